This is an optimization exercise on Yosys and OpenROAD, whose aim is small area, a short achievable clock period and few clock cycles per item, not a production implementation. Where RTL was checked, it was by simulation tests only, not by an equivalence proof against the original. Order is by start time. A run may have started before the one above it ended, and the first run may already hold edits. Not every run is shown, and edits may drop behaviour that the tests do not exercise. No functional check of the RTL was part of runs 2 to 5, 7, 8, 10, 11, 13, 15, 16, 18, 24, 27 and 28. No activity file was given, so power comes from the tool's default toggle rates.

[design/flow/run.sh]
#!/bin/bash
# synth_recipe.tcl (not shown) runs the flow's synth.tcl, then flattens the netlist and writes it again
# the make line also repeats each setting of config.mk as NAME=value (left out here)
make -C /OpenROAD-flow-scripts/flow DESIGN_CONFIG=/design/flow/config.mk WORK_HOME=/design/flow/orfs CLKGATE_MAP_FILE= SYNTH_SCRIPT=/design/flow/synth_recipe.tcl finish
[design/flow/config.mk]
export PLATFORM = sky130hd
export DESIGN_NAME = point_in_polygon_crossing_unit
export DESIGN_NICKNAME = point_in_polygon_crossing_unit
export VERILOG_FILES = /design/flow/design.v
export SDC_FILE = /design/flow/constraint.sdc
export NUM_CORES = 4
export LEC_CHECK = 0
export CAP_MARGIN = 20
export CORE_MARGIN = 2
export CORE_UTILIZATION = 40
export SLEW_MARGIN = 20
[design/flow/design.v]
package pipcu_pkg;
  localparam int unsigned COORD_BITS_DEFAULT = 32;
  localparam int unsigned QUEUE_DEPTH = 2;
  typedef struct packed {
    logic full;
    logic empty;
  } fifo_stat_t;
endpackage
module pipcu_front #(
  parameter int unsigned CoordBits = 32
) (
  input  logic signed [CoordBits-1:0]   point_x_i,
  input  logic signed [CoordBits-1:0]   point_y_i,
  input  logic signed [CoordBits-1:0]   start_x_i,
  input  logic signed [CoordBits-1:0]   start_y_i,
  input  logic signed [CoordBits-1:0]   end_x_i,
  input  logic signed [CoordBits-1:0]   end_y_i,
  input  logic                          last_edge_i,
  output logic [4*(CoordBits+1)+1:0]    edge_o
);
  localparam int unsigned W = CoordBits + 1;
  logic [W-1:0] dif_a;   
  logic [W-1:0] dif_b;   
  logic [W-1:0] dif_c;   
  logic [W-1:0] dif_d;   
  logic         start_ge;
  logic         end_lt;
  logic         straddle;
  assign dif_a = {point_x_i[CoordBits-1], point_x_i} - {start_x_i[CoordBits-1], start_x_i};
  assign dif_b = {point_y_i[CoordBits-1], point_y_i} - {start_y_i[CoordBits-1], start_y_i};
  assign dif_c = {end_x_i[CoordBits-1], end_x_i} - {start_x_i[CoordBits-1], start_x_i};
  assign dif_d = {end_y_i[CoordBits-1], end_y_i} - {start_y_i[CoordBits-1], start_y_i};
  assign start_ge = (start_y_i >= point_y_i);
  assign end_lt   = (end_y_i < point_y_i);
  assign straddle = (start_ge == end_lt);
  assign edge_o = {last_edge_i, straddle, dif_a, dif_b, dif_c, dif_d};
endmodule
module pipcu_fifo #(
  parameter int unsigned Width = 1,
  parameter int unsigned Depth = 2
) (
  input  logic                 clk_i,
  input  logic                 rst_ni,
  input  logic                 push_i,
  input  logic [Width-1:0]     data_i,
  input  logic                 pop_i,
  output logic [Width-1:0]     data_o,
  output pipcu_pkg::fifo_stat_t stat_o
);
  localparam int unsigned PtrW = (Depth > 1) ? $clog2(Depth) : 1;
  localparam int unsigned CntW = $clog2(Depth + 1);
  logic [Width-1:0] mem_q [Depth];
  logic [PtrW-1:0]  wr_ptr_q, wr_ptr_d;
  logic [PtrW-1:0]  rd_ptr_q, rd_ptr_d;
  logic [CntW-1:0]  count_q, count_d;
  logic             push_fire;
  logic             pop_fire;
  assign stat_o.full  = (count_q == CntW'(Depth));
  assign stat_o.empty = (count_q == '0);
  assign push_fire    = push_i && !stat_o.full;
  assign pop_fire     = pop_i && !stat_o.empty;
  assign data_o       = mem_q[rd_ptr_q];
  always_comb begin
    wr_ptr_d = wr_ptr_q;
    rd_ptr_d = rd_ptr_q;
    count_d  = count_q;
    if (push_fire) begin
      wr_ptr_d = (wr_ptr_q == PtrW'(Depth - 1)) ? '0 : wr_ptr_q + 1'b1;
    end
    if (pop_fire) begin
      rd_ptr_d = (rd_ptr_q == PtrW'(Depth - 1)) ? '0 : rd_ptr_q + 1'b1;
    end
    if (push_fire && !pop_fire) begin
      count_d = count_q + 1'b1;
    end else if (pop_fire && !push_fire) begin
      count_d = count_q - 1'b1;
    end
  end
  always_ff @(posedge clk_i or negedge rst_ni) begin
    if (!rst_ni) begin
      wr_ptr_q <= '0;
      rd_ptr_q <= '0;
      count_q  <= '0;
    end else begin
      wr_ptr_q <= wr_ptr_d;
      rd_ptr_q <= rd_ptr_d;
      count_q  <= count_d;
    end
  end
  always_ff @(posedge clk_i) begin
    if (push_fire) begin
      mem_q[wr_ptr_q] <= data_i;
    end
  end
endmodule
module pipcu_back #(
  parameter int unsigned CoordBits = 32
) (
  input  logic                          clk_i,
  input  logic                          rst_ni,
  input  logic                          edge_valid_i,
  input  logic [4*(CoordBits+1)+1:0]    edge_i,
  output logic                          edge_take_o,
  input  pipcu_pkg::fifo_stat_t         res_stat_i,
  output logic                          res_push_o,
  output logic                          res_bit_o
);
  localparam int unsigned W  = CoordBits + 1;    
  localparam int unsigned L  = W / 2;            
  localparam int unsigned H  = W - L;            
  localparam int unsigned PH = W + H;            
  localparam int unsigned PL = W + L + 1;        
  localparam int unsigned NW = 2 * W;            
  logic               in_last;
  logic               in_strad;
  logic signed [W-1:0] op_a, op_b, op_c, op_d;
  logic signed [H-1:0] d_hi, c_hi;
  logic signed [L:0]   d_lo, c_lo;
  logic                 s1_valid_q, s1_valid_d;
  logic                 s1_last_q;
  logic                 s1_strad_q;
  logic                 s1_dneg_q;
  logic signed [PH-1:0] p_adh_q, p_bch_q;
  logic signed [PL-1:0] p_adl_q, p_bcl_q;
  logic                 parity_q, parity_d;
  logic              s1_load;
  logic              retire;
  logic [PH:0]       hi_diff;
  logic [PL:0]       lo_diff;
  logic [NW-1:0]     hi_ext;
  logic [NW-1:0]     lo_ext;
  logic [NW-1:0]     cross_n;
  logic              toggle;
  assign in_last  = edge_i[4*W+1];
  assign in_strad = edge_i[4*W];
  assign op_a     = edge_i[4*W-1:3*W];
  assign op_b     = edge_i[3*W-1:2*W];
  assign op_c     = edge_i[2*W-1:W];
  assign op_d     = edge_i[W-1:0];
  assign d_hi = op_d[W-1:L];
  assign c_hi = op_c[W-1:L];
  assign d_lo = {1'b0, op_d[L-1:0]};
  assign c_lo = {1'b0, op_c[L-1:0]};
  assign retire      = s1_valid_q && !(s1_last_q && res_stat_i.full);
  assign s1_load     = !s1_valid_q || retire;
  assign edge_take_o = s1_load && edge_valid_i;
  assign s1_valid_d  = s1_load ? edge_valid_i : s1_valid_q;
  always_ff @(posedge clk_i or negedge rst_ni) begin
    if (!rst_ni) begin
      s1_valid_q <= 1'b0;
      parity_q   <= 1'b0;
    end else begin
      s1_valid_q <= s1_valid_d;
      parity_q   <= parity_d;
    end
  end
  always_ff @(posedge clk_i) begin
    if (edge_take_o) begin
      s1_last_q  <= in_last;
      s1_strad_q <= in_strad;
      s1_dneg_q  <= op_d[W-1];
      p_adh_q    <= op_a * d_hi;
      p_bch_q    <= op_b * c_hi;
      p_adl_q    <= op_a * d_lo;
      p_bcl_q    <= op_b * c_lo;
    end
  end
  assign hi_diff = {p_adh_q[PH-1], p_adh_q} - {p_bch_q[PH-1], p_bch_q};
  assign lo_diff = {p_adl_q[PL-1], p_adl_q} - {p_bcl_q[PL-1], p_bcl_q};
  assign hi_ext  = {{(NW-PH-1){hi_diff[PH]}}, hi_diff};
  assign lo_ext  = {{(NW-PL-1){lo_diff[PL]}}, lo_diff};
  assign cross_n = (hi_ext << L) + lo_ext;
  assign toggle = s1_strad_q && (cross_n != '0) && (cross_n[NW-1] != s1_dneg_q);
  always_comb begin
    parity_d = parity_q;
    if (retire) begin
      parity_d = s1_last_q ? 1'b0 : (parity_q ^ toggle);
    end
  end
  assign res_push_o = retire && s1_last_q;
  assign res_bit_o  = parity_q ^ toggle;
endmodule
module point_in_polygon_crossing_unit #(
  parameter int unsigned CoordBits = pipcu_pkg::COORD_BITS_DEFAULT
) (
  input  logic                        clk_i,
  input  logic                        rst_ni,
  input  logic                        push,
  output logic                        full,
  input  logic signed [CoordBits-1:0] point_x_i,
  input  logic signed [CoordBits-1:0] point_y_i,
  input  logic signed [CoordBits-1:0] start_x_i,
  input  logic signed [CoordBits-1:0] start_y_i,
  input  logic signed [CoordBits-1:0] end_x_i,
  input  logic signed [CoordBits-1:0] end_y_i,
  input  logic                        last_edge_i,
  output logic                        empty,
  input  logic                        pop,
  output logic                        inside_res_o
);
  localparam int unsigned EdgeW = 4 * (CoordBits + 1) + 2;
  logic [EdgeW-1:0] front_edge;
  logic [EdgeW-1:0] queue_edge;
  pipcu_pkg::fifo_stat_t edge_stat;
  pipcu_pkg::fifo_stat_t res_stat;
  logic             edge_take;
  logic             res_push;
  logic             res_bit;
  pipcu_front #(
    .CoordBits (CoordBits)
  ) u_front (
    .point_x_i   (point_x_i),
    .point_y_i   (point_y_i),
    .start_x_i   (start_x_i),
    .start_y_i   (start_y_i),
    .end_x_i     (end_x_i),
    .end_y_i     (end_y_i),
    .last_edge_i (last_edge_i),
    .edge_o      (front_edge)
  );
  pipcu_fifo #(
    .Width (EdgeW),
    .Depth (pipcu_pkg::QUEUE_DEPTH)
  ) u_edge_queue (
    .clk_i  (clk_i),
    .rst_ni (rst_ni),
    .push_i (push),
    .data_i (front_edge),
    .pop_i  (edge_take),
    .data_o (queue_edge),
    .stat_o (edge_stat)
  );
  pipcu_back #(
    .CoordBits (CoordBits)
  ) u_back (
    .clk_i        (clk_i),
    .rst_ni       (rst_ni),
    .edge_valid_i (!edge_stat.empty),
    .edge_i       (queue_edge),
    .edge_take_o  (edge_take),
    .res_stat_i   (res_stat),
    .res_push_o   (res_push),
    .res_bit_o    (res_bit)
  );
  pipcu_fifo #(
    .Width (1),
    .Depth (pipcu_pkg::QUEUE_DEPTH)
  ) u_res_queue (
    .clk_i  (clk_i),
    .rst_ni (rst_ni),
    .push_i (res_push),
    .data_i (res_bit),
    .pop_i  (pop),
    .data_o (inside_res_o),
    .stat_o (res_stat)
  );
  assign full  = edge_stat.full;
  assign empty = res_stat.empty;
endmodule
[design/flow/constraint.sdc]
create_clock -name core_clock -period 10.0 [get_ports {clk_i}]
set_input_delay 2.0000 -clock core_clock [delete_from_list [all_inputs] [get_ports {clk_i}]]
set_output_delay 2.0000 -clock core_clock [all_outputs]
set_load 0.01 [all_outputs]
==> flow_metrics.env, run 1 <==
export IMPL_outcome="complete, no violations"
export IMPL_critical_path_slowest_cell="o32ai_1"
export IMPL_vias=80000
export IMPL_path_buf_inv=5
export IMPL_path_common_cell="fa_1"
export IMPL_syn_nets=14300
export IMPL_grt_pass1_vias=84400
export IMPL_core_area_um2=259000
export IMPL_gp_congestion=0.995
export IMPL_path_depth=25
export IMPL_cpLargestDelayFamily="compound AO/OA/AOI/OAI gates"
export IMPL_cp_endpoint="u_back.p_adl_q[48]"
export IMPL_drv_slew=0
export IMPL_finalCritPeriodShare_pct=95.0
export IMPL_met2_usage_pct=41.9
export IMPL_grt_pass1_wl_mm=537
export IMPL_initial_utilization_pct=40.2
export IMPL_yosys_area_top_type="fa_1"
export IMPL_start_kind="register"
export IMPL_synthAdderAreaFrac_pct=49.4
export IMPL_grt_busiest_layer="met2"
export IMPL_synth_comb_area_leader="adder cells"
export IMPL_grt_ovfl_total=0
export IMPL_ctsHtreeMaxLevel=3
export IMPL_drive_gt1_share_pct=5.33
export IMPL_num_io_pins=200
export IMPL_synthMuxAreaShare_pct=2.45
export IMPL_die_x_um=514
export IMPL_synthTopCellsByArea="fa_1 40%, edfxtp_1 14%, ha_1 9.4%"
export IMPL_cts_buffers=70
export IMPL_portBuffers=199
export IMPL_die_h_um=514
export IMPL_syn_inst=11300
export IMPL_syn_avg_cell_area_um2=9.24
export IMPL_cts_sinks=483
export IMPL_row_count=187
export IMPL_antenna_found_initial=17
export IMPL_cp_arrival_ns=9.91
export IMPL_crit_path_max_incr_delay_ns=0.93
export IMPL_drcViolationCount=0
export IMPL_synth_edff_count=473
export IMPL_synth_compound_area_share_pct=7.88
export IMPL_synthSimpleGateAreaFrac_pct=12.9
export IMPL_reg2regPathDepth=25
export IMPL_dp_hpwl_mm=303
export IMPL_cp_max_fo=21
export IMPL_async_reset_ff_share_pct=2.07
export IMPL_min_period_ns=9.50
export IMPL_timing_rr_start="u_edge_queue.rd_ptr_q"
export IMPL_grt_total_usage_pct=27.4
export IMPL_clock_latency_ns=0.71
export IMPL_drt_iter0_markers=6459
export IMPL_holdBufCountCts=0
export IMPL_first_pass_iters=8
export IMPL_hp_class="reg -> reg"
export IMPL_ys_seq_area_share_pct=13.9
export IMPL_worst_slew_pin_slew_ns=1.24
export IMPL_rrSetupSlack_ns=0.50
export IMPL_synth_yosys_warnings=3
export IMPL_final_nets=14400
export IMPL_synth_area_um2=104000
export IMPL_grt_met1_usage_pct=35.1
export IMPL_max_cap_viol_count=0
export IMPL_area_growth_pct=9.15
export IMPL_cts_tree="done"
export IMPL_wire_per_inst_um=24.1
export IMPL_viasPerCell=5.39
export IMPL_rsz0062_at_grt="no"
export IMPL_synth_xor_area_share_pct=3.26
export IMPL_clk_pin_slew_ns=0.06
export IMPL_grt_max_degree=100
export IMPL_critPathLaunch="u_edge_queue.rd_ptr_q"
export IMPL_cts_setup_buffers=0
export IMPL_finalWirelength_mm=357
export IMPL_worstSetupEndpointType="register"
export IMPL_postRouteAntennaNets=0
export IMPL_fin_tns_setup_ns=0
export IMPL_final_hold_viol_count=0
export IMPL_ys_seq_elements=483
export IMPL_r2r_end="u_back.p_adl_q[48]"
export IMPL_critPathRequiredTime_ns=10.41
export IMPL_clock_skew_ns=0.0556
export IMPL_cts_path_max_buffers=3
export IMPL_synth_top_flop_cell="edfxtp_1"
export IMPL_setup_viol=0
export IMPL_cts_resized=0
export IMPL_yosysUniqueCellTypes=95
export IMPL_crit_type="reg -> reg"
export IMPL_slew_headroom_pct=15.1
export IMPL_grt_use_met3_pct=5.12
export IMPL_ctsRootBufferMaster="clkbuf_16"
export IMPL_fmax_mhz=105
export IMPL_dieArea_um2=265000
export IMPL_yosys_area_top_type_share_pct=40.0
-- cells by family after synthesis --
group                    count (synthesis)
buffers and inverters                 2819
AO/OA/AOI/OAI                         1260
XOR/XNOR                               388
adder cells (fa/ha/maj)               2866
flip-flops                             483
multiplexers                           241
AND/OR/NAND/NOR                       3216
-- per-stage QoR --
step / utilization, % / hold WS, ns / setup slack (ns) / cells / cell area [um^2]
global route: 43.9 / 0.506 / 0.153 / 14800 / 114000
detailed placement: 42.9 / 0.477 / 0.500 / 14700 / 111000
floorplan: - / 0.455 / 1.72 / 11300 / 104000
finish: 43.9 / 0.496 / 0.500 / 14800 / 114000
CTS: 43.9 / 0.494 / 0.461 / 14800 / 114000
global placement: 42.9 / 0.470 / 0.228 / 14700 / 111000
-- layer usage --
layer / wire length [um] / part of all wire (%)
met5: 115 / 0.032
met4: 31300 / 8.8
met3: 27400 / 7.7
met2: 157000 / 44
met1: 142000 / 40
-- worst min-delay path by stage --
stage | cells past startpoint | to | slack (ns) | startpoint
finish | 1 | u_res_queue.rd_ptr_q | 0.50 | u_res_queue.rd_ptr_q
global route | 1 | u_res_queue.rd_ptr_q | 0.51 | u_res_queue.rd_ptr_q
CTS | 1 | u_res_queue.rd_ptr_q | 0.49 | u_res_queue.rd_ptr_q
detailed placement | 1 | u_res_queue.rd_ptr_q | 0.48 | u_res_queue.rd_ptr_q
global placement | 1 | u_res_queue.wr_ptr_q | 0.47 | u_res_queue.wr_ptr_q
floorplan | 1 | u_res_queue.rd_ptr_q | 0.45 | u_res_queue.rd_ptr_q
-- layout by cell type (no fill, tap or decap), types with 21 or more instances in the layout --
| master | instances |
|---|---|
| a21o_1 | 196 |
| nor2_1 | 1113 |
| a211oi_1 | 37 |
| o21bai_1 | 52 |
| o21a_1 | 82 |
| or2_2 | 30 |
| inv_1 | 2389 |
| nor2b_1 | 77 |
| o211ai_1 | 23 |
| nor3_1 | 89 |
| a31oi_1 | 47 |
| nand4_1 | 64 |
| mux2i_2 | 27 |
| nand2b_1 | 86 |
| xor2_1 | 88 |
| clkbuf_16 | 71 |
| nand3_1 | 87 |
| mux2i_4 | 21 |
| and2_1 | 53 |
| fa_1 | 2084 |
| nand2_1 | 1500 |
| and3_1 | 27 |
| o21ai_0 | 220 |
| edfxtp_1 | 473 |
| mux2i_1 | 78 |
| mux2_2 | 115 |
| xnor2_1 | 296 |
| ha_1 | 782 |
| a21oi_1 | 381 |
| clkdlybuf4s50_1 | 199 |
| buf_4 | 252 |
-- layout make-up --
cell class / count / area [um^2]
diodes: 2 / 5.00
multi-input cells: 7971 / 79600
inverters: 2391 / 8980
clock inverters: 43 / 539
well taps: 3402 / 4260
fillers: 25100 / 146000
clock buffers: 84 / 1850
repair buffers: 462 / 4080
flip-flops and latches: 483 / 14500
-- state kept, by name, indices dropped and copies added (netlist names) --
register / count
u_edge_queue.rd_ptr_q: 1
u_edge_queue.count_q: 2
u_edge_queue.wr_ptr_q: 1
u_back.s1_dneg_q: 1
u_back.p_bch_q: 50
u_res_queue.mem_q: 2
u_back.s1_valid_q: 1
u_back.s1_last_q: 1
u_back.parity_q: 1
u_back.p_adl_q: 50
u_res_queue.rd_ptr_q: 1
u_edge_queue.mem_q: 268
u_back.p_adh_q: 50
u_res_queue.wr_ptr_q: 1
u_back.p_bcl_q: 50
u_res_queue.count_q: 2
u_back.s1_strad_q: 1
-- synth_stat cells (all sizes together), types with 12 or more instances --
| master | number |
|---|---|
| a2111oi | 12 |
| a211oi | 39 |
| a21boi | 24 |
| a21o | 196 |
| a21oi | 382 |
| a31oi | 47 |
| a41oi | 13 |
| and2 | 53 |
| and3 | 28 |
| buf | 36 |
| clkbuf | 392 |
| edfxtp | 473 |
| fa | 2084 |
| ha | 782 |
| inv | 2391 |
| mux2 | 115 |
| mux2i | 126 |
| nand2 | 1500 |
| nand2b | 86 |
| nand3 | 87 |
| nand4 | 64 |
| nor2 | 1114 |
| nor2b | 77 |
| nor3 | 89 |
| nor3b | 13 |
| nor4 | 14 |
| o2111ai | 14 |
| o211ai | 25 |
| o21a | 82 |
| o21ai | 242 |
| o21bai | 52 |
| o311ai | 17 |
| o31ai | 14 |
| o41ai | 12 |
| or2 | 34 |
| or3 | 19 |
| xnor2 | 299 |
| xor2 | 89 |
Testbench counts, summed over its fixed seeds: cycles 16,880, items 16,856.
Power of run 1 is not shown: default switching activity piles up to over one toggle a cycle in this logic, so the estimate is an artifact.
==> inputs of run 2 (changes only) <==
==> design/flow/design.v (replaced) <==
package pipcu_pkg;
  localparam int unsigned COORD_BITS_DEFAULT = 32;
  localparam int unsigned QUEUE_DEPTH = 3;
  typedef struct packed {
    logic full;
    logic empty;
  } fifo_stat_t;
endpackage
module pipcu_front #(
  parameter int unsigned CoordBits = 32
) (
  input  logic signed [CoordBits-1:0] point_x_i,
  input  logic signed [CoordBits-1:0] point_y_i,
  input  logic signed [CoordBits-1:0] start_x_i,
  input  logic signed [CoordBits-1:0] start_y_i,
  input  logic signed [CoordBits-1:0] end_x_i,
  input  logic signed [CoordBits-1:0] end_y_i,
  output logic signed [CoordBits:0]   dif_a_o,   
  output logic signed [CoordBits:0]   dif_b_o,   
  output logic signed [CoordBits:0]   dif_c_o,   
  output logic signed [CoordBits:0]   dif_d_o    
);
  assign dif_a_o = {point_x_i[CoordBits-1], point_x_i} - {start_x_i[CoordBits-1], start_x_i};
  assign dif_b_o = {point_y_i[CoordBits-1], point_y_i} - {start_y_i[CoordBits-1], start_y_i};
  assign dif_c_o = {end_x_i[CoordBits-1], end_x_i} - {start_x_i[CoordBits-1], start_x_i};
  assign dif_d_o = {end_y_i[CoordBits-1], end_y_i} - {start_y_i[CoordBits-1], start_y_i};
endmodule
module pipcu_fifo #(
  parameter int unsigned Depth = 3
) (
  input  logic                  clk_i,
  input  logic                  rst_ni,
  input  logic                  push_i,
  input  logic                  data_i,
  input  logic                  pop_i,
  output logic                  data_o,
  output logic [$clog2(Depth+1)-1:0] count_o,
  output pipcu_pkg::fifo_stat_t stat_o
);
  localparam int unsigned PtrW = (Depth > 1) ? $clog2(Depth) : 1;
  localparam int unsigned CntW = $clog2(Depth + 1);
  logic [Depth-1:0] mem_q;
  logic [PtrW-1:0]  wr_ptr_q;
  logic [PtrW-1:0]  rd_ptr_q;
  logic [CntW-1:0]  count_q;
  logic             pop_fire;
  assign stat_o.full  = (count_q == CntW'(Depth));
  assign stat_o.empty = (count_q == '0);
  assign count_o      = count_q;
  assign pop_fire     = pop_i && !stat_o.empty;
  assign data_o       = mem_q[rd_ptr_q];
  always_ff @(posedge clk_i or negedge rst_ni) begin
    if (!rst_ni) begin
      wr_ptr_q <= '0;
      rd_ptr_q <= '0;
      count_q  <= '0;
    end else begin
      if (push_i) begin
        wr_ptr_q <= (wr_ptr_q == PtrW'(Depth - 1)) ? '0 : wr_ptr_q + 1'b1;
      end
      if (pop_fire) begin
        rd_ptr_q <= (rd_ptr_q == PtrW'(Depth - 1)) ? '0 : rd_ptr_q + 1'b1;
      end
      if (push_i && !pop_fire) begin
        count_q <= count_q + 1'b1;
      end else if (pop_fire && !push_i) begin
        count_q <= count_q - 1'b1;
      end
    end
  end
  always_ff @(posedge clk_i) begin
    if (push_i) begin
      mem_q[wr_ptr_q] <= data_i;
    end
  end
endmodule
module pipcu_back #(
  parameter int unsigned CoordBits = 32
) (
  input  logic                        clk_i,
  input  logic                        rst_ni,
  input  logic                        edge_valid_i,
  input  logic                        edge_last_i,
  input  logic signed [CoordBits:0]   dif_a_i,
  input  logic signed [CoordBits:0]   dif_b_i,
  input  logic signed [CoordBits:0]   dif_c_i,
  input  logic signed [CoordBits:0]   dif_d_i,
  output logic                        busy_o,    
  output logic                        res_push_o,
  output logic                        res_bit_o
);
  localparam int unsigned W  = CoordBits + 1;    
  localparam int unsigned RW = W + 1;            
  logic                 valid_q;
  logic                 last_q;
  logic                 first_q;
  logic [6:0]           cnt_q;
  logic signed [RW-1:0] r1_q, r2_q;
  logic signed [W-1:0]  c_q, d_q;
  logic                 parity_q;
  logic signed [RW-1:0] t1, t2;
  logic                 cneg, dneg;
  logic                 t1z, t2z, r1z, r2z, czero;
  logic                 q1, q2;
  logic                 straddle;
  logic                 decided;
  logic                 tog;
  logic                 load;
  logic                 retire;
  assign cneg = c_q[W-1];
  assign dneg = d_q[W-1];
  assign t1   = r1_q - RW'(c_q);
  assign t2   = r2_q - RW'(d_q);
  assign t1z  = (t1 == '0);
  assign t2z  = (t2 == '0);
  assign r1z  = (r1_q == '0);
  assign r2z  = (r2_q == '0);
  assign czero = (c_q == '0);
  assign q1 = cneg ? (t1[RW-1] | t1z) : !t1[RW-1];
  assign q2 = dneg ? (t2[RW-1] | t2z) : !t2[RW-1];
  assign straddle = (r2_q[RW-1] | r2z) == (!t2[RW-1] & !t2z);
  always_comb begin
    decided = 1'b1;
    tog     = 1'b0;
    if (first_q && !straddle) begin
      tog = 1'b0;
    end else if (first_q && czero) begin
      tog = r1_q[RW-1];                        
    end else if (first_q && !r1z && (r1_q[RW-1] != cneg)) begin
      tog = !cneg;                             
    end else if (r1z && r2z) begin
      tog = 1'b0;                              
    end else if (r1z) begin
      tog = !cneg;                             
    end else if (r2z) begin
      tog = cneg;                              
    end else if (q1 != q2) begin
      tog = q1 ^ !cneg;
    end else if (cnt_q[6] && cnt_q[0]) begin
      tog = 1'b0;                              
    end else begin
      decided = 1'b0;
    end
  end
  assign retire = valid_q && decided;
  assign load   = !valid_q || decided;
  assign busy_o = valid_q && !decided;
  always_ff @(posedge clk_i or negedge rst_ni) begin
    if (!rst_ni) begin
      valid_q  <= 1'b0;
      parity_q <= 1'b0;
    end else begin
      if (load) begin
        valid_q <= edge_valid_i;
      end
      if (retire) begin
        parity_q <= last_q ? 1'b0 : (parity_q ^ tog);
      end
    end
  end
  always_ff @(posedge clk_i) begin
    if (load) begin
      last_q  <= edge_last_i;
      first_q <= 1'b1;
      cnt_q   <= '0;
      r1_q    <= RW'(dif_a_i);
      r2_q    <= RW'(dif_b_i);
      c_q     <= dif_c_i;
      d_q     <= dif_d_i;
    end else begin
      first_q <= 1'b0;
      cnt_q   <= cnt_q + 1'b1;
      r1_q    <= (q1 ? t1 : r1_q) <<< 1;
      r2_q    <= (q2 ? t2 : r2_q) <<< 1;
    end
  end
  assign res_push_o = retire && last_q;
  assign res_bit_o  = parity_q ^ tog;
endmodule
module point_in_polygon_crossing_unit #(
  parameter int unsigned CoordBits = pipcu_pkg::COORD_BITS_DEFAULT
) (
  input  logic                        clk_i,
  input  logic                        rst_ni,
  input  logic                        push,
  output logic                        full,
  input  logic signed [CoordBits-1:0] point_x_i,
  input  logic signed [CoordBits-1:0] point_y_i,
  input  logic signed [CoordBits-1:0] start_x_i,
  input  logic signed [CoordBits-1:0] start_y_i,
  input  logic signed [CoordBits-1:0] end_x_i,
  input  logic signed [CoordBits-1:0] end_y_i,
  input  logic                        last_edge_i,
  output logic                        empty,
  input  logic                        pop,
  output logic                        inside_res_o
);
  localparam int unsigned ResDepth = pipcu_pkg::QUEUE_DEPTH;
  localparam int unsigned CntW     = $clog2(ResDepth + 1);
  logic signed [CoordBits:0] dif_a, dif_b, dif_c, dif_d;
  logic                      busy;
  logic                      res_room;
  logic                      res_push;
  logic                      res_bit;
  logic [CntW-1:0]           res_count;
  pipcu_pkg::fifo_stat_t     res_stat;
  pipcu_front #(
    .CoordBits (CoordBits)
  ) u_front (
    .point_x_i (point_x_i),
    .point_y_i (point_y_i),
    .start_x_i (start_x_i),
    .start_y_i (start_y_i),
    .end_x_i   (end_x_i),
    .end_y_i   (end_y_i),
    .dif_a_o   (dif_a),
    .dif_b_o   (dif_b),
    .dif_c_o   (dif_c),
    .dif_d_o   (dif_d)
  );
  assign res_room = (res_count <= CntW'(ResDepth - 2));
  assign full     = busy || !res_room;
  pipcu_back #(
    .CoordBits (CoordBits)
  ) u_back (
    .clk_i        (clk_i),
    .rst_ni       (rst_ni),
    .edge_valid_i (push && res_room),
    .edge_last_i  (last_edge_i),
    .dif_a_i      (dif_a),
    .dif_b_i      (dif_b),
    .dif_c_i      (dif_c),
    .dif_d_i      (dif_d),
    .busy_o       (busy),
    .res_push_o   (res_push),
    .res_bit_o    (res_bit)
  );
  pipcu_fifo #(
    .Depth (ResDepth)
  ) u_res_queue (
    .clk_i   (clk_i),
    .rst_ni  (rst_ni),
    .push_i  (res_push),
    .data_i  (res_bit),
    .pop_i   (pop),
    .data_o  (inside_res_o),
    .count_o (res_count),
    .stat_o  (res_stat)
  );
  assign empty = res_stat.empty;
endmodule
==> run 2 against run 1 <==
Compared with the run above: hold slack worse by 0.022 ns; sequential share of layout area up 6.6 points; critical path depth shrank 7; clock-buffer cell count fell by 67; sequential cell count decreased by 329; first-iteration DRC count down 87%; setup slack improved by 1.7 ns; register-to-register slack gained 3.4 ns.
==> flow_metrics.env, run 2 <==
export IMPL_dp_hpwl_mm=38.8
export IMPL_rrSetupSlack_ns=3.92
export IMPL_min_period_ns=7.84
export IMPL_die_h_um=208
export IMPL_whs_path_depth=1
export IMPL_setup_slack_ns=2.16
export IMPL_yosys_area_top_type="ha_1"
export IMPL_final_nets=2597
export IMPL_vias=15400
export IMPL_clock_skew_ns=0.0156
export IMPL_area_growth_pct=18.8
export IMPL_top_regs="u_back.r1_q x34, u_back.r2_q x34"
export IMPL_max_cap_viol_count=0
export IMPL_dpl_worst_slack_ns=2.71
export IMPL_r2r_end="u_back.r1_q[19]"
export IMPL_holdBufCountCts=0
export IMPL_grt_ovfl_total=0
export IMPL_drive_gt1_share_pct=3.31
export IMPL_worstSetupEndpointType="output pin"
export IMPL_synth_area_um2=16600
export IMPL_ys_seq_area_share_pct=23.0
export IMPL_ctsRootBufferMaster="clkbuf_16"
export IMPL_wire_per_inst_um=17.3
export IMPL_postRouteAntennaNets=0
export IMPL_initial_utilization_pct=40.7
export IMPL_ys_top_cells_by_count="201 x ha_1, 201 x inv_1, 153 x a21oi_1, 134 x nor2_1, 117 x nand2_1"
export IMPL_slew_headroom_pct=37.6
export IMPL_hp_class="reg -> reg"
export IMPL_diodes=0
export IMPL_antenna_found_initial=0
export IMPL_utilization_pct=48.3
export IMPL_viasPerCell=5.62
export IMPL_async_reset_ff_share_pct=5.19
export IMPL_cts_path_max_buffers=2
export IMPL_reg2regPathDepth=18
export IMPL_cts_setup_buffers=0
export IMPL_place_area_um2=19100
export IMPL_worst_slew_pin_slew_ns=0.927
export IMPL_crit_type="reg -> out"
export IMPL_critPathRequiredTime_ns=8.00
export IMPL_grt_total_usage_pct=21.4
export IMPL_cts_sinks=154
export IMPL_cts_resized=0
export IMPL_grt_max_degree=143
export IMPL_timing_rr_start="u_back.c_q[4]"
export IMPL_yosysUniqueCellTypes=87
export IMPL_whs_endpoint="u_back.cnt_q[0]"
export IMPL_grt_pass1_vias=14800
export IMPL_fin_tns_setup_ns=0
export IMPL_rsz0062_at_grt="no"
export IMPL_dieArea_um2=43200
export IMPL_cp_arrival_ns=5.84
export IMPL_cp_max_fo=39
export IMPL_yosys_area_top_type_share_pct=15.1
export IMPL_die_x_um=208
export IMPL_clk_pin_slew_ns=0.07
export IMPL_gp_congestion=0.891
export IMPL_syn_inst=2010
export IMPL_ctsHtreeMaxLevel=4
export IMPL_outcome="complete, no violations"
export IMPL_finalCritPeriodShare_pct=78.4
export IMPL_ys_seq_elements=154
export IMPL_syn_nets=2414
export IMPL_drt_iter0_markers=851
export IMPL_portBuffers=199
export IMPL_cts_buffers=17
export IMPL_drcViolationCount=0
export IMPL_synth_yosys_warnings=2
export IMPL_fmax_mhz=128
export IMPL_grt_pass1_wl_mm=75.8
export IMPL_setup_viol=0
export IMPL_synthTopCellsByArea="ha_1 15%, edfxtp_1 13%, dfxtp_1 9.1%"
export IMPL_min_from="u_back.cnt_q[0]"
export IMPL_final_hold_viol_count=0
export IMPL_clock_latency_ns=0.46
export IMPL_final_cell_mix="201 x inv_1, 201 x ha_1, 199 x clkdlybuf4s50_1"
export IMPL_start_kind="register"
export IMPL_synth_edff_count=70
export IMPL_final_cell_area_um2=19800
export IMPL_first_pass_iters=5
export IMPL_row_count=74
export IMPL_num_io_pins=200
export IMPL_syn_avg_cell_area_um2=8.28
export IMPL_drv_slew=0
export IMPL_cts_tree="done"
export IMPL_finalWirelength_mm=47.5
export IMPL_synth_top_flop_cell="dfxtp_1"
export IMPL_core_area_um2=40900
[run 2: worst max path at each step]
stage                   startpoint    to  slack [ns]  cells past startpoint
finish               u_back.c_q[4]  full        2.16                     18
global route         u_back.c_q[4]  full        1.71                     18
CTS                  u_back.c_q[4]  full        2.15                     18
detailed placement   u_back.c_q[4]  full        2.71                     18
global placement     u_back.c_q[4]  full        2.75                     18
floorplan           u_back.r2_q[0]  full        3.09                     20
[run 2: final cells by class]
type	count	area, um^2
multi-input cells	1617	11900
clock inverters	15	195
fillers	4003	21200
clock buffers	17	425
inverters	201	754
well taps	532	666
repair buffers	202	2030
flip-flops and latches	154	3820
[run 2: cell families after synthesis]
group | share of synthesized area (%)
flops | 23.0
compound gates | 22.4
simple gates | 18.2
fa+ha+maj | 15.8
mux | 6.78
buf+inv | 5.70
xor+xnor | 8.11
[run 2: metal layers]
| metal | vias up | global-route usage, % | share of wire, % |
|---|---|---|---|
| li1 | 7781 | - | - |
| met1 | 7233 | 31.2 | 51 |
| met2 | 331 | 33.6 | 43 |
| met3 | 38 | 2.66 | 4.1 |
| met4 | 0 | 5.26 | 1.3 |
| met5 | - | 0 | 0 |
[run 2: through the flow]
stage | instances | hold WS [ns]
floorplan | 2010 | 0.426
global placement | 2706 | 0.451
detailed placement | 2706 | 0.457
CTS | 2738 | 0.475
global route | 2738 | 0.520
finish | 2738 | 0.475
[run 2: worst max-delay path: stages, from the launching register on]
cell             delay, ns
edfxtp_1              0.35
inv_1                 0.05
ha_1                  0.36
and2_1                0.18
o21a_1                0.19
o21ai_1               0.41
nand4_1               0.29
a31oi_2               0.47
a21oi_1               0.17
a21o_1                0.20
a2111oi_0             0.69
nand4_2               0.33
nand2_2               0.17
buf_4                 0.52
nand3_1               0.15
nor4b_4               0.19
nand3_4               0.12
nand2_1               0.06
clkdlybuf4s50_1       0.47
Power of run 2 is not shown: the default activity estimate is doubtful for this run.
==> inputs of run 3 (changes only) <==
--- a/design/flow/design.v
+++ b/design/flow/design.v
@@ -20,3 +20,7 @@
   output logic signed [CoordBits:0]   dif_c_o,   
-  output logic signed [CoordBits:0]   dif_d_o    
+  output logic signed [CoordBits:0]   dif_d_o,   
+  output logic                        px_lt_ex_o,
+  output logic                        px_eq_ex_o,
+  output logic                        ey_lt_py_o,
+  output logic                        ey_eq_py_o
 );
@@ -26,2 +30,6 @@
   assign dif_d_o = {end_y_i[CoordBits-1], end_y_i} - {start_y_i[CoordBits-1], start_y_i};
+  assign px_lt_ex_o = (point_x_i < end_x_i);
+  assign px_eq_ex_o = (point_x_i == end_x_i);
+  assign ey_lt_py_o = (end_y_i < point_y_i);
+  assign ey_eq_py_o = (end_y_i == point_y_i);
 endmodule
@@ -87,2 +95,6 @@
   input  logic signed [CoordBits:0]   dif_d_i,
+  input  logic                        px_lt_ex_i,
+  input  logic                        px_eq_ex_i,
+  input  logic                        ey_lt_py_i,
+  input  logic                        ey_eq_py_i,
   output logic                        busy_o,    
@@ -92,3 +104,3 @@
   localparam int unsigned W  = CoordBits + 1;    
-  localparam int unsigned RW = W + 1;            
+  localparam int unsigned TW = W + 1;            
   logic                 valid_q;
@@ -97,10 +109,11 @@
   logic [6:0]           cnt_q;
-  logic signed [RW-1:0] r1_q, r2_q;
-  logic signed [W-1:0]  c_q, d_q;
+  logic signed [W-1:0]  r1_q, r2_q, c_q, d_q;
+  logic                 px_lt_ex_q, px_eq_ex_q, ey_lt_py_q, ey_eq_py_q;
   logic                 parity_q;
-  logic signed [RW-1:0] t1, t2;
-  logic                 cneg, dneg;
-  logic                 t1z, t2z, r1z, r2z, czero;
+  logic signed [TW-1:0] t1, t2;
+  logic                 aneg, bneg, cneg, dneg;
+  logic                 t1z, t2z, az, bz, cz;
   logic                 q1, q2;
   logic                 straddle;
+  logic                 a_ge_c;
   logic                 decided;
@@ -109,14 +122,17 @@
   logic                 retire;
+  assign aneg = r1_q[W-1];
+  assign bneg = r2_q[W-1];
   assign cneg = c_q[W-1];
   assign dneg = d_q[W-1];
-  assign t1   = r1_q - RW'(c_q);
-  assign t2   = r2_q - RW'(d_q);
-  assign t1z  = (t1 == '0);
-  assign t2z  = (t2 == '0);
-  assign r1z  = (r1_q == '0);
-  assign r2z  = (r2_q == '0);
-  assign czero = (c_q == '0);
-  assign q1 = cneg ? (t1[RW-1] | t1z) : !t1[RW-1];
-  assign q2 = dneg ? (t2[RW-1] | t2z) : !t2[RW-1];
-  assign straddle = (r2_q[RW-1] | r2z) == (!t2[RW-1] & !t2z);
+  assign az   = (r1_q == '0);
+  assign bz   = (r2_q == '0);
+  assign cz   = (c_q == '0);
+  assign t1  = {r1_q, 1'b0} - TW'(c_q);
+  assign t2  = {r2_q, 1'b0} - TW'(d_q);
+  assign t1z = ({r1_q, 1'b0} == TW'(c_q));
+  assign t2z = ({r2_q, 1'b0} == TW'(d_q));
+  assign q1 = cneg ? (t1[TW-1] | t1z) : !t1[TW-1];
+  assign q2 = dneg ? (t2[TW-1] | t2z) : !t2[TW-1];
+  assign straddle = (bneg | bz) == ey_lt_py_q;
+  assign a_ge_c   = cneg ? (px_lt_ex_q | px_eq_ex_q) : !px_lt_ex_q;
   always_comb begin
@@ -126,11 +142,13 @@
       tog = 1'b0;
-    end else if (first_q && czero) begin
-      tog = r1_q[RW-1];                        
-    end else if (first_q && !r1z && (r1_q[RW-1] != cneg)) begin
+    end else if (first_q && cz) begin
+      tog = aneg;                              
+    end else if (first_q && az) begin
+      tog = !bz && !cneg;                      
+    end else if (first_q && (aneg != cneg)) begin
       tog = !cneg;                             
-    end else if (r1z && r2z) begin
-      tog = 1'b0;                              
-    end else if (r1z) begin
+    end else if (first_q && a_ge_c) begin
+      tog = !(ey_eq_py_q && px_eq_ex_q) && cneg;   
+    end else if (first_q && ey_eq_py_q) begin
       tog = !cneg;                             
-    end else if (r2z) begin
+    end else if (first_q && bz) begin
       tog = cneg;                              
@@ -138,3 +156,9 @@
       tog = q1 ^ !cneg;
-    end else if (cnt_q[6] && cnt_q[0]) begin
+    end else if (q1 && t1z && t2z) begin
+      tog = 1'b0;                              
+    end else if (q1 && t1z) begin
+      tog = !cneg;                             
+    end else if (q1 && t2z) begin
+      tog = cneg;                              
+    end else if (cnt_q[6]) begin
       tog = 1'b0;                              
@@ -162,14 +186,18 @@
     if (load) begin
-      last_q  <= edge_last_i;
-      first_q <= 1'b1;
-      cnt_q   <= '0;
-      r1_q    <= RW'(dif_a_i);
-      r2_q    <= RW'(dif_b_i);
-      c_q     <= dif_c_i;
-      d_q     <= dif_d_i;
-    end else begin
-      first_q <= 1'b0;
-      cnt_q   <= cnt_q + 1'b1;
-      r1_q    <= (q1 ? t1 : r1_q) <<< 1;
-      r2_q    <= (q2 ? t2 : r2_q) <<< 1;
+      last_q     <= edge_last_i;
+      first_q    <= 1'b1;
+      cnt_q      <= '0;
+      r1_q       <= dif_a_i;
+      r2_q       <= dif_b_i;
+      c_q        <= dif_c_i;
+      d_q        <= dif_d_i;
+      px_lt_ex_q <= px_lt_ex_i;
+      px_eq_ex_q <= px_eq_ex_i;
+      ey_lt_py_q <= ey_lt_py_i;
+      ey_eq_py_q <= ey_eq_py_i;
+    end else begin
+      first_q    <= 1'b0;
+      cnt_q      <= cnt_q + 1'b1;
+      r1_q       <= q1 ? W'(t1) : {r1_q[W-2:0], 1'b0};
+      r2_q       <= q2 ? W'(t2) : {r2_q[W-2:0], 1'b0};
     end
@@ -200,2 +228,3 @@
   logic signed [CoordBits:0] dif_a, dif_b, dif_c, dif_d;
+  logic                      px_lt_ex, px_eq_ex, ey_lt_py, ey_eq_py;
   logic                      busy;
@@ -218,3 +247,7 @@
     .dif_c_o   (dif_c),
-    .dif_d_o   (dif_d)
+    .dif_d_o   (dif_d),
+    .px_lt_ex_o (px_lt_ex),
+    .px_eq_ex_o (px_eq_ex),
+    .ey_lt_py_o (ey_lt_py),
+    .ey_eq_py_o (ey_eq_py)
   );
@@ -233,2 +266,6 @@
     .dif_d_i      (dif_d),
+    .px_lt_ex_i   (px_lt_ex),
+    .px_eq_ex_i   (px_eq_ex),
+    .ey_lt_py_i   (ey_lt_py),
+    .ey_eq_py_i   (ey_eq_py),
     .busy_o       (busy),
==> run 3 against run 2 <==
Compared with the run above: fmax rose by 13%; global-route usage shrank 0.41 points; utilization fell by 0.43 points; area after synthesis grew 5.1%; first-iteration DRC count fell by 20%; sequential share of layout area down 0.41 points; clock skew down 0.0047 ns; critical path type unchanged.
==> flow_metrics.env, run 3 <==
export IMPL_outcome="complete, no violations"
export IMPL_timing_rr_start="u_back.d_q[7]"
export IMPL_critPathLaunch="u_back.d_q[7]"
export IMPL_slew_headroom_pct=38.9
export IMPL_final_nets=2829
export IMPL_cts_sinks=156
export IMPL_postRouteAntennaNets=0
export IMPL_layout_commonest_cell="ha_1"
export IMPL_power_density_nw_per_um2=222
export IMPL_holdBufCountCts=0
export IMPL_syn_avg_cell_area_um2=8.03
export IMPL_critPathRequiredTime_ns=8.00
export IMPL_diodes=0
export IMPL_row_count=76
export IMPL_cp_cell_sequence="inv_1 > ha_1 > and3_1 > o2111a_1 > o31a_1 > nor3_1 > o21ai_0 > a31o_2 > mux2i_4 > buf_4 > nand3b_1 > a21boi_4 > inv_4 > nand2_1 > clkdlybuf4s50_1"
export IMPL_dieArea_um2=45400
export IMPL_vdd_ir_drop_max_mv=0.119
export IMPL_clock_skew_ns=0.0109
export IMPL_clk_pin_slew_ns=0.06
export IMPL_min_from="u_back.cnt_q[0]"
export IMPL_yosysUniqueCellTypes=82
export IMPL_fin_tns_setup_ns=0
export IMPL_utilization_pct=47.9
export IMPL_crit_path_max_incr_delay_ns=0.56
export IMPL_ys_seq_area_share_pct=22.3
export IMPL_start_kind="register"
export IMPL_die_x_um=213
export IMPL_grt_total_usage_pct=21.0
export IMPL_portBuffers=199
export IMPL_syn_nets=2647
export IMPL_worstSetupEndpointType="output pin"
export IMPL_core_area_um2=43100
export IMPL_reg2regPathDepth=16
export IMPL_antenna_found_initial=0
export IMPL_ys_top_cells_by_count="265 x ha_1, 249 x inv_1, 188 x a21oi_1, 160 x nand2_1, 135 x o21ai_0"
export IMPL_min_period_ns=6.93
export IMPL_grt_pass1_vias=15900
export IMPL_grt_max_degree=67
export IMPL_p_leak_nw=9.61
export IMPL_final_cell_mix="265 x ha_1, 249 x inv_1, 199 x clkdlybuf4s50_1"
export IMPL_async_reset_ff_share_pct=5.13
export IMPL_cts_setup_buffers=0
export IMPL_synthTopCellsByArea="ha_1 19%, edfxtp_1 13%, dfxtp_1 8.5%"
export IMPL_path_buf_inv=4
export IMPL_ys_seq_elements=156
export IMPL_synth_top_flop_cell="edfxtp_1"
export IMPL_crit_type="reg -> out"
export IMPL_area_growth_pct=17.9
export IMPL_whs_path_depth=1
export IMPL_cts_tree="done"
export IMPL_drive_gt1_share_pct=2.82
export IMPL_synth_area_um2=17500
export IMPL_rrSetupSlack_ns=4.91
export IMPL_worst_slew_pin_slew_ns=0.909
export IMPL_die_h_um=213
export IMPL_yosys_area_top_type="ha_1"
export IMPL_syn_inst=2179
export IMPL_dp_hpwl_mm=38.8
export IMPL_yosys_area_top_type_share_pct=19.0
export IMPL_cts_resized=0
export IMPL_max_cap_viol_count=0
export IMPL_synth_yosys_warnings=2
export IMPL_finalWirelength_mm=47.8
export IMPL_grt_pass1_wl_mm=77.2
export IMPL_rsz0062_at_grt="no"
export IMPL_ctsRootBufferMaster="clkbuf_16"
export IMPL_cp_max_fo=66
export IMPL_whs_endpoint="u_back.cnt_q[0]"
export IMPL_initial_utilization_pct=40.6
export IMPL_grt_ovfl_total=0
export IMPL_hp_class="reg -> reg"
export IMPL_synth_edff_count=74
export IMPL_fmax_mhz=144
export IMPL_cpLargestDelayFamily="compound AO/OA/AOI/OAI gates"
export IMPL_cts_path_max_buffers=2
export IMPL_clock_latency_ns=0.43
export IMPL_final_hold_viol_count=0
export IMPL_yosysMostFrequentCell="ha_1"
export IMPL_finalCritPeriodShare_pct=69.3
export IMPL_cp_arrival_ns=4.93
export IMPL_first_pass_iters=5
export IMPL_fill_cells=4258
export IMPL_critical_path_slowest_cell="buf_4"
export IMPL_wire_per_inst_um=16.2
export IMPL_num_io_pins=200
export IMPL_vias=16000
export IMPL_gp_congestion=0.861
export IMPL_seq_area_um2=3900
export IMPL_multi_input_area_um2=12400
export IMPL_drt_iter0_markers=684
export IMPL_r2r_end="u_back.r1_q[4]"
export IMPL_drcViolationCount=0
export IMPL_viasPerCell=5.41
export IMPL_drv_slew=0
export IMPL_cts_buffers=17
export IMPL_setup_viol=0
export IMPL_ctsHtreeMaxLevel=4
## run 3: layer usage
metal  GRT usage [%]  vias to the layer above  part of all wire [%]
met1            27.7                     7456                    48
li1                -                     8247                     -
met2            36.8                      279                    48
met3            2.24                       38                   2.8
met4            4.75                        0                   1.5
met5               0                        -                     0
## run 3: cell type report
class                           count  share of cell area, %
Clock buffer                       22                   2.15
Clock inverter                     10                  0.582
Inverter                          250                   4.56
Multi-Input combinational cell   1731                   60.3
Sequential cell                   156                   18.9
Tap cell                          585                   3.55
Timing Repair Buffer              205                   9.88
## run 3: worst max path at each step
stage	slack (ns)	cells after the start	endpoint
after floorplan	4.42	16	full
after global placement	3.61	15	full
after detailed placement	3.55	15	full
after CTS	3.03	15	full
after global routing	2.78	15	full
final	3.07	15	full
## run 3: stage by stage
step | hold WS (ns) | power [W] | instance area (um^2) | setup slack, ns | instances
6_report | 0.457 | 0.00457 | 20600 | 3.07 | 2959
5_1_grt | 0.480 | 0.00498 | 20600 | 2.78 | 2959
4_1_cts | 0.453 | 0.00458 | 20600 | 3.03 | 2959
3_5_place_dp | 0.442 | 0.00391 | 20100 | 3.55 | 2927
3_3_place_gp | 0.424 | 0.00389 | 20100 | 3.61 | 2927
2_1_floorplan | 0.413 | 0.00321 | 17500 | 4.42 | 2179
## run 3: cells by family (layout without fill, tap and decap cells)
| family | count (synthesis) | after routing | synth area share, % |
|---|---|---|---|
| xor gates and xnor gates | 156 | 156 | 7.81 |
| adders and majority gates | 271 | 271 | 19.6 |
| AOI/OAI and AO/OA | 687 | 687 | 25.4 |
| DFF | 156 | 156 | 22.3 |
| buffers and inverters | 292 | 487 | 6.65 |
| muxes | 21 | 21 | 1.23 |
| and+or+nand+nor | 596 | 596 | 17.0 |
## run 3: power by group
group | switching [W] | internal [W]
clock network | 0.000265 | 0.000368
logic | 0.00164 | 0.00121
registers | 0.000171 | 0.000916
## run 3: worst register-to-register path, cell delays in order (launching register included)
cell,delay [ns]
edfxtp_1,0.33
inv_1,0.04
ha_1,0.36
and3_1,0.22
o2111a_1,0.19
o31a_1,0.24
nor3_1,0.07
o21ai_0,0.52
a31o_2,0.31
mux2i_4,0.24
buf_4,0.56
nand3b_1,0.26
a21boi_4,0.24
buf_4,0.44
buf_4,0.57
or3_1,0.27
o21ai_0,0.08
==> inputs of run 4 (changes only) <==
--- a/design/flow/config.mk
+++ b/design/flow/config.mk
@@ -10,2 +10,3 @@
 export CORE_UTILIZATION = 40
+export SETUP_SLACK_MARGIN = 5
 export SLEW_MARGIN = 20
==> run 4 against run 3 <==
Compared with the run above: power is 4.4% higher; global-route usage grew 0.90 points; non-clock buffer count rose by 28; fmax rose by 21%; cell area rose by 3.9%; setup slack improved by 1.2 ns; first-iteration DRC count grew 24%; utilization increased by 1.9 points; die area unchanged; sequential share of layout area down 0.72 points; clock-buffer cell count down 3; sequential power hardly changed.
==> flow_metrics.env, run 4 <==
export IMPL_cp_arrival_ns=3.73
export IMPL_synth_compound_area_share_pct=25.4
export IMPL_syn_nets=2647
export IMPL_synthMuxAreaShare_pct=1.23
export IMPL_drt_iter0_markers=850
export IMPL_grt_pass1_wl_mm=80.3
export IMPL_p_leak_nw=9.92
export IMPL_final_cell_mix="250 x ha_1, 243 x inv_1, 190 x clkdlybuf4s50_1"
export IMPL_yosysUniqueCellTypes=82
export IMPL_first_pass_iters=7
export IMPL_grt_max_degree=60
export IMPL_viasPerCell=5.43
export IMPL_synth_xor_area_share_pct=7.81
export IMPL_finalWirelength_mm=50.1
export IMPL_max_cap_viol_count=0
export IMPL_yosys_area_top_type="ha_1"
export IMPL_layout_commonest_cell="ha_1"
export IMPL_yosys_area_top_type_share_pct=19.0
export IMPL_cts_buffers=17
export IMPL_drv_slew=0
export IMPL_syn_avg_cell_area_um2=8.03
export IMPL_ys_seq_area_share_pct=22.3
export IMPL_synth_area_um2=17500
export IMPL_grt_use_met3_pct=2.40
export IMPL_ys_top_cells_by_count="265 x ha_1, 249 x inv_1, 188 x a21oi_1, 160 x nand2_1, 135 x o21ai_0"
export IMPL_outcome="complete, no violations"
export IMPL_cts_path_max_buffers=2
export IMPL_p_int_w=0.00260
export IMPL_rsz0062_at_grt="yes"
export IMPL_synth_yosys_warnings=2
export IMPL_final_nets=2859
export IMPL_hp_class="reg -> reg"
export IMPL_reg2regPathDepth=17
export IMPL_worst_slew_pin_slew_ns=0.768
export IMPL_crit_type="reg -> out"
export IMPL_pwr_share_comb_pct=63.5
export IMPL_grt_pass1_vias=16200
export IMPL_slew_headroom_pct=48.3
export IMPL_synthSimpleGateAreaFrac_pct=17.0
export IMPL_holdBufCountCts=0
export IMPL_p_seq_share_pct=22.9
export IMPL_fmax_mhz=175
export IMPL_die_h_um=213
export IMPL_worstSetupEndpointType="output pin"
export IMPL_initial_utilization_pct=40.6
export IMPL_drive_gt1_share_pct=6.86
export IMPL_start_kind="register"
export IMPL_clock_skew_ns=0.0111
export IMPL_gp_congestion=0.872
export IMPL_grt_busiest_layer="met2"
export IMPL_r2r_end="u_back.r1_q[0]"
export IMPL_portBuffers=199
export IMPL_async_reset_ff_share_pct=5.13
export IMPL_grt_total_usage_pct=21.9
export IMPL_synth_comb_area_leader="compound AO/OA/AOI/OAI gates"
export IMPL_p_total_w=0.00477
export IMPL_final_hold_viol_count=0
export IMPL_core_area_um2=43100
export IMPL_dieArea_um2=45400
export IMPL_row_count=76
export IMPL_min_period_ns=5.73
export IMPL_yosysMostFrequentCell="ha_1"
export IMPL_drcViolationCount=0
export IMPL_synthTopCellsByArea="ha_1 19%, edfxtp_1 13%, dfxtp_1 8.5%"
export IMPL_rrSetupSlack_ns=5.37
export IMPL_die_x_um=213
export IMPL_grt_met1_usage_pct=27.5
export IMPL_setup_viol=0
export IMPL_ys_seq_elements=156
export IMPL_clk_pin_slew_ns=0.06
export IMPL_min_from="u_back.cnt_q[0]"
export IMPL_switchingPower_w=0.00217
export IMPL_holdWs_ns=0.449
export IMPL_timing_rr_start="u_back.d_q[1]"
export IMPL_finalCritPeriodShare_pct=57.3
export IMPL_critPathRequiredTime_ns=8.00
export IMPL_whs_path_depth=1
export IMPL_p_sw_share_pct=45.4
export IMPL_cts_tree="done"
export IMPL_synth_edff_count=74
export IMPL_cp_max_fo=3
export IMPL_met2_usage_pct=39.6
export IMPL_whs_endpoint="u_back.cnt_q[0]"
export IMPL_power_density_nw_per_um2=223
export IMPL_ctsHtreeMaxLevel=4
export IMPL_ctsRootBufferMaster="clkbuf_16"
export IMPL_num_io_pins=200
export IMPL_clock_latency_ns=0.44
export IMPL_grt_ovfl_total=0
export IMPL_cts_sinks=156
export IMPL_fin_tns_setup_ns=0
export IMPL_synthAdderAreaFrac_pct=19.6
export IMPL_syn_inst=2179
export IMPL_area_growth_pct=22.5
export IMPL_utilization_pct=49.8
export IMPL_vdd_ir_drop_max_mv=0.140
export IMPL_wire_per_inst_um=16.8
export IMPL_diodes=0
export IMPL_p_clk_share_pct=13.7
export IMPL_dp_hpwl_mm=39.4
export IMPL_antenna_found_initial=1
export IMPL_synth_top_flop_cell="edfxtp_1"
export IMPL_postRouteAntennaNets=0
export IMPL_vias=16200
-- run 4: cell counts after synthesis --
Identical to the previous run, type by type.
-- run 4: timing repair --
item	CTS	global route
endpoints found under the setup margin	53	28
setup buffers	15	12
gates resized for setup	67	54
pin swaps	24	27
cloned	3	0
-- run 4: stage by stage --
stage                     setup slack, ns  cell area, um^2  std cells
final                                4.27            21400       2989
after global routing                 4.17            21400       2989
after CTS                            4.30            21100       2977
after detailed placement             3.49            20100       2927
after global placement               3.62            20100       2927
after floorplan                      4.65            17500       2179
-- run 4: cells by family (layout without fill, tap and decap cells) --
logic type,Yosys count,after routing
mux,21,21
compound gates,687,687
flops,156,156
simple gates,596,596
xor+xnor,156,156
fa+ha+maj,271,271
buf+inv,292,517
-- run 4: final cells by class --
type                       instances  area, um^2
clock inverter                    13         141
tap                              585         732
multi-input combinational       1731       12900
sequential                       156        3900
timing repair buffer             233        2300
timing repair inverter             2        17.5
fill                            4243       21600
inverter                         250         965
clock buffer                      19         433
-- run 4: routing by layer --
metal | share of wire (%) | up-vias
met3 | 2.9 | 61
met1 | 46 | 7543
li1 | - | 8314
met4 | 2.1 | 2
met2 | 49 | 319
met5 | 0.026 | -
-- run 4: worst max path at each step --
stage / startpoint / to / slack, ns / cells after the start
floorplan: u_back.c_q[20] / full / 4.65 / 16
global placement: u_back.d_q[16] / full / 3.62 / 15
detailed placement: u_back.d_q[7] / full / 3.49 / 15
CTS: u_back.d_q[1] / full / 4.30 / 14
global route: u_back.d_q[1] / full / 4.17 / 15
finish: u_back.d_q[1] / full / 4.27 / 14
-- run 4: worst max-delay path: stages, from the launching register on --
cell	delay, ns
edfxtp_1	0.42
inv_2	0.09
ha_4	0.20
nor2b_4	0.12
o31a_1	0.31
o31a_1	0.33
nor3_2	0.20
o21ai_2	0.12
a31o_4	0.24
mux2i_4	0.20
or4_4	0.55
a21boi_4	0.18
bufinv_16	0.20
nand2_4	0.05
buf_6	0.09
-- run 4: power by group through the flow --
stage	registers, W	logic (W)	clock network, W
after CTS	0.00109	0.00298	0.000665
final	0.00109	0.00303	0.000652
after global placement	0.00109	0.00282	0
after floorplan	0.00103	0.00220	0
after detailed placement	0.00110	0.00283	0
after global routing	0.00112	0.00338	0.000693
==> inputs of run 5 (changes only) <==
--- a/design/flow/config.mk
+++ b/design/flow/config.mk
@@ -10,3 +10,3 @@
 export CORE_UTILIZATION = 40
-export SETUP_SLACK_MARGIN = 5
+export SETUP_SLACK_MARGIN = 3
 export SLEW_MARGIN = 20
==> run 5 against run 4 <==
Compared with the run above: still clean on timing, DRC and antenna; cell count is 1.0% lower; clock power is 3.1% lower; global-route usage decreased by 0.90 points; largest cell class unchanged.
==> flow_metrics.env, run 5 <==
export IMPL_outcome="complete, no violations"
export IMPL_ctsHtreeMaxLevel=4
export IMPL_vdd_ir_drop_max_mv=0.120
export IMPL_hp_class="reg -> reg"
export IMPL_vias=16000
export IMPL_crit_path_max_incr_delay_ns=0.54
export IMPL_final_hold_viol_count=0
export IMPL_r2r_end="u_back.r2_q[32]"
export IMPL_grt_pass1_wl_mm=77.2
export IMPL_critPathRequiredTime_ns=8.00
export IMPL_drive_gt1_share_pct=2.82
export IMPL_clk_pin_slew_ns=0.07
export IMPL_worstSetupEndpointType="output pin"
export IMPL_yosysUniqueCellTypes=82
export IMPL_yosys_area_top_type="ha_1"
export IMPL_viasPerCell=5.40
export IMPL_first_pass_iters=5
export IMPL_initial_utilization_pct=40.6
export IMPL_cp_max_fo=66
export IMPL_slew_headroom_pct=38.7
export IMPL_critPathLaunch="u_back.d_q[1]"
export IMPL_grt_total_usage_pct=21.0
export IMPL_cts_setup_buffers=0
export IMPL_async_reset_ff_share_pct=5.13
export IMPL_drcViolationCount=0
export IMPL_antenna_found_initial=0
export IMPL_final_cell_mix="265 x ha_1, 249 x inv_1, 199 x clkdlybuf4s50_1"
export IMPL_cp_arrival_ns=4.57
export IMPL_cp_cell_sequence="inv_1 > ha_1 > nor2b_1 > o31a_1 > o31a_1 > nor3_1 > o21ai_1 > a31o_2 > mux2i_4 > buf_6 > nand3b_1 > a21boi_4 > inv_4 > nand2_1 > clkdlybuf4s50_1"
export IMPL_syn_nets=2647
export IMPL_holdWs_ns=0.457
export IMPL_critical_path_slowest_cell="clkdlybuf4s50_1"
export IMPL_grt_pass1_vias=15900
export IMPL_core_area_um2=43100
export IMPL_ctsRootBufferMaster="clkbuf_16"
export IMPL_clock_latency_ns=0.43
export IMPL_top_layer="met4"
export IMPL_setup_viol=0
export IMPL_die_x_um=213
export IMPL_cp_endpoint="full"
export IMPL_syn_inst=2179
export IMPL_worst_slew_pin_slew_ns=0.913
export IMPL_dieArea_um2=45400
export IMPL_portBuffers=199
export IMPL_dp_hpwl_mm=38.8
export IMPL_synthTopCellsByArea="ha_1 19%, edfxtp_1 13%, dfxtp_1 8.5%"
export IMPL_drv_slew=0
export IMPL_met2_length_mm=22.8
export IMPL_ys_seq_area_share_pct=22.3
export IMPL_drt_iter0_markers=708
export IMPL_finalWirelength_mm=47.8
export IMPL_synth_edff_count=74
export IMPL_cts_path_max_buffers=2
export IMPL_grt_max_degree=67
export IMPL_synth_top_flop_cell="edfxtp_1"
export IMPL_row_count=76
export IMPL_reg2regPathDepth=15
export IMPL_synth_yosys_warnings=2
export IMPL_cts_buffers=17
export IMPL_routedLengthMet1_mm=22.9
export IMPL_min_period_ns=6.57
export IMPL_fmax_mhz=152
export IMPL_postRouteAntennaNets=0
export IMPL_layout_commonest_cell="ha_1"
export IMPL_rrSetupSlack_ns=5.26
export IMPL_power_density_nw_per_um2=222
export IMPL_yosys_area_top_type_share_pct=19.0
export IMPL_synth_area_um2=17500
export IMPL_grt_ovfl_total=0
export IMPL_syn_avg_cell_area_um2=8.03
export IMPL_start_kind="register"
export IMPL_diodes=0
export IMPL_ys_top_cells_by_count="265 x ha_1, 249 x inv_1, 188 x a21oi_1, 160 x nand2_1, 135 x o21ai_0"
export IMPL_crit_type="reg -> out"
export IMPL_timing_rr_start="u_back.c_q[10]"
export IMPL_fin_tns_setup_ns=0
export IMPL_wl_met3_mm=1.38
export IMPL_clock_skew_ns=0.0105
export IMPL_final_nets=2829
export IMPL_p_leak_nw=9.61
export IMPL_path_common_cell="o31a_1"
export IMPL_die_h_um=213
export IMPL_wire_per_inst_um=16.1
export IMPL_yosysMostFrequentCell="ha_1"
export IMPL_setup_slack_ns=3.43
export IMPL_cts_tree="done"
export IMPL_dpl_worst_slack_ns=3.55
export IMPL_area_growth_pct=17.9
export IMPL_finalCritPeriodShare_pct=65.7
export IMPL_ys_seq_elements=156
export IMPL_rsz0062_at_grt="no"
export IMPL_max_cap_viol_count=0
export IMPL_cts_sinks=156
export IMPL_gp_congestion=0.861
export IMPL_num_io_pins=200
==> run 5: logic make-up (layout without fill, tap and decap cells) <==
group                      after synthesis  in the layout  synth area share (%)
AOI/OAI and AO/OA                      687            687                  25.4
xor gates and xnor gates               156            156                  7.81
adders and majority gates              271            271                  19.6
buffers and inverters                  292            487                  6.65
DFF                                    156            156                  22.3
muxes                                   21             21                  1.23
and+or+nand+nor                        596            596                  17.0
==> run 5: power by group <==
part	switching, W	total, W	internal [W]
registers	0.000171	0.00109	0.000916
clock network	0.000264	0.000632	0.000368
logic	0.00164	0.00285	0.00121
==> run 5: repair_timing <==
| action | in CTS | in global routing |
|---|---|---|
| endpoints found under the setup margin | 0 | 1 |
| hold buffers | 0 | 0 |
| gates resized for setup | 0 | 2 |
==> run 5: cell type report <==
| cell class | instances | area (um^2) |
|---|---|---|
| Fill cell | 4259 | 22500 |
| Clock buffer | 22 | 444 |
| Tap cell | 585 | 732 |
| Timing Repair Buffer | 205 | 2040 |
| Clock inverter | 10 | 120 |
| Sequential cell | 156 | 3900 |
| Multi-Input combinational cell | 1731 | 12400 |
| Inverter | 250 | 941 |
==> run 5: through the flow <==
step                      total power, W  instance area, um^2  cells  utilization [%]
after floorplan                  0.00321                17500   2179                -
after global placement           0.00389                20100   2927             46.6
after detailed placement         0.00391                20100   2927             46.6
after CTS                        0.00458                20600   2959             47.9
after global routing             0.00498                20600   2959             47.9
final                            0.00457                20600   2959             47.9
==> run 5: worst min-delay path by stage <==
stage,from,to,slack (ns),cells past startpoint
after floorplan,u_back.cnt_q[0],u_back.cnt_q[0],0.41,1
final,u_back.cnt_q[0],u_back.cnt_q[0],0.46,1
after detailed placement,u_back.cnt_q[0],u_back.cnt_q[0],0.44,1
after global routing,u_back.cnt_q[0],u_back.cnt_q[0],0.48,1
after global placement,u_back.cnt_q[0],u_back.cnt_q[0],0.42,1
after CTS,u_back.cnt_q[0],u_back.cnt_q[0],0.45,1
==> run 5: routing by layer <==
metal	track usage (%)	vias to the layer above
met5	0	-
met4	4.75	0
met3	2.24	37
met2	36.8	260
met1	27.7	7436
li1	-	8244
==> run 5: critical path: cells and delay by family (launching register included) <==
kind	cells	cell delay [ns]
compound gates	5	1.32
mux	1	0.19
flops	1	0.41
fa+ha+maj	1	0.24
buf+inv	4	1.28
simple gates	4	0.68
==> inputs of run 6 (changes only) <==
--- a/design/flow/design.v
+++ b/design/flow/design.v
@@ -111,2 +111,3 @@
   logic                 px_lt_ex_q, px_eq_ex_q, ey_lt_py_q, ey_eq_py_q;
+  logic                 q1_q, q2_q, t1z_q, t2z_q;    
   logic                 parity_q;
@@ -140,23 +141,27 @@
     tog     = 1'b0;
-    if (first_q && !straddle) begin
-      tog = 1'b0;
-    end else if (first_q && cz) begin
-      tog = aneg;                              
-    end else if (first_q && az) begin
-      tog = !bz && !cneg;                      
-    end else if (first_q && (aneg != cneg)) begin
+    if (first_q) begin
+      if (!straddle) begin
+        tog = 1'b0;
+      end else if (cz) begin
+        tog = aneg;                            
+      end else if (az) begin
+        tog = !bz && !cneg;                    
+      end else if (aneg != cneg) begin
+        tog = !cneg;                           
+      end else if (a_ge_c) begin
+        tog = !(ey_eq_py_q && px_eq_ex_q) && cneg;   
+      end else if (ey_eq_py_q) begin
+        tog = !cneg;                           
+      end else if (bz) begin
+        tog = cneg;                            
+      end else begin
+        decided = 1'b0;                        
+      end
+    end else if (q1_q != q2_q) begin
+      tog = q1_q ^ !cneg;
+    end else if (q1_q && t1z_q && t2z_q) begin
+      tog = 1'b0;                              
+    end else if (q1_q && t1z_q) begin
       tog = !cneg;                             
-    end else if (first_q && a_ge_c) begin
-      tog = !(ey_eq_py_q && px_eq_ex_q) && cneg;   
-    end else if (first_q && ey_eq_py_q) begin
-      tog = !cneg;                             
-    end else if (first_q && bz) begin
-      tog = cneg;                              
-    end else if (q1 != q2) begin
-      tog = q1 ^ !cneg;
-    end else if (q1 && t1z && t2z) begin
-      tog = 1'b0;                              
-    end else if (q1 && t1z) begin
-      tog = !cneg;                             
-    end else if (q1 && t2z) begin
+    end else if (q1_q && t2z_q) begin
       tog = cneg;                              
@@ -185,2 +190,6 @@
   always_ff @(posedge clk_i) begin
+    q1_q  <= q1;
+    q2_q  <= q2;
+    t1z_q <= t1z;
+    t2z_q <= t2z;
     if (load) begin
--- a/design/flow/config.mk
+++ b/design/flow/config.mk
@@ -10,3 +10,2 @@
 export CORE_UTILIZATION = 40
-export SETUP_SLACK_MARGIN = 3
 export SLEW_MARGIN = 20
==> run 6 against run 5 <==
Compared with the run above: register-to-register slack better by 0.23 ns; sequential power up 4%; clock-buffer cell count is 3 lower; sequential share of layout area is 0.27 points higher.
==> flow_metrics.env, run 6 <==
export IMPL_die_x_um=214
export IMPL_core_area_um2=43300
export IMPL_grt_total_usage_pct=21.1
export IMPL_viasPerCell=5.50
export IMPL_grt_max_degree=83
export IMPL_dieArea_um2=45800
export IMPL_finalCritPeriodShare_pct=61.2
export IMPL_ys_seq_area_share_pct=22.6
export IMPL_synth_edff_count=74
export IMPL_synthMuxAreaShare_pct=3.55
export IMPL_synth_compound_area_share_pct=23.8
export IMPL_grt_pass1_vias=15800
export IMPL_final_cell_area_um2=20700
export IMPL_synth_comb_area_leader="compound AO/OA/AOI/OAI gates"
export IMPL_syn_inst=2160
export IMPL_synth_area_um2=17600
export IMPL_ys_top_cells_by_count="265 x ha_1, 246 x inv_1, 191 x a21oi_1, 145 x nand2_1, 127 x nor2_1"
export IMPL_layout_commonest_cell="ha_1"
export IMPL_clk_pin_slew_ns=0.07
export IMPL_synthAdderAreaFrac_pct=19.5
export IMPL_crit_type="reg -> out"
export IMPL_critPathRequiredTime_ns=8.00
export IMPL_yosysUniqueCellTypes=82
export IMPL_path_depth=9
export IMPL_yosysMostFrequentCell="ha_1"
export IMPL_power_density_nw_per_um2=231
export IMPL_async_reset_ff_share_pct=5.00
export IMPL_fin_tns_setup_ns=0
export IMPL_cp_cell_sequence="nor4_1 > nand4_1 > nor3_1 > a2111oi_0 > a31oi_1 > nor2b_4 > inv_4 > nand2_1 > clkdlybuf4s50_1"
export IMPL_hp_class="reg -> reg"
export IMPL_setup_viol=0
export IMPL_synthTopCellsByArea="ha_1 19%, edfxtp_1 13%, dfxtp_1 8.9%"
export IMPL_worstSetupEndpointType="output pin"
export IMPL_diodes=0
export IMPL_drcViolationCount=0
export IMPL_vdd_ir_drop_max_mv=0.156
export IMPL_ys_seq_elements=160
export IMPL_postRouteAntennaNets=0
export IMPL_num_io_pins=200
export IMPL_cts_tree="done"
export IMPL_initial_utilization_pct=40.7
export IMPL_max_cap_viol_count=0
export IMPL_first_pass_iters=5
export IMPL_vias=16100
export IMPL_syn_nets=2628
export IMPL_critical_path_slowest_cell="nor4_1"
export IMPL_fmax_mhz=164
export IMPL_row_count=76
export IMPL_place_area_um2=20200
export IMPL_drt_iter0_markers=1137
export IMPL_min_period_ns=6.12
export IMPL_grt_ovfl_total=0
export IMPL_synth_xor_area_share_pct=8.20
export IMPL_gp_congestion=0.949
export IMPL_drv_slew=0
export IMPL_cpLargestDelayFamily="simple AND/OR/NAND/NOR gates"
export IMPL_crit_path_max_incr_delay_ns=0.77
export IMPL_dp_hpwl_mm=40.3
export IMPL_yosys_area_top_type_share_pct=18.8
export IMPL_cp_max_fo=82
export IMPL_holdBufCountCts=0
export IMPL_ctsRootBufferMaster="clkbuf_16"
export IMPL_rsz0062_at_grt="no"
export IMPL_cts_buffers=17
export IMPL_finalWirelength_mm=49.3
export IMPL_drive_gt1_share_pct=3.02
export IMPL_grt_pass1_wl_mm=80.0
export IMPL_cts_resized=0
export IMPL_final_nets=2804
export IMPL_yosys_area_top_type="ha_1"
export IMPL_final_cell_mix="265 x ha_1, 245 x inv_1, 199 x clkdlybuf4s50_1"
export IMPL_start_kind="register"
export IMPL_antenna_found_initial=0
export IMPL_clock_latency_ns=0.43
export IMPL_reg2regPathDepth=11
export IMPL_path_buf_inv=2
export IMPL_portBuffers=199
export IMPL_outcome="complete, no violations"
export IMPL_cts_setup_buffers=0
export IMPL_synthSimpleGateAreaFrac_pct=15.9
export IMPL_whs_path_depth=1
export IMPL_cp_arrival_ns=4.12
export IMPL_cts_sinks=160
export IMPL_p_total_w=0.00478
export IMPL_clock_skew_ns=0.0129
export IMPL_syn_avg_cell_area_um2=8.16
export IMPL_synth_top_flop_cell="dfxtp_1"
export IMPL_wire_per_inst_um=16.8
export IMPL_utilization_pct=48.0
export IMPL_final_hold_viol_count=0
export IMPL_synth_yosys_warnings=2
export IMPL_worst_slew_pin_slew_ns=1.10
export IMPL_slew_headroom_pct=26.6
export IMPL_cts_path_max_buffers=2
export IMPL_ctsHtreeMaxLevel=4
export IMPL_fill_cells=4277
export IMPL_p_leak_nw=9.55
export IMPL_area_growth_pct=17.7
export IMPL_die_h_um=214
export IMPL_holdWs_ns=0.448
run 6: layout make-up:
| cell class | count | area, um^2 | area share [%] |
|---|---|---|---|
| flip-flops and latches | 160 | 3980 | 19.2 |
| clock buffers | 19 | 453 | 2.18 |
| clock inverters | 13 | 125 | 0.603 |
| repair buffers | 202 | 2010 | 9.71 |
| multi-input cells | 1708 | 12500 | 60.3 |
| inverters | 247 | 930 | 4.48 |
| well taps | 585 | 732 | 3.53 |
run 6: path summary, 6_finish.rpt:
kind                                  from                endpoint  slack (ns)
setup / recovery             u_back.c_q[1]                    full        3.88
hold / removal             u_back.cnt_q[0]         u_back.cnt_q[0]        0.45
setup reg to reg             u_back.c_q[1]         u_back.r1_q[20]        5.49
hold reg to reg            u_back.cnt_q[0]         u_back.cnt_q[0]        0.45
max in group asynchronous           rst_ni          u_back.valid_q        7.85
min in group asynchronous           rst_ni  u_res_queue.count_q[0]        1.86
run 6: metal layers:
| layer | vias up | part of all wire (%) | global-route usage, % |
|---|---|---|---|
| li1 | 8227 | - | - |
| met1 | 7559 | 50 | 30.0 |
| met2 | 328 | 45 | 34.6 |
| met3 | 35 | 3.9 | 2.51 |
| met4 | 0 | 1.1 | 4.03 |
| met5 | - | 0 | 0 |
run 6: cells by family after synthesis:
| family | after synthesis |
|---|---|
| and+or+nand+nor | 568 |
| xor gates and xnor gates | 165 |
| adders and majority gates | 271 |
| DFF | 160 |
| AOI/OAI and AO/OA | 642 |
| buffers and inverters | 292 |
| muxes | 62 |
run 6: worst register-to-register path: cells and delay by family (launching register included):
family	cells	cell delay [ns]
AOI/OAI and AO/OA	3	0.79
buffers and inverters	2	1.48
DFF	1	0.44
muxes	1	0.22
and+or+nand+nor	5	1.46
run 6: metrics by stage:
stage / instances / setup WS [ns]
after detailed placement: 2902 / 3.82
final: 2934 / 3.88
after global routing: 2934 / 3.53
after global placement: 2902 / 3.84
after floorplan: 2160 / 3.55
after CTS: 2934 / 3.76
run 6: report_power, final:
part	internal (W)	switching, W	total (W)
sequential	0.000953	0.000182	0.00113
combinational	0.00129	0.00171	0.00300
clock	0.000361	0.000293	0.000654
Testbench counts for the RTL of run 6, summed over its fixed seeds: cycles 23,339, items 16,856.
==> inputs of run 7 (changes only) <==
--- a/design/flow/design.v
+++ b/design/flow/design.v
@@ -111,3 +111,2 @@
   logic                 px_lt_ex_q, px_eq_ex_q, ey_lt_py_q, ey_eq_py_q;
-  logic                 q1_q, q2_q, t1z_q, t2z_q;    
   logic                 parity_q;
@@ -123,2 +122,22 @@
   logic                 retire;
+  function automatic logic [1:0] cmp_gt_eq(logic [TW-1:0] x, logic [TW-1:0] y);
+    logic [63:0] g, e;
+    g = '0;
+    e = '1;
+    for (int i = 0; i < TW; i++) begin
+      if (i == TW - 1) begin
+        g[i] = !x[i] && y[i];
+      end else begin
+        g[i] = x[i] && !y[i];
+      end
+      e[i] = (x[i] == y[i]);
+    end
+    for (int l = 0; l < 6; l++) begin
+      for (int i = 0; i < (32 >> l); i++) begin
+        g[i] = g[2*i+1] | (e[2*i+1] & g[2*i]);
+        e[i] = e[2*i+1] & e[2*i];
+      end
+    end
+    cmp_gt_eq = {g[0], e[0]};
+  endfunction
   assign aneg = r1_q[W-1];
@@ -132,6 +151,12 @@
   assign t2  = {r2_q, 1'b0} - TW'(d_q);
-  assign t1z = ({r1_q, 1'b0} == TW'(c_q));
-  assign t2z = ({r2_q, 1'b0} == TW'(d_q));
-  assign q1 = cneg ? (t1[TW-1] | t1z) : !t1[TW-1];
-  assign q2 = dneg ? (t2[TW-1] | t2z) : !t2[TW-1];
+  logic       t1gt, t2gt;
+  logic [1:0] cmp1, cmp2;
+  assign cmp1 = cmp_gt_eq({r1_q, 1'b0}, TW'(c_q));
+  assign cmp2 = cmp_gt_eq({r2_q, 1'b0}, TW'(d_q));
+  assign t1gt = cmp1[1];
+  assign t1z  = cmp1[0];
+  assign t2gt = cmp2[1];
+  assign t2z  = cmp2[0];
+  assign q1 = cneg ? !t1gt : (t1gt | t1z);
+  assign q2 = dneg ? !t2gt : (t2gt | t2z);
   assign straddle = (bneg | bz) == ey_lt_py_q;
@@ -141,27 +166,23 @@
     tog     = 1'b0;
-    if (first_q) begin
-      if (!straddle) begin
-        tog = 1'b0;
-      end else if (cz) begin
-        tog = aneg;                            
-      end else if (az) begin
-        tog = !bz && !cneg;                    
-      end else if (aneg != cneg) begin
-        tog = !cneg;                           
-      end else if (a_ge_c) begin
-        tog = !(ey_eq_py_q && px_eq_ex_q) && cneg;   
-      end else if (ey_eq_py_q) begin
-        tog = !cneg;                           
-      end else if (bz) begin
-        tog = cneg;                            
-      end else begin
-        decided = 1'b0;                        
-      end
-    end else if (q1_q != q2_q) begin
-      tog = q1_q ^ !cneg;
-    end else if (q1_q && t1z_q && t2z_q) begin
+    if (first_q && !straddle) begin
+      tog = 1'b0;
+    end else if (first_q && cz) begin
+      tog = aneg;                              
+    end else if (first_q && az) begin
+      tog = !bz && !cneg;                      
+    end else if (first_q && (aneg != cneg)) begin
+      tog = !cneg;                             
+    end else if (first_q && a_ge_c) begin
+      tog = !(ey_eq_py_q && px_eq_ex_q) && cneg;   
+    end else if (first_q && ey_eq_py_q) begin
+      tog = !cneg;                             
+    end else if (first_q && bz) begin
+      tog = cneg;                              
+    end else if (q1 != q2) begin
+      tog = q1 ^ !cneg;
+    end else if (q1 && t1z && t2z) begin
       tog = 1'b0;                              
-    end else if (q1_q && t1z_q) begin
+    end else if (q1 && t1z) begin
       tog = !cneg;                             
-    end else if (q1_q && t2z_q) begin
+    end else if (q1 && t2z) begin
       tog = cneg;                              
@@ -190,6 +211,2 @@
   always_ff @(posedge clk_i) begin
-    q1_q  <= q1;
-    q2_q  <= q2;
-    t1z_q <= t1z;
-    t2z_q <= t2z;
     if (load) begin
--- a/design/flow/config.mk
+++ b/design/flow/config.mk
@@ -10,2 +10,3 @@
 export CORE_UTILIZATION = 40
+export SETUP_SLACK_MARGIN = 5
 export SLEW_MARGIN = 20
==> run 7 against run 6 <==
Compared with the run above: still clean on timing, DRC and antenna; utilization increased by 1.4 points; largest cell class unchanged; sequential share of layout area decreased by 1.3 points; via count increased by 4.8%; largest power group unchanged.
==> flow_metrics.env, run 7 <==
export IMPL_outcome="complete, no violations"
export IMPL_gp_congestion=0.873
export IMPL_syn_inst=2245
export IMPL_synth_area_um2=18000
export IMPL_fin_tns_setup_ns=0
export IMPL_dp_hpwl_mm=41.6
export IMPL_min_period_ns=5.55
export IMPL_ctsRootBufferMaster="clkbuf_16"
export IMPL_cts_buffers=17
export IMPL_final_cell_mix="260 x inv_1, 257 x ha_1, 195 x clkdlybuf4s50_1"
export IMPL_fill_cells=4257
export IMPL_max_cap_viol_count=0
export IMPL_critPathLaunch="u_back.r2_q[0]"
export IMPL_drcViolationCount=0
export IMPL_initial_utilization_pct=40.6
export IMPL_grt_ovfl_total=0
export IMPL_drive_gt1_share_pct=6.65
export IMPL_crit_type="reg -> out"
export IMPL_min_from="u_back.cnt_q[0]"
export IMPL_yosys_area_top_type_share_pct=18.6
export IMPL_drt_iter0_markers=1043
export IMPL_viasPerCell=5.53
export IMPL_ctsHtreeMaxLevel=4
export IMPL_ys_seq_elements=156
export IMPL_synth_yosys_warnings=2
export IMPL_postRouteAntennaNets=0
export IMPL_worst_slew_pin_slew_ns=0.947
export IMPL_power_density_nw_per_um2=212
export IMPL_first_pass_iters=5
export IMPL_synthTopCellsByArea="ha_1 19%, edfxtp_1 12%, dfxtp_1 8.3%"
export IMPL_async_reset_ff_share_pct=5.13
export IMPL_ys_seq_area_share_pct=21.7
export IMPL_final_cell_area_um2=21800
export IMPL_cp_arrival_ns=3.55
export IMPL_final_hold_viol_count=0
export IMPL_cts_path_max_buffers=2
export IMPL_clock_latency_ns=0.44
export IMPL_synth_top_flop_cell="edfxtp_1"
export IMPL_die_x_um=216
export IMPL_core_area_um2=44200
export IMPL_dieArea_um2=46600
export IMPL_area_growth_pct=21.6
export IMPL_cp_max_fo=4
export IMPL_syn_nets=2715
export IMPL_dp_cells=3001
export IMPL_start_kind="register"
export IMPL_critical_path_slowest_cell="nor4_1"
export IMPL_rsz0062_at_grt="yes"
export IMPL_portBuffers=199
export IMPL_grt_total_usage_pct=21.9
export IMPL_finalCritPeriodShare_pct=55.5
export IMPL_instances_no_fill=3058
export IMPL_yosysMostFrequentCell="ha_1"
export IMPL_timing_rr_start="u_back.r2_q[0]"
export IMPL_layout_commonest_cell="inv_1"
export IMPL_cp_cell_sequence="nor4_1 > nand4_1 > o21ai_0 > xor2_1 > a211oi_1 > nor4bb_4 > o21ai_4 > a21boi_4 > inv_8 > nand2_4 > buf_6"
export IMPL_num_io_pins=200
export IMPL_wire_per_inst_um=16.9
export IMPL_finalWirelength_mm=51.6
export IMPL_die_h_um=216
export IMPL_worstSetupEndpointType="output pin"
export IMPL_crit_path_max_incr_delay_ns=0.55
export IMPL_vdd_ir_drop_max_mv=0.142
export IMPL_ys_top_cells_by_count="267 x ha_1, 263 x inv_1, 188 x a21oi_1, 153 x nand2_1, 153 x o21ai_0"
export IMPL_yosysUniqueCellTypes=85
export IMPL_hp_class="reg -> reg"
export IMPL_yosys_area_top_type="ha_1"
export IMPL_drv_slew=0
export IMPL_cts_sinks=156
export IMPL_clock_skew_ns=0.0144
export IMPL_p_leak_nw=9.90
export IMPL_row_count=77
export IMPL_diodes=0
export IMPL_slew_headroom_pct=36.9
export IMPL_final_nets=2924
export IMPL_cts_tree="done"
export IMPL_grt_pass1_vias=16500
export IMPL_syn_avg_cell_area_um2=8.00
export IMPL_place_area_um2=20600
export IMPL_rrSetupSlack_ns=5.37
export IMPL_synth_edff_count=74
export IMPL_grt_max_degree=78
export IMPL_vias=16900
export IMPL_setup_viol=0
export IMPL_grt_pass1_wl_mm=83.5
export IMPL_critPathRequiredTime_ns=8.00
export IMPL_antenna_found_initial=0
export IMPL_fmax_mhz=180
export IMPL_clk_pin_slew_ns=0.07
run 7: cell count changes after synthesis, sizes merged, moves of 12 or more:
cell and delta:
nand3 -13, nand2b +19, a211oi +19, nor3 +18
inv +17, nor2 +18, mux2i -24, a31oi -12
o21ai +35
run 7: per-layer routing:
metal | up-vias | track usage [%] | routed length (um)
met4 | 0 | 5.13 | 775
met3 | 51 | 2.88 | 2050
li1 | 8576 | - | -
met1 | 7972 | 30.3 | 25100
met2 | 325 | 36.2 | 23700
met5 | - | 0 | 0
run 7: path summary, 6_finish.rpt:
check,to,cells after the start
max in group asynchronous,u_res_queue.count_q[0],1
max,full,11
min,u_back.cnt_q[0],1
min reg2reg,u_back.cnt_q[0],1
min in group asynchronous,u_res_queue.rd_ptr_q[0],1
max reg2reg,u_back.r1_q[3],14
run 7: worst max-delay path: cells and delay by family, from the launching register on:
family	cells	cell delay [ns]
AO/OA/AOI/OAI	4	1.12
XOR/XNOR	1	0.12
buffers and inverters	2	0.14
flip-flops	1	0.34
AND/OR/NAND/NOR	4	1.38
run 7: logic make-up after synthesis:
| family | after synthesis | synth area share, % |
|---|---|---|
| buffers and inverters | 305 | 6.59 |
| XOR/XNOR | 156 | 7.61 |
| AND/OR/NAND/NOR | 617 | 17.0 |
| multiplexers | 40 | 2.27 |
| adder cells (fa/ha/maj) | 273 | 19.3 |
| flip-flops | 156 | 21.7 |
| AO/OA/AOI/OAI | 698 | 25.5 |
run 7: area by class of cell:
class	count	area, um^2	share of cell area, %
clock buffer	19	433	1.98
timing repair buffer	230	2230	10.2
sequential	156	3900	17.9
multi-input combinational	1784	13400	61.4
tap	592	741	3.39
inverter	264	998	4.58
clock inverter	12	116	0.533
timing repair inverter	1	6.26	0.0287
run 7: what timing repair did:
action / CTS / global route
pin swaps: 22 / 37
setup buffers: 15 / 10
gates cloned: 1 / 0
gates resized for setup: 57 / 47
setup endpoints to repair: 20 / 24
hold buffers: 0 / 0
run 7: per-stage QoR:
stage	utilization (%)	worst slack, ns	hold slack, ns	total power [W]
floorplan	-	4.66	0.413	0.00315
global placement	46.6	4.17	0.424	0.00384
detailed placement	46.6	4.05	0.443	0.00385
CTS	48.7	4.36	0.452	0.00459
global route	49.4	4.27	0.478	0.00505
finish	49.4	4.45	0.451	0.00464
run 7: report_power, final:
part           internal [W]  switching (W)
combinational       0.00130        0.00165
clock              0.000343       0.000280
sequential         0.000903       0.000163
total               0.00254        0.00210
==> inputs of run 8 (changes only) <==
--- a/design/flow/design.v
+++ b/design/flow/design.v
@@ -24,3 +24,6 @@
   output logic                        ey_lt_py_o,
-  output logic                        ey_eq_py_o
+  output logic                        ey_eq_py_o,
+  output logic                        a_zero_o,   
+  output logic                        b_zero_o,   
+  output logic                        c_zero_o    
 );
@@ -34,2 +37,5 @@
   assign ey_eq_py_o = (end_y_i == point_y_i);
+  assign a_zero_o   = (point_x_i == start_x_i);
+  assign b_zero_o   = (point_y_i == start_y_i);
+  assign c_zero_o   = (end_x_i == start_x_i);
 endmodule
@@ -99,2 +105,5 @@
   input  logic                        ey_eq_py_i,
+  input  logic                        a_zero_i,
+  input  logic                        b_zero_i,
+  input  logic                        c_zero_i,
   output logic                        busy_o,    
@@ -146,5 +155,6 @@
   assign dneg = d_q[W-1];
-  assign az   = (r1_q == '0);
-  assign bz   = (r2_q == '0);
-  assign cz   = (c_q == '0);
+  logic                 az_q, bz_q, cz_q;
+  assign az   = az_q;
+  assign bz   = bz_q;
+  assign cz   = cz_q;
   assign t1  = {r1_q, 1'b0} - TW'(c_q);
@@ -223,2 +233,5 @@
       ey_eq_py_q <= ey_eq_py_i;
+      az_q       <= a_zero_i;
+      bz_q       <= b_zero_i;
+      cz_q       <= c_zero_i;
     end else begin
@@ -255,2 +268,3 @@
   logic                      px_lt_ex, px_eq_ex, ey_lt_py, ey_eq_py;
+  logic                      a_zero, b_zero, c_zero;
   logic                      busy;
@@ -277,3 +291,6 @@
     .ey_lt_py_o (ey_lt_py),
-    .ey_eq_py_o (ey_eq_py)
+    .ey_eq_py_o (ey_eq_py),
+    .a_zero_o   (a_zero),
+    .b_zero_o   (b_zero),
+    .c_zero_o   (c_zero)
   );
@@ -296,2 +313,5 @@
     .ey_eq_py_i   (ey_eq_py),
+    .a_zero_i     (a_zero),
+    .b_zero_i     (b_zero),
+    .c_zero_i     (c_zero),
     .busy_o       (busy),
==> run 8 against run 7 <==
Compared with the run above: setup slack improved by 0.0055 ns; fmax barely moved; power is 17% higher; highest routed layer unchanged; first-iteration DRC count fell by 2.7%; critical path depth rose by 4; die area fell by 1.3%; synthesized cell count is 0.89% lower.
==> flow_metrics.env, run 8 <==
export IMPL_vdd_ir_drop_max_mv=0.192
export IMPL_finalWirelength_mm=52.1
export IMPL_crit_type="reg -> out"
export IMPL_rrSetupSlack_ns=5.44
export IMPL_cp_max_fo=7
export IMPL_layout_commonest_cell="inv_1"
export IMPL_fin_tns_setup_ns=0
export IMPL_die_h_um=214
export IMPL_core_area_um2=43900
export IMPL_viasPerCell=5.54
export IMPL_fill_cells=4304
export IMPL_rsz0062_at_grt="yes"
export IMPL_dp_hpwl_mm=41.2
export IMPL_holdBufCountCts=0
export IMPL_max_cap_viol_count=0
export IMPL_die_x_um=214
export IMPL_seq_area_um2=3990
export IMPL_drive_gt1_share_pct=8.40
export IMPL_area_growth_pct=24.9
export IMPL_grt_pass1_vias=16200
export IMPL_initial_utilization_pct=40.3
export IMPL_hp_class="reg -> reg"
export IMPL_first_pass_iters=5
export IMPL_yosys_area_top_type_share_pct=18.9
export IMPL_p_seq_share_pct=20.3
export IMPL_utilization_pct=50.4
export IMPL_p_leak_nw=10.0
export IMPL_portBuffers=199
export IMPL_syn_inst=2225
export IMPL_final_nets=2921
export IMPL_syn_nets=2695
export IMPL_cts_sinks=159
export IMPL_postRouteAntennaNets=0
export IMPL_gp_congestion=0.894
export IMPL_p_sw_share_pct=45.3
export IMPL_final_hold_viol_count=0
export IMPL_pwr_share_comb_pct=66.5
export IMPL_power_density_nw_per_um2=245
export IMPL_dp_cells=2984
export IMPL_ys_seq_area_share_pct=22.5
export IMPL_yosysMostFrequentCell="ha_1"
export IMPL_cts_tree="done"
export IMPL_final_cell_mix="259 x inv_1, 238 x ha_1, 193 x clkdlybuf4s50_1"
export IMPL_ctsRootBufferMaster="clkbuf_16"
export IMPL_cts_path_max_buffers=2
export IMPL_num_io_pins=200
export IMPL_slew_headroom_pct=22.7
export IMPL_multi_input_area_um2=13300
export IMPL_dieArea_um2=46000
export IMPL_worst_slew_pin_slew_ns=1.15
export IMPL_syn_avg_cell_area_um2=7.96
export IMPL_final_cell_area_um2=22100
export IMPL_p_int_w=0.00297
export IMPL_ys_top_cells_by_count="267 x ha_1, 264 x inv_1, 202 x a21oi_1, 168 x nor2_1, 160 x nand2_1"
export IMPL_drt_iter0_markers=1015
export IMPL_yosysUniqueCellTypes=81
export IMPL_row_count=77
export IMPL_synth_yosys_warnings=2
export IMPL_min_period_ns=5.55
export IMPL_worstSetupEndpointType="output pin"
export IMPL_finalCritPeriodShare_pct=55.5
export IMPL_grt_ovfl_total=0
export IMPL_grt_pass1_wl_mm=83.1
export IMPL_async_reset_ff_share_pct=5.03
export IMPL_critPathRequiredTime_ns=8.00
export IMPL_ctsHtreeMaxLevel=4
export IMPL_instances_no_fill=3056
export IMPL_synthTopCellsByArea="ha_1 19%, edfxtp_1 13%, dfxtp_1 8.4%"
export IMPL_clock_skew_ns=0.0141
export IMPL_setup_viol=0
export IMPL_synth_edff_count=77
export IMPL_drcViolationCount=0
export IMPL_cts_buffers=17
export IMPL_antenna_found_initial=2
export IMPL_place_area_um2=20400
export IMPL_start_kind="register"
export IMPL_diodes=0
export IMPL_clock_latency_ns=0.44
export IMPL_wire_per_inst_um=17.1
export IMPL_grt_total_usage_pct=22.0
export IMPL_synth_top_flop_cell="edfxtp_1"
export IMPL_grt_max_degree=81
export IMPL_cp_arrival_ns=3.55
export IMPL_fmax_mhz=180
export IMPL_outcome="complete, no violations"
export IMPL_drv_slew=0
export IMPL_yosys_area_top_type="ha_1"
export IMPL_p_clk_share_pct=13.2
export IMPL_synth_area_um2=17700
export IMPL_vias=16900
export IMPL_ys_seq_elements=159
export IMPL_clk_pin_slew_ns=0.06
export IMPL_switchingPower_w=0.00245
==> run 8: cell types whose count changed in the layout (fill, tap and decap cells not counted), sizes merged, moves of 7 or more <==
cell | previous run | this run
nor2 | 145 | 168
o211ai | 14 | 21
nand2 | 153 | 160
a31o | 10 | 3
o21bai | 20 | 28
nand3 | 53 | 43
a21oi | 188 | 202
a31oi | 13 | 37
nor4 | 31 | 10
o21ai | 155 | 131
mux2i | 34 | 27
xnor2 | 100 | 110
buf | 32 | 47
==> run 8: layer usage <==
metal | GRT usage (%) | part of all wire, %
met1 | 30.9 | 49
met2 | 36.2 | 45
met3 | 2.54 | 4.5
met4 | 4.63 | 1.5
met5 | 0 | 0
==> run 8: logic make-up after synthesis <==
group,share of synthesized area (%)
compound gates,24.3
buf+inv,6.75
mux,1.78
xor+xnor,8.16
simple gates,16.9
flops,22.5
fa+ha+maj,19.5
==> run 8: timing repair <==
action | CTS | global route
setup buffers | 24 | 13
pin swaps | 33 | 51
cloned | 3 | 0
gates resized for setup | 88 | 82
endpoints found under the setup margin | 34 | 29
==> run 8: power groups by stage <==
stage | Clock (W) | Sequential (W) | Combinational (W)
CTS | 0.000723 | 0.00109 | 0.00343
detailed placement | 0 | 0.00110 | 0.00325
finish | 0.000714 | 0.00110 | 0.00361
global route | 0.000751 | 0.00113 | 0.00401
floorplan | 0 | 0.00106 | 0.00253
global placement | 0 | 0.00109 | 0.00324
==> run 8: final timing paths <==
kind	start	to	cells past startpoint
max	u_back.d_q[5]	full	15
min	u_back.cnt_q[0]	u_back.cnt_q[0]	1
max reg2reg	u_back.d_q[5]	u_back.r2_q[30]	17
min reg2reg	u_back.cnt_q[0]	u_back.cnt_q[0]	1
max in group asynchronous	rst_ni	u_res_queue.count_q[1]	1
min in group asynchronous	rst_ni	u_res_queue.wr_ptr_q[0]	1
==> run 8: final cells by class <==
| cell class | count | share of cell area (%) |
|---|---|---|
| clock inverters | 10 | 0.718 |
| repair buffers | 247 | 10.9 |
| well taps | 592 | 3.35 |
| repair inverters | 1 | 0.0735 |
| flip-flops and latches | 159 | 18.0 |
| clock buffers | 22 | 2.15 |
| multi-input cells | 1760 | 60.1 |
| inverters | 265 | 4.61 |
==> run 8: critical path, stage by stage (launching register included) <==
cell,delay (ns)
edfxtp_1,0.39
inv_1,0.12
ha_4,0.24
a211oi_2,0.21
o211ai_1,0.14
a311oi_2,0.34
o21ai_2,0.10
o22ai_4,0.16
mux2i_4,0.28
nand2b_1,0.09
or4_4,0.51
a31oi_4,0.19
buf_12,0.16
clkinv_16,0.05
nand2_4,0.05
buf_6,0.09
==> run 8: metrics by stage <==
stage / setup WS [ns] / power [W] / hold slack, ns
floorplan: 5.00 / 0.00358 / 0.413
global placement: 3.41 / 0.00433 / 0.426
detailed placement: 3.29 / 0.00435 / 0.435
CTS: 4.35 / 0.00525 / 0.445
global route: 4.27 / 0.00589 / 0.476
finish: 4.45 / 0.00542 / 0.443
==> inputs of run 9 (changes only) <==
==> design/flow/design.v: back to that of run 6 <==
==> run 9 against run 8 <==
Compared with the run above: sequential share of layout area rose by 0.60 points; critical path depth down 1; highest routed layer is now met5; die area down 0.53%; clock-buffer cell count decreased by 3; critical endpoint is now u_back.c_q[32]; hold slack improved by 0.014 ns.
==> flow_metrics.env, run 9 <==
export IMPL_outcome="complete, no violations"
export IMPL_postRouteAntennaNets=0
export IMPL_syn_nets=2628
export IMPL_seq_area_um2=3990
export IMPL_drive_gt1_share_pct=6.34
export IMPL_hp_class="reg -> reg"
export IMPL_gp_congestion=0.932
export IMPL_final_hold_viol_count=0
export IMPL_num_io_pins=200
export IMPL_rrSetupSlack_ns=5.63
export IMPL_syn_avg_cell_area_um2=8.16
export IMPL_synthTopCellsByArea="ha_1 19%, edfxtp_1 13%, dfxtp_1 8.9%"
export IMPL_r2r_end="u_back.r1_q[1]"
export IMPL_cp_endpoint="u_back.c_q[32]"
export IMPL_layout_commonest_cell="ha_1"
export IMPL_ctsRootBufferMaster="clkbuf_16"
export IMPL_synth_area_um2=17600
export IMPL_vdd_ir_drop_max_mv=0.148
export IMPL_ctsHtreeMaxLevel=4
export IMPL_async_reset_ff_share_pct=5.00
export IMPL_slew_headroom_pct=27.1
export IMPL_clk_pin_slew_ns=0.06
export IMPL_cts_buffers=17
export IMPL_fin_tns_setup_ns=0
export IMPL_cp_arrival_ns=5.11
export IMPL_multi_input_area_um2=13000
export IMPL_yosys_area_top_type="ha_1"
export IMPL_area_growth_pct=21.4
export IMPL_finalWirelength_mm=50.5
export IMPL_synth_edff_count=74
export IMPL_grt_pass1_vias=15700
export IMPL_crit_type="in -> reg"
export IMPL_fmax_mhz=202
export IMPL_ys_top_cells_by_count="265 x ha_1, 246 x inv_1, 191 x a21oi_1, 145 x nand2_1, 127 x nor2_1"
export IMPL_finalCritPeriodShare_pct=49.5
export IMPL_critPathLaunch="end_x_i[0]"
export IMPL_vias=16300
export IMPL_first_pass_iters=6
export IMPL_ys_seq_area_share_pct=22.6
export IMPL_synth_top_flop_cell="dfxtp_1"
export IMPL_ys_seq_elements=160
export IMPL_cts_path_max_buffers=2
export IMPL_final_cell_mix="257 x ha_1, 244 x inv_1, 196 x clkdlybuf4s50_1"
export IMPL_row_count=76
export IMPL_drt_iter0_markers=1090
export IMPL_cts_sinks=160
export IMPL_core_area_um2=43300
export IMPL_rsz0062_at_grt="yes"
export IMPL_antenna_found_initial=1
export IMPL_drv_slew=0
export IMPL_min_period_ns=4.95
export IMPL_clock_latency_ns=0.43
export IMPL_final_cell_area_um2=21400
export IMPL_grt_total_usage_pct=21.0
export IMPL_fill_cells=4218
export IMPL_viasPerCell=5.54
export IMPL_grt_ovfl_total=0
export IMPL_yosysUniqueCellTypes=82
export IMPL_yosysMostFrequentCell="ha_1"
export IMPL_place_area_um2=20200
export IMPL_start_kind="primary input"
export IMPL_final_nets=2820
export IMPL_worst_slew_pin_slew_ns=1.09
export IMPL_wire_per_inst_um=17.1
export IMPL_holdBufCountCts=0
export IMPL_p_leak_nw=9.75
export IMPL_critPathRequiredTime_ns=10.16
export IMPL_drcViolationCount=0
export IMPL_synth_yosys_warnings=2
export IMPL_dieArea_um2=45800
export IMPL_timing_rr_start="u_back.c_q[6]"
export IMPL_clock_skew_ns=0.0132
export IMPL_max_cap_viol_count=0
export IMPL_grt_pass1_wl_mm=79.8
export IMPL_reg2regPathDepth=12
export IMPL_cts_tree="done"
export IMPL_setup_viol=0
export IMPL_grt_max_degree=83
export IMPL_power_density_nw_per_um2=227
export IMPL_portBuffers=199
export IMPL_cp_max_fo=3
export IMPL_yosys_area_top_type_share_pct=18.8
export IMPL_worstSetupEndpointType="register"
export IMPL_dp_hpwl_mm=40.1
export IMPL_syn_inst=2160
export IMPL_die_x_um=214
export IMPL_initial_utilization_pct=40.7
export IMPL_die_h_um=214
run 9: cell types whose count changed in the layout (fill, tap and decap cells not counted), moves of 12 or more:
| cell | change |
|---|---|
| a31oi_1 | -14 |
| buf_4 | -28 |
| nand2b_1 | -16 |
| inv_1 | -15 |
| nor4_1 | +12 |
| ha_4 | -14 |
| nand3_1 | +22 |
| ha_1 | +19 |
| nor2_1 | -40 |
| mux2i_1 | +31 |
| nand2_1 | -15 |
run 9: per-stage QoR:
step	cells	hold slack, ns	setup WS, ns	utilization, %	total power [W]
after floorplan	2160	0.413	5.16	-	0.00337
after global placement	2902	0.425	3.80	46.6	0.00406
after detailed placement	2902	0.437	3.82	46.6	0.00409
after CTS	2940	0.462	4.82	48.7	0.00480
after global routing	2950	0.483	4.97	49.4	0.00525
final	2951	0.457	5.05	49.5	0.00486
run 9: cell type report:
class | count | area share [%]
Antenna cell | 1 | 0.0117
Timing Repair Buffer | 216 | 9.92
Multi-Input combinational cell | 1708 | 60.9
Timing Repair inverter | 2 | 0.0819
Sequential cell | 160 | 18.6
Inverter | 247 | 4.39
Clock buffer | 19 | 2.07
Clock inverter | 13 | 0.596
Tap cell | 585 | 3.42
run 9: worst min path at each step:
| stage | end | cells after the start | startpoint |
|---|---|---|---|
| final | u_back.cnt_q[0] | 1 | u_back.cnt_q[0] |
| after global routing | u_back.cnt_q[0] | 1 | u_back.cnt_q[0] |
| after CTS | u_back.cnt_q[0] | 1 | u_back.cnt_q[0] |
| after detailed placement | u_back.cnt_q[0] | 1 | u_back.cnt_q[0] |
| after global placement | u_back.cnt_q[0] | 1 | u_back.cnt_q[0] |
| after floorplan | u_back.cnt_q[0] | 1 | u_back.cnt_q[0] |
run 9: logic make-up after synthesis:
group | after synthesis | synth area share, %
AO/OA/AOI/OAI | 642 | 23.8
AND/OR/NAND/NOR | 568 | 15.9
buffers and inverters | 292 | 6.48
adder cells (fa/ha/maj) | 271 | 19.5
XOR/XNOR | 165 | 8.20
flip-flops | 160 | 22.6
multiplexers | 62 | 3.55
run 9: routing by layer:
metal / wire length, um / track usage, %
met1: 25000 / 29.9
met2: 23000 / 34.7
met3: 1730 / 1.85
met4: 653 / 4.03
met5: 13 / 0
run 9: critical path, stage by stage:
cell             delay (ns)
clkdlybuf4s50_1        0.49
inv_1                  0.05
ha_1                   0.20
fa_2                   0.38
nor2b_2                0.15
o31a_1                 0.20
o41ai_1                0.11
o211ai_1               0.38
a31oi_2                0.21
o21ai_2                0.24
a41oi_2                0.15
o21ai_2                0.19
nand2_1                0.07
a31o_2                 0.29
run 9: report_power, final:
part | total, W | switching, W | leakage, nW | internal [W]
clock | 0.000646 | 0.000292 | 0.273 | 0.000354
sequential | 0.00114 | 0.000191 | 1.53 | 0.000953
combinational | 0.00306 | 0.00174 | 7.95 | 0.00133
run 9: timing repair:
item                       in CTS  in global routing
pin swaps                      10                 30
cloned                          0                  2
setup buffers                   6                  8
setup endpoints to repair      26                 24
gates resized for setup        51                 55
Testbench counts for the RTL of run 9, summed over its fixed seeds: cycles 23,339, items 16,856.
==> inputs of run 10 (changes only) <==
--- a/design/flow/design.v
+++ b/design/flow/design.v
@@ -24,3 +24,6 @@
   output logic                        ey_lt_py_o,
-  output logic                        ey_eq_py_o
+  output logic                        ey_eq_py_o,
+  output logic                        a_zero_o,   
+  output logic                        b_zero_o,   
+  output logic                        c_zero_o    
 );
@@ -34,2 +37,5 @@
   assign ey_eq_py_o = (end_y_i == point_y_i);
+  assign a_zero_o   = (point_x_i == start_x_i);
+  assign b_zero_o   = (point_y_i == start_y_i);
+  assign c_zero_o   = (end_x_i == start_x_i);
 endmodule
@@ -99,2 +105,5 @@
   input  logic                        ey_eq_py_i,
+  input  logic                        a_zero_i,
+  input  logic                        b_zero_i,
+  input  logic                        c_zero_i,
   output logic                        busy_o,    
@@ -111,3 +120,2 @@
   logic                 px_lt_ex_q, px_eq_ex_q, ey_lt_py_q, ey_eq_py_q;
-  logic                 q1_q, q2_q, t1z_q, t2z_q;    
   logic                 parity_q;
@@ -123,2 +131,25 @@
   logic                 retire;
+  function automatic logic [1:0] cmp_ge_eq(logic [TW-1:0] x, logic [TW-1:0] y, logic s);
+    logic [63:0] g, e;
+    logic [TW-1:0] xs, ys;
+    xs = x ^ {TW{s}};
+    ys = y ^ {TW{s}};
+    g = '0;
+    e = '1;
+    for (int i = 0; i < TW; i++) begin
+      if (i == TW - 1) begin
+        g[i] = !xs[i] && ys[i];
+      end else begin
+        g[i] = xs[i] && !ys[i];
+      end
+      e[i] = (x[i] == y[i]);
+    end
+    for (int l = 0; l < 6; l++) begin
+      for (int i = 0; i < (32 >> l); i++) begin
+        g[i] = g[2*i+1] | (e[2*i+1] & g[2*i]);
+        e[i] = e[2*i+1] & e[2*i];
+      end
+    end
+    cmp_ge_eq = {g[0] | e[0], e[0]};
+  endfunction
   assign aneg = r1_q[W-1];
@@ -127,11 +158,15 @@
   assign dneg = d_q[W-1];
-  assign az   = (r1_q == '0);
-  assign bz   = (r2_q == '0);
-  assign cz   = (c_q == '0);
+  logic                 az_q, bz_q, cz_q;
+  assign az   = az_q;
+  assign bz   = bz_q;
+  assign cz   = cz_q;
   assign t1  = {r1_q, 1'b0} - TW'(c_q);
   assign t2  = {r2_q, 1'b0} - TW'(d_q);
-  assign t1z = ({r1_q, 1'b0} == TW'(c_q));
-  assign t2z = ({r2_q, 1'b0} == TW'(d_q));
-  assign q1 = cneg ? (t1[TW-1] | t1z) : !t1[TW-1];
-  assign q2 = dneg ? (t2[TW-1] | t2z) : !t2[TW-1];
+  logic [1:0] cmp1, cmp2;
+  assign cmp1 = cmp_ge_eq({r1_q, 1'b0}, TW'(c_q), cneg);
+  assign cmp2 = cmp_ge_eq({r2_q, 1'b0}, TW'(d_q), dneg);
+  assign q1   = cmp1[1];
+  assign t1z  = cmp1[0];
+  assign q2   = cmp2[1];
+  assign t2z  = cmp2[0];
   assign straddle = (bneg | bz) == ey_lt_py_q;
@@ -141,27 +176,23 @@
     tog     = 1'b0;
-    if (first_q) begin
-      if (!straddle) begin
-        tog = 1'b0;
-      end else if (cz) begin
-        tog = aneg;                            
-      end else if (az) begin
-        tog = !bz && !cneg;                    
-      end else if (aneg != cneg) begin
-        tog = !cneg;                           
-      end else if (a_ge_c) begin
-        tog = !(ey_eq_py_q && px_eq_ex_q) && cneg;   
-      end else if (ey_eq_py_q) begin
-        tog = !cneg;                           
-      end else if (bz) begin
-        tog = cneg;                            
-      end else begin
-        decided = 1'b0;                        
-      end
-    end else if (q1_q != q2_q) begin
-      tog = q1_q ^ !cneg;
-    end else if (q1_q && t1z_q && t2z_q) begin
+    if (first_q && !straddle) begin
+      tog = 1'b0;
+    end else if (first_q && cz) begin
+      tog = aneg;                              
+    end else if (first_q && az) begin
+      tog = !bz && !cneg;                      
+    end else if (first_q && (aneg != cneg)) begin
+      tog = !cneg;                             
+    end else if (first_q && a_ge_c) begin
+      tog = !(ey_eq_py_q && px_eq_ex_q) && cneg;   
+    end else if (first_q && ey_eq_py_q) begin
+      tog = !cneg;                             
+    end else if (first_q && bz) begin
+      tog = cneg;                              
+    end else if (q1 != q2) begin
+      tog = q1 ^ !cneg;
+    end else if (q1 && t1z && t2z) begin
       tog = 1'b0;                              
-    end else if (q1_q && t1z_q) begin
+    end else if (q1 && t1z) begin
       tog = !cneg;                             
-    end else if (q1_q && t2z_q) begin
+    end else if (q1 && t2z) begin
       tog = cneg;                              
@@ -190,6 +221,2 @@
   always_ff @(posedge clk_i) begin
-    q1_q  <= q1;
-    q2_q  <= q2;
-    t1z_q <= t1z;
-    t2z_q <= t2z;
     if (load) begin
@@ -206,2 +233,5 @@
       ey_eq_py_q <= ey_eq_py_i;
+      az_q       <= a_zero_i;
+      bz_q       <= b_zero_i;
+      cz_q       <= c_zero_i;
     end else begin
@@ -238,2 +268,3 @@
   logic                      px_lt_ex, px_eq_ex, ey_lt_py, ey_eq_py;
+  logic                      a_zero, b_zero, c_zero;
   logic                      busy;
@@ -260,3 +291,6 @@
     .ey_lt_py_o (ey_lt_py),
-    .ey_eq_py_o (ey_eq_py)
+    .ey_eq_py_o (ey_eq_py),
+    .a_zero_o   (a_zero),
+    .b_zero_o   (b_zero),
+    .c_zero_o   (c_zero)
   );
@@ -279,2 +313,5 @@
     .ey_eq_py_i   (ey_eq_py),
+    .a_zero_i     (a_zero),
+    .b_zero_i     (b_zero),
+    .c_zero_i     (c_zero),
     .busy_o       (busy),
==> run 10 against run 9 <==
Compared with the run above: power grew 20%; area after synthesis up 5.7%; die area is 5.6% higher; sequential share of layout area decreased by 0.99 points; global-route usage rose by 2.2 points; hold slack got worse by 0.014 ns; setup slack got worse by 0.36 ns; still clean on timing, DRC and antenna; critical path type is now reg -> out; utilization fell by 0.53 points; wire length increased by 12%; cell area up 5.8%; synthesized cell count is 10% higher.
==> flow_metrics.env, run 10 <==
export IMPL_grt_max_degree=69
export IMPL_syn_avg_cell_area_um2=7.84
export IMPL_yosysUniqueCellTypes=83
export IMPL_ctsRootBufferMaster="clkbuf_16"
export IMPL_slew_headroom_pct=39.2
export IMPL_grt_ovfl_total=0
export IMPL_rrSetupSlack_ns=5.20
export IMPL_yosysMostFrequentCell="ha_1"
export IMPL_fill_cells=4562
export IMPL_ys_seq_elements=159
export IMPL_rsz0062_at_grt="yes"
export IMPL_row_count=79
export IMPL_cts_tree="done"
export IMPL_reg2regPathDepth=18
export IMPL_ys_top_cells_by_count="261 x ha_1, 250 x inv_1, 239 x a21oi_1, 182 x nor2_1, 151 x nand2_1"
export IMPL_yosys_area_top_type_share_pct=17.5
export IMPL_cts_buffers=17
export IMPL_finalCritPeriodShare_pct=53.1
export IMPL_whs_endpoint="u_back.cnt_q[0]"
export IMPL_outcome="complete, no violations"
export IMPL_async_reset_ff_share_pct=5.03
export IMPL_clock_latency_ns=0.44
export IMPL_fmax_mhz=188
export IMPL_diodes=0
export IMPL_instances_no_fill=3204
export IMPL_synth_edff_count=77
export IMPL_die_h_um=220
export IMPL_ys_seq_area_share_pct=21.4
export IMPL_clk_pin_slew_ns=0.07
export IMPL_drive_gt1_share_pct=7.20
export IMPL_max_cap_viol_count=0
export IMPL_wire_per_inst_um=17.6
export IMPL_viasPerCell=5.61
export IMPL_min_from="u_back.cnt_q[0]"
export IMPL_synth_yosys_warnings=2
export IMPL_r2r_end="u_back.r2_q[31]"
export IMPL_hp_class="reg -> reg"
export IMPL_final_hold_viol_count=0
export IMPL_setup_viol=0
export IMPL_antenna_found_initial=0
export IMPL_grt_pass1_wl_mm=90.3
export IMPL_finalWirelength_mm=56.3
export IMPL_start_kind="register"
export IMPL_timing_rr_start="u_back.c_q[31]"
export IMPL_power_density_nw_per_um2=257
export IMPL_synth_area_um2=18600
export IMPL_initial_utilization_pct=40.3
export IMPL_cp_arrival_ns=3.31
export IMPL_drv_slew=0
export IMPL_dp_cells=3131
export IMPL_grt_pass1_vias=17500
export IMPL_yosys_area_top_type="ha_1"
export IMPL_dp_hpwl_mm=44.6
export IMPL_cts_path_max_buffers=2
export IMPL_area_growth_pct=21.4
export IMPL_postRouteAntennaNets=0
export IMPL_grt_total_usage_pct=23.2
export IMPL_p_leak_nw=10.2
export IMPL_final_nets=3048
export IMPL_ctsHtreeMaxLevel=4
export IMPL_final_cell_mix="245 x inv_1, 245 x ha_1, 232 x a21oi_1"
export IMPL_drt_iter0_markers=1249
export IMPL_vdd_ir_drop_max_mv=0.188
export IMPL_synthTopCellsByArea="ha_1 18%, edfxtp_1 12%, dfxtp_1 7.9%"
export IMPL_cp_max_fo=2
export IMPL_synth_top_flop_cell="edfxtp_1"
export IMPL_clock_skew_ns=0.0125
export IMPL_crit_type="reg -> out"
export IMPL_first_pass_iters=6
export IMPL_portBuffers=199
export IMPL_core_area_um2=46300
export IMPL_syn_inst=2378
export IMPL_worstSetupEndpointType="output pin"
export IMPL_critPathRequiredTime_ns=8.00
export IMPL_worst_slew_pin_slew_ns=0.912
export IMPL_syn_nets=2842
export IMPL_vias=18000
export IMPL_fin_tns_setup_ns=0
export IMPL_min_period_ns=5.31
export IMPL_dieArea_um2=48300
export IMPL_whs_path_depth=1
export IMPL_gp_congestion=0.926
export IMPL_die_x_um=220
export IMPL_drcViolationCount=0
export IMPL_cts_sinks=159
export IMPL_num_io_pins=200
-- run 10: worst max path at each step --
stage / start / end / slack, ns / depth (start not counted)
after floorplan: u_back.c_q[30] / full / 4.97 / 15
after global placement: start_y_i[2] / u_back.r2_q[30] / 3.89 / 14
after detailed placement: start_y_i[2] / u_back.r2_q[30] / 3.87 / 14
after CTS: u_back.c_q[25] / full / 4.74 / 13
after global routing: u_back.c_q[28] / full / 4.57 / 15
final: u_back.c_q[31] / full / 4.69 / 14
-- run 10: cells by family (layout without fill, tap and decap cells) --
kind of cell,Yosys count,after routing,synth area share (%)
compound gates,750,750,26.0
xor+xnor,175,175,8.32
fa+ha+maj,267,267,18.2
buf+inv,313,532,6.38
flops,159,159,21.4
mux,22,22,1.24
simple gates,692,692,18.4
-- run 10: routing by layer --
layer | global-route usage (%) | wire length, um | vias up
met1 | 32.5 | 27500 | 8534
li1 | - | - | 9032
met3 | 2.24 | 2100 | 48
met2 | 38.6 | 25900 | 361
met5 | 0 | 0 | -
met4 | 4.85 | 823 | 0
-- run 10: stage by stage --
step	worst slack, ns	power [W]	hold slack (ns)	utilization (%)	area [um^2]
after floorplan	4.97	0.00399	0.413	-	18700
after global placement	3.89	0.00484	0.427	46.0	21300
after detailed placement	3.87	0.00487	0.435	46.0	21300
after CTS	4.74	0.00576	0.447	48.4	22400
after global routing	4.57	0.00633	0.456	48.9	22600
final	4.69	0.00582	0.442	48.9	22600
-- run 10: worst max-delay path, cell delays in order (launching register included) --
cell       delay, ns
edfxtp_1        0.40
inv_2           0.07
ha_4            0.29
nand4_4         0.07
or3_4           0.35
buf_4           0.15
or4_4           0.50
o31ai_4         0.27
nor3_4          0.07
o2bb2ai_4       0.15
xnor2_4         0.15
nor2_4          0.20
inv_12          0.05
nand2_4         0.05
buf_6           0.09
-- run 10: cell type report --
| cell class | instances | area [um^2] | area share (%) |
|---|---|---|---|
| timing repair inverter | 2 | 17.5 | 0.0774 |
| inverter | 252 | 958 | 4.23 |
| tap | 607 | 759 | 3.36 |
| sequential | 159 | 3990 | 17.6 |
| timing repair buffer | 246 | 2360 | 10.4 |
| clock buffer | 23 | 478 | 2.11 |
| clock inverter | 9 | 108 | 0.475 |
| multi-input combinational | 1906 | 14000 | 61.7 |
-- run 10: power by group --
part	total, W	internal (W)	switching [W]
clock network	0.000664	0.000387	0.000277
registers	0.00121	0.000976	0.000239
logic	0.00394	0.00167	0.00227
-- run 10: repair_timing --
item                       CTS  global route
cloned                       2             0
setup endpoints to repair   33            26
hold buffers                 0             0
pin swaps                   28            29
setup buffers               30             9
gates resized for setup     71            46
==> inputs of run 11 (changes only) <==
--- a/design/flow/design.v
+++ b/design/flow/design.v
@@ -131,7 +131,4 @@
   logic                 retire;
-  function automatic logic [1:0] cmp_ge_eq(logic [TW-1:0] x, logic [TW-1:0] y, logic s);
+  function automatic logic [1:0] cmp_gt_eq(logic [TW-1:0] x, logic [TW-1:0] y);
     logic [63:0] g, e;
-    logic [TW-1:0] xs, ys;
-    xs = x ^ {TW{s}};
-    ys = y ^ {TW{s}};
     g = '0;
@@ -140,5 +137,5 @@
       if (i == TW - 1) begin
-        g[i] = !xs[i] && ys[i];
+        g[i] = !x[i] && y[i];
       end else begin
-        g[i] = xs[i] && !ys[i];
+        g[i] = x[i] && !y[i];
       end
@@ -152,3 +149,3 @@
     end
-    cmp_ge_eq = {g[0] | e[0], e[0]};
+    cmp_gt_eq = {g[0], e[0]};
   endfunction
@@ -164,9 +161,12 @@
   assign t2  = {r2_q, 1'b0} - TW'(d_q);
+  logic       t1gt, t2gt;
   logic [1:0] cmp1, cmp2;
-  assign cmp1 = cmp_ge_eq({r1_q, 1'b0}, TW'(c_q), cneg);
-  assign cmp2 = cmp_ge_eq({r2_q, 1'b0}, TW'(d_q), dneg);
-  assign q1   = cmp1[1];
+  assign cmp1 = cmp_gt_eq({r1_q, 1'b0}, TW'(c_q));
+  assign cmp2 = cmp_gt_eq({r2_q, 1'b0}, TW'(d_q));
+  assign t1gt = cmp1[1];
   assign t1z  = cmp1[0];
-  assign q2   = cmp2[1];
+  assign t2gt = cmp2[1];
   assign t2z  = cmp2[0];
+  assign q1 = cneg ? !t1gt : (t1gt | t1z);
+  assign q2 = dneg ? !t2gt : (t2gt | t2z);
   assign straddle = (bneg | bz) == ey_lt_py_q;
--- a/design/flow/config.mk
+++ b/design/flow/config.mk
@@ -9,3 +9,4 @@
 export CORE_MARGIN = 2
-export CORE_UTILIZATION = 40
+export CORE_UTILIZATION = 65
+export PLACE_DENSITY = 0.75
 export SETUP_SLACK_MARGIN = 5
==> run 11 against run 10 <==
Compared with the run above: global-route usage increased by 10 points; synthesized cell count decreased by 6.4%; hold slack got worse by 0.0027 ns; critical path depth unchanged; non-clock buffer count decreased by 2; cell count decreased by 13%; fmax decreased by 5.0%; register-to-register slack improved by 0.09 ns; wire length decreased by 12%; sequential cell count unchanged; setup slack got worse by 0.28 ns; highest routed layer unchanged.
==> flow_metrics.env, run 11 <==
export IMPL_outcome="complete, no violations"
export IMPL_rsz0062_at_grt="yes"
export IMPL_ys_seq_area_share_pct=22.5
export IMPL_clk_pin_slew_ns=0.07
export IMPL_slew_headroom_pct=29.0
export IMPL_yosysUniqueCellTypes=81
export IMPL_synth_area_um2=17700
export IMPL_cts_path_max_buffers=2
export IMPL_cts_sinks=159
export IMPL_row_count=60
export IMPL_timing_rr_start="u_back.d_q[11]"
export IMPL_reg2regPathDepth=16
export IMPL_yosys_area_top_type_share_pct=18.9
export IMPL_area_growth_pct=21.8
export IMPL_rrSetupSlack_ns=5.29
export IMPL_postRouteAntennaNets=0
export IMPL_worst_slew_pin_slew_ns=1.06
export IMPL_cts_buffers=17
export IMPL_cp_endpoint="full"
export IMPL_wire_per_inst_um=17.7
export IMPL_clock_latency_ns=0.44
export IMPL_synth_comb_area_leader="compound AO/OA/AOI/OAI gates"
export IMPL_viasPerCell=6.19
export IMPL_grt_total_usage_pct=33.7
export IMPL_syn_inst=2225
export IMPL_diodes=0
export IMPL_syn_nets=2695
export IMPL_ys_seq_elements=159
export IMPL_p_leak_nw=9.97
export IMPL_layout_commonest_cell="inv_1"
export IMPL_path_buf_inv=3
export IMPL_synth_top_flop_cell="edfxtp_1"
export IMPL_die_x_um=169
export IMPL_core_area_um2=26900
export IMPL_synth_compound_area_share_pct=24.3
export IMPL_fill_cells=1890
export IMPL_critical_path_slowest_cell="or4_4"
export IMPL_vias=17400
export IMPL_synthAdderAreaFrac_pct=19.5
export IMPL_final_cell_area_um2=21600
export IMPL_portBuffers=199
export IMPL_antenna_found_initial=1
export IMPL_grt_ovfl_total=0
export IMPL_yosys_area_top_type="ha_1"
export IMPL_crit_type="reg -> out"
export IMPL_grt_pass1_vias=16600
export IMPL_setup_viol=0
export IMPL_ctsRootBufferMaster="clkbuf_16"
export IMPL_synth_edff_count=77
export IMPL_crit_path_max_incr_delay_ns=0.51
export IMPL_hp_class="reg -> reg"
export IMPL_worstSetupEndpointType="output pin"
export IMPL_cp_cell_sequence="inv_2 > ha_4 > a21o_1 > a31o_1 > a311oi_2 > o21ai_2 > o22ai_4 > mux2i_4 > nand2b_1 > or4_4 > a31oi_4 > clkinv_8 > nand2_4 > buf_6"
export IMPL_vdd_ir_drop_max_mv=0.158
export IMPL_finalWirelength_mm=49.6
export IMPL_power_density_nw_per_um2=250
export IMPL_cpLargestDelayFamily="compound AO/OA/AOI/OAI gates"
export IMPL_async_reset_ff_share_pct=5.03
export IMPL_grt_pass1_wl_mm=78.9
export IMPL_gp_congestion=0.942
export IMPL_grt_max_degree=89
export IMPL_synth_yosys_warnings=2
export IMPL_synth_xor_area_share_pct=8.16
export IMPL_ctsHtreeMaxLevel=4
export IMPL_dp_hpwl_mm=37.6
export IMPL_syn_avg_cell_area_um2=7.96
export IMPL_initial_utilization_pct=65.9
export IMPL_cp_arrival_ns=3.59
export IMPL_final_cell_mix="259 x inv_1, 242 x ha_1, 192 x a21oi_1, 192 x clkdlybuf4s50_1, 168 x nor2_1"
export IMPL_place_area_um2=20000
export IMPL_critPathLaunch="u_back.d_q[11]"
export IMPL_die_h_um=169
export IMPL_synthTopCellsByArea="ha_1 19%, edfxtp_1 13%, dfxtp_1 8.4%"
export IMPL_holdBufCountCts=0
export IMPL_start_kind="register"
export IMPL_synthSimpleGateAreaFrac_pct=16.9
export IMPL_max_cap_viol_count=0
export IMPL_min_period_ns=5.59
export IMPL_fin_tns_setup_ns=0
export IMPL_dieArea_um2=28600
export IMPL_drv_slew=0
export IMPL_finalCritPeriodShare_pct=55.9
export IMPL_first_pass_iters=8
export IMPL_clock_skew_ns=0.0136
export IMPL_critPathRequiredTime_ns=8.00
export IMPL_synthMuxAreaShare_pct=1.78
export IMPL_yosysMostFrequentCell="ha_1"
export IMPL_fmax_mhz=179
export IMPL_r2r_end="u_back.r1_q[32]"
export IMPL_final_hold_viol_count=0
export IMPL_drive_gt1_share_pct=7.84
export IMPL_num_io_pins=200
export IMPL_cts_tree="done"
export IMPL_path_depth=14
export IMPL_drt_iter0_markers=1768
export IMPL_ys_top_cells_by_count="267 x ha_1, 264 x inv_1, 202 x a21oi_1, 168 x nor2_1, 160 x nand2_1"
export IMPL_final_nets=2919
export IMPL_drcViolationCount=0
export IMPL_cp_max_fo=7
-- run 11: cell count changes in the layout (fill, tap and decap cells not counted), sizes merged, moves of 14 or more --
cell / before / now
a21oi: 239 / 202
mux2i: 13 / 27
nand3: 65 / 43
nor2: 183 / 168
o21ai: 146 / 131
xor2: 70 / 55
-- run 11: where the power goes --
group / total [W] / switching [W] / internal (W)
clock: 0.000683 / 0.000275 / 0.000408
combinational: 0.00360 / 0.00207 / 0.00152
sequential: 0.00111 / 0.000145 / 0.000962
-- run 11: how the worst min path moves through the flow --
stage               startpoint         endpoint  slack [ns]  cells after the start
5_1_grt        u_back.cnt_q[0]  u_back.cnt_q[0]        0.47                      1
2_1_floorplan  u_back.cnt_q[0]  u_back.cnt_q[0]        0.41                      1
3_5_place_dp   u_back.cnt_q[0]  u_back.cnt_q[0]        0.43                      1
6_report       u_back.cnt_q[0]  u_back.cnt_q[0]        0.44                      1
3_3_place_gp   u_back.cnt_q[0]  u_back.cnt_q[0]        0.43                      1
4_1_cts        u_back.cnt_q[0]  u_back.cnt_q[0]        0.45                      1
-- run 11: through the flow --
step / hold slack (ns) / utilization, % / cells / total power [W] / setup WS [ns]
after detailed placement: 0.435 / 74.5 / 2731 / 0.00433 / 2.83
after CTS: 0.445 / 79.1 / 2792 / 0.00522 / 4.47
after global routing: 0.475 / 80.3 / 2803 / 0.00577 / 4.30
after global placement: 0.425 / 74.5 / 2731 / 0.00423 / 2.92
after floorplan: 0.413 / - / 2225 / 0.00358 / 5.00
final: 0.440 / 80.3 / 2803 / 0.00539 / 4.41
-- run 11: cell families after synthesis --
kind of cell | count (synthesis)
and+or+nand+nor | 618
buffers and inverters | 306
xor gates and xnor gates | 165
adders and majority gates | 273
AOI/OAI and AO/OA | 673
DFF | 159
muxes | 31
-- run 11: worst register-to-register path: stages (launching register included) --
cell and delay [ns]:
edfxtp_1 0.41, inv_2 0.09, ha_4 0.22, a21o_1 0.20, a31o_1 0.22, a311oi_2 0.30
o21ai_2 0.11, o22ai_4 0.16, mux2i_4 0.28, nand2b_1 0.10, or4_4 0.51, a31oi_4 0.32
buf_4 0.19, buf_4 0.24, buf_4 0.78, mux2i_1 0.24, a21o_1 0.21
-- run 11: what timing repair did --
action / in CTS / in global routing
cloned: 2 / 0
pin swaps: 37 / 30
resized for setup: 88 / 56
hold endpoints to repair: 0 / 0
setup buffers: 27 / 11
endpoints found under the setup margin: 83 / 30
-- run 11: metal layers --
| layer | track usage [%] | wire length (um) | vias up |
|---|---|---|---|
| met3 | 3.51 | 3400 | 91 |
| met5 | 0 | 0 | - |
| met4 | 10.2 | 1090 | 0 |
| met2 | 57.8 | 23500 | 703 |
| li1 | - | - | 8448 |
| met1 | 45.0 | 21600 | 8110 |
-- run 11: area by class of cell --
class	count	area, um^2	share of cell area (%)
clock buffer	20	457	2.12
sequential	159	3990	18.5
tap	341	427	1.98
timing repair inverter	1	8.76	0.0406
timing repair buffer	244	2340	10.8
inverter	265	1010	4.67
clock inverter	12	156	0.725
multi-input combinational	1761	13200	61.1
==> inputs of run 12 (changes only) <==
==> design/flow/design.v: back to that of run 6 <==
==> design/flow/flow/run.sh (new file) <==
#!/bin/bash
set -euo pipefail
MARGIN=$(cat flow/margin.txt)
bash standard.sh SETUP_SLACK_MARGIN=$MARGIN finish > standard_flow.log 2>&1
==> design/flow/flow/margin.txt (new file) <==
6.5
==> design/flow/standard.sh (new file) <==
#!/bin/bash
# synth_recipe.tcl (not shown) runs the flow's synth.tcl, then flattens the netlist and writes it again
# the make line also repeats each setting of config.mk as NAME=value (left out here)
make -C /OpenROAD-flow-scripts/flow DESIGN_CONFIG=/design/flow/config.mk WORK_HOME=/design/flow/orfs CLKGATE_MAP_FILE= SYNTH_SCRIPT=/design/flow/synth_recipe.tcl "${@:-finish}"
--- a/design/flow/config.mk
+++ b/design/flow/config.mk
@@ -9,5 +9,3 @@
 export CORE_MARGIN = 2
-export CORE_UTILIZATION = 65
-export PLACE_DENSITY = 0.75
-export SETUP_SLACK_MARGIN = 5
+export CORE_UTILIZATION = 40
 export SLEW_MARGIN = 20
removed: design/flow/run.sh
==> run 12 against run 11 <==
Compared with the run above: utilization down 19 points; non-clock buffer count up 232; sequential share of layout area fell by 3.5 points; via count increased by 1.7%; hold slack about the same; first-iteration DRC count decreased by 44%; clock skew increased by 0.0040 ns; largest power group unchanged.
==> flow_metrics.env, run 12 <==
export IMPL_vdd_ir_drop_max_mv=0.130
export IMPL_diodes=0
export IMPL_ys_seq_elements=160
export IMPL_finalCritPeriodShare_pct=45.9
export IMPL_viasPerCell=5.50
export IMPL_clk_pin_slew_ns=0.06
export IMPL_synth_yosys_warnings=2
export IMPL_postRouteAntennaNets=0
export IMPL_yosys_area_top_type_share_pct=18.8
export IMPL_drcViolationCount=0
export IMPL_grt_ovfl_total=0
export IMPL_min_period_ns=4.59
export IMPL_slew_headroom_pct=41.7
export IMPL_grt_total_usage_pct=23.9
export IMPL_syn_avg_cell_area_um2=8.16
export IMPL_rsz0062_at_grt="yes"
export IMPL_power_density_nw_per_um2=207
export IMPL_max_cap_viol_count=0
export IMPL_synth_edff_count=74
export IMPL_yosys_area_top_type="ha_1"
export IMPL_async_reset_ff_share_pct=5.00
export IMPL_ys_seq_area_share_pct=22.6
export IMPL_die_x_um=214
export IMPL_layout_commonest_cell="buf_4"
export IMPL_synth_top_flop_cell="dfxtp_1"
export IMPL_final_nets=3081
export IMPL_yosysUniqueCellTypes=82
export IMPL_finalWirelength_mm=57.3
export IMPL_final_hold_viol_count=0
export IMPL_initial_utilization_pct=40.7
export IMPL_dp_cells=2902
export IMPL_area_growth_pct=51.0
export IMPL_clock_latency_ns=0.45
export IMPL_critPathRequiredTime_ns=8.00
export IMPL_synth_area_um2=17600
export IMPL_start_kind="register"
export IMPL_die_h_um=214
export IMPL_vias=17600
export IMPL_cp_arrival_ns=2.59
export IMPL_worst_slew_pin_slew_ns=0.869
export IMPL_synthTopCellsByArea="ha_1 19%, edfxtp_1 13%, dfxtp_1 8.9%"
export IMPL_cp_max_fo=3
export IMPL_setup_viol=0
export IMPL_p_leak_nw=11.7
export IMPL_dieArea_um2=45800
export IMPL_drive_gt1_share_pct=35.0
export IMPL_fmax_mhz=218
export IMPL_holdBufCountCts=0
export IMPL_wire_per_inst_um=17.9
export IMPL_ctsHtreeMaxLevel=4
export IMPL_worstSetupEndpointType="output pin"
export IMPL_cts_buffers=17
export IMPL_grt_max_degree=77
export IMPL_ctsRootBufferMaster="clkbuf_16"
export IMPL_clock_skew_ns=0.0176
export IMPL_first_pass_iters=5
export IMPL_cts_sinks=160
export IMPL_grt_pass1_vias=17800
export IMPL_drv_slew=0
export IMPL_core_area_um2=43300
export IMPL_drt_iter0_markers=993
export IMPL_hp_class="reg -> reg"
export IMPL_grt_pass1_wl_mm=90.3
export IMPL_row_count=76
export IMPL_syn_inst=2160
export IMPL_yosysMostFrequentCell="ha_1"
export IMPL_syn_nets=2628
export IMPL_instances_no_fill=3211
export IMPL_num_io_pins=200
export IMPL_cts_tree="done"
export IMPL_gp_congestion=0.861
export IMPL_final_cell_mix="194 x buf_4, 180 x inv_1, 150 x ha_1"
export IMPL_dp_hpwl_mm=40.8
export IMPL_cts_path_max_buffers=2
export IMPL_ys_top_cells_by_count="265 x ha_1, 246 x inv_1, 191 x a21oi_1, 145 x nand2_1, 127 x nor2_1"
export IMPL_crit_type="reg -> out"
export IMPL_outcome="complete, no violations"
export IMPL_rrSetupSlack_ns=6.40
export IMPL_antenna_found_initial=0
export IMPL_portBuffers=199
export IMPL_fin_tns_setup_ns=0
## run 12: logic make-up (layout without fill, tap and decap cells)
family	after synthesis	after routing	share of synthesized area (%)
AO/OA/AOI/OAI	642	643	23.8
AND/OR/NAND/NOR	568	568	15.9
multiplexers	62	62	3.55
XOR/XNOR	165	165	8.20
flip-flops	160	160	22.6
buffers and inverters	292	757	6.48
adder cells (fa/ha/maj)	271	271	19.5
## run 12: what timing repair did
item                                    in CTS  in global routing
endpoints found under the hold margin        0                  0
pin swaps                                  274                204
gates resized for setup                    850                274
gates cloned                                 4                  0
setup buffers                              181                 92
endpoints found under the setup margin     172                149
## run 12: worst max-delay path, stage by stage, from the launching register on
cell	delay [ns]
edfxtp_1	0.43
nor4_1	0.54
nand4_1	0.23
nor3_2	0.25
a2111oi_2	0.09
a31oi_1	0.17
buf_4	0.16
nor2b_4	0.07
inv_16	0.06
nand2_4	0.03
buf_6	0.11
## run 12: worst paths after layout
check,startpoint,depth (start not counted),end
worst max register to register,u_back.d_q[15],14,u_back.r2_q[17]
max in group asynchronous,rst_ni,1,u_back.valid_q
min in group asynchronous,rst_ni,1,u_res_queue.rd_ptr_q[1]
worst min register to register,u_back.cnt_q[0],1,u_back.cnt_q[0]
worst min-delay path,u_back.cnt_q[0],1,u_back.cnt_q[0]
worst max-delay path,u_back.c_q[8],10,full
## run 12: metal layers
layer,vias to the layer above,wire length [um],part of all wire (%),global-route usage (%)
li1,8765,-,-,-
met5,-,0,0,0
met3,57,1970,3.4,2.80
met4,0,824,1.4,4.92
met1,8516,26300,46,31.6
met2,311,28200,49,41.9
## run 12: layout make-up
| cell class | instances | area (um^2) |
|---|---|---|
| clock buffers | 20 | 447 |
| clock inverters | 12 | 158 |
| fillers | 3636 | 16700 |
| inverters | 247 | 1150 |
| multi-input cells | 1709 | 15900 |
| flip-flops and latches | 160 | 3990 |
| well taps | 585 | 732 |
| repair buffers | 476 | 4250 |
| repair inverters | 2 | 17.5 |
## run 12: power breakdown
group	switching (W)	internal [W]	total (W)
Combinational	0.00196	0.00170	0.00366
Clock	0.000286	0.000401	0.000687
Sequential	0.000203	0.000953	0.00116
Total	0.00245	0.00305	0.00550
## run 12: per-stage QoR
step | setup WS [ns] | hold slack, ns | power [W] | area, um^2 | utilization (%)
finish | 5.41 | 0.440 | 0.00550 | 26600 | 61.5
global route | 5.34 | 0.484 | 0.00591 | 26600 | 61.5
CTS | 5.37 | 0.441 | 0.00518 | 24800 | 57.4
detailed placement | 4.42 | 0.432 | 0.00417 | 21400 | 49.4
global placement | 4.47 | 0.422 | 0.00413 | 21400 | 49.4
floorplan | 5.54 | 0.413 | 0.00345 | 18900 | -
Testbench counts for the RTL of run 12, summed over its fixed seeds: cycles 23,339, items 16,856.
==> inputs of run 13 (changes only) <==
==> design/flow/design.v: back to that of run 10 <==
==> run 13 against run 12 <==
Compared with the run above: wire length rose by 17%; setup slack got worse by 0.49 ns; critical path type unchanged; clock-buffer cell count decreased by 3; synthesized cell count up 10%; first-iteration DRC count rose by 43%; still clean on timing, DRC and antenna; via count is 12% higher; fmax fell by 9.6%.
==> flow_metrics.env, run 13 <==
export IMPL_synth_comb_area_leader="compound AO/OA/AOI/OAI gates"
export IMPL_worst_slew_pin_slew_ns=0.682
export IMPL_p_total_w=0.00660
export IMPL_cp_cell_sequence="inv_1 > ha_2 > nand4_1 > buf_4 > or4_4 > o31ai_4 > nor3_4 > o2bb2ai_4 > xnor2_4 > nor2_4 > inv_4 > nand2_4 > buf_6"
export IMPL_synthSimpleGateAreaFrac_pct=18.4
export IMPL_cts_tree="done"
export IMPL_yosysMostFrequentCell="ha_1"
export IMPL_max_cap_viol_count=0
export IMPL_antenna_found_initial=1
export IMPL_first_pass_iters=5
export IMPL_cp_max_fo=9
export IMPL_grt_max_degree=67
export IMPL_die_h_um=220
export IMPL_crit_path_max_incr_delay_ns=0.56
export IMPL_yosysUniqueCellTypes=83
export IMPL_pwr_share_comb_pct=71.6
export IMPL_gp_congestion=0.914
export IMPL_critPathRequiredTime_ns=8.00
export IMPL_switchingPower_w=0.00312
export IMPL_area_growth_pct=53.7
export IMPL_outcome="complete, no violations"
export IMPL_grt_total_usage_pct=26.5
export IMPL_synthMuxAreaShare_pct=1.24
export IMPL_crit_type="reg -> out"
export IMPL_p_sw_share_pct=47.3
export IMPL_final_cell_mix="235 x buf_4, 169 x inv_1, 164 x a21oi_1"
export IMPL_synth_area_um2=18600
export IMPL_core_area_um2=46300
export IMPL_dieArea_um2=48300
export IMPL_min_period_ns=5.08
export IMPL_finalWirelength_mm=66.9
export IMPL_num_io_pins=200
export IMPL_cts_sinks=159
export IMPL_power_density_nw_per_um2=230
export IMPL_ys_seq_area_share_pct=21.4
export IMPL_fin_tns_setup_ns=0
export IMPL_drive_gt1_share_pct=36.1
export IMPL_clk_pin_slew_ns=0.07
export IMPL_cpLargestDelayFamily="simple AND/OR/NAND/NOR gates"
export IMPL_vias=19800
export IMPL_synthAdderAreaFrac_pct=18.2
export IMPL_die_x_um=220
export IMPL_final_hold_viol_count=0
export IMPL_grt_pass1_vias=19600
export IMPL_p_int_w=0.00348
export IMPL_final_nets=3359
export IMPL_cp_arrival_ns=3.08
export IMPL_ys_top_cells_by_count="261 x ha_1, 250 x inv_1, 239 x a21oi_1, 182 x nor2_1, 151 x nand2_1"
export IMPL_vdd_ir_drop_max_mv=0.179
export IMPL_setup_viol=0
export IMPL_synthTopCellsByArea="ha_1 18%, edfxtp_1 12%, dfxtp_1 7.9%"
export IMPL_wire_per_inst_um=19.0
export IMPL_grt_pass1_wl_mm=102
export IMPL_start_kind="register"
export IMPL_clock_skew_ns=0.0129
export IMPL_rsz0062_at_grt="yes"
export IMPL_p_clk_share_pct=10.0
export IMPL_cts_buffers=17
export IMPL_finalCritPeriodShare_pct=50.8
export IMPL_clock_latency_ns=0.44
export IMPL_critical_path_slowest_cell="or4_4"
export IMPL_synth_compound_area_share_pct=26.0
export IMPL_p_leak_nw=12.7
export IMPL_synth_edff_count=77
export IMPL_postRouteAntennaNets=0
export IMPL_fill_cells=3913
export IMPL_yosys_area_top_type="ha_1"
export IMPL_viasPerCell=5.65
export IMPL_p_seq_share_pct=18.4
export IMPL_slew_headroom_pct=54.6
export IMPL_portBuffers=199
export IMPL_utilization_pct=61.9
export IMPL_async_reset_ff_share_pct=5.03
export IMPL_cts_path_max_buffers=2
export IMPL_worstSetupEndpointType="output pin"
export IMPL_syn_inst=2378
export IMPL_drv_slew=0
export IMPL_ctsRootBufferMaster="clkbuf_16"
export IMPL_diodes=0
export IMPL_fmax_mhz=197
export IMPL_synth_xor_area_share_pct=8.32
export IMPL_yosys_area_top_type_share_pct=17.5
export IMPL_drt_iter0_markers=1424
export IMPL_initial_utilization_pct=40.3
export IMPL_syn_avg_cell_area_um2=7.84
export IMPL_synth_yosys_warnings=2
export IMPL_drcViolationCount=0
export IMPL_layout_commonest_cell="buf_4"
export IMPL_synth_top_flop_cell="edfxtp_1"
export IMPL_ctsHtreeMaxLevel=4
export IMPL_grt_ovfl_total=0
export IMPL_hp_class="reg -> reg"
export IMPL_dp_hpwl_mm=45.3
export IMPL_path_buf_inv=4
export IMPL_syn_nets=2842
export IMPL_ys_seq_elements=159
export IMPL_row_count=79
## run 13: layout make-up
cell class                      instances  area (um^2)  area share, %
Timing Repair Buffer                  558         4980           17.4
Clock buffer                           17          425           1.48
Inverter                              252         1090           3.81
Sequential cell                       159         3990           13.9
Multi-Input combinational cell       1907        17300           60.2
Tap cell                              607          759           2.65
Clock inverter                         15          145          0.507
## run 13: final timing paths
path / startpoint / to / slack [ns] / depth (start not counted)
max in group asynchronous: rst_ni / u_res_queue.count_q[1] / 7.87 / 1
min in group asynchronous: rst_ni / u_res_queue.rd_ptr_q[1] / 1.85 / 1
worst min register to register: u_back.cnt_q[0] / u_back.cnt_q[0] / 0.45 / 1
worst max-delay path: u_back.c_q[23] / full / 4.92 / 13
worst max register to register: u_back.d_q[6] / u_back.r2_q[31] / 5.96 / 13
worst min-delay path: u_back.cnt_q[0] / u_back.cnt_q[0] / 0.45 / 1
## run 13: what timing repair did
| action | 4_1_cts | 5_1_grt |
|---|---|---|
| hold buffers | 0 | 0 |
| cloned | 5 | 0 |
| pin swaps | 348 | 191 |
| endpoints found under the setup margin | 223 | 213 |
| setup buffers | 280 | 69 |
| gates resized for setup | 995 | 239 |
## run 13: cells by family after synthesis
family / count (synthesis)
AO/OA/AOI/OAI: 750
flip-flops: 159
XOR/XNOR: 175
buffers and inverters: 313
AND/OR/NAND/NOR: 692
multiplexers: 22
adder cells (fa/ha/maj): 267
## run 13: power by group through the flow
stage                     clock (W)  sequential [W]  combinational [W]
final                      0.000659         0.00121            0.00473
after global routing       0.000688         0.00124            0.00515
after CTS                  0.000665         0.00120            0.00443
after detailed placement          0         0.00122            0.00373
after global placement            0         0.00121            0.00371
after floorplan                   0         0.00113            0.00291
## run 13: metrics by stage
| stage | worst slack (ns) | hold WS (ns) | area [um^2] | cells |
|---|---|---|---|---|
| finish | 4.92 | 0.445 | 28700 | 3515 |
| floorplan | 4.97 | 0.413 | 19600 | 2378 |
| CTS | 4.75 | 0.447 | 27500 | 3446 |
| global placement | 4.23 | 0.426 | 22100 | 3129 |
| global route | 4.79 | 0.485 | 28700 | 3515 |
| detailed placement | 4.16 | 0.433 | 22100 | 3129 |
## run 13: per-layer routing
layer  share of wire (%)  track usage [%]  up-vias  wire [um]
li1                    -                -     9658          -
met1                  45             34.9     9595      29800
met2                  48             45.5      495      32300
met3                 4.8             3.48       97       3230
met4                 2.2             6.96        2       1500
met5               0.013                0        -          9
==> inputs of run 14 (changes only) <==
--- a/design/flow/design.v
+++ b/design/flow/design.v
@@ -173,2 +173,4 @@
   assign a_ge_c   = cneg ? (px_lt_ex_q | px_eq_ex_q) : !px_lt_ex_q;
+  logic flagdec;
+  assign flagdec = !straddle || cz || az || (aneg != cneg) || a_ge_c || ey_eq_py_q || bz;
   always_comb begin
@@ -206,3 +208,5 @@
   assign load   = !valid_q || decided;
-  assign busy_o = valid_q && !decided;
+  logic hold_open;
+  assign hold_open = valid_q && (first_q ? !flagdec : !cnt_q[6]);
+  assign busy_o    = hold_open && (q1 == q2);
   always_ff @(posedge clk_i or negedge rst_ni) begin
@@ -303,3 +307,3 @@
     .rst_ni       (rst_ni),
-    .edge_valid_i (push && res_room),
+    .edge_valid_i (push && !full),
     .edge_last_i  (last_edge_i),
==> design/flow/run.sh (new file) <==
#!/bin/bash
# synth_recipe.tcl (not shown) runs the flow's synth.tcl, then flattens the netlist and writes it again
# the make line also repeats each setting of config.mk as NAME=value (left out here)
make -C /OpenROAD-flow-scripts/flow DESIGN_CONFIG=/design/flow/config.mk WORK_HOME=/design/flow/orfs CLKGATE_MAP_FILE= SYNTH_SCRIPT=/design/flow/synth_recipe.tcl finish
--- a/design/flow/config.mk
+++ b/design/flow/config.mk
@@ -10,2 +10,3 @@
 export CORE_UTILIZATION = 40
+export SETUP_SLACK_MARGIN = 5
 export SLEW_MARGIN = 20
removed: design/flow/flow/run.sh
removed: design/flow/flow/margin.txt
removed: design/flow/standard.sh
==> run 14 against run 13 <==
Compared with the run above: power shrank 18%; largest cell class unchanged; critical path depth shrank 2; wire length shrank 18%; non-clock buffer count shrank 316; die area shrank 0.80%; utilization shrank 12 points; hold slack gained 0.0098 ns.
==> flow_metrics.env, run 14 <==
export IMPL_p_int_w=0.00294
export IMPL_initial_utilization_pct=40.6
export IMPL_start_kind="register"
export IMPL_cts_tree="done"
export IMPL_synthTopCellsByArea="ha_1 18%, edfxtp_1 13%, dfxtp_1 8.0%"
export IMPL_cp_endpoint="full"
export IMPL_setup_slack_ns=4.89
export IMPL_r2r_end="u_back.r1_q[32]"
export IMPL_setup_viol=0
export IMPL_grt_ovfl_total=0
export IMPL_fill_cells=4415
export IMPL_worstSetupEndpointType="output pin"
export IMPL_fin_tns_setup_ns=0
export IMPL_worst_slew_pin_slew_ns=0.836
export IMPL_rsz0062_at_grt="yes"
export IMPL_vdd_ir_drop_max_mv=0.146
export IMPL_synth_yosys_warnings=2
export IMPL_row_count=78
export IMPL_grt_max_degree=78
export IMPL_viasPerCell=5.60
export IMPL_ys_seq_area_share_pct=21.6
export IMPL_yosys_area_top_type="ha_1"
export IMPL_antenna_found_initial=0
export IMPL_hp_class="reg -> reg"
export IMPL_syn_avg_cell_area_um2=7.90
export IMPL_synth_area_um2=18500
export IMPL_outcome="complete, no violations"
export IMPL_clock_skew_ns=0.0116
export IMPL_area_growth_pct=22.6
export IMPL_yosysMostFrequentCell="inv_1"
export IMPL_yosys_area_top_type_share_pct=17.7
export IMPL_synth_top_flop_cell="edfxtp_1"
export IMPL_seq_area_um2=3990
export IMPL_cts_path_max_buffers=2
export IMPL_portBuffers=199
export IMPL_diodes=0
export IMPL_drv_slew=0
export IMPL_synth_edff_count=77
export IMPL_wire_per_inst_um=17.4
export IMPL_holdBufCountCts=0
export IMPL_dieArea_um2=47900
export IMPL_dp_hpwl_mm=43.6
export IMPL_p_clk_share_pct=12.7
export IMPL_drt_iter0_markers=1237
export IMPL_grt_pass1_vias=17300
export IMPL_pwr_share_comb_pct=66.2
export IMPL_critPathLaunch="u_back.c_q[29]"
export IMPL_drive_gt1_share_pct=8.13
export IMPL_layout_commonest_cell="inv_1"
export IMPL_p_sw_share_pct=45.9
export IMPL_dpl_worst_slack_ns=4.13
export IMPL_first_pass_iters=5
export IMPL_ctsHtreeMaxLevel=4
export IMPL_crit_type="reg -> out"
export IMPL_reg2regPathDepth=15
export IMPL_cp_max_fo=9
export IMPL_cts_sinks=159
export IMPL_finalCritPeriodShare_pct=51.1
export IMPL_finalWirelength_mm=54.9
export IMPL_core_area_um2=45500
export IMPL_timing_rr_start="u_back.c_q[14]"
export IMPL_drcViolationCount=0
export IMPL_p_leak_nw=10.0
export IMPL_postRouteAntennaNets=0
export IMPL_die_h_um=219
export IMPL_die_x_um=219
export IMPL_rrSetupSlack_ns=5.34
export IMPL_final_nets=3011
export IMPL_ys_top_cells_by_count="265 x inv_1, 261 x ha_1, 243 x a21oi_1, 192 x nor2_1, 133 x nand2_1"
export IMPL_ys_seq_elements=159
export IMPL_grt_total_usage_pct=22.4
export IMPL_max_cap_viol_count=0
export IMPL_p_seq_share_pct=21.1
export IMPL_grt_pass1_wl_mm=86.9
export IMPL_fmax_mhz=196
export IMPL_syn_inst=2340
export IMPL_slew_headroom_pct=44.2
export IMPL_power_density_nw_per_um2=240
export IMPL_cts_buffers=17
export IMPL_num_io_pins=200
export IMPL_multi_input_area_um2=14000
export IMPL_switchingPower_w=0.00250
export IMPL_min_period_ns=5.11
export IMPL_cp_arrival_ns=3.11
export IMPL_clock_latency_ns=0.44
export IMPL_final_cell_mix="261 x inv_1, 236 x a21oi_1, 225 x ha_1"
export IMPL_async_reset_ff_share_pct=5.03
export IMPL_syn_nets=2804
export IMPL_critPathRequiredTime_ns=8.00
export IMPL_vias=17700
export IMPL_yosysUniqueCellTypes=82
export IMPL_ctsRootBufferMaster="clkbuf_16"
export IMPL_gp_congestion=0.938
export IMPL_clk_pin_slew_ns=0.06
export IMPL_final_hold_viol_count=0
[run 14: cell count changes after synthesis, sizes merged, moves of 9 or more]
cell | previous run | this run
nor2 | 183 | 192
xor2 | 70 | 53
xnor2 | 105 | 120
buf | 16 | 34
mux2i | 13 | 33
a21o | 99 | 88
nand2 | 151 | 133
inv | 252 | 266
nor2b | 50 | 35
clkbuf | 45 | 20
nand3 | 65 | 45
[run 14: what timing repair did]
item	CTS	global route
setup buffers	14	22
endpoints found under the hold margin	0	0
pin swaps	24	48
resized for setup	62	86
setup endpoints to repair	80	81
[run 14: per-layer routing]
metal  GRT usage (%)  vias to the layer above  wire, um
li1                -                     8908         -
met1            30.1                     8373     25800
met2            37.8                      348     26000
met3            2.62                       55      2070
met4            5.72                        0      1060
met5               0                        -         0
[run 14: cell families after synthesis]
logic type / synth area share, %
compound gates: 26.3
simple gates: 16.5
buf+inv: 6.82
fa+ha+maj: 18.3
xor+xnor: 8.20
flops: 21.6
mux: 2.27
[run 14: critical path, stage by stage (launching register included)]
cell and delay (ns):
edfxtp_1 0.36, inv_1 0.11, ha_2 0.34, a32o_1 0.28, a22oi_1 0.23, o221ai_1 0.18
o21a_1 0.15, a311o_1 0.30, o21a_2 0.27, xnor2_4 0.20, o22ai_2 0.10, buf_2 0.15
[run 14: worst min-delay path by stage]
stage,from,endpoint,slack [ns],depth (start not counted)
final,u_back.cnt_q[0],u_back.cnt_q[0],0.46,1
after floorplan,u_back.cnt_q[0],u_back.cnt_q[0],0.41,1
after global placement,u_back.cnt_q[0],u_back.cnt_q[0],0.43,1
after CTS,u_back.cnt_q[0],u_back.cnt_q[0],0.45,1
after global routing,u_back.cnt_q[0],u_back.cnt_q[0],0.47,1
after detailed placement,u_back.cnt_q[0],u_back.cnt_q[0],0.44,1
[run 14: per-stage QoR]
stage / total power [W] / util (%) / instances / hold slack, ns / instance area [um^2]
final: 0.00544 / 49.8 / 3160 / 0.455 / 22700
after global routing: 0.00590 / 49.8 / 3160 / 0.475 / 22700
after CTS: 0.00524 / 48.5 / 3138 / 0.452 / 22000
after detailed placement: 0.00441 / 46.2 / 3092 / 0.442 / 21000
after global placement: 0.00437 / 46.2 / 3092 / 0.427 / 21000
after floorplan: 0.00361 / - / 2340 / 0.413 / 18500
[run 14: area by class of cell]
cell class	instances	share of cell area, %
Clock buffer	22	2.09
Clock inverter	10	0.585
Inverter	266	4.43
Multi-Input combinational cell	1861	61.7
Sequential cell	159	17.6
Tap cell	600	3.31
Timing Repair Buffer	242	10.2
[run 14: power by group through the flow]
stage / sequential, W / combinational, W / clock, W
2_1_floorplan: 0.00108 / 0.00253 / 0
3_3_place_gp: 0.00114 / 0.00323 / 0
3_5_place_dp: 0.00115 / 0.00326 / 0
4_1_cts: 0.00114 / 0.00340 / 0.000703
5_1_grt: 0.00118 / 0.00399 / 0.000732
6_report: 0.00115 / 0.00360 / 0.000691
Testbench counts for the RTL of run 14, summed over its fixed seeds: cycles 20,842, items 16,856.
==> inputs of run 15 (changes only) <==
--- a/design/flow/design.v
+++ b/design/flow/design.v
@@ -26,4 +26,3 @@
   output logic                        a_zero_o,   
-  output logic                        b_zero_o,   
-  output logic                        c_zero_o    
+  output logic                        b_zero_o    
 );
@@ -39,3 +38,2 @@
   assign b_zero_o   = (point_y_i == start_y_i);
-  assign c_zero_o   = (end_x_i == start_x_i);
 endmodule
@@ -107,3 +105,2 @@
   input  logic                        b_zero_i,
-  input  logic                        c_zero_i,
   output logic                        busy_o,    
@@ -123,3 +120,3 @@
   logic                 aneg, bneg, cneg, dneg;
-  logic                 t1z, t2z, az, bz, cz;
+  logic                 t1z, t2z, az, bz;
   logic                 q1, q2;
@@ -158,6 +155,5 @@
   assign dneg = d_q[W-1];
-  logic                 az_q, bz_q, cz_q;
+  logic                 az_q, bz_q;
   assign az   = az_q;
   assign bz   = bz_q;
-  assign cz   = cz_q;
   assign t1  = {r1_q, 1'b0} - TW'(c_q);
@@ -174,3 +170,3 @@
   logic flagdec;
-  assign flagdec = !straddle || cz || az || (aneg != cneg) || a_ge_c || ey_eq_py_q || bz;
+  assign flagdec = !straddle || (aneg != cneg) || a_ge_c || az || ey_eq_py_q || bz;
   always_comb begin
@@ -180,6 +176,2 @@
       tog = 1'b0;
-    end else if (first_q && cz) begin
-      tog = aneg;                              
-    end else if (first_q && az) begin
-      tog = !bz && !cneg;                      
     end else if (first_q && (aneg != cneg)) begin
@@ -188,2 +180,4 @@
       tog = !(ey_eq_py_q && px_eq_ex_q) && cneg;   
+    end else if (first_q && az) begin
+      tog = !bz;                               
     end else if (first_q && ey_eq_py_q) begin
@@ -239,3 +233,2 @@
       bz_q       <= b_zero_i;
-      cz_q       <= c_zero_i;
     end else begin
@@ -272,3 +265,3 @@
   logic                      px_lt_ex, px_eq_ex, ey_lt_py, ey_eq_py;
-  logic                      a_zero, b_zero, c_zero;
+  logic                      a_zero, b_zero;
   logic                      busy;
@@ -297,4 +290,3 @@
     .a_zero_o   (a_zero),
-    .b_zero_o   (b_zero),
-    .c_zero_o   (c_zero)
+    .b_zero_o   (b_zero)
   );
@@ -319,3 +311,2 @@
     .b_zero_i     (b_zero),
-    .c_zero_i     (c_zero),
     .busy_o       (busy),
==> run 15 against run 14 <==
Compared with the run above: sequential share of layout area is 0.44 points lower; combinational power is 3% higher; critical path type unchanged; cell area is 1.8% higher; still clean on timing, DRC and antenna; clock power hardly changed; utilization is 0.18 points lower; non-clock buffer count is 16 higher; first-iteration DRC count is 0.89% higher.
==> flow_metrics.env, run 15 <==
export IMPL_cts_sinks=158
export IMPL_p_leak_nw=10.3
export IMPL_diodes=0
export IMPL_hp_class="reg -> reg"
export IMPL_ys_seq_elements=158
export IMPL_drt_iter0_markers=1248
export IMPL_ys_top_cells_by_count="261 x ha_1, 258 x inv_1, 218 x a21oi_1, 186 x o21ai_0, 177 x nand2_1"
export IMPL_grt_pass1_wl_mm=86.8
export IMPL_grt_pass1_vias=17400
export IMPL_initial_utilization_pct=40.4
export IMPL_final_cell_mix="250 x inv_1, 222 x ha_1, 207 x a21oi_1"
export IMPL_drv_slew=0
export IMPL_synth_edff_count=76
export IMPL_cts_tree="done"
export IMPL_async_reset_ff_share_pct=5.06
export IMPL_grt_busiest_layer="met2"
export IMPL_gp_congestion=0.930
export IMPL_synthTopCellsByArea="ha_1 17%, edfxtp_1 12%, dfxtp_1 7.9%"
export IMPL_drive_gt1_share_pct=9.10
export IMPL_final_nets=3076
export IMPL_syn_avg_cell_area_um2=7.84
export IMPL_core_area_um2=46500
export IMPL_portBuffers=199
export IMPL_yosysMostFrequentCell="ha_1"
export IMPL_die_h_um=221
export IMPL_vdd_ir_drop_max_mv=0.185
export IMPL_finalCritPeriodShare_pct=50.6
export IMPL_crit_type="reg -> out"
export IMPL_rsz0062_at_grt="yes"
export IMPL_area_growth_pct=22.8
export IMPL_worst_slew_pin_slew_ns=0.911
export IMPL_grt_ovfl_total=0
export IMPL_power_density_nw_per_um2=242
export IMPL_layout_commonest_cell="inv_1"
export IMPL_synth_area_um2=18800
export IMPL_clk_pin_slew_ns=0.07
export IMPL_die_x_um=221
export IMPL_wire_per_inst_um=17.1
export IMPL_synth_top_flop_cell="edfxtp_1"
export IMPL_yosys_area_top_type_share_pct=17.4
export IMPL_cts_buffers=17
export IMPL_cp_max_fo=3
export IMPL_num_io_pins=200
export IMPL_whs_path_depth=1
export IMPL_reg2regPathDepth=15
export IMPL_grt_total_usage_pct=22.1
export IMPL_dieArea_um2=48700
export IMPL_setup_viol=0
export IMPL_slew_headroom_pct=39.3
export IMPL_synth_yosys_warnings=2
export IMPL_ys_seq_area_share_pct=21.1
export IMPL_met2_usage_pct=36.9
export IMPL_setup_slack_ns=4.94
export IMPL_dp_cells=3150
export IMPL_ctsHtreeMaxLevel=4
export IMPL_grt_use_met3_pct=2.19
export IMPL_first_pass_iters=8
export IMPL_syn_nets=2861
export IMPL_vias=18200
export IMPL_max_cap_viol_count=0
export IMPL_row_count=79
export IMPL_viasPerCell=5.62
export IMPL_dp_hpwl_mm=43.7
export IMPL_ctsRootBufferMaster="clkbuf_16"
export IMPL_clock_skew_ns=0.00802
export IMPL_start_kind="register"
export IMPL_worstSetupEndpointType="output pin"
export IMPL_clock_latency_ns=0.45
export IMPL_drcViolationCount=0
export IMPL_fin_tns_setup_ns=0
export IMPL_yosysUniqueCellTypes=87
export IMPL_cts_path_max_buffers=2
export IMPL_syn_inst=2397
export IMPL_grt_met1_usage_pct=30.4
export IMPL_min_period_ns=5.06
export IMPL_dpl_worst_slack_ns=3.90
export IMPL_finalWirelength_mm=55.2
export IMPL_holdWs_ns=0.447
export IMPL_instances_no_fill=3232
export IMPL_yosys_area_top_type="ha_1"
export IMPL_critPathRequiredTime_ns=8.00
export IMPL_final_hold_viol_count=0
export IMPL_postRouteAntennaNets=0
export IMPL_fmax_mhz=198
export IMPL_cp_arrival_ns=3.06
export IMPL_antenna_found_initial=0
export IMPL_grt_max_degree=80
export IMPL_outcome="complete, no violations"
-- run 15: path summary, 6_finish.rpt --
kind / startpoint / end / slack (ns)
worst max-delay path: u_back.d_q[30] / full / 4.94
worst min-delay path: u_back.cnt_q[0] / u_back.cnt_q[0] / 0.45
worst max register to register: u_back.d_q[30] / u_back.r1_q[21] / 5.78
worst min register to register: u_back.cnt_q[0] / u_back.cnt_q[0] / 0.45
max in group asynchronous: rst_ni / u_res_queue.wr_ptr_q[1] / 7.87
min in group asynchronous: rst_ni / u_back.parity_q / 1.85
-- run 15: per-stage QoR --
step	area (um^2)	total power, W	utilization (%)
6_report	23100	0.00559	49.7
4_1_cts	22300	0.00538	48.1
5_1_grt	23100	0.00606	49.7
3_5_place_dp	21300	0.00456	45.9
3_3_place_gp	21300	0.00451	45.9
2_1_floorplan	18800	0.00374	-
-- run 15: final cells by class --
cell class | count | area [um^2]
Fill cell | 4494 | 23400
Sequential cell | 158 | 3960
Tap cell | 607 | 759
Inverter | 258 | 968
Clock buffer | 19 | 443
Clock inverter | 13 | 163
Timing Repair Buffer | 258 | 2450
Multi-Input combinational cell | 1919 | 14300
-- run 15: what timing repair did --
item / in CTS / in global routing
setup endpoints to repair: 26 / 33
cloned: 0 / 0
resized for setup: 63 / 110
setup buffers: 18 / 32
hold buffers: 0 / 0
pin swaps: 25 / 51
-- run 15: cells by family (layout without fill, tap and decap cells) --
family / count (synthesis) / count (layout) / synth area share [%]
buffers and inverters: 320 / 548 / 6.62
adder cells (fa/ha/maj): 267 / 267 / 18.0
multiplexers: 33 / 33 / 1.77
AND/OR/NAND/NOR: 676 / 676 / 18.1
XOR/XNOR: 152 / 152 / 7.09
flip-flops: 158 / 158 / 21.1
AO/OA/AOI/OAI: 791 / 791 / 27.2
-- run 15: worst max-delay path: stages (launching register included) --
cell and delay, ns:
edfxtp_1 0.37, inv_2 0.06, ha_4 0.28, nand4_1 0.21, nor3_2 0.32, nand4_1 0.23
buf_4 0.20, nor4_4 0.35, or2_4 0.20, xnor2_2 0.12, o22ai_2 0.12, buf_2 0.15
-- run 15: report_power, final --
part / leakage, nW / internal (W) / switching (W)
Sequential: 1.52 / 0.000956 / 0.000224
Combinational: 8.50 / 0.00161 / 0.00211
Clock: 0.280 / 0.000400 / 0.000289
Total: 10.3 / 0.00297 / 0.00262
-- run 15: metal layers --
metal	share of wire [%]	wire length [um]
met1	48	26300
met2	47	25900
met3	3.7	2020
met4	1.6	877
met5	0	0
==> inputs of run 16 (changes only) <==
--- a/design/flow/design.v
+++ b/design/flow/design.v
@@ -167,2 +167,5 @@
   assign t2z  = cmp2[0];
+  logic q1s, q2s;
+  assign q1s = cneg ? (t1[TW-1] | t1z) : !t1[TW-1];
+  assign q2s = dneg ? (t2[TW-1] | t2z) : !t2[TW-1];
   assign straddle = (bneg | bz) == ey_lt_py_q;
@@ -236,4 +239,4 @@
       cnt_q      <= cnt_q + 1'b1;
-      r1_q       <= q1 ? W'(t1) : {r1_q[W-2:0], 1'b0};
-      r2_q       <= q2 ? W'(t2) : {r2_q[W-2:0], 1'b0};
+      r1_q       <= q1s ? W'(t1) : {r1_q[W-2:0], 1'b0};
+      r2_q       <= q2s ? W'(t2) : {r2_q[W-2:0], 1'b0};
     end
==> design/flow/flow/run.sh (new file) <==
#!/bin/bash
# The standard layout (standard synthesis, constraint.sdc and clock period unchanged), with
# the port buffers that global placement inserts made of the smallest plain buffer.
set -euo pipefail
bash standard.sh "BUFFER_PORTS_ARGS=-buffer_cell $(cat flow/port_buffer.txt)" finish > standard_flow.log 2>&1
==> design/flow/flow/port_buffer.txt (new file) <==
sky130_fd_sc_hd__buf_1
==> design/flow/standard.sh (new file) <==
#!/bin/bash
# synth_recipe.tcl (not shown) runs the flow's synth.tcl, then flattens the netlist and writes it again
# the make line also repeats each setting of config.mk as NAME=value (left out here)
make -C /OpenROAD-flow-scripts/flow DESIGN_CONFIG=/design/flow/config.mk WORK_HOME=/design/flow/orfs CLKGATE_MAP_FILE= SYNTH_SCRIPT=/design/flow/synth_recipe.tcl "${@:-finish}"
removed: design/flow/run.sh
==> run 16 against run 15 <==
Compared with the run above: sequential cell count stayed put; largest power group unchanged; clock-buffer cell count is 2 higher; first-iteration DRC count is 0.32% lower; setup slack worse by 0.16 ns; non-clock buffer count is 4 higher; critical path type is now reg -> reg; combinational power is 4% higher; clock skew is 0.0022 ns higher; area after synthesis is 1.7% higher; fmax is 3.1% lower; clock power is 8.4% lower; wire length is 1.3% higher.
==> flow_metrics.env, run 16 <==
export IMPL_clk_pin_slew_ns=0.06
export IMPL_grt_pass1_vias=17500
export IMPL_rsz0062_at_grt="yes"
export IMPL_final_cell_mix="249 x inv_1, 236 x ha_1, 198 x buf_1"
export IMPL_path_common_cell="buf_4"
export IMPL_ys_seq_elements=158
export IMPL_fill_cells=4715
export IMPL_finalCritPeriodShare_pct=52.2
export IMPL_r2r_end="u_back.r2_q[22]"
export IMPL_grt_pass1_wl_mm=88.8
export IMPL_crit_type="reg -> reg"
export IMPL_grt_total_usage_pct=22.0
export IMPL_power_density_nw_per_um2=259
export IMPL_timing_rr_start="u_back.d_q[18]"
export IMPL_p_leak_nw=9.91
export IMPL_num_io_pins=200
export IMPL_ys_top_cells_by_count="263 x ha_1, 257 x inv_1, 197 x a21oi_1, 154 x o21ai_0, 129 x nand2_1"
export IMPL_synth_edff_count=76
export IMPL_cts_path_max_buffers=2
export IMPL_vias=18100
export IMPL_syn_avg_cell_area_um2=8.05
export IMPL_reg2regPathDepth=35
export IMPL_portBuffers=199
export IMPL_critPathRequiredTime_ns=10.37
export IMPL_outcome="complete, no violations"
export IMPL_setup_viol=0
export IMPL_grt_ovfl_total=0
export IMPL_initial_utilization_pct=40.3
export IMPL_area_growth_pct=15.1
export IMPL_clock_skew_ns=0.0102
export IMPL_final_hold_viol_count=0
export IMPL_gp_congestion=0.896
export IMPL_drcViolationCount=0
export IMPL_min_from="u_back.cnt_q[0]"
export IMPL_worst_slew_pin_slew_ns=1.02
export IMPL_drv_slew=0
export IMPL_drive_gt1_share_pct=8.37
export IMPL_dp_hpwl_mm=44.1
export IMPL_fin_tns_setup_ns=0
export IMPL_final_nets=3068
export IMPL_yosysUniqueCellTypes=92
export IMPL_synth_area_um2=19100
export IMPL_yosys_area_top_type="ha_1"
export IMPL_synthTopCellsByArea="ha_1 17%, edfxtp_1 12%, dfxtp_1 7.8%"
export IMPL_ctsHtreeMaxLevel=4
export IMPL_antenna_found_initial=0
export IMPL_die_h_um=223
export IMPL_hp_class="reg -> reg"
export IMPL_synth_yosys_warnings=2
export IMPL_dieArea_um2=49500
export IMPL_synth_top_flop_cell="edfxtp_1"
export IMPL_row_count=80
export IMPL_cp_max_fo=6
export IMPL_holdBufCountCts=0
export IMPL_cp_endpoint="u_back.r2_q[22]"
export IMPL_rrSetupSlack_ns=4.78
export IMPL_layout_commonest_cell="inv_1"
export IMPL_drt_iter0_markers=1244
export IMPL_max_cap_viol_count=0
export IMPL_wire_per_inst_um=17.3
export IMPL_yosys_area_top_type_share_pct=17.2
export IMPL_finalWirelength_mm=55.9
export IMPL_core_area_um2=47400
export IMPL_path_buf_inv=29
export IMPL_async_reset_ff_share_pct=5.06
export IMPL_die_x_um=223
export IMPL_setup_slack_ns=4.78
export IMPL_cp_arrival_ns=5.59
export IMPL_diodes=0
export IMPL_clock_latency_ns=0.45
export IMPL_cts_buffers=17
export IMPL_cts_tree="done"
export IMPL_syn_inst=2374
export IMPL_grt_max_degree=129
export IMPL_path_depth=35
export IMPL_slew_headroom_pct=31.7
export IMPL_critical_path_slowest_cell="edfxtp_1"
export IMPL_dpl_worst_slack_ns=4.18
export IMPL_syn_nets=2840
export IMPL_critPathLaunch="u_back.d_q[18]"
export IMPL_ys_seq_area_share_pct=20.7
export IMPL_fmax_mhz=192
export IMPL_postRouteAntennaNets=0
export IMPL_cts_sinks=158
export IMPL_worstSetupEndpointType="register"
export IMPL_cpLargestDelayFamily="buffers and inverters"
export IMPL_ctsRootBufferMaster="clkbuf_16"
export IMPL_first_pass_iters=5
export IMPL_crit_path_max_incr_delay_ns=0.41
export IMPL_viasPerCell=5.61
export IMPL_min_period_ns=5.22
export IMPL_start_kind="register"
export IMPL_vdd_ir_drop_max_mv=0.144
export IMPL_yosysMostFrequentCell="ha_1"
## run 16: cell count changes after synthesis, moves of 17 or more
cell / before / now
nand2_1: 177 / 129
mux2i_1: 31 / 53
o21a_1: 54 / 36
nand3_1: 42 / 59
a21oi_1: 218 / 197
a21o_1: 82 / 99
nor2_1: 145 / 122
nand2b_1: 47 / 74
o21ai_0: 186 / 154
clkbuf_1: 31 / 14
## run 16: routing by layer
metal	vias to the layer above	track usage, %	wire length (um)
met5	-	0	0
met1	8522	29.2	26300
li1	9150	-	-
met2	389	37.6	26500
met4	0	6.41	1200
met3	56	2.31	1820
## run 16: logic make-up after synthesis
logic type | after synthesis | synth area share [%]
flops | 158 | 20.7
buf+inv | 311 | 6.66
compound gates | 755 | 26.0
fa+ha+maj | 269 | 17.9
simple gates | 659 | 18.1
mux | 59 | 3.16
xor+xnor | 163 | 7.47
## run 16: per-stage QoR
step	cell area [um^2]	utilization, %	total power [W]	hold slack (ns)	instances
2_1_floorplan	19100	-	0.00386	0.413	2374
3_3_place_gp	20400	42.9	0.00457	0.423	3138
3_5_place_dp	20400	42.9	0.00460	0.450	3138
4_1_cts	21700	45.8	0.00558	0.458	3220
5_1_grt	22000	46.4	0.00617	0.494	3230
6_report	22000	46.4	0.00570	0.458	3230
## run 16: layout make-up
cell class	count	area [um^2]	share of cell area, %
Inverter	258	971	4.42
Clock inverter	11	93.8	0.427
Multi-Input combinational cell	1905	14500	66.0
Sequential cell	158	3960	18.0
Timing Repair Buffer	262	1220	5.55
Tap cell	615	769	3.50
Clock buffer	21	450	2.05
## run 16: how the worst min path moves through the flow
| stage | depth (start not counted) | slack [ns] | end |
|---|---|---|---|
| after CTS | 1 | 0.46 | u_back.cnt_q[0] |
| after detailed placement | 1 | 0.45 | u_back.cnt_q[0] |
| after global placement | 1 | 0.42 | u_back.cnt_q[0] |
| after global routing | 1 | 0.49 | u_back.cnt_q[0] |
| after floorplan | 1 | 0.41 | u_back.cnt_q[0] |
| final | 1 | 0.46 | u_back.cnt_q[0] |
## run 16: repair_timing
item                                    in CTS  in global routing
setup buffers                               50                 10
resized for setup                           89                 44
pin swaps                                   24                 13
endpoints found under the setup margin      67                 26
## run 16: report_power, final
group	internal [W]	switching, W	total, W
Clock	0.000347	0.000285	0.000631
Combinational	0.00172	0.00214	0.00387
Sequential	0.000946	0.000250	0.00120
==> inputs of run 17 (changes only) <==
==> design/flow/design.v: back to that of run 14 <==
==> run 17 against run 16 <==
Compared with the run above: hold slack got worse by 0.0093 ns; synthesized cell count fell by 1.4%; setup slack improved by 0.10 ns; non-clock buffer count fell by 19; die area fell by 3.2%; utilization rose by 0.58 points; sequential power fell by 3%; critical path depth fell by 22; register-to-register slack improved by 0.68 ns; power fell by 3.8%; largest power group unchanged.
==> flow_metrics.env, run 17 <==
export IMPL_outcome="complete, no violations"
export IMPL_grt_total_usage_pct=22.3
export IMPL_power_density_nw_per_um2=257
export IMPL_syn_inst=2340
export IMPL_slew_headroom_pct=41.4
export IMPL_min_from="u_back.cnt_q[0]"
export IMPL_cp_max_fo=11
export IMPL_syn_avg_cell_area_um2=7.90
export IMPL_max_cap_viol_count=0
export IMPL_holdWs_ns=0.448
export IMPL_die_h_um=219
export IMPL_worst_slew_pin_slew_ns=0.871
export IMPL_grt_ovfl_total=0
export IMPL_dp_hpwl_mm=43.1
export IMPL_ys_seq_elements=159
export IMPL_start_kind="register"
export IMPL_viasPerCell=5.61
export IMPL_critPathRequiredTime_ns=8.00
export IMPL_synthTopCellsByArea="ha_1 18%, edfxtp_1 13%, dfxtp_1 8.0%"
export IMPL_grt_max_degree=72
export IMPL_drive_gt1_share_pct=7.69
export IMPL_grt_pass1_wl_mm=86.0
export IMPL_timing_rr_start="u_back.d_q[15]"
export IMPL_initial_utilization_pct=40.6
export IMPL_ys_top_cells_by_count="265 x inv_1, 261 x ha_1, 243 x a21oi_1, 192 x nor2_1, 133 x nand2_1"
export IMPL_portBuffers=199
export IMPL_ctsHtreeMaxLevel=4
export IMPL_critPathLaunch="u_back.c_q[17]"
export IMPL_drt_iter0_markers=1254
export IMPL_rsz0062_at_grt="yes"
export IMPL_layout_commonest_cell="inv_1"
export IMPL_cts_buffers=17
export IMPL_die_x_um=219
export IMPL_num_io_pins=200
export IMPL_diodes=0
export IMPL_clock_skew_ns=0.0120
export IMPL_yosys_area_top_type="ha_1"
export IMPL_finalWirelength_mm=54.8
export IMPL_cts_path_max_buffers=2
export IMPL_synth_top_flop_cell="edfxtp_1"
export IMPL_clock_latency_ns=0.44
export IMPL_drv_slew=0
export IMPL_fin_tns_setup_ns=0
export IMPL_setup_viol=0
export IMPL_area_growth_pct=15.5
export IMPL_min_period_ns=5.12
export IMPL_syn_nets=2804
export IMPL_async_reset_ff_share_pct=5.03
export IMPL_synth_area_um2=18500
export IMPL_dieArea_um2=47900
export IMPL_antenna_found_initial=0
export IMPL_synth_edff_count=77
export IMPL_final_hold_viol_count=0
export IMPL_yosys_area_top_type_share_pct=17.7
export IMPL_first_pass_iters=6
export IMPL_clk_pin_slew_ns=0.07
export IMPL_fmax_mhz=195
export IMPL_wire_per_inst_um=17.3
export IMPL_cts_sinks=159
export IMPL_ys_seq_area_share_pct=21.6
export IMPL_finalCritPeriodShare_pct=51.2
export IMPL_yosysMostFrequentCell="inv_1"
export IMPL_p_leak_nw=9.40
export IMPL_vias=17700
export IMPL_holdBufCountCts=0
export IMPL_gp_congestion=0.891
export IMPL_row_count=78
export IMPL_crit_type="reg -> out"
export IMPL_grt_pass1_vias=17000
export IMPL_final_nets=3013
export IMPL_ctsRootBufferMaster="clkbuf_16"
export IMPL_drcViolationCount=0
export IMPL_cp_arrival_ns=3.12
export IMPL_worstSetupEndpointType="output pin"
export IMPL_fill_cells=4628
export IMPL_vdd_ir_drop_max_mv=0.165
export IMPL_final_cell_mix="253 x inv_1, 242 x a21oi_1, 216 x ha_1"
export IMPL_yosysUniqueCellTypes=82
export IMPL_hp_class="reg -> reg"
export IMPL_synth_yosys_warnings=2
export IMPL_cts_tree="done"
export IMPL_postRouteAntennaNets=0
export IMPL_core_area_um2=45500
run 17: cell types whose count changed after synthesis, sizes merged, moves of 8 or more:
cell / previous run / this run
a21o: 99 / 88
o21ai: 160 / 147
mux2i: 54 / 33
nand3: 59 / 45
nor3: 53 / 37
nor2: 123 / 192
xnor2: 111 / 120
nand2b: 74 / 43
nand3b: 17 / 9
inv: 258 / 266
a311oi: 9 / 1
a21oi: 197 / 244
a21boi: 16 / 7
nor2b: 60 / 35
run 17: repair_timing:
item / 4_1_cts / 5_1_grt
setup endpoints to repair: 70 / 14
gates resized for setup: 64 / 61
pin swaps: 17 / 30
setup buffers: 16 / 20
gates cloned: 1 / 1
run 17: final timing paths:
kind | endpoint | slack (ns) | cells past startpoint
hold reg to reg | u_back.cnt_q[0] | 0.45 | 1
max in group asynchronous | u_back.valid_q | 8.16 | 1
hold / removal | u_back.cnt_q[0] | 0.45 | 1
min in group asynchronous | u_res_queue.count_q[0] | 1.51 | 1
setup / recovery | full | 4.88 | 13
setup reg to reg | u_back.r1_q[26] | 5.46 | 16
run 17: final cells by class:
type,count,area [um^2],share of cell area [%]
clock buffers,23,468,2.19
repair buffers,243,1110,5.20
well taps,600,751,3.52
multi-input cells,1862,13900,65.2
flip-flops and latches,159,3990,18.7
clock inverters,9,110,0.516
inverters,266,1000,4.69
run 17: metrics by stage:
stage | cell area (um^2) | power [W] | worst slack, ns | instances | utilization [%]
after floorplan | 18500 | 0.00361 | 5.30 | 2340 | -
after global placement | 19800 | 0.00431 | 4.45 | 3092 | 43.5
after detailed placement | 19800 | 0.00436 | 4.34 | 3092 | 43.5
after CTS | 20900 | 0.00525 | 4.85 | 3141 | 45.9
after global routing | 21300 | 0.00591 | 4.72 | 3162 | 46.9
final | 21300 | 0.00548 | 4.88 | 3162 | 46.9
run 17: critical path, stage by stage, from the launching register on:
cell,delay (ns)
edfxtp_1,0.38
inv_2,0.10
ha_4,0.23
inv_2,0.07
o32ai_1,0.09
a31oi_1,0.25
o221ai_1,0.13
a21o_1,0.18
a311o_1,0.38
o21a_4,0.25
buf_12,0.15
xnor2_1,0.12
o22ai_1,0.16
buf_2,0.17
run 17: power by group:
group / switching (W) / total (W) / internal [W]
combinational: 0.00204 / 0.00366 / 0.00162
sequential: 0.000216 / 0.00116 / 0.000941
clock: 0.000280 / 0.000662 / 0.000382
run 17: logic make-up after synthesis:
group,count (synthesis),synth area share [%]
buffers and inverters,320,6.82
XOR/XNOR,173,8.20
AO/OA/AOI/OAI,756,26.3
multiplexers,41,2.27
AND/OR/NAND/NOR,624,16.5
flip-flops,159,21.6
adder cells (fa/ha/maj),267,18.3
run 17: per-layer routing:
layer / part of all wire [%] / global-route usage, % / routed length [um] / vias up
met4: 1.7 / 5.52 / 926 / 0
met2: 47 / 37.5 / 25800 / 387
met1: 47 / 30.6 / 26000 / 8395
li1: - / - / - / 8901
met3: 3.8 / 2.23 / 2070 / 49
met5: 0 / 0 / 0 / -
Testbench counts for the RTL of run 17, summed over its fixed seeds: cycles 20,842, items 16,856.
==> inputs of run 18 (changes only) <==
--- a/design/flow/design.v
+++ b/design/flow/design.v
@@ -210,3 +210,3 @@
   assign hold_open = valid_q && (first_q ? !flagdec : !cnt_q[6]);
-  assign busy_o    = hold_open && (q1 == q2);
+  assign busy_o    = hold_open && (q1 ? (q2 && !t1z && !t2z) : !q2);
   always_ff @(posedge clk_i or negedge rst_ni) begin
==> run 18 against run 17 <==
Compared with the run above: still clean; via count increased by 4.2%; hold slack gained 0.0017 ns; clock power up 5.7%; die area grew 3.7%; area after synthesis is 3.8% higher; power shrank 4.0%; sequential power hardly changed; setup slack worse by 0.068 ns; cell area up 1.8%.
==> flow_metrics.env, run 18 <==
export IMPL_cts_sinks=159
export IMPL_yosys_area_top_type_share_pct=17.0
export IMPL_worst_slew_pin_slew_ns=0.953
export IMPL_p_seq_share_pct=21.6
export IMPL_synth_compound_area_share_pct=26.9
export IMPL_yosysMostFrequentCell="ha_1"
export IMPL_initial_utilization_pct=40.4
export IMPL_ctsHtreeMaxLevel=4
export IMPL_ys_seq_area_share_pct=20.8
export IMPL_num_io_pins=200
export IMPL_synth_top_flop_cell="edfxtp_1"
export IMPL_syn_nets=2879
export IMPL_finalWirelength_mm=57.6
export IMPL_ctsRootBufferMaster="clkbuf_16"
export IMPL_portBuffers=199
export IMPL_vias=18500
export IMPL_drt_iter0_markers=1273
export IMPL_p_leak_nw=9.61
export IMPL_drive_gt1_share_pct=6.41
export IMPL_wire_per_inst_um=17.9
export IMPL_cp_arrival_ns=3.19
export IMPL_ys_top_cells_by_count="261 x ha_1, 256 x inv_1, 206 x a21oi_1, 165 x nor2_1, 151 x o21ai_0"
export IMPL_yosysUniqueCellTypes=95
export IMPL_min_period_ns=5.19
export IMPL_synth_comb_area_leader="compound AO/OA/AOI/OAI gates"
export IMPL_finalCritPeriodShare_pct=51.9
export IMPL_gp_congestion=0.914
export IMPL_cts_tree="done"
export IMPL_pwr_share_comb_pct=65.1
export IMPL_cts_buffers=17
export IMPL_critPathRequiredTime_ns=8.00
export IMPL_outcome="complete, no violations"
export IMPL_start_kind="register"
export IMPL_diodes=0
export IMPL_grt_pass1_wl_mm=91.2
export IMPL_multi_input_area_um2=14400
export IMPL_yosys_area_top_type="ha_1"
export IMPL_grt_max_degree=81
export IMPL_p_sw_share_pct=46.4
export IMPL_max_cap_viol_count=0
export IMPL_drv_slew=0
export IMPL_syn_avg_cell_area_um2=7.95
export IMPL_fin_tns_setup_ns=0
export IMPL_area_growth_pct=13.2
export IMPL_postRouteAntennaNets=0
export IMPL_power_density_nw_per_um2=242
export IMPL_setup_viol=0
export IMPL_ys_seq_elements=159
export IMPL_synthSimpleGateAreaFrac_pct=18.0
export IMPL_cts_path_max_buffers=2
export IMPL_slew_headroom_pct=36.4
export IMPL_final_hold_viol_count=0
export IMPL_drcViolationCount=0
export IMPL_clock_skew_ns=0.0142
export IMPL_fill_cells=4748
export IMPL_die_h_um=223
export IMPL_p_clk_share_pct=13.3
export IMPL_switchingPower_w=0.00244
export IMPL_holdBufCountCts=0
export IMPL_crit_type="reg -> out"
export IMPL_synth_yosys_warnings=2
export IMPL_rsz0062_at_grt="yes"
export IMPL_dieArea_um2=49700
export IMPL_vdd_ir_drop_max_mv=0.169
export IMPL_final_cell_mix="251 x inv_1, 231 x ha_1, 205 x a21oi_1"
export IMPL_hp_class="reg -> reg"
export IMPL_seq_area_um2=3990
export IMPL_first_pass_iters=6
export IMPL_core_area_um2=47500
export IMPL_synthTopCellsByArea="ha_1 17%, edfxtp_1 12%, dfxtp_1 7.7%"
export IMPL_fmax_mhz=193
export IMPL_grt_ovfl_total=0
export IMPL_synth_xor_area_share_pct=7.40
export IMPL_setup_slack_ns=4.81
export IMPL_async_reset_ff_share_pct=5.03
export IMPL_dp_hpwl_mm=46.3
export IMPL_row_count=80
export IMPL_p_int_w=0.00282
export IMPL_cp_max_fo=8
export IMPL_die_x_um=223
export IMPL_worstSetupEndpointType="output pin"
export IMPL_synth_edff_count=77
export IMPL_synth_area_um2=19200
export IMPL_grt_pass1_vias=17800
export IMPL_antenna_found_initial=0
export IMPL_dpl_worst_slack_ns=4.45
export IMPL_clk_pin_slew_ns=0.07
export IMPL_grt_total_usage_pct=22.8
export IMPL_syn_inst=2415
export IMPL_layout_commonest_cell="inv_1"
export IMPL_final_nets=3058
export IMPL_clock_latency_ns=0.45
export IMPL_viasPerCell=5.73
export IMPL_synthAdderAreaFrac_pct=17.6
export IMPL_synthMuxAreaShare_pct=2.48
-- run 18: logic make-up (layout without fill, tap and decap cells) --
group | after synthesis | in the layout
muxes | 46 | 46
DFF | 159 | 159
adders and majority gates | 267 | 267
AOI/OAI and AO/OA | 788 | 788
and+or+nand+nor | 671 | 671
buffers and inverters | 324 | 516
xor gates and xnor gates | 160 | 160
-- run 18: final timing paths --
kind	start	to	slack, ns	cells past startpoint
worst max register to register	u_back.c_q[28]	u_back.r1_q[16]	5.43	15
worst max-delay path	u_back.c_q[11]	full	4.81	11
worst min register to register	u_back.cnt_q[0]	u_back.cnt_q[0]	0.45	1
min in group asynchronous	rst_ni	u_res_queue.rd_ptr_q[1]	1.46	1
worst min-delay path	u_back.cnt_q[0]	u_back.cnt_q[0]	0.45	1
max in group asynchronous	rst_ni	u_res_queue.count_q[0]	8.23	1
-- run 18: power by group through the flow --
| stage | registers (W) | logic, W | clock network, W |
|---|---|---|---|
| 6_report | 0.00114 | 0.00342 | 0.000700 |
| 5_1_grt | 0.00117 | 0.00380 | 0.000738 |
| 4_1_cts | 0.00114 | 0.00337 | 0.000710 |
| 3_5_place_dp | 0.00113 | 0.00314 | 0 |
| 3_3_place_gp | 0.00112 | 0.00310 | 0 |
| 2_1_floorplan | 0.00106 | 0.00251 | 0 |
-- run 18: layer usage --
| metal | GRT usage, % | part of all wire (%) | vias up |
|---|---|---|---|
| met5 | 0 | 0 | - |
| met4 | 5.46 | 1.7 | 0 |
| met3 | 2.44 | 4.2 | 62 |
| met2 | 38.1 | 46 | 412 |
| met1 | 31.4 | 48 | 8811 |
| li1 | - | - | 9187 |
-- run 18: critical path: stages, from the launching register on --
cell       delay [ns]
edfxtp_1         0.36
inv_1            0.06
ha_1             0.39
and3_1           0.25
nor4_2           0.38
a2111oi_4        0.10
o31ai_4          0.40
a21oi_4          0.11
and3_4           0.21
o2111ai_4        0.26
nand2_1          0.08
buf_2            0.14
-- run 18: final cells by class --
class                   count  share of cell area, %
multi-input cells        1932                   66.4
well taps                 615                   3.54
flip-flops and latches    159                   18.4
repair buffers            227                   4.45
inverters                 257                   4.45
clock inverters            10                  0.760
clock buffers              22                   2.04
-- run 18: stage by stage --
stage | area, um^2 | util [%] | cells | total power (W) | hold WS, ns
after floorplan | 19200 | - | 2415 | 0.00357 | 0.413
after global placement | 20400 | 42.9 | 3167 | 0.00423 | 0.423
after detailed placement | 20400 | 42.9 | 3167 | 0.00427 | 0.434
after CTS | 21600 | 45.5 | 3222 | 0.00521 | 0.447
after global routing | 21700 | 45.7 | 3222 | 0.00570 | 0.477
final | 21700 | 45.7 | 3222 | 0.00526 | 0.450
-- run 18: what timing repair did --
item	CTS	global route
resized for setup	78	20
setup buffers	23	0
setup endpoints to repair	69	71
endpoints found under the hold margin	0	0
pin swaps	27	1
==> inputs of run 19 (changes only) <==
==> design/flow/design.v: back to that of run 6 <==
==> run 19 against run 18 <==
Compared with the run above: non-clock buffer count shrank 24; critical endpoint unchanged; hold slack improved by 0.0040 ns; fmax increased by 3.8%; wire length decreased by 15%; area after synthesis is 8.2% lower; clock skew decreased by 0.00081 ns; still clean on timing, DRC and antenna; setup slack better by 0.19 ns; clock power fell by 7.1%; utilization is 0.17 points lower; die area down 8.0%.
==> flow_metrics.env, run 19 <==
export IMPL_outcome="complete, no violations"
export IMPL_cts_tree="done"
export IMPL_vdd_ir_drop_max_mv=0.174
export IMPL_p_sw_share_pct=46.5
export IMPL_core_area_um2=43300
export IMPL_grt_pass1_wl_mm=79.4
export IMPL_cp_max_fo=74
export IMPL_syn_nets=2628
export IMPL_multi_input_area_um2=12700
export IMPL_ctsRootBufferMaster="clkbuf_16"
export IMPL_grt_pass1_vias=15700
export IMPL_grt_total_usage_pct=20.9
export IMPL_clock_latency_ns=0.44
export IMPL_crit_type="reg -> out"
export IMPL_critPathRequiredTime_ns=8.00
export IMPL_hp_class="reg -> reg"
export IMPL_postRouteAntennaNets=0
export IMPL_setup_viol=0
export IMPL_yosys_area_top_type="ha_1"
export IMPL_grt_use_met3_pct=2.12
export IMPL_min_from="u_back.cnt_q[0]"
export IMPL_switchingPower_w=0.00220
export IMPL_yosys_area_top_type_share_pct=18.8
export IMPL_area_growth_pct=11.8
export IMPL_syn_avg_cell_area_um2=8.16
export IMPL_yosysUniqueCellTypes=82
export IMPL_p_seq_share_pct=24.0
export IMPL_seq_area_um2=3980
export IMPL_antenna_found_initial=0
export IMPL_final_hold_viol_count=0
export IMPL_holdWs_ns=0.454
export IMPL_grt_busiest_layer="met2"
export IMPL_vias=16200
export IMPL_layout_commonest_cell="ha_1"
export IMPL_worst_slew_pin_slew_ns=0.957
export IMPL_ys_seq_elements=160
export IMPL_clock_skew_ns=0.0134
export IMPL_cp_arrival_ns=3.00
export IMPL_synthTopCellsByArea="ha_1 19%, edfxtp_1 13%, dfxtp_1 8.9%"
export IMPL_timing_rr_start="u_back.c_q[6]"
export IMPL_start_kind="register"
export IMPL_ctsHtreeMaxLevel=4
export IMPL_initial_utilization_pct=40.7
export IMPL_die_x_um=214
export IMPL_portBuffers=199
export IMPL_viasPerCell=5.53
export IMPL_ys_top_cells_by_count="265 x ha_1, 246 x inv_1, 191 x a21oi_1, 145 x nand2_1, 127 x nor2_1"
export IMPL_fill_cells=4370
export IMPL_rrSetupSlack_ns=6.00
export IMPL_worstSetupEndpointType="output pin"
export IMPL_fin_tns_setup_ns=0
export IMPL_whs_path_depth=1
export IMPL_drive_gt1_share_pct=4.00
export IMPL_reg2regPathDepth=12
export IMPL_cts_buffers=17
export IMPL_p_clk_share_pct=13.7
export IMPL_ys_seq_area_share_pct=22.6
export IMPL_p_int_w=0.00254
export IMPL_grt_met1_usage_pct=29.9
export IMPL_fmax_mhz=200
export IMPL_syn_inst=2160
export IMPL_drt_iter0_markers=923
export IMPL_final_cell_mix="265 x ha_1, 245 x inv_1, 199 x buf_1"
export IMPL_holdBufCountCts=0
export IMPL_async_reset_ff_share_pct=5.00
export IMPL_synth_edff_count=74
export IMPL_dp_hpwl_mm=39.9
export IMPL_synth_area_um2=17600
export IMPL_grt_ovfl_total=0
export IMPL_cts_path_max_buffers=2
export IMPL_row_count=76
export IMPL_first_pass_iters=6
export IMPL_finalCritPeriodShare_pct=50.0
export IMPL_clk_pin_slew_ns=0.07
export IMPL_p_leak_nw=9.04
export IMPL_grt_max_degree=78
export IMPL_min_period_ns=5.00
export IMPL_gp_congestion=0.914
export IMPL_synth_top_flop_cell="dfxtp_1"
export IMPL_cts_sinks=160
export IMPL_rsz0062_at_grt="yes"
export IMPL_slew_headroom_pct=35.8
export IMPL_whs_endpoint="u_back.cnt_q[0]"
export IMPL_die_h_um=214
export IMPL_final_nets=2805
export IMPL_max_cap_viol_count=0
export IMPL_wire_per_inst_um=16.7
export IMPL_num_io_pins=200
export IMPL_diodes=0
export IMPL_drv_slew=0
export IMPL_drcViolationCount=0
export IMPL_dieArea_um2=45800
export IMPL_r2r_end="u_back.r1_q[1]"
export IMPL_power_density_nw_per_um2=240
export IMPL_pwr_share_comb_pct=62.2
export IMPL_synth_yosys_warnings=2
export IMPL_yosysMostFrequentCell="ha_1"
export IMPL_finalWirelength_mm=49.0
export IMPL_met2_usage_pct=34.4
run 19: cell count changes in the layout (fill, tap and decap cells not counted), moves of 16 or more:
cell / previous run / this run
o21ai_0: 148 / 112
ha_1: 231 / 265
o21ai_1: 28 / 7
buf_4: 27 / 4
a211oi_1: 30 / 6
ha_4: 25 / 0
mux2i_1: 37 / 57
a21o_1: 99 / 83
nor2_1: 163 / 127
nor2b_1: 51 / 32
run 19: kinds of logic (layout without fill, tap and decap cells):
logic type      Yosys count  in the layout  synth area share (%)
compound gates          642            642                  23.8
xor+xnor                165            165                  8.20
fa+ha+maj               271            271                  19.5
buf+inv                 292            482                  6.48
flops                   160            160                  22.6
mux                      62             62                  3.55
simple gates            568            568                  15.9
run 19: power groups by stage:
stage          combinational, W  sequential [W]  clock, W
4_1_cts                 0.00292         0.00114  0.000662
5_1_grt                 0.00328         0.00117  0.000687
3_5_place_dp            0.00290         0.00114         0
3_3_place_gp            0.00287         0.00114         0
6_report                0.00295         0.00114  0.000650
2_1_floorplan           0.00230         0.00107         0
run 19: area by class of cell:
type                    count  share of cell area, %
multi-input cells        1708                   64.5
flip-flops and latches    160                   20.2
inverters                 247                   4.77
repair buffers            203                   3.94
well taps                 585                   3.72
clock buffers              18                   2.18
clock inverters            14                  0.673
run 19: repair_timing:
action | in CTS | in global routing
resized for setup | 15 | 21
setup endpoints to repair | 8 | 15
setup buffers | 0 | 1
run 19: worst max-delay path by stage:
stage	startpoint	end
after floorplan	end_y_i[0]	u_back.d_q[30]
after global placement	end_y_i[0]	u_back.d_q[30]
after detailed placement	end_y_i[0]	u_back.d_q[30]
after CTS	u_back.r2_q[0]	full
after global routing	u_back.r2_q[0]	full
final	u_back.c_q[17]	full
run 19: critical path, cell delays in order, from the launching register on:
cell and delay [ns]:
edfxtp_1 0.45, nor4_1 0.51, nand4_1 0.29, nor3_2 0.28, a2111oi_2 0.10, a31oi_2 0.31, nor2b_4 0.11, inv_12 0.27
nand2_1 0.08, buf_1 0.14
run 19: metrics by stage:
| step | cell area [um^2] | utilization (%) | total power [W] | std cells | worst slack (ns) |
|---|---|---|---|---|---|
| 2_1_floorplan | 17600 | - | 0.00337 | 2160 | 5.16 |
| 3_3_place_gp | 18900 | 43.7 | 0.00400 | 2902 | 4.26 |
| 4_1_cts | 19600 | 45.2 | 0.00472 | 2934 | 4.86 |
| 5_1_grt | 19700 | 45.5 | 0.00514 | 2935 | 4.86 |
| 3_5_place_dp | 18900 | 43.7 | 0.00404 | 2902 | 4.14 |
| 6_report | 19700 | 45.5 | 0.00474 | 2935 | 5.00 |
run 19: metal layers:
layer,share of wire (%),wire (um),up-vias
li1,-,-,8206
met1,50,24600,7684
met2,46,22300,315
met3,3.3,1600,33
met4,1.0,513,0
met5,0,0,-
Testbench counts for the RTL of run 19, summed over its fixed seeds: cycles 23,339, items 16,856.
==> inputs of run 20 (changes only) <==
--- a/design/flow/design.v
+++ b/design/flow/design.v
@@ -24,3 +24,5 @@
   output logic                        ey_lt_py_o,
-  output logic                        ey_eq_py_o
+  output logic                        ey_eq_py_o,
+  output logic                        a_zero_o,   
+  output logic                        b_zero_o    
 );
@@ -34,2 +36,4 @@
   assign ey_eq_py_o = (end_y_i == point_y_i);
+  assign a_zero_o   = (point_x_i == start_x_i);
+  assign b_zero_o   = (point_y_i == start_y_i);
 endmodule
@@ -99,2 +103,4 @@
   input  logic                        ey_eq_py_i,
+  input  logic                        a_zero_i,
+  input  logic                        b_zero_i,
   output logic                        busy_o,    
@@ -115,3 +121,3 @@
   logic                 aneg, bneg, cneg, dneg;
-  logic                 t1z, t2z, az, bz, cz;
+  logic                 t1z, t2z, az, bz;
   logic                 q1, q2;
@@ -127,5 +133,5 @@
   assign dneg = d_q[W-1];
-  assign az   = (r1_q == '0);
-  assign bz   = (r2_q == '0);
-  assign cz   = (c_q == '0);
+  logic                 az_q, bz_q;
+  assign az   = az_q;
+  assign bz   = bz_q;
   assign t1  = {r1_q, 1'b0} - TW'(c_q);
@@ -144,6 +150,2 @@
         tog = 1'b0;
-      end else if (cz) begin
-        tog = aneg;                            
-      end else if (az) begin
-        tog = !bz && !cneg;                    
       end else if (aneg != cneg) begin
@@ -152,2 +154,4 @@
         tog = !(ey_eq_py_q && px_eq_ex_q) && cneg;   
+      end else if (az) begin
+        tog = !bz;                             
       end else if (ey_eq_py_q) begin
@@ -206,2 +210,4 @@
       ey_eq_py_q <= ey_eq_py_i;
+      az_q       <= a_zero_i;
+      bz_q       <= b_zero_i;
     end else begin
@@ -238,2 +244,3 @@
   logic                      px_lt_ex, px_eq_ex, ey_lt_py, ey_eq_py;
+  logic                      a_zero, b_zero;
   logic                      busy;
@@ -260,3 +267,5 @@
     .ey_lt_py_o (ey_lt_py),
-    .ey_eq_py_o (ey_eq_py)
+    .ey_eq_py_o (ey_eq_py),
+    .a_zero_o   (a_zero),
+    .b_zero_o   (b_zero)
   );
@@ -269,3 +278,3 @@
     .rst_ni       (rst_ni),
-    .edge_valid_i (push && res_room),
+    .edge_valid_i (push && !full),
     .edge_last_i  (last_edge_i),
@@ -279,2 +288,4 @@
     .ey_eq_py_i   (ey_eq_py),
+    .a_zero_i     (a_zero),
+    .b_zero_i     (b_zero),
     .busy_o       (busy),
==> run 20 against run 19 <==
Compared with the run above: register-to-register slack got worse by 0.08 ns; critical path type is now in -> reg; area after synthesis rose by 1.7%; non-clock buffer count rose by 3; cell count rose by 1.8%; power rose by 5.8%; sequential cell count rose by 2; clock power rose by 1%; fmax rose by 3.1%; combinational power rose by 9.5%; still clean on timing, DRC and antenna.
==> flow_metrics.env, run 20 <==
export IMPL_finalWirelength_mm=51.1
export IMPL_fmax_mhz=206
export IMPL_portBuffers=199
export IMPL_clk_pin_slew_ns=0.06
export IMPL_min_period_ns=4.85
export IMPL_wire_per_inst_um=17.1
export IMPL_crit_type="in -> reg"
export IMPL_drcViolationCount=0
export IMPL_syn_nets=2685
export IMPL_die_h_um=216
export IMPL_layout_commonest_cell="ha_1"
export IMPL_area_growth_pct=10.7
export IMPL_vdd_ir_drop_max_mv=0.194
export IMPL_fin_tns_setup_ns=0
export IMPL_cp_max_fo=6
export IMPL_synth_edff_count=76
export IMPL_synth_yosys_warnings=2
export IMPL_cp_arrival_ns=5.03
export IMPL_rsz0062_at_grt="yes"
export IMPL_yosys_area_top_type_share_pct=18.5
export IMPL_dp_hpwl_mm=41.6
export IMPL_yosys_area_top_type="ha_1"
export IMPL_grt_max_degree=66
export IMPL_start_kind="primary input"
export IMPL_drv_slew=0
export IMPL_holdWs_ns=0.465
export IMPL_syn_inst=2217
export IMPL_synth_area_um2=17900
export IMPL_antenna_found_initial=1
export IMPL_final_hold_viol_count=0
export IMPL_core_area_um2=44200
export IMPL_dieArea_um2=46500
export IMPL_postRouteAntennaNets=0
export IMPL_grt_ovfl_total=0
export IMPL_outcome="complete, no violations"
export IMPL_grt_pass1_wl_mm=83.4
export IMPL_vias=16800
export IMPL_critPathRequiredTime_ns=10.18
export IMPL_synthTopCellsByArea="ha_1 19%, edfxtp_1 13%, dfxtp_1 8.7%"
export IMPL_clock_latency_ns=0.44
export IMPL_max_cap_viol_count=0
export IMPL_cts_tree="done"
export IMPL_die_x_um=216
export IMPL_slew_headroom_pct=36.7
export IMPL_async_reset_ff_share_pct=4.94
export IMPL_worst_slew_pin_slew_ns=0.946
export IMPL_cts_sinks=162
export IMPL_clock_skew_ns=0.0161
export IMPL_ys_seq_area_share_pct=22.6
export IMPL_final_nets=2852
export IMPL_viasPerCell=5.62
export IMPL_syn_avg_cell_area_um2=8.08
export IMPL_finalCritPeriodShare_pct=48.5
export IMPL_worstSetupEndpointType="register"
export IMPL_setup_viol=0
export IMPL_final_cell_mix="265 x ha_1, 258 x inv_1, 199 x buf_1"
export IMPL_ctsRootBufferMaster="clkbuf_16"
export IMPL_hp_class="reg -> reg"
export IMPL_yosysUniqueCellTypes=85
export IMPL_cts_buffers=17
export IMPL_drive_gt1_share_pct=3.34
export IMPL_cts_path_max_buffers=2
export IMPL_ys_seq_elements=162
export IMPL_synth_top_flop_cell="dfxtp_1"
export IMPL_power_density_nw_per_um2=253
export IMPL_grt_pass1_vias=16400
export IMPL_grt_total_usage_pct=21.9
export IMPL_p_leak_nw=9.26
export IMPL_ys_top_cells_by_count="265 x ha_1, 259 x inv_1, 186 x a21oi_1, 137 x nor2_1, 120 x a21o_1"
export IMPL_initial_utilization_pct=40.5
export IMPL_ctsHtreeMaxLevel=4
export IMPL_num_io_pins=200
export IMPL_yosysMostFrequentCell="ha_1"
export IMPL_first_pass_iters=5
export IMPL_gp_congestion=0.907
export IMPL_drt_iter0_markers=951
export IMPL_diodes=0
export IMPL_row_count=77
-- run 20: cell types whose count changed in the layout (fill, tap and decap cells not counted), moves of 13 or more --
| cell | previous run | this run |
|---|---|---|
| nand4_1 | 37 | 53 |
| a21o_1 | 83 | 120 |
| inv_1 | 245 | 258 |
| nand2_1 | 145 | 118 |
| a31oi_1 | 22 | 40 |
| o21ai_1 | 7 | 29 |
| mux2i_1 | 57 | 36 |
-- run 20: layout make-up --
type	count	area, um^2
sequential	162	4040
tap	592	741
timing repair buffer	206	800
clock inverter	7	73.8
clock buffer	25	517
fill	4443	24400
multi-input combinational	1737	12700
inverter	260	978
-- run 20: cells by family (layout without fill, tap and decap cells) --
family	count (synthesis)	count (layout)	synth area share, %
AOI/OAI and AO/OA	699	699	25.6
and+or+nand+nor	574	575	16.0
buffers and inverters	319	498	6.93
adders and majority gates	271	271	19.2
DFF	162	162	22.6
xor gates and xnor gates	152	152	7.43
muxes	40	40	2.26
-- run 20: power by group --
group | switching (W) | internal [W]
clock network | 0.000272 | 0.000384
logic | 0.00193 | 0.00130
registers | 0.000142 | 0.000982
total | 0.00234 | 0.00267
-- run 20: final timing paths --
| path | start | endpoint | slack, ns | cells after the start |
|---|---|---|---|---|
| worst max-delay path | start_x_i[8] | u_back.c_q[31] | 5.15 | 13 |
| worst min-delay path | u_back.cnt_q[0] | u_back.cnt_q[0] | 0.46 | 1 |
| worst max register to register | u_back.d_q[1] | u_back.r2_q[14] | 5.92 | 14 |
| worst min register to register | u_back.cnt_q[0] | u_back.cnt_q[0] | 0.46 | 1 |
| max in group asynchronous | rst_ni | u_res_queue.wr_ptr_q[1] | 8.20 | 1 |
| min in group asynchronous | rst_ni | u_res_queue.rd_ptr_q[1] | 1.49 | 1 |
-- run 20: metrics by stage --
stage | setup slack [ns] | area (um^2) | cells | util, % | total power [W]
floorplan | 5.02 | 17900 | 2217 | - | 0.00359
global placement | 4.64 | 19200 | 2955 | 43.4 | 0.00427
detailed placement | 4.51 | 19200 | 2955 | 43.4 | 0.00431
CTS | 5.04 | 19800 | 2988 | 44.8 | 0.00501
global route | 4.99 | 19800 | 2989 | 44.9 | 0.00544
finish | 5.15 | 19800 | 2989 | 44.9 | 0.00501
-- run 20: worst max-delay path, stage by stage --
cell and delay, ns:
buf_1 0.07, inv_1 0.05, ha_1 0.38, and2_1 0.22, a221o_1 0.29, a221o_1 0.36
and4_1 0.22, a211oi_2 0.33, nor3_1 0.14, o21ai_2 0.25, o22ai_1 0.15, and3_1 0.20
or3_1 0.35
-- run 20: routing by layer --
layer  up-vias  GRT usage, %  share of wire [%]
met3        48          2.96                4.9
li1       8393             -                  -
met1      7961          29.7                 47
met4         0          5.84                1.9
met2       390          36.7                 46
met5         -             0                  0
-- run 20: timing repair --
item / CTS / global route
endpoints found under the setup margin: 2 / 11
setup buffers: 0 / 1
gates cloned: 1 / 0
hold endpoints to repair: 0 / 0
hold buffers: 0 / 0
pin swaps: 1 / 2
gates resized for setup: 2 / 6
Testbench counts for the RTL of run 20, summed over its fixed seeds: cycles 23,339, items 16,856.
==> inputs of run 21 (changes only) <==
==> design/flow/flow/run.sh (replaced) <==
#!/bin/bash
# The standard layout (standard synthesis, constraint.sdc and clock period unchanged), with
# the port buffers that global placement inserts made of the smallest plain buffer, and timing
# repair aiming at the setup margin in margin.txt.
set -euo pipefail
bash standard.sh "BUFFER_PORTS_ARGS=-buffer_cell $(cat flow/port_buffer.txt)" \
  "SETUP_SLACK_MARGIN=$(cat flow/margin.txt)" finish > standard_flow.log 2>&1
==> design/flow/flow/margin.txt (new file) <==
6.2
--- a/design/flow/config.mk
+++ b/design/flow/config.mk
@@ -10,3 +10,2 @@
 export CORE_UTILIZATION = 40
-export SETUP_SLACK_MARGIN = 5
 export SLEW_MARGIN = 20
==> run 21 against run 20 <==
Compared with the run above: critical endpoint is now u_back.r1_q[28]; first-iteration DRC count rose by 15%; utilization is 7.6 points higher; highest routed layer unchanged; synthesized cell count did not move; register-to-register slack better by 0.39 ns; critical path type unchanged.
==> flow_metrics.env, run 21 <==
export IMPL_synth_yosys_warnings=2
export IMPL_cts_tree="done"
export IMPL_critical_path_slowest_cell="a221o_1"
export IMPL_layout_commonest_cell="inv_1"
export IMPL_yosys_area_top_type="ha_1"
export IMPL_final_cell_mix="228 x inv_1, 209 x ha_1, 154 x buf_1"
export IMPL_whs_path_depth=1
export IMPL_routedLengthMet1_mm=25.7
export IMPL_antenna_found_initial=0
export IMPL_dieArea_um2=46500
export IMPL_viasPerCell=5.59
export IMPL_postRouteAntennaNets=0
export IMPL_fmax_mhz=231
export IMPL_place_area_um2=19900
export IMPL_wire_per_inst_um=17.9
export IMPL_worst_slew_pin_slew_ns=0.924
export IMPL_rsz0062_at_grt="yes"
export IMPL_p_sw_share_pct=46.6
export IMPL_cts_path_max_buffers=2
export IMPL_p_clk_share_pct=12.1
export IMPL_ys_seq_elements=162
export IMPL_cp_max_fo=3
export IMPL_syn_nets=2685
export IMPL_instances_no_fill=3120
export IMPL_portBuffers=199
export IMPL_synth_top_flop_cell="dfxtp_1"
export IMPL_p_leak_nw=10.4
export IMPL_finalWirelength_mm=55.7
export IMPL_max_cap_viol_count=0
export IMPL_die_h_um=216
export IMPL_diodes=0
export IMPL_fin_tns_setup_ns=0
export IMPL_path_common_cell="a221o_1"
export IMPL_num_io_pins=200
export IMPL_vdd_ir_drop_max_mv=0.150
export IMPL_power_density_nw_per_um2=231
export IMPL_grt_max_degree=71
export IMPL_grt_pass1_vias=17100
export IMPL_rrSetupSlack_ns=6.31
export IMPL_first_pass_iters=5
export IMPL_clock_skew_ns=0.00806
export IMPL_gp_congestion=0.923
export IMPL_min_from="u_back.cnt_q[0]"
export IMPL_timing_rr_start="u_back.d_q[10]"
export IMPL_start_kind="primary input"
export IMPL_pwr_share_comb_pct=66.8
export IMPL_final_nets=2983
export IMPL_drcViolationCount=0
export IMPL_yosysUniqueCellTypes=85
export IMPL_top_layer="met4"
export IMPL_async_reset_ff_share_pct=4.94
export IMPL_syn_inst=2217
export IMPL_ctsHtreeMaxLevel=4
export IMPL_r2r_end="u_back.r2_q[31]"
export IMPL_grt_ovfl_total=0
export IMPL_switchingPower_w=0.00250
export IMPL_worstSetupEndpointType="register"
export IMPL_fill_cells=4097
export IMPL_clock_latency_ns=0.44
export IMPL_initial_utilization_pct=40.5
export IMPL_area_growth_pct=29.5
export IMPL_hp_class="reg -> reg"
export IMPL_cpLargestDelayFamily="compound AO/OA/AOI/OAI gates"
export IMPL_dp_hpwl_mm=41.7
export IMPL_final_hold_viol_count=0
export IMPL_crit_path_max_incr_delay_ns=0.39
export IMPL_cp_cell_sequence="buf_8 > inv_6 > ha_4 > a21o_1 > or3_1 > nor3_2 > o21a_2 > o21ai_4 > a221o_1 > a221o_1 > a31oi_1 > xor2_1 > mux2i_1"
export IMPL_syn_avg_cell_area_um2=8.08
export IMPL_p_seq_share_pct=21.1
export IMPL_vias=17500
export IMPL_core_area_um2=44200
export IMPL_grt_pass1_wl_mm=87.4
export IMPL_drv_slew=0
export IMPL_ys_top_cells_by_count="265 x ha_1, 259 x inv_1, 186 x a21oi_1, 137 x nor2_1, 120 x a21o_1"
export IMPL_whs_endpoint="u_back.cnt_q[0]"
export IMPL_synthTopCellsByArea="ha_1 19%, edfxtp_1 13%, dfxtp_1 8.7%"
export IMPL_ctsRootBufferMaster="clkbuf_16"
export IMPL_crit_type="in -> reg"
export IMPL_outcome="complete, no violations"
export IMPL_drt_iter0_markers=1095
export IMPL_min_period_ns=4.34
export IMPL_p_int_w=0.00286
export IMPL_finalCritPeriodShare_pct=43.4
export IMPL_yosys_area_top_type_share_pct=18.5
export IMPL_cts_buffers=17
export IMPL_ys_seq_area_share_pct=22.6
export IMPL_setup_viol=0
export IMPL_drive_gt1_share_pct=20.6
export IMPL_path_buf_inv=2
export IMPL_yosysMostFrequentCell="ha_1"
export IMPL_met2_length_mm=27.2
export IMPL_synth_edff_count=76
export IMPL_wl_met3_mm=1.94
export IMPL_clk_pin_slew_ns=0.06
export IMPL_reg2regPathDepth=13
export IMPL_grt_total_usage_pct=22.9
export IMPL_synth_area_um2=17900
export IMPL_die_x_um=216
export IMPL_cts_sinks=162
export IMPL_dp_cells=2954
export IMPL_slew_headroom_pct=38.2
export IMPL_row_count=77
export IMPL_final_cell_area_um2=23200
export IMPL_cp_arrival_ns=4.64
export IMPL_critPathRequiredTime_ns=10.31
==> run 21: cell count changes in the layout (fill, tap and decap cells not counted), moves of 27 or more <==
cell and change:
a21oi_1 -42, ha_4 +51, buf_1 -45, a21oi_2 +33, ha_1 -56, o21ai_0 -27
inv_1 -30, buf_4 +97, buf_6 +43
==> run 21: worst max-delay path by stage <==
stage | from | endpoint | cells past startpoint
after CTS | end_y_i[0] | u_back.d_q[32] | 14
after detailed placement | end_y_i[0] | u_back.d_q[32] | 14
after floorplan | end_y_i[0] | u_back.d_q[32] | 13
final | start_x_i[11] | u_back.r1_q[28] | 13
after global routing | end_y_i[0] | u_back.d_q[32] | 14
after global placement | end_y_i[0] | u_back.d_q[32] | 14
==> run 21: kinds of logic (layout without fill, tap and decap cells) <==
group,count (synthesis),after routing,share of synthesized area (%)
DFF,162,162,22.6
and+or+nand+nor,574,575,16.0
buffers and inverters,319,628,6.93
muxes,40,40,2.26
adders and majority gates,271,271,19.2
AOI/OAI and AO/OA,699,700,25.6
xor gates and xnor gates,152,152,7.43
==> run 21: metrics by stage <==
step | setup slack (ns) | total power [W] | hold slack (ns) | util [%]
after floorplan | 5.51 | 0.00363 | 0.413 | -
after global placement | 4.86 | 0.00433 | 0.424 | 45.1
after detailed placement | 4.73 | 0.00436 | 0.433 | 45.1
after CTS | 5.63 | 0.00519 | 0.453 | 49.7
after global routing | 5.58 | 0.00578 | 0.465 | 52.5
final | 5.66 | 0.00536 | 0.455 | 52.5
==> run 21: power by group through the flow <==
| stage | logic [W] | clock network, W | registers (W) |
|---|---|---|---|
| after global routing | 0.00394 | 0.000686 | 0.00116 |
| final | 0.00358 | 0.000648 | 0.00113 |
| after CTS | 0.00341 | 0.000661 | 0.00113 |
| after detailed placement | 0.00322 | 0 | 0.00114 |
| after floorplan | 0.00255 | 0 | 0.00108 |
| after global placement | 0.00320 | 0 | 0.00113 |
==> run 21: what timing repair did <==
item | 4_1_cts | 5_1_grt
gates cloned | 2 | 2
setup endpoints to repair | 89 | 93
resized for setup | 203 | 183
setup buffers | 77 | 53
pin swaps | 133 | 139
hold buffers | 0 | 0
==> run 21: routing by layer <==
layer,global-route usage [%],up-vias
met4,5.40,0
met1,30.5,8391
met2,39.5,353
met5,0,-
li1,-,8651
met3,2.59,60
==> run 21: final cells by class <==
cell class                      count  area (um^2)  area share, %
Timing Repair Buffer              334         2120           9.13
Timing Repair inverter              2         22.5         0.0970
Inverter                          260         1110           4.80
Clock buffer                       23          458           1.97
Sequential cell                   162         4040           17.4
Multi-Input combinational cell   1738        14600           62.9
Tap cell                          592          741           3.19
Clock inverter                      9          108          0.464
==> inputs of run 22 (changes only) <==
==> design/flow/flow/margin.txt (replaced) <==
5.8
==> run 22 against run 21 <==
Compared with the run above: first-iteration DRC count grew 3.9%; clock skew grew 0.00061 ns; utilization shrank 3.4 points; critical path type unchanged; critical endpoint is now u_back.c_q[31].
==> flow_metrics.env, run 22 <==
export IMPL_cts_path_max_buffers=2
export IMPL_instances_no_fill=3056
export IMPL_synthSimpleGateAreaFrac_pct=16.0
export IMPL_place_area_um2=19500
export IMPL_yosysMostFrequentCell="ha_1"
export IMPL_pwr_share_comb_pct=65.9
export IMPL_drive_gt1_share_pct=13.1
export IMPL_p_leak_nw=9.81
export IMPL_rrSetupSlack_ns=6.05
export IMPL_synth_top_flop_cell="dfxtp_1"
export IMPL_clock_skew_ns=0.00866
export IMPL_start_kind="primary input"
export IMPL_clk_pin_slew_ns=0.06
export IMPL_layout_commonest_cell="inv_1"
export IMPL_num_io_pins=200
export IMPL_power_density_nw_per_um2=239
export IMPL_diodes=0
export IMPL_finalWirelength_mm=53.5
export IMPL_holdBufCountCts=0
export IMPL_final_cell_mix="243 x inv_1, 224 x ha_1, 180 x buf_1"
export IMPL_viasPerCell=5.59
export IMPL_multi_input_area_um2=13900
export IMPL_synthMuxAreaShare_pct=2.26
export IMPL_drv_slew=0
export IMPL_p_total_w=0.00519
export IMPL_synth_edff_count=76
export IMPL_slew_headroom_pct=35.7
export IMPL_grt_total_usage_pct=22.2
export IMPL_die_h_um=216
export IMPL_drcViolationCount=0
export IMPL_fill_cells=4293
export IMPL_finalCritPeriodShare_pct=43.9
export IMPL_yosysUniqueCellTypes=85
export IMPL_grt_ovfl_total=0
export IMPL_area_growth_pct=21.2
export IMPL_synth_xor_area_share_pct=7.43
export IMPL_grt_max_degree=68
export IMPL_dp_cells=2953
export IMPL_syn_avg_cell_area_um2=8.08
export IMPL_worst_slew_pin_slew_ns=0.959
export IMPL_cp_arrival_ns=4.58
export IMPL_p_int_w=0.00275
export IMPL_synthTopCellsByArea="ha_1 19%, edfxtp_1 13%, dfxtp_1 8.7%"
export IMPL_postRouteAntennaNets=0
export IMPL_row_count=77
export IMPL_p_clk_share_pct=12.5
export IMPL_yosys_area_top_type="ha_1"
export IMPL_gp_congestion=0.928
export IMPL_worstSetupEndpointType="register"
export IMPL_clock_latency_ns=0.44
export IMPL_cts_tree="done"
export IMPL_cts_sinks=162
export IMPL_hp_class="reg -> reg"
export IMPL_max_cap_viol_count=0
export IMPL_p_sw_share_pct=47.0
export IMPL_dp_hpwl_mm=41.0
export IMPL_antenna_found_initial=0
export IMPL_final_nets=2919
export IMPL_dieArea_um2=46500
export IMPL_cts_buffers=17
export IMPL_vdd_ir_drop_max_mv=0.142
export IMPL_grt_pass1_vias=16800
export IMPL_grt_pass1_wl_mm=84.6
export IMPL_ys_seq_area_share_pct=22.6
export IMPL_final_hold_viol_count=0
export IMPL_setup_viol=0
export IMPL_synth_comb_area_leader="compound AO/OA/AOI/OAI gates"
export IMPL_wire_per_inst_um=17.5
export IMPL_portBuffers=199
export IMPL_critPathRequiredTime_ns=10.18
export IMPL_syn_nets=2685
export IMPL_rsz0062_at_grt="yes"
export IMPL_vias=17100
export IMPL_die_x_um=216
export IMPL_ctsRootBufferMaster="clkbuf_16"
export IMPL_outcome="complete, no violations"
export IMPL_final_cell_area_um2=21700
export IMPL_ctsHtreeMaxLevel=4
export IMPL_fin_tns_setup_ns=0
export IMPL_syn_inst=2217
export IMPL_initial_utilization_pct=40.5
export IMPL_first_pass_iters=5
export IMPL_min_period_ns=4.39
export IMPL_async_reset_ff_share_pct=4.94
export IMPL_drt_iter0_markers=1138
export IMPL_synth_compound_area_share_pct=25.6
export IMPL_synth_yosys_warnings=2
export IMPL_synth_area_um2=17900
export IMPL_ys_seq_elements=162
export IMPL_synthAdderAreaFrac_pct=19.2
export IMPL_yosys_area_top_type_share_pct=18.5
export IMPL_ys_top_cells_by_count="265 x ha_1, 259 x inv_1, 186 x a21oi_1, 137 x nor2_1, 120 x a21o_1"
export IMPL_p_seq_share_pct=21.6
export IMPL_cp_max_fo=3
export IMPL_crit_type="in -> reg"
export IMPL_switchingPower_w=0.00244
export IMPL_fmax_mhz=228
export IMPL_core_area_um2=44200
export IMPL_seq_area_um2=4050
-- run 22: cell counts after synthesis --
Identical to the previous run, type by type.
-- run 22: what timing repair did --
item                                    4_1_cts  5_1_grt
pin swaps                                    73       83
gates cloned                                  1        2
setup buffers                                36       32
resized for setup                           115      109
endpoints found under the setup margin       46       47
-- run 22: power groups by stage --
stage / sequential [W] / combinational [W] / clock (W)
2_1_floorplan: 0.00108 / 0.00252 / 0
6_report: 0.00112 / 0.00342 / 0.000649
3_5_place_dp: 0.00113 / 0.00319 / 0
5_1_grt: 0.00115 / 0.00379 / 0.000691
3_3_place_gp: 0.00113 / 0.00315 / 0
4_1_cts: 0.00112 / 0.00330 / 0.000662
-- run 22: area by class of cell --
cell class              instances  area share, %
well taps                     592           3.41
flip-flops and latches        162           18.6
clock inverters                11          0.530
inverters                     260           4.87
repair inverters                2          0.104
clock buffers                  21           2.03
repair buffers                271           6.58
multi-input cells            1737           63.8
-- run 22: logic make-up after synthesis --
group           after synthesis
compound gates              699
simple gates                574
buf+inv                     319
fa+ha+maj                   271
flops                       162
xor+xnor                    152
mux                          40
-- run 22: worst max-delay path, cell delays in order --
cell	delay [ns]
buf_6	0.10
inv_4	0.05
ha_4	0.20
and2_4	0.16
a221o_1	0.31
a221o_1	0.34
and4_4	0.17
a211oi_4	0.30
nor3_2	0.09
o21ai_2	0.21
o22ai_2	0.13
and3_1	0.18
or3_1	0.32
-- run 22: path summary, 6_finish.rpt --
check                                          to             from  depth (start not counted)
hold reg to reg                   u_back.cnt_q[0]  u_back.cnt_q[0]                          1
setup reg to reg                  u_back.r2_q[14]   u_back.d_q[11]                         14
setup / recovery                   u_back.c_q[31]     start_x_i[8]                         13
max in group asynchronous         u_back.parity_q           rst_ni                          1
min in group asynchronous  u_res_queue.count_q[0]           rst_ni                          1
hold / removal                    u_back.cnt_q[0]  u_back.cnt_q[0]                          1
-- run 22: stage by stage --
stage,hold WS (ns),util [%],worst slack (ns)
after global routing,0.461,49.1,5.54
after detailed placement,0.433,44.2,4.79
after floorplan,0.413,-,5.51
after CTS,0.446,47.3,5.60
final,0.450,49.1,5.61
after global placement,0.426,44.2,4.87
-- run 22: per-layer routing --
layer  global-route usage, %  part of all wire, %  vias up
met4                    6.11                  1.9        0
met1                    29.6                   47     8156
met5                       0                    0        -
li1                        -                    -     8519
met2                    37.1                   47      366
met3                    3.40                  4.2       56
==> inputs of run 23 (changes only) <==
==> design/flow/flow/margin.txt (replaced) <==
5.4
==> run 23 against run 22 <==
Compared with the run above: hold slack got worse by 0.0020 ns; sequential power barely moved; synthesized cell count did not move; fmax fell by 2.7%; clock-buffer cell count fell by 1; utilization fell by 3.4 points; cell count fell by 2.0%; largest power group unchanged; critical endpoint is now full; global-route usage fell by 0.37 points.
==> flow_metrics.env, run 23 <==
export IMPL_core_area_um2=44200
export IMPL_die_h_um=216
export IMPL_ys_seq_area_share_pct=22.6
export IMPL_antenna_found_initial=1
export IMPL_dieArea_um2=46500
export IMPL_p_total_w=0.00506
export IMPL_yosys_area_top_type="ha_1"
export IMPL_drv_slew=0
export IMPL_yosysMostFrequentCell="ha_1"
export IMPL_die_x_um=216
export IMPL_hp_class="reg -> reg"
export IMPL_synth_top_flop_cell="dfxtp_1"
export IMPL_p_seq_share_pct=22.2
export IMPL_finalCritPeriodShare_pct=45.2
export IMPL_postRouteAntennaNets=0
export IMPL_ctsRootBufferMaster="clkbuf_16"
export IMPL_grt_pass1_wl_mm=82.9
export IMPL_grt_max_degree=86
export IMPL_synth_edff_count=76
export IMPL_cts_tree="done"
export IMPL_viasPerCell=5.59
export IMPL_initial_utilization_pct=40.5
export IMPL_worstSetupEndpointType="output pin"
export IMPL_p_clk_share_pct=13.0
export IMPL_grt_total_usage_pct=21.8
export IMPL_wire_per_inst_um=17.1
export IMPL_drive_gt1_share_pct=5.37
export IMPL_worst_slew_pin_slew_ns=0.950
export IMPL_holdBufCountCts=0
export IMPL_fmax_mhz=221
export IMPL_gp_congestion=0.919
export IMPL_async_reset_ff_share_pct=4.94
export IMPL_critPathRequiredTime_ns=8.00
export IMPL_p_sw_share_pct=47.1
export IMPL_cp_arrival_ns=2.52
export IMPL_num_io_pins=200
export IMPL_drcViolationCount=0
export IMPL_clock_latency_ns=0.44
export IMPL_grt_pass1_vias=16500
export IMPL_area_growth_pct=12.8
export IMPL_start_kind="register"
export IMPL_power_density_nw_per_um2=250
export IMPL_max_cap_viol_count=0
export IMPL_vdd_ir_drop_max_mv=0.139
export IMPL_clock_skew_ns=0.0145
export IMPL_instances_no_fill=2996
export IMPL_clk_pin_slew_ns=0.07
export IMPL_vias=16700
export IMPL_portBuffers=199
export IMPL_syn_inst=2217
export IMPL_grt_ovfl_total=0
export IMPL_row_count=77
export IMPL_p_leak_nw=9.34
export IMPL_slew_headroom_pct=36.4
export IMPL_fin_tns_setup_ns=0
export IMPL_syn_nets=2685
export IMPL_final_hold_viol_count=0
export IMPL_syn_avg_cell_area_um2=8.08
export IMPL_rsz0062_at_grt="yes"
export IMPL_diodes=0
export IMPL_first_pass_iters=5
export IMPL_yosys_area_top_type_share_pct=18.5
export IMPL_dp_cells=2953
export IMPL_switchingPower_w=0.00239
export IMPL_synth_yosys_warnings=2
export IMPL_yosysUniqueCellTypes=85
export IMPL_p_int_w=0.00268
export IMPL_setup_viol=0
export IMPL_synthTopCellsByArea="ha_1 19%, edfxtp_1 13%, dfxtp_1 8.7%"
export IMPL_outcome="complete, no violations"
export IMPL_ys_seq_elements=162
export IMPL_min_period_ns=4.52
export IMPL_layout_commonest_cell="ha_1"
export IMPL_dp_hpwl_mm=41.0
export IMPL_cts_path_max_buffers=2
export IMPL_ys_top_cells_by_count="265 x ha_1, 259 x inv_1, 186 x a21oi_1, 137 x nor2_1, 120 x a21o_1"
export IMPL_fill_cells=4375
export IMPL_final_nets=2859
export IMPL_synth_area_um2=17900
export IMPL_final_cell_mix="258 x ha_1, 255 x inv_1, 197 x buf_1"
export IMPL_multi_input_area_um2=13000
export IMPL_pwr_share_comb_pct=64.8
export IMPL_ctsHtreeMaxLevel=4
export IMPL_finalWirelength_mm=51.2
export IMPL_cts_buffers=17
export IMPL_seq_area_um2=4040
export IMPL_drt_iter0_markers=1085
export IMPL_cts_sinks=162
export IMPL_crit_type="reg -> out"
export IMPL_cp_max_fo=85
==> run 23: cell counts after synthesis <==
Identical to the previous run, type by type.
==> run 23: power groups by stage <==
| stage | clock network [W] | registers (W) | logic, W |
|---|---|---|---|
| finish | 0.000659 | 0.00112 | 0.00328 |
| global route | 0.000698 | 0.00115 | 0.00364 |
| CTS | 0.000669 | 0.00112 | 0.00323 |
| detailed placement | 0 | 0.00113 | 0.00318 |
| global placement | 0 | 0.00113 | 0.00314 |
| floorplan | 0 | 0.00108 | 0.00251 |
==> run 23: area by class of cell <==
class	count	share of cell area, %
inverter	260	4.91
sequential	162	20.0
multi-input combinational	1737	64.3
clock buffer	20	2.21
clock inverter	12	0.662
tap	592	3.66
timing repair buffer	213	4.23
==> run 23: cells by family (layout without fill, tap and decap cells) <==
logic type,after synthesis,count (layout),synth area share [%]
compound gates,699,699,25.6
xor+xnor,152,152,7.43
fa+ha+maj,271,271,19.2
buf+inv,319,505,6.93
flops,162,162,22.6
mux,40,40,2.26
simple gates,574,575,16.0
==> run 23: worst paths after layout <==
check	from	endpoint	slack, ns	cells after the start
max in group asynchronous	rst_ni	u_back.parity_q	8.21	1
hold / removal	u_back.cnt_q[0]	u_back.cnt_q[0]	0.45	1
setup reg to reg	u_back.d_q[1]	u_back.r2_q[31]	6.02	12
hold reg to reg	u_back.cnt_q[0]	u_back.cnt_q[0]	0.45	1
setup / recovery	u_back.c_q[32]	full	5.48	8
min in group asynchronous	rst_ni	u_res_queue.rd_ptr_q[0]	1.48	1
==> run 23: what timing repair did <==
item | in CTS | in global routing
setup endpoints to repair | 13 | 35
resized for setup | 12 | 45
cloned | 1 | 0
pin swaps | 4 | 22
setup buffers | 4 | 6
==> run 23: through the flow <==
| stage | cell area [um^2] | hold WS [ns] | util [%] | setup WS (ns) |
|---|---|---|---|---|
| finish | 20200 | 0.448 | 45.7 | 5.48 |
| global route | 20200 | 0.491 | 45.7 | 5.39 |
| CTS | 20000 | 0.447 | 45.1 | 5.34 |
| detailed placement | 19300 | 0.433 | 43.6 | 4.63 |
| global placement | 19300 | 0.426 | 43.6 | 4.80 |
| floorplan | 18000 | 0.413 | - | 5.41 |
==> run 23: layer usage <==
layer  wire, um  vias up  track usage, %
met5         13        -               0
met4        931        2            6.02
met3       2220       54            3.41
met2      23700      351            35.9
met1      24400     7925            29.6
li1           -     8415               -
==> run 23: worst max-delay path: stages, from the launching register on <==
cell       delay [ns]
edfxtp_1         0.43
inv_1            0.13
nor4b_2          0.30
o2111ai_1        0.21
o32ai_4          0.26
and2_4           0.31
inv_16           0.13
nand2_1          0.10
buf_1            0.15
==> inputs of run 24 (changes only) <==
==> design/flow/design.v: back to that of run 18 <==
==> run 24 against run 23 <==
Compared with the run above: utilization grew 1.9 points; largest power group unchanged; fmax shrank 13%; still clean on timing, DRC and antenna; sequential power is essentially flat; cell count grew 8.9%; critical endpoint unchanged.
==> flow_metrics.env, run 24 <==
export IMPL_outcome="complete, no violations"
export IMPL_synth_area_um2=19200
export IMPL_cts_tree="done"
export IMPL_drive_gt1_share_pct=9.93
export IMPL_cts_buffers=17
export IMPL_hp_class="reg -> reg"
export IMPL_synthTopCellsByArea="ha_1 17%, edfxtp_1 12%, dfxtp_1 7.7%"
export IMPL_min_period_ns=5.20
export IMPL_ys_top_cells_by_count="261 x ha_1, 256 x inv_1, 206 x a21oi_1, 165 x nor2_1, 151 x o21ai_0"
export IMPL_worstSetupEndpointType="output pin"
export IMPL_portBuffers=199
export IMPL_vias=18700
export IMPL_initial_utilization_pct=40.4
export IMPL_drcViolationCount=0
export IMPL_yosys_area_top_type_share_pct=17.0
export IMPL_p_leak_nw=9.95
export IMPL_syn_inst=2415
export IMPL_wire_per_inst_um=18.0
export IMPL_final_hold_viol_count=0
export IMPL_syn_nets=2879
export IMPL_timing_rr_start="u_back.c_q[17]"
export IMPL_grt_busiest_layer="met2"
export IMPL_clock_skew_ns=0.00996
export IMPL_crit_type="reg -> out"
export IMPL_fin_tns_setup_ns=0
export IMPL_synth_yosys_warnings=2
export IMPL_clk_pin_slew_ns=0.07
export IMPL_viasPerCell=5.73
export IMPL_cts_path_max_buffers=2
export IMPL_num_io_pins=200
export IMPL_rsz0062_at_grt="yes"
export IMPL_first_pass_iters=5
export IMPL_yosysMostFrequentCell="ha_1"
export IMPL_gp_congestion=0.904
export IMPL_drt_iter0_markers=1229
export IMPL_core_area_um2=47500
export IMPL_ctsHtreeMaxLevel=4
export IMPL_met2_usage_pct=38.8
export IMPL_min_from="u_back.cnt_q[0]"
export IMPL_finalWirelength_mm=58.9
export IMPL_r2r_end="u_back.r1_q[29]"
export IMPL_max_cap_viol_count=0
export IMPL_reg2regPathDepth=36
export IMPL_layout_commonest_cell="inv_1"
export IMPL_synth_top_flop_cell="edfxtp_1"
export IMPL_whs_endpoint="u_back.cnt_q[0]"
export IMPL_grt_use_met3_pct=2.83
export IMPL_grt_met1_usage_pct=31.5
export IMPL_ys_seq_area_share_pct=20.8
export IMPL_fmax_mhz=192
export IMPL_yosys_area_top_type="ha_1"
export IMPL_postRouteAntennaNets=0
export IMPL_power_density_nw_per_um2=246
export IMPL_ctsRootBufferMaster="clkbuf_16"
export IMPL_drv_slew=0
export IMPL_cp_arrival_ns=3.20
export IMPL_antenna_found_initial=1
export IMPL_holdBufCountCts=0
export IMPL_final_cell_mix="248 x inv_1, 220 x ha_1, 201 x a21oi_1"
export IMPL_die_h_um=223
export IMPL_rrSetupSlack_ns=5.24
export IMPL_area_growth_pct=18.0
export IMPL_final_nets=3100
export IMPL_clock_latency_ns=0.46
export IMPL_async_reset_ff_share_pct=5.03
export IMPL_diodes=0
export IMPL_start_kind="register"
export IMPL_ys_seq_elements=159
export IMPL_grt_pass1_wl_mm=92.9
export IMPL_dieArea_um2=49700
export IMPL_dp_hpwl_mm=46.6
export IMPL_setup_viol=0
export IMPL_grt_max_degree=79
export IMPL_critPathRequiredTime_ns=8.00
export IMPL_grt_pass1_vias=18200
export IMPL_grt_total_usage_pct=23.2
export IMPL_finalCritPeriodShare_pct=52.0
export IMPL_vdd_ir_drop_max_mv=0.163
export IMPL_syn_avg_cell_area_um2=7.95
export IMPL_row_count=80
export IMPL_die_x_um=223
export IMPL_yosysUniqueCellTypes=95
export IMPL_whs_path_depth=1
export IMPL_worst_slew_pin_slew_ns=0.838
export IMPL_holdWs_ns=0.445
export IMPL_cp_max_fo=6
export IMPL_grt_ovfl_total=0
export IMPL_synth_edff_count=77
export IMPL_cts_sinks=159
export IMPL_slew_headroom_pct=43.8
-- run 24: cell count changes in the layout (fill, tap and decap cells not counted), sizes merged, moves of 21 or more --
cell	before	now
a21o	120	99
buf	211	266
nand2	119	149
nor2	137	166
nor2b	30	51
o21ai	136	177
-- run 24: cell type report --
| cell class | instances | area (um^2) |
|---|---|---|
| inverter | 257 | 972 |
| sequential | 159 | 3990 |
| fill | 4628 | 24900 |
| tap | 615 | 769 |
| timing repair buffer | 269 | 1410 |
| clock buffer | 18 | 429 |
| multi-input combinational | 1932 | 14800 |
| clock inverter | 14 | 239 |
-- run 24: how the worst max path moves through the flow --
stage                                 end  depth (start not counted)      startpoint
after detailed placement  u_back.r2_q[29]                         14  u_back.c_q[30]
after CTS                            full                         11  u_back.d_q[24]
final                                full                         11  u_back.c_q[17]
after floorplan                      full                         13  u_back.c_q[30]
after global placement     u_back.c_q[29]                         13    start_x_i[1]
after global routing                 full                         11  u_back.c_q[17]
-- run 24: report_power, final --
group | internal [W] | total, W | leakage (nW) | switching, W
Clock | 0.000468 | 0.000755 | 0.323 | 0.000287
Combinational | 0.00162 | 0.00367 | 8.09 | 0.00205
Sequential | 0.000930 | 0.00115 | 1.54 | 0.000218
-- run 24: critical path: stages, from the launching register on --
cell and delay, ns:
edfxtp_1 0.35, inv_2 0.06, ha_4 0.30, nand4_1 0.15
buf_4 0.17, or3_4 0.35, nor4_4 0.21, or4b_4 0.50
and3_4 0.19, o2111ai_4 0.24, nand2_1 0.08, buf_2 0.14
-- run 24: kinds of logic (layout without fill, tap and decap cells) --
group,after synthesis,in the layout,synth area share (%)
AOI/OAI and AO/OA,788,788,26.9
xor gates and xnor gates,160,160,7.40
buffers and inverters,324,558,6.80
DFF,159,159,20.8
and+or+nand+nor,671,671,18.0
muxes,46,46,2.48
adders and majority gates,267,267,17.6
-- run 24: layer usage --
layer / up-vias / share of wire (%) / wire length, um
met5: - / 0 / 0
met4: 0 / 2.1 / 1250
li1: 9280 / - / -
met2: 385 / 47 / 27500
met1: 8954 / 47 / 27700
met3: 77 / 4.2 / 2450
-- run 24: per-stage QoR --
stage | utilization (%) | setup WS [ns] | total power (W) | instance area, um^2 | std cells
3_5_place_dp | 43.2 | 4.54 | 0.00433 | 20600 | 3167
2_1_floorplan | - | 5.35 | 0.00362 | 19400 | 2415
6_report | 47.6 | 4.80 | 0.00557 | 22700 | 3264
3_3_place_gp | 43.2 | 4.64 | 0.00428 | 20600 | 3167
4_1_cts | 46.7 | 4.86 | 0.00545 | 22200 | 3251
5_1_grt | 47.6 | 4.64 | 0.00601 | 22700 | 3264
-- run 24: repair_timing --
item / CTS / global route
endpoints found under the setup margin: 115 / 52
gates resized for setup: 100 / 86
setup buffers: 52 / 13
pin swaps: 30 / 34
==> inputs of run 25 (changes only) <==
==> design/flow/design.v: back to that of run 20 <==
==> design/flow/flow/margin.txt (replaced) <==
5.6
==> run 25 against run 24 <==
Compared with the run above: critical endpoint is now u_back.d_q[32]; clock skew is 0.0045 ns higher; largest cell class unchanged; area after synthesis is 6.6% lower; sequential share of layout area is 2.0 points higher; utilization is 0.98 points lower; fmax is 19% higher; cell count is 7.7% lower; synthesized cell count is 8.2% lower; first-iteration DRC count is 0.90% higher.
==> flow_metrics.env, run 25 <==
export IMPL_grt_pass1_vias=16200
export IMPL_gp_congestion=0.948
export IMPL_pwr_share_comb_pct=65.1
export IMPL_crit_path_max_incr_delay_ns=0.41
export IMPL_vdd_ir_drop_max_mv=0.154
export IMPL_drt_iter0_markers=1240
export IMPL_instances_no_fill=3012
export IMPL_drcViolationCount=0
export IMPL_ctsHtreeMaxLevel=4
export IMPL_initial_utilization_pct=40.5
export IMPL_postRouteAntennaNets=0
export IMPL_grt_ovfl_total=0
export IMPL_power_density_nw_per_um2=249
export IMPL_yosys_area_top_type_share_pct=18.5
export IMPL_synthAdderAreaFrac_pct=19.2
export IMPL_setup_viol=0
export IMPL_place_area_um2=19400
export IMPL_cp_max_fo=5
export IMPL_synth_xor_area_share_pct=7.43
export IMPL_p_int_w=0.00270
export IMPL_synth_top_flop_cell="dfxtp_1"
export IMPL_die_x_um=216
export IMPL_p_leak_nw=9.48
export IMPL_synth_compound_area_share_pct=25.6
export IMPL_final_hold_viol_count=0
export IMPL_whs_path_depth=1
export IMPL_syn_avg_cell_area_um2=8.08
export IMPL_dp_hpwl_mm=43.0
export IMPL_worstSetupEndpointType="register"
export IMPL_crit_type="in -> reg"
export IMPL_whs_endpoint="u_back.cnt_q[0]"
export IMPL_p_seq_share_pct=21.9
export IMPL_async_reset_ff_share_pct=4.94
export IMPL_synth_area_um2=17900
export IMPL_fill_cells=4376
export IMPL_drive_gt1_share_pct=8.72
export IMPL_synth_comb_area_leader="compound AO/OA/AOI/OAI gates"
export IMPL_num_io_pins=200
export IMPL_clk_pin_slew_ns=0.06
export IMPL_yosysUniqueCellTypes=85
export IMPL_cts_sinks=162
export IMPL_clock_skew_ns=0.0144
export IMPL_finalWirelength_mm=53.5
export IMPL_first_pass_iters=7
export IMPL_synth_yosys_warnings=2
export IMPL_antenna_found_initial=1
export IMPL_clock_latency_ns=0.45
export IMPL_die_h_um=216
export IMPL_viasPerCell=5.63
export IMPL_syn_inst=2217
export IMPL_rrSetupSlack_ns=6.06
export IMPL_reg2regPathDepth=13
export IMPL_cp_cell_sequence="buf_2 > inv_12 > ha_4 > fa_2 > nor2b_2 > o31a_1 > o211ai_1 > a21o_2 > nor4_4 > o31ai_2 > a21oi_2 > o21ai_2 > a2111oi_2 > a211oi_1"
export IMPL_cts_tree="done"
export IMPL_row_count=77
export IMPL_start_kind="primary input"
export IMPL_critPathRequiredTime_ns=10.19
export IMPL_grt_pass1_wl_mm=85.3
export IMPL_fin_tns_setup_ns=0
export IMPL_ctsRootBufferMaster="clkbuf_16"
export IMPL_synthTopCellsByArea="ha_1 19%, edfxtp_1 13%, dfxtp_1 8.7%"
export IMPL_holdWs_ns=0.455
export IMPL_synth_edff_count=76
export IMPL_grt_total_usage_pct=22.6
export IMPL_diodes=0
export IMPL_p_clk_share_pct=13.0
export IMPL_synthMuxAreaShare_pct=2.26
export IMPL_grt_max_degree=84
export IMPL_min_period_ns=4.38
export IMPL_fmax_mhz=228
export IMPL_synthSimpleGateAreaFrac_pct=16.0
export IMPL_ys_seq_area_share_pct=22.6
export IMPL_dp_cells=2953
export IMPL_cts_path_max_buffers=2
export IMPL_outcome="complete, no violations"
export IMPL_final_nets=2875
export IMPL_final_cell_mix="249 x inv_1, 242 x ha_1, 187 x buf_1"
export IMPL_dieArea_um2=46500
export IMPL_finalCritPeriodShare_pct=43.8
export IMPL_yosysMostFrequentCell="ha_1"
export IMPL_core_area_um2=44200
export IMPL_critical_path_slowest_cell="fa_2"
export IMPL_r2r_end="u_back.r2_q[1]"
export IMPL_critPathLaunch="end_y_i[0]"
export IMPL_timing_rr_start="u_back.d_q[1]"
export IMPL_switchingPower_w=0.00243
export IMPL_utilization_pct=46.7
export IMPL_layout_commonest_cell="inv_1"
export IMPL_yosys_area_top_type="ha_1"
export IMPL_cp_arrival_ns=4.57
export IMPL_holdBufCountCts=0
export IMPL_drv_slew=0
export IMPL_slew_headroom_pct=30.6
export IMPL_p_sw_share_pct=47.3
export IMPL_syn_nets=2685
export IMPL_area_growth_pct=15.2
export IMPL_worst_slew_pin_slew_ns=1.04
export IMPL_vias=17000
export IMPL_max_cap_viol_count=0
export IMPL_portBuffers=199
export IMPL_ys_top_cells_by_count="265 x ha_1, 259 x inv_1, 186 x a21oi_1, 137 x nor2_1, 120 x a21o_1"
export IMPL_final_cell_area_um2=20600
export IMPL_cts_buffers=17
export IMPL_hp_class="reg -> reg"
export IMPL_rsz0062_at_grt="yes"
export IMPL_ys_seq_elements=162
export IMPL_wire_per_inst_um=17.8
export IMPL_min_from="u_back.cnt_q[0]"
run 25: cell types whose count changed after synthesis, sizes merged, moves of 14 or more:
cell | previous run | this run
a211oi | 33 | 18
a21o | 99 | 120
a21oi | 208 | 188
buf | 43 | 16
clkbuf | 24 | 43
nand2 | 149 | 119
nand3 | 52 | 66
nor2 | 166 | 137
nor2b | 51 | 30
o21ai | 177 | 136
run 25: logic make-up after synthesis:
group	count (synthesis)
flops	162
fa+ha+maj	271
compound gates	699
simple gates	574
mux	40
buf+inv	319
xor+xnor	152
run 25: how the worst max path moves through the flow:
stage,to,slack (ns),cells after the start
floorplan,u_back.d_q[32],5.50,13
global placement,u_back.d_q[32],4.81,14
detailed placement,u_back.d_q[32],4.74,14
CTS,u_back.c_q[31],5.51,12
global route,u_back.d_q[32],5.52,14
finish,u_back.d_q[32],5.62,14
run 25: worst max-delay path, delay by kind of cell:
family	cells	cell delay, ns
compound gates	8	1.47
fa+ha+maj	2	0.57
simple gates	2	0.34
buf+inv	2	0.20
run 25: repair_timing:
item	4_1_cts	5_1_grt
pin swaps	18	48
cloned	1	0
resized for setup	33	82
setup buffers	10	16
endpoints found under the hold margin	0	0
setup endpoints to repair	29	40
run 25: area by class of cell:
cell class | count | area (um^2) | share of cell area (%)
Inverter | 260 | 1010 | 4.90
Multi-Input combinational cell | 1737 | 13200 | 64.2
Clock buffer | 20 | 478 | 2.32
Timing Repair Buffer | 229 | 1000 | 4.86
Sequential cell | 162 | 4040 | 19.6
Clock inverter | 12 | 118 | 0.570
Tap cell | 592 | 741 | 3.59
run 25: stage by stage:
stage	total power, W	setup WS [ns]
6_report	0.00513	5.62
5_1_grt	0.00556	5.52
3_3_place_gp	0.00429	4.81
2_1_floorplan	0.00360	5.50
3_5_place_dp	0.00434	4.74
4_1_cts	0.00508	5.51
run 25: power by group through the flow:
stage	combinational (W)	sequential (W)	clock [W]
after floorplan	0.00252	0.00108	0
after global placement	0.00317	0.00112	0
after detailed placement	0.00321	0.00113	0
after CTS	0.00327	0.00112	0.000684
after global routing	0.00370	0.00115	0.000707
final	0.00334	0.00112	0.000668
run 25: routing by layer:
| metal | GRT usage (%) | vias up | wire length, um |
|---|---|---|---|
| li1 | - | 8438 | - |
| met1 | 33.2 | 8046 | 26800 |
| met2 | 35.1 | 423 | 23200 |
| met3 | 2.55 | 55 | 2560 |
| met4 | 5.54 | 0 | 908 |
| met5 | 0 | - | 0 |
Testbench counts for the RTL of run 25, summed over its fixed seeds: cycles 23,339, items 16,856.
==> inputs of run 26 (changes only) <==
==> design/flow/flow/margin.txt (replaced) <==
5.2
==> run 26 against run 25 <==
Compared with the run above: critical path depth shrank 1; cell area fell by 3.4%; largest cell class unchanged; first-iteration DRC count decreased by 20%; clock power fell by 6.7%; non-clock buffer count is 19 lower; clock skew rose by 0.00067 ns; hold slack got worse by 0.0093 ns; utilization is 1.6 points lower; register-to-register slack got worse by 0.16 ns; synthesized cell count unchanged; wire length shrank 5.3%.
==> flow_metrics.env, run 26 <==
export IMPL_outcome="complete, no violations"
export IMPL_wire_per_inst_um=16.9
export IMPL_first_pass_iters=5
export IMPL_synth_yosys_warnings=2
export IMPL_utilization_pct=45.1
export IMPL_holdWs_ns=0.446
export IMPL_drcViolationCount=0
export IMPL_synth_edff_count=76
export IMPL_clk_pin_slew_ns=0.07
export IMPL_p_sw_share_pct=47.1
export IMPL_grt_pass1_wl_mm=81.8
export IMPL_drv_slew=0
export IMPL_crit_path_max_incr_delay_ns=0.37
export IMPL_min_period_ns=4.71
export IMPL_multi_input_area_um2=12800
export IMPL_drt_iter0_markers=993
export IMPL_yosysMostFrequentCell="ha_1"
export IMPL_ys_seq_elements=162
export IMPL_syn_avg_cell_area_um2=8.08
export IMPL_yosys_area_top_type_share_pct=18.5
export IMPL_cp_max_fo=6
export IMPL_switchingPower_w=0.00235
export IMPL_path_common_cell="a221o_1"
export IMPL_synthTopCellsByArea="ha_1 19%, edfxtp_1 13%, dfxtp_1 8.7%"
export IMPL_syn_nets=2685
export IMPL_fin_tns_setup_ns=0
export IMPL_initial_utilization_pct=40.5
export IMPL_grt_max_degree=68
export IMPL_grt_ovfl_total=0
export IMPL_cp_cell_sequence="buf_1 > inv_1 > ha_1 > and2_1 > a221o_1 > a221o_1 > and4_1 > a211oi_4 > nor3_1 > o21ai_2 > o22ai_1 > and3_1 > or3_1"
export IMPL_timing_rr_start="u_back.d_q[1]"
export IMPL_max_cap_viol_count=0
export IMPL_p_int_w=0.00264
export IMPL_ys_top_cells_by_count="265 x ha_1, 259 x inv_1, 186 x a21oi_1, 137 x nor2_1, 120 x a21o_1"
export IMPL_final_hold_viol_count=0
export IMPL_crit_type="in -> reg"
export IMPL_gp_congestion=0.906
export IMPL_start_kind="primary input"
export IMPL_grt_total_usage_pct=21.5
export IMPL_whs_path_depth=1
export IMPL_num_io_pins=200
export IMPL_vias=16700
export IMPL_dp_hpwl_mm=41.0
export IMPL_dieArea_um2=46500
export IMPL_cts_path_max_buffers=2
export IMPL_layout_commonest_cell="ha_1"
export IMPL_postRouteAntennaNets=0
export IMPL_rsz0062_at_grt="yes"
export IMPL_diodes=0
export IMPL_setup_viol=0
export IMPL_p_leak_nw=9.28
export IMPL_place_area_um2=19200
export IMPL_final_cell_area_um2=19900
export IMPL_final_nets=2856
export IMPL_path_depth=13
export IMPL_finalWirelength_mm=50.7
export IMPL_r2r_end="u_back.r2_q[14]"
export IMPL_final_cell_mix="264 x ha_1, 258 x inv_1, 198 x buf_1"
export IMPL_portBuffers=199
export IMPL_reg2regPathDepth=14
export IMPL_slew_headroom_pct=38.3
export IMPL_seq_area_um2=4040
export IMPL_die_h_um=216
export IMPL_power_density_nw_per_um2=250
export IMPL_drive_gt1_share_pct=3.92
export IMPL_cts_buffers=17
export IMPL_whs_endpoint="u_back.cnt_q[0]"
export IMPL_p_clk_share_pct=12.5
export IMPL_fmax_mhz=212
export IMPL_path_buf_inv=2
export IMPL_worstSetupEndpointType="register"
export IMPL_ctsHtreeMaxLevel=4
export IMPL_pwr_share_comb_pct=65.0
export IMPL_yosysUniqueCellTypes=85
export IMPL_cts_sinks=162
export IMPL_syn_inst=2217
export IMPL_p_seq_share_pct=22.5
export IMPL_ctsRootBufferMaster="clkbuf_16"
export IMPL_rrSetupSlack_ns=5.90
export IMPL_ys_seq_area_share_pct=22.6
export IMPL_core_area_um2=44200
export IMPL_synth_top_flop_cell="dfxtp_1"
export IMPL_synth_area_um2=17900
export IMPL_hp_class="reg -> reg"
export IMPL_grt_pass1_vias=16300
export IMPL_cts_tree="done"
export IMPL_die_x_um=216
export IMPL_clock_latency_ns=0.44
export IMPL_async_reset_ff_share_pct=4.94
export IMPL_finalCritPeriodShare_pct=47.1
export IMPL_area_growth_pct=11.3
export IMPL_cpLargestDelayFamily="compound AO/OA/AOI/OAI gates"
export IMPL_vdd_ir_drop_max_mv=0.141
export IMPL_critPathRequiredTime_ns=10.18
export IMPL_min_from="u_back.cnt_q[0]"
export IMPL_antenna_found_initial=1
export IMPL_critical_path_slowest_cell="ha_1"
export IMPL_holdBufCountCts=0
export IMPL_fill_cells=4475
export IMPL_viasPerCell=5.57
export IMPL_cp_arrival_ns=4.90
export IMPL_yosys_area_top_type="ha_1"
export IMPL_worst_slew_pin_slew_ns=0.921
export IMPL_row_count=77
export IMPL_clock_skew_ns=0.0151
-- run 26: cell counts after synthesis --
No cell type changed its count.
-- run 26: how the worst max path moves through the flow --
stage,to,startpoint,slack [ns]
6_report,u_back.c_q[31],start_x_i[8],5.29
5_1_grt,u_back.r1_q[28],start_x_i[11],5.18
4_1_cts,full,u_back.c_q[32],5.15
3_5_place_dp,u_back.c_q[32],end_x_i[0],4.55
3_3_place_gp,u_back.c_q[32],end_x_i[0],4.63
2_1_floorplan,u_back.c_q[32],end_x_i[0],5.29
-- run 26: timing repair --
item	in CTS	in global routing
hold endpoints to repair	0	0
resized for setup	7	20
setup endpoints to repair	7	21
cloned	1	0
setup buffers	1	5
pin swaps	1	3
-- run 26: final cells by class --
type | instances | area share, %
Clock inverter | 13 | 0.571
Tap cell | 592 | 3.72
Inverter | 260 | 4.92
Sequential cell | 162 | 20.3
Multi-Input combinational cell | 1737 | 64.2
Clock buffer | 19 | 2.17
Timing Repair Buffer | 210 | 4.17
-- run 26: power groups by stage --
stage	Combinational (W)	Clock [W]	Sequential (W)
floorplan	0.00251	0	0.00108
global placement	0.00314	0	0.00113
detailed placement	0.00316	0	0.00113
CTS	0.00320	0.000639	0.00112
global route	0.00361	0.000664	0.00115
finish	0.00324	0.000623	0.00112
-- run 26: stage by stage --
stage	worst slack, ns	power [W]	instances
after global routing	5.18	0.00543	2993
after detailed placement	4.55	0.00429	2954
final	5.29	0.00499	2993
after CTS	5.15	0.00497	2988
after global placement	4.63	0.00426	2954
after floorplan	5.29	0.00359	2217
-- run 26: per-layer routing --
layer | global-route usage (%) | up-vias | part of all wire (%)
met4 | 5.03 | 2 | 1.5
met1 | 29.1 | 7869 | 48
met2 | 35.9 | 361 | 47
met5 | 0 | - | 0.032
li1 | - | 8400 | -
met3 | 3.38 | 41 | 4.4
-- run 26: cells by family after synthesis --
kind of cell	synth area share (%)
AO/OA/AOI/OAI	25.6
XOR/XNOR	7.43
adder cells (fa/ha/maj)	19.2
buffers and inverters	6.93
flip-flops	22.6
multiplexers	2.26
AND/OR/NAND/NOR	16.0
==> inputs of run 27 (changes only) <==
--- a/design/flow/design.v
+++ b/design/flow/design.v
@@ -2,3 +2,3 @@
   localparam int unsigned COORD_BITS_DEFAULT = 32;
-  localparam int unsigned QUEUE_DEPTH = 3;
+  localparam int unsigned QUEUE_DEPTH = 2;
   typedef struct packed {
@@ -106,2 +106,3 @@
   output logic                        busy_o,    
+  output logic                        last_held_o,   
   output logic                        res_push_o,
@@ -180,2 +181,3 @@
   assign busy_o = valid_q && !decided;
+  assign last_held_o = valid_q && last_q;
   always_ff @(posedge clk_i or negedge rst_ni) begin
@@ -246,2 +248,3 @@
   logic                      busy;
+  logic                      last_held;
   logic                      res_room;
@@ -271,3 +274,4 @@
   );
-  assign res_room = (res_count <= CntW'(ResDepth - 2));
+  assign res_room = (int'(res_count) + int'(last_held) - int'(pop && !res_stat.empty))
+                    <= int'(ResDepth) - 1;
   assign full     = busy || !res_room;
@@ -291,2 +295,3 @@
     .busy_o       (busy),
+    .last_held_o  (last_held),
     .res_push_o   (res_push),
==> design/flow/flow/margin.txt (replaced) <==
5.4
--- a/design/flow/config.mk
+++ b/design/flow/config.mk
@@ -10,2 +10,3 @@
 export CORE_UTILIZATION = 40
+export CTS_BUF_LIST = sky130_fd_sc_hd__clkbuf_8
 export SLEW_MARGIN = 20
==> run 27 against run 26 <==
Compared with the run above: critical endpoint is now full; combinational power down 25%; die area up 1.2%; critical path depth unchanged; clock power down 14%; clock skew down 0.0025 ns; cell count up 1.5%; synthesized cell count up 1.6%; fmax down 16%; sequential share of layout area down 0.46 points.
==> flow_metrics.env, run 27 <==
export IMPL_outcome="complete, no violations"
export IMPL_vias=16700
export IMPL_grt_pass1_wl_mm=79.8
export IMPL_clock_latency_ns=0.47
export IMPL_drive_gt1_share_pct=3.86
export IMPL_whs_endpoint="u_back.cnt_q[0]"
export IMPL_grt_max_degree=78
export IMPL_syn_inst=2253
export IMPL_drt_iter0_markers=1071
export IMPL_num_io_pins=200
export IMPL_async_reset_ff_share_pct=3.77
export IMPL_wire_per_inst_um=16.3
export IMPL_hp_class="reg -> reg"
export IMPL_grt_ovfl_total=0
export IMPL_cts_buffers=17
export IMPL_cp_arrival_ns=3.61
export IMPL_p_seq_share_pct=24.2
export IMPL_dieArea_um2=47100
export IMPL_syn_nets=2721
export IMPL_synth_edff_count=75
export IMPL_reg2regPathDepth=12
export IMPL_fin_tns_setup_ns=0
export IMPL_final_cell_mix="262 x ha_1, 248 x inv_1, 205 x a21oi_1"
export IMPL_gp_congestion=0.940
export IMPL_r2r_end="u_back.r2_q[10]"
export IMPL_grt_use_met3_pct=2.14
export IMPL_syn_avg_cell_area_um2=8.05
export IMPL_ctsRootBufferMaster="clkbuf_8"
export IMPL_drcViolationCount=0
export IMPL_viasPerCell=5.48
export IMPL_switchingPower_w=0.00175
export IMPL_drv_slew=0
export IMPL_antenna_found_initial=0
export IMPL_row_count=78
export IMPL_clk_pin_slew_ns=0.09
export IMPL_critical_path_slowest_cell="fa_2"
export IMPL_final_hold_viol_count=0
export IMPL_synth_area_um2=18100
export IMPL_area_growth_pct=10.2
export IMPL_slew_headroom_pct=33.5
export IMPL_final_cell_area_um2=20000
export IMPL_fmax_mhz=178
export IMPL_worst_slew_pin_slew_ns=0.989
export IMPL_synth_yosys_warnings=2
export IMPL_finalWirelength_mm=49.5
export IMPL_worstSetupEndpointType="output pin"
export IMPL_cts_path_max_buffers=2
export IMPL_yosys_area_top_type="ha_1"
export IMPL_die_x_um=217
export IMPL_place_area_um2=19400
export IMPL_p_int_w=0.00215
export IMPL_utilization_pct=44.3
export IMPL_p_clk_share_pct=13.7
export IMPL_finalCritPeriodShare_pct=56.1
export IMPL_yosysUniqueCellTypes=92
export IMPL_diodes=0
export IMPL_pwr_share_comb_pct=62.0
export IMPL_yosys_area_top_type_share_pct=18.2
export IMPL_layout_commonest_cell="ha_1"
export IMPL_synth_top_flop_cell="dfxtp_1"
export IMPL_whs_path_depth=1
export IMPL_die_h_um=217
export IMPL_path_buf_inv=5
export IMPL_initial_utilization_pct=40.2
export IMPL_vdd_ir_drop_max_mv=0.115
export IMPL_postRouteAntennaNets=0
export IMPL_final_nets=2892
export IMPL_setup_viol=0
export IMPL_grt_pass1_vias=15900
export IMPL_crit_path_max_incr_delay_ns=0.35
export IMPL_p_sw_share_pct=44.9
export IMPL_portBuffers=199
export IMPL_grt_total_usage_pct=20.7
export IMPL_rrSetupSlack_ns=5.99
export IMPL_critPathRequiredTime_ns=8.00
export IMPL_cts_tree="done"
export IMPL_cts_sinks=159
export IMPL_ys_seq_area_share_pct=21.9
export IMPL_power_density_nw_per_um2=195
export IMPL_timing_rr_start="u_back.d_q[1]"
export IMPL_start_kind="primary input"
export IMPL_met2_usage_pct=35.1
export IMPL_rsz0062_at_grt="yes"
export IMPL_core_area_um2=45100
export IMPL_ys_top_cells_by_count="264 x ha_1, 251 x inv_1, 206 x a21oi_1, 147 x nand2_1, 145 x nor2_1"
export IMPL_cp_max_fo=2
export IMPL_clock_skew_ns=0.0126
export IMPL_path_common_cell="inv_2"
export IMPL_yosysMostFrequentCell="ha_1"
export IMPL_min_period_ns=5.61
export IMPL_dp_hpwl_mm=40.5
export IMPL_cpLargestDelayFamily="adder cells"
export IMPL_grt_busiest_layer="met2"
export IMPL_ctsHtreeMaxLevel=4
export IMPL_ys_seq_elements=159
export IMPL_max_cap_viol_count=0
export IMPL_synthTopCellsByArea="ha_1 18%, edfxtp_1 12%, dfxtp_1 8.6%"
export IMPL_crit_type="in -> out"
export IMPL_first_pass_iters=5
export IMPL_min_from="u_back.cnt_q[0]"
export IMPL_grt_met1_usage_pct=28.7
export IMPL_cp_cell_sequence="buf_6 > o21ai_4 > inv_2 > ha_4 > inv_2 > ha_4 > inv_2 > fa_2 > xnor2_2 > nand2_1 > a21oi_2 > nand2_1 > buf_2"
export IMPL_p_leak_nw=9.29
## run 27: layout make-up
type / count / area [um^2]
clock buffers: 17 / 234
repair buffers: 211 / 846
well taps: 600 / 751
clock inverters: 15 / 195
inverters: 254 / 956
flip-flops and latches: 159 / 3960
fillers: 4511 / 25100
multi-input cells: 1781 / 13000
## run 27: repair_timing
action                     in CTS  in global routing
setup buffers                   2                  7
setup endpoints to repair       6                 17
cloned                          0                  0
pin swaps                       4                 10
resized for setup               7                 14
hold buffers                    0                  0
hold endpoints to repair        0                  0
## run 27: power by group through the flow
stage                     Combinational (W)  Clock [W]  Sequential, W
after CTS                           0.00240   0.000550       0.000947
after detailed placement            0.00237          0       0.000961
after global routing                0.00271   0.000571       0.000966
after floorplan                     0.00189          0       0.000932
final                               0.00242   0.000535       0.000946
after global placement              0.00234          0       0.000957
## run 27: how the worst max path moves through the flow
stage / slack (ns) / from / endpoint / cells after the start
3_3_place_gp: 4.31 / pop / full / 13
3_5_place_dp: 4.25 / pop / full / 13
5_1_grt: 4.29 / pop / full / 13
2_1_floorplan: 4.62 / pop / full / 10
6_report: 4.39 / pop / full / 13
4_1_cts: 4.29 / pop / full / 13
## run 27: logic make-up (layout without fill, tap and decap cells)
kind of cell               count (synthesis)  count (layout)  share of synthesized area, %
AOI/OAI and AO/OA                        683             683                          24.4
xor gates and xnor gates                 166             166                          8.02
adders and majority gates                271             271                          19.0
buffers and inverters                    313             497                          6.88
DFF                                      159             159                          21.9
muxes                                     63              63                          3.49
and+or+nand+nor                          598             598                          16.4
## run 27: metal layers
| layer | part of all wire [%] | routed length [um] |
|---|---|---|
| met5 | 0 | 0 |
| met4 | 1.0 | 499 |
| met3 | 3.4 | 1700 |
| met2 | 47 | 23200 |
| met1 | 49 | 24200 |
## run 27: metrics by stage
step | total power, W | hold slack [ns] | instances | setup WS (ns)
2_1_floorplan | 0.00282 | 0.413 | 2253 | 4.62
3_3_place_gp | 0.00329 | 0.431 | 2996 | 4.31
3_5_place_dp | 0.00333 | 0.443 | 2996 | 4.25
4_1_cts | 0.00389 | 0.466 | 3030 | 4.29
5_1_grt | 0.00425 | 0.484 | 3037 | 4.29
6_report | 0.00390 | 0.463 | 3037 | 4.39
==> inputs of run 28 (changes only) <==
==> design/flow/flow/margin.txt (replaced) <==
5.6
==> run 28 against run 27 <==
Compared with the run above: sequential cell count did not move; setup slack barely moved; utilization rose by 0.39 points; clock-buffer cell count did not move; die area did not move; clock power barely moved; area after synthesis did not move; cell count did not move; non-clock buffer count did not move; critical endpoint unchanged; sequential share of layout area fell by 0.17 points.
==> flow_metrics.env, run 28 <==
export IMPL_finalCritPeriodShare_pct=56.1
export IMPL_wire_per_inst_um=16.5
export IMPL_layout_commonest_cell="ha_1"
export IMPL_die_h_um=217
export IMPL_drive_gt1_share_pct=5.01
export IMPL_outcome="complete, no violations"
export IMPL_dieArea_um2=47100
export IMPL_num_io_pins=200
export IMPL_power_density_nw_per_um2=194
export IMPL_finalWirelength_mm=50.0
export IMPL_cp_arrival_ns=3.61
export IMPL_yosysUniqueCellTypes=92
export IMPL_synth_yosys_warnings=2
export IMPL_place_area_um2=19400
export IMPL_min_period_ns=5.61
export IMPL_cts_buffers=17
export IMPL_start_kind="primary input"
export IMPL_die_x_um=217
export IMPL_syn_avg_cell_area_um2=8.05
export IMPL_rsz0062_at_grt="yes"
export IMPL_cts_sinks=159
export IMPL_async_reset_ff_share_pct=3.77
export IMPL_ys_top_cells_by_count="264 x ha_1, 251 x inv_1, 206 x a21oi_1, 147 x nand2_1, 145 x nor2_1"
export IMPL_grt_max_degree=78
export IMPL_switchingPower_w=0.00177
export IMPL_area_growth_pct=11.2
export IMPL_diodes=0
export IMPL_whs_path_depth=1
export IMPL_ys_seq_elements=159
export IMPL_fill_cells=4511
export IMPL_rrSetupSlack_ns=5.97
export IMPL_p_int_w=0.00215
export IMPL_antenna_found_initial=0
export IMPL_cts_path_max_buffers=2
export IMPL_fin_tns_setup_ns=0
export IMPL_timing_rr_start="u_back.c_q[32]"
export IMPL_initial_utilization_pct=40.2
export IMPL_clock_skew_ns=0.0139
export IMPL_syn_nets=2721
export IMPL_worst_slew_pin_slew_ns=0.978
export IMPL_holdWs_ns=0.463
export IMPL_hp_class="reg -> reg"
export IMPL_reg2regPathDepth=12
export IMPL_pwr_share_comb_pct=62.2
export IMPL_final_cell_mix="261 x ha_1, 248 x inv_1, 201 x a21oi_1"
export IMPL_synth_area_um2=18100
export IMPL_whs_endpoint="u_back.cnt_q[0]"
export IMPL_r2r_end="u_back.r1_q[19]"
export IMPL_synth_edff_count=75
export IMPL_ctsRootBufferMaster="clkbuf_8"
export IMPL_drt_iter0_markers=1059
export IMPL_vias=16700
export IMPL_core_area_um2=45100
export IMPL_slew_headroom_pct=34.2
export IMPL_first_pass_iters=5
export IMPL_grt_pass1_vias=15900
export IMPL_setup_viol=0
export IMPL_p_seq_share_pct=24.1
export IMPL_gp_congestion=0.940
export IMPL_p_sw_share_pct=45.0
export IMPL_holdBufCountCts=0
export IMPL_yosys_area_top_type_share_pct=18.2
export IMPL_drcViolationCount=0
export IMPL_max_cap_viol_count=0
export IMPL_final_cell_area_um2=20200
export IMPL_ys_seq_area_share_pct=21.9
export IMPL_clock_latency_ns=0.47
export IMPL_final_nets=2892
export IMPL_yosys_area_top_type="ha_1"
export IMPL_crit_type="in -> out"
export IMPL_postRouteAntennaNets=0
export IMPL_viasPerCell=5.51
export IMPL_drv_slew=0
export IMPL_cts_tree="done"
export IMPL_p_total_w=0.00392
export IMPL_min_from="u_back.cnt_q[0]"
export IMPL_dp_hpwl_mm=40.5
export IMPL_grt_ovfl_total=0
export IMPL_clk_pin_slew_ns=0.09
export IMPL_yosysMostFrequentCell="ha_1"
export IMPL_cp_max_fo=2
export IMPL_grt_total_usage_pct=20.8
export IMPL_syn_inst=2253
export IMPL_critPathRequiredTime_ns=8.00
export IMPL_worstSetupEndpointType="output pin"
export IMPL_portBuffers=199
export IMPL_synth_top_flop_cell="dfxtp_1"
export IMPL_grt_pass1_wl_mm=80.1
export IMPL_final_hold_viol_count=0
export IMPL_fmax_mhz=178
export IMPL_vdd_ir_drop_max_mv=0.115
export IMPL_p_clk_share_pct=13.7
export IMPL_synthTopCellsByArea="ha_1 18%, edfxtp_1 12%, dfxtp_1 8.6%"
export IMPL_row_count=78
export IMPL_p_leak_nw=9.31
export IMPL_ctsHtreeMaxLevel=4
==> run 28: repair_timing <==
| action | 4_1_cts | 5_1_grt |
|---|---|---|
| setup endpoints to repair | 17 | 30 |
| resized for setup | 18 | 41 |
| setup buffers | 7 | 2 |
| pin swaps | 10 | 15 |
==> run 28: worst max-delay path by stage <==
| stage | startpoint | endpoint | slack [ns] |
|---|---|---|---|
| global placement | pop | full | 4.31 |
| floorplan | pop | full | 4.62 |
| CTS | pop | full | 4.29 |
| detailed placement | pop | full | 4.25 |
| global route | pop | full | 4.29 |
| finish | pop | full | 4.39 |
==> run 28: cell type report <==
class | instances | area, um^2 | area share [%]
multi-input combinational | 1781 | 13200 | 65.5
sequential | 159 | 3960 | 19.7
inverter | 254 | 956 | 4.74
timing repair buffer | 211 | 848 | 4.21
tap | 600 | 751 | 3.72
clock buffer | 17 | 234 | 1.16
clock inverter | 15 | 195 | 0.968
==> run 28: power by group through the flow <==
stage          combinational, W  sequential [W]  clock, W
2_1_floorplan           0.00189        0.000932         0
5_1_grt                 0.00272        0.000966  0.000571
4_1_cts                 0.00240        0.000947  0.000550
6_report                0.00244        0.000946  0.000536
3_5_place_dp            0.00237        0.000961         0
3_3_place_gp            0.00234        0.000957         0
==> run 28: cell families (layout without fill, tap and decap cells) <==
family	count (synthesis)	after routing	synth area share [%]
fa+ha+maj	271	271	19.0
xor+xnor	166	166	8.02
buf+inv	313	497	6.88
flops	159	159	21.9
mux	63	63	3.49
simple gates	598	598	16.4
compound gates	683	683	24.4
==> run 28: worst max-delay path, cell delays in order <==
cell     delay (ns)
buf_6          0.10
o21ai_4        0.05
inv_2          0.06
ha_4           0.21
inv_2          0.06
ha_4           0.12
inv_2          0.03
fa_2           0.35
xnor2_2        0.17
nand2_1        0.08
a21oi_2        0.12
nand2_1        0.06
buf_2          0.18
==> run 28: routing by layer <==
layer / wire length, um / up-vias / global-route usage (%)
li1: - / 8480 / -
met5: 0 / - / 0
met2: 23400 / 319 / 35.4
met1: 24300 / 7896 / 28.8
met3: 1800 / 33 / 2.15
met4: 544 / 0 / 3.54
==> run 28: through the flow <==
step | setup slack (ns) | std cells | utilization, %
after global placement | 4.31 | 2996 | 43.0
after detailed placement | 4.25 | 2996 | 43.0
after global routing | 4.29 | 3037 | 44.7
after CTS | 4.29 | 3035 | 44.3
final | 4.39 | 3037 | 44.7
after floorplan | 4.62 | 2253 | -
==> inputs of run 29 (changes only) <==
--- a/design/flow/design.v
+++ b/design/flow/design.v
@@ -2,3 +2,3 @@
   localparam int unsigned COORD_BITS_DEFAULT = 32;
-  localparam int unsigned QUEUE_DEPTH = 2;
+  localparam int unsigned QUEUE_DEPTH = 3;
   typedef struct packed {
@@ -106,3 +106,2 @@
   output logic                        busy_o,    
-  output logic                        last_held_o,   
   output logic                        res_push_o,
@@ -181,3 +180,2 @@
   assign busy_o = valid_q && !decided;
-  assign last_held_o = valid_q && last_q;
   always_ff @(posedge clk_i or negedge rst_ni) begin
@@ -248,3 +246,2 @@
   logic                      busy;
-  logic                      last_held;
   logic                      res_room;
@@ -274,4 +271,3 @@
   );
-  assign res_room = (int'(res_count) + int'(last_held) - int'(pop && !res_stat.empty))
-                    <= int'(ResDepth) - 1;
+  assign res_room = (res_count <= CntW'(ResDepth - 2));
   assign full     = busy || !res_room;
@@ -295,3 +291,2 @@
     .busy_o       (busy),
-    .last_held_o  (last_held),
     .res_push_o   (res_push),
==> run 29 against run 28 <==
Compared with the run above: area after synthesis fell by 1.2%; wire length rose by 6.8%; highest routed layer unchanged; largest power group unchanged; largest cell class unchanged; sequential power rose by 18%; still clean; synthesized cell count fell by 1.6%; hold slack got worse by 0.010 ns; global-route usage rose by 1.8 points; first-iteration DRC count rose by 17%; clock-buffer cell count rose by 2; via count rose by 1.4%.
==> flow_metrics.env, run 29 <==
export IMPL_grt_total_usage_pct=22.6
export IMPL_worstSetupEndpointType="register"
export IMPL_instances_no_fill=3016
export IMPL_row_count=77
export IMPL_finalCritPeriodShare_pct=44.0
export IMPL_fin_tns_setup_ns=0
export IMPL_grt_max_degree=84
export IMPL_r2r_end="u_back.r2_q[1]"
export IMPL_synth_yosys_warnings=2
export IMPL_fmax_mhz=227
export IMPL_gp_congestion=0.948
export IMPL_critPathRequiredTime_ns=10.23
export IMPL_final_nets=2878
export IMPL_cp_arrival_ns=4.63
export IMPL_first_pass_iters=5
export IMPL_grt_pass1_wl_mm=85.2
export IMPL_cts_path_max_buffers=2
export IMPL_syn_avg_cell_area_um2=8.08
export IMPL_dieArea_um2=46500
export IMPL_yosysMostFrequentCell="ha_1"
export IMPL_cts_buffers=17
export IMPL_reg2regPathDepth=13
export IMPL_vias=17000
export IMPL_crit_type="in -> reg"
export IMPL_final_hold_viol_count=0
export IMPL_vdd_ir_drop_max_mv=0.145
export IMPL_viasPerCell=5.62
export IMPL_core_area_um2=44200
export IMPL_clock_skew_ns=0.0199
export IMPL_rrSetupSlack_ns=6.05
export IMPL_min_from="u_back.cnt_q[0]"
export IMPL_critPathLaunch="end_y_i[0]"
export IMPL_die_h_um=216
export IMPL_outcome="complete, no violations"
export IMPL_yosysUniqueCellTypes=85
export IMPL_postRouteAntennaNets=0
export IMPL_finalWirelength_mm=53.4
export IMPL_ctsRootBufferMaster="clkbuf_8"
export IMPL_grt_pass1_vias=16200
export IMPL_syn_nets=2685
export IMPL_drcViolationCount=0
export IMPL_timing_rr_start="u_back.d_q[1]"
export IMPL_holdBufCountCts=0
export IMPL_ys_seq_area_share_pct=22.6
export IMPL_ys_top_cells_by_count="265 x ha_1, 259 x inv_1, 186 x a21oi_1, 137 x nor2_1, 120 x a21o_1"
export IMPL_yosys_area_top_type_share_pct=18.5
export IMPL_drt_iter0_markers=1235
export IMPL_syn_inst=2217
export IMPL_rsz0062_at_grt="yes"
export IMPL_p_leak_nw=9.42
export IMPL_cts_sinks=162
export IMPL_drive_gt1_share_pct=7.92
export IMPL_initial_utilization_pct=40.5
export IMPL_clk_pin_slew_ns=0.08
export IMPL_area_growth_pct=13.9
export IMPL_portBuffers=199
export IMPL_synth_edff_count=76
export IMPL_layout_commonest_cell="ha_1"
export IMPL_synthTopCellsByArea="ha_1 19%, edfxtp_1 13%, dfxtp_1 8.7%"
export IMPL_setup_viol=0
export IMPL_cp_max_fo=5
export IMPL_dp_cells=2953
export IMPL_hp_class="reg -> reg"
export IMPL_worst_slew_pin_slew_ns=1.03
export IMPL_synth_top_flop_cell="dfxtp_1"
export IMPL_cp_endpoint="u_back.d_q[32]"
export IMPL_wire_per_inst_um=17.7
export IMPL_synth_area_um2=17900
export IMPL_power_density_nw_per_um2=244
export IMPL_ctsHtreeMaxLevel=4
export IMPL_ys_seq_elements=162
export IMPL_die_x_um=216
export IMPL_max_cap_viol_count=0
export IMPL_drv_slew=0
export IMPL_min_period_ns=4.40
export IMPL_antenna_found_initial=2
export IMPL_clock_latency_ns=0.49
export IMPL_start_kind="primary input"
export IMPL_final_cell_mix="253 x ha_1, 249 x inv_1, 187 x buf_1"
export IMPL_async_reset_ff_share_pct=4.94
export IMPL_num_io_pins=200
export IMPL_slew_headroom_pct=31.3
export IMPL_cts_tree="done"
export IMPL_grt_ovfl_total=0
export IMPL_yosys_area_top_type="ha_1"
export IMPL_dp_hpwl_mm=43.0
## run 29: worst min-delay path by stage
stage | depth (start not counted) | end | slack, ns
6_report | 1 | u_back.cnt_q[0] | 0.45
5_1_grt | 1 | u_back.cnt_q[0] | 0.49
4_1_cts | 1 | u_back.cnt_q[0] | 0.46
3_5_place_dp | 1 | u_back.cnt_q[0] | 0.44
3_3_place_gp | 1 | u_back.cnt_q[0] | 0.43
2_1_floorplan | 1 | u_back.cnt_q[0] | 0.41
## run 29: cell type report
| class | count | area [um^2] |
|---|---|---|
| fill | 4398 | 23800 |
| multi-input combinational | 1737 | 13200 |
| sequential | 162 | 4040 |
| timing repair buffer | 232 | 1030 |
| inverter | 260 | 1010 |
| tap | 592 | 741 |
| clock buffer | 19 | 262 |
| clock inverter | 13 | 148 |
| antenna | 1 | 2.50 |
## run 29: cells by family (layout without fill, tap and decap cells)
logic type / count (synthesis) / in the layout / synth area share, %
AO/OA/AOI/OAI: 699 / 699 / 25.6
buffers and inverters: 319 / 524 / 6.93
XOR/XNOR: 152 / 152 / 7.43
adder cells (fa/ha/maj): 271 / 271 / 19.2
flip-flops: 162 / 162 / 22.6
multiplexers: 40 / 40 / 2.26
other: 0 / 1 / 0
AND/OR/NAND/NOR: 574 / 575 / 16.0
## run 29: per-layer routing
metal	wire length, um	vias up	global-route usage, %	share of wire, %
met5	0	-	0	0
met4	869	0	5.70	1.6
met3	2390	51	2.41	4.5
met2	23200	447	35.1	44
met1	26900	7998	33.2	50
li1	-	8460	-	-
## run 29: what timing repair did
item / 4_1_cts / 5_1_grt
gates cloned: 1 / 0
endpoints found under the setup margin: 23 / 36
setup buffers: 7 / 22
resized for setup: 33 / 62
pin swaps: 15 / 44
## run 29: stage by stage
| stage | hold slack (ns) | total power, W | utilization (%) | setup WS, ns | instance area [um^2] |
|---|---|---|---|---|---|
| floorplan | 0.413 | 0.00360 | - | 5.50 | 18100 |
| global placement | 0.428 | 0.00429 | 43.8 | 4.81 | 19400 |
| detailed placement | 0.440 | 0.00434 | 43.8 | 4.74 | 19400 |
| CTS | 0.462 | 0.00492 | 45.2 | 5.57 | 20000 |
| global route | 0.486 | 0.00540 | 46.1 | 5.55 | 20400 |
| finish | 0.453 | 0.00497 | 46.1 | 5.60 | 20400 |
## run 29: power breakdown
part,internal [W],switching [W]
registers,0.000980,0.000141
logic,0.00135,0.00199
clock network,0.000240,0.000270
total,0.00257,0.00240
## run 29: worst max-delay path, stage by stage
cell       delay [ns]
buf_8            0.09
inv_12           0.03
ha_4             0.15
fa_2             0.35
nor2b_2          0.16
o31a_1           0.19
o211ai_1         0.14
a21o_2           0.28
nor4_4           0.37
o31ai_4          0.15
a21oi_2          0.24
o21ai_4          0.11
a2111oi_4        0.29
a211oi_1         0.08
Testbench counts for the RTL of run 29, summed over its fixed seeds: cycles 23,339, items 16,856.
==> inputs of run 30 (changes only) <==
--- a/design/flow/config.mk
+++ b/design/flow/config.mk
@@ -9,3 +9,3 @@
 export CORE_MARGIN = 2
-export CORE_UTILIZATION = 40
+export CORE_UTILIZATION = 55
 export CTS_BUF_LIST = sky130_fd_sc_hd__clkbuf_8
==> run 30 against run 29 <==
Compared with the run above: still clean; clock-buffer cell count down 2; combinational power about the same; cell count down 4.5%; power about the same; area after synthesis unchanged; sequential power about the same; register-to-register slack better by 0.03 ns; die area down 27%; global-route usage up 6.0 points; clock skew about the same.
==> flow_metrics.env, run 30 <==
export IMPL_clock_skew_ns=0.0197
export IMPL_critPathLaunch="start_x_i[11]"
export IMPL_syn_inst=2217
export IMPL_clock_latency_ns=0.50
export IMPL_seq_area_um2=4040
export IMPL_layout_commonest_cell="inv_1"
export IMPL_cts_tree="done"
export IMPL_row_count=66
export IMPL_antenna_found_initial=0
export IMPL_num_io_pins=200
export IMPL_setup_viol=0
export IMPL_holdWs_ns=0.457
export IMPL_p_leak_nw=9.49
export IMPL_grt_total_usage_pct=28.6
export IMPL_final_nets=2892
export IMPL_cp_endpoint="u_back.r1_q[28]"
export IMPL_grt_pass1_vias=15600
export IMPL_fill_cells=2980
export IMPL_outcome="complete, no violations"
export IMPL_wire_per_inst_um=17.3
export IMPL_multi_input_area_um2=13200
export IMPL_cts_buffers=17
export IMPL_vdd_ir_drop_max_mv=0.131
export IMPL_timing_rr_start="u_back.d_q[1]"
export IMPL_met2_usage_pct=45.7
export IMPL_cts_sinks=162
export IMPL_yosysUniqueCellTypes=85
export IMPL_async_reset_ff_share_pct=4.94
export IMPL_finalCritPeriodShare_pct=44.0
export IMPL_initial_utilization_pct=55.5
export IMPL_ctsRootBufferMaster="clkbuf_8"
export IMPL_start_kind="primary input"
export IMPL_grt_use_met3_pct=4.21
export IMPL_cp_max_fo=4
export IMPL_grt_pass1_wl_mm=77.5
export IMPL_yosys_area_top_type_share_pct=18.5
export IMPL_synth_edff_count=76
export IMPL_grt_ovfl_total=0
export IMPL_slew_headroom_pct=35.9
export IMPL_final_cell_mix="249 x inv_1, 248 x ha_1, 186 x buf_1"
export IMPL_vias=16900
export IMPL_place_area_um2=19200
export IMPL_rsz0062_at_grt="yes"
export IMPL_grt_busiest_layer="met2"
export IMPL_synth_area_um2=17900
export IMPL_min_period_ns=4.40
export IMPL_ys_seq_area_share_pct=22.6
export IMPL_dp_hpwl_mm=38.7
export IMPL_dieArea_um2=34000
export IMPL_cts_path_max_buffers=2
export IMPL_r2r_end="u_back.r2_q[1]"
export IMPL_area_growth_pct=13.8
export IMPL_drt_iter0_markers=1085
export IMPL_portBuffers=199
export IMPL_die_h_um=184
export IMPL_ys_seq_elements=162
export IMPL_core_area_um2=32300
export IMPL_yosysMostFrequentCell="ha_1"
export IMPL_rrSetupSlack_ns=6.08
export IMPL_grt_max_degree=58
export IMPL_synth_top_flop_cell="dfxtp_1"
export IMPL_clk_pin_slew_ns=0.11
export IMPL_synth_yosys_warnings=2
export IMPL_drv_slew=0
export IMPL_synthTopCellsByArea="ha_1 19%, edfxtp_1 13%, dfxtp_1 8.7%"
export IMPL_first_pass_iters=7
export IMPL_cp_arrival_ns=4.78
export IMPL_viasPerCell=5.86
export IMPL_fin_tns_setup_ns=0
export IMPL_gp_congestion=0.898
export IMPL_reg2regPathDepth=13
export IMPL_crit_type="in -> reg"
export IMPL_grt_met1_usage_pct=40.7
export IMPL_syn_nets=2685
export IMPL_critPathRequiredTime_ns=10.38
export IMPL_worst_slew_pin_slew_ns=0.957
export IMPL_hp_class="reg -> reg"
export IMPL_drcViolationCount=0
export IMPL_syn_avg_cell_area_um2=8.08
export IMPL_finalWirelength_mm=49.7
export IMPL_die_x_um=184
export IMPL_yosys_area_top_type="ha_1"
export IMPL_postRouteAntennaNets=0
export IMPL_ys_top_cells_by_count="265 x ha_1, 259 x inv_1, 186 x a21oi_1, 137 x nor2_1, 120 x a21o_1"
export IMPL_max_cap_viol_count=0
export IMPL_power_density_nw_per_um2=244
export IMPL_drive_gt1_share_pct=8.70
export IMPL_final_hold_viol_count=0
export IMPL_diodes=0
export IMPL_worstSetupEndpointType="register"
export IMPL_final_cell_area_um2=20400
export IMPL_ctsHtreeMaxLevel=4
export IMPL_fmax_mhz=227
-- run 30: logic make-up after synthesis --
group	Yosys count	synth area share [%]
compound gates	699	25.6
simple gates	574	16.0
buf+inv	319	6.93
fa+ha+maj	271	19.2
flops	162	22.6
xor+xnor	152	7.43
mux	40	2.26
-- run 30: area by class of cell --
type | count | area share (%)
well taps | 442 | 2.71
clock inverters | 15 | 0.853
inverters | 260 | 4.95
repair buffers | 245 | 5.63
flip-flops and latches | 162 | 19.8
repair inverters | 1 | 0.0430
multi-input cells | 1737 | 64.8
clock buffers | 17 | 1.15
-- run 30: metal layers --
metal | share of wire, % | vias to the layer above
met2 | 45 | 446
li1 | - | 8488
met3 | 6.0 | 47
met5 | 0 | -
met4 | 1.4 | 0
met1 | 48 | 7901
-- run 30: worst max-delay path: stages --
cell     delay [ns]
buf_1          0.09
inv_2          0.06
ha_4           0.23
a21o_1         0.20
or3_1          0.32
nor3_2         0.26
o21a_2         0.24
o21ai_2        0.09
a221o_1        0.37
a221o_1        0.41
a31oi_1        0.23
xor2_1         0.17
mux2i_1        0.09
-- run 30: worst min path at each step --
stage	from	to	slack, ns	cells after the start
2_1_floorplan	u_back.cnt_q[0]	u_back.cnt_q[0]	0.41	1
3_3_place_gp	u_back.cnt_q[0]	u_back.cnt_q[0]	0.43	1
3_5_place_dp	u_back.cnt_q[0]	u_back.cnt_q[0]	0.44	1
4_1_cts	u_back.r2_q[29]	u_back.r2_q[30]	0.46	2
5_1_grt	u_back.cnt_q[0]	u_back.cnt_q[0]	0.51	1
6_report	u_back.r2_q[29]	u_back.r2_q[30]	0.46	2
-- run 30: power by group --
part           switching (W)  internal (W)  total (W)
combinational        0.00197       0.00136    0.00333
clock               0.000287      0.000230   0.000518
sequential          0.000145      0.000980    0.00113
total                0.00240       0.00257    0.00497
-- run 30: stage by stage --
step / power (W) / setup slack, ns / std cells / util, %
after CTS: 0.00487 / 5.53 / 2854 / 61.5
after global placement: 0.00426 / 4.85 / 2806 / 59.5
after floorplan: 0.00360 / 5.50 / 2217 / -
final: 0.00497 / 5.60 / 2879 / 63.2
after global routing: 0.00538 / 5.52 / 2879 / 63.2
after detailed placement: 0.00430 / 4.79 / 2806 / 59.5
-- run 30: timing repair --
action	CTS	global route
endpoints found under the setup margin	20	36
cloned	1	1
hold buffers	0	0
pin swaps	15	36
resized for setup	22	79
setup buffers	15	24
==> inputs of run 31 (changes only) <==
--- a/design/flow/design.v
+++ b/design/flow/design.v
@@ -19,4 +19,4 @@
   output logic signed [CoordBits:0]   dif_b_o,   
-  output logic signed [CoordBits:0]   dif_c_o,   
-  output logic signed [CoordBits:0]   dif_d_o,   
+  output logic signed [CoordBits:0]   dif_cn_o,  
+  output logic signed [CoordBits:0]   dif_dn_o,  
   output logic                        px_lt_ex_o,
@@ -30,7 +30,10 @@
   assign dif_b_o = {point_y_i[CoordBits-1], point_y_i} - {start_y_i[CoordBits-1], start_y_i};
-  assign dif_c_o = {end_x_i[CoordBits-1], end_x_i} - {start_x_i[CoordBits-1], start_x_i};
-  assign dif_d_o = {end_y_i[CoordBits-1], end_y_i} - {start_y_i[CoordBits-1], start_y_i};
-  assign px_lt_ex_o = (point_x_i < end_x_i);
+  assign dif_cn_o = {start_x_i[CoordBits-1], start_x_i} + ~{end_x_i[CoordBits-1], end_x_i};
+  assign dif_dn_o = {start_y_i[CoordBits-1], start_y_i} + ~{end_y_i[CoordBits-1], end_y_i};
+  logic [CoordBits:0] px_m_ex, py_m_ey_m1;
+  assign px_m_ex    = {point_x_i[CoordBits-1], point_x_i} - {end_x_i[CoordBits-1], end_x_i};
+  assign py_m_ey_m1 = {point_y_i[CoordBits-1], point_y_i} + ~{end_y_i[CoordBits-1], end_y_i};
+  assign px_lt_ex_o = px_m_ex[CoordBits];
   assign px_eq_ex_o = (point_x_i == end_x_i);
-  assign ey_lt_py_o = (end_y_i < point_y_i);
+  assign ey_lt_py_o = !py_m_ey_m1[CoordBits];
   assign ey_eq_py_o = (end_y_i == point_y_i);
@@ -97,4 +100,4 @@
   input  logic signed [CoordBits:0]   dif_b_i,
-  input  logic signed [CoordBits:0]   dif_c_i,
-  input  logic signed [CoordBits:0]   dif_d_i,
+  input  logic signed [CoordBits:0]   dif_cn_i,   
+  input  logic signed [CoordBits:0]   dif_dn_i,   
   input  logic                        px_lt_ex_i,
@@ -115,3 +118,4 @@
   logic [6:0]           cnt_q;
-  logic signed [W-1:0]  r1_q, r2_q, c_q, d_q;
+  logic signed [W-1:0]  r1_q, r2_q;
+  logic signed [W-1:0]  cn_q, dn_q;    
   logic                 px_lt_ex_q, px_eq_ex_q, ey_lt_py_q, ey_eq_py_q;
@@ -131,4 +135,4 @@
   assign bneg = r2_q[W-1];
-  assign cneg = c_q[W-1];
-  assign dneg = d_q[W-1];
+  assign cneg = !cn_q[W-1];
+  assign dneg = !dn_q[W-1];
   logic                 az_q, bz_q;
@@ -136,6 +140,6 @@
   assign bz   = bz_q;
-  assign t1  = {r1_q, 1'b0} - TW'(c_q);
-  assign t2  = {r2_q, 1'b0} - TW'(d_q);
-  assign t1z = ({r1_q, 1'b0} == TW'(c_q));
-  assign t2z = ({r2_q, 1'b0} == TW'(d_q));
+  assign t1  = {r1_q, 1'b0} + TW'(cn_q) + 1'b1;
+  assign t2  = {r2_q, 1'b0} + TW'(dn_q) + 1'b1;
+  assign t1z = &({r1_q, 1'b0} ^ TW'(cn_q));
+  assign t2z = &({r2_q, 1'b0} ^ TW'(dn_q));
   assign q1 = cneg ? (t1[TW-1] | t1z) : !t1[TW-1];
@@ -204,4 +208,4 @@
       r2_q       <= dif_b_i;
-      c_q        <= dif_c_i;
-      d_q        <= dif_d_i;
+      cn_q       <= dif_cn_i;
+      dn_q       <= dif_dn_i;
       px_lt_ex_q <= px_lt_ex_i;
@@ -242,3 +246,3 @@
   localparam int unsigned CntW     = $clog2(ResDepth + 1);
-  logic signed [CoordBits:0] dif_a, dif_b, dif_c, dif_d;
+  logic signed [CoordBits:0] dif_a, dif_b, dif_cn, dif_dn;
   logic                      px_lt_ex, px_eq_ex, ey_lt_py, ey_eq_py;
@@ -262,4 +266,4 @@
     .dif_b_o   (dif_b),
-    .dif_c_o   (dif_c),
-    .dif_d_o   (dif_d),
+    .dif_cn_o  (dif_cn),
+    .dif_dn_o  (dif_dn),
     .px_lt_ex_o (px_lt_ex),
@@ -282,4 +286,4 @@
     .dif_b_i      (dif_b),
-    .dif_c_i      (dif_c),
-    .dif_d_i      (dif_d),
+    .dif_cn_i     (dif_cn),
+    .dif_dn_i     (dif_dn),
     .px_lt_ex_i   (px_lt_ex),
--- a/design/flow/config.mk
+++ b/design/flow/config.mk
@@ -9,3 +9,3 @@
 export CORE_MARGIN = 2
-export CORE_UTILIZATION = 55
+export CORE_UTILIZATION = 40
 export CTS_BUF_LIST = sky130_fd_sc_hd__clkbuf_8
==> run 31 against run 30 <==
Compared with the run above: via count shrank 4.6%; sequential power is essentially flat; non-clock buffer count shrank 15; sequential share of layout area grew 0.72 points; largest cell class unchanged; cell area shrank 3.5%; power shrank 7.7%; utilization shrank 17 points; hold slack lost 0.011 ns; clock-buffer cell count grew 2; wire length shrank 4.8%; largest power group unchanged.
==> flow_metrics.env, run 31 <==
export IMPL_dp_hpwl_mm=38.1
export IMPL_first_pass_iters=5
export IMPL_power_density_nw_per_um2=233
export IMPL_rsz0062_at_grt="yes"
export IMPL_ys_top_cells_by_count="263 x ha_1, 241 x a21oi_1, 198 x inv_1, 141 x nor2_1, 138 x o21ai_0"
export IMPL_async_reset_ff_share_pct=4.94
export IMPL_final_cell_mix="259 x ha_1, 233 x a21oi_1, 197 x inv_1"
export IMPL_cts_path_max_buffers=2
export IMPL_critPathLaunch="end_y_i[0]"
export IMPL_cts_tree="done"
export IMPL_r2r_end="u_back.r1_q[32]"
export IMPL_final_nets=2801
export IMPL_ys_seq_elements=162
export IMPL_initial_utilization_pct=40.5
export IMPL_layout_commonest_cell="ha_1"
export IMPL_wire_per_inst_um=16.1
export IMPL_drive_gt1_share_pct=5.88
export IMPL_yosys_area_top_type="ha_1"
export IMPL_dpl_worst_slack_ns=4.80
export IMPL_fin_tns_setup_ns=0
export IMPL_clock_latency_ns=0.50
export IMPL_clk_pin_slew_ns=0.09
export IMPL_final_hold_viol_count=0
export IMPL_critical_path_slowest_cell="a221o_1"
export IMPL_grt_pass1_wl_mm=75.5
export IMPL_ctsHtreeMaxLevel=4
export IMPL_synthTopCellsByArea="ha_1 19%, edfxtp_1 13%, dfxtp_1 9.0%"
export IMPL_finalCritPeriodShare_pct=43.9
export IMPL_path_common_cell="a21oi_2"
export IMPL_syn_avg_cell_area_um2=8.17
export IMPL_grt_max_degree=71
export IMPL_rrSetupSlack_ns=6.07
export IMPL_outcome="complete, no violations"
export IMPL_cp_arrival_ns=4.64
export IMPL_yosysMostFrequentCell="ha_1"
export IMPL_vias=16100
export IMPL_row_count=76
export IMPL_antenna_found_initial=2
export IMPL_fmax_mhz=228
export IMPL_syn_inst=2132
export IMPL_yosys_area_top_type_share_pct=18.9
export IMPL_critPathRequiredTime_ns=10.25
export IMPL_holdBufCountCts=0
export IMPL_syn_nets=2598
export IMPL_grt_total_usage_pct=20.8
export IMPL_clock_skew_ns=0.0141
export IMPL_worst_slew_pin_slew_ns=0.809
export IMPL_grt_ovfl_total=0
export IMPL_fill_cells=4332
export IMPL_cts_sinks=162
export IMPL_ctsRootBufferMaster="clkbuf_8"
export IMPL_start_kind="primary input"
export IMPL_portBuffers=199
export IMPL_postRouteAntennaNets=0
export IMPL_grt_pass1_vias=15300
export IMPL_drt_iter0_markers=926
export IMPL_utilization_pct=45.7
export IMPL_drcViolationCount=0
export IMPL_synth_area_um2=17400
export IMPL_drv_slew=0
export IMPL_worstSetupEndpointType="register"
export IMPL_ys_seq_area_share_pct=23.2
export IMPL_timing_rr_start="u_back.cn_q[1]"
export IMPL_synth_yosys_warnings=2
export IMPL_viasPerCell=5.49
export IMPL_setup_viol=0
export IMPL_reg2regPathDepth=13
export IMPL_cp_cell_sequence="buf_8 > inv_12 > ha_4 > fa_2 > a211o_1 > o211ai_1 > a21oi_2 > a221o_1 > a31oi_4 > o21ai_4 > a31o_4 > a21o_1 > a21oi_2 > xnor2_1"
export IMPL_p_leak_nw=8.91
export IMPL_yosysUniqueCellTypes=80
export IMPL_die_x_um=213
export IMPL_core_area_um2=43100
export IMPL_die_h_um=213
export IMPL_num_io_pins=200
export IMPL_synth_top_flop_cell="dfxtp_1"
export IMPL_finalWirelength_mm=47.3
export IMPL_dieArea_um2=45200
export IMPL_hp_class="reg -> reg"
export IMPL_gp_congestion=0.888
export IMPL_area_growth_pct=12.9
export IMPL_max_cap_viol_count=0
export IMPL_cts_buffers=17
export IMPL_setup_slack_ns=5.61
export IMPL_crit_type="in -> reg"
export IMPL_cp_endpoint="u_back.dn_q[30]"
export IMPL_min_period_ns=4.39
export IMPL_cp_max_fo=3
export IMPL_slew_headroom_pct=45.4
export IMPL_crit_path_max_incr_delay_ns=0.43
export IMPL_diodes=0
export IMPL_vdd_ir_drop_max_mv=0.135
export IMPL_synth_edff_count=76
[run 31: changes by cell type after synthesis, moves of 10 or more]
cell / before / now
o21ai_0: 105 / 138
nand3_1: 66 / 38
nor2b_1: 30 / 40
a21oi_1: 186 / 241
nand2_1: 118 / 133
xor2_1: 57 / 73
clkbuf_1: 43 / 26
a31oi_1: 40 / 20
a211oi_1: 16 / 26
a21o_1: 120 / 91
o21ai_1: 30 / 7
nand4_1: 53 / 35
inv_1: 259 / 198
[run 31: worst min path at each step]
stage,from,endpoint,slack (ns),cells past startpoint
final,u_back.cnt_q[0],u_back.cnt_q[0],0.45,1
after floorplan,u_back.cnt_q[0],u_back.cnt_q[0],0.41,1
after detailed placement,u_back.cnt_q[0],u_back.cnt_q[0],0.43,1
after global routing,u_back.cnt_q[0],u_back.cnt_q[0],0.47,1
after global placement,u_back.cnt_q[0],u_back.cnt_q[0],0.42,1
after CTS,u_back.cnt_q[0],u_back.cnt_q[0],0.45,1
[run 31: worst max-delay path, delay by kind of cell]
family / cells / cell delay (ns)
AO/OA/AOI/OAI: 9 / 1.95
XOR/XNOR: 1 / 0.07
adder cells (fa/ha/maj): 2 / 0.50
buffers and inverters: 2 / 0.12
[run 31: final cells by class]
cell class	count	area, um^2	share of cell area [%]
inverter	198	767	3.90
tap	585	732	3.72
multi-input combinational	1726	12700	64.7
clock buffer	19	262	1.33
clock inverter	13	143	0.725
sequential	162	4040	20.5
timing repair buffer	230	1010	5.11
[run 31: metrics by stage]
step	total power (W)	std cells	instance area [um^2]	hold WS (ns)
floorplan	0.00339	2132	17600	0.413
global placement	0.00396	2875	18900	0.424
detailed placement	0.00399	2875	18900	0.433
CTS	0.00456	2916	19400	0.451
global route	0.00502	2933	19700	0.472
finish	0.00459	2933	19700	0.446
[run 31: logic make-up after synthesis]
group / Yosys count / share of synthesized area [%]
AO/OA/AOI/OAI: 696 / 25.1
XOR/XNOR: 167 / 8.39
adder cells (fa/ha/maj): 269 / 19.6
buffers and inverters: 244 / 5.55
flip-flops: 162 / 23.2
multiplexers: 40 / 2.36
AND/OR/NAND/NOR: 554 / 15.8
[run 31: report_power, final]
| group | switching (W) | leakage, nW | internal, W |
|---|---|---|---|
| Sequential | 0.000137 | 1.56 | 0.000960 |
| Combinational | 0.00173 | 7.13 | 0.00124 |
| Clock | 0.000260 | 0.224 | 0.000256 |
| Total | 0.00213 | 8.91 | 0.00246 |
[run 31: what timing repair did]
| action | 4_1_cts | 5_1_grt |
|---|---|---|
| setup endpoints to repair | 16 | 26 |
| cloned | 0 | 0 |
| setup buffers | 9 | 17 |
| gates resized for setup | 17 | 37 |
| pin swaps | 11 | 26 |
[run 31: per-layer routing]
layer | share of wire [%] | track usage (%) | vias to the layer above
li1 | - | - | 8166
met1 | 48 | 28.4 | 7618
met2 | 47 | 34.7 | 289
met3 | 3.8 | 3.28 | 40
met4 | 1.2 | 4.10 | 0
met5 | 0 | 0 | -
Testbench counts for the RTL of run 31, summed over its fixed seeds: cycles 23,339, items 16,856.
==> inputs of run 32 (changes only) <==
==> design/flow/flow/margin.txt (replaced) <==
5.8
==> run 32 against run 31 <==
Compared with the run above: utilization increased by 1.5 points; non-clock buffer count increased by 13; die area unchanged; cell count increased by 0.51%; clock skew increased by 0.0023 ns; synthesized cell count unchanged; critical path type unchanged; setup slack improved by 0.10 ns; largest cell class unchanged; sequential power about the same; sequential share of layout area decreased by 0.65 points; cell area increased by 3.3%; largest power group unchanged.
==> flow_metrics.env, run 32 <==
export IMPL_viasPerCell=5.54
export IMPL_outcome="complete, no violations"
export IMPL_ys_seq_elements=162
export IMPL_area_growth_pct=16.6
export IMPL_setup_viol=0
export IMPL_yosys_area_top_type_share_pct=18.9
export IMPL_vias=16300
export IMPL_postRouteAntennaNets=0
export IMPL_finalWirelength_mm=49.3
export IMPL_cts_buffers=17
export IMPL_grt_busiest_layer="met2"
export IMPL_syn_nets=2598
export IMPL_holdBufCountCts=0
export IMPL_rsz0062_at_grt="yes"
export IMPL_hp_class="reg -> reg"
export IMPL_dieArea_um2=45200
export IMPL_slew_headroom_pct=41.2
export IMPL_drv_slew=0
export IMPL_pwr_share_comb_pct=65.3
export IMPL_setup_slack_ns=5.71
export IMPL_portBuffers=199
export IMPL_reg2regPathDepth=13
export IMPL_start_kind="primary input"
export IMPL_clock_latency_ns=0.51
export IMPL_power_density_nw_per_um2=232
export IMPL_num_io_pins=200
export IMPL_switchingPower_w=0.00219
export IMPL_fmax_mhz=233
export IMPL_initial_utilization_pct=40.5
export IMPL_fill_cells=4294
export IMPL_utilization_pct=47.2
export IMPL_final_nets=2815
export IMPL_clock_skew_ns=0.0164
export IMPL_p_int_w=0.00252
export IMPL_grt_met1_usage_pct=29.3
export IMPL_synthTopCellsByArea="ha_1 19%, edfxtp_1 13%, dfxtp_1 9.0%"
export IMPL_cts_sinks=162
export IMPL_grt_total_usage_pct=21.5
export IMPL_grt_use_met3_pct=3.16
export IMPL_clk_pin_slew_ns=0.09
export IMPL_antenna_found_initial=2
export IMPL_grt_ovfl_total=0
export IMPL_fin_tns_setup_ns=0
export IMPL_whs_path_depth=1
export IMPL_ctsHtreeMaxLevel=4
export IMPL_grt_max_degree=73
export IMPL_core_area_um2=43100
export IMPL_dpl_worst_slack_ns=4.78
export IMPL_syn_inst=2132
export IMPL_max_cap_viol_count=0
export IMPL_synth_yosys_warnings=2
export IMPL_yosysMostFrequentCell="ha_1"
export IMPL_p_seq_share_pct=23.2
export IMPL_cp_max_fo=2
export IMPL_ys_seq_area_share_pct=23.2
export IMPL_final_cell_area_um2=20300
export IMPL_cp_arrival_ns=4.55
export IMPL_yosysUniqueCellTypes=80
export IMPL_cts_tree="done"
export IMPL_synth_top_flop_cell="dfxtp_1"
export IMPL_die_x_um=213
export IMPL_yosys_area_top_type="ha_1"
export IMPL_holdWs_ns=0.454
export IMPL_place_area_um2=19100
export IMPL_grt_pass1_wl_mm=77.5
export IMPL_cts_path_max_buffers=2
export IMPL_crit_type="in -> reg"
export IMPL_synth_edff_count=76
export IMPL_min_period_ns=4.29
export IMPL_p_sw_share_pct=46.5
export IMPL_ctsRootBufferMaster="clkbuf_8"
export IMPL_final_cell_mix="239 x ha_1, 221 x a21oi_1, 187 x inv_1"
export IMPL_met2_usage_pct=35.5
export IMPL_synth_area_um2=17400
export IMPL_drive_gt1_share_pct=9.44
export IMPL_async_reset_ff_share_pct=4.94
export IMPL_dp_hpwl_mm=38.9
export IMPL_drt_iter0_markers=941
export IMPL_row_count=76
export IMPL_p_leak_nw=9.03
export IMPL_worstSetupEndpointType="register"
export IMPL_syn_avg_cell_area_um2=8.17
export IMPL_drcViolationCount=0
export IMPL_finalCritPeriodShare_pct=42.9
export IMPL_vdd_ir_drop_max_mv=0.138
export IMPL_gp_congestion=0.915
export IMPL_layout_commonest_cell="ha_1"
export IMPL_grt_pass1_vias=15600
export IMPL_ys_top_cells_by_count="263 x ha_1, 241 x a21oi_1, 198 x inv_1, 141 x nor2_1, 138 x o21ai_0"
export IMPL_critPathRequiredTime_ns=10.26
export IMPL_final_hold_viol_count=0
export IMPL_wire_per_inst_um=16.7
export IMPL_die_h_um=213
export IMPL_first_pass_iters=5
export IMPL_p_clk_share_pct=11.5
export IMPL_worst_slew_pin_slew_ns=0.871
-- run 32: per-layer routing --
metal | up-vias | share of wire (%) | wire (um)
li1 | 8203 | - | -
met1 | 7787 | 48 | 23600
met2 | 294 | 47 | 23100
met3 | 51 | 3.7 | 1830
met4 | 2 | 1.6 | 793
met5 | - | 0.026 | 13
-- run 32: logic make-up (layout without fill, tap and decap cells) --
| logic type | Yosys count | count (layout) | share of synthesized area [%] |
|---|---|---|---|
| other cells | 0 | 1 | 0 |
| flops | 162 | 162 | 23.2 |
| buf+inv | 244 | 474 | 5.55 |
| fa+ha+maj | 269 | 269 | 19.6 |
| mux | 40 | 40 | 2.36 |
| simple gates | 554 | 554 | 15.8 |
| xor+xnor | 167 | 167 | 8.39 |
| compound gates | 696 | 696 | 25.1 |
-- run 32: path summary, 6_finish.rpt --
kind | start | slack [ns] | to
setup / recovery | end_y_i[0] | 5.71 | u_back.dn_q[30]
hold / removal | u_back.cnt_q[0] | 0.45 | u_back.cnt_q[0]
setup reg to reg | u_back.cn_q[1] | 6.17 | u_back.r1_q[32]
hold reg to reg | u_back.cnt_q[0] | 0.45 | u_back.cnt_q[0]
max in group asynchronous | rst_ni | 8.26 | u_back.parity_q
min in group asynchronous | rst_ni | 1.41 | u_res_queue.rd_ptr_q[0]
-- run 32: layout make-up --
cell class | count | area, um^2 | area share [%]
multi-input combinational | 1726 | 13200 | 64.7
sequential | 162 | 4040 | 19.9
timing repair buffer | 243 | 1140 | 5.63
inverter | 198 | 806 | 3.96
tap | 585 | 732 | 3.60
clock buffer | 17 | 234 | 1.15
clock inverter | 15 | 195 | 0.960
timing repair inverter | 1 | 11.3 | 0.0554
antenna | 1 | 2.50 | 0.0123
-- run 32: critical path, stage by stage --
cell and delay (ns):
buf_8 0.09, inv_12 0.03, ha_4 0.15, fa_2 0.36
a211o_1 0.27, o211ai_1 0.15, a21oi_2 0.12, a221o_1 0.42
a31oi_4 0.21, o21ai_2 0.09, a31o_2 0.26, a21o_1 0.18
a21oi_2 0.12, xnor2_1 0.07
-- run 32: metrics by stage --
step                total power, W  cells
detailed placement         0.00403   2875
global placement           0.00398   2875
floorplan                  0.00340   2132
global route               0.00513   2947
finish                     0.00471   2948
CTS                        0.00466   2930
-- run 32: power groups by stage --
stage / Combinational, W / Clock (W) / Sequential [W]
floorplan: 0.00235 / 0 / 0.00106
global placement: 0.00287 / 0 / 0.00111
detailed placement: 0.00292 / 0 / 0.00111
CTS: 0.00300 / 0.000561 / 0.00110
global route: 0.00343 / 0.000582 / 0.00112
finish: 0.00307 / 0.000542 / 0.00109
-- run 32: what timing repair did --
item,4_1_cts,5_1_grt
resized for setup,38,70
gates cloned,0,1
pin swaps,27,55
setup buffers,23,16
endpoints found under the setup margin,25,35
==> inputs of run 33 (changes only) <==
==> design/flow/flow/margin.txt (replaced) <==
5.2
==> run 33 against run 32 <==
Compared with the run above: cell count is 1.3% lower; cell area is 5.4% lower; global-route usage is 0.57 points lower.
==> flow_metrics.env, run 33 <==
export IMPL_diodes=0
export IMPL_drive_gt1_share_pct=3.57
export IMPL_cts_path_max_buffers=2
export IMPL_grt_ovfl_total=0
export IMPL_start_kind="primary input"
export IMPL_cp_max_fo=6
export IMPL_p_leak_nw=8.75
export IMPL_synth_edff_count=76
export IMPL_async_reset_ff_share_pct=4.94
export IMPL_min_period_ns=4.69
export IMPL_switchingPower_w=0.00212
export IMPL_drv_slew=0
export IMPL_slew_headroom_pct=43.8
export IMPL_clock_latency_ns=0.50
export IMPL_cp_arrival_ns=4.92
export IMPL_layout_commonest_cell="ha_1"
export IMPL_final_cell_area_um2=19200
export IMPL_final_nets=2779
export IMPL_ctsHtreeMaxLevel=4
export IMPL_grt_total_usage_pct=20.9
export IMPL_first_pass_iters=5
export IMPL_p_seq_share_pct=24.1
export IMPL_outcome="complete, no violations"
export IMPL_clock_skew_ns=0.0139
export IMPL_setup_viol=0
export IMPL_power_density_nw_per_um2=236
export IMPL_num_io_pins=200
export IMPL_yosysMostFrequentCell="ha_1"
export IMPL_syn_avg_cell_area_um2=8.17
export IMPL_vdd_ir_drop_max_mv=0.101
export IMPL_die_h_um=213
export IMPL_synth_yosys_warnings=2
export IMPL_core_area_um2=43100
export IMPL_postRouteAntennaNets=0
export IMPL_finalCritPeriodShare_pct=46.9
export IMPL_crit_type="in -> reg"
export IMPL_portBuffers=199
export IMPL_place_area_um2=18700
export IMPL_vias=16000
export IMPL_fill_cells=4352
export IMPL_dp_hpwl_mm=38.0
export IMPL_synth_top_flop_cell="dfxtp_1"
export IMPL_worst_slew_pin_slew_ns=0.843
export IMPL_rsz0062_at_grt="yes"
export IMPL_wire_per_inst_um=16.2
export IMPL_synthTopCellsByArea="ha_1 19%, edfxtp_1 13%, dfxtp_1 9.0%"
export IMPL_pwr_share_comb_pct=64.8
export IMPL_finalWirelength_mm=47.2
export IMPL_syn_nets=2598
export IMPL_drt_iter0_markers=928
export IMPL_worstSetupEndpointType="register"
export IMPL_row_count=76
export IMPL_grt_pass1_wl_mm=76.4
export IMPL_fmax_mhz=213
export IMPL_clk_pin_slew_ns=0.09
export IMPL_gp_congestion=0.876
export IMPL_rrSetupSlack_ns=5.85
export IMPL_max_cap_viol_count=0
export IMPL_final_hold_viol_count=0
export IMPL_p_int_w=0.00241
export IMPL_holdWs_ns=0.453
export IMPL_fin_tns_setup_ns=0
export IMPL_cts_sinks=162
export IMPL_ys_seq_elements=162
export IMPL_viasPerCell=5.50
export IMPL_yosysUniqueCellTypes=80
export IMPL_grt_pass1_vias=15500
export IMPL_holdBufCountCts=0
export IMPL_grt_max_degree=89
export IMPL_p_sw_share_pct=46.8
export IMPL_cts_tree="done"
export IMPL_hp_class="reg -> reg"
export IMPL_yosys_area_top_type="ha_1"
export IMPL_antenna_found_initial=2
export IMPL_initial_utilization_pct=40.5
export IMPL_drcViolationCount=0
export IMPL_final_cell_mix="263 x ha_1, 239 x a21oi_1, 199 x inv_1"
export IMPL_ys_top_cells_by_count="263 x ha_1, 241 x a21oi_1, 198 x inv_1, 141 x nor2_1, 138 x o21ai_0"
export IMPL_syn_inst=2132
export IMPL_area_growth_pct=10.3
export IMPL_critPathRequiredTime_ns=10.24
export IMPL_cts_buffers=17
export IMPL_yosys_area_top_type_share_pct=18.9
export IMPL_p_clk_share_pct=11.1
export IMPL_synth_area_um2=17400
export IMPL_dieArea_um2=45200
export IMPL_ctsRootBufferMaster="clkbuf_8"
export IMPL_ys_seq_area_share_pct=23.2
export IMPL_die_x_um=213
run 33: cell types whose count changed in the layout (fill, tap and decap cells not counted), sizes merged:
cell      delta
clkbuf       -7
buf         -28
inv          +1
clkinvlp     -4
bufinv       -1
clkinv       +2
diode        -1
run 33: path summary, 6_finish.rpt:
path,start,end,cells after the start
worst max-delay path,end_x_i[0],u_back.cn_q[30],14
worst min-delay path,u_back.cnt_q[0],u_back.cnt_q[0],1
worst max register to register,u_back.cn_q[1],u_back.r1_q[32],12
worst min register to register,u_back.cnt_q[0],u_back.cnt_q[0],1
max in group asynchronous,rst_ni,u_back.valid_q,1
min in group asynchronous,rst_ni,u_res_queue.rd_ptr_q[0],1
run 33: repair_timing:
action | CTS | global route
endpoints found under the setup margin | 4 | 10
setup buffers | 2 | 3
pin swaps | 0 | 4
resized for setup | 2 | 16
run 33: layout make-up:
class	count	area [um^2]	area share [%]
flip-flops and latches	162	4040	21.0
multi-input cells	1726	12500	65.0
clock buffers	17	234	1.22
clock inverters	14	149	0.775
well taps	585	732	3.81
inverters	198	751	3.91
repair buffers	208	816	4.24
run 33: worst max-delay path: stages:
cell	delay [ns]
buf_1	0.10
inv_1	0.05
ha_1	0.20
fa_1	0.41
a21o_1	0.19
a21oi_1	0.25
o21ai_0	0.18
a31oi_2	0.38
o21ai_2	0.21
a211oi_1	0.30
nor2_1	0.13
a21oi_2	0.21
o21ai_0	0.13
xor2_1	0.17
run 33: kinds of logic after synthesis:
logic type | count (synthesis) | share of synthesized area [%]
compound gates | 696 | 25.1
simple gates | 554 | 15.8
fa+ha+maj | 269 | 19.6
buf+inv | 244 | 5.55
xor+xnor | 167 | 8.39
flops | 162 | 23.2
mux | 40 | 2.36
run 33: metal layers:
metal	share of wire [%]	wire (um)	global-route usage (%)
met1	48	22700	28.7
met2	47	22000	34.8
met3	4.2	1970	3.12
met4	1.2	544	4.27
met5	0.028	13	0
run 33: power by group through the flow:
stage | combinational [W] | clock (W) | sequential, W
CTS | 0.00292 | 0.000519 | 0.00110
global placement | 0.00284 | 0 | 0.00111
detailed placement | 0.00288 | 0 | 0.00111
finish | 0.00293 | 0.000501 | 0.00109
floorplan | 0.00233 | 0 | 0.00106
global route | 0.00329 | 0.000539 | 0.00112
run 33: stage by stage:
step	total power, W	utilization, %	instances	setup WS, ns
after floorplan	0.00338	-	2132	5.20
after global placement	0.00395	43.5	2874	4.61
after detailed placement	0.00399	43.5	2874	4.56
after CTS	0.00453	44.4	2907	5.17
after global routing	0.00495	44.6	2910	5.16
final	0.00453	44.6	2910	5.31
==> inputs of run 34 (changes only) <==
==> design/flow/flow/margin.txt (replaced) <==
5.6
--- a/design/flow/config.mk
+++ b/design/flow/config.mk
@@ -11,2 +11,3 @@
 export CTS_BUF_LIST = sky130_fd_sc_hd__clkbuf_8
+export PLACE_DENSITY = 0.75
 export SLEW_MARGIN = 20
==> run 34 against run 33 <==
Compared with the run above: cell area grew 2.3%; cell count grew 0.62%; highest routed layer is now met4; power grew 1.1%; fmax grew 6.0%; largest power group unchanged; area after synthesis is the same; wire length grew 1.2%; sequential share of layout area shrank 0.46 points; clock power shrank 5.0%; clock skew grew 0.0092 ns; utilization grew 1.0 points.
==> flow_metrics.env, run 34 <==
export IMPL_outcome="complete, no violations"
export IMPL_grt_ovfl_total=0
export IMPL_vias=16300
export IMPL_grt_busiest_layer="met2"
export IMPL_viasPerCell=5.56
export IMPL_place_area_um2=18800
export IMPL_ctsHtreeMaxLevel=4
export IMPL_holdBufCountCts=0
export IMPL_grt_pass1_wl_mm=75.3
export IMPL_min_period_ns=4.42
export IMPL_cp_arrival_ns=4.64
export IMPL_cp_max_fo=3
export IMPL_syn_inst=2132
export IMPL_drt_iter0_markers=1038
export IMPL_area_growth_pct=12.8
export IMPL_final_nets=2796
export IMPL_max_cap_viol_count=0
export IMPL_synth_top_flop_cell="dfxtp_1"
export IMPL_vdd_ir_drop_max_mv=0.126
export IMPL_ys_seq_area_share_pct=23.2
export IMPL_initial_utilization_pct=40.5
export IMPL_grt_use_met3_pct=2.28
export IMPL_diodes=0
export IMPL_synth_area_um2=17400
export IMPL_fin_tns_setup_ns=0
export IMPL_synthTopCellsByArea="ha_1 19%, edfxtp_1 13%, dfxtp_1 9.0%"
export IMPL_drcViolationCount=0
export IMPL_cts_sinks=162
export IMPL_syn_nets=2598
export IMPL_drv_slew=0
export IMPL_yosys_area_top_type="ha_1"
export IMPL_cts_tree="done"
export IMPL_ys_top_cells_by_count="263 x ha_1, 241 x a21oi_1, 198 x inv_1, 141 x nor2_1, 138 x o21ai_0"
export IMPL_ctsRootBufferMaster="clkbuf_8"
export IMPL_yosysUniqueCellTypes=80
export IMPL_postRouteAntennaNets=0
export IMPL_drive_gt1_share_pct=6.02
export IMPL_p_leak_nw=8.86
export IMPL_num_io_pins=200
export IMPL_dp_hpwl_mm=37.7
export IMPL_core_area_um2=43100
export IMPL_die_h_um=213
export IMPL_dieArea_um2=45200
export IMPL_yosys_area_top_type_share_pct=18.9
export IMPL_antenna_found_initial=0
export IMPL_clk_pin_slew_ns=0.09
export IMPL_syn_avg_cell_area_um2=8.17
export IMPL_ys_seq_elements=162
export IMPL_grt_total_usage_pct=20.4
export IMPL_setup_viol=0
export IMPL_async_reset_ff_share_pct=4.94
export IMPL_final_hold_viol_count=0
export IMPL_slew_headroom_pct=51.6
export IMPL_finalCritPeriodShare_pct=44.2
export IMPL_cts_path_max_buffers=2
export IMPL_synth_yosys_warnings=2
export IMPL_first_pass_iters=9
export IMPL_hp_class="reg -> reg"
export IMPL_layout_commonest_cell="ha_1"
export IMPL_final_cell_mix="258 x ha_1, 229 x a21oi_1, 196 x inv_1"
export IMPL_worstSetupEndpointType="register"
export IMPL_grt_max_degree=97
export IMPL_fmax_mhz=226
export IMPL_grt_pass1_vias=15600
export IMPL_row_count=76
export IMPL_final_cell_area_um2=19700
export IMPL_synth_edff_count=76
export IMPL_holdWs_ns=0.454
export IMPL_rsz0062_at_grt="yes"
export IMPL_portBuffers=199
export IMPL_critPathRequiredTime_ns=10.22
export IMPL_worst_slew_pin_slew_ns=0.717
export IMPL_met2_usage_pct=34.7
export IMPL_crit_type="in -> reg"
export IMPL_start_kind="primary input"
export IMPL_gp_congestion=0.916
export IMPL_utilization_pct=45.6
export IMPL_clock_latency_ns=0.46
export IMPL_fill_cells=4201
export IMPL_yosysMostFrequentCell="ha_1"
export IMPL_finalWirelength_mm=47.8
export IMPL_grt_met1_usage_pct=27.9
export IMPL_cts_buffers=17
export IMPL_die_x_um=213
export IMPL_wire_per_inst_um=16.3
export IMPL_clock_skew_ns=0.0231
export IMPL_power_density_nw_per_um2=233
## run 34: changes by cell type in the layout (fill, tap and decap cells not counted), moves of 3 or more
cell      before  now
ha_1         263  258
o21ai_0      138  133
buf_1        198  195
inv_1        199  196
ha_4           0    4
o21ai_4        0    4
a21oi_1      239  229
buf_4          9   24
a31oi_1       17   14
a21oi_2        3   13
nor4_1         9    6
nor4_2         0    3
clkinv_4       0    4
## run 34: final timing paths
path                                  from                       to  slack (ns)  depth (start not counted)
max in group asynchronous           rst_ni  u_res_queue.wr_ptr_q[0]        8.22                          1
setup reg to reg           u_back.cn_q[32]          u_back.r1_q[32]        5.90                         13
hold reg to reg            u_back.cnt_q[0]          u_back.cnt_q[0]        0.45                          1
hold / removal             u_back.cnt_q[0]          u_back.cnt_q[0]        0.45                          1
setup / recovery              start_y_i[0]          u_back.dn_q[30]        5.58                         13
min in group asynchronous           rst_ni   u_res_queue.count_q[0]        1.46                          1
## run 34: kinds of logic (layout without fill, tap and decap cells)
group / Yosys count / in the layout / synth area share, %
flops: 162 / 162 / 23.2
xor+xnor: 167 / 167 / 8.39
buf+inv: 244 / 455 / 5.55
mux: 40 / 40 / 2.36
compound gates: 696 / 696 / 25.1
fa+ha+maj: 269 / 269 / 19.6
simple gates: 554 / 554 / 15.8
## run 34: final cells by class
| cell class | count | area, um^2 | area share [%] |
|---|---|---|---|
| clock buffer | 17 | 234 | 1.19 |
| timing repair buffer | 223 | 938 | 4.77 |
| inverter | 198 | 782 | 3.98 |
| sequential | 162 | 4040 | 20.6 |
| clock inverter | 15 | 135 | 0.687 |
| tap | 585 | 732 | 3.72 |
| timing repair inverter | 2 | 22.5 | 0.115 |
| multi-input combinational | 1726 | 12800 | 65.0 |
## run 34: layer usage
layer | vias up | wire length (um)
li1 | 8157 | -
met5 | - | 0
met4 | 0 | 568
met3 | 40 | 2090
met1 | 7694 | 22200
met2 | 390 | 22900
## run 34: timing repair
item / CTS / global route
setup buffers: 9 / 11
gates resized for setup: 17 / 42
pin swaps: 8 / 26
gates cloned: 0 / 2
endpoints found under the hold margin: 0 / 0
endpoints found under the setup margin: 17 / 24
## run 34: metrics by stage
step	total power, W	setup slack (ns)	cells
after global routing	0.00498	5.55	2928
final	0.00458	5.58	2928
after CTS	0.00451	5.47	2915
after floorplan	0.00339	5.42	2132
after global placement	0.00393	4.76	2874
after detailed placement	0.00400	4.76	2874
## run 34: worst max-delay path, stage by stage
cell,delay [ns]
clkbuf_2,0.11
ha_4,0.17
fa_2,0.36
a211o_1,0.26
o211ai_1,0.15
a21oi_2,0.13
a221o_1,0.44
a31oi_4,0.26
o21ai_4,0.10
a31o_4,0.27
a21o_1,0.16
a21oi_2,0.14
xnor2_1,0.08
## run 34: power breakdown
group          internal (W)  switching [W]
logic               0.00124        0.00177
registers          0.000959       0.000138
clock network      0.000200       0.000276
total               0.00239        0.00218
==> inputs of run 35 (changes only) <==
--- a/design/flow/config.mk
+++ b/design/flow/config.mk
@@ -11,3 +11,3 @@
 export CTS_BUF_LIST = sky130_fd_sc_hd__clkbuf_8
-export PLACE_DENSITY = 0.75
+export CTS_CLUSTER_SIZE = 40
 export SLEW_MARGIN = 20
==> run 35 against run 34 <==
Compared with the run above: first-iteration DRC count is 11% lower; clock-buffer cell count is 2 higher; clock skew is 0.0090 ns lower; via count is 1.0% lower; non-clock buffer count is 7 higher; sequential power hardly changed; global-route usage is 0.35 points higher; critical path depth is 1 higher.
==> flow_metrics.env, run 35 <==
export IMPL_cts_sinks=162
export IMPL_synth_area_um2=17400
export IMPL_outcome="complete, no violations"
export IMPL_setup_viol=0
export IMPL_max_cap_viol_count=0
export IMPL_dpl_worst_slack_ns=4.80
export IMPL_clk_pin_slew_ns=0.09
export IMPL_syn_nets=2598
export IMPL_cp_max_fo=3
export IMPL_power_density_nw_per_um2=233
export IMPL_fin_tns_setup_ns=0
export IMPL_core_area_um2=43100
export IMPL_clock_latency_ns=0.50
export IMPL_finalWirelength_mm=47.3
export IMPL_grt_pass1_vias=15300
export IMPL_min_period_ns=4.39
export IMPL_row_count=76
export IMPL_area_growth_pct=12.9
export IMPL_drt_iter0_markers=926
export IMPL_finalCritPeriodShare_pct=43.9
export IMPL_cts_tree="done"
export IMPL_gp_congestion=0.888
export IMPL_syn_avg_cell_area_um2=8.17
export IMPL_worstSetupEndpointType="register"
export IMPL_yosys_area_top_type="ha_1"
export IMPL_syn_inst=2132
export IMPL_setup_slack_ns=5.61
export IMPL_die_h_um=213
export IMPL_yosysMostFrequentCell="ha_1"
export IMPL_die_x_um=213
export IMPL_cts_path_max_buffers=2
export IMPL_grt_ovfl_total=0
export IMPL_drv_slew=0
export IMPL_async_reset_ff_share_pct=4.94
export IMPL_ctsRootBufferMaster="clkbuf_8"
export IMPL_ctsHtreeMaxLevel=4
export IMPL_fmax_mhz=228
export IMPL_num_io_pins=200
export IMPL_portBuffers=199
export IMPL_p_total_w=0.00459
export IMPL_vdd_ir_drop_max_mv=0.135
export IMPL_wire_per_inst_um=16.1
export IMPL_synth_top_flop_cell="dfxtp_1"
export IMPL_grt_total_usage_pct=20.8
export IMPL_layout_commonest_cell="ha_1"
export IMPL_synthTopCellsByArea="ha_1 19%, edfxtp_1 13%, dfxtp_1 9.0%"
export IMPL_grt_max_degree=71
export IMPL_antenna_found_initial=2
export IMPL_crit_type="in -> reg"
export IMPL_cp_arrival_ns=4.64
export IMPL_critPathRequiredTime_ns=10.25
export IMPL_ys_top_cells_by_count="263 x ha_1, 241 x a21oi_1, 198 x inv_1, 141 x nor2_1, 138 x o21ai_0"
export IMPL_drive_gt1_share_pct=5.88
export IMPL_drcViolationCount=0
export IMPL_clock_skew_ns=0.0141
export IMPL_utilization_pct=45.7
export IMPL_worst_slew_pin_slew_ns=0.809
export IMPL_final_hold_viol_count=0
export IMPL_viasPerCell=5.49
export IMPL_rsz0062_at_grt="yes"
export IMPL_hp_class="reg -> reg"
export IMPL_ys_seq_elements=162
export IMPL_synth_yosys_warnings=2
export IMPL_dieArea_um2=45200
export IMPL_fill_cells=4332
export IMPL_p_leak_nw=8.91
export IMPL_slew_headroom_pct=45.4
export IMPL_synth_edff_count=76
export IMPL_yosys_area_top_type_share_pct=18.9
export IMPL_holdBufCountCts=0
export IMPL_initial_utilization_pct=40.5
export IMPL_postRouteAntennaNets=0
export IMPL_grt_pass1_wl_mm=75.5
export IMPL_start_kind="primary input"
export IMPL_vias=16100
export IMPL_dp_hpwl_mm=38.1
export IMPL_yosysUniqueCellTypes=80
export IMPL_final_cell_mix="259 x ha_1, 233 x a21oi_1, 197 x inv_1"
export IMPL_diodes=0
export IMPL_final_nets=2801
export IMPL_cts_buffers=17
export IMPL_ys_seq_area_share_pct=23.2
export IMPL_first_pass_iters=5
[run 35: final timing paths]
check	slack, ns	startpoint	cells after the start	end
max	5.61	end_y_i[0]	14	u_back.dn_q[30]
min	0.45	u_back.cnt_q[0]	1	u_back.cnt_q[0]
max reg2reg	6.07	u_back.cn_q[1]	13	u_back.r1_q[32]
min reg2reg	0.45	u_back.cnt_q[0]	1	u_back.cnt_q[0]
max in group asynchronous	8.25	rst_ni	1	u_res_queue.wr_ptr_q[1]
min in group asynchronous	1.42	rst_ni	1	u_res_queue.wr_ptr_q[0]
[run 35: repair_timing]
action | in CTS | in global routing
setup buffers | 9 | 17
gates resized for setup | 17 | 37
gates cloned | 0 | 0
setup endpoints to repair | 16 | 26
pin swaps | 11 | 26
[run 35: cells by family after synthesis]
kind of cell | Yosys count | share of synthesized area [%]
buffers and inverters | 244 | 5.55
DFF | 162 | 23.2
muxes | 40 | 2.36
adders and majority gates | 269 | 19.6
xor gates and xnor gates | 167 | 8.39
AOI/OAI and AO/OA | 696 | 25.1
and+or+nand+nor | 554 | 15.8
[run 35: stage by stage]
| step | cell area, um^2 | instances | hold slack, ns |
|---|---|---|---|
| finish | 19700 | 2933 | 0.446 |
| global route | 19700 | 2933 | 0.472 |
| CTS | 19400 | 2916 | 0.451 |
| detailed placement | 18900 | 2875 | 0.433 |
| global placement | 18900 | 2875 | 0.424 |
| floorplan | 17600 | 2132 | 0.413 |
[run 35: per-layer routing]
metal | share of wire [%] | vias to the layer above | GRT usage, % | routed length, um
li1 | - | 8166 | - | -
met1 | 48 | 7618 | 28.4 | 22600
met2 | 47 | 289 | 34.7 | 22300
met3 | 3.8 | 40 | 3.28 | 1800
met4 | 1.2 | 0 | 4.10 | 554
met5 | 0 | - | 0 | 0
[run 35: layout make-up]
type	count	area, um^2	area share [%]
sequential	162	4040	20.5
tap	585	732	3.72
clock buffer	19	262	1.33
multi-input combinational	1726	12700	64.7
timing repair buffer	230	1010	5.11
clock inverter	13	143	0.725
inverter	198	767	3.90
[run 35: where the power goes]
part,leakage (nW),switching (W),internal (W)
Clock,0.224,0.000260,0.000256
Sequential,1.56,0.000137,0.000960
Combinational,7.13,0.00173,0.00124
Total,8.91,0.00213,0.00246
[run 35: worst max-delay path: stages]
cell and delay (ns):
buf_8 0.09, inv_12 0.03, ha_4 0.15, fa_2 0.35, a211o_1 0.30, o211ai_1 0.15
a21oi_2 0.12, a221o_1 0.43, a31oi_4 0.26, o21ai_4 0.11, a31o_4 0.27, a21o_1 0.16
a21oi_2 0.15, xnor2_1 0.07

## static timing again, ports no longer ideal
In the flow no input, the clock included, has a driving cell. The finished layouts below were timed again as built, in two steps. Step 1: set_driving_cell puts a clkbuf_16 on clk_i and a buf_2 on each other input, an assumption about the parent block. Step 2 times the ports against the registers' clock, not the clock port: input delays grow and output delays shrink by t, the midpoint of the rising clock arrivals with the driver on. Slacks: ideal ports / drivers / drivers and shift; pairs: ideal ports / drivers.
run | t, ns | slack for setup (ns) | worst setup path after step 2
run 1 | 0.776 | 0.500 / 0.500 / 0.500 | register to register
run 2 | 0.510 | 2.158 / 2.104 / 2.614 | register to output
run 3 | 0.479 | 3.072 / 3.018 / 3.497 | register to output
run 4 | 0.487 | 4.271 / 4.215 / 4.619 | input to register
run 5 | 0.480 | 3.434 / 3.379 / 3.859 | register to output
run 6 | 0.481 | 3.885 / 3.831 / 3.956 | input to register
run 7 | 0.489 | 4.448 / 4.392 / 4.617 | input to register
run 8 | 0.481 | 4.454 / 4.401 / 4.614 | input to register
run 9 | 0.478 | 5.050 / 5.080 / 4.602 | input to register
run 10 | 0.488 | 4.688 / 4.637 / 4.591 | input to register
run 11 | 0.482 | 4.407 / 4.356 / 4.613 | input to register
run 12 | 0.494 | 5.407 / 5.350 / 5.055 | input to register
run 13 | 0.494 | 4.921 / 4.863 / 4.960 | input to register
run 14 | 0.482 | 4.890 / 4.838 / 4.624 | input to register
run 15 | 0.495 | 4.942 / 4.891 / 4.612 | input to register
run 16 | 0.499 | 4.782 / 4.779 / 4.715 | input to register
run 17 | 0.482 | 4.882 / 4.832 / 4.672 | input to register
run 18 | 0.499 | 4.813 / 4.755 / 4.680 | input to register
run 19 | 0.485 | 5.003 / 4.954 / 4.678 | input to register
run 20 | 0.483 | 5.155 / 5.181 / 4.698 | input to register
run 21 | 0.488 | 5.663 / 5.668 / 5.180 | input to register
run 22 | 0.491 | 5.605 / 5.620 / 5.128 | input to register
run 23 | 0.492 | 5.483 / 5.429 / 5.037 | input to register
run 24 | 0.510 | 4.804 / 4.749 / 5.008 | input to register
run 25 | 0.504 | 5.618 / 5.654 / 5.150 | input to register
run 26 | 0.483 | 5.287 / 5.317 / 4.834 | input to register
run 27 | 0.506 | 4.393 / 4.361 / 4.361 | input to output
run 28 | 0.508 | 4.393 / 4.361 / 4.361 | input to output
run 29 | 0.539 | 5.597 / 5.596 / 5.057 | input to register
run 30 | 0.534 | 5.602 / 5.626 / 5.092 | input to register
run 31 | 0.536 | 5.612 / 5.607 / 5.072 | input to register
run 32 | 0.556 | 5.714 / 5.714 / 5.158 | input to register
run 33 | 0.540 | 5.314 / 5.338 / 4.798 | input to register
run 34 | 0.499 | 5.579 / 5.588 / 5.089 | input to register
run 35 | 0.536 | 5.612 / 5.607 / 5.072 | input to register
After both steps setup and hold are still met in every run listed. The setup slack of run 32, which loses most, moves by 0.000 ns with the drivers and by -0.556 ns with both steps.
